This is an optimization exercise on Yosys and OpenROAD, whose aim is small area, a short achievable clock period and few clock cycles, not a production implementation. At most, simulation tests tie the RTL to the original design; equivalence was not proved. The runs stand in the order in which they began. Some may have run side by side, so a run need not build on the results above it, and the first need not be the original design. The series may have gaps, and a smaller design here may also do less where the tests do not look. Only the layout flow was run in runs 8 to 13, 15 to 20, 31, 32, 41 and 42; the RTL was not checked for function there. Power is estimated from default activity; no workload was simulated.

[run.sh]
#!/bin/bash
# synth_recipe.tcl (not shown) runs the flow's synth.tcl, then flattens the netlist and writes it again
# the make line also repeats each setting of config.mk as NAME=value (left out here)
make -C /OpenROAD-flow-scripts/flow DESIGN_CONFIG=/design/flow/config.mk WORK_HOME=/design/flow/orfs CLKGATE_MAP_FILE= SYNTH_SCRIPT=/design/flow/synth_recipe.tcl finish
[config.mk]
export PLATFORM = sky130hd
export DESIGN_NAME = chip8_cpu
export DESIGN_NICKNAME = chip8_cpu
export VERILOG_FILES = /design/flow/design.v
export SDC_FILE = /design/flow/constraint.sdc
export NUM_CORES = 4
export LEC_CHECK = 0
export CAP_MARGIN = 20
export CORE_MARGIN = 2
export CORE_UTILIZATION = 40
export SLEW_MARGIN = 20
[constraint.sdc]
create_clock -name core_clock -period 10.0 [get_ports {clk}]
set_input_delay 2.0000 -clock core_clock [delete_from_list [all_inputs] [get_ports {clk}]]
set_output_delay 2.0000 -clock core_clock [all_outputs]
set_load 0.01 [all_outputs]
[design.v]
`timescale 1ns/1ns
`default_nettype none
package chip8_bus_pkg;
  typedef logic [11:0] addr_t;
  typedef logic [7:0] data_t;
  localparam addr_t PROGRAM_START = 12'h200;
  localparam addr_t INSTR_BYTES = 12'd2;
endpackage
`default_nettype wire
`timescale 1ns/1ns
`default_nettype none
package chip8_isa_pkg;
  typedef logic [3:0] reg_idx_t;
  typedef struct packed {
    logic [3:0] op;
    reg_idx_t x;
    reg_idx_t y;
    logic [3:0] n;
  } nib_view_t;
  typedef struct packed {
    logic [3:0] op;
    reg_idx_t x;
    logic [7:0] kk;
  } imm_view_t;
  typedef struct packed {
    logic [3:0] op;
    logic [11:0] nnn;
  } addr_view_t;
  typedef union packed {
    nib_view_t nib;
    imm_view_t imm;
    addr_view_t addr;
  } opcode_t;
  localparam logic [3:0] OP_SYS = 4'h0;
  localparam logic [3:0] OP_JP = 4'h1;
  localparam logic [3:0] OP_CALL = 4'h2;
  localparam logic [3:0] OP_SE_IMM = 4'h3;
  localparam logic [3:0] OP_SNE_IMM = 4'h4;
  localparam logic [3:0] OP_SE_REG = 4'h5;
  localparam logic [3:0] OP_LD_IMM = 4'h6;
  localparam logic [3:0] OP_ADD_IMM = 4'h7;
  localparam logic [3:0] OP_ALU = 4'h8;
  localparam logic [3:0] OP_SNE_REG = 4'h9;
  localparam logic [3:0] OP_LD_I = 4'hA;
  localparam logic [3:0] OP_JP_V0 = 4'hB;
  localparam logic [3:0] OP_MISC = 4'hF;
  localparam logic [7:0] MISC_GET_DT = 8'h07;
  localparam logic [7:0] MISC_SET_DT = 8'h15;
  localparam logic [7:0] MISC_ADD_I = 8'h1E;
  localparam logic [7:0] MISC_BCD = 8'h33;
  localparam logic [7:0] MISC_STORE = 8'h55;
  localparam logic [7:0] MISC_LOAD = 8'h65;
  localparam logic [15:0] OPC_RET = 16'h00EE;
  localparam reg_idx_t FLAG_REG = 4'hF;
endpackage
`default_nettype wire
`timescale 1ns/1ns
`default_nettype none
module chip8_alu (
  input wire chip8_bus_pkg::data_t a,
  input wire chip8_bus_pkg::data_t b,
  input wire [3:0] n,
  output chip8_bus_pkg::data_t result,
  output logic flag,
  output logic flag_en
);
  logic [8:0] sum;
  assign sum = {1'b0, a} + {1'b0, b};
  always_comb begin
    result = a;
    flag = 1'b0;
    flag_en = 1'b1;
    case (n)
      4'h0: begin
        result = b;
        flag_en = 1'b0;
      end
      4'h1: begin
        result = a | b;
        flag_en = 1'b0;
      end
      4'h2: begin
        result = a & b;
        flag_en = 1'b0;
      end
      4'h3: begin
        result = a ^ b;
        flag_en = 1'b0;
      end
      4'h4: begin
        result = sum[7:0];
        flag = sum[8];
      end
      4'h5: begin
        result = a - b;
        flag = (a >= b);
      end
      4'h6: begin
        result = a >> 1;
        flag = a[0];
      end
      4'h7: begin
        result = b - a;
        flag = (b > a);
      end
      4'hE: begin
        result = a << 1;
        flag = a[7];
      end
      default: flag_en = 1'b0;
    endcase
  end
endmodule
`default_nettype wire
`timescale 1ns/1ns
`default_nettype none
module chip8_regfile (
  input wire clk,
  input wire reset,
  input wire chip8_isa_pkg::reg_idx_t rd_x_idx,
  input wire chip8_isa_pkg::reg_idx_t rd_y_idx,
  input wire wr_en,
  input wire chip8_isa_pkg::reg_idx_t wr_idx,
  input wire chip8_bus_pkg::data_t wr_data,
  input wire flag_wr_en,
  input wire chip8_bus_pkg::data_t flag_data,
  output chip8_bus_pkg::data_t rd_x_data,
  output chip8_bus_pkg::data_t rd_y_data
);
  chip8_bus_pkg::data_t regs [16];
  assign rd_x_data = regs[rd_x_idx];
  assign rd_y_data = regs[rd_y_idx];
  always_ff @(posedge clk or posedge reset) begin
    if (reset) begin
      for (int r = 0; r < 16; r++) begin
        regs[r] <= '0;
      end
    end else begin
      if (wr_en) regs[wr_idx] <= wr_data;
      if (flag_wr_en) regs[chip8_isa_pkg::FLAG_REG] <= flag_data;
    end
  end
endmodule
`default_nettype wire
`timescale 1ns/1ns
`default_nettype none
module chip8_call_stack #(
  parameter int STACK_DEPTH = 16
) (
  input wire clk,
  input wire reset,
  input wire push,
  input wire pop,
  input wire chip8_bus_pkg::addr_t push_addr,
  output chip8_bus_pkg::addr_t top
);
  localparam int IDX_W = $clog2(STACK_DEPTH);
  localparam logic [IDX_W:0] FULL_COUNT = (IDX_W + 1)'(STACK_DEPTH);
  chip8_bus_pkg::addr_t entries [STACK_DEPTH];
  logic [IDX_W:0] count;
  logic [IDX_W-1:0] top_idx;
  assign top_idx = count[IDX_W-1:0] - IDX_W'(1);
  assign top = entries[top_idx];
  always_ff @(posedge clk or posedge reset) begin
    if (reset) begin
      count <= '0;
    end else if (push) begin
      count <= count + 1'b1;
    end else if (pop) begin
      count <= count - 1'b1;
    end
  end
  always_ff @(posedge clk) begin
    if (push) entries[count[IDX_W-1:0]] <= push_addr;
  end
endmodule
`default_nettype wire
`timescale 1ns/1ns
`default_nettype none
module chip8_delay_timer #(
  parameter int TICK_DIV = 64
) (
  input wire clk,
  input wire reset,
  input wire load,
  input wire chip8_bus_pkg::data_t load_value,
  output chip8_bus_pkg::data_t value
);
  localparam int CNT_W = $clog2(TICK_DIV + 1);
  localparam logic [CNT_W-1:0] LAST = CNT_W'(TICK_DIV - 1);
  logic [CNT_W-1:0] div_cnt;
  logic tick;
  assign tick = (div_cnt == LAST);
  always_ff @(posedge clk or posedge reset) begin
    if (reset) begin
      div_cnt <= '0;
      value <= '0;
    end else begin
      div_cnt <= tick ? '0 : div_cnt + 1'b1;
      if (load) begin
        value <= load_value;
      end else if (tick && value != '0) begin
        value <= value - 8'd1;
      end
    end
  end
endmodule
`default_nettype wire
`timescale 1ns/1ns
`default_nettype none
module chip8_control (
  input wire clk,
  input wire reset,
  input wire mem_req_ready,
  input wire mem_rsp_valid,
  input wire chip8_bus_pkg::data_t mem_rdata,
  input wire chip8_bus_pkg::data_t rd_x_data,
  input wire chip8_bus_pkg::data_t rd_y_data,
  input wire chip8_bus_pkg::data_t alu_result,
  input wire alu_flag,
  input wire alu_flag_en,
  input wire chip8_bus_pkg::addr_t stack_top,
  input wire chip8_bus_pkg::data_t timer_value,
  output logic mem_req_valid,
  output logic mem_req_write,
  output chip8_bus_pkg::addr_t mem_addr,
  output chip8_bus_pkg::data_t mem_wdata,
  output chip8_isa_pkg::reg_idx_t rd_x_idx,
  output chip8_isa_pkg::reg_idx_t rd_y_idx,
  output logic wr_en,
  output chip8_isa_pkg::reg_idx_t wr_idx,
  output chip8_bus_pkg::data_t wr_data,
  output logic flag_wr_en,
  output chip8_bus_pkg::data_t flag_data,
  output logic [3:0] alu_n,
  output logic stack_push,
  output logic stack_pop,
  output chip8_bus_pkg::addr_t push_addr,
  output logic timer_load,
  output chip8_bus_pkg::data_t timer_load_value
);
  typedef enum logic [3:0] {
    S_FETCH_HI, S_FETCH_HI_WAIT, S_FETCH_LO, S_FETCH_LO_WAIT,
    S_EXEC, S_BCD, S_STORE, S_LOAD, S_LOAD_WAIT
  } state_t;
  state_t state;
  chip8_bus_pkg::addr_t pc;
  chip8_bus_pkg::addr_t i_reg;
  chip8_isa_pkg::opcode_t ir;
  chip8_isa_pkg::reg_idx_t cnt;
  chip8_bus_pkg::addr_t blk_addr;
  chip8_bus_pkg::data_t bcd_digit;
  logic skip;
  logic is_ret;
  assign is_ret = (ir == chip8_isa_pkg::OPC_RET);
  assign blk_addr = i_reg + chip8_bus_pkg::addr_t'(cnt);
  assign rd_y_idx = ir.nib.y;
  assign alu_n = ir.nib.n;
  assign push_addr = pc + chip8_bus_pkg::INSTR_BYTES;
  assign timer_load_value = rd_x_data;
  assign flag_data = chip8_bus_pkg::data_t'(alu_flag);
  assign flag_wr_en = (state == S_EXEC) && (ir.nib.op == chip8_isa_pkg::OP_ALU) && alu_flag_en;
  always_comb begin
    case (cnt)
      4'd0: bcd_digit = rd_x_data / 8'd100;
      4'd1: bcd_digit = (rd_x_data / 8'd10) % 8'd10;
      default: bcd_digit = rd_x_data % 8'd10;
    endcase
  end
  always_comb begin
    rd_x_idx = ir.nib.x;
    if (state == S_STORE) begin
      rd_x_idx = cnt;
    end else if (ir.nib.op == chip8_isa_pkg::OP_JP_V0) begin
      rd_x_idx = '0;
    end
  end
  always_comb begin
    mem_req_valid = !reset;
    mem_req_write = 1'b0;
    mem_addr = pc;
    mem_wdata = rd_x_data;
    case (state)
      S_FETCH_HI: ;
      S_FETCH_LO: mem_addr = pc + 12'd1;
      S_BCD: begin
        mem_req_write = 1'b1;
        mem_addr = blk_addr;
        mem_wdata = bcd_digit;
      end
      S_STORE: begin
        mem_req_write = 1'b1;
        mem_addr = blk_addr;
      end
      S_LOAD: mem_addr = blk_addr;
      default: mem_req_valid = 1'b0;
    endcase
  end
  always_comb begin
    wr_en = 1'b0;
    wr_idx = ir.nib.x;
    wr_data = ir.imm.kk;
    stack_push = 1'b0;
    stack_pop = 1'b0;
    timer_load = 1'b0;
    skip = 1'b0;
    if (state == S_EXEC) begin
      case (ir.nib.op)
        chip8_isa_pkg::OP_SYS: stack_pop = is_ret;
        chip8_isa_pkg::OP_CALL: stack_push = 1'b1;
        chip8_isa_pkg::OP_SE_IMM: skip = (rd_x_data == ir.imm.kk);
        chip8_isa_pkg::OP_SNE_IMM: skip = (rd_x_data != ir.imm.kk);
        chip8_isa_pkg::OP_SE_REG: skip = (ir.nib.n == 4'h0) && (rd_x_data == rd_y_data);
        chip8_isa_pkg::OP_SNE_REG: skip = (ir.nib.n == 4'h0) && (rd_x_data != rd_y_data);
        chip8_isa_pkg::OP_LD_IMM: wr_en = 1'b1;
        chip8_isa_pkg::OP_ADD_IMM: begin
          wr_en = 1'b1;
          wr_data = rd_x_data + ir.imm.kk;
        end
        chip8_isa_pkg::OP_ALU: begin
          wr_en = 1'b1;
          wr_data = alu_result;
        end
        chip8_isa_pkg::OP_MISC: begin
          if (ir.imm.kk == chip8_isa_pkg::MISC_GET_DT) begin
            wr_en = 1'b1;
            wr_data = timer_value;
          end
          timer_load = (ir.imm.kk == chip8_isa_pkg::MISC_SET_DT);
        end
        default: ;
      endcase
    end else if (state == S_LOAD_WAIT && mem_rsp_valid) begin
      wr_en = 1'b1;
      wr_idx = cnt;
      wr_data = mem_rdata;
    end
  end
  always_ff @(posedge clk or posedge reset) begin
    if (reset) begin
      state <= S_FETCH_HI;
      pc <= chip8_bus_pkg::PROGRAM_START;
      i_reg <= '0;
      cnt <= '0;
    end else begin
      case (state)
        S_FETCH_HI: if (mem_req_ready) state <= S_FETCH_HI_WAIT;
        S_FETCH_LO: if (mem_req_ready) state <= S_FETCH_LO_WAIT;
        S_LOAD: if (mem_req_ready) state <= S_LOAD_WAIT;
        S_FETCH_HI_WAIT: begin
          if (mem_rsp_valid) begin
            ir[15:8] <= mem_rdata;
            state <= S_FETCH_LO;
          end
        end
        S_FETCH_LO_WAIT: begin
          if (mem_rsp_valid) begin
            ir[7:0] <= mem_rdata;
            state <= S_EXEC;
          end
        end
        S_EXEC: begin
          state <= S_FETCH_HI;
          cnt <= '0;
          pc <= pc + chip8_bus_pkg::INSTR_BYTES + (skip ? chip8_bus_pkg::INSTR_BYTES : 12'd0);
          case (ir.nib.op)
            chip8_isa_pkg::OP_SYS: if (is_ret) pc <= stack_top;
            chip8_isa_pkg::OP_JP: pc <= ir.addr.nnn;
            chip8_isa_pkg::OP_CALL: pc <= ir.addr.nnn;
            chip8_isa_pkg::OP_JP_V0: pc <= ir.addr.nnn + chip8_bus_pkg::addr_t'(rd_x_data);
            chip8_isa_pkg::OP_LD_I: i_reg <= ir.addr.nnn;
            chip8_isa_pkg::OP_MISC: begin
              case (ir.imm.kk)
                chip8_isa_pkg::MISC_ADD_I: i_reg <= i_reg + chip8_bus_pkg::addr_t'(rd_x_data);
                chip8_isa_pkg::MISC_BCD: state <= S_BCD;
                chip8_isa_pkg::MISC_STORE: state <= S_STORE;
                chip8_isa_pkg::MISC_LOAD: state <= S_LOAD;
                default: ;
              endcase
            end
            default: ;
          endcase
        end
        S_BCD: begin
          if (mem_req_ready) begin
            cnt <= cnt + 4'd1;
            if (cnt == 4'd2) state <= S_FETCH_HI;
          end
        end
        S_STORE: begin
          if (mem_req_ready) begin
            cnt <= cnt + 4'd1;
            if (cnt == ir.nib.x) state <= S_FETCH_HI;
          end
        end
        S_LOAD_WAIT: begin
          if (mem_rsp_valid) begin
            cnt <= cnt + 4'd1;
            state <= (cnt == ir.nib.x) ? S_FETCH_HI : S_LOAD;
          end
        end
        default: state <= S_FETCH_HI;
      endcase
    end
  end
endmodule
`default_nettype wire
`timescale 1ns/1ns
`default_nettype none
module chip8_cpu #(
  parameter int TICK_DIV = 64,
  parameter int STACK_DEPTH = 16
) (
  input wire clk,
  input wire reset,
  input wire mem_req_ready,
  input wire mem_rsp_valid,
  input wire chip8_bus_pkg::data_t mem_rdata,
  output logic mem_req_valid,
  output logic mem_req_write,
  output chip8_bus_pkg::addr_t mem_addr,
  output chip8_bus_pkg::data_t mem_wdata
);
  chip8_isa_pkg::reg_idx_t rd_x_idx;
  chip8_isa_pkg::reg_idx_t rd_y_idx;
  chip8_isa_pkg::reg_idx_t wr_idx;
  chip8_bus_pkg::data_t rd_x_data;
  chip8_bus_pkg::data_t rd_y_data;
  chip8_bus_pkg::data_t wr_data;
  chip8_bus_pkg::data_t flag_data;
  chip8_bus_pkg::data_t alu_result;
  chip8_bus_pkg::data_t timer_value;
  chip8_bus_pkg::data_t timer_load_value;
  chip8_bus_pkg::addr_t stack_top;
  chip8_bus_pkg::addr_t push_addr;
  logic [3:0] alu_n;
  logic wr_en;
  logic flag_wr_en;
  logic alu_flag;
  logic alu_flag_en;
  logic stack_push;
  logic stack_pop;
  logic timer_load;
  chip8_control chip8_control_inst (
    .clk, .reset,
    .mem_req_ready, .mem_rsp_valid, .mem_rdata,
    .rd_x_data, .rd_y_data,
    .alu_result, .alu_flag, .alu_flag_en,
    .stack_top, .timer_value,
    .mem_req_valid, .mem_req_write, .mem_addr, .mem_wdata,
    .rd_x_idx, .rd_y_idx,
    .wr_en, .wr_idx, .wr_data, .flag_wr_en, .flag_data,
    .alu_n, .stack_push, .stack_pop, .push_addr,
    .timer_load, .timer_load_value
  );
  chip8_regfile chip8_regfile_inst (
    .clk, .reset, .rd_x_idx, .rd_y_idx,
    .wr_en, .wr_idx, .wr_data, .flag_wr_en, .flag_data,
    .rd_x_data, .rd_y_data
  );
  chip8_alu chip8_alu_inst (
    .a(rd_x_data), .b(rd_y_data), .n(alu_n),
    .result(alu_result), .flag(alu_flag), .flag_en(alu_flag_en)
  );
  chip8_call_stack #(.STACK_DEPTH(STACK_DEPTH)) chip8_call_stack_inst (
    .clk, .reset, .push(stack_push), .pop(stack_pop), .push_addr, .top(stack_top)
  );
  chip8_delay_timer #(.TICK_DIV(TICK_DIV)) chip8_delay_timer_inst (
    .clk, .reset, .load(timer_load), .load_value(timer_load_value), .value(timer_value)
  );
endmodule
`default_nettype wire
==> notes.md, run 1 <==
- Post-cts hold buffer count: 0
- CP Class: flip-flop to output pin
- Ranking of synthesized cells by area: edfxtp_1, dfrtp_1, mux2_2
- IO buf count: 33
- Fin nets: 2,408
- Seq/Total Area, Yosys: 0.447
- WP data arrival: 7.69 ns
- Final setup TNS: 0 ns
- Ports: 34
- Commonest cells post-synth: edfxtp_1, nor2_1, dfrtp_1
- Vias: 19,800
- Post-Syn Area: 24,000 sq um
- R2r endpoint: chip8_regfile_inst.regs[14][5]
- Distinct cell type count after synthesis: 98
- Max Buffers Root-to-Sink: 3
- Hold path depth: 1
- Largest net degree at the start of global routing: 110
- First-pass GRT wire length: 126 mm
- CTS clk-pin slew, worst paths: 0.06 ns
- Root buf cell: clkbuf_16
- Rows: 89
- Period utilization: 0.969
- Top Metal Used: met5
- Max reg flops: 192
- Max cap viols: 0
- Synth top area share: 0.260
- Max transition margin: 0.271
- Die height: 249 um
- Post-DP HPWL: 60.8 mm
- Cell with the most instances after synthesis: edfxtp_1
- Vias in the first global route: 19,100
- Worst-Margin Slew: 1.09 ns
- WL met3: 6.96 mm
- Wire length per cell: 27.0 um
- Antenna violations before repair: 2
- Avg Inst Size Synth: 10.5 sq um
- Hold Path End: chip8_delay_timer_inst.div_cnt[0]
- Reg2reg setup slack: 2.31 ns
- Startpoint types: flip-flop
- Area Overhead vs Synth: 12.8%
- Status: finished clean
- # diodes: 0
- Crit Path Max Fanout: 10
- Number of remaining DRC errors: 0
- Final Hold Viols: 0
- Non-Filler Instances: 3,120
- F_max: 103 MHz
- LEAKAGE: 10.2 nW
- Final wirelength: 84.4 mm
- Initial DRC count: 2,341
- CP required: 8.00 ns
- Total GRT Usage: 0.267
- CTS tree: done
- Pwr per Cell Area: 270 nW/um^2
- Setup Viol. Count Final: 0
- Chip Width: 249 um
- CTS buffer count: 44
- Clock sink total: 387
- Share of layout cells above drive strength 1: 0.188
- Worst skew pair latency: 0.61 ns
- GPL Wtd Cong: 1.01
- Pre-Repair DR Iteration Count: 8
- Post-synthesis async set-or-reset flop share: 0.463
- M1 WL: 36.7 mm
- Number of synthesized register bits: 387
- Worst reg2reg path startpoint: chip8_control_inst.state[2]
- DP Cell Count: 3,028
- Worst Setup End Kind: output pin
- R2R depth: 22
- Total congestion overflow: 0
- Htree depth: 2
- Largest area contributor in the netlist: edfxtp_1
- EDFF count, synth: 208
- Worst hold start: chip8_delay_timer_inst.div_cnt[0]
- Peak VDD IR: 0.180 mV
- Core ar.: 59,100 sq um
- Synth Flop Type: edfxtp_1
- Die Area: 61,900 sq um
- Clock Skew: 0.0417 ns
- Post-route ant nets: 0
- Met2 wire len: 37.7 mm
- Yosys warnings: 6
- Min Tclk post-route: 9.69 ns
- Min-Delay Path Class: flip-flop to flip-flop
- Synth Instances: 2,281
- Initial Util: 0.406
- Post-DR vias/cell: 6.34
- Fin. max-slew vios: 0
[layout by cell type, fill, tap and decap left out, types with 60 or more instances in the layout]
cell type,n
edfxtp_1,208
nor2_1,197
dfrtp_1,173
a21oi_1,165
nand2_1,154
mux2_2,146
o21ai_0,142
buf_4,103
ha_1,77
inv_1,60
[kinds of logic (layout without fill, tap and decap cells)]
| group | count (synthesis) | after routing | share of synthesized area |
|---|---|---|---|
| AND/OR/NAND/NOR | 634 | 634 | 0.126 |
| AO/OA/AOI/OAI | 620 | 620 | 0.171 |
| flip-flops | 387 | 387 | 0.447 |
| multiplexers | 249 | 249 | 0.139 |
| buffers and inverters | 222 | 288 | 0.0393 |
| adder cells (fa/ha/maj) | 88 | 88 | 0.0478 |
| XOR/XNOR | 81 | 81 | 0.0296 |
[worst max-delay path, cell delays in order, from the launching register on]
cell and delay [ns]:
edfxtp_1 0.57, buf_4 0.28, nand2b_1 0.25, nor4_1 0.12, a21o_1 0.23, a221o_1 0.30, or4_1 0.54, o32a_4 0.37
clkinv_1 0.09, ha_1 0.15, nor2b_1 0.32, mux2i_1 0.16, a2bb2oi_1 0.15, a21oi_1 0.39, a21o_1 0.17, o211ai_1 0.18
inv_1 0.13, ha_1 0.19, inv_1 0.08, o41a_4 0.53, xnor2_1 0.27, ha_1 0.22, o21ai_0 0.12, and2_1 0.18
a31o_2 0.20, a31oi_1 0.22, o32ai_1 0.11, clkdlybuf4s50_1 0.52
[cell type report]
type / count / area [sq um]
well taps: 773 / 967
repair buffers: 137 / 1130
multi-input cells: 1672 / 12500
clock buffers: 54 / 1160
fillers: 5476 / 32100
clock inverters: 28 / 269
inverters: 69 / 272
flip-flops and latches: 387 / 10700
[how the worst max path moves through the flow]
| stage | from | endpoint | slack [ns] | cells after the start |
|---|---|---|---|---|
| 2_1_floorplan | chip8_control_inst.state[0] | mem_wdata[5] | 1.97 | 24 |
| 3_3_place_gp | chip8_control_inst.state[0] | mem_wdata[5] | 0.65 | 26 |
| 3_5_place_dp | chip8_control_inst.state[0] | mem_wdata[5] | 0.59 | 26 |
| 4_1_cts | chip8_control_inst.ir[12] | mem_wdata[5] | 0.15 | 26 |
| 5_1_grt | chip8_control_inst.state[2] | mem_wdata[5] | -0.002 | 26 |
| 6_report | chip8_control_inst.ir[9] | mem_wdata[5] | 0.31 | 27 |
[metal layers]
layer,global-route usage,up-vias
li1,-,8685
met1,0.377,9972
met2,0.412,928
met3,0.0499,191
met4,0.0937,2
met5,0,-
[where the power goes]
group | internal, mW | leakage (nW) | switching [mW]
sequential | 1.94 | 4.13 | 0.213
clock | 0.891 | 0.679 | 0.701
combinational | 1.36 | 5.35 | 2.19
total | 4.20 | 10.2 | 3.11
[stage by stage]
| stage | cell area (sq um) | hold slack, ns | setup slack (ns) | util | power [mW] |
|---|---|---|---|---|---|
| after floorplan | 24000 | 0.433 | 1.97 | - | 4.49 |
| after global placement | 25400 | 0.445 | 0.653 | 0.430 | 5.62 |
| after detailed placement | 25500 | 0.450 | 0.592 | 0.430 | 5.66 |
| after CTS | 26900 | 0.457 | 0.153 | 0.455 | 7.26 |
| after global routing | 27000 | 0.473 | -0.00172 | 0.457 | 7.69 |
| final | 27000 | 0.455 | 0.311 | 0.457 | 7.30 |
[repair_timing]
| action | in CTS | in global routing |
|---|---|---|
| gates resized for setup | 1 | 14 |
| pin swaps | 0 | 2 |
| setup endpoints to repair | 1 | 6 |
| setup buffers | 0 | 9 |
Testbench counts, summed over its fixed seeds: cycles 1,123,210.
==> run 2: changes to the inputs <==
--- a/design.v
+++ b/design.v
@@ -127,3 +127,4 @@
   output chip8_bus_pkg::data_t rd_x_data,
-  output chip8_bus_pkg::data_t rd_y_data
+  output chip8_bus_pkg::data_t rd_y_data,
+  output chip8_bus_pkg::data_t v0_data
 );
@@ -132,2 +133,3 @@
   assign rd_y_data = regs[rd_y_idx];
+  assign v0_data = regs[0];
   always_ff @(posedge clk or posedge reset) begin
@@ -218,2 +220,3 @@
   input wire chip8_bus_pkg::data_t rd_y_data,
+  input wire chip8_bus_pkg::data_t v0_data,
   input wire chip8_bus_pkg::data_t alu_result,
@@ -241,28 +244,103 @@
 );
-  typedef enum logic [3:0] {
-    S_FETCH_HI, S_FETCH_HI_WAIT, S_FETCH_LO, S_FETCH_LO_WAIT,
-    S_EXEC, S_BCD, S_STORE, S_LOAD, S_LOAD_WAIT
-  } state_t;
-  state_t state;
-  chip8_bus_pkg::addr_t pc;
+  localparam logic [1:0] MK_STORE = 2'd0;
+  localparam logic [1:0] MK_BCD = 2'd1;
+  localparam logic [1:0] MK_LOAD = 2'd2;
+  logic rq_v;
+  logic rq_w;
+  chip8_bus_pkg::addr_t rq_a;
+  chip8_bus_pkg::data_t rq_d;
+  logic [1:0] ocnt;      
+  logic [1:0] dcnt;      
+  logic use_npc;         
+  chip8_bus_pkg::addr_t npc;   
+  logic half;            
+  logic squash;          
+  chip8_bus_pkg::data_t hi_q;
+  chip8_bus_pkg::data_t lo_q;
+  logic ir_v;            
   chip8_bus_pkg::addr_t i_reg;
-  chip8_isa_pkg::opcode_t ir;
-  chip8_isa_pkg::reg_idx_t cnt;
-  chip8_bus_pkg::addr_t blk_addr;
-  chip8_bus_pkg::data_t bcd_digit;
+  logic m_iss;           
+  logic [1:0] m_kind;
+  logic [3:0] mcnt;      
+  logic [3:0] mlast;
+  logic l_act;           
+  logic [3:0] lidx;
+  logic [1:0] b_h;
+  logic [6:0] b_rem;
+  logic acc, acc_rd, slot_free;
+  logic [1:0] ocnt_a;
+  logic live, ld_rsp, ib, lo_b, lo_ok;
+  logic r_jp, r_call, r_ret, r_redir, r_mop, r_exec;
+  logic [3:0] op;
+  logic e_redir;
+  logic redirect;
+  chip8_bus_pkg::addr_t tgt;
+  chip8_bus_pkg::addr_t npc_inc;
+  chip8_bus_pkg::addr_t bnnn_tgt;
   logic skip;
-  logic is_ret;
-  assign is_ret = (ir == chip8_isa_pkg::OPC_RET);
-  assign blk_addr = i_reg + chip8_bus_pkg::addr_t'(cnt);
-  assign rd_y_idx = ir.nib.y;
-  assign alu_n = ir.nib.n;
-  assign push_addr = pc + chip8_bus_pkg::INSTR_BYTES;
+  chip8_bus_pkg::data_t e_data;
+  logic e_wr;
+  assign op = hi_q[7:4];
+  assign acc = rq_v & mem_req_ready;
+  assign acc_rd = acc & ~rq_w;
+  assign slot_free = ~rq_v | mem_req_ready;
+  assign ocnt_a = ocnt + {1'b0, acc_rd} - {1'b0, mem_rsp_valid};
+  assign live = mem_rsp_valid & (dcnt == 2'd0);
+  assign ld_rsp = live & l_act;
+  assign ib = live & ~l_act;
+  assign lo_b = ib & half;
+  assign lo_ok = lo_b & ~squash;
+  assign r_jp = lo_ok & (op == chip8_isa_pkg::OP_JP);
+  assign r_call = lo_ok & (op == chip8_isa_pkg::OP_CALL);
+  assign r_ret = lo_ok & (hi_q == 8'h00) & (mem_rdata == 8'hEE);
+  assign r_redir = r_jp | r_call | r_ret;
+  assign r_mop = lo_ok & (op == chip8_isa_pkg::OP_MISC) &
+                 ((mem_rdata == chip8_isa_pkg::MISC_BCD) ||
+                  (mem_rdata == chip8_isa_pkg::MISC_STORE) ||
+                  (mem_rdata == chip8_isa_pkg::MISC_LOAD));
+  assign r_exec = lo_ok & ~r_redir & ~r_mop;
+  assign npc_inc = npc + 12'd1;
+  assign bnnn_tgt = {hi_q[3:0], lo_q} + chip8_bus_pkg::addr_t'(v0_data);
+  assign e_redir = ir_v & (op == chip8_isa_pkg::OP_JP_V0);
+  assign redirect = r_redir | e_redir;
+  always_comb begin
+    if (r_ret) tgt = stack_top;
+    else if (r_redir) tgt = {hi_q[3:0], mem_rdata};
+    else tgt = bnnn_tgt;
+  end
+  assign push_addr = npc_inc;
+  assign stack_push = r_call;
+  assign stack_pop = r_ret;
+  assign rd_x_idx = m_iss ? mcnt : hi_q[3:0];
+  assign rd_y_idx = lo_q[7:4];
+  assign alu_n = lo_q[3:0];
   assign timer_load_value = rd_x_data;
   assign flag_data = chip8_bus_pkg::data_t'(alu_flag);
-  assign flag_wr_en = (state == S_EXEC) && (ir.nib.op == chip8_isa_pkg::OP_ALU) && alu_flag_en;
+  assign flag_wr_en = ir_v & (op == chip8_isa_pkg::OP_ALU) & alu_flag_en;
+  assign timer_load = ir_v & (op == chip8_isa_pkg::OP_MISC) & (lo_q == chip8_isa_pkg::MISC_SET_DT);
   always_comb begin
-    case (cnt)
-      4'd0: bcd_digit = rd_x_data / 8'd100;
-      4'd1: bcd_digit = (rd_x_data / 8'd10) % 8'd10;
-      default: bcd_digit = rd_x_data % 8'd10;
+    e_wr = 1'b0;
+    e_data = lo_q;
+    skip = 1'b0;
+    case (op)
+      chip8_isa_pkg::OP_SE_IMM: skip = (rd_x_data == lo_q);
+      chip8_isa_pkg::OP_SNE_IMM: skip = (rd_x_data != lo_q);
+      chip8_isa_pkg::OP_SE_REG: skip = (lo_q[3:0] == 4'h0) && (rd_x_data == rd_y_data);
+      chip8_isa_pkg::OP_SNE_REG: skip = (lo_q[3:0] == 4'h0) && (rd_x_data != rd_y_data);
+      chip8_isa_pkg::OP_LD_IMM: e_wr = 1'b1;
+      chip8_isa_pkg::OP_ADD_IMM: begin
+        e_wr = 1'b1;
+        e_data = rd_x_data + lo_q;
+      end
+      chip8_isa_pkg::OP_ALU: begin
+        e_wr = 1'b1;
+        e_data = alu_result;
+      end
+      chip8_isa_pkg::OP_MISC: begin
+        if (lo_q == chip8_isa_pkg::MISC_GET_DT) begin
+          e_wr = 1'b1;
+          e_data = timer_value;
+        end
+      end
+      default: ;
     endcase
@@ -270,135 +348,152 @@
   always_comb begin
-    rd_x_idx = ir.nib.x;
-    if (state == S_STORE) begin
-      rd_x_idx = cnt;
-    end else if (ir.nib.op == chip8_isa_pkg::OP_JP_V0) begin
-      rd_x_idx = '0;
+    if (ld_rsp) begin
+      wr_en = 1'b1;
+      wr_idx = lidx;
+      wr_data = mem_rdata;
+    end else begin
+      wr_en = ir_v & e_wr;
+      wr_idx = hi_q[3:0];
+      wr_data = e_data;
     end
   end
+  logic [1:0] h_dig;
+  logic [6:0] h_rem;
   always_comb begin
-    mem_req_valid = !reset;
-    mem_req_write = 1'b0;
-    mem_addr = pc;
-    mem_wdata = rd_x_data;
-    case (state)
-      S_FETCH_HI: ;
-      S_FETCH_LO: mem_addr = pc + 12'd1;
-      S_BCD: begin
-        mem_req_write = 1'b1;
-        mem_addr = blk_addr;
-        mem_wdata = bcd_digit;
-      end
-      S_STORE: begin
-        mem_req_write = 1'b1;
-        mem_addr = blk_addr;
-      end
-      S_LOAD: mem_addr = blk_addr;
-      default: mem_req_valid = 1'b0;
-    endcase
+    if (rd_x_data >= 8'd200) begin
+      h_dig = 2'd2;
+      h_rem = 7'(rd_x_data - 8'd200);
+    end else if (rd_x_data >= 8'd100) begin
+      h_dig = 2'd1;
+      h_rem = 7'(rd_x_data - 8'd100);
+    end else begin
+      h_dig = 2'd0;
+      h_rem = rd_x_data[6:0];
+    end
   end
+  logic [3:0] t_dig;
+  logic [3:0] u_dig;
+  assign t_dig = 4'(b_rem / 7'd10);
+  assign u_dig = 4'(b_rem % 7'd10);
+  logic m_iss_n;
+  logic [3:0] mcnt_n;
+  logic [3:0] mlast_n;
+  logic [1:0] m_kind_n;
+  logic m_go;        
+  logic f_go;        
+  logic use_npc_e;
+  chip8_bus_pkg::addr_t npc_n;
+  chip8_bus_pkg::data_t m_data;
+  assign npc_n = redirect ? tgt : (ib ? npc_inc : npc);
+  assign use_npc_e = use_npc | redirect | r_mop;
+  assign m_iss_n = m_iss | r_mop;
+  assign m_kind_n = r_mop ? ((mem_rdata == chip8_isa_pkg::MISC_STORE) ? MK_STORE :
+                             (mem_rdata == chip8_isa_pkg::MISC_BCD) ? MK_BCD : MK_LOAD) : m_kind;
+  assign mlast_n = r_mop ? ((mem_rdata == chip8_isa_pkg::MISC_BCD) ? 4'd2 : hi_q[3:0]) : mlast;
+  assign m_go = slot_free & m_iss_n & (m_kind_n == MK_LOAD ? (ocnt_a != 2'd2) : 1'b1);
+  assign f_go = slot_free & ~m_iss_n & (ocnt_a != 2'd2);
   always_comb begin
-    wr_en = 1'b0;
-    wr_idx = ir.nib.x;
-    wr_data = ir.imm.kk;
-    stack_push = 1'b0;
-    stack_pop = 1'b0;
-    timer_load = 1'b0;
-    skip = 1'b0;
-    if (state == S_EXEC) begin
-      case (ir.nib.op)
-        chip8_isa_pkg::OP_SYS: stack_pop = is_ret;
-        chip8_isa_pkg::OP_CALL: stack_push = 1'b1;
-        chip8_isa_pkg::OP_SE_IMM: skip = (rd_x_data == ir.imm.kk);
-        chip8_isa_pkg::OP_SNE_IMM: skip = (rd_x_data != ir.imm.kk);
-        chip8_isa_pkg::OP_SE_REG: skip = (ir.nib.n == 4'h0) && (rd_x_data == rd_y_data);
-        chip8_isa_pkg::OP_SNE_REG: skip = (ir.nib.n == 4'h0) && (rd_x_data != rd_y_data);
-        chip8_isa_pkg::OP_LD_IMM: wr_en = 1'b1;
-        chip8_isa_pkg::OP_ADD_IMM: begin
-          wr_en = 1'b1;
-          wr_data = rd_x_data + ir.imm.kk;
-        end
-        chip8_isa_pkg::OP_ALU: begin
-          wr_en = 1'b1;
-          wr_data = alu_result;
-        end
-        chip8_isa_pkg::OP_MISC: begin
-          if (ir.imm.kk == chip8_isa_pkg::MISC_GET_DT) begin
-            wr_en = 1'b1;
-            wr_data = timer_value;
-          end
-          timer_load = (ir.imm.kk == chip8_isa_pkg::MISC_SET_DT);
-        end
-        default: ;
-      endcase
-    end else if (state == S_LOAD_WAIT && mem_rsp_valid) begin
-      wr_en = 1'b1;
-      wr_idx = cnt;
-      wr_data = mem_rdata;
-    end
+    case (m_kind_n)
+      MK_STORE: m_data = m_iss ? rd_x_data : v0_data;
+      MK_BCD: begin
+        if (!m_iss) m_data = 8'(h_dig);
+        else if (mcnt == 4'd0) m_data = 8'(b_h);
+        else if (mcnt == 4'd1) m_data = 8'(t_dig);
+        else m_data = 8'(b_rem);
+      end
+      default: m_data = rd_x_data;
+    endcase
   end
+  assign mem_req_valid = rq_v;
+  assign mem_req_write = rq_w;
+  assign mem_addr = rq_a;
+  assign mem_wdata = rq_d;
   always_ff @(posedge clk or posedge reset) begin
     if (reset) begin
-      state <= S_FETCH_HI;
-      pc <= chip8_bus_pkg::PROGRAM_START;
+      rq_v <= 1'b0;
+      rq_w <= 1'b0;
+      rq_a <= '0;
+      rq_d <= '0;
+      ocnt <= '0;
+      dcnt <= '0;
+      use_npc <= 1'b1;
+      npc <= chip8_bus_pkg::PROGRAM_START;
+      half <= 1'b0;
+      squash <= 1'b0;
+      hi_q <= '0;
+      lo_q <= '0;
+      ir_v <= 1'b0;
       i_reg <= '0;
-      cnt <= '0;
+      m_iss <= 1'b0;
+      m_kind <= '0;
+      mcnt <= '0;
+      mlast <= '0;
+      l_act <= 1'b0;
+      lidx <= '0;
+      b_h <= '0;
+      b_rem <= '0;
     end else begin
-      case (state)
-        S_FETCH_HI: if (mem_req_ready) state <= S_FETCH_HI_WAIT;
-        S_FETCH_LO: if (mem_req_ready) state <= S_FETCH_LO_WAIT;
-        S_LOAD: if (mem_req_ready) state <= S_LOAD_WAIT;
-        S_FETCH_HI_WAIT: begin
-          if (mem_rsp_valid) begin
-            ir[15:8] <= mem_rdata;
-            state <= S_FETCH_LO;
-          end
-        end
-        S_FETCH_LO_WAIT: begin
-          if (mem_rsp_valid) begin
-            ir[7:0] <= mem_rdata;
-            state <= S_EXEC;
-          end
-        end
-        S_EXEC: begin
-          state <= S_FETCH_HI;
-          cnt <= '0;
-          pc <= pc + chip8_bus_pkg::INSTR_BYTES + (skip ? chip8_bus_pkg::INSTR_BYTES : 12'd0);
-          case (ir.nib.op)
-            chip8_isa_pkg::OP_SYS: if (is_ret) pc <= stack_top;
-            chip8_isa_pkg::OP_JP: pc <= ir.addr.nnn;
-            chip8_isa_pkg::OP_CALL: pc <= ir.addr.nnn;
-            chip8_isa_pkg::OP_JP_V0: pc <= ir.addr.nnn + chip8_bus_pkg::addr_t'(rd_x_data);
-            chip8_isa_pkg::OP_LD_I: i_reg <= ir.addr.nnn;
-            chip8_isa_pkg::OP_MISC: begin
-              case (ir.imm.kk)
-                chip8_isa_pkg::MISC_ADD_I: i_reg <= i_reg + chip8_bus_pkg::addr_t'(rd_x_data);
-                chip8_isa_pkg::MISC_BCD: state <= S_BCD;
-                chip8_isa_pkg::MISC_STORE: state <= S_STORE;
-                chip8_isa_pkg::MISC_LOAD: state <= S_LOAD;
-                default: ;
-              endcase
-            end
-            default: ;
-          endcase
-        end
-        S_BCD: begin
-          if (mem_req_ready) begin
-            cnt <= cnt + 4'd1;
-            if (cnt == 4'd2) state <= S_FETCH_HI;
-          end
-        end
-        S_STORE: begin
-          if (mem_req_ready) begin
-            cnt <= cnt + 4'd1;
-            if (cnt == ir.nib.x) state <= S_FETCH_HI;
-          end
+      ocnt <= ocnt_a;
+      npc <= npc_n;
+      m_kind <= m_kind_n;
+      mlast <= mlast_n;
+      if (redirect || r_mop) begin
+        dcnt <= ocnt_a + {1'b0, rq_v & ~mem_req_ready & ~rq_w};
+      end else if (mem_rsp_valid && dcnt != 2'd0) begin
+        dcnt <= dcnt - 2'd1;
+      end
+      if (redirect || r_mop) begin
+        half <= 1'b0;
+      end else if (ib) begin
+        half <= ~half;
+      end
+      if (ib && !half) hi_q <= mem_rdata;
+      if (r_exec) lo_q <= mem_rdata;
+      ir_v <= r_exec;
+      if (lo_b) squash <= 1'b0;
+      else if (ir_v && skip) squash <= 1'b1;
+      if (ir_v) begin
+        if (op == chip8_isa_pkg::OP_LD_I) i_reg <= {hi_q[3:0], lo_q};
+        else if (op == chip8_isa_pkg::OP_MISC && lo_q == chip8_isa_pkg::MISC_ADD_I)
+          i_reg <= i_reg + chip8_bus_pkg::addr_t'(rd_x_data);
+      end
+      if (r_mop) begin
+        b_h <= h_dig;
+        b_rem <= h_rem;
+      end else if (m_go && m_kind == MK_BCD && mcnt == 4'd1) begin
+        b_rem <= 7'(u_dig);
+      end
+      if (r_mop) begin
+        l_act <= (mem_rdata == chip8_isa_pkg::MISC_LOAD);
+        lidx <= '0;
+      end else if (ld_rsp) begin
+        lidx <= lidx + 4'd1;
+        if (lidx == mlast) l_act <= 1'b0;
+      end
+      if (slot_free) begin
+        if (m_go) begin
+          rq_v <= 1'b1;
+          rq_w <= (m_kind_n != MK_LOAD);
+          rq_a <= i_reg + chip8_bus_pkg::addr_t'(m_iss ? mcnt : 4'd0);
+          rq_d <= m_data;
+        end else if (f_go) begin
+          rq_v <= 1'b1;
+          rq_w <= 1'b0;
+          rq_a <= use_npc_e ? npc_n : rq_a + 12'd1;
+        end else begin
+          rq_v <= 1'b0;
         end
-        S_LOAD_WAIT: begin
-          if (mem_rsp_valid) begin
-            cnt <= cnt + 4'd1;
-            state <= (cnt == ir.nib.x) ? S_FETCH_HI : S_LOAD;
-          end
+      end
+      if (f_go) use_npc <= 1'b0;
+      else if (redirect || r_mop) use_npc <= 1'b1;
+      if (m_go) begin
+        if ((m_iss ? mcnt : 4'd0) == mlast_n) begin
+          m_iss <= 1'b0;
+          mcnt <= '0;
+        end else begin
+          m_iss <= 1'b1;
+          mcnt <= (m_iss ? mcnt : 4'd0) + 4'd1;
         end
-        default: state <= S_FETCH_HI;
-      endcase
+      end else begin
+        m_iss <= m_iss_n;
+      end
     end
@@ -428,2 +523,3 @@
   chip8_bus_pkg::data_t rd_y_data;
+  chip8_bus_pkg::data_t v0_data;
   chip8_bus_pkg::data_t wr_data;
@@ -446,3 +542,3 @@
     .mem_req_ready, .mem_rsp_valid, .mem_rdata,
-    .rd_x_data, .rd_y_data,
+    .rd_x_data, .rd_y_data, .v0_data,
     .alu_result, .alu_flag, .alu_flag_en,
@@ -458,3 +554,3 @@
     .wr_en, .wr_idx, .wr_data, .flag_wr_en, .flag_data,
-    .rd_x_data, .rd_y_data
+    .rd_x_data, .rd_y_data, .v0_data
   );
==> run 2 against run 1 <==
Effect of this change:
- still clean
- combinational power grew 8.4%
- wire length is 1.6% higher
- utilization shrank 0.65 points
- worst hold slack gained 0.031 ns
- die area increased by 6.2%
- clock skew grew 0.013 ns
==> notes.md, run 2 <==
- End point of the critical path: chip8_regfile_inst.regs[9][6]
- Worst reg2reg path startpoint: chip8_control_inst.mcnt[2]
- Reg2reg setup slack: 3.66 ns
- Post-route ant nets: 0
- Post-CTS Setup Inserts: 0
- Largest family of logic cells by synthesized area: compound AO/OA/AOI/OAI gates
- Pre-Repair DR Iteration Count: 8
- Met2 Usage GRT: 0.417
- Share of layout cells above drive strength 1: 0.164
- EDFF count, synth: 192
- Post-Syn Area: 25,500 sq um
- Ranking of synthesized cells by area: dfrtp_1, edfxtp_1, mux2_2
- Synth Instances: 2,345
- F_max: 158 MHz
- Area fraction in compound gates after synthesis: 0.162
- Post-DR vias/cell: 6.20
- Chip Width: 256 um
- CP Class: flip-flop to flip-flop
- Grt met1 use: 0.356
- Final Hold Viols: 0
- XOR/XNOR Fraction of Synth Area: 0.0371
- Status: finished clean
- Commonest cells post-synth: dfrtp_1, edfxtp_1, nor2_1
- Min Tclk post-route: 6.34 ns
- M3 GR Usage: 0.0360
- Max cap viols: 0
- Max Buffers Root-to-Sink: 3
- Avg Inst Size Synth: 10.9 sq um
- Worst hold margin: 0.487 ns
- Total congestion overflow: 0
- First-pass GRT wire length: 129 mm
- Period utilization: 0.634
- Ports: 34
- LEAKAGE: 11.1 nW
- Post-synthesis async set-or-reset flop share: 0.558
- Synth top area share: 0.236
- Final Util: 0.451
- Origin of the worst setup path: chip8_control_inst.mcnt[2]
- Initial DRC count: 2,448
- CTS tree: done
- R2r endpoint: chip8_regfile_inst.regs[9][6]
- Post-DP HPWL: 59.5 mm
- Die height: 256 um
- Antenna violations before repair: 2
- Largest area contributor in the netlist: dfrtp_1
- Simple-Gate Fraction of Synth Area: 0.119
- Die Area: 65,800 sq um
- Fin nets: 2,442
- Crit Path Max Fanout: 23
- Yosys warnings: 6
- Most frequent cells in the layout: dfrtp_1, edfxtp_1, nor2_1, a21oi_1, nand2_1
- WP data arrival: 6.76 ns
- Vias in the first global route: 19,500
- Crit path max-delay cell type: nor3b_1
- Fin. max-slew vios: 0
- R2R depth: 20
- Startpoint types: flip-flop
- CTS clk-pin slew, worst paths: 0.06 ns
- CTS resizes: 0
- Pwr per Cell Area: 288 nW/um^2
- Initial Util: 0.404
- Post-cts hold buffer count: 0
- Worst skew pair latency: 0.63 ns
- Vias: 20,000
- Core ar.: 63,100 sq um
- Worst Setup End Kind: flip-flop
- IO buf count: 33
- Final wirelength: 85.8 mm
- Final setup TNS: 0 ns
- Htree depth: 2
- GPL Wtd Cong: 0.981
- Unrepaired setup endpoints after global routing: false
- Max reg flops: 192
- Mux share of post-synthesis cell area: 0.133
- Root buf cell: clkbuf_16
- Most common cell after layout, fill and taps aside: dfrtp_1
- Crit path top cell by count: o21ai_0
- Largest net degree at the start of global routing: 120
- Area Overhead vs Synth: 11.6%
- Synth Flop Type: dfrtp_1
- CP required: 10.43 ns
- Clock Skew: 0.0544 ns
- Max stage delay on crit path: 0.97 ns
- Crit-path cells: nor3b_1 > o22ai_2 > and4_1 > nand4_1 > o22ai_2 > buf_4 > inv_1 > ha_1 > inv_1 > fa_1 > nor2b_1 > o21ai_0 > a21oi_1 > o21ai_0 > a21o_1 > a31oi_1 > o21ai_0 > a211o_1 > a22oi_2 > mux2i_1
- Peak VDD IR: 0.162 mV
- Adder-cell share of the synthesized area: 0.0470
- Worst-Margin Slew: 1.07 ns
- Max transition margin: 0.284
- Seq/Total Area, Yosys: 0.464
- Total GRT Usage: 0.258
- Setup Viol. Count Final: 0
- Min-Delay Path Class: flip-flop to flip-flop
- Distinct cell type count after synthesis: 97
- Number of synthesized register bits: 434
- Wire length per cell: 26.6 um
- Worst hold start: chip8_delay_timer_inst.div_cnt[4]
- Cell with the most instances after synthesis: dfrtp_1
- CTS buffer count: 48
- Clock sink total: 434
- Top Usage Layer GRT: met2
- Number of remaining DRC errors: 0
- Rows: 92
[run 2: logic make-up (layout without fill, tap and decap cells)]
| logic type | count (synthesis) | count (layout) |
|---|---|---|
| AOI/OAI and AO/OA | 632 | 632 |
| xor gates and xnor gates | 108 | 108 |
| adders and majority gates | 91 | 91 |
| buffers and inverters | 230 | 262 |
| DFF | 434 | 434 |
| muxes | 247 | 247 |
| other | 0 | 1 |
| and+or+nand+nor | 603 | 603 |
[run 2: worst min path at each step]
stage | to | depth (start not counted)
2_1_floorplan | chip8_delay_timer_inst.div_cnt[0] | 1
5_1_grt | chip8_delay_timer_inst.div_cnt[6] | 1
6_report | chip8_delay_timer_inst.div_cnt[4] | 1
3_5_place_dp | chip8_delay_timer_inst.div_cnt[0] | 1
4_1_cts | chip8_control_inst.b_h[1] | 2
3_3_place_gp | chip8_delay_timer_inst.div_cnt[0] | 1
[run 2: power breakdown]
part	leakage (nW)	internal, mW	switching, mW	total (mW)
clock	0.783	1.05	0.775	1.82
sequential	4.93	2.18	0.338	2.52
combinational	5.34	1.37	2.49	3.86
total	11.1	4.60	3.60	8.20
[run 2: critical path, delay by kind of cell (launching register included)]
| kind | cells | cell delay (ns) |
|---|---|---|
| buffers and inverters | 3 | 0.47 |
| muxes | 1 | 0.16 |
| DFF | 1 | 0.68 |
| AOI/OAI and AO/OA | 10 | 2.58 |
| adders and majority gates | 2 | 0.60 |
| and+or+nand+nor | 4 | 1.64 |
[run 2: layout make-up]
class	count	area, sq um
well taps	846	1060
fillers	5910	34600
clock buffers	60	1280
flip-flops and latches	434	11800
diodes	1	2.50
inverters	94	360
repair buffers	80	703
clock inverters	28	342
multi-input cells	1681	12900
[run 2: routing by layer]
| layer | wire length, um | vias up |
|---|---|---|
| met2 | 40000 | 962 |
| li1 | - | 8799 |
| met4 | 3230 | 2 |
| met5 | 14 | - |
| met1 | 36000 | 10000 |
| met3 | 6470 | 198 |
[run 2: per-stage QoR]
step           power [mW]  cell area (sq um)  std cells  worst slack (ns)
2_1_floorplan        4.99              25500       2345              1.36
3_3_place_gp         6.27              26700       3134              3.76
3_5_place_dp         6.29              26700       3134              3.76
4_1_cts              8.13              28300       3222              3.92
5_1_grt              8.62              28400       3223              3.43
6_report             8.20              28400       3224              3.66
Testbench counts for the RTL of run 2, summed over its fixed seeds: cycles 577,562.
==> run 3: changes to the inputs <==
--- a/config.mk
+++ b/config.mk
@@ -7,2 +7,3 @@
 export LEC_CHECK = 0
+export ABC_CLOCK_PERIOD_IN_PS = 4000
 export CAP_MARGIN = 20
@@ -10,2 +11,3 @@
 export CORE_UTILIZATION = 40
+export SETUP_SLACK_MARGIN = 5
 export SLEW_MARGIN = 20
==> run 3 against run 2 <==
Effect of this change:
- clock skew increased by 0.0079 ns
- critical endpoint is now chip8_regfile_inst.regs[3][2]
- synthesized cell count unchanged
- worst setup slack improved by 1.4 ns
- critical path depth decreased by 14
- final cell count increased by 2.3%
- clock-buffer cell count decreased by 4
- total power increased by 7.0%
- sequential power about the same
- utilization increased by 2.1 points
- maximum frequency increased by 28%
- highest routed layer is now met4
- worst hold slack got worse by 0.019 ns
- still clean
==> notes.md, run 3 <==
- Post-cts hold buffer count: 0
- Unrepaired setup endpoints after global routing: true
- Max reg flops: 192
- LEAKAGE: 11.5 nW
- Max transition margin: 0.293
- Number of remaining DRC errors: 0
- Pre-Repair DR Iteration Count: 6
- Synth top area share: 0.236
- Initial DRC count: 2,397
- Root buf cell: clkbuf_16
- CTS buffer count: 48
- Post-Syn Area: 25,500 sq um
- Most common cell after layout, fill and taps aside: dfrtp_1
- Hold path depth: 1
- Die Area: 65,800 sq um
- Final Hold Viols: 0
- Post-synthesis async set-or-reset flop share: 0.558
- Fin nets: 2,514
- Largest family of logic cells by synthesized area: compound AO/OA/AOI/OAI gates
- Distinct cell type count after synthesis: 97
- Yosys warnings: 6
- EDFF count, synth: 192
- Synth Flop Type: dfrtp_1
- Vias in the first global route: 20,000
- Ports: 34
- Cell with the most instances after synthesis: dfrtp_1
- Hold Path End: chip8_delay_timer_inst.div_cnt[0]
- Synth Instances: 2,345
- Number of synthesized register bits: 434
- Post-DP HPWL: 60.1 mm
- Chip Width: 256 um
- Avg Inst Size Synth: 10.9 sq um
- Reg2reg setup slack: 5.07 ns
- F_max: 203 MHz
- Simple-Gate Fraction of Synth Area: 0.119
- Seq/Total Area, Yosys: 0.464
- CTS clk-pin slew, worst paths: 0.06 ns
- Peak VDD IR: 0.204 mV
- Min-Delay Path Class: flip-flop to flip-flop
- Wire length per cell: 27.2 um
- Worst skew pair latency: 0.62 ns
- CTS tree: done
- Antenna violations before repair: 3
- Clock sink total: 434
- Area Overhead vs Synth: 16.8%
- XOR/XNOR Fraction of Synth Area: 0.0371
- Total congestion overflow: 0
- Largest net degree at the start of global routing: 120
- Worst reg2reg path startpoint: chip8_control_inst.m_iss
- Mux share of post-synthesis cell area: 0.133
- WP data arrival: 5.38 ns
- Placement Setup Slack: 3.74 ns
- Rows: 92
- Fin. max-slew vios: 0
- Largest area contributor in the netlist: dfrtp_1
- Most frequent cells in the layout: dfrtp_1, edfxtp_1, nor2_1, nand2_1, a21oi_1
- First-pass GRT wire length: 131 mm
- Commonest cells post-synth: dfrtp_1, edfxtp_1, nor2_1
- Vias: 20,800
- Pwr per Cell Area: 295 nW/um^2
- Max Buffers Root-to-Sink: 3
- CP Class: primary input to flip-flop
- CP required: 10.45 ns
- Min Tclk post-route: 4.93 ns
- Ranking of synthesized cells by area: dfrtp_1, edfxtp_1, mux2_2
- Worst-Margin Slew: 1.05 ns
- Area fraction in compound gates after synthesis: 0.162
- R2r endpoint: chip8_regfile_inst.regs[1][7]
- GPL Wtd Cong: 1.07
- Adder-cell share of the synthesized area: 0.0470
- Share of layout cells above drive strength 1: 0.236
- Core ar.: 63,100 sq um
- Period utilization: 0.493
- Final setup TNS: 0 ns
- Max cap viols: 0
- Worst hold start: chip8_delay_timer_inst.div_cnt[0]
- Final wirelength: 89.8 mm
- Post-DR vias/cell: 6.30
- Total GRT Usage: 0.263
- Htree depth: 2
- Worst Setup End Kind: flip-flop
- Setup Viol. Count Final: 0
- Initial Util: 0.404
- R2R depth: 20
- Startpoint types: primary input
- IO buf count: 33
- Clock Skew: 0.0623 ns
- Post-route ant nets: 0
- Die height: 256 um
- Setup ws final: 5.07 ns
- Crit Path Max Fanout: 16
- Status: finished clean
==> run 3: cell count changes in the layout (fill, tap and decap cells not counted), moves of 9 or more <==
cell and change:
o22ai_1 -12, o21ai_0 -10, buf_4 +53, inv_1 -9, dfrtp_1 -11, clkinvlp_4 +9
==> run 3: stage by stage <==
step | util | area (sq um) | instances | hold slack, ns | power, mW
detailed placement | 0.423 | 26700 | 3131 | 0.460 | 6.28
finish | 0.472 | 29800 | 3299 | 0.468 | 8.78
global placement | 0.423 | 26700 | 3131 | 0.448 | 6.25
floorplan | - | 25500 | 2345 | 0.433 | 4.99
global route | 0.472 | 29800 | 3296 | 0.484 | 9.20
CTS | 0.459 | 28900 | 3243 | 0.468 | 8.32
==> run 3: final cells by class <==
cell class | count | area (sq um)
fillers | 5799 | 33300
multi-input cells | 1681 | 13400
flip-flops and latches | 434 | 11900
repair buffers | 152 | 1400
clock buffers | 56 | 1240
well taps | 846 | 1060
clock inverters | 32 | 394
inverters | 94 | 385
diodes | 4 | 10.0
==> run 3: logic make-up after synthesis <==
group           after synthesis
compound gates              632
xor+xnor                    108
fa+ha+maj                    91
buf+inv                     230
flops                       434
mux                         247
simple gates                603
==> run 3: power by group <==
group,internal (mW),switching [mW]
registers,2.19,0.326
logic,1.67,2.75
clock network,1.06,0.779
==> run 3: worst max-delay path, cell delays in order <==
cell,delay (ns)
clkdlybuf4s50_1,0.64
and3_1,0.84
a21oi_1,0.29
or2_2,0.43
nor2_2,0.75
mux2_2,0.42
==> run 3: worst max-delay path by stage <==
stage / start / endpoint / cells after the start
after floorplan: reset / chip8_call_stack_inst.count[0] / 1
after CTS: chip8_control_inst.hi_q[2] / chip8_regfile_inst.regs[5][6] / 19
after detailed placement: chip8_control_inst.mcnt[2] / chip8_regfile_inst.regs[13][1] / 18
after global placement: chip8_control_inst.mcnt[2] / chip8_regfile_inst.regs[5][1] / 18
final: mem_rsp_valid / chip8_regfile_inst.regs[3][2] / 6
after global routing: chip8_control_inst.m_iss / chip8_regfile_inst.regs[5][7] / 23
==> run 3: per-layer routing <==
metal / vias to the layer above / track usage / wire [um]
li1: 8944 / - / -
met1: 10500 / 0.358 / 36900
met2: 1117 / 0.415 / 40900
met3: 274 / 0.0421 / 7580
met4: 0 / 0.113 / 4400
met5: - / 0 / 0
==> run 3: repair_timing <==
item,in CTS,in global routing
pin swaps,7,19
gates resized for setup,104,83
setup buffers,24,47
setup endpoints to repair,266,116
cloned,0,4
==> run 4: changes to the inputs <==
--- a/design.v
+++ b/design.v
@@ -59,11 +59,31 @@
 module chip8_alu (
+  input wire [3:0] op,
+  input wire chip8_bus_pkg::data_t kk,
   input wire chip8_bus_pkg::data_t a,
   input wire chip8_bus_pkg::data_t b,
-  input wire [3:0] n,
+  input wire chip8_bus_pkg::data_t timer,
   output chip8_bus_pkg::data_t result,
+  output logic wr,
   output logic flag,
-  output logic flag_en
+  output logic flag_en,
+  output logic skip
 );
+  logic [3:0] n;
+  logic is_alu;
+  logic inv_a;
+  logic inv_b;
+  chip8_bus_pkg::data_t p;
+  chip8_bus_pkg::data_t q;
   logic [8:0] sum;
-  assign sum = {1'b0, a} + {1'b0, b};
+  logic eq_ab;
+  logic eq_ak;
+  assign n = kk[3:0];
+  assign is_alu = (op == chip8_isa_pkg::OP_ALU);
+  assign inv_a = is_alu & (n == 4'h7);
+  assign inv_b = is_alu & (n == 4'h5);
+  assign p = inv_a ? ~a : a;
+  assign q = (op == chip8_isa_pkg::OP_ADD_IMM) ? kk : (inv_b ? ~b : b);
+  assign sum = {1'b0, p} + {1'b0, q} + {8'd0, inv_a | inv_b};
+  assign eq_ab = (a == b);
+  assign eq_ak = (a == kk);
   always_comb begin
@@ -71,20 +91,8 @@
     flag = 1'b0;
-    flag_en = 1'b1;
+    flag_en = 1'b0;
     case (n)
-      4'h0: begin
-        result = b;
-        flag_en = 1'b0;
-      end
-      4'h1: begin
-        result = a | b;
-        flag_en = 1'b0;
-      end
-      4'h2: begin
-        result = a & b;
-        flag_en = 1'b0;
-      end
-      4'h3: begin
-        result = a ^ b;
-        flag_en = 1'b0;
-      end
+      4'h0: result = b;
+      4'h1: result = a | b;
+      4'h2: result = a & b;
+      4'h3: result = a ^ b;
       4'h4: begin
@@ -92,6 +100,8 @@
         flag = sum[8];
+        flag_en = 1'b1;
       end
       4'h5: begin
-        result = a - b;
-        flag = (a >= b);
+        result = sum[7:0];
+        flag = sum[8];
+        flag_en = 1'b1;
       end
@@ -100,6 +110,8 @@
         flag = a[0];
+        flag_en = 1'b1;
       end
       4'h7: begin
-        result = b - a;
-        flag = (b > a);
+        result = sum[7:0];
+        flag = sum[8] & ~eq_ab;
+        flag_en = 1'b1;
       end
@@ -108,4 +120,27 @@
         flag = a[7];
+        flag_en = 1'b1;
       end
-      default: flag_en = 1'b0;
+      default: ;
+    endcase
+    case (op)
+      chip8_isa_pkg::OP_LD_IMM: result = kk;
+      chip8_isa_pkg::OP_ADD_IMM: result = sum[7:0];
+      chip8_isa_pkg::OP_MISC: result = timer;
+      default: ;
+    endcase
+    flag_en = flag_en & is_alu;
+  end
+  always_comb begin
+    wr = 1'b0;
+    skip = 1'b0;
+    case (op)
+      chip8_isa_pkg::OP_SE_IMM: skip = eq_ak;
+      chip8_isa_pkg::OP_SNE_IMM: skip = ~eq_ak;
+      chip8_isa_pkg::OP_SE_REG: skip = (n == 4'h0) & eq_ab;
+      chip8_isa_pkg::OP_SNE_REG: skip = (n == 4'h0) & ~eq_ab;
+      chip8_isa_pkg::OP_LD_IMM: wr = 1'b1;
+      chip8_isa_pkg::OP_ADD_IMM: wr = 1'b1;
+      chip8_isa_pkg::OP_ALU: wr = 1'b1;
+      chip8_isa_pkg::OP_MISC: wr = (kk == chip8_isa_pkg::MISC_GET_DT);
+      default: ;
     endcase
@@ -125,3 +160,3 @@
   input wire flag_wr_en,
-  input wire chip8_bus_pkg::data_t flag_data,
+  input wire flag_data,
   output chip8_bus_pkg::data_t rd_x_data,
@@ -134,10 +169,11 @@
   assign v0_data = regs[0];
-  always_ff @(posedge clk or posedge reset) begin
-    if (reset) begin
-      for (int r = 0; r < 16; r++) begin
+  always_ff @(posedge clk) begin
+    for (int r = 0; r < 16; r++) begin
+      if (reset) begin
         regs[r] <= '0;
+      end else if (flag_wr_en && r == 15) begin
+        regs[r] <= {7'd0, flag_data};
+      end else if (wr_en && wr_idx == 4'(r)) begin
+        regs[r] <= wr_data;
       end
-    end else begin
-      if (wr_en) regs[wr_idx] <= wr_data;
-      if (flag_wr_en) regs[chip8_isa_pkg::FLAG_REG] <= flag_data;
     end
@@ -221,5 +257,2 @@
   input wire chip8_bus_pkg::data_t v0_data,
-  input wire chip8_bus_pkg::data_t alu_result,
-  input wire alu_flag,
-  input wire alu_flag_en,
   input wire chip8_bus_pkg::addr_t stack_top,
@@ -236,4 +269,3 @@
   output logic flag_wr_en,
-  output chip8_bus_pkg::data_t flag_data,
-  output logic [3:0] alu_n,
+  output logic flag_data,
   output logic stack_push,
@@ -249,3 +281,3 @@
   logic rq_w;
-  chip8_bus_pkg::addr_t rq_a;
+  chip8_bus_pkg::addr_t rq_a;    
   chip8_bus_pkg::data_t rq_d;
@@ -258,4 +290,8 @@
   chip8_bus_pkg::data_t hi_q;
+  logic hi_jp, hi_call, hi_00, hi_f;
   chip8_bus_pkg::data_t lo_q;
   logic ir_v;            
+  chip8_bus_pkg::data_t opx;
+  chip8_bus_pkg::data_t opy;
+  chip8_isa_pkg::reg_idx_t xidx;
   chip8_bus_pkg::addr_t i_reg;
@@ -269,9 +305,17 @@
   logic [6:0] b_rem;
-  logic acc, acc_rd, slot_free;
-  logic [1:0] ocnt_a;
-  logic live, ld_rsp, ib, lo_b, lo_ok;
-  logic r_jp, r_call, r_ret, r_redir, r_mop, r_exec;
   logic [3:0] op;
-  logic e_redir;
-  logic redirect;
+  assign op = hi_q[7:4];
+  chip8_bus_pkg::data_t e_data;
+  logic e_wr, e_flag, e_flag_en, e_skip;
+  chip8_alu chip8_alu_inst (
+    .op, .kk(lo_q), .a(opx), .b(opy), .timer(timer_value),
+    .result(e_data), .wr(e_wr), .flag(e_flag), .flag_en(e_flag_en), .skip(e_skip)
+  );
+  logic acc_rd, slot_free;
+  logic [1:0] ocnt_a;
+  logic ocnt_room;
+  logic live, ld_rsp, ib, hi_b, lo_b, lo_ok;
+  logic r_jp, r_call, r_ret, r_redir, r_mop;
+  logic lo_mop, lo_store, lo_bcd, lo_load;
+  logic e_redir, redirect;
   chip8_bus_pkg::addr_t tgt;
@@ -279,10 +323,6 @@
   chip8_bus_pkg::addr_t bnnn_tgt;
-  logic skip;
-  chip8_bus_pkg::data_t e_data;
-  logic e_wr;
-  assign op = hi_q[7:4];
-  assign acc = rq_v & mem_req_ready;
-  assign acc_rd = acc & ~rq_w;
+  assign acc_rd = rq_v & mem_req_ready & ~rq_w;
   assign slot_free = ~rq_v | mem_req_ready;
   assign ocnt_a = ocnt + {1'b0, acc_rd} - {1'b0, mem_rsp_valid};
+  assign ocnt_room = (ocnt_a != 2'd2);
   assign live = mem_rsp_valid & (dcnt == 2'd0);
@@ -290,13 +330,14 @@
   assign ib = live & ~l_act;
+  assign hi_b = ib & ~half;
   assign lo_b = ib & half;
   assign lo_ok = lo_b & ~squash;
-  assign r_jp = lo_ok & (op == chip8_isa_pkg::OP_JP);
-  assign r_call = lo_ok & (op == chip8_isa_pkg::OP_CALL);
-  assign r_ret = lo_ok & (hi_q == 8'h00) & (mem_rdata == 8'hEE);
+  assign lo_store = (mem_rdata == chip8_isa_pkg::MISC_STORE);
+  assign lo_bcd = (mem_rdata == chip8_isa_pkg::MISC_BCD);
+  assign lo_load = (mem_rdata == chip8_isa_pkg::MISC_LOAD);
+  assign lo_mop = lo_store | lo_bcd | lo_load;
+  assign r_jp = lo_ok & hi_jp;
+  assign r_call = lo_ok & hi_call;
+  assign r_ret = lo_ok & hi_00 & (mem_rdata == 8'hEE);
   assign r_redir = r_jp | r_call | r_ret;
-  assign r_mop = lo_ok & (op == chip8_isa_pkg::OP_MISC) &
-                 ((mem_rdata == chip8_isa_pkg::MISC_BCD) ||
-                  (mem_rdata == chip8_isa_pkg::MISC_STORE) ||
-                  (mem_rdata == chip8_isa_pkg::MISC_LOAD));
-  assign r_exec = lo_ok & ~r_redir & ~r_mop;
+  assign r_mop = lo_ok & hi_f & lo_mop;
   assign npc_inc = npc + 12'd1;
@@ -313,36 +354,8 @@
   assign stack_pop = r_ret;
-  assign rd_x_idx = m_iss ? mcnt : hi_q[3:0];
-  assign rd_y_idx = lo_q[7:4];
-  assign alu_n = lo_q[3:0];
-  assign timer_load_value = rd_x_data;
-  assign flag_data = chip8_bus_pkg::data_t'(alu_flag);
-  assign flag_wr_en = ir_v & (op == chip8_isa_pkg::OP_ALU) & alu_flag_en;
+  assign rd_x_idx = xidx;
+  assign rd_y_idx = mem_rdata[7:4];
+  assign timer_load_value = opx;
   assign timer_load = ir_v & (op == chip8_isa_pkg::OP_MISC) & (lo_q == chip8_isa_pkg::MISC_SET_DT);
-  always_comb begin
-    e_wr = 1'b0;
-    e_data = lo_q;
-    skip = 1'b0;
-    case (op)
-      chip8_isa_pkg::OP_SE_IMM: skip = (rd_x_data == lo_q);
-      chip8_isa_pkg::OP_SNE_IMM: skip = (rd_x_data != lo_q);
-      chip8_isa_pkg::OP_SE_REG: skip = (lo_q[3:0] == 4'h0) && (rd_x_data == rd_y_data);
-      chip8_isa_pkg::OP_SNE_REG: skip = (lo_q[3:0] == 4'h0) && (rd_x_data != rd_y_data);
-      chip8_isa_pkg::OP_LD_IMM: e_wr = 1'b1;
-      chip8_isa_pkg::OP_ADD_IMM: begin
-        e_wr = 1'b1;
-        e_data = rd_x_data + lo_q;
-      end
-      chip8_isa_pkg::OP_ALU: begin
-        e_wr = 1'b1;
-        e_data = alu_result;
-      end
-      chip8_isa_pkg::OP_MISC: begin
-        if (lo_q == chip8_isa_pkg::MISC_GET_DT) begin
-          e_wr = 1'b1;
-          e_data = timer_value;
-        end
-      end
-      default: ;
-    endcase
-  end
+  assign flag_wr_en = ir_v & e_flag_en;
+  assign flag_data = e_flag;
   always_comb begin
@@ -377,18 +390,14 @@
   logic m_iss_n;
-  logic [3:0] mcnt_n;
-  logic [3:0] mlast_n;
   logic [1:0] m_kind_n;
-  logic m_go;        
-  logic f_go;        
-  logic use_npc_e;
-  chip8_bus_pkg::addr_t npc_n;
+  logic [3:0] mlast_n;
+  logic m_go, f_go;
+  logic m_done;
   chip8_bus_pkg::data_t m_data;
-  assign npc_n = redirect ? tgt : (ib ? npc_inc : npc);
-  assign use_npc_e = use_npc | redirect | r_mop;
+  chip8_bus_pkg::addr_t a_free;
   assign m_iss_n = m_iss | r_mop;
-  assign m_kind_n = r_mop ? ((mem_rdata == chip8_isa_pkg::MISC_STORE) ? MK_STORE :
-                             (mem_rdata == chip8_isa_pkg::MISC_BCD) ? MK_BCD : MK_LOAD) : m_kind;
-  assign mlast_n = r_mop ? ((mem_rdata == chip8_isa_pkg::MISC_BCD) ? 4'd2 : hi_q[3:0]) : mlast;
-  assign m_go = slot_free & m_iss_n & (m_kind_n == MK_LOAD ? (ocnt_a != 2'd2) : 1'b1);
-  assign f_go = slot_free & ~m_iss_n & (ocnt_a != 2'd2);
+  assign m_kind_n = r_mop ? (lo_store ? MK_STORE : lo_bcd ? MK_BCD : MK_LOAD) : m_kind;
+  assign mlast_n = r_mop ? (lo_bcd ? 4'd2 : hi_q[3:0]) : mlast;
+  assign m_go = slot_free & m_iss_n & ((m_kind_n != MK_LOAD) | ocnt_room);
+  assign f_go = slot_free & ~m_iss_n & ocnt_room;
+  assign m_done = (mcnt == mlast_n);
   always_comb begin
@@ -405,2 +414,9 @@
   end
+  always_comb begin
+    if (m_iss_n) a_free = i_reg + chip8_bus_pkg::addr_t'(mcnt);
+    else if (redirect) a_free = tgt;
+    else if (use_npc) a_free = npc;
+    else if (rq_v) a_free = rq_a + 12'd1;
+    else a_free = rq_a;
+  end
   assign mem_req_valid = rq_v;
@@ -409,2 +425,31 @@
   assign mem_wdata = rq_d;
+  always_ff @(posedge clk) begin
+    if (slot_free) begin
+      rq_w <= m_iss_n & (m_kind_n != MK_LOAD);
+      rq_a <= a_free;
+      rq_d <= m_data;
+    end
+    if (hi_b) begin
+      hi_q <= mem_rdata;
+      hi_jp <= (mem_rdata[7:4] == chip8_isa_pkg::OP_JP);
+      hi_call <= (mem_rdata[7:4] == chip8_isa_pkg::OP_CALL);
+      hi_00 <= (mem_rdata == 8'h00);
+      hi_f <= (mem_rdata[7:4] == chip8_isa_pkg::OP_MISC);
+    end
+    lo_q <= mem_rdata;
+    opx <= rd_x_data;
+    opy <= rd_y_data;
+    if (hi_b) xidx <= mem_rdata[3:0];
+    else if (r_mop) xidx <= {3'd0, m_go};
+    else if (m_go) xidx <= xidx + 4'd1;
+    if (r_mop) begin
+      mlast <= mlast_n;
+      b_h <= h_dig;
+      b_rem <= h_rem;
+      lidx <= '0;
+    end else begin
+      if (m_go && m_kind == MK_BCD && mcnt == 4'd1) b_rem <= 7'(u_dig);
+      if (ld_rsp) lidx <= lidx + 4'd1;
+    end
+  end
   always_ff @(posedge clk or posedge reset) begin
@@ -412,5 +457,2 @@
       rq_v <= 1'b0;
-      rq_w <= 1'b0;
-      rq_a <= '0;
-      rq_d <= '0;
       ocnt <= '0;
@@ -421,4 +463,2 @@
       squash <= 1'b0;
-      hi_q <= '0;
-      lo_q <= '0;
       ir_v <= 1'b0;
@@ -428,12 +468,8 @@
       mcnt <= '0;
-      mlast <= '0;
       l_act <= 1'b0;
-      lidx <= '0;
-      b_h <= '0;
-      b_rem <= '0;
     end else begin
       ocnt <= ocnt_a;
-      npc <= npc_n;
       m_kind <= m_kind_n;
-      mlast <= mlast_n;
+      if (redirect) npc <= tgt;
+      else if (ib) npc <= npc_inc;
       if (redirect || r_mop) begin
@@ -443,12 +479,7 @@
       end
-      if (redirect || r_mop) begin
-        half <= 1'b0;
-      end else if (ib) begin
-        half <= ~half;
-      end
-      if (ib && !half) hi_q <= mem_rdata;
-      if (r_exec) lo_q <= mem_rdata;
-      ir_v <= r_exec;
+      if (redirect) half <= 1'b0;
+      else if (ib) half <= ~half;
+      ir_v <= lo_ok & ~r_redir & ~r_mop;
       if (lo_b) squash <= 1'b0;
-      else if (ir_v && skip) squash <= 1'b1;
+      else if (ir_v && e_skip) squash <= 1'b1;
       if (ir_v) begin
@@ -456,41 +487,13 @@
         else if (op == chip8_isa_pkg::OP_MISC && lo_q == chip8_isa_pkg::MISC_ADD_I)
-          i_reg <= i_reg + chip8_bus_pkg::addr_t'(rd_x_data);
+          i_reg <= i_reg + chip8_bus_pkg::addr_t'(opx);
       end
-      if (r_mop) begin
-        b_h <= h_dig;
-        b_rem <= h_rem;
-      end else if (m_go && m_kind == MK_BCD && mcnt == 4'd1) begin
-        b_rem <= 7'(u_dig);
-      end
-      if (r_mop) begin
-        l_act <= (mem_rdata == chip8_isa_pkg::MISC_LOAD);
-        lidx <= '0;
-      end else if (ld_rsp) begin
-        lidx <= lidx + 4'd1;
-        if (lidx == mlast) l_act <= 1'b0;
-      end
-      if (slot_free) begin
-        if (m_go) begin
-          rq_v <= 1'b1;
-          rq_w <= (m_kind_n != MK_LOAD);
-          rq_a <= i_reg + chip8_bus_pkg::addr_t'(m_iss ? mcnt : 4'd0);
-          rq_d <= m_data;
-        end else if (f_go) begin
-          rq_v <= 1'b1;
-          rq_w <= 1'b0;
-          rq_a <= use_npc_e ? npc_n : rq_a + 12'd1;
-        end else begin
-          rq_v <= 1'b0;
-        end
-      end
-      if (f_go) use_npc <= 1'b0;
-      else if (redirect || r_mop) use_npc <= 1'b1;
+      if (r_mop) l_act <= lo_load;
+      else if (ld_rsp && lidx == mlast) l_act <= 1'b0;
+      if (slot_free) rq_v <= m_go | f_go;
+      if (r_mop) use_npc <= 1'b1;
+      else if (redirect) use_npc <= ~slot_free;
+      else if (slot_free && !m_iss_n) use_npc <= 1'b0;
       if (m_go) begin
-        if ((m_iss ? mcnt : 4'd0) == mlast_n) begin
-          m_iss <= 1'b0;
-          mcnt <= '0;
-        end else begin
-          m_iss <= 1'b1;
-          mcnt <= (m_iss ? mcnt : 4'd0) + 4'd1;
-        end
+        m_iss <= ~m_done;
+        mcnt <= m_done ? 4'd0 : mcnt + 4'd1;
       end else begin
@@ -525,4 +528,2 @@
   chip8_bus_pkg::data_t wr_data;
-  chip8_bus_pkg::data_t flag_data;
-  chip8_bus_pkg::data_t alu_result;
   chip8_bus_pkg::data_t timer_value;
@@ -531,7 +532,5 @@
   chip8_bus_pkg::addr_t push_addr;
-  logic [3:0] alu_n;
   logic wr_en;
   logic flag_wr_en;
-  logic alu_flag;
-  logic alu_flag_en;
+  logic flag_data;
   logic stack_push;
@@ -543,3 +542,2 @@
     .rd_x_data, .rd_y_data, .v0_data,
-    .alu_result, .alu_flag, .alu_flag_en,
     .stack_top, .timer_value,
@@ -548,3 +546,3 @@
     .wr_en, .wr_idx, .wr_data, .flag_wr_en, .flag_data,
-    .alu_n, .stack_push, .stack_pop, .push_addr,
+    .stack_push, .stack_pop, .push_addr,
     .timer_load, .timer_load_value
@@ -556,6 +554,2 @@
   );
-  chip8_alu chip8_alu_inst (
-    .a(rd_x_data), .b(rd_y_data), .n(alu_n),
-    .result(alu_result), .flag(alu_flag), .flag_en(alu_flag_en)
-  );
   chip8_call_stack #(.STACK_DEPTH(STACK_DEPTH)) chip8_call_stack_inst (
--- a/config.mk
+++ b/config.mk
@@ -7,3 +7,3 @@
 export LEC_CHECK = 0
-export ABC_CLOCK_PERIOD_IN_PS = 4000
+export ABC_CLOCK_PERIOD_IN_PS = 3000
 export CAP_MARGIN = 20
==> run 4 against run 3 <==
Effect of this change:
- sequential power about the same
- sequential share of layout area up 2.8 points
- synthesized cell count up 1.8%
- die area down 3.6%
- critical path depth up 6
==> notes.md, run 4 <==
- Ports: 34
- Max reg flops: 192
- Post-DP HPWL: 53.1 mm
- CP Class: primary input to flip-flop
- Chip Width: 252 um
- Final setup TNS: 0 ns
- Post-synthesis async set-or-reset flop share: 0.131
- Largest net degree at the start of global routing: 99
- R2R depth: 18
- Seq. cell area: 11,900 sq um
- IO buf count: 33
- Setup Viol. Count Final: 0
- Min Tclk post-route: 4.94 ns
- Max stage delay on crit path: 0.56 ns
- Ranking of synthesized cells by area: edfxtp_1, dfxtp_1, dfrtp_1
- Unrepaired setup endpoints after global routing: false
- Vias in the first global route: 18,800
- Clock sink total: 458
- Crit-path cells: clkdlybuf4s50_1 > buf_8 > or2_4 > or4_4 > o31ai_4 > nor2_4 > a21oi_4 > inv_4 > and3_4 > or3_4 > or3_4 > nand2_2
- Peak VDD IR: 0.167 mV
- Worst Setup End Kind: flip-flop
- Origin of the worst setup path: mem_rdata[6]
- Comb pwr share: 0.306
- Total GRT Usage: 0.241
- Rows: 90
- Initial Util: 0.406
- Net Sw Power: 2.28 mW
- Largest area contributor in the netlist: edfxtp_1
- Fillers: 5,505
- Top Usage Layer GRT: met2
- Non-Filler Instances: 3,215
- Crit Path Max Fanout: 38
- Synth top area share: 0.296
- Vias: 19,600
- # diodes: 0
- Crit path max-delay cell type: or4_4
- Most common cell after layout, fill and taps aside: edfxtp_1
- Yosys warnings: 6
- Multi-input gate area: 11,900 sq um
- Area Overhead vs Synth: 13.5%
- Post-Syn Area: 24,600 sq um
- Die height: 252 um
- GPL Wtd Cong: 0.968
- Period utilization: 0.494
- Grt met1 use: 0.329
- F_max: 202 MHz
- Distinct cell type count after synthesis: 92
- Power share of the sequential group: 0.376
- Max Buffers Root-to-Sink: 3
- Max cap viols: 0
- Htree depth: 2
- Worst reg2reg path startpoint: chip8_control_inst.hi_q[6]
- LEAKAGE: 10.1 nW
- Min-Delay Path Class: flip-flop to flip-flop
- Pint: 4.41 mW
- Fin nets: 2,481
- Core ar.: 60,600 sq um
- Seq/Total Area, Yosys: 0.484
- Initial DRC count: 2,082
- EDFF count, synth: 242
- End point of the critical path: chip8_control_inst.b_rem[2]
- Crit path top cell by count: or3_4
- Wire length per cell: 24.3 um
- Number of remaining DRC errors: 0
- CP required: 10.30 ns
- CTS tree: done
- Total congestion overflow: 0
- Worst skew pair latency: 0.65 ns
- Synth Instances: 2,388
- Reg2reg setup slack: 5.31 ns
- Cell with the most instances after synthesis: edfxtp_1
- Post-route ant nets: 0
- M3 GR Usage: 0.0313
- Synth Flop Type: edfxtp_1
- Met2 Usage GRT: 0.384
- Max transition margin: 0.236
- Antenna violations before repair: 0
- Share of layout cells above drive strength 1: 0.121
- Post-route cell area: 27,900 sq um
- Root buf cell: clkbuf_16
- Status: finished clean
- Commonest cells post-synth: edfxtp_1, nor2_1, nand2_1
- Worst-Margin Slew: 1.14 ns
- Worst hold margin: 0.459 ns
- CTS clk-pin slew, worst paths: 0.06 ns
- DP Cell Count: 3,112
- Net Sw Frac: 0.341
- Clock network fraction of design power: 0.318
- WP data arrival: 5.24 ns
- Clock Skew: 0.0564 ns
- Startpoint types: primary input
- Final Util: 0.460
- Post-DR vias/cell: 6.10
- Final wirelength: 78.0 mm
- Most frequent cells in the layout: edfxtp_1, nor2_1, nand2_1, o21ai_0, a21oi_1
- CTS buffer count: 51
- DP Area: 25,800 sq um
- R2r endpoint: chip8_regfile_inst.regs[1][2]
- Avg Inst Size Synth: 10.3 sq um
- Final Hold Viols: 0
- Die Area: 63,400 sq um
- First-pass GRT wire length: 117 mm
- Number of synthesized register bits: 458
- Fin. max-slew vios: 0
- Pwr per Cell Area: 240 nW/um^2
- Pre-Repair DR Iteration Count: 7
- Post-cts hold buffer count: 0
## run 4: how the worst min path moves through the flow
stage                                                 start                           endpoint  depth (start not counted)
after detailed placement  chip8_delay_timer_inst.div_cnt[0]  chip8_delay_timer_inst.div_cnt[0]                          1
after global placement    chip8_delay_timer_inst.div_cnt[0]  chip8_delay_timer_inst.div_cnt[0]                          1
after CTS                 chip8_delay_timer_inst.div_cnt[0]  chip8_delay_timer_inst.div_cnt[0]                          1
after global routing      chip8_delay_timer_inst.div_cnt[0]  chip8_delay_timer_inst.div_cnt[0]                          1
final                     chip8_delay_timer_inst.div_cnt[0]  chip8_delay_timer_inst.div_cnt[0]                          1
after floorplan           chip8_delay_timer_inst.div_cnt[0]  chip8_delay_timer_inst.div_cnt[0]                          1
## run 4: repair_timing
action,CTS,global route
pin swaps,5,0
setup buffers,6,0
endpoints found under the setup margin,73,56
gates resized for setup,14,8
cloned,1,0
## run 4: cell families after synthesis
logic type | count (synthesis) | share of synthesized area
AOI/OAI and AO/OA | 618 | 0.161
xor gates and xnor gates | 107 | 0.0381
adders and majority gates | 79 | 0.0421
buffers and inverters | 238 | 0.0380
DFF | 458 | 0.484
muxes | 175 | 0.102
and+or+nand+nor | 713 | 0.134
## run 4: area by class of cell
type,instances,share of cell area
clock inverter,33,0.0190
inverter,91,0.0123
clock buffer,63,0.0503
tap,782,0.0351
multi-input combinational,1693,0.428
sequential,458,0.427
timing repair buffer,95,0.0285
## run 4: critical path, delay by kind of cell
family / cells / cell delay (ns)
and+or+nand+nor: 7 / 2.17
buffers and inverters: 3 / 0.73
AOI/OAI and AO/OA: 2 / 0.32
## run 4: power by group through the flow
stage	clock network, mW	registers [mW]	logic (mW)
2_1_floorplan	0	2.43	1.38
3_3_place_gp	0	2.55	1.97
4_1_cts	2.16	2.51	2.03
3_5_place_dp	0	2.55	2.01
5_1_grt	2.22	2.54	2.21
6_report	2.13	2.52	2.05
## run 4: through the flow
stage	total power, mW	setup WS (ns)
2_1_floorplan	3.82	5.14
3_3_place_gp	4.52	3.82
3_5_place_dp	4.56	3.75
4_1_cts	6.70	5.01
5_1_grt	6.97	5.00
6_report	6.70	5.06
## run 4: routing by layer
| metal | vias to the layer above | share of wire |
|---|---|---|
| li1 | 8813 | - |
| met1 | 9669 | 0.42 |
| met2 | 929 | 0.46 |
| met3 | 195 | 0.077 |
| met4 | 0 | 0.047 |
| met5 | - | 0 |
Testbench counts for the RTL of run 4, summed over its fixed seeds: cycles 577,562.
==> run 5: changes to the inputs <==
--- a/config.mk
+++ b/config.mk
@@ -7,3 +7,2 @@
 export LEC_CHECK = 0
-export ABC_CLOCK_PERIOD_IN_PS = 3000
 export CAP_MARGIN = 20
@@ -11,3 +10,2 @@
 export CORE_UTILIZATION = 40
-export SETUP_SLACK_MARGIN = 5
 export SLEW_MARGIN = 20
==> run 5 against run 4 <==
Effect of this change:
- combinational power about the same
- synthesized cell count unchanged
- flip-flop and latch count unchanged
- total power decreased by 0.22%
- utilization decreased by 0.21 points
- still clean
- clock power about the same
- non-clock buffer count decreased by 6
==> notes.md, run 5 <==
- Vias: 19,600
- Min-Delay Path Class: flip-flop to flip-flop
- Chip Width: 252 um
- Distinct cell type count after synthesis: 92
- Max cap viols: 0
- Most frequent cells in the layout: edfxtp_1, nor2_1, nand2_1, o21ai_0, a21oi_1
- Die Area: 63,400 sq um
- # diodes: 0
- R2r endpoint: chip8_regfile_inst.regs[13][6]
- Htree depth: 2
- Net Sw Frac: 0.341
- Worst skew pair latency: 0.64 ns
- Total congestion overflow: 0
- Crit Path Max Fanout: 22
- Setup Viol. Count Final: 0
- Startpoint types: primary input
- Min Tclk post-route: 5.68 ns
- Rows: 90
- Fin. max-slew vios: 0
- Clock network fraction of design power: 0.319
- Unrepaired setup endpoints after global routing: false
- Worst Setup End Kind: flip-flop
- Max reg flops: 192
- LEAKAGE: 10.0 nW
- Core ar.: 60,600 sq um
- Avg Inst Size Synth: 10.3 sq um
- Total GRT Usage: 0.240
- Largest net degree at the start of global routing: 99
- Cell family with most CP delay: simple AND/OR/NAND/NOR gates
- Post-cts hold buffer count: 0
- Crit path top cell by count: or3_4
- Area Overhead vs Synth: 12.9%
- Worst hold margin: 0.459 ns
- Net Sw Power: 2.28 mW
- Most common cell after layout, fill and taps aside: edfxtp_1
- EDFF count, synth: 242
- End point of the critical path: chip8_control_inst.b_rem[2]
- CTS resizes: 0
- Post-route cell area: 27,700 sq um
- Ports: 34
- Fin nets: 2,474
- Synth Flop Type: edfxtp_1
- Number of synthesized register bits: 458
- Power share of the sequential group: 0.377
- Commonest cells post-synth: edfxtp_1, nor2_1, nand2_1
- Post-DR vias/cell: 6.12
- Crit-path cells: clkdlybuf4s50_1 > nand3b_1 > nor3b_4 > o211ai_4 > clkinv_1 > buf_4 > nor2_1 > or3_4 > or3_4 > nand2_1
- F_max: 176 MHz
- Pint: 4.41 mW
- Critical Path Stages: 10
- Ranking of synthesized cells by area: edfxtp_1, dfxtp_1, dfrtp_1
- Worst-Margin Slew: 1.18 ns
- Max stage delay on crit path: 0.60 ns
- Max Buffers Root-to-Sink: 3
- Post-synthesis async set-or-reset flop share: 0.131
- Post-DP HPWL: 53.1 mm
- Pwr per Cell Area: 241 nW/um^2
- Number of remaining DRC errors: 0
- Largest area contributor in the netlist: edfxtp_1
- Cell with the most instances after synthesis: edfxtp_1
- CTS clk-pin slew, worst paths: 0.06 ns
- Post-route ant nets: 0
- Crit path max-delay cell type: nor3b_4
- Initial DRC count: 2,035
- GPL Wtd Cong: 0.968
- R2R depth: 18
- Origin of the worst setup path: mem_rsp_valid
- Final Hold Viols: 0
- Crit path buf inv count: 3
- Post-CTS Setup Inserts: 0
- Share of layout cells above drive strength 1: 0.115
- CTS tree: done
- Wire length per cell: 24.2 um
- CP required: 10.28 ns
- Pre-Repair DR Iteration Count: 8
- IO buf count: 33
- CP Class: primary input to flip-flop
- Clock Skew: 0.0573 ns
- Root buf cell: clkbuf_16
- Seq/Total Area, Yosys: 0.484
- Yosys warnings: 6
- Peak VDD IR: 0.169 mV
- Final setup TNS: 0 ns
- Clock sink total: 458
- Comb pwr share: 0.304
- Die height: 252 um
- Vias in the first global route: 18,700
- Post-Syn Area: 24,600 sq um
- Synth top area share: 0.296
- Antenna violations before repair: 0
- Status: finished clean
- Worst reg2reg path startpoint: chip8_control_inst.hi_q[6]
- CTS buffer count: 51
- DP Area: 25,800 sq um
- Synth Instances: 2,388
- First-pass GRT wire length: 116 mm
- Final wirelength: 77.5 mm
- WP data arrival: 5.96 ns
- Max transition margin: 0.210
- Period utilization: 0.568
- Reg2reg setup slack: 4.69 ns
- Initial Util: 0.406
-- run 5: cell counts after synthesis --
No cell type changed its count.
-- run 5: power by group through the flow --
stage	clock network (mW)	logic (mW)	registers [mW]
2_1_floorplan	0	1.38	2.43
3_3_place_gp	0	1.97	2.55
3_5_place_dp	0	2.01	2.55
4_1_cts	2.16	2.02	2.51
5_1_grt	2.22	2.20	2.53
6_report	2.13	2.03	2.52
-- run 5: area by class of cell --
cell class / count / area (sq um)
fillers: 5522 / 32800
flip-flops and latches: 458 / 11900
multi-input cells: 1692 / 11900
clock buffers: 63 / 1400
well taps: 782 / 978
repair buffers: 89 / 733
clock inverters: 33 / 529
inverters: 91 / 344
-- run 5: metal layers --
metal  vias to the layer above  wire (um)  track usage
met1                      9717      32700        0.326
met5                         -          0            0
met4                         0       3730        0.108
met3                       207       5790       0.0315
li1                       8795          -            -
met2                       901      35300        0.383
-- run 5: metrics by stage --
stage	power, mW	setup slack, ns	utilization	instances
final	6.68	4.32	0.458	3208
after CTS	6.69	4.37	0.457	3208
after global routing	6.96	4.14	0.458	3208
after floorplan	3.82	5.14	-	2388
after detailed placement	4.56	3.75	0.425	3112
after global placement	4.52	3.82	0.425	3112
-- run 5: worst min-delay path by stage --
stage | end | startpoint | cells past startpoint | slack [ns]
2_1_floorplan | chip8_delay_timer_inst.div_cnt[0] | chip8_delay_timer_inst.div_cnt[0] | 1 | 0.43
3_3_place_gp | chip8_delay_timer_inst.div_cnt[0] | chip8_delay_timer_inst.div_cnt[0] | 1 | 0.45
3_5_place_dp | chip8_delay_timer_inst.div_cnt[0] | chip8_delay_timer_inst.div_cnt[0] | 1 | 0.45
4_1_cts | chip8_delay_timer_inst.div_cnt[0] | chip8_delay_timer_inst.div_cnt[0] | 1 | 0.46
5_1_grt | chip8_delay_timer_inst.div_cnt[0] | chip8_delay_timer_inst.div_cnt[0] | 1 | 0.49
6_report | chip8_delay_timer_inst.div_cnt[0] | chip8_delay_timer_inst.div_cnt[0] | 1 | 0.46
-- run 5: cell families after synthesis --
group | Yosys count | synth area share
compound gates | 618 | 0.161
xor+xnor | 107 | 0.0381
fa+ha+maj | 79 | 0.0421
buf+inv | 238 | 0.0380
flops | 458 | 0.484
mux | 175 | 0.102
simple gates | 713 | 0.134
==> run 6: changes to the inputs <==
==> flow/run.sh (new file) <==
#!/bin/bash
# the standard layout, with its timing repair aiming for a larger setup margin
set -euo pipefail
bash standard.sh SETUP_SLACK_MARGIN=6.5 finish > standard.log 2>&1
==> standard.sh (new file) <==
#!/bin/bash
# synth_recipe.tcl (not shown) runs the flow's synth.tcl, then flattens the netlist and writes it again
# the make line also repeats each setting of config.mk as NAME=value (left out here)
make -C /OpenROAD-flow-scripts/flow DESIGN_CONFIG=/design/flow/config.mk WORK_HOME=/design/flow/orfs CLKGATE_MAP_FILE= SYNTH_SCRIPT=/design/flow/synth_recipe.tcl "${@:-finish}"
--- a/config.mk
+++ b/config.mk
@@ -7,2 +7,3 @@
 export LEC_CHECK = 0
+export ABC_CLOCK_PERIOD_IN_PS = 3000
 export CAP_MARGIN = 20
@@ -10,2 +11,3 @@
 export CORE_UTILIZATION = 40
+export SETUP_SLACK_MARGIN = 5
 export SLEW_MARGIN = 20
removed: run.sh
==> run 6 against run 5 <==
Effect of this change:
- still clean
- wire length rose by 13%
- sequential share of layout area fell by 5.2 points
- register-to-register slack improved by 1.3 ns
- sequential power barely moved
- critical path type unchanged
- critical endpoint is now chip8_control_inst.b_rem[1]
- highest routed layer unchanged
==> notes.md, run 6 <==
- Largest family of logic cells by synthesized area: compound AO/OA/AOI/OAI gates
- Max cap viols: 0
- CP required: 10.33 ns
- CTS buffer count: 51
- Crit Path Max Fanout: 4
- Final Hold Viols: 0
- Net Sw Power: 2.51 mW
- Mux share of post-synthesis cell area: 0.102
- Clock sink total: 458
- Total congestion overflow: 0
- Unrepaired setup endpoints after global routing: true
- Commonest cells post-synth: edfxtp_1, nor2_1, nand2_1
- Most common cell after layout, fill and taps aside: edfxtp_1
- WP data arrival: 4.50 ns
- Worst-Margin Slew: 1.05 ns
- Max transition margin: 0.294
- Crit path max-delay cell type: or4_4
- Number of remaining DRC errors: 0
- Chip Width: 252 um
- Worst Setup End Kind: flip-flop
- Pre-Repair DR Iteration Count: 6
- Initial Util: 0.406
- Ranking of synthesized cells by area: edfxtp_1, dfxtp_1, dfrtp_1
- Worst skew pair latency: 0.64 ns
- Max reg flops: 192
- Min-Delay Path Class: flip-flop to flip-flop
- Net Sw Frac: 0.359
- Core ar.: 60,600 sq um
- Setup Viol. Count Final: 0
- Htree depth: 2
- Root buf cell: clkbuf_16
- Simple-Gate Fraction of Synth Area: 0.134
- Area fraction in compound gates after synthesis: 0.161
- Clock Skew: 0.0300 ns
- Number of synthesized register bits: 458
- Vias in the first global route: 19,900
- Worst hold start: chip8_delay_timer_inst.div_cnt[0]
- CTS clk-pin slew, worst paths: 0.06 ns
- Post-DP HPWL: 54.0 mm
- Multi-input gate area: 13,700 sq um
- IO buf count: 33
- Synth Instances: 2,388
- Final wirelength: 87.5 mm
- Post-synthesis async set-or-reset flop share: 0.131
- Max stage delay on crit path: 0.51 ns
- Final setup TNS: 0 ns
- Pwr per Cell Area: 221 nW/um^2
- Yosys warnings: 6
- Origin of the worst setup path: mem_rdata[6]
- Met2 Usage GRT: 0.419
- Largest area contributor in the netlist: edfxtp_1
- Fin. max-slew vios: 0
- CTS tree: done
- Synth top area share: 0.296
- Avg Inst Size Synth: 10.3 sq um
- XOR/XNOR Fraction of Synth Area: 0.0381
- EDFF count, synth: 242
- Top Usage Layer GRT: met2
- Vias: 20,900
- Most frequent cells in the layout: edfxtp_1, nor2_1, nand2_1, buf_4, dfxtp_1
- Grt met1 use: 0.353
- Distinct cell type count after synthesis: 92
- Ports: 34
- Max Buffers Root-to-Sink: 3
- Seq/Total Area, Yosys: 0.484
- First-pass GRT wire length: 128 mm
- Adder-cell share of the synthesized area: 0.0421
- Pint: 4.49 mW
- Fin nets: 2,659
- Largest net degree at the start of global routing: 75
- Seq. cell area: 11,900 sq um
- Share of layout cells above drive strength 1: 0.275
- Initial DRC count: 2,396
- Cell with the most instances after synthesis: edfxtp_1
- CP Class: primary input to flip-flop
- Antenna violations before repair: 4
- Peak VDD IR: 0.193 mV
- F_max: 240 MHz
- Synth Flop Type: edfxtp_1
- Clock network fraction of design power: 0.269
- M3 GR Usage: 0.0498
- Area Overhead vs Synth: 28.7%
- Die Area: 63,400 sq um
- Fillers: 5,154
- Post-route ant nets: 0
- GPL Wtd Cong: 0.977
- Post-DR vias/cell: 6.15
- Min Tclk post-route: 4.17 ns
- Wire length per cell: 25.8 um
- Final Util: 0.522
- Comb pwr share: 0.374
- Total GRT Usage: 0.267
- Crit-path cells: buf_12 > buf_12 > or2_4 > or4_4 > o31ai_4 > nor2_4 > a21oi_4 > inv_4 > and3_4 > or3_4 > or3_4 > o21ai_2
- Power share of the sequential group: 0.357
- Period utilization: 0.417
- LEAKAGE: 11.8 nW
- Rows: 90
- Startpoint types: primary input
- Post-Syn Area: 24,600 sq um
- Status: finished clean
- Die height: 252 um
- Worst reg2reg path startpoint: chip8_control_inst.xidx[1]
## run 6: kinds of logic (layout without fill, tap and decap cells)
group,after synthesis,count (layout)
AOI/OAI and AO/OA,618,619
xor gates and xnor gates,107,107
adders and majority gates,79,79
buffers and inverters,238,455
DFF,458,458
muxes,175,175
other,0,3
and+or+nand+nor,713,714
## run 6: through the flow
| step | power [mW] | area (sq um) | hold slack, ns | worst slack, ns | std cells |
|---|---|---|---|---|---|
| after global placement | 4.56 | 26000 | 0.449 | 3.95 | 3094 |
| after global routing | 7.30 | 31600 | 0.503 | 5.83 | 3389 |
| after detailed placement | 4.60 | 26000 | 0.463 | 3.86 | 3094 |
| after CTS | 6.79 | 30200 | 0.474 | 5.80 | 3321 |
| final | 7.01 | 31600 | 0.474 | 5.83 | 3392 |
| after floorplan | 3.87 | 25100 | 0.433 | 5.27 | 2388 |
## run 6: worst paths after layout
path	slack, ns	depth (start not counted)	end
max	5.83	12	chip8_control_inst.b_rem[1]
min	0.47	1	chip8_delay_timer_inst.div_cnt[0]
max reg2reg	6.01	16	chip8_control_inst.rq_d[0]
min reg2reg	0.47	1	chip8_delay_timer_inst.div_cnt[0]
max in group asynchronous	7.36	3	chip8_call_stack_inst.count[0]
min in group asynchronous	1.94	3	chip8_call_stack_inst.count[3]
## run 6: cell type report
cell class                 instances  area share
tap                              782      0.0309
clock inverter                    24     0.00886
timing repair buffer             272      0.0953
antenna                            3    0.000237
sequential                       458       0.376
multi-input combinational       1694       0.432
inverter                          91      0.0120
clock buffer                      68      0.0443
## run 6: repair_timing
item                       in CTS  in global routing
pin swaps                      84                105
gates cloned                   14                  2
setup buffers                 121                 66
setup endpoints to repair     447                305
resized for setup             308                205
hold buffers                    0                  0
## run 6: metal layers
layer	wire [um]	vias to the layer above	share of wire
li1	-	9173	-
met1	35200	10300	0.40
met2	40200	1083	0.46
met3	7220	297	0.083
met4	4940	0	0.056
met5	0	-	0
## run 6: critical path, delay by kind of cell
| family | cells | cell delay [ns] |
|---|---|---|
| AND/OR/NAND/NOR | 6 | 1.81 |
| buffers and inverters | 3 | 0.26 |
| AO/OA/AOI/OAI | 3 | 0.41 |
## run 6: power groups by stage
stage / Sequential, mW / Combinational [mW] / Clock (mW)
floorplan: 2.43 / 1.43 / 0
global placement: 2.54 / 2.02 / 0
detailed placement: 2.54 / 2.06 / 0
CTS: 2.49 / 2.39 / 1.91
global route: 2.52 / 2.78 / 2.00
finish: 2.50 / 2.62 / 1.88
==> run 7: changes to the inputs <==
==> flow/run.sh (replaced) <==
#!/bin/bash
# the standard layout, with its timing repair aiming for a larger setup margin
set -euo pipefail
bash standard.sh SETUP_SLACK_MARGIN=7.5 finish > standard.log 2>&1
==> run 7 against run 6 <==
Effect of this change:
- first-iteration DRC count rose by 10%
- non-clock buffer count rose by 168
- design area rose by 9.4%
- critical path depth did not move
==> notes.md, run 7 <==
- Chip Width: 252 um
- Post-DR vias/cell: 6.31
- Min Tclk post-route: 4.10 ns
- Total GRT Usage: 0.293
- EDFF count, synth: 242
- Largest area contributor in the netlist: edfxtp_1
- Crit Path Max Fanout: 4
- Non-Filler Instances: 3,577
- Hold path depth: 1
- CTS tree: done
- Post-cts hold buffer count: 0
- Post-synthesis async set-or-reset flop share: 0.131
- Antenna violations before repair: 0
- CTS buffer count: 50
- Peak VDD IR: 0.211 mV
- Fillers: 4,777
- Post-route ant nets: 0
- Max transition margin: 0.335
- CP required: 10.33 ns
- Net Sw Frac: 0.367
- Max Buffers Root-to-Sink: 3
- Cell with the most instances after synthesis: edfxtp_1
- Synth Flop Type: edfxtp_1
- WP data arrival: 4.43 ns
- Die Area: 63,400 sq um
- Root buf cell: clkbuf_16
- Pwr per Cell Area: 210 nW/um^2
- Final setup TNS: 0 ns
- Number of remaining DRC errors: 0
- Share of layout cells above drive strength 1: 0.371
- Total congestion overflow: 0
- Pre-Repair DR Iteration Count: 8
- Wire length per cell: 27.2 um
- Setup Viol. Count Final: 0
- Initial DRC count: 2,635
- Ports: 34
- Worst skew pair latency: 0.62 ns
- Fin nets: 2,844
- Clock Skew: 0.0242 ns
- Post-DP HPWL: 53.0 mm
- Vias: 22,600
- First-pass GRT wire length: 139 mm
- Final Hold Viols: 0
- Vias in the first global route: 21,400
- Number of synthesized register bits: 458
- Die height: 252 um
- Core ar.: 60,600 sq um
- Htree depth: 2
- Max stage delay on crit path: 0.52 ns
- Final wirelength: 97.4 mm
- IO buf count: 33
- Most frequent cells in the layout: edfxtp_1, buf_4, nand2_1, nor2_1, dfxtp_1
- Power share of the sequential group: 0.346
- Synth top area share: 0.296
- Seq/Total Area, Yosys: 0.484
- Worst reg2reg path startpoint: chip8_control_inst.xidx[0]
- Worst Setup End Kind: flip-flop
- Net Sw Power: 2.67 mW
- Crit path top cell by count: or3_4
- Avg Inst Size Synth: 10.3 sq um
- Area Overhead vs Synth: 40.8%
- GPL Wtd Cong: 0.931
- # diodes: 0
- Worst hold start: chip8_delay_timer_inst.div_cnt[0]
- R2R depth: 18
- Synth Instances: 2,388
- Largest net degree at the start of global routing: 75
- Pint: 4.61 mW
- Startpoint types: primary input
- Comb pwr share: 0.403
- Origin of the worst setup path: mem_rdata[7]
- Clock network fraction of design power: 0.251
- Initial Util: 0.406
- Fin. max-slew vios: 0
- Rows: 90
- CTS clk-pin slew, worst paths: 0.06 ns
- Multi-input gate area: 14,700 sq um
- Crit-path cells: buf_8 > buf_12 > or2_4 > or4_4 > o31ai_4 > nor2_4 > a21oi_4 > inv_4 > and3_4 > or3_4 > or3_4 > o21ai_2
- F_max: 244 MHz
- Status: finished clean
- Period utilization: 0.410
- Post-Syn Area: 24,600 sq um
- Seq. cell area: 11,900 sq um
- DP Cell Count: 3,083
- Commonest cells post-synth: edfxtp_1, nor2_1, nand2_1
- Crit path max-delay cell type: or4_4
- CP Class: primary input to flip-flop
- Most common cell after layout, fill and taps aside: edfxtp_1
- Distinct cell type count after synthesis: 92
- Ranking of synthesized cells by area: edfxtp_1, dfxtp_1, dfrtp_1
- Worst-Margin Slew: 0.997 ns
- LEAKAGE: 12.9 nW
- Min-Delay Path Class: flip-flop to flip-flop
- Max reg flops: 192
- Unrepaired setup endpoints after global routing: true
- Yosys warnings: 6
- Max cap viols: 0
- Clock sink total: 458
==> run 7: logic make-up (layout without fill, tap and decap cells) <==
group,count (synthesis),after routing,synth area share
and+or+nand+nor,713,728,0.134
AOI/OAI and AO/OA,618,623,0.161
DFF,458,458,0.484
buffers and inverters,238,625,0.0380
muxes,175,175,0.102
xor gates and xnor gates,107,107,0.0381
adders and majority gates,79,79,0.0421
==> run 7: final timing paths <==
| kind | endpoint | slack (ns) |
|---|---|---|
| setup / recovery | chip8_control_inst.b_rem[1] | 5.90 |
| hold / removal | chip8_delay_timer_inst.div_cnt[0] | 0.46 |
| setup reg to reg | chip8_control_inst.rq_d[0] | 6.10 |
| hold reg to reg | chip8_delay_timer_inst.div_cnt[0] | 0.46 |
| max in group asynchronous | chip8_delay_timer_inst.div_cnt[4] | 7.63 |
| min in group asynchronous | chip8_call_stack_inst.count[1] | 1.83 |
==> run 7: what timing repair did <==
action | in CTS | in global routing
setup buffers | 275 | 84
endpoints found under the setup margin | 610 | 548
pin swaps | 162 | 126
hold endpoints to repair | 0 | 0
gates cloned | 35 | 5
resized for setup | 576 | 240
==> run 7: critical path, delay by kind of cell <==
kind / cells / cell delay (ns)
simple gates: 6 / 1.74
compound gates: 3 / 0.39
buf+inv: 3 / 0.28
==> run 7: metrics by stage <==
step | power, mW | setup slack [ns] | utilization | hold slack (ns) | instance area [sq um]
after floorplan | 3.93 | 5.27 | - | 0.433 | 25800
after global placement | 4.58 | 3.78 | 0.434 | 0.447 | 26300
after detailed placement | 4.62 | 3.71 | 0.434 | 0.451 | 26300
after CTS | 6.98 | 5.88 | 0.540 | 0.460 | 32700
after global routing | 7.52 | 5.89 | 0.571 | 0.477 | 34600
final | 7.28 | 5.90 | 0.571 | 0.457 | 34600
==> run 7: power groups by stage <==
stage          clock network (mW)  registers (mW)  logic [mW]
6_report                     1.83            2.52        2.93
3_5_place_dp                    0            2.54        2.08
3_3_place_gp                    0            2.54        2.04
5_1_grt                      1.91            2.53        3.08
4_1_cts                      1.84            2.50        2.64
2_1_floorplan                   0            2.43        1.50
==> run 7: final cells by class <==
cell class / count / area share
clock inverters: 22 / 0.00655
inverters: 91 / 0.0119
flip-flops and latches: 458 / 0.345
multi-input cells: 1712 / 0.426
clock buffers: 72 / 0.0397
well taps: 782 / 0.0283
repair buffers: 440 / 0.142
==> run 7: metal layers <==
metal	vias to the layer above	global-route usage	share of wire
met5	-	0	0.00052
met4	2	0.168	0.074
met3	432	0.0746	0.11
met2	1460	0.454	0.44
met1	11100	0.374	0.37
li1	9582	-	-
==> run 8: changes to the inputs <==
--- a/design.v
+++ b/design.v
@@ -169,12 +169,12 @@
   assign v0_data = regs[0];
+  chip8_bus_pkg::data_t wd;
+  logic fd;
+  assign wd = wr_data & {8{~reset}};
+  assign fd = flag_data & ~reset;
   always_ff @(posedge clk) begin
-    for (int r = 0; r < 16; r++) begin
-      if (reset) begin
-        regs[r] <= '0;
-      end else if (flag_wr_en && r == 15) begin
-        regs[r] <= {7'd0, flag_data};
-      end else if (wr_en && wr_idx == 4'(r)) begin
-        regs[r] <= wr_data;
-      end
+    for (int r = 0; r < 15; r++) begin
+      if (reset || (wr_en && wr_idx == 4'(r))) regs[r] <= wd;
     end
+    if (reset || flag_wr_en) regs[15] <= {7'd0, fd};
+    else if (wr_en && wr_idx == 4'd15) regs[15] <= wd;
   end
@@ -313,9 +313,9 @@
   );
-  logic acc_rd, slot_free;
-  logic [1:0] ocnt_a;
-  logic ocnt_room;
-  logic live, ld_rsp, ib, hi_b, lo_b, lo_ok;
-  logic r_jp, r_call, r_ret, r_redir, r_mop;
+  logic dzero, en_ib, en_hi, en_lo, en_lo_ok, en_ld;
+  logic rsp, ib, hi_b, lo_b, lo_ok, ld_rsp;
+  logic r_jc, r_ret, r_redir, r_mop;
   logic lo_mop, lo_store, lo_bcd, lo_load;
   logic e_redir, redirect;
+  logic acc_rd, slot_free, stalled_rd, room;
+  logic [1:0] ocnt_a;
   chip8_bus_pkg::addr_t tgt;
@@ -323,12 +323,17 @@
   chip8_bus_pkg::addr_t bnnn_tgt;
-  assign acc_rd = rq_v & mem_req_ready & ~rq_w;
-  assign slot_free = ~rq_v | mem_req_ready;
-  assign ocnt_a = ocnt + {1'b0, acc_rd} - {1'b0, mem_rsp_valid};
-  assign ocnt_room = (ocnt_a != 2'd2);
-  assign live = mem_rsp_valid & (dcnt == 2'd0);
-  assign ld_rsp = live & l_act;
-  assign ib = live & ~l_act;
-  assign hi_b = ib & ~half;
-  assign lo_b = ib & half;
-  assign lo_ok = lo_b & ~squash;
+  chip8_bus_pkg::addr_t a_seq;
+  chip8_bus_pkg::addr_t a_base;
+  chip8_bus_pkg::addr_t a_free;
+  assign rsp = mem_rsp_valid;
+  assign dzero = (dcnt == 2'd0);
+  assign en_ib = dzero & ~l_act;
+  assign en_hi = en_ib & ~half;
+  assign en_lo = en_ib & half;
+  assign en_lo_ok = en_lo & ~squash;
+  assign en_ld = dzero & l_act;
+  assign ib = rsp & en_ib;
+  assign hi_b = rsp & en_hi;
+  assign lo_b = rsp & en_lo;
+  assign lo_ok = rsp & en_lo_ok;
+  assign ld_rsp = rsp & en_ld;
   assign lo_store = (mem_rdata == chip8_isa_pkg::MISC_STORE);
@@ -337,14 +342,18 @@
   assign lo_mop = lo_store | lo_bcd | lo_load;
-  assign r_jp = lo_ok & hi_jp;
-  assign r_call = lo_ok & hi_call;
+  assign r_jc = lo_ok & (hi_jp | hi_call);
   assign r_ret = lo_ok & hi_00 & (mem_rdata == 8'hEE);
-  assign r_redir = r_jp | r_call | r_ret;
+  assign r_redir = r_jc | r_ret;
   assign r_mop = lo_ok & hi_f & lo_mop;
-  assign npc_inc = npc + 12'd1;
-  assign bnnn_tgt = {hi_q[3:0], lo_q} + chip8_bus_pkg::addr_t'(v0_data);
   assign e_redir = ir_v & (op == chip8_isa_pkg::OP_JP_V0);
   assign redirect = r_redir | e_redir;
+  assign acc_rd = rq_v & mem_req_ready & ~rq_w;
+  assign slot_free = ~rq_v | mem_req_ready;
+  assign stalled_rd = rq_v & ~mem_req_ready & ~rq_w;
+  assign ocnt_a = ocnt + {1'b0, acc_rd} - {1'b0, rsp};
+  assign room = (ocnt_a != 2'd2);
+  assign npc_inc = npc + 12'd1;
+  assign bnnn_tgt = {hi_q[3:0], lo_q} + chip8_bus_pkg::addr_t'(v0_data);
   always_comb begin
     if (r_ret) tgt = stack_top;
-    else if (r_redir) tgt = {hi_q[3:0], mem_rdata};
+    else if (r_jc) tgt = {hi_q[3:0], mem_rdata};
     else tgt = bnnn_tgt;
@@ -352,5 +361,5 @@
   assign push_addr = npc_inc;
-  assign stack_push = r_call;
+  assign stack_push = lo_ok & hi_call;
   assign stack_pop = r_ret;
-  assign rd_x_idx = xidx;
+  assign rd_x_idx = m_iss ? mcnt : xidx;
   assign rd_y_idx = mem_rdata[7:4];
@@ -387,35 +396,27 @@
   logic [3:0] u_dig;
+  chip8_bus_pkg::data_t bcd_d;
   assign t_dig = 4'(b_rem / 7'd10);
   assign u_dig = 4'(b_rem % 7'd10);
-  logic m_iss_n;
-  logic [1:0] m_kind_n;
-  logic [3:0] mlast_n;
-  logic m_go, f_go;
-  logic m_done;
-  chip8_bus_pkg::data_t m_data;
-  chip8_bus_pkg::addr_t a_free;
-  assign m_iss_n = m_iss | r_mop;
-  assign m_kind_n = r_mop ? (lo_store ? MK_STORE : lo_bcd ? MK_BCD : MK_LOAD) : m_kind;
-  assign mlast_n = r_mop ? (lo_bcd ? 4'd2 : hi_q[3:0]) : mlast;
-  assign m_go = slot_free & m_iss_n & ((m_kind_n != MK_LOAD) | ocnt_room);
-  assign f_go = slot_free & ~m_iss_n & ocnt_room;
-  assign m_done = (mcnt == mlast_n);
+  assign bcd_d = mcnt[1] ? 8'(b_rem) : (mcnt[0] ? 8'(t_dig) : 8'(b_h));
+  logic m_first;         
+  logic s_go, c_go, f_go;
+  logic [1:0] s_kind;
+  logic [3:0] s_last;
+  assign s_kind = lo_store ? MK_STORE : (lo_bcd ? MK_BCD : MK_LOAD);
+  assign s_last = lo_bcd ? 4'd2 : hi_q[3:0];
+  assign s_go = slot_free & (~lo_load | room);
+  assign c_go = slot_free & m_iss & ((m_kind != MK_LOAD) | room);
+  assign f_go = slot_free & ~m_iss & ~r_mop & room;
+  assign a_seq = rq_v ? rq_a + 12'd1 : rq_a;
   always_comb begin
-    case (m_kind_n)
-      MK_STORE: m_data = m_iss ? rd_x_data : v0_data;
-      MK_BCD: begin
-        if (!m_iss) m_data = 8'(h_dig);
-        else if (mcnt == 4'd0) m_data = 8'(b_h);
-        else if (mcnt == 4'd1) m_data = 8'(t_dig);
-        else m_data = 8'(b_rem);
-      end
-      default: m_data = rd_x_data;
-    endcase
+    if (m_iss) a_base = m_first ? i_reg : a_seq;
+    else if (e_redir) a_base = bnnn_tgt;
+    else if (use_npc) a_base = npc;
+    else a_base = a_seq;
   end
   always_comb begin
-    if (m_iss_n) a_free = i_reg + chip8_bus_pkg::addr_t'(mcnt);
-    else if (redirect) a_free = tgt;
-    else if (use_npc) a_free = npc;
-    else if (rq_v) a_free = rq_a + 12'd1;
-    else a_free = rq_a;
+    if (r_ret) a_free = stack_top;
+    else if (r_jc) a_free = {hi_q[3:0], mem_rdata};
+    else if (r_mop) a_free = i_reg;
+    else a_free = a_base;
   end
@@ -427,5 +428,5 @@
     if (slot_free) begin
-      rq_w <= m_iss_n & (m_kind_n != MK_LOAD);
+      rq_w <= r_mop ? ~lo_load : (m_iss & (m_kind != MK_LOAD));
       rq_a <= a_free;
-      rq_d <= m_data;
+      rq_d <= r_mop ? (lo_bcd ? 8'(h_dig) : v0_data) : ((m_kind == MK_BCD) ? bcd_d : rd_x_data);
     end
@@ -437,2 +438,3 @@
       hi_f <= (mem_rdata[7:4] == chip8_isa_pkg::OP_MISC);
+      xidx <= mem_rdata[3:0];
     end
@@ -441,14 +443,11 @@
     opy <= rd_y_data;
-    if (hi_b) xidx <= mem_rdata[3:0];
-    else if (r_mop) xidx <= {3'd0, m_go};
-    else if (m_go) xidx <= xidx + 4'd1;
-    if (r_mop) begin
-      mlast <= mlast_n;
+    if (r_mop) mlast <= s_last;
+    if (!m_iss) begin
       b_h <= h_dig;
       b_rem <= h_rem;
-      lidx <= '0;
-    end else begin
-      if (m_go && m_kind == MK_BCD && mcnt == 4'd1) b_rem <= 7'(u_dig);
-      if (ld_rsp) lidx <= lidx + 4'd1;
+    end else if (slot_free && m_kind == MK_BCD && mcnt == 4'd1) begin
+      b_rem <= 7'(u_dig);
     end
+    if (!l_act) lidx <= '0;
+    else if (ld_rsp) lidx <= lidx + 4'd1;
   end
@@ -466,2 +465,3 @@
       m_iss <= 1'b0;
+      m_first <= 1'b0;
       m_kind <= '0;
@@ -471,10 +471,6 @@
       ocnt <= ocnt_a;
-      m_kind <= m_kind_n;
       if (redirect) npc <= tgt;
       else if (ib) npc <= npc_inc;
-      if (redirect || r_mop) begin
-        dcnt <= ocnt_a + {1'b0, rq_v & ~mem_req_ready & ~rq_w};
-      end else if (mem_rsp_valid && dcnt != 2'd0) begin
-        dcnt <= dcnt - 2'd1;
-      end
+      if (redirect || r_mop) dcnt <= ocnt_a + {1'b0, stalled_rd};
+      else if (rsp && !dzero) dcnt <= dcnt - 2'd1;
       if (redirect) half <= 1'b0;
@@ -491,11 +487,22 @@
       else if (ld_rsp && lidx == mlast) l_act <= 1'b0;
-      if (slot_free) rq_v <= m_go | f_go;
+      if (slot_free) rq_v <= r_mop ? s_go : (m_iss ? c_go : room);
       if (r_mop) use_npc <= 1'b1;
       else if (redirect) use_npc <= ~slot_free;
-      else if (slot_free && !m_iss_n) use_npc <= 1'b0;
-      if (m_go) begin
-        m_iss <= ~m_done;
-        mcnt <= m_done ? 4'd0 : mcnt + 4'd1;
+      else if (f_go) use_npc <= 1'b0;
+      if (r_mop) begin
+        m_kind <= s_kind;
+        m_first <= ~slot_free;
+        if (s_go) begin
+          m_iss <= (s_last != 4'd0);
+          mcnt <= 4'd1;
+        end else begin
+          m_iss <= 1'b1;
+          mcnt <= 4'd0;
+        end
       end else begin
-        m_iss <= m_iss_n;
+        if (slot_free) m_first <= 1'b0;
+        if (c_go) begin
+          m_iss <= (mcnt != mlast);
+          mcnt <= mcnt + 4'd1;
+        end
       end
==> run.sh (new file) <==
#!/bin/bash
# synth_recipe.tcl (not shown) runs the flow's synth.tcl, then flattens the netlist and writes it again
# the make line also repeats each setting of config.mk as NAME=value (left out here)
make -C /OpenROAD-flow-scripts/flow DESIGN_CONFIG=/design/flow/config.mk WORK_HOME=/design/flow/orfs CLKGATE_MAP_FILE= SYNTH_SCRIPT=/design/flow/synth_recipe.tcl finish
removed: flow/run.sh
removed: standard.sh
==> run 8 against run 7 <==
Effect of this change:
- still clean
- sequential power is 17% higher
- clock-buffer cell count shrank 15
- worst hold slack improved by 0.0031 ns
- maximum frequency decreased by 16%
- wire length is 17% lower
- area after synthesis rose by 0.37%
- worst setup slack worse by 0.76 ns
- sequential share of layout area increased by 12 points
- register-to-register slack got worse by 0.93 ns
- design area is 20% lower
- combinational power rose by 21%
- clock skew increased by 0.040 ns
==> notes.md, run 8 <==
- Antenna violations before repair: 3
- EDFF count, synth: 359
- Max cap viols: 0
- Crit Path Max Fanout: 36
- Chip Width: 252 um
- XOR/XNOR Fraction of Synth Area: 0.0384
- Most common cell after layout, fill and taps aside: edfxtp_1
- Vias: 19,100
- Final Hold Viols: 0
- DP Cell Count: 2,949
- Post-DR vias/cell: 6.27
- Seq/Total Area, Yosys: 0.528
- Startpoint types: primary input
- Number of synthesized register bits: 455
- Peak VDD IR: 0.167 mV
- Ranking of synthesized cells by area: edfxtp_1, dfrtp_1, mux4_2
- Total GRT Usage: 0.249
- Simple-Gate Fraction of Synth Area: 0.126
- Placement Setup Slack: 4.31 ns
- Max Buffers Root-to-Sink: 3
- Post-route cell area: 27,700 sq um
- Fin nets: 2,300
- Yosys warnings: 6
- Max transition margin: 0.153
- R2R depth: 13
- CTS buffer count: 50
- Net Sw Frac: 0.405
- Post-route ant nets: 0
- Worst reg2reg path startpoint: chip8_control_inst.m_iss
- Largest area contributor in the netlist: edfxtp_1
- Avg Inst Size Synth: 11.2 sq um
- Area fraction in compound gates after synthesis: 0.160
- Comb pwr share: 0.423
- Largest family of logic cells by synthesized area: compound AO/OA/AOI/OAI gates
- Power share of the sequential group: 0.353
- Post-DP HPWL: 55.7 mm
- Die height: 252 um
- Htree depth: 2
- Max reg flops: 192
- Area Overhead vs Synth: 12.3%
- Period utilization: 0.486
- F_max: 206 MHz
- Pwr per Cell Area: 302 nW/um^2
- Pint: 4.98 mW
- Final setup TNS: 0 ns
- CTS tree: done
- R2r endpoint: chip8_control_inst.b_rem[5]
- IO buf count: 33
- Initial Util: 0.402
- Final wirelength: 80.4 mm
- Clock sink total: 455
- Rows: 91
- Pre-Repair DR Iteration Count: 8
- Largest net degree at the start of global routing: 78
- CP required: 10.38 ns
- # diodes: 0
- Root buf cell: clkbuf_16
- Post-synthesis async set-or-reset flop share: 0.134
- Fin. max-slew vios: 0
- CTS clk-pin slew, worst paths: 0.06 ns
- Vias in the first global route: 18,100
- Reg2reg setup slack: 5.17 ns
- Status: finished clean
- Fillers: 5,589
- Distinct cell type count after synthesis: 91
- Unrepaired setup endpoints after global routing: false
- DP Area: 25,800 sq um
- Ports: 34
- Min Tclk post-route: 4.86 ns
- Die Area: 63,700 sq um
- Worst hold margin: 0.460 ns
- CP Class: primary input to flip-flop
- End point of the critical path: chip8_control_inst.rq_a[8]
- Setup Viol. Count Final: 0
- Worst hold start: chip8_delay_timer_inst.div_cnt[0]
- Initial DRC count: 2,430
- Commonest cells post-synth: edfxtp_1, nand2_1, nor2_1
- Origin of the worst setup path: mem_rdata[7]
- Tot Pwr: 8.37 mW
- Worst skew pair latency: 0.64 ns
- Clock network fraction of design power: 0.224
- Net Sw Power: 3.39 mW
- Most frequent cells in the layout: edfxtp_1, nand2_1, nor2_1, a21oi_1, o21ai_0
- First-pass GRT wire length: 119 mm
- Share of layout cells above drive strength 1: 0.121
- Total congestion overflow: 0
- Min-Delay Path Class: flip-flop to flip-flop
- Number of remaining DRC errors: 0
- Synth Instances: 2,210
- Post-Syn Area: 24,700 sq um
- Cell with the most instances after synthesis: edfxtp_1
- GPL Wtd Cong: 0.950
- Setup ws final: 5.14 ns
- Final Util: 0.451
- Clock Skew: 0.0645 ns
- Worst-Margin Slew: 1.27 ns
- Core ar.: 61,400 sq um
- LEAKAGE: 9.94 nW
- Mux share of post-synthesis cell area: 0.0744
- Worst Setup End Kind: flip-flop
- Wire length per cell: 26.4 um
- WP data arrival: 5.24 ns
- Non-Filler Instances: 3,050
- Synth top area share: 0.437
- Adder-cell share of the synthesized area: 0.0365
- Synth Flop Type: edfxtp_1
run 8: cell count changes in the layout (fill, tap and decap cells not counted), sizes merged, moves of 14 or more:
cell           delta
buf             -362
dfxtp           -121
edfxtp          +117
mux2i            -61
nor2             -52
o21ai            -42
nand2            -35
clkdlybuf4s50    +30
a21oi            -26
a22oi            -23
clkbuf           -22
a22o             +20
o211ai           +20
a31oi            +14
run 8: power by group through the flow:
stage          registers, mW  clock network (mW)  logic [mW]
6_report                2.95                1.88        3.54
5_1_grt                 2.98                1.98        3.80
4_1_cts                 2.94                1.91        3.45
3_5_place_dp            2.98                   0        3.42
3_3_place_gp            2.97                   0        3.37
2_1_floorplan           2.73                   0        2.45
run 8: metal layers:
metal  vias to the layer above  wire, um  part of all wire  GRT usage
met5                         -        40           0.00050          0
met2                      1126     36100              0.45      0.386
met3                       232      7500             0.093     0.0459
li1                       8340         -                 -          -
met1                      9406     33000              0.41      0.341
met4                         6      3770             0.047      0.110
run 8: cell type report:
class                   count  area, sq um  area share
well taps                 790          988      0.0357
clock inverters            36          393      0.0142
repair buffers             91          754      0.0272
multi-input cells        1529        10900       0.394
flip-flops and latches    455        13000       0.470
clock buffers              57         1280      0.0461
inverters                  92          347      0.0125
run 8: kinds of logic (layout without fill, tap and decap cells):
family,after synthesis,in the layout
simple gates,652,652
compound gates,593,593
flops,455,455
buf+inv,226,276
xor+xnor,108,108
mux,107,107
fa+ha+maj,69,69
run 8: critical path, cell delays in order:
cell and delay [ns]:
clkdlybuf4s50_1 0.40, buf_4 0.28, or2_2 0.41, nor4_4 0.51, o211ai_1 0.21, inv_2 0.09
buf_4 0.38, nor2_1 0.26, a32oi_1 0.24, o311ai_0 0.14, a21oi_1 0.18, a21oi_1 0.08
run 8: worst min-delay path by stage:
stage	endpoint	slack (ns)	cells past startpoint
after detailed placement	chip8_delay_timer_inst.div_cnt[0]	0.46	1
after global placement	chip8_delay_timer_inst.div_cnt[0]	0.45	1
after CTS	chip8_delay_timer_inst.div_cnt[0]	0.46	1
after global routing	chip8_delay_timer_inst.div_cnt[0]	0.48	1
after floorplan	chip8_delay_timer_inst.div_cnt[0]	0.43	1
final	chip8_delay_timer_inst.div_cnt[0]	0.46	1
run 8: what timing repair did:
item                                    in CTS  in global routing
gates resized for setup                      9                 11
pin swaps                                    0                  1
setup buffers                                0                  6
hold buffers                                 0                  0
cloned                                       0                  0
endpoints found under the setup margin      79                 93
==> run 9: changes to the inputs <==
==> flow/run.sh (new file) <==
#!/bin/bash
# the standard layout, with its timing repair aiming for a larger setup margin
set -euo pipefail
bash standard.sh SETUP_SLACK_MARGIN=6.5 finish > standard.log 2>&1
==> standard.sh (new file) <==
#!/bin/bash
# synth_recipe.tcl (not shown) runs the flow's synth.tcl, then flattens the netlist and writes it again
# the make line also repeats each setting of config.mk as NAME=value (left out here)
make -C /OpenROAD-flow-scripts/flow DESIGN_CONFIG=/design/flow/config.mk WORK_HOME=/design/flow/orfs CLKGATE_MAP_FILE= SYNTH_SCRIPT=/design/flow/synth_recipe.tcl "${@:-finish}"
removed: run.sh
==> run 9 against run 8 <==
Effect of this change:
- still clean
- clock skew shrank 0.016 ns
- final cell count increased by 5.1%
- design area increased by 11%
- clock-buffer cell count did not move
- global-route usage increased by 3.9 points
- critical endpoint is now chip8_regfile_inst.regs[2][2]
==> notes.md, run 9 <==
- Largest area contributor in the netlist: edfxtp_1
- F_max: 260 MHz
- CTS buffer count: 49
- Cell family with most CP delay: simple AND/OR/NAND/NOR gates
- Status: finished clean
- Post-route ant nets: 0
- Final Hold Viols: 0
- CP Class: flip-flop to flip-flop
- Wire length per cell: 29.0 um
- Post-cts hold buffer count: 0
- Vias in the first global route: 19,000
- Initial Util: 0.402
- Fin. max-slew vios: 0
- Worst-Margin Slew: 1.06 ns
- Startpoint types: flip-flop
- EDFF count, synth: 359
- Top Usage Layer GRT: met2
- Pre-Repair DR Iteration Count: 8
- Max reg flops: 192
- CTS clk-pin slew, worst paths: 0.06 ns
- Htree depth: 2
- Peak VDD IR: 0.150 mV
- Seq/Total Area, Yosys: 0.528
- IO buf count: 33
- Non-Filler Instances: 3,206
- Number of remaining DRC errors: 0
- Ranking of synthesized cells by area: edfxtp_1, dfrtp_1, mux4_2
- Tot Pwr: 9.42 mW
- Worst Setup End Kind: flip-flop
- Area Overhead vs Synth: 24.2%
- Fin nets: 2,457
- Crit-path cells: inv_2 > nand2_4 > nor3_4 > and2_4 > nand2_4 > xnor2_1 > fa_2 > fa_2 > buf_6 > buf_6 > xor2_4 > o22ai_4 > a2111oi_4 > nor2_1 > o21ai_2 > a31oi_4 > and2_4
- Crit path buf inv count: 3
- Setup Viol. Count Final: 0
- Total congestion overflow: 0
- Die Area: 63,700 sq um
- Crit path max-delay cell type: fa_2
- Distinct cell type count after synthesis: 91
- Max cap viols: 0
- Placement Setup Slack: 4.20 ns
- Post-DP HPWL: 61.8 mm
- Met2 Usage GRT: 0.454
- Clock sink total: 455
- WP data arrival: 4.28 ns
- Unrepaired setup endpoints after global routing: true
- Share of layout cells above drive strength 1: 0.244
- Most common cell after layout, fill and taps aside: edfxtp_1
- Clock Skew: 0.0488 ns
- Final setup TNS: 0 ns
- Post-DR vias/cell: 6.30
- DP Cell Count: 2,936
- Period utilization: 0.385
- Pwr per Cell Area: 308 nW/um^2
- # diodes: 0
- Chip Width: 252 um
- Fillers: 5,328
- Final wirelength: 92.9 mm
- Comb pwr share: 0.488
- Max transition margin: 0.292
- Avg Inst Size Synth: 11.2 sq um
- Power share of the sequential group: 0.312
- Largest net degree at the start of global routing: 54
- Core ar.: 61,400 sq um
- Setup ws final: 6.15 ns
- Synth top area share: 0.437
- Worst skew pair latency: 0.64 ns
- M3 GR Usage: 0.0484
- Die height: 252 um
- Final Util: 0.499
- First-pass GRT wire length: 134 mm
- Initial DRC count: 2,724
- Net Sw Power: 3.88 mW
- Root buf cell: clkbuf_16
- Min Tclk post-route: 3.85 ns
- Antenna violations before repair: 0
- GPL Wtd Cong: 0.980
- Ports: 34
- Cell with the most instances after synthesis: edfxtp_1
- Number of synthesized register bits: 455
- Max stage delay on crit path: 0.43 ns
- CP required: 10.43 ns
- Synth Instances: 2,210
- Vias: 20,200
- Grt met1 use: 0.390
- Yosys warnings: 6
- Commonest cells post-synth: edfxtp_1, nand2_1, nor2_1
- Rows: 91
- Post-Syn Area: 24,700 sq um
- LEAKAGE: 11.3 nW
- Max Buffers Root-to-Sink: 3
- Net Sw Frac: 0.412
- CTS tree: done
- Total GRT Usage: 0.288
- Pint: 5.54 mW
- Min-Delay Path Class: flip-flop to flip-flop
- Crit Path Max Fanout: 8
- Most frequent cells in the layout: edfxtp_1, nand2_1, buf_4, nor2_1, a21oi_1
- Synth Flop Type: edfxtp_1
- Clock network fraction of design power: 0.200
- Post-synthesis async set-or-reset flop share: 0.134
## run 9: cell counts after synthesis
No cell type changed its count.
## run 9: final timing paths
| check | from | endpoint | slack [ns] | cells after the start |
|---|---|---|---|---|
| max reg2reg | chip8_control_inst.hi_q[6] | chip8_regfile_inst.regs[2][2] | 6.15 | 17 |
| max | chip8_control_inst.hi_q[6] | chip8_regfile_inst.regs[2][2] | 6.15 | 17 |
| min | chip8_delay_timer_inst.div_cnt[0] | chip8_delay_timer_inst.div_cnt[0] | 0.47 | 1 |
| max in group asynchronous | reset | chip8_call_stack_inst.count[0] | 7.54 | 3 |
| min in group asynchronous | reset | chip8_delay_timer_inst.value[1] | 1.66 | 2 |
| min reg2reg | chip8_delay_timer_inst.div_cnt[0] | chip8_delay_timer_inst.div_cnt[0] | 0.47 | 1 |
## run 9: timing repair
item | CTS | global route
resized for setup | 238 | 85
pin swaps | 70 | 74
gates cloned | 15 | 0
setup buffers | 123 | 41
setup endpoints to repair | 541 | 270
## run 9: final cells by class
type | count | area, sq um | share of cell area
well taps | 790 | 988 | 0.0323
clock buffers | 57 | 1260 | 0.0410
repair inverters | 1 | 8.76 | 0.000286
clock inverters | 34 | 385 | 0.0126
repair buffers | 246 | 2560 | 0.0835
multi-input cells | 1531 | 12000 | 0.392
flip-flops and latches | 455 | 13000 | 0.425
inverters | 92 | 389 | 0.0127
## run 9: metrics by stage
stage / area, sq um / hold slack, ns
3_3_place_gp: 26100 / 0.450
6_report: 30600 / 0.468
4_1_cts: 29900 / 0.469
5_1_grt: 30600 / 0.496
2_1_floorplan: 25200 / 0.433
3_5_place_dp: 26100 / 0.461
## run 9: per-layer routing
layer | part of all wire | vias up | wire, um
li1 | - | 8665 | -
met1 | 0.40 | 10000 | 37500
met2 | 0.45 | 1194 | 42200
met3 | 0.086 | 301 | 7980
met4 | 0.055 | 0 | 5150
met5 | 0 | - | 0
## run 9: logic make-up (layout without fill, tap and decap cells)
kind of cell    count (synthesis)  after routing  synth area share
buf+inv                       226            430            0.0369
mux                           107            107            0.0744
fa+ha+maj                      69             69            0.0365
compound gates                593            593             0.160
simple gates                  652            654             0.126
flops                         455            455             0.528
xor+xnor                      108            108            0.0384
## run 9: power by group through the flow
stage               Sequential (mW)  Clock (mW)  Combinational (mW)
floorplan                      2.73           0                2.52
global placement               2.98           0                3.57
detailed placement             2.97           0                3.60
CTS                            2.92        1.90                4.27
global route                   2.95        1.97                4.86
finish                         2.94        1.88                4.60
==> run 10: changes to the inputs <==
--- a/design.v
+++ b/design.v
@@ -63,2 +63,5 @@
   input wire chip8_bus_pkg::data_t b,
+  input wire inv_a,
+  input wire inv_b,
+  input wire use_kk,
   input wire chip8_bus_pkg::data_t timer,
@@ -72,4 +75,2 @@
   logic is_alu;
-  logic inv_a;
-  logic inv_b;
   chip8_bus_pkg::data_t p;
@@ -81,6 +82,4 @@
   assign is_alu = (op == chip8_isa_pkg::OP_ALU);
-  assign inv_a = is_alu & (n == 4'h7);
-  assign inv_b = is_alu & (n == 4'h5);
-  assign p = inv_a ? ~a : a;
-  assign q = (op == chip8_isa_pkg::OP_ADD_IMM) ? kk : (inv_b ? ~b : b);
+  assign p = a ^ {8{inv_a}};
+  assign q = (use_kk ? kk : b) ^ {8{inv_b}};
   assign sum = {1'b0, p} + {1'b0, q} + {8'd0, inv_a | inv_b};
@@ -303,4 +302,3 @@
   logic [3:0] lidx;
-  logic [1:0] b_h;
-  logic [6:0] b_rem;
+  logic inv_a, inv_b, use_kk;    
   logic [3:0] op;
@@ -310,3 +308,3 @@
   chip8_alu chip8_alu_inst (
-    .op, .kk(lo_q), .a(opx), .b(opy), .timer(timer_value),
+    .op, .kk(lo_q), .a(opx), .b(opy), .inv_a, .inv_b, .use_kk, .timer(timer_value),
     .result(e_data), .wr(e_wr), .flag(e_flag), .flag_en(e_flag_en), .skip(e_skip)
@@ -363,3 +361,3 @@
   assign stack_pop = r_ret;
-  assign rd_x_idx = m_iss ? mcnt : xidx;
+  assign rd_x_idx = (m_iss && m_kind == MK_STORE) ? mcnt : xidx;
   assign rd_y_idx = mem_rdata[7:4];
@@ -381,15 +379,2 @@
   logic [1:0] h_dig;
-  logic [6:0] h_rem;
-  always_comb begin
-    if (rd_x_data >= 8'd200) begin
-      h_dig = 2'd2;
-      h_rem = 7'(rd_x_data - 8'd200);
-    end else if (rd_x_data >= 8'd100) begin
-      h_dig = 2'd1;
-      h_rem = 7'(rd_x_data - 8'd100);
-    end else begin
-      h_dig = 2'd0;
-      h_rem = rd_x_data[6:0];
-    end
-  end
   logic [3:0] t_dig;
@@ -397,5 +382,6 @@
   chip8_bus_pkg::data_t bcd_d;
-  assign t_dig = 4'(b_rem / 7'd10);
-  assign u_dig = 4'(b_rem % 7'd10);
-  assign bcd_d = mcnt[1] ? 8'(b_rem) : (mcnt[0] ? 8'(t_dig) : 8'(b_h));
+  assign h_dig = (rd_x_data >= 8'd200) ? 2'd2 : ((rd_x_data >= 8'd100) ? 2'd1 : 2'd0);
+  assign t_dig = 4'((opx / 8'd10) % 8'd10);
+  assign u_dig = 4'(opx % 8'd10);
+  assign bcd_d = mcnt[1] ? 8'(u_dig) : (mcnt[0] ? 8'(t_dig) : 8'(h_dig));
   logic m_first;         
@@ -444,8 +430,5 @@
     if (r_mop) mlast <= s_last;
-    if (!m_iss) begin
-      b_h <= h_dig;
-      b_rem <= h_rem;
-    end else if (slot_free && m_kind == MK_BCD && mcnt == 4'd1) begin
-      b_rem <= 7'(u_dig);
-    end
+    inv_a <= (op == chip8_isa_pkg::OP_ALU) && (mem_rdata[3:0] == 4'h7);
+    inv_b <= (op == chip8_isa_pkg::OP_ALU) && (mem_rdata[3:0] == 4'h5);
+    use_kk <= (op == chip8_isa_pkg::OP_ADD_IMM);
     if (!l_act) lidx <= '0;
==> run 10 against run 9 <==
Effect of this change:
- total power fell by 17%
- critical endpoint is now chip8_control_inst.rq_d[2]
- critical path depth fell by 4
- maximum frequency rose by 5.3%
- critical path type is now primary input to flip-flop
- still clean
==> notes.md, run 10 <==
- WP data arrival: 3.99 ns
- Seq. cell area: 12,800 sq um
- Min-Delay Path Class: flip-flop to flip-flop
- Largest net degree at the start of global routing: 54
- Non-Filler Instances: 3,177
- Vias in the first global route: 19,300
- Yosys warnings: 6
- Cell family with most CP delay: compound AO/OA/AOI/OAI gates
- Worst skew pair latency: 0.63 ns
- GPL Wtd Cong: 0.944
- Distinct cell type count after synthesis: 95
- Synth Instances: 2,212
- Crit Path Max Fanout: 7
- DP Cell Count: 2,954
- Number of remaining DRC errors: 0
- Placement Setup Slack: 4.30 ns
- Crit path max-delay cell type: a2111oi_2
- Wire length per cell: 28.7 um
- CTS clk-pin slew, worst paths: 0.06 ns
- Synth Flop Type: edfxtp_1
- Post-synthesis async set-or-reset flop share: 0.136
- Most frequent cells in the layout: edfxtp_1, nand2_1, nor2_1, buf_4, a21oi_1
- Worst Setup End Kind: flip-flop
- Initial DRC count: 2,670
- Clock sink total: 449
- Total congestion overflow: 0
- CTS tree: done
- CTS buffer count: 48
- Largest area contributor in the netlist: edfxtp_1
- Seq/Total Area, Yosys: 0.519
- Vias: 20,200
- Multi-input gate area: 12,100 sq um
- Avg Inst Size Synth: 11.1 sq um
- Initial Util: 0.402
- Post-cts hold buffer count: 0
- CP required: 10.33 ns
- CP Class: primary input to flip-flop
- Die height: 252 um
- Root buf cell: clkbuf_16
- Max transition margin: 0.332
- M3 GR Usage: 0.0563
- DP Area: 26,200 sq um
- Setup ws final: 6.34 ns
- Met2 Usage GRT: 0.440
- Crit path top cell by count: nand3_1
- Post-Syn Area: 24,700 sq um
- Most common cell after layout, fill and taps aside: edfxtp_1
- Final wirelength: 91.2 mm
- Chip Width: 252 um
- Post-DR vias/cell: 6.36
- Rows: 91
- Share of layout cells above drive strength 1: 0.230
- Cell with the most instances after synthesis: edfxtp_1
- Min Tclk post-route: 3.66 ns
- Max reg flops: 192
- Startpoint types: primary input
- Worst hold margin: 0.460 ns
- Worst-Margin Slew: 0.997 ns
- Final Util: 0.494
- Commonest cells post-synth: edfxtp_1, nand2_1, nor2_1
- Ranking of synthesized cells by area: edfxtp_1, dfrtp_1, mux4_2
- # diodes: 0
- Status: finished clean
- Tot Pwr: 7.84 mW
- Pwr per Cell Area: 259 nW/um^2
- Pre-Repair DR Iteration Count: 6
- Die Area: 63,600 sq um
- First-pass GRT wire length: 132 mm
- Htree depth: 2
- Clock Skew: 0.0448 ns
- Post-route ant nets: 0
- Max stage delay on crit path: 0.36 ns
- Antenna violations before repair: 2
- Fin. max-slew vios: 0
- Total GRT Usage: 0.281
- Unrepaired setup endpoints after global routing: true
- Final Hold Viols: 0
- Max Buffers Root-to-Sink: 3
- Fin nets: 2,426
- Peak VDD IR: 0.204 mV
- Post-DP HPWL: 59.0 mm
- F_max: 273 MHz
- Final setup TNS: 0 ns
- Top Usage Layer GRT: met2
- Max cap viols: 0
- Ports: 34
- Period utilization: 0.366
- Fillers: 5,385
- Grt met1 use: 0.384
- IO buf count: 33
- Area Overhead vs Synth: 23.1%
- Crit path buf inv count: 5
- Post-route cell area: 30,300 sq um
- Setup Viol. Count Final: 0
- EDFF count, synth: 350
- Core ar.: 61,400 sq um
- Number of synthesized register bits: 449
- Crit-path cells: buf_2 > buf_12 > nor2b_4 > o211ai_1 > a21boi_2 > buf_6 > nand2_8 > clkinv_16 > buf_4 > nand3_1 > nand3_1 > a2111oi_2 > a21oi_1
- Synth top area share: 0.426
- LEAKAGE: 11.2 nW
==> run 10: changes by cell type in the layout (fill, tap and decap cells not counted), sizes merged, moves of 12 or more <==
cell and change:
buf -31, mux2i +37, a211oi -12, nand3 +17, inv -18, nand2 +14
a21oi -19
==> run 10: area by class of cell <==
| class | instances | area share |
|---|---|---|
| repair inverters | 1 | 0.000536 |
| flip-flops and latches | 449 | 0.423 |
| well taps | 790 | 0.0326 |
| clock inverters | 29 | 0.0139 |
| clock buffers | 60 | 0.0411 |
| inverters | 78 | 0.0122 |
| multi-input cells | 1552 | 0.399 |
| repair buffers | 218 | 0.0779 |
==> run 10: cell families after synthesis <==
group | Yosys count | synth area share
simple gates | 690 | 0.133
compound gates | 534 | 0.144
flops | 449 | 0.519
buf+inv | 213 | 0.0364
mux | 148 | 0.0926
xor+xnor | 111 | 0.0394
fa+ha+maj | 67 | 0.0354
==> run 10: power by group <==
group          internal, mW  total (mW)  switching, mW  leakage (nW)
Clock                  1.10        1.90          0.792         0.802
Combinational          1.34        3.26           1.91          5.92
Sequential             2.42        2.69          0.274          4.43
==> run 10: worst reg2reg max path, delay by kind of cell, from the launching register on <==
kind	cells	cell delay [ns]
adder cells (fa/ha/maj)	3	0.76
AND/OR/NAND/NOR	5	0.48
buffers and inverters	2	0.17
AO/OA/AOI/OAI	7	1.69
flip-flops	1	0.33
==> run 10: timing repair <==
item / CTS / global route
setup endpoints to repair: 540 / 184
pin swaps: 44 / 51
setup buffers: 82 / 35
resized for setup: 189 / 105
cloned: 14 / 3
==> run 10: final timing paths <==
| path | from | to | slack [ns] | cells after the start |
|---|---|---|---|---|
| max | mem_rdata[5] | chip8_control_inst.rq_d[2] | 6.34 | 13 |
| min | chip8_delay_timer_inst.div_cnt[0] | chip8_delay_timer_inst.div_cnt[0] | 0.46 | 1 |
| max reg2reg | chip8_control_inst.opx[6] | chip8_control_inst.rq_d[2] | 6.35 | 17 |
| min reg2reg | chip8_delay_timer_inst.div_cnt[0] | chip8_delay_timer_inst.div_cnt[0] | 0.46 | 1 |
| max in group asynchronous | reset | chip8_control_inst.rq_v | 7.63 | 3 |
| min in group asynchronous | reset | chip8_control_inst.npc[4] | 1.60 | 2 |
==> run 10: per-layer routing <==
layer | up-vias | routed length [um]
li1 | 8649 | -
met2 | 1159 | 41400
met3 | 245 | 8840
met4 | 4 | 4250
met5 | - | 27
met1 | 10100 | 36700
==> run 11: changes to the inputs <==
==> flow/run.sh (replaced) <==
#!/bin/bash
# the standard layout, with its timing repair aiming for a larger setup margin
set -euo pipefail
bash standard.sh SETUP_SLACK_MARGIN=7 finish > standard.log 2>&1
==> run 11 against run 10 <==
Effect of this change:
- still clean
- synthesized cell count did not move
- sequential share of layout area fell by 3.8 points
- worst setup slack got worse by 0.020 ns
- clock skew fell by 0.0056 ns
- first-iteration DRC count rose by 2.8%
- critical path type is now flip-flop to flip-flop
- critical endpoint is now chip8_control_inst.rq_d[3]
- largest power group unchanged
- highest routed layer is now met4
==> notes.md, run 11 <==
- CP Class: flip-flop to flip-flop
- Placement Setup Slack: 4.29 ns
- Adder-cell share of the synthesized area: 0.0354
- Largest net degree at the start of global routing: 49
- Post-Syn Area: 24,700 sq um
- Net Sw Power: 3.20 mW
- Startpoint types: flip-flop
- Vias in the first global route: 20,300
- Fin nets: 2,560
- LEAKAGE: 12.4 nW
- Power share of the sequential group: 0.329
- Setup Viol. Count Final: 0
- Ports: 34
- Post-DP HPWL: 58.1 mm
- Period utilization: 0.368
- Mux share of post-synthesis cell area: 0.0926
- Ranking of synthesized cells by area: edfxtp_1, dfrtp_1, mux4_2
- Synth Flop Type: edfxtp_1
- Max transition margin: 0.289
- Number of synthesized register bits: 449
- GPL Wtd Cong: 0.971
- Pint: 5.02 mW
- CTS clk-pin slew, worst paths: 0.06 ns
- Min-Delay Path Class: flip-flop to flip-flop
- Antenna violations before repair: 0
- Max reg flops: 192
- Post-DR vias/cell: 6.39
- # diodes: 0
- Chip Width: 252 um
- Most common cell after layout, fill and taps aside: edfxtp_1
- Final setup TNS: 0 ns
- Final wirelength: 98.1 mm
- Worst-Margin Slew: 1.06 ns
- Root buf cell: clkbuf_16
- Number of remaining DRC errors: 0
- EDFF count, synth: 350
- F_max: 272 MHz
- IO buf count: 33
- Worst Setup End Kind: flip-flop
- Final Hold Viols: 0
- WP data arrival: 4.03 ns
- Yosys warnings: 6
- Distinct cell type count after synthesis: 95
- Worst hold margin: 0.460 ns
- Min Tclk post-route: 3.68 ns
- Wire length per cell: 29.6 um
- Die height: 252 um
- Total GRT Usage: 0.297
- Vias: 21,200
- Rows: 91
- Area fraction in compound gates after synthesis: 0.144
- Most frequent cells in the layout: edfxtp_1, buf_4, nand2_1, nor2_1, a21oi_1
- Net Sw Frac: 0.390
- Core ar.: 61,400 sq um
- Simple-Gate Fraction of Synth Area: 0.133
- XOR/XNOR Fraction of Synth Area: 0.0394
- Seq. cell area: 12,800 sq um
- Total congestion overflow: 0
- CTS buffer count: 49
- Die Area: 63,600 sq um
- Largest family of logic cells by synthesized area: compound AO/OA/AOI/OAI gates
- First-pass GRT wire length: 138 mm
- Area Overhead vs Synth: 35.4%
- Pre-Repair DR Iteration Count: 7
- Fillers: 4,945
- Htree depth: 2
- Comb pwr share: 0.444
- Share of layout cells above drive strength 1: 0.338
- Clock sink total: 449
- Crit Path Max Fanout: 5
- Worst skew pair latency: 0.65 ns
- Post-route cell area: 33,400 sq um
- Avg Inst Size Synth: 11.1 sq um
- CTS tree: done
- Synth Instances: 2,212
- Multi-input gate area: 13,400 sq um
- Pwr per Cell Area: 246 nW/um^2
- Clock Skew: 0.0392 ns
- Initial DRC count: 2,745
- Cell with the most instances after synthesis: edfxtp_1
- DP Area: 26,600 sq um
- Synth top area share: 0.426
- Setup ws final: 6.32 ns
- Post-route ant nets: 0
- Unrepaired setup endpoints after global routing: true
- Max cap viols: 0
- Fin. max-slew vios: 0
- Post-synthesis async set-or-reset flop share: 0.136
- Clock network fraction of design power: 0.227
- Initial Util: 0.402
- Seq/Total Area, Yosys: 0.519
- Max Buffers Root-to-Sink: 3
- Largest area contributor in the netlist: edfxtp_1
- Peak VDD IR: 0.196 mV
- Status: finished clean
- Commonest cells post-synth: edfxtp_1, nand2_1, nor2_1
- CP required: 10.36 ns
-- run 11: worst max-delay path, cell delays in order, from the launching register on --
cell      delay [ns]
dfxtp_2         0.34
buf_12          0.12
inv_8           0.03
ha_4            0.21
and2_4          0.16
a32oi_4         0.19
a21o_1          0.24
nand2_1         0.11
o211ai_1        0.30
ha_2            0.25
and2_4          0.14
nand4_1         0.09
a21o_1          0.23
ha_2            0.17
o21bai_1        0.15
mux2_4          0.30
a221oi_4        0.31
a211oi_2        0.08
-- run 11: worst paths after layout --
kind	from	endpoint	slack [ns]	cells after the start
worst max register to register	chip8_control_inst.opx[6]	chip8_control_inst.rq_d[3]	6.32	17
max in group asynchronous	reset	chip8_control_inst.npc[9]	7.66	3
worst max-delay path	chip8_control_inst.opx[6]	chip8_control_inst.rq_d[3]	6.32	17
min in group asynchronous	reset	chip8_call_stack_inst.count[0]	1.98	3
worst min-delay path	chip8_delay_timer_inst.div_cnt[0]	chip8_delay_timer_inst.div_cnt[0]	0.46	1
worst min register to register	chip8_delay_timer_inst.div_cnt[0]	chip8_delay_timer_inst.div_cnt[0]	0.46	1
-- run 11: layer usage --
metal | track usage | share of wire | wire (um) | vias up
met2 | 0.461 | 0.44 | 43600 | 1440
met5 | 0 | 0 | 0 | -
met4 | 0.161 | 0.074 | 7270 | 0
li1 | - | - | - | 8914
met1 | 0.386 | 0.38 | 37200 | 10400
met3 | 0.0680 | 0.10 | 10100 | 451
-- run 11: through the flow --
| stage | instances | utilization | total power, mW |
|---|---|---|---|
| after detailed placement | 2941 | 0.433 | 5.61 |
| after floorplan | 2212 | - | 4.65 |
| after global placement | 2941 | 0.433 | 5.54 |
| after global routing | 3313 | 0.544 | 8.54 |
| after CTS | 3250 | 0.521 | 7.90 |
| final | 3313 | 0.544 | 8.22 |
-- run 11: final cells by class --
| type | count | area share |
|---|---|---|
| inverters | 78 | 0.0112 |
| multi-input cells | 1556 | 0.401 |
| clock buffers | 61 | 0.0387 |
| flip-flops and latches | 449 | 0.384 |
| repair inverters | 1 | 0.000487 |
| clock inverters | 31 | 0.0106 |
| well taps | 790 | 0.0296 |
| repair buffers | 347 | 0.125 |
-- run 11: power groups by stage --
stage	combinational, mW	clock (mW)	sequential (mW)
detailed placement	2.85	0	2.76
floorplan	2.05	0	2.61
CTS	3.32	1.88	2.69
finish	3.65	1.87	2.70
global route	3.88	1.95	2.72
global placement	2.78	0	2.76
-- run 11: kinds of logic after synthesis --
group | Yosys count
multiplexers | 148
adder cells (fa/ha/maj) | 67
XOR/XNOR | 111
AND/OR/NAND/NOR | 690
flip-flops | 449
buffers and inverters | 213
AO/OA/AOI/OAI | 534
-- run 11: repair_timing --
action	CTS	global route
gates cloned	21	2
setup buffers	196	60
gates resized for setup	426	185
hold buffers	0	0
pin swaps	124	102
setup endpoints to repair	622	489
==> run 12: changes to the inputs <==
--- a/design.v
+++ b/design.v
@@ -301,2 +301,4 @@
   logic l_act;           
+  logic l_pend;          
+  logic kept;            
   logic [3:0] lidx;
@@ -395,2 +397,8 @@
   assign f_go = slot_free & ~m_iss & ~r_mop & room;
+  logic keep;
+  chip8_bus_pkg::addr_t wr_off;
+  logic wr_hits;
+  assign wr_off = npc_inc - i_reg;
+  assign wr_hits = ~lo_load & (wr_off[11:4] == 8'd0) & (wr_off[3:0] <= s_last);
+  assign keep = (ocnt_a == 2'd1) & ~stalled_rd & ~wr_hits;
   assign a_seq = rq_v ? rq_a + 12'd1 : rq_a;
@@ -399,3 +407,3 @@
     else if (e_redir) a_base = bnnn_tgt;
-    else if (use_npc) a_base = npc;
+    else if (use_npc) a_base = kept ? npc_inc : npc;
     else a_base = a_seq;
@@ -427,3 +435,3 @@
     lo_q <= mem_rdata;
-    opx <= rd_x_data;
+    if (!(m_iss && m_kind == MK_BCD)) opx <= rd_x_data;
     opy <= rd_y_data;
@@ -441,2 +449,4 @@
       dcnt <= '0;
+      kept <= 1'b0;
+      l_pend <= 1'b0;
       use_npc <= 1'b1;
@@ -456,4 +466,7 @@
       else if (ib) npc <= npc_inc;
-      if (redirect || r_mop) dcnt <= ocnt_a + {1'b0, stalled_rd};
+      if (redirect || (r_mop && !keep)) dcnt <= ocnt_a + {1'b0, stalled_rd};
+      else if (r_mop) dcnt <= 2'd0;
       else if (rsp && !dzero) dcnt <= dcnt - 2'd1;
+      if (r_mop) kept <= keep;
+      else if (rsp && dzero) kept <= 1'b0;
       if (redirect) half <= 1'b0;
@@ -468,4 +481,11 @@
       end
-      if (r_mop) l_act <= lo_load;
-      else if (ld_rsp && lidx == mlast) l_act <= 1'b0;
+      if (r_mop) begin
+        l_act <= lo_load & ~keep;
+        l_pend <= lo_load & keep;
+      end else if (rsp && dzero && kept) begin
+        l_act <= l_pend;
+        l_pend <= 1'b0;
+      end else if (ld_rsp && lidx == mlast) begin
+        l_act <= 1'b0;
+      end
       if (slot_free) rq_v <= r_mop ? s_go : (m_iss ? c_go : room);
==> flow/run.sh (replaced) <==
#!/bin/bash
# the standard layout, with its timing repair aiming for a larger setup margin
set -euo pipefail
bash standard.sh SETUP_SLACK_MARGIN=6.5 finish > standard.log 2>&1
==> run 12 against run 11 <==
Effect of this change:
- still clean on timing, DRC and antenna
- clock-buffer cell count decreased by 7
- critical path depth fell by 2
- worst setup slack got worse by 0.18 ns
- first-iteration DRC count down 2.7%
- maximum frequency decreased by 4.6%
- critical endpoint is now chip8_control_inst.kept
- highest routed layer is now met5
==> notes.md, run 12 <==
- Status: finished clean
- Initial DRC count: 2,671
- Largest area contributor in the netlist: edfxtp_1
- Chip Width: 256 um
- Cell with the most instances after synthesis: edfxtp_1
- Die Area: 65,600 sq um
- Most frequent cells in the layout: edfxtp_1, nand2_1, nor2_1, buf_4, o21ai_0
- Ranking of synthesized cells by area: edfxtp_1, dfrtp_1, mux4_2
- Fillers: 5,586
- Pre-Repair DR Iteration Count: 6
- Min Tclk post-route: 3.85 ns
- Max cap viols: 0
- Min-Delay Path Class: flip-flop to flip-flop
- WP data arrival: 4.42 ns
- IO buf count: 33
- Worst reg2reg path startpoint: chip8_control_inst.npc[0]
- Post-DP HPWL: 60.4 mm
- CTS tree: done
- R2r endpoint: chip8_control_inst.kept
- Avg Inst Size Synth: 11.0 sq um
- Period utilization: 0.385
- # diodes: 0
- EDFF count, synth: 358
- Final wirelength: 92.6 mm
- Initial Util: 0.404
- Vias in the first global route: 20,000
- CTS buffer count: 50
- GPL Wtd Cong: 1.01
- Hold path depth: 1
- First-pass GRT wire length: 135 mm
- Post-synthesis async set-or-reset flop share: 0.140
- Ports: 34
- Post-route ant nets: 0
- Total congestion overflow: 0
- Max Buffers Root-to-Sink: 3
- Final Hold Viols: 0
- Final setup TNS: 0 ns
- Share of layout cells above drive strength 1: 0.217
- Antenna violations before repair: 1
- Clock Skew: 0.0734 ns
- Setup Viol. Count Final: 0
- Rows: 92
- Number of remaining DRC errors: 0
- F_max: 259 MHz
- Number of synthesized register bits: 451
- Max transition margin: 0.256
- R2R depth: 13
- Worst skew pair latency: 0.67 ns
- Most common cell after layout, fill and taps aside: edfxtp_1
- CTS clk-pin slew, worst paths: 0.07 ns
- Core ar.: 63,000 sq um
- Synth Flop Type: edfxtp_1
- Max reg flops: 192
- Yosys warnings: 6
- Peak VDD IR: 0.167 mV
- Crit Path Max Fanout: 4
- Htree depth: 2
- Vias: 20,700
- Total GRT Usage: 0.276
- Commonest cells post-synth: edfxtp_1, nand2_1, nor2_1
- Area Overhead vs Synth: 22.1%
- Synth Instances: 2,308
- Reg2reg setup slack: 6.33 ns
- Synth top area share: 0.423
- Startpoint types: primary input
- Fin. max-slew vios: 0
- Fin nets: 2,509
- Die height: 256 um
- CP Class: primary input to flip-flop
- Post-cts hold buffer count: 0
- Hold Path End: chip8_delay_timer_inst.div_cnt[0]
- Post-DR vias/cell: 6.26
- Largest net degree at the start of global routing: 62
- Worst hold margin: 0.466 ns
- Pwr per Cell Area: 251 nW/um^2
- Seq/Total Area, Yosys: 0.508
- Wire length per cell: 28.1 um
- Unrepaired setup endpoints after global routing: true
- Distinct cell type count after synthesis: 88
- Clock sink total: 451
- Worst Setup End Kind: flip-flop
- CP required: 10.56 ns
- Worst-Margin Slew: 1.11 ns
- LEAKAGE: 11.3 nW
- Root buf cell: clkbuf_16
- Worst hold start: chip8_delay_timer_inst.div_cnt[0]
- Post-Syn Area: 25,400 sq um
-- run 12: worst max path at each step --
stage / startpoint / endpoint / slack (ns) / cells after the start
2_1_floorplan: mem_rdata[6] / chip8_control_inst.kept / 5.75 / 15
3_3_place_gp: mem_rdata[1] / chip8_control_inst.kept / 4.38 / 15
3_5_place_dp: mem_rdata[1] / chip8_control_inst.kept / 4.29 / 15
4_1_cts: mem_rdata[3] / chip8_control_inst.kept / 6.21 / 15
5_1_grt: mem_rdata[3] / chip8_control_inst.kept / 6.08 / 15
6_report: mem_rdata[3] / chip8_control_inst.kept / 6.15 / 15
-- run 12: kinds of logic (layout without fill, tap and decap cells) --
group	after synthesis	in the layout	share of synthesized area
buffers and inverters	234	380	0.0358
xor gates and xnor gates	129	129	0.0444
and+or+nand+nor	709	709	0.134
muxes	162	164	0.0947
DFF	451	451	0.508
adders and majority gates	83	83	0.0424
AOI/OAI and AO/OA	540	540	0.140
-- run 12: worst max-delay path, stage by stage --
cell      delay [ns]
buf_12          0.11
nor4bb_4        0.26
nand4_1         0.17
nand2b_1        0.14
inv_2           0.06
ha_4            0.24
nor2b_4         0.13
o21ai_2         0.11
nand2b_1        0.09
a21oi_2         0.17
a41oi_2         0.06
nor4_1          0.20
nand4_1         0.14
a22o_1          0.30
a22o_1          0.22
-- run 12: power by group --
| part | leakage (nW) | internal [mW] | switching, mW |
|---|---|---|---|
| registers | 4.45 | 2.40 | 0.266 |
| clock network | 0.852 | 1.19 | 0.842 |
| logic | 5.96 | 1.30 | 1.80 |
-- run 12: what timing repair did --
item / in CTS / in global routing
gates cloned: 13 / 1
pin swaps: 40 / 42
resized for setup: 166 / 84
hold endpoints to repair: 0 / 0
setup buffers: 62 / 32
endpoints found under the setup margin: 522 / 200
-- run 12: layout make-up --
| type | count | area (sq um) | area share |
|---|---|---|---|
| sequential | 451 | 12900 | 0.417 |
| tap | 846 | 1060 | 0.0341 |
| clock inverter | 38 | 537 | 0.0173 |
| multi-input combinational | 1625 | 12800 | 0.413 |
| clock buffer | 54 | 1270 | 0.0408 |
| timing repair buffer | 188 | 2030 | 0.0653 |
| inverter | 99 | 405 | 0.0131 |
| timing repair inverter | 1 | 5.00 | 0.000161 |
-- run 12: routing by layer --
| layer | GRT usage | routed length (um) |
|---|---|---|
| met2 | 0.421 | 40600 |
| met4 | 0.150 | 6160 |
| met1 | 0.373 | 37500 |
| met3 | 0.0486 | 8370 |
| met5 | 0 | 11 |
-- run 12: through the flow --
stage / instance area (sq um) / power [mW] / std cells / utilization / setup WS, ns
3_5_place_dp: 27300 / 5.46 / 3102 / 0.433 / 4.29
6_report: 31100 / 7.80 / 3302 / 0.493 / 6.15
3_3_place_gp: 27300 / 5.42 / 3102 / 0.433 / 4.38
4_1_cts: 30400 / 7.68 / 3269 / 0.483 / 6.21
5_1_grt: 31100 / 8.12 / 3302 / 0.493 / 6.08
2_1_floorplan: 26200 / 4.52 / 2308 / - / 5.75
==> run 13: changes to the inputs <==
--- a/design.v
+++ b/design.v
@@ -301,4 +301,2 @@
   logic l_act;           
-  logic l_pend;          
-  logic kept;            
   logic [3:0] lidx;
@@ -397,8 +395,2 @@
   assign f_go = slot_free & ~m_iss & ~r_mop & room;
-  logic keep;
-  chip8_bus_pkg::addr_t wr_off;
-  logic wr_hits;
-  assign wr_off = npc_inc - i_reg;
-  assign wr_hits = ~lo_load & (wr_off[11:4] == 8'd0) & (wr_off[3:0] <= s_last);
-  assign keep = (ocnt_a == 2'd1) & ~stalled_rd & ~wr_hits;
   assign a_seq = rq_v ? rq_a + 12'd1 : rq_a;
@@ -407,3 +399,3 @@
     else if (e_redir) a_base = bnnn_tgt;
-    else if (use_npc) a_base = kept ? npc_inc : npc;
+    else if (use_npc) a_base = npc;
     else a_base = a_seq;
@@ -435,3 +427,3 @@
     lo_q <= mem_rdata;
-    if (!(m_iss && m_kind == MK_BCD)) opx <= rd_x_data;
+    opx <= rd_x_data;
     opy <= rd_y_data;
@@ -449,4 +441,2 @@
       dcnt <= '0;
-      kept <= 1'b0;
-      l_pend <= 1'b0;
       use_npc <= 1'b1;
@@ -466,7 +456,4 @@
       else if (ib) npc <= npc_inc;
-      if (redirect || (r_mop && !keep)) dcnt <= ocnt_a + {1'b0, stalled_rd};
-      else if (r_mop) dcnt <= 2'd0;
+      if (redirect || r_mop) dcnt <= ocnt_a + {1'b0, stalled_rd};
       else if (rsp && !dzero) dcnt <= dcnt - 2'd1;
-      if (r_mop) kept <= keep;
-      else if (rsp && dzero) kept <= 1'b0;
       if (redirect) half <= 1'b0;
@@ -481,11 +468,4 @@
       end
-      if (r_mop) begin
-        l_act <= lo_load & ~keep;
-        l_pend <= lo_load & keep;
-      end else if (rsp && dzero && kept) begin
-        l_act <= l_pend;
-        l_pend <= 1'b0;
-      end else if (ld_rsp && lidx == mlast) begin
-        l_act <= 1'b0;
-      end
+      if (r_mop) l_act <= lo_load;
+      else if (ld_rsp && lidx == mlast) l_act <= 1'b0;
       if (slot_free) rq_v <= r_mop ? s_go : (m_iss ? c_go : room);
==> flow/run.sh (replaced) <==
#!/bin/bash
# the standard layout, with its timing repair aiming for a larger setup margin,
# plain buffers on the ports and cell sizing not held to the same footprint
set -euo pipefail
bash standard.sh SETUP_SLACK_MARGIN=6.5 MATCH_CELL_FOOTPRINT=0 "BUFFER_PORTS_ARGS=-buffer_cell sky130_fd_sc_hd__buf_4" finish > standard.log 2>&1
==> run 13 against run 12 <==
Effect of this change:
- still clean
- register-to-register slack is essentially flat
- design area is 4.0% lower
- sequential power is 3% higher
- utilization decreased by 0.74 points
- maximum frequency is 4.6% higher
- final cell count down 4.5%
- wire length shrank 3.2%
- total power shrank 1.3%
- sequential share of layout area is 1.3 points higher
- critical endpoint is now chip8_control_inst.rq_d[3]
==> notes.md, run 13 <==
- Core ar.: 61,400 sq um
- Commonest cells post-synth: edfxtp_1, nand2_1, nor2_1
- Mux share of post-synthesis cell area: 0.0926
- Most frequent cells in the layout: edfxtp_1, nand2_1, nor2_1, buf_4, o21ai_0
- Cell family with most CP delay: compound AO/OA/AOI/OAI gates
- Area Overhead vs Synth: 21.0%
- Pwr per Cell Area: 258 nW/um^2
- Yosys warnings: 6
- Unrepaired setup endpoints after global routing: true
- Crit path buf inv count: 1
- Avg Inst Size Synth: 11.1 sq um
- Final wirelength: 89.7 mm
- Post-synthesis async set-or-reset flop share: 0.136
- Crit-path cells: clkinvlp_4 > ha_4 > a22o_1 > a221o_1 > a31o_2 > o211ai_1 > ha_2 > and2_4 > nand4_1 > a21o_1 > ha_4 > o21bai_4 > mux2_4 > a221oi_4 > a211oi_2
- Status: finished clean
- Clock sink total: 449
- Largest area contributor in the netlist: edfxtp_1
- Post-route cell area: 29,800 sq um
- Rows: 91
- WP data arrival: 4.02 ns
- XOR/XNOR Fraction of Synth Area: 0.0394
- Met2 wire len: 39.9 mm
- Htree depth: 2
- Final setup TNS: 0 ns
- LEAKAGE: 10.8 nW
- CP Class: flip-flop to flip-flop
- Total congestion overflow: 0
- M1 WL: 35.6 mm
- Number of remaining DRC errors: 0
- Max cap viols: 0
- Crit path max-delay cell type: dfxtp_4
- Min Tclk post-route: 3.68 ns
- Top Metal Used: met5
- Crit Path Max Fanout: 4
- Hold path depth: 1
- First-pass GRT wire length: 132 mm
- Die height: 252 um
- CTS buffer count: 49
- Initial DRC count: 2,352
- Post-DP HPWL: 58.7 mm
- R2R depth: 15
- Min-Delay Path Class: flip-flop to flip-flop
- Adder-cell share of the synthesized area: 0.0354
- Max reg flops: 192
- Pre-Repair DR Iteration Count: 6
- Synth Flop Type: edfxtp_1
- Setup Viol. Count Final: 0
- Largest net degree at the start of global routing: 46
- Ports: 34
- Vias: 19,900
- Peak VDD IR: 0.171 mV
- Root buf cell: clkbuf_16
- Vias in the first global route: 19,300
- Distinct cell type count after synthesis: 95
- Antenna violations before repair: 1
- Chip Width: 252 um
- Largest family of logic cells by synthesized area: compound AO/OA/AOI/OAI gates
- Final Hold Viols: 0
- Post-cts hold buffer count: 0
- Die Area: 63,600 sq um
- CTS tree: done
- Post-Syn Area: 24,700 sq um
- Initial Util: 0.402
- Seq/Total Area, Yosys: 0.519
- Max Buffers Root-to-Sink: 3
- Worst skew pair latency: 0.65 ns
- Area fraction in compound gates after synthesis: 0.144
- Max transition margin: 0.263
- Fin. max-slew vios: 0
- Worst Setup End Kind: flip-flop
- Cell with the most instances after synthesis: edfxtp_1
- CTS clk-pin slew, worst paths: 0.07 ns
- Number of synthesized register bits: 449
- Crit path top cell by count: ha_4
- Clock Skew: 0.0594 ns
- DP Area: 26,100 sq um
- Post-route ant nets: 0
- F_max: 271 MHz
- Worst-Margin Slew: 1.10 ns
- Simple-Gate Fraction of Synth Area: 0.133
- Ranking of synthesized cells by area: edfxtp_1, dfrtp_1, mux4_2
- Synth top area share: 0.426
- DP Cell Count: 2,945
- Startpoint types: flip-flop
- Share of layout cells above drive strength 1: 0.231
- Critical Path Stages: 15
- Synth Instances: 2,212
- Final Util: 0.486
- Non-Filler Instances: 3,153
- Most common cell after layout, fill and taps aside: edfxtp_1
- Fin nets: 2,400
- Period utilization: 0.368
- Wire length per cell: 28.4 um
- IO buf count: 33
- CP required: 10.33 ns
- Total GRT Usage: 0.281
- Post-DR vias/cell: 6.32
- WL met3: 9.20 mm
- EDFF count, synth: 350
- GPL Wtd Cong: 0.996
- Max stage delay on crit path: 0.37 ns
## run 13: layout make-up
class,instances,area [sq um]
inverter,78,319
timing repair buffer,192,1980
fill,5419,31500
timing repair inverter,1,7.51
antenna,1,2.50
tap,790,988
multi-input combinational,1551,12100
clock buffer,64,1320
sequential,449,12800
clock inverter,27,282
## run 13: metal layers
metal	track usage	vias to the layer above
li1	-	8590
met1	0.383	9797
met2	0.432	1236
met3	0.0551	300
met4	0.130	2
met5	0	-
## run 13: timing repair
action	4_1_cts	5_1_grt
endpoints found under the setup margin	493	238
gates resized for setup	125	89
setup buffers	64	37
cloned	13	2
pin swaps	37	59
## run 13: cell families after synthesis
logic type | Yosys count
buffers and inverters | 213
multiplexers | 148
AND/OR/NAND/NOR | 690
AO/OA/AOI/OAI | 534
adder cells (fa/ha/maj) | 67
flip-flops | 449
XOR/XNOR | 111
## run 13: worst reg2reg max path, delay by kind of cell, from the launching register on
family	cells	cell delay (ns)
fa+ha+maj	3	0.65
compound gates	8	1.76
mux	1	0.29
buf+inv	1	0.11
flops	1	0.37
simple gates	2	0.23
## run 13: report_power, final
part	internal, mW	switching (mW)
sequential	2.42	0.315
clock	1.02	0.809
combinational	1.30	1.84
total	4.74	2.96
## run 13: through the flow
stage	hold WS (ns)	setup slack, ns	power (mW)
final	0.478	6.32	7.70
after global routing	0.519	6.20	8.05
after CTS	0.489	6.38	7.53
after detailed placement	0.478	4.03	5.54
after global placement	0.444	4.13	5.46
after floorplan	0.433	6.17	4.57
## run 13: final timing paths
check,slack [ns],to,from
max,6.32,chip8_control_inst.rq_d[3],chip8_control_inst.opx[6]
min,0.48,chip8_delay_timer_inst.div_cnt[0],chip8_delay_timer_inst.div_cnt[0]
max reg2reg,6.32,chip8_control_inst.rq_d[3],chip8_control_inst.opx[6]
min reg2reg,0.48,chip8_delay_timer_inst.div_cnt[0],chip8_delay_timer_inst.div_cnt[0]
max in group asynchronous,7.78,chip8_call_stack_inst.count[0],reset
min in group asynchronous,1.49,chip8_control_inst.dcnt[0],reset
==> run 14: changes to the inputs <==
--- a/design.v
+++ b/design.v
@@ -301,2 +301,4 @@
   logic l_act;           
+  logic l_pend;          
+  logic kept;            
   logic [3:0] lidx;
@@ -395,2 +397,9 @@
   assign f_go = slot_free & ~m_iss & ~r_mop & room;
+  logic keep;
+  chip8_bus_pkg::addr_t wr_off;
+  logic wr_near;
+  assign wr_off = npc_inc - i_reg;
+  assign wr_near = (wr_off[11:4] == 8'd0) &
+                   ((wr_off[3:0] <= hi_q[3:0]) | (wr_off[3:0] <= 4'd2));
+  assign keep = (ocnt_a == 2'd1) & ~stalled_rd & ~wr_near;
   assign a_seq = rq_v ? rq_a + 12'd1 : rq_a;
@@ -399,3 +408,3 @@
     else if (e_redir) a_base = bnnn_tgt;
-    else if (use_npc) a_base = npc;
+    else if (use_npc) a_base = kept ? npc_inc : npc;
     else a_base = a_seq;
@@ -427,3 +436,3 @@
     lo_q <= mem_rdata;
-    opx <= rd_x_data;
+    if (!(m_iss && m_kind == MK_BCD)) opx <= rd_x_data;
     opy <= rd_y_data;
@@ -441,2 +450,4 @@
       dcnt <= '0;
+      kept <= 1'b0;
+      l_pend <= 1'b0;
       use_npc <= 1'b1;
@@ -456,4 +467,7 @@
       else if (ib) npc <= npc_inc;
-      if (redirect || r_mop) dcnt <= ocnt_a + {1'b0, stalled_rd};
+      if (redirect || (r_mop && !keep)) dcnt <= ocnt_a + {1'b0, stalled_rd};
+      else if (r_mop) dcnt <= 2'd0;
       else if (rsp && !dzero) dcnt <= dcnt - 2'd1;
+      if (r_mop) kept <= keep;
+      else if (rsp && dzero) kept <= 1'b0;
       if (redirect) half <= 1'b0;
@@ -468,4 +482,11 @@
       end
-      if (r_mop) l_act <= lo_load;
-      else if (ld_rsp && lidx == mlast) l_act <= 1'b0;
+      if (r_mop) begin
+        l_act <= lo_load & ~keep;
+        l_pend <= lo_load & keep;
+      end else if (rsp && dzero && kept) begin
+        l_act <= l_pend;
+        l_pend <= 1'b0;
+      end else if (ld_rsp && lidx == mlast) begin
+        l_act <= 1'b0;
+      end
       if (slot_free) rq_v <= r_mop ? s_go : (m_iss ? c_go : room);
==> flow/run.sh (replaced) <==
#!/bin/bash
# the standard layout, with its timing repair aiming for a larger setup margin
set -euo pipefail
bash standard.sh SETUP_SLACK_MARGIN=6.5 finish > standard.log 2>&1
==> run 14 against run 13 <==
Effect of this change:
- highest routed layer unchanged
- worst setup slack improved by 0.14 ns
- wire length increased by 1.2%
- critical path type is now primary input to flip-flop
- sequential share of layout area decreased by 1.2 points
- non-clock buffer count increased by 9
- total power increased by 3.8%
==> notes.md, run 14 <==
- Wire length per cell: 27.7 um
- Number of synthesized register bits: 451
- Worst reg2reg path startpoint: chip8_control_inst.m_kind[1]
- Clock sink total: 451
- Clock Skew: 0.0565 ns
- Net Sw Frac: 0.377
- Peak VDD IR: 0.256 mV
- Comb pwr share: 0.420
- Seq/Total Area, Yosys: 0.509
- CP Class: primary input to flip-flop
- Max reg flops: 192
- Post-DP HPWL: 60.2 mm
- Share of layout cells above drive strength 1: 0.230
- WP data arrival: 3.91 ns
- Setup Viol. Count Final: 0
- End point of the critical path: chip8_control_inst.rq_d[1]
- Startpoint types: primary input
- Final wirelength: 90.7 mm
- Post-Syn Area: 25,400 sq um
- Initial Util: 0.403
- Min Tclk post-route: 3.54 ns
- Number of remaining DRC errors: 0
- R2r endpoint: chip8_control_inst.rq_d[1]
- Most common cell after layout, fill and taps aside: edfxtp_1
- Synth top area share: 0.423
- Worst Setup End Kind: flip-flop
- Total GRT Usage: 0.267
- Post-synthesis async set-or-reset flop share: 0.140
- Worst-Margin Slew: 0.981 ns
- Ports: 34
- Origin of the worst setup path: mem_rdata[0]
- Worst skew pair latency: 0.64 ns
- Max transition margin: 0.343
- Fillers: 5,591
- Pint: 4.98 mW
- Largest area contributor in the netlist: edfxtp_1
- Root buf cell: clkbuf_16
- Net Sw Power: 3.02 mW
- Initial DRC count: 2,430
- Fin nets: 2,485
- Fin. max-slew vios: 0
- Power share of the sequential group: 0.336
- Die height: 256 um
- Pre-Repair DR Iteration Count: 6
- DP Area: 27,000 sq um
- Clock network fraction of design power: 0.244
- CP required: 10.37 ns
- GPL Wtd Cong: 0.982
- F_max: 282 MHz
- Post-route cell area: 31,000 sq um
- CTS buffer count: 51
- Antenna violations before repair: 3
- Htree depth: 2
- Vias in the first global route: 19,300
- R2R depth: 9
- First-pass GRT wire length: 131 mm
- Final setup TNS: 0 ns
- Distinct cell type count after synthesis: 87
- IO buf count: 33
- Ranking of synthesized cells by area: edfxtp_1, dfrtp_1, mux4_2
- Post-DR vias/cell: 6.17
- Pwr per Cell Area: 258 nW/um^2
- Max Buffers Root-to-Sink: 3
- Multi-input gate area: 12,800 sq um
- Crit Path Max Fanout: 8
- Chip Width: 256 um
- Commonest cells post-synth: edfxtp_1, nand2_1, nor2_1
- Largest net degree at the start of global routing: 62
- CTS clk-pin slew, worst paths: 0.06 ns
- EDFF count, synth: 358
- Total congestion overflow: 0
- Unrepaired setup endpoints after global routing: true
- Seq. cell area: 13,000 sq um
- Synth Flop Type: edfxtp_1
- LEAKAGE: 11.2 nW
- Yosys warnings: 6
- Final Hold Viols: 0
- Status: finished clean
- Vias: 20,200
- Core ar.: 63,000 sq um
- Post-route ant nets: 0
- Area Overhead vs Synth: 21.9%
- Die Area: 65,500 sq um
- Post-cts hold buffer count: 0
- CTS tree: done
- Rows: 92
- Reg2reg setup slack: 6.50 ns
- Avg Inst Size Synth: 11.1 sq um
- Most frequent cells in the layout: edfxtp_1, nand2_1, nor2_1, buf_4, a21oi_1
- Min-Delay Path Class: flip-flop to flip-flop
- Synth Instances: 2,281
- Period utilization: 0.354
- Cell with the most instances after synthesis: edfxtp_1
- Max cap viols: 0
- # diodes: 0
## run 14: changes by cell type in the layout (fill, tap and decap cells not counted), sizes merged, moves of 18 or more
cell | previous run | this run
dlygate4sd2 | 0 | 22
nand3 | 72 | 52
xnor2 | 61 | 81
inv | 75 | 94
o21ai | 140 | 122
## run 14: cell families (layout without fill, tap and decap cells)
group / Yosys count / in the layout / synth area share
buf+inv: 235 / 386 / 0.0363
flops: 451 / 451 / 0.509
mux: 155 / 155 / 0.0950
fa+ha+maj: 83 / 83 / 0.0425
compound gates: 539 / 539 / 0.143
xor+xnor: 124 / 124 / 0.0428
simple gates: 694 / 695 / 0.132
## run 14: repair_timing
action | CTS | global route
cloned | 4 | 8
pin swaps | 36 | 40
endpoints found under the setup margin | 540 | 144
resized for setup | 181 | 111
setup buffers | 66 | 47
## run 14: cell type report
cell class / count / area share
Clock buffer: 64 / 0.0458
Clock inverter: 30 / 0.0106
Inverter: 89 / 0.0117
Multi-Input combinational cell: 1596 / 0.413
Sequential cell: 451 / 0.418
Tap cell: 846 / 0.0342
Timing Repair Buffer: 201 / 0.0656
Timing Repair inverter: 2 / 0.000566
## run 14: per-stage QoR
step                 util  instances  worst slack [ns]  hold slack [ns]  power [mW]
global route        0.492       3279              6.40            0.503        8.35
finish              0.492       3279              6.46            0.466        8.00
detailed placement  0.429       3060              4.07            0.469        5.54
floorplan               -       2281              6.02            0.433        4.55
global placement    0.429       3060              4.32            0.446        5.48
CTS                 0.477       3224              6.35            0.477        7.72
## run 14: worst min-delay path by stage
stage | startpoint | to | cells after the start
6_report | chip8_delay_timer_inst.div_cnt[0] | chip8_delay_timer_inst.div_cnt[0] | 1
3_5_place_dp | chip8_delay_timer_inst.div_cnt[0] | chip8_delay_timer_inst.div_cnt[0] | 1
5_1_grt | chip8_delay_timer_inst.div_cnt[6] | chip8_delay_timer_inst.div_cnt[6] | 1
2_1_floorplan | chip8_delay_timer_inst.div_cnt[0] | chip8_delay_timer_inst.div_cnt[0] | 1
4_1_cts | chip8_delay_timer_inst.div_cnt[0] | chip8_delay_timer_inst.div_cnt[0] | 1
3_3_place_gp | chip8_delay_timer_inst.div_cnt[0] | chip8_delay_timer_inst.div_cnt[0] | 1
## run 14: critical path: stages
cell             delay, ns
clkdlybuf4s15_2       0.31
nor2b_4               0.27
nand4_1               0.19
a21boi_2              0.27
nand2_4               0.17
inv_16                0.12
nor2_1                0.07
a31oi_1               0.18
a21oi_1               0.06
a221o_1               0.26
## run 14: power groups by stage
stage | registers, mW | logic, mW | clock network (mW)
floorplan | 2.57 | 1.99 | 0
global placement | 2.74 | 2.74 | 0
detailed placement | 2.74 | 2.80 | 0
CTS | 2.69 | 3.06 | 1.97
global route | 2.71 | 3.59 | 2.04
finish | 2.69 | 3.36 | 1.95
## run 14: routing by layer
| layer | wire (um) | vias up | GRT usage |
|---|---|---|---|
| li1 | - | 8832 | - |
| met1 | 36600 | 10100 | 0.361 |
| met2 | 42300 | 1014 | 0.429 |
| met3 | 7420 | 278 | 0.0461 |
| met4 | 4360 | 4 | 0.104 |
| met5 | 28 | - | 0 |
Testbench counts for the RTL of run 14, summed over its fixed seeds: cycles 560,435.
==> run 15: changes to the inputs <==
--- a/design.v
+++ b/design.v
@@ -425,3 +425,3 @@
       rq_a <= a_free;
-      rq_d <= r_mop ? (lo_bcd ? 8'(h_dig) : v0_data) : ((m_kind == MK_BCD) ? bcd_d : rd_x_data);
+      rq_d <= m_iss ? ((m_kind == MK_BCD) ? bcd_d : rd_x_data) : (mem_rdata[1] ? 8'(h_dig) : v0_data);
     end
==> flow/run.sh (replaced) <==
#!/bin/bash
# the standard layout, with its timing repair aiming for a larger setup margin,
# plain buffers on the ports and cell sizing not held to the same footprint
set -euo pipefail
bash standard.sh SETUP_SLACK_MARGIN=6.5 MATCH_CELL_FOOTPRINT=0 "BUFFER_PORTS_ARGS=-buffer_cell sky130_fd_sc_hd__buf_4" finish > standard.log 2>&1
==> run 15 against run 14 <==
Effect of this change:
- combinational power is 3% higher
- register-to-register slack better by 0.08 ns
- highest routed layer is now met4
- die area is 0.83% lower
- largest cell class unchanged
==> notes.md, run 15 <==
- Rows: 91
- Htree depth: 2
- Core ar.: 61,900 sq um
- Fin nets: 2,354
- Clock Skew: 0.0263 ns
- Most frequent cells in the layout: edfxtp_1, nand2_1, nor2_1, buf_4, o21ai_0
- Min Tclk post-route: 3.51 ns
- Distinct cell type count after synthesis: 92
- R2r endpoint: chip8_control_inst.l_pend
- Non-Filler Instances: 3,135
- Total GRT Usage: 0.252
- Post-DR vias/cell: 6.21
- Chip Width: 255 um
- LEAKAGE: 10.4 nW
- Max reg flops: 192
- Startpoint types: primary input
- Cell with the most instances after synthesis: edfxtp_1
- CTS clk-pin slew, worst paths: 0.06 ns
- Ranking of synthesized cells by area: edfxtp_1, dfrtp_1, mux4_2
- Post-Syn Area: 25,200 sq um
- Peak VDD IR: 0.175 mV
- Area Overhead vs Synth: 17.9%
- Commonest cells post-synth: edfxtp_1, nand2_1, nor2_1
- First-pass GRT wire length: 121 mm
- Final Hold Viols: 0
- IO buf count: 33
- Hold path depth: 1
- F_max: 285 MHz
- Total congestion overflow: 0
- Synth Instances: 2,211
- Most common cell after layout, fill and taps aside: edfxtp_1
- DP Cell Count: 2,968
- Status: finished clean
- Worst skew pair latency: 0.61 ns
- Synth Flop Type: edfxtp_1
- WP data arrival: 3.93 ns
- Reg2reg setup slack: 6.58 ns
- Root buf cell: clkbuf_16
- Max Buffers Root-to-Sink: 3
- Seq/Total Area, Yosys: 0.513
- Worst reg2reg path startpoint: chip8_control_inst.npc[0]
- Setup Viol. Count Final: 0
- Fillers: 5,555
- Ports: 34
- Vias: 19,500
- Clock sink total: 451
- Synth top area share: 0.427
- Post-DP HPWL: 55.7 mm
- Yosys warnings: 6
- Pwr per Cell Area: 270 nW/um^2
- R2R depth: 14
- Seq. cell area: 12,900 sq um
- Max transition margin: 0.298
- GPL Wtd Cong: 0.959
- Share of layout cells above drive strength 1: 0.211
- Worst hold start: chip8_delay_timer_inst.div_cnt[0]
- Worst Setup End Kind: flip-flop
- Final wirelength: 82.6 mm
- Max cap viols: 0
- EDFF count, synth: 358
- Post-synthesis async set-or-reset flop share: 0.140
- Hold Path End: chip8_delay_timer_inst.div_cnt[0]
- Unrepaired setup endpoints after global routing: true
- Pre-Repair DR Iteration Count: 8
- CP Class: primary input to flip-flop
- Initial DRC count: 2,354
- Min-Delay Path Class: flip-flop to flip-flop
- CTS tree: done
- Largest area contributor in the netlist: edfxtp_1
- Crit Path Max Fanout: 40
- Post-route ant nets: 0
- CP required: 10.42 ns
- Multi-input gate area: 12,400 sq um
- CTS buffer count: 46
- Vias in the first global route: 18,400
- Wire length per cell: 26.3 um
- Antenna violations before repair: 0
- Number of remaining DRC errors: 0
- Final setup TNS: 0 ns
- Largest net degree at the start of global routing: 61
- Die Area: 65,000 sq um
- Avg Inst Size Synth: 11.4 sq um
- Number of synthesized register bits: 451
- Period utilization: 0.351
- Initial Util: 0.407
- Worst-Margin Slew: 1.05 ns
- Fin. max-slew vios: 0
- Die height: 255 um
==> run 15: through the flow <==
| step | utilization | hold WS (ns) | power (mW) | worst slack [ns] | cell area [sq um] |
|---|---|---|---|---|---|
| 2_1_floorplan | - | 0.433 | 4.72 | 6.12 | 25600 |
| 3_3_place_gp | 0.429 | 0.447 | 5.71 | 5.08 | 26600 |
| 3_5_place_dp | 0.429 | 0.463 | 5.77 | 5.05 | 26600 |
| 4_1_cts | 0.467 | 0.471 | 7.75 | 6.45 | 28900 |
| 5_1_grt | 0.480 | 0.483 | 8.36 | 6.45 | 29700 |
| 6_report | 0.480 | 0.464 | 8.02 | 6.49 | 29700 |
==> run 15: worst max path at each step <==
stage | start | slack, ns | end | cells after the start
after floorplan | mem_rsp_valid | 6.12 | chip8_call_stack_inst.count[3] | 13
after global routing | chip8_control_inst.npc[0] | 6.45 | chip8_control_inst.l_pend | 13
final | mem_rdata[7] | 6.49 | chip8_control_inst.opy[1] | 7
after detailed placement | mem_rsp_valid | 5.05 | chip8_control_inst.dcnt[0] | 11
after global placement | mem_rsp_valid | 5.08 | chip8_control_inst.dcnt[0] | 11
after CTS | chip8_control_inst.npc[0] | 6.45 | chip8_control_inst.l_pend | 14
==> run 15: where the power goes <==
| group | leakage [nW] | internal, mW | switching [mW] | total, mW |
|---|---|---|---|---|
| Clock | 0.769 | 1.03 | 0.786 | 1.82 |
| Combinational | 5.20 | 1.47 | 1.99 | 3.46 |
| Sequential | 4.48 | 2.43 | 0.314 | 2.75 |
| Total | 10.4 | 4.93 | 3.09 | 8.02 |
==> run 15: layout make-up <==
type	count	area share
multi-input combinational	1533	0.417
antenna	1	0.0000842
timing repair buffer	143	0.0473
clock inverter	33	0.0132
timing repair inverter	1	0.000168
inverter	85	0.0114
clock buffer	51	0.0401
sequential	451	0.436
tap	837	0.0352
==> run 15: cell families (layout without fill, tap and decap cells) <==
| family | Yosys count | in the layout | share of synthesized area |
|---|---|---|---|
| and+or+nand+nor | 658 | 658 | 0.135 |
| AOI/OAI and AO/OA | 524 | 524 | 0.139 |
| DFF | 451 | 451 | 0.513 |
| buffers and inverters | 227 | 313 | 0.0364 |
| muxes | 139 | 139 | 0.0893 |
| xor gates and xnor gates | 128 | 128 | 0.0445 |
| adders and majority gates | 84 | 84 | 0.0432 |
| other | 0 | 1 | 0 |
==> run 15: critical path: stages <==
cell and delay, ns:
buf_12 0.20, nor2b_1 0.52, nand2b_1 0.12, nand2_1 0.09, a21oi_1 0.05, a2111oi_0 0.64
a21oi_1 0.27
==> run 15: per-layer routing <==
layer / part of all wire / vias to the layer above / track usage
met5: 0 / - / 0
met4: 0.038 / 0 / 0.0872
met3: 0.084 / 189 / 0.0406
met2: 0.45 / 981 / 0.391
met1: 0.43 / 9778 / 0.358
li1: - / 8522 / -
==> run 15: what timing repair did <==
item                                   in CTS  in global routing
setup endpoints to repair                 441                142
hold buffers                                0                  0
pin swaps                                  20                 23
gates resized for setup                    94                 74
gates cloned                                1                  1
setup buffers                              30                 50
endpoints found under the hold margin       0                  0
==> run 16: changes to the inputs <==
--- a/design.v
+++ b/design.v
@@ -225,3 +225,3 @@
 );
-  localparam int CNT_W = $clog2(TICK_DIV + 1);
+  localparam int CNT_W = (TICK_DIV > 1) ? $clog2(TICK_DIV) : 1;
   localparam logic [CNT_W-1:0] LAST = CNT_W'(TICK_DIV - 1);
@@ -396,9 +396,8 @@
   assign c_go = slot_free & m_iss & ((m_kind != MK_LOAD) | room);
-  assign f_go = slot_free & ~m_iss & ~r_mop & room;
+  assign f_go = slot_free & ~m_iss & ~r_mop & ~kept & room;
   logic keep;
-  chip8_bus_pkg::addr_t wr_off;
+  logic [3:0] i_page_up;
   logic wr_near;
-  assign wr_off = npc_inc - i_reg;
-  assign wr_near = (wr_off[11:4] == 8'd0) &
-                   ((wr_off[3:0] <= hi_q[3:0]) | (wr_off[3:0] <= 4'd2));
+  assign i_page_up = i_reg[11:8] + 4'd1;
+  assign wr_near = (npc_inc[11:8] == i_reg[11:8]) | (npc_inc[11:8] == i_page_up);
   assign keep = (ocnt_a == 2'd1) & ~stalled_rd & ~wr_near;
@@ -408,3 +407,3 @@
     else if (e_redir) a_base = bnnn_tgt;
-    else if (use_npc) a_base = kept ? npc_inc : npc;
+    else if (use_npc) a_base = npc;
     else a_base = a_seq;
@@ -491,3 +490,3 @@
       end
-      if (slot_free) rq_v <= r_mop ? s_go : (m_iss ? c_go : room);
+      if (slot_free) rq_v <= r_mop ? s_go : (m_iss ? c_go : (room & ~kept));
       if (r_mop) use_npc <= 1'b1;
==> run 16 against run 15 <==
Effect of this change:
- die area decreased by 0.43%
- critical path depth increased by 3
- design area increased by 1.5%
- maximum frequency decreased by 0.90%
- first-iteration DRC count increased by 5.2%
==> notes.md, run 16 <==
- Total GRT Usage: 0.271
- Clock network fraction of design power: 0.218
- Min Tclk post-route: 3.54 ns
- Synth Flop Type: edfxtp_1
- CTS tree: done
- Worst Setup End Kind: flip-flop
- IO buf count: 33
- CTS clk-pin slew, worst paths: 0.06 ns
- Chip Width: 254 um
- Yosys warnings: 6
- Vias in the first global route: 19,100
- CP required: 10.33 ns
- Min-Delay Path Class: flip-flop to flip-flop
- Total congestion overflow: 0
- Ranking of synthesized cells by area: edfxtp_1, dfrtp_1, mux4_2
- Htree depth: 2
- Cell family with most CP delay: compound AO/OA/AOI/OAI gates
- Core ar.: 61,800 sq um
- Wire length per cell: 27.6 um
- Period utilization: 0.354
- Non-Filler Instances: 3,197
- Worst-Margin Slew: 1.03 ns
- Final setup TNS: 0 ns
- Status: finished clean
- Synth Instances: 2,238
- EDFF count, synth: 358
- Worst skew pair latency: 0.62 ns
- Vias: 20,000
- # diodes: 0
- Largest net degree at the start of global routing: 52
- Fin nets: 2,397
- Die height: 254 um
- Power share of the sequential group: 0.328
- Avg Inst Size Synth: 11.2 sq um
- Initial DRC count: 2,477
- Rows: 91
- Ports: 34
- Startpoint types: flip-flop
- Net Sw Frac: 0.403
- Root buf cell: clkbuf_16
- Post-synthesis async set-or-reset flop share: 0.138
- Final Hold Viols: 0
- Crit Path Max Fanout: 10
- Post-route ant nets: 0
- Max transition margin: 0.310
- Max reg flops: 192
- Synth top area share: 0.429
- Share of layout cells above drive strength 1: 0.220
- Fin. max-slew vios: 0
- Comb pwr share: 0.454
- Max stage delay on crit path: 0.56 ns
- Setup Viol. Count Final: 0
- Largest area contributor in the netlist: edfxtp_1
- Number of synthesized register bits: 450
- Seq/Total Area, Yosys: 0.515
- Post-DR vias/cell: 6.25
- Die Area: 64,700 sq um
- WP data arrival: 3.87 ns
- Cell with the most instances after synthesis: edfxtp_1
- Peak VDD IR: 0.216 mV
- Pint: 5.07 mW
- Net Sw Power: 3.42 mW
- Number of remaining DRC errors: 0
- CP Class: flip-flop to flip-flop
- Crit path buf inv count: 2
- Antenna violations before repair: 1
- Most common cell after layout, fill and taps aside: edfxtp_1
- Area Overhead vs Synth: 20.3%
- Tot Pwr: 8.49 mW
- Post-cts hold buffer count: 0
- Crit-path cells: or3b_4 > clkbuf_16 > mux2_2 > a21oi_1 > a311oi_1 > o41ai_4 > inv_2 > o311a_4 > o31ai_4 > o221ai_2
- Unrepaired setup endpoints after global routing: true
- Final wirelength: 88.3 mm
- Most frequent cells in the layout: edfxtp_1, nand2_1, buf_4, nor2_1, o21ai_0
- Max cap viols: 0
- First-pass GRT wire length: 129 mm
- Max Buffers Root-to-Sink: 3
- Initial Util: 0.406
- Pre-Repair DR Iteration Count: 8
- Clock Skew: 0.0441 ns
- Worst hold margin: 0.484 ns
- Pwr per Cell Area: 281 nW/um^2
- Post-Syn Area: 25,100 sq um
- Post-DP HPWL: 60.6 mm
- Commonest cells post-synth: edfxtp_1, nand2_1, o21ai_0
- Clock sink total: 450
- DP Cell Count: 3,007
- GPL Wtd Cong: 0.986
- Distinct cell type count after synthesis: 97
- CTS buffer count: 50
- LEAKAGE: 10.8 nW
- F_max: 282 MHz
- Crit path max-delay cell type: o41ai_4
==> run 16: through the flow <==
stage	cell area [sq um]	setup WS [ns]	utilization
finish	30200	6.46	0.488
global placement	26800	5.00	0.433
CTS	29500	6.43	0.477
floorplan	25800	6.16	-
detailed placement	26800	4.93	0.433
global route	30200	6.45	0.488
==> run 16: final timing paths <==
path / from / end / slack, ns / cells after the start
min reg2reg: chip8_delay_timer_inst.div_cnt[4] / chip8_delay_timer_inst.div_cnt[4] / 0.48 / 1
min in group asynchronous: reset / chip8_call_stack_inst.count[0] / 1.63 / 2
max in group asynchronous: reset / chip8_delay_timer_inst.div_cnt[4] / 7.39 / 3
min: chip8_delay_timer_inst.div_cnt[4] / chip8_delay_timer_inst.div_cnt[4] / 0.48 / 1
max reg2reg: chip8_control_inst.m_kind[1] / chip8_control_inst.rq_d[1] / 6.46 / 10
max: chip8_control_inst.m_kind[1] / chip8_control_inst.rq_d[1] / 6.46 / 10
==> run 16: power by group through the flow <==
stage	Clock (mW)	Combinational, mW	Sequential, mW
detailed placement	0	3.42	2.83
finish	1.85	3.86	2.78
floorplan	0	2.38	2.67
global placement	0	3.39	2.83
global route	1.94	4.11	2.81
CTS	1.87	3.62	2.79
==> run 16: logic make-up (layout without fill, tap and decap cells) <==
kind of cell	Yosys count	in the layout	share of synthesized area
AND/OR/NAND/NOR	659	659	0.131
AO/OA/AOI/OAI	549	549	0.144
flip-flops	450	450	0.515
buffers and inverters	235	357	0.0372
multiplexers	161	161	0.0974
XOR/XNOR	117	117	0.0409
adder cells (fa/ha/maj)	67	67	0.0348
==> run 16: metal layers <==
| metal | vias to the layer above | part of all wire | track usage |
|---|---|---|---|
| met3 | 189 | 0.077 | 0.0362 |
| met4 | 0 | 0.044 | 0.117 |
| met5 | - | 0 | 0 |
| met1 | 10100 | 0.42 | 0.376 |
| met2 | 988 | 0.46 | 0.425 |
| li1 | 8665 | - | - |
==> run 16: layout make-up <==
class                           count  area, sq um
Timing Repair Buffer              172         1770
Tap cell                          837         1050
Clock inverter                     27          287
Clock buffer                       66         1360
Multi-Input combinational cell   1553        12400
Inverter                           92          384
Sequential cell                   450        12900
Fill cell                        5437        31700
==> run 16: repair_timing <==
action | in CTS | in global routing
gates resized for setup | 104 | 60
cloned | 2 | 1
setup buffers | 50 | 44
setup endpoints to repair | 454 | 196
pin swaps | 32 | 25
==> run 17: changes to the inputs <==
==> flow/run.sh (replaced) <==
#!/bin/bash
# the standard layout, with its timing repair aiming for a larger setup margin,
# plain buffers on the ports, cell sizing not held to the same footprint and
# larger clock tree clusters
set -euo pipefail
bash standard.sh SETUP_SLACK_MARGIN=6.5 MATCH_CELL_FOOTPRINT=0 "BUFFER_PORTS_ARGS=-buffer_cell sky130_fd_sc_hd__buf_4" \
  CTS_CLUSTER_SIZE=30 "CTS_BUF_LIST=sky130_fd_sc_hd__clkbuf_8 sky130_fd_sc_hd__clkbuf_4" finish > standard.log 2>&1
==> run 17 against run 16 <==
Effect of this change:
- register-to-register slack lost 0.02 ns
- worst setup slack lost 0.020 ns
- critical path depth grew 1
- non-clock buffer count shrank 16
- first-iteration DRC count grew 2.5%
- largest cell class unchanged
==> notes.md, run 17 <==
- Post-synthesis async set-or-reset flop share: 0.138
- Clock Skew: 0.0378 ns
- Startpoint types: flip-flop
- Seq/Total Area, Yosys: 0.515
- Post-Syn Area: 25,100 sq um
- Total GRT Usage: 0.271
- Wire length per cell: 27.3 um
- F_max: 281 MHz
- Max cap viols: 0
- WP data arrival: 3.99 ns
- Vias: 20,000
- Htree depth: 3
- GPL Wtd Cong: 0.986
- Post-route cell area: 29,900 sq um
- Share of layout cells above drive strength 1: 0.232
- Die height: 254 um
- Commonest cells post-synth: edfxtp_1, nand2_1, o21ai_0
- Period utilization: 0.356
- LEAKAGE: 10.7 nW
- CTS clk-pin slew, worst paths: 0.06 ns
- Worst hold margin: 0.485 ns
- DP Area: 26,800 sq um
- Final Hold Viols: 0
- Unrepaired setup endpoints after global routing: true
- Min Tclk post-route: 3.56 ns
- Final setup TNS: 0 ns
- Setup Viol. Count Final: 0
- CP Class: flip-flop to flip-flop
- Core ar.: 61,800 sq um
- Most common cell after layout, fill and taps aside: edfxtp_1
- Pwr per Cell Area: 280 nW/um^2
- Clock sink total: 450
- Crit Path Max Fanout: 6
- Max transition margin: 0.327
- First-pass GRT wire length: 128 mm
- Avg Inst Size Synth: 11.2 sq um
- Post-DR vias/cell: 6.19
- Worst-Margin Slew: 1.01 ns
- Initial DRC count: 2,538
- Min-Delay Path Class: flip-flop to flip-flop
- Distinct cell type count after synthesis: 97
- Rows: 91
- Worst Setup End Kind: flip-flop
- Status: finished clean
- Number of synthesized register bits: 450
- Vias in the first global route: 19,300
- Synth top area share: 0.429
- Ports: 34
- Fin. max-slew vios: 0
- Number of remaining DRC errors: 0
- Yosys warnings: 6
- Initial Util: 0.406
- Root buf cell: clkbuf_8
- Most frequent cells in the layout: edfxtp_1, nand2_1, nor2_1, o21ai_0, buf_4
- CTS buffer count: 80
- Ranking of synthesized cells by area: edfxtp_1, dfrtp_1, mux4_2
- Post-route ant nets: 0
- CTS tree: done
- Pre-Repair DR Iteration Count: 7
- Total congestion overflow: 0
- Fillers: 5,512
- Chip Width: 254 um
- Fin nets: 2,411
- Final wirelength: 88.2 mm
- Die Area: 64,700 sq um
- Post-DP HPWL: 60.6 mm
- Area Overhead vs Synth: 19.4%
- Tot Pwr: 8.39 mW
- Synth Flop Type: edfxtp_1
- Synth Instances: 2,238
- CP required: 10.42 ns
- Largest area contributor in the netlist: edfxtp_1
- Peak VDD IR: 0.194 mV
- Antenna violations before repair: 4
- Worst skew pair latency: 0.71 ns
- EDFF count, synth: 358
- Max reg flops: 192
- Largest net degree at the start of global routing: 52
- Max Buffers Root-to-Sink: 3
- Cell with the most instances after synthesis: edfxtp_1
- IO buf count: 33
run 17: cell types whose count changed in the layout (fill, tap and decap cells not counted), sizes merged:
cell,previous run,this run
clkbuf,69,103
buf,169,152
clkinv,19,33
inv,92,96
diode,0,2
clkinvlp,5,6
run 17: path summary, 6_finish.rpt:
path                       depth (start not counted)  slack, ns                               from                           endpoint
setup / recovery                                  11       6.44       chip8_control_inst.m_kind[1]         chip8_control_inst.rq_d[1]
hold / removal                                     1       0.49  chip8_delay_timer_inst.div_cnt[5]  chip8_delay_timer_inst.div_cnt[5]
setup reg to reg                                  11       6.44       chip8_control_inst.m_kind[1]         chip8_control_inst.rq_d[1]
hold reg to reg                                    1       0.49  chip8_delay_timer_inst.div_cnt[5]  chip8_delay_timer_inst.div_cnt[5]
max in group asynchronous                          3       7.47                              reset         chip8_control_inst.m_first
min in group asynchronous                          2       1.57                              reset     chip8_call_stack_inst.count[2]
run 17: area by class of cell:
class / count / area, sq um / share of cell area
antenna: 2 / 5.00 / 0.000167
clock buffer: 99 / 1270 / 0.0426
clock inverter: 46 / 385 / 0.0129
inverter: 92 / 374 / 0.0125
multi-input combinational: 1553 / 12400 / 0.413
sequential: 450 / 12900 / 0.432
tap: 837 / 1050 / 0.0350
timing repair buffer: 156 / 1560 / 0.0522
run 17: per-layer routing:
metal | vias up | GRT usage | wire length [um]
met3 | 224 | 0.0420 | 6850
li1 | 8721 | - | -
met2 | 985 | 0.419 | 39900
met5 | - | 0 | 0
met1 | 10100 | 0.374 | 36900
met4 | 0 | 0.128 | 4550
run 17: repair_timing:
action / 4_1_cts / 5_1_grt
endpoints found under the setup margin: 448 / 212
cloned: 1 / 2
hold buffers: 0 / 0
setup buffers: 47 / 31
pin swaps: 27 / 18
gates resized for setup: 94 / 60
run 17: cell families after synthesis:
family	synth area share
adders and majority gates	0.0348
DFF	0.515
and+or+nand+nor	0.131
muxes	0.0974
xor gates and xnor gates	0.0409
buffers and inverters	0.0372
AOI/OAI and AO/OA	0.144
run 17: stage by stage:
step,cells,setup WS [ns],utilization
detailed placement,3007,4.93,0.433
finish,3235,6.44,0.484
global route,3235,6.45,0.484
CTS,3200,6.41,0.475
global placement,3006,5.00,0.433
floorplan,2238,6.16,-
run 17: worst max-delay path, stage by stage (launching register included):
cell,delay (ns)
dfrtp_2,0.43
or3b_4,0.50
buf_12,0.19
mux2_4,0.36
a222oi_1,0.45
nand2_1,0.16
nor4_4,0.26
buf_4,0.19
inv_1,0.08
o311a_4,0.33
o31ai_4,0.20
o221ai_2,0.12
run 17: power by group:
part | internal (mW) | switching, mW | leakage (nW) | total (mW)
combinational | 1.52 | 2.28 | 5.43 | 3.80
clock | 0.946 | 0.839 | 0.868 | 1.78
sequential | 2.48 | 0.320 | 4.45 | 2.80
==> run 18: changes to the inputs <==
==> flow/run.sh (replaced) <==
#!/bin/bash
# the standard layout, with its timing repair aiming for a larger setup margin,
# plain buffers on the ports and cell sizing not held to the same footprint
set -euo pipefail
bash standard.sh SETUP_SLACK_MARGIN=6.5 MATCH_CELL_FOOTPRINT=0 "BUFFER_PORTS_ARGS=-buffer_cell sky130_fd_sc_hd__buf_4" finish > standard.log 2>&1
--- a/config.mk
+++ b/config.mk
@@ -7,3 +7,3 @@
 export LEC_CHECK = 0
-export ABC_CLOCK_PERIOD_IN_PS = 3000
+export ABC_CLOCK_PERIOD_IN_PS = 2500
 export CAP_MARGIN = 20
==> run 18 against run 17 <==
Effect of this change:
- still clean on timing, DRC and antenna
- total power rose by 1.2%
- sequential power about the same
- critical path depth fell by 1
- maximum frequency grew 0.56%
- synthesized cell count is the same
- combinational power is 2% higher
- largest cell class unchanged
- largest power group unchanged
==> notes.md, run 18 <==
- # diodes: 0
- Synth Flop Type: edfxtp_1
- Post-synthesis async set-or-reset flop share: 0.138
- Post-DR vias/cell: 6.25
- Antenna violations before repair: 1
- EDFF count, synth: 358
- Reg2reg setup slack: 6.46 ns
- Number of remaining DRC errors: 0
- Die Area: 64,700 sq um
- Initial DRC count: 2,477
- Avg Inst Size Synth: 11.2 sq um
- Peak VDD IR: 0.216 mV
- Fin. max-slew vios: 0
- First-pass GRT wire length: 129 mm
- Startpoint types: flip-flop
- Yosys warnings: 6
- Setup Viol. Count Final: 0
- Seq/Total Area, Yosys: 0.515
- Setup ws final: 6.46 ns
- Initial Util: 0.406
- Non-Filler Instances: 3,197
- DP Cell Count: 3,007
- Htree depth: 2
- Fillers: 5,437
- Crit Path Max Fanout: 10
- Largest area contributor in the netlist: edfxtp_1
- Total congestion overflow: 0
- CP required: 10.33 ns
- Worst reg2reg path startpoint: chip8_control_inst.m_kind[1]
- Vias: 20,000
- Max transition margin: 0.310
- Commonest cells post-synth: edfxtp_1, nand2_1, o21ai_0
- Met2 Usage GRT: 0.425
- Total GRT Usage: 0.271
- WP data arrival: 3.87 ns
- Pre-Repair DR Iteration Count: 8
- Seq. cell area: 12,900 sq um
- Placement Setup Slack: 4.93 ns
- Post-route ant nets: 0
- Pwr per Cell Area: 281 nW/um^2
- CTS tree: done
- R2R depth: 10
- Min-Delay Path Class: flip-flop to flip-flop
- Post-cts hold buffer count: 0
- Worst Setup End Kind: flip-flop
- Synth top area share: 0.429
- Worst hold margin: 0.484 ns
- Clock sink total: 450
- Ranking of synthesized cells by area: edfxtp_1, dfrtp_1, mux4_2
- CTS clk-pin slew, worst paths: 0.06 ns
- Number of synthesized register bits: 450
- Cell with the most instances after synthesis: edfxtp_1
- Die height: 254 um
- Min Tclk post-route: 3.54 ns
- Most common cell after layout, fill and taps aside: edfxtp_1
- R2r endpoint: chip8_control_inst.rq_d[1]
- Fin nets: 2,397
- M3 GR Usage: 0.0362
- Multi-input gate area: 12,400 sq um
- Area Overhead vs Synth: 20.3%
- End point of the critical path: chip8_control_inst.rq_d[1]
- Final Hold Viols: 0
- Final Util: 0.488
- Origin of the worst setup path: chip8_control_inst.m_kind[1]
- Final setup TNS: 0 ns
- Root buf cell: clkbuf_16
- Unrepaired setup endpoints after global routing: true
- Wire length per cell: 27.6 um
- LEAKAGE: 10.8 nW
- Worst-Margin Slew: 1.03 ns
- Vias in the first global route: 19,100
- Post-route cell area: 30,200 sq um
- Final wirelength: 88.3 mm
- DP Area: 26,800 sq um
- Ports: 34
- CTS buffer count: 50
- Worst skew pair latency: 0.62 ns
- Period utilization: 0.354
- Max Buffers Root-to-Sink: 3
- Top Usage Layer GRT: met2
- Distinct cell type count after synthesis: 97
- Tot Pwr: 8.49 mW
- Clock Skew: 0.0441 ns
- Rows: 91
- Most frequent cells in the layout: edfxtp_1, nand2_1, buf_4, nor2_1, o21ai_0
- Chip Width: 254 um
- IO buf count: 33
- Core ar.: 61,800 sq um
- Grt met1 use: 0.376
- CP Class: flip-flop to flip-flop
- Max reg flops: 192
- Post-Syn Area: 25,100 sq um
- Synth Instances: 2,238
- Max cap viols: 0
- F_max: 282 MHz
- Post-DP HPWL: 60.6 mm
- Share of layout cells above drive strength 1: 0.220
- GPL Wtd Cong: 0.986
- Status: finished clean
- Largest net degree at the start of global routing: 52
run 18: layout make-up:
class,count,area share
inverters,92,0.0127
repair buffers,172,0.0586
well taps,837,0.0347
clock buffers,66,0.0451
multi-input cells,1553,0.411
clock inverters,27,0.00950
flip-flops and latches,450,0.428
run 18: logic make-up (layout without fill, tap and decap cells):
group / after synthesis / after routing / synth area share
fa+ha+maj: 67 / 67 / 0.0348
flops: 450 / 450 / 0.515
compound gates: 549 / 549 / 0.144
xor+xnor: 117 / 117 / 0.0409
mux: 161 / 161 / 0.0974
buf+inv: 235 / 357 / 0.0372
simple gates: 659 / 659 / 0.131
run 18: power by group:
group          internal, mW  total [mW]  leakage (nW)  switching [mW]
Combinational          1.54        3.86          5.52            2.32
Sequential             2.48        2.78          4.45           0.305
Clock                  1.05        1.85         0.798           0.799
run 18: what timing repair did:
action / CTS / global route
cloned: 2 / 1
setup buffers: 50 / 44
resized for setup: 104 / 60
pin swaps: 32 / 25
setup endpoints to repair: 454 / 196
run 18: worst max-delay path, cell delays in order, from the launching register on:
cell and delay (ns):
dfrtp_2 0.43, or3b_4 0.48, clkbuf_16 0.22, mux2_2 0.41, a21oi_1 0.20, a311oi_1 0.12
o41ai_4 0.56, inv_2 0.12, o311a_4 0.40, o31ai_4 0.20, o221ai_2 0.12
run 18: worst min-delay path by stage:
| stage | from | to | slack (ns) | cells past startpoint |
|---|---|---|---|---|
| 2_1_floorplan | chip8_delay_timer_inst.div_cnt[5] | chip8_delay_timer_inst.div_cnt[5] | 0.44 | 1 |
| 3_3_place_gp | chip8_delay_timer_inst.div_cnt[4] | chip8_delay_timer_inst.div_cnt[4] | 0.47 | 1 |
| 3_5_place_dp | chip8_delay_timer_inst.div_cnt[5] | chip8_delay_timer_inst.div_cnt[5] | 0.47 | 1 |
| 4_1_cts | chip8_delay_timer_inst.div_cnt[5] | chip8_delay_timer_inst.div_cnt[5] | 0.49 | 1 |
| 5_1_grt | chip8_delay_timer_inst.div_cnt[4] | chip8_delay_timer_inst.div_cnt[4] | 0.50 | 1 |
| 6_report | chip8_delay_timer_inst.div_cnt[4] | chip8_delay_timer_inst.div_cnt[4] | 0.48 | 1 |
run 18: layer usage:
layer | share of wire | wire [um]
met4 | 0.044 | 3890
met3 | 0.077 | 6800
met5 | 0 | 0
met1 | 0.42 | 36900
met2 | 0.46 | 40700
==> run 19: changes to the inputs <==
--- a/config.mk
+++ b/config.mk
@@ -7,3 +7,4 @@
 export LEC_CHECK = 0
-export ABC_CLOCK_PERIOD_IN_PS = 2500
+export ABC_AREA = 1
+export ABC_CLOCK_PERIOD_IN_PS = 3000
 export CAP_MARGIN = 20
==> run 19 against run 18 <==
Effect of this change:
- still clean
- sequential share of layout area rose by 2.6 points
- flip-flop and latch count unchanged
- non-clock buffer count shrank 24
- die area fell by 6.0%
- design area decreased by 5.7%
- critical path type is now primary input to flip-flop
- critical endpoint is now chip8_control_inst.opy[2]
==> notes.md, run 19 <==
- Non-Filler Instances: 3,414
- Setup Viol. Count Final: 0
- Commonest cells post-synth: nand2_1, edfxtp_1, nor2_1
- CTS tree: done
- Multi-input gate area: 10,300 sq um
- Synth Instances: 2,485
- Rows: 88
- DP Cell Count: 3,231
- Worst Setup End Kind: flip-flop
- R2r endpoint: chip8_regfile_inst.regs[8][4]
- Final setup TNS: 0 ns
- Crit-path cells: buf_4 > inv_1 > nor2_1 > inv_1 > nor2_1 > buf_4 > nand2_1 > nand3_1 > a2111oi_0 > o211ai_1
- Hold Path End: chip8_delay_timer_inst.div_cnt[0]
- Clock Skew: 0.0330 ns
- LEAKAGE: 11.0 nW
- Vias in the first global route: 18,800
- Met2 Usage GRT: 0.419
- WP data arrival: 3.95 ns
- Seq. cell area: 12,900 sq um
- Area Overhead vs Synth: 20.8%
- Grt met1 use: 0.380
- Die height: 247 um
- Post-synthesis async set-or-reset flop share: 0.138
- Post-cts hold buffer count: 0
- Max stage delay on crit path: 0.78 ns
- Unrepaired setup endpoints after global routing: true
- Post-route ant nets: 0
- Crit Path Max Fanout: 8
- Max transition margin: 0.265
- Period utilization: 0.355
- Seq/Total Area, Yosys: 0.548
- Tot Pwr: 8.62 mW
- Reg2reg setup slack: 6.53 ns
- Clock sink total: 450
- Max Buffers Root-to-Sink: 3
- Ranking of synthesized cells by area: edfxtp_1, nand2_1, dfrtp_1
- Most common cell after layout, fill and taps aside: nand2_1
- Number of synthesized register bits: 450
- CTS clk-pin slew, worst paths: 0.06 ns
- Largest area contributor in the netlist: edfxtp_1
- Synth top area share: 0.457
- IO buf count: 33
- Fin. max-slew vios: 0
- Top Usage Layer GRT: met2
- Ports: 34
- M3 GR Usage: 0.0393
- Post-Syn Area: 23,500 sq um
- Distinct cell type count after synthesis: 63
- Final wirelength: 83.0 mm
- Core ar.: 57,900 sq um
- GPL Wtd Cong: 0.997
- # diodes: 0
- Htree depth: 2
- Max cap viols: 0
- Wire length per cell: 24.3 um
- Chip Width: 247 um
- Worst hold margin: 0.471 ns
- Avg Inst Size Synth: 9.47 sq um
- Total congestion overflow: 0
- Cell with the most instances after synthesis: nand2_1
- CTS buffer count: 50
- CP required: 10.40 ns
- Worst hold start: chip8_delay_timer_inst.div_cnt[0]
- Number of remaining DRC errors: 0
- Pwr per Cell Area: 303 nW/um^2
- Die Area: 60,800 sq um
- Yosys warnings: 6
- Fillers: 5,351
- Post-DR vias/cell: 5.89
- Peak VDD IR: 0.205 mV
- Hold path depth: 1
- First-pass GRT wire length: 121 mm
- Crit path max-delay cell type: a2111oi_0
- R2R depth: 16
- Largest net degree at the start of global routing: 97
- Worst-Margin Slew: 1.10 ns
- Post-DP HPWL: 57.6 mm
- Antenna violations before repair: 1
- Initial Util: 0.406
- CP Class: primary input to flip-flop
- EDFF count, synth: 358
- Worst skew pair latency: 0.63 ns
- Synth Flop Type: edfxtp_1
- Root buf cell: clkbuf_16
- Startpoint types: primary input
- Initial DRC count: 2,126
- Final Hold Viols: 0
- Vias: 20,100
- Max reg flops: 192
- Min-Delay Path Class: flip-flop to flip-flop
- F_max: 282 MHz
- Most frequent cells in the layout: nand2_1, edfxtp_1, nor2_1, inv_1, o21ai_0
- Status: finished clean
- Fin nets: 2,687
- Pre-Repair DR Iteration Count: 5
- Share of layout cells above drive strength 1: 0.175
- Worst reg2reg path startpoint: chip8_control_inst.opx[0]
- Total GRT Usage: 0.268
- Min Tclk post-route: 3.55 ns
==> run 19: cell types whose count changed in the layout (fill, tap and decap cells not counted), moves of 36 or more <==
cell and delta:
nor2b_1 -36, inv_1 +131, xnor2_1 -45, mux4_2 -61, nor2_1 +137, nand2_1 +261
mux2i_1 -46, o21ai_0 +65
==> run 19: layout make-up <==
cell class | count | share of cell area
timing repair buffer | 148 | 0.0494
inverter | 270 | 0.0384
clock inverter | 33 | 0.0158
timing repair inverter | 1 | 0.000176
multi-input combinational | 1688 | 0.363
clock buffer | 59 | 0.0452
tap | 765 | 0.0336
sequential | 450 | 0.455
==> run 19: how the worst max path moves through the flow <==
stage,end,slack (ns),depth (start not counted),start
after global routing,chip8_regfile_inst.regs[1][6],6.38,15,chip8_control_inst.opx[0]
after detailed placement,chip8_control_inst.m_iss,5.08,16,mem_rdata[6]
after CTS,chip8_control_inst.rq_d[3],6.50,29,chip8_control_inst.opx[7]
final,chip8_control_inst.opy[2],6.45,10,mem_rdata[4]
after global placement,chip8_control_inst.m_iss,5.15,15,mem_rdata[6]
after floorplan,chip8_control_inst.rq_a[1],6.25,12,mem_rdata[6]
==> run 19: power breakdown <==
group          leakage (nW)  internal [mW]  total (mW)  switching [mW]
clock                 0.826           1.14        1.94           0.805
sequential             4.48           2.44        2.68           0.245
combinational          5.67           1.35        4.00            2.65
==> run 19: logic make-up after synthesis <==
logic type,count (synthesis),share of synthesized area
xor+xnor,82,0.0305
mux,14,0.00595
simple gates,947,0.168
flops,450,0.548
buf+inv,348,0.0568
fa+ha+maj,66,0.0367
compound gates,578,0.154
==> run 19: what timing repair did <==
item | in CTS | in global routing
cloned | 3 | 1
setup endpoints to repair | 332 | 254
setup buffers | 38 | 49
pin swaps | 14 | 42
resized for setup | 82 | 117
==> run 19: stage by stage <==
step	worst slack, ns	utilization	instance area (sq um)
floorplan	6.25	-	24100
global placement	5.15	0.435	25200
detailed placement	5.08	0.435	25200
CTS	6.50	0.476	27600
global route	6.38	0.491	28400
finish	6.45	0.491	28400
==> run 19: metal layers <==
| metal | wire length (um) | vias up |
|---|---|---|
| met1 | 35300 | 9878 |
| li1 | - | 9028 |
| met5 | 12 | - |
| met3 | 7210 | 174 |
| met2 | 37600 | 1014 |
| met4 | 2890 | 2 |
==> run 19: worst max-delay path: cells and delay by family <==
kind	cells	cell delay (ns)
AO/OA/AOI/OAI	2	1.05
buffers and inverters	4	0.60
AND/OR/NAND/NOR	4	0.29
==> run 20: changes to the inputs <==
==> flow/run.sh (replaced) <==
#!/bin/bash
# the standard layout, with its timing repair aiming for a larger setup margin,
# plain buffers on the ports and cell sizing not held to the same footprint
set -euo pipefail
bash standard.sh SETUP_SLACK_MARGIN=6.8 MATCH_CELL_FOOTPRINT=0 "BUFFER_PORTS_ARGS=-buffer_cell sky130_fd_sc_hd__buf_4" finish > standard.log 2>&1
==> run 20 against run 19 <==
Effect of this change:
- still clean on timing, DRC and antenna
- clock skew grew 0.0062 ns
- flip-flop and latch count is the same
- worst hold slack lost 0.0055 ns
- non-clock buffer count grew 140
- critical endpoint is now chip8_control_inst.dcnt[1]
- largest cell class unchanged
- highest routed layer unchanged
==> notes.md, run 20 <==
- Placement Setup Slack: 5.01 ns
- Number of synthesized register bits: 450
- Fillers: 5,092
- Non-Filler Instances: 3,558
- Total GRT Usage: 0.281
- Crit path max-delay cell type: buf_4
- Rows: 88
- DP Cell Count: 3,224
- Net Sw Power: 4.06 mW
- Most common cell after layout, fill and taps aside: nand2_1
- Status: finished clean
- Crit Path Max Fanout: 7
- Crit-path cells: buf_12 > inv_4 > nor2_4 > clkinv_4 > nor2_4 > inv_2 > nor2_4 > inv_2 > o211ai_1 > buf_4 > nand3_4 > buf_4 > buf_6 > o21ai_4 > nand2_1 > o21ai_0 > nand2_1 > o21ai_1
- Post-Syn Area: 23,500 sq um
- Max stage delay on crit path: 0.21 ns
- Largest net degree at the start of global routing: 97
- Post-synthesis async set-or-reset flop share: 0.138
- Core ar.: 57,900 sq um
- Worst skew pair latency: 0.63 ns
- R2R depth: 16
- Ranking of synthesized cells by area: edfxtp_1, nand2_1, dfrtp_1
- Most frequent cells in the layout: nand2_1, edfxtp_1, nor2_1, inv_1, buf_4
- Vias: 20,700
- Comb pwr share: 0.515
- Die height: 247 um
- Avg Inst Size Synth: 9.47 sq um
- CP Class: primary input to flip-flop
- Initial DRC count: 2,095
- Post-route ant nets: 0
- Cell family with most CP delay: buffers and inverters
- Total congestion overflow: 0
- Max Buffers Root-to-Sink: 3
- Final Util: 0.535
- Share of layout cells above drive strength 1: 0.272
- Commonest cells post-synth: nand2_1, edfxtp_1, nor2_1
- LEAKAGE: 12.0 nW
- GPL Wtd Cong: 1.01
- CTS clk-pin slew, worst paths: 0.06 ns
- Startpoint types: primary input
- Synth top area share: 0.457
- Min-Delay Path Class: flip-flop to flip-flop
- Multi-input gate area: 11,400 sq um
- Wire length per cell: 24.7 um
- Unrepaired setup endpoints after global routing: true
- Clock network fraction of design power: 0.196
- Vias in the first global route: 19,600
- Setup ws final: 6.57 ns
- Synth Flop Type: edfxtp_1
- Die Area: 60,800 sq um
- Crit path buf inv count: 8
- WP data arrival: 3.98 ns
- Tot Pwr: 9.27 mW
- Clock sink total: 450
- Origin of the worst setup path: mem_rdata[5]
- Pint: 5.20 mW
- Synth Instances: 2,485
- Peak VDD IR: 0.220 mV
- Chip Width: 247 um
- IO buf count: 33
- Largest area contributor in the netlist: edfxtp_1
- Min Tclk post-route: 3.43 ns
- Ports: 34
- Max reg flops: 192
- Final Hold Viols: 0
- Max transition margin: 0.445
- CP required: 10.55 ns
- F_max: 291 MHz
- Power share of the sequential group: 0.289
- Seq/Total Area, Yosys: 0.548
- Crit path top cell by count: nor2_4
- Seq. cell area: 12,900 sq um
- # diodes: 0
- Setup Viol. Count Final: 0
- Root buf cell: clkbuf_16
- Final wirelength: 88.0 mm
- Htree depth: 2
- Number of remaining DRC errors: 0
- Worst Setup End Kind: flip-flop
- EDFF count, synth: 358
- First-pass GRT wire length: 127 mm
- Max cap viols: 0
- Pre-Repair DR Iteration Count: 5
- Initial Util: 0.406
- Reg2reg setup slack: 6.61 ns
- Area Overhead vs Synth: 31.7%
- Fin. max-slew vios: 0
- Cell with the most instances after synthesis: nand2_1
- Antenna violations before repair: 1
- End point of the critical path: chip8_control_inst.dcnt[1]
- Final setup TNS: 0 ns
- Post-DP HPWL: 58.7 mm
- Distinct cell type count after synthesis: 63
- Period utilization: 0.343
- CTS tree: done
- Pwr per Cell Area: 299 nW/um^2
- R2r endpoint: chip8_regfile_inst.regs[11][7]
- Yosys warnings: 6
- Net Sw Frac: 0.438
- Fin nets: 2,830
- CTS buffer count: 50
- Worst-Margin Slew: 0.832 ns
- Post-DR vias/cell: 5.82
- Clock Skew: 0.0392 ns
- Worst reg2reg path startpoint: chip8_control_inst.opx[4]
- Critical Path Stages: 18
run 20: cell count changes in the layout (fill, tap and decap cells not counted), sizes merged:
cell	previous run	this run
clkinv	27	37
inv	258	255
nand3	92	93
bufinv	8	3
buf	146	285
clkinvlp	11	13
run 20: through the flow:
step | hold slack, ns | cell area, sq um
final | 0.466 | 31000
after global routing | 0.489 | 31000
after floorplan | 0.429 | 24200
after global placement | 0.449 | 25200
after CTS | 0.472 | 29300
after detailed placement | 0.462 | 25200
run 20: repair_timing:
| item | in CTS | in global routing |
|---|---|---|
| pin swaps | 85 | 130 |
| setup buffers | 148 | 86 |
| hold buffers | 0 | 0 |
| resized for setup | 268 | 224 |
| gates cloned | 6 | 1 |
| setup endpoints to repair | 512 | 369 |
run 20: final cells by class:
class,instances,area share
repair inverters,3,0.000767
repair buffers,288,0.0957
clock buffers,58,0.0413
clock inverters,35,0.00985
well taps,765,0.0309
inverters,270,0.0376
multi-input cells,1689,0.366
flip-flops and latches,450,0.417
run 20: layer usage:
layer	global-route usage	vias up	share of wire
li1	-	9320	-
met1	0.374	10300	0.41
met2	0.468	902	0.47
met3	0.0333	195	0.070
met4	0.110	2	0.046
met5	0	-	0.00018
run 20: logic make-up after synthesis:
kind of cell / share of synthesized area
buffers and inverters: 0.0568
AND/OR/NAND/NOR: 0.168
XOR/XNOR: 0.0305
multiplexers: 0.00595
flip-flops: 0.548
AO/OA/AOI/OAI: 0.154
adder cells (fa/ha/maj): 0.0367
run 20: worst min-delay path by stage:
stage | start | to | depth (start not counted)
global route | chip8_delay_timer_inst.div_cnt[0] | chip8_delay_timer_inst.div_cnt[0] | 1
finish | chip8_delay_timer_inst.div_cnt[0] | chip8_delay_timer_inst.div_cnt[0] | 1
CTS | chip8_delay_timer_inst.div_cnt[0] | chip8_delay_timer_inst.div_cnt[0] | 1
detailed placement | chip8_delay_timer_inst.div_cnt[0] | chip8_delay_timer_inst.div_cnt[0] | 1
global placement | chip8_delay_timer_inst.div_cnt[0] | chip8_delay_timer_inst.div_cnt[0] | 1
floorplan | chip8_delay_timer_inst.div_cnt[0] | chip8_delay_timer_inst.div_cnt[0] | 1
run 20: power groups by stage:
stage                     logic [mW]  clock network (mW)  registers [mW]
final                           4.77                1.81            2.68
after global routing            5.09                1.90            2.69
after CTS                       4.21                1.83            2.67
after detailed placement        3.46                   0            2.79
after global placement          3.40                   0            2.79
after floorplan                 2.35                   0            2.62
==> run 21: changes to the inputs <==
--- a/design.v
+++ b/design.v
@@ -297,2 +297,3 @@
   logic m_iss;           
+  logic st_q;            
   logic [1:0] m_kind;
@@ -363,3 +364,3 @@
   assign stack_pop = r_ret;
-  assign rd_x_idx = (m_iss && m_kind == MK_STORE) ? mcnt : xidx;
+  assign rd_x_idx = st_q ? mcnt : xidx;
   assign rd_y_idx = mem_rdata[7:4];
@@ -458,2 +459,3 @@
       m_iss <= 1'b0;
+      st_q <= 1'b0;
       m_first <= 1'b0;
@@ -499,2 +501,3 @@
           m_iss <= (s_last != 4'd0);
+          st_q <= lo_store & (s_last != 4'd0);
           mcnt <= 4'd1;
@@ -502,2 +505,3 @@
           m_iss <= 1'b1;
+          st_q <= lo_store;
           mcnt <= 4'd0;
@@ -508,2 +512,3 @@
           m_iss <= (mcnt != mlast);
+          st_q <= st_q & (mcnt != mlast);
           mcnt <= mcnt + 4'd1;
==> flow/run.sh (replaced) <==
#!/bin/bash
# the standard layout, with its timing repair aiming for a larger setup margin,
# plain buffers on the ports and cell sizing not held to the same footprint
set -euo pipefail
bash standard.sh SETUP_SLACK_MARGIN=6.5 MATCH_CELL_FOOTPRINT=0 "BUFFER_PORTS_ARGS=-buffer_cell sky130_fd_sc_hd__buf_4" finish > standard.log 2>&1
==> run 21 against run 20 <==
Effect of this change:
- highest routed layer unchanged
- wire length is 9.8% lower
- still clean on timing, DRC and antenna
- synthesized cell count is 0.44% higher
- clock skew decreased by 0.0042 ns
- first-iteration DRC count increased by 0.91%
- global-route usage is 2.1 points lower
==> notes.md, run 21 <==
- Status: finished clean
- Most frequent cells in the layout: nand2_1, edfxtp_1, nor2_1, inv_1, o21ai_0
- Initial Util: 0.403
- Synth Flop Type: edfxtp_1
- Setup Viol. Count Final: 0
- Period utilization: 0.352
- Htree depth: 2
- Worst-Margin Slew: 0.953 ns
- Worst reg2reg path startpoint: chip8_control_inst.st_q
- First-pass GRT wire length: 118 mm
- Seq/Total Area, Yosys: 0.547
- Max Buffers Root-to-Sink: 3
- Min-Delay Path Class: flip-flop to flip-flop
- Post-DR vias/cell: 5.74
- Final Util: 0.481
- Largest area contributor in the netlist: edfxtp_1
- Max cap viols: 0
- Rows: 89
- Antenna violations before repair: 3
- Ranking of synthesized cells by area: edfxtp_1, nand2_1, dfrtp_1
- Worst hold start: chip8_delay_timer_inst.div_cnt[0]
- Commonest cells post-synth: nand2_1, edfxtp_1, nor2_1
- LEAKAGE: 10.8 nW
- Final setup TNS: 0 ns
- Crit-path cells: buf_4 > inv_1 > nor2_1 > inv_2 > nor2_1 > nand2_1 > nand4_1 > a2111oi_1 > o211ai_1
- Min Tclk post-route: 3.52 ns
- Wire length per cell: 23.3 um
- Avg Inst Size Synth: 9.47 sq um
- Fin nets: 2,676
- Synth Instances: 2,496
- Total congestion overflow: 0
- Core ar.: 58,700 sq um
- Post-route ant nets: 0
- Max reg flops: 192
- Synth top area share: 0.455
- Area Overhead vs Synth: 19.4%
- Vias: 19,600
- Ports: 34
- Origin of the worst setup path: mem_rdata[4]
- Total GRT Usage: 0.260
- Clock Skew: 0.0350 ns
- Fin. max-slew vios: 0
- Final wirelength: 79.3 mm
- F_max: 284 MHz
- Vias in the first global route: 18,700
- CTS tree: done
- Die height: 247 um
- Max stage delay on crit path: 0.74 ns
- Crit path max-delay cell type: a2111oi_1
- Share of layout cells above drive strength 1: 0.165
- WP data arrival: 3.91 ns
- Final Hold Viols: 0
- Post-Syn Area: 23,600 sq um
- Startpoint types: primary input
- Fillers: 5,453
- CP Class: primary input to flip-flop
- Yosys warnings: 6
- Initial DRC count: 2,114
- GPL Wtd Cong: 0.970
- Distinct cell type count after synthesis: 65
- Worst Setup End Kind: flip-flop
- CTS clk-pin slew, worst paths: 0.06 ns
- CTS buffer count: 49
- Pre-Repair DR Iteration Count: 6
- Most common cell after layout, fill and taps aside: nand2_1
- IO buf count: 33
- Post-DP HPWL: 56.4 mm
- Chip Width: 247 um
- Worst skew pair latency: 0.63 ns
- EDFF count, synth: 358
- Number of remaining DRC errors: 0
- Number of synthesized register bits: 451
- Crit Path Max Fanout: 8
- Max transition margin: 0.364
- Clock sink total: 451
- Tot Pwr: 7.55 mW
- Peak VDD IR: 0.148 mV
- CP required: 10.39 ns
- Root buf cell: clkbuf_16
- Largest net degree at the start of global routing: 97
- Post-cts hold buffer count: 0
- Unrepaired setup endpoints after global routing: true
- Pwr per Cell Area: 268 nW/um^2
- Post-synthesis async set-or-reset flop share: 0.140
- Cell family with most CP delay: compound AO/OA/AOI/OAI gates
- Crit path buf inv count: 3
- Cell with the most instances after synthesis: nand2_1
- Crit path top cell by count: nor2_1
- Die Area: 61,000 sq um
run 21: cell types whose count changed after synthesis, moves of 7 or more:
cell      before  now
nand4_1       33   48
nand3_1       86   79
a221oi_1      22   12
o21ai_0      233  219
nand2_1      449  467
o22ai_1       23   30
run 21: layout make-up:
type,instances,area [sq um],area share
Antenna cell,1,2.50,0.0000887
Clock buffer,61,1280,0.0454
Clock inverter,30,404,0.0143
Inverter,276,1130,0.0400
Multi-Input combinational cell,1692,10300,0.366
Sequential cell,451,13000,0.459
Tap cell,773,967,0.0343
Timing Repair Buffer,126,1140,0.0404
Timing Repair inverter,2,13.8,0.000488
run 21: logic make-up (layout without fill, tap and decap cells):
group / count (synthesis) / after routing / share of synthesized area
XOR/XNOR: 85 / 85 / 0.0315
buffers and inverters: 353 / 495 / 0.0575
AO/OA/AOI/OAI: 558 / 558 / 0.148
other: 0 / 1 / 0
adder cells (fa/ha/maj): 66 / 66 / 0.0365
flip-flops: 451 / 451 / 0.547
AND/OR/NAND/NOR: 969 / 969 / 0.173
multiplexers: 14 / 14 / 0.00593
run 21: worst paths after layout:
check / to / slack [ns] / cells past startpoint
min reg2reg: chip8_delay_timer_inst.div_cnt[0] / 0.47 / 1
max: chip8_control_inst.opy[4] / 6.48 / 9
min: chip8_delay_timer_inst.div_cnt[0] / 0.47 / 1
min in group asynchronous: chip8_delay_timer_inst.div_cnt[5] / 1.50 / 2
max reg2reg: chip8_control_inst.rq_d[1] / 6.61 / 16
max in group asynchronous: chip8_control_inst.npc[9] / 7.67 / 3
run 21: per-stage QoR:
step	hold slack [ns]	instances	worst slack (ns)	cell area, sq um
after floorplan	0.429	2496	6.29	24300
after global placement	0.449	3249	5.28	25300
after detailed placement	0.470	3249	5.21	25300
after CTS	0.478	3371	6.50	27600
after global routing	0.504	3411	6.48	28200
final	0.470	3412	6.48	28200
run 21: repair_timing:
item / 4_1_cts / 5_1_grt
gates resized for setup: 87 / 67
endpoints found under the setup margin: 422 / 320
pin swaps: 12 / 21
setup buffers: 30 / 39
endpoints found under the hold margin: 0 / 0
gates cloned: 1 / 1
run 21: routing by layer:
layer,GRT usage,wire [um]
met4,0.0850,2720
met1,0.358,34000
met3,0.0425,5730
met2,0.417,36800
met5,0,13
run 21: power breakdown:
group | internal (mW) | switching (mW)
clock | 1.10 | 0.799
combinational | 0.986 | 2.02
sequential | 2.42 | 0.226
total | 4.51 | 3.04
Testbench counts for the RTL of run 21, summed over its fixed seeds: cycles 560,864.
==> run 22: changes to the inputs <==
==> flow/run.sh (replaced) <==
#!/bin/bash
# the standard layout, with its timing repair aiming for a larger setup margin,
# plain buffers on the ports and cell sizing not held to the same footprint
set -euo pipefail
bash standard.sh SETUP_SLACK_MARGIN=6.2 MATCH_CELL_FOOTPRINT=0 "BUFFER_PORTS_ARGS=-buffer_cell sky130_fd_sc_hd__buf_4" finish > standard.log 2>&1
==> run 22 against run 21 <==
Effect of this change:
- maximum frequency fell by 6.5%
- global-route usage fell by 0.79 points
- flip-flop and latch count did not move
- synthesized cell count did not move
- clock power barely moved
- critical path type is now flip-flop to flip-flop
- total power fell by 2.2%
==> notes.md, run 22 <==
- Status: finished clean
- First-pass GRT wire length: 115 mm
- Startpoint types: flip-flop
- Placement Setup Slack: 4.32 ns
- WP data arrival: 4.20 ns
- CTS buffer count: 49
- Pre-Repair DR Iteration Count: 5
- Final Hold Viols: 0
- Die height: 247 um
- Final wirelength: 77.6 mm
- Final setup TNS: 0 ns
- Crit-path cells: o21ai_1 > nor2_1 > inv_1 > nor2_2 > nand2_1 > nand4_1 > nor3_1 > o211ai_1 > inv_2 > nand2_1 > o211ai_1 > nand2_1 > inv_1 > nand3_1 > nand3_1 > o211ai_1 > o21ai_1
- Chip Width: 247 um
- Max reg flops: 192
- Top Usage Layer GRT: met2
- Final Util: 0.466
- Rows: 89
- CP required: 10.43 ns
- Ranking of synthesized cells by area: edfxtp_1, nand2_1, dfrtp_1
- Total GRT Usage: 0.252
- Clock Skew: 0.0204 ns
- Crit path max-delay cell type: edfxtp_1
- Crit path buf inv count: 3
- Post-route cell area: 27,400 sq um
- Largest net degree at the start of global routing: 97
- Post-DR vias/cell: 5.72
- Synth top area share: 0.455
- GPL Wtd Cong: 0.950
- Max cap viols: 0
- Unrepaired setup endpoints after global routing: true
- Most common cell after layout, fill and taps aside: nand2_1
- Max transition margin: 0.271
- Ports: 34
- Commonest cells post-synth: nand2_1, edfxtp_1, nor2_1
- Root buf cell: clkbuf_16
- Fillers: 5,501
- Worst hold margin: 0.461 ns
- Max stage delay on crit path: 0.58 ns
- Yosys warnings: 6
- Number of synthesized register bits: 451
- Min-Delay Path Class: flip-flop to flip-flop
- Fin. max-slew vios: 0
- CP Class: flip-flop to flip-flop
- Post-synthesis async set-or-reset flop share: 0.140
- Most frequent cells in the layout: nand2_1, edfxtp_1, nor2_1, inv_1, o21ai_0
- Min Tclk post-route: 3.77 ns
- CTS clk-pin slew, worst paths: 0.06 ns
- LEAKAGE: 10.6 nW
- Setup ws final: 6.23 ns
- Initial Util: 0.403
- Crit Path Max Fanout: 8
- Worst skew pair latency: 0.61 ns
- EDFF count, synth: 358
- Worst Setup End Kind: flip-flop
- Clock sink total: 451
- Worst-Margin Slew: 1.09 ns
- Fin nets: 2,658
- Initial DRC count: 1,956
- Die Area: 61,000 sq um
- DP Cell Count: 3,264
- Cell with the most instances after synthesis: nand2_1
- Peak VDD IR: 0.213 mV
- CTS tree: done
- Share of layout cells above drive strength 1: 0.123
- Number of remaining DRC errors: 0
- IO buf count: 33
- Avg Inst Size Synth: 9.47 sq um
- Largest area contributor in the netlist: edfxtp_1
- Max Buffers Root-to-Sink: 3
- Synth Flop Type: edfxtp_1
- Area Overhead vs Synth: 15.9%
- Grt met1 use: 0.335
- Setup Viol. Count Final: 0
- Met2 Usage GRT: 0.418
- Vias in the first global route: 18,200
- Core ar.: 58,700 sq um
- Htree depth: 2
- Antenna violations before repair: 2
- DP Area: 24,900 sq um
- Seq. cell area: 12,900 sq um
- Vias: 19,400
- Non-Filler Instances: 3,393
- Post-Syn Area: 23,600 sq um
- Period utilization: 0.377
- Seq/Total Area, Yosys: 0.547
- Post-route ant nets: 0
- Synth Instances: 2,496
- M3 GR Usage: 0.0328
- Multi-input gate area: 9760 sq um
- Wire length per cell: 22.9 um
- Post-DP HPWL: 55.0 mm
- Pwr per Cell Area: 270 nW/um^2
- Tot Pwr: 7.39 mW
- Cell family with most CP delay: simple AND/OR/NAND/NOR gates
- Total congestion overflow: 0
- F_max: 266 MHz
- Distinct cell type count after synthesis: 65
[run 22: cell counts after synthesis]
No cell type changed its count.
[run 22: what timing repair did]
action,CTS,global route
resized for setup,68,26
setup endpoints to repair,219,214
hold endpoints to repair,0,0
hold buffers,0,0
pin swaps,3,11
cloned,4,0
setup buffers,10,24
[run 22: cell families (layout without fill, tap and decap cells)]
kind of cell    count (synthesis)  count (layout)  share of synthesized area
simple gates                  969             969                      0.173
mux                            14              14                    0.00593
xor+xnor                       85              85                     0.0315
other cells                     0               1                          0
compound gates                558             558                      0.148
buf+inv                       353             476                     0.0575
fa+ha+maj                      66              66                     0.0365
flops                         451             451                      0.547
[run 22: worst paths after layout]
kind	slack, ns	cells after the start	from	end
setup / recovery	6.23	17	chip8_control_inst.xidx[2]	chip8_control_inst.rq_d[0]
setup reg to reg	6.23	17	chip8_control_inst.xidx[2]	chip8_control_inst.rq_d[0]
hold reg to reg	0.46	1	chip8_delay_timer_inst.div_cnt[0]	chip8_delay_timer_inst.div_cnt[0]
min in group asynchronous	1.48	2	reset	chip8_delay_timer_inst.value[0]
max in group asynchronous	7.48	3	reset	chip8_call_stack_inst.count[0]
hold / removal	0.46	1	chip8_delay_timer_inst.div_cnt[0]	chip8_delay_timer_inst.div_cnt[0]
[run 22: metal layers]
layer  part of all wire  routed length [um]  vias up
li1                   -                   -     8967
met1               0.42               32700     9527
met2               0.48               36900      758
met3              0.065                5030      142
met4              0.037                2850        0
met5                  0                   0        -
[run 22: final cells by class]
class	count	area share
Antenna cell	1	0.0000914
Clock buffer	60	0.0481
Clock inverter	30	0.0145
Inverter	276	0.0392
Multi-Input combinational cell	1692	0.357
Sequential cell	451	0.473
Tap cell	773	0.0353
Timing Repair Buffer	106	0.0325
Timing Repair inverter	4	0.000914
[run 22: power breakdown]
part	switching (mW)	leakage (nW)	internal, mW
registers	0.243	4.49	2.42
logic	1.92	5.29	0.872
clock network	0.785	0.833	1.15
==> run 23: changes to the inputs <==
==> flow/run.sh (replaced) <==
#!/bin/bash
# the standard layout, with its timing repair aiming for a larger setup margin,
# plain buffers on the ports and cell sizing not held to the same footprint
set -euo pipefail
bash standard.sh SETUP_SLACK_MARGIN=6.5 MATCH_CELL_FOOTPRINT=0 "BUFFER_PORTS_ARGS=-buffer_cell sky130_fd_sc_hd__buf_4" finish > standard.log 2>&1
--- a/config.mk
+++ b/config.mk
@@ -11,3 +11,3 @@
 export CORE_MARGIN = 2
-export CORE_UTILIZATION = 40
+export CORE_UTILIZATION = 55
 export SETUP_SLACK_MARGIN = 5
==> run 23 against run 22 <==
Effect of this change:
- clock-buffer cell count increased by 4
- synthesized cell count is the same
- global-route usage increased by 8.6 points
- combinational power is 3% higher
- worst hold slack improved by 0.039 ns
- worst setup slack better by 0.20 ns
- sequential share of layout area shrank 0.47 points
- critical path depth decreased by 9
- maximum frequency up 5.6%
- first-iteration DRC count shrank 0.87%
- die area down 27%
- critical endpoint is now chip8_regfile_inst.regs[6][5]
==> notes.md, run 23 <==
- Fin. max-slew vios: 0
- Vias: 19,800
- Pwr per Cell Area: 262 nW/um^2
- LEAKAGE: 10.7 nW
- Final Hold Viols: 0
- Distinct cell type count after synthesis: 65
- Crit-path cells: buf_4 > nand2_8 > nor2_4 > buf_4 > nand2_1 > o21ai_2 > nand3_2 > o21ai_2
- Cell with the most instances after synthesis: nand2_1
- Ports: 34
- Max transition margin: 0.249
- CTS buffer count: 47
- Worst Setup End Kind: flip-flop
- Status: finished clean
- Clock Skew: 0.0205 ns
- Ranking of synthesized cells by area: edfxtp_1, nand2_1, dfrtp_1
- Share of layout cells above drive strength 1: 0.160
- Worst-Margin Slew: 1.13 ns
- GPL Wtd Cong: 0.975
- Min-Delay Path Class: flip-flop to flip-flop
- Tot Pwr: 7.24 mW
- Rows: 75
- Max stage delay on crit path: 0.51 ns
- Root buf cell: clkbuf_16
- Final setup TNS: 0 ns
- Crit path buf inv count: 2
- Max Buffers Root-to-Sink: 3
- Most common cell after layout, fill and taps aside: nand2_1
- Max reg flops: 192
- Largest area contributor in the netlist: edfxtp_1
- Worst skew pair latency: 0.61 ns
- Cell family with most CP delay: compound AO/OA/AOI/OAI gates
- Post-route cell area: 27,700 sq um
- Number of synthesized register bits: 451
- R2R depth: 9
- Synth top area share: 0.455
- Largest net degree at the start of global routing: 100
- Critical Path Stages: 8
- Yosys warnings: 6
- Avg Inst Size Synth: 9.47 sq um
- Final wirelength: 75.4 mm
- Min Tclk post-route: 3.57 ns
- Synth Instances: 2,496
- Worst reg2reg path startpoint: chip8_control_inst.opx[0]
- Setup Viol. Count Final: 0
- Seq/Total Area, Yosys: 0.547
- CP Class: primary input to flip-flop
- Number of remaining DRC errors: 0
- Antenna violations before repair: 1
- Origin of the worst setup path: mem_rsp_valid
- Total GRT Usage: 0.338
- CTS clk-pin slew, worst paths: 0.06 ns
- End point of the critical path: chip8_regfile_inst.regs[6][5]
- R2r endpoint: chip8_regfile_inst.regs[0][1]
- Fin nets: 2,666
- # diodes: 0
- Clock sink total: 451
- Synth Flop Type: edfxtp_1
- Most frequent cells in the layout: nand2_1, edfxtp_1, nor2_1, inv_1, o21ai_0
- Startpoint types: primary input
- Unrepaired setup endpoints after global routing: true
- Die height: 211 um
- Post-DP HPWL: 53.3 mm
- Post-DR vias/cell: 6.26
- Wire length per cell: 23.8 um
- IO buf count: 33
- Period utilization: 0.357
- Initial Util: 0.561
- Htree depth: 2
- First-pass GRT wire length: 112 mm
- Commonest cells post-synth: nand2_1, edfxtp_1, nor2_1
- Pre-Repair DR Iteration Count: 7
- Crit path max-delay cell type: o21ai_2
- Reg2reg setup slack: 6.56 ns
- Peak VDD IR: 0.191 mV
- Final Util: 0.657
- Chip Width: 211 um
- Max cap viols: 0
- Post-Syn Area: 23,600 sq um
- WP data arrival: 3.81 ns
- Initial DRC count: 1,939
- CTS tree: done
- F_max: 280 MHz
- Post-synthesis async set-or-reset flop share: 0.140
- CP required: 10.24 ns
- Area Overhead vs Synth: 17.1%
- Crit Path Max Fanout: 12
- EDFF count, synth: 358
- DP Area: 25,000 sq um
- Core ar.: 42,100 sq um
- Die Area: 44,600 sq um
- Vias in the first global route: 18,700
- Total congestion overflow: 0
- Post-cts hold buffer count: 0
- Post-route ant nets: 0
==> run 23: cells by family after synthesis <==
family / synth area share
AOI/OAI and AO/OA: 0.148
xor gates and xnor gates: 0.0315
adders and majority gates: 0.0365
buffers and inverters: 0.0575
DFF: 0.547
muxes: 0.00593
and+or+nand+nor: 0.173
==> run 23: per-stage QoR <==
stage | hold slack, ns | worst slack [ns] | cells
2_1_floorplan | 0.429 | 6.29 | 2496
3_3_place_gp | 0.469 | 5.30 | 3009
5_1_grt | 0.523 | 6.38 | 3166
4_1_cts | 0.499 | 6.43 | 3129
6_report | 0.500 | 6.43 | 3166
3_5_place_dp | 0.487 | 5.22 | 3009
==> run 23: layer usage <==
metal,vias to the layer above,GRT usage,wire [um]
met2,950,0.556,35700
met4,2,0.151,3790
met5,-,0,11
met1,9644,0.439,29500
li1,8970,-,-
met3,252,0.0596,6370
==> run 23: final cells by class <==
type / count / area, sq um
inverter: 276 / 1120
tap: 539 / 674
multi-input combinational: 1693 / 10300
clock buffer: 64 / 1280
clock inverter: 24 / 214
timing repair inverter: 1 / 5.00
timing repair buffer: 118 / 1130
fill: 3395 / 14500
sequential: 451 / 12900
==> run 23: worst register-to-register path, stage by stage, from the launching register on <==
cell      delay (ns)
edfxtp_1        0.49
xnor2_1         0.20
fa_1            0.47
fa_1            0.57
inv_1           0.06
a221oi_1        0.32
o211ai_1        0.18
o211a_1         0.15
o31ai_1         0.42
nor2_2          0.27
==> run 23: where the power goes <==
part | switching (mW) | internal (mW) | total (mW)
clock network | 0.762 | 0.957 | 1.72
registers | 0.226 | 2.42 | 2.65
logic | 1.94 | 0.937 | 2.87
total | 2.92 | 4.32 | 7.24
==> run 23: what timing repair did <==
item                       4_1_cts  5_1_grt
gates cloned                     1        1
pin swaps                       18       26
resized for setup               62       75
setup endpoints to repair      409      242
setup buffers                   31       36
==> run 23: worst min-delay path by stage <==
stage                                       from                                end  slack (ns)  depth (start not counted)
5_1_grt           chip8_regfile_inst.regs[15][6]     chip8_regfile_inst.regs[15][6]        0.52                          2
3_5_place_dp        chip8_control_inst.m_kind[0]       chip8_control_inst.m_kind[0]        0.49                          2
3_3_place_gp   chip8_delay_timer_inst.div_cnt[0]  chip8_delay_timer_inst.div_cnt[0]        0.47                          1
4_1_cts           chip8_regfile_inst.regs[15][2]     chip8_regfile_inst.regs[15][2]        0.50                          2
6_report       chip8_delay_timer_inst.div_cnt[5]  chip8_delay_timer_inst.div_cnt[5]        0.50                          1
2_1_floorplan  chip8_delay_timer_inst.div_cnt[0]  chip8_delay_timer_inst.div_cnt[0]        0.43                          1
==> run 24: changes to the inputs <==
--- a/config.mk
+++ b/config.mk
@@ -11,3 +11,3 @@
 export CORE_MARGIN = 2
-export CORE_UTILIZATION = 55
+export CORE_UTILIZATION = 65
 export SETUP_SLACK_MARGIN = 5
==> run 24 against run 23 <==
Effect of this change:
- still clean on timing, DRC and antenna
- final cell count is 2.7% lower
- flip-flop and latch count is the same
- worst hold slack worse by 0.027 ns
- critical path type unchanged
- largest cell class unchanged
==> notes.md, run 24 <==
- Clock network fraction of design power: 0.234
- Post-cts hold buffer count: 0
- Worst hold start: chip8_delay_timer_inst.div_cnt[0]
- Period utilization: 0.349
- Seq/Total Area, Yosys: 0.547
- Comb pwr share: 0.405
- Pint: 4.34 mW
- CTS tree: done
- Post-DR vias/cell: 6.68
- Final setup TNS: 0 ns
- Largest area contributor in the netlist: edfxtp_1
- Share of layout cells above drive strength 1: 0.161
- Crit Path Max Fanout: 9
- Ranking of synthesized cells by area: edfxtp_1, nand2_1, dfrtp_1
- Avg Inst Size Synth: 9.47 sq um
- Worst reg2reg path startpoint: chip8_control_inst.xidx[1]
- Post-synthesis async set-or-reset flop share: 0.140
- Wire length per cell: 25.1 um
- Worst skew pair latency: 0.62 ns
- Rows: 69
- Unrepaired setup endpoints after global routing: true
- Setup Viol. Count Final: 0
- Crit path top cell by count: buf_4
- Net Sw Power: 3.03 mW
- Synth top area share: 0.455
- Number of remaining DRC errors: 0
- Final wirelength: 77.4 mm
- Post-Syn Area: 23,600 sq um
- Origin of the worst setup path: mem_rsp_valid
- Initial Util: 0.663
- Die height: 195 um
- Fillers: 2,370
- Max Buffers Root-to-Sink: 3
- Post-route ant nets: 0
- Most common cell after layout, fill and taps aside: nand2_1
- Fin nets: 2,664
- Clock Skew: 0.0413 ns
- First-pass GRT wire length: 114 mm
- CP required: 10.37 ns
- Setup ws final: 6.51 ns
- # diodes: 0
- Min-Delay Path Class: flip-flop to flip-flop
- Htree depth: 2
- Fin. max-slew vios: 0
- Initial DRC count: 2,880
- EDFF count, synth: 358
- Clock sink total: 451
- Root buf cell: clkbuf_16
- Status: finished clean
- WP data arrival: 3.86 ns
- CTS clk-pin slew, worst paths: 0.06 ns
- Power share of the sequential group: 0.362
- LEAKAGE: 10.7 nW
- Worst Setup End Kind: flip-flop
- Startpoint types: primary input
- IO buf count: 33
- Post-DP HPWL: 51.5 mm
- Commonest cells post-synth: nand2_1, edfxtp_1, nor2_1
- Crit-path cells: buf_4 > nand2_8 > nor2_4 > buf_4 > buf_4 > a21oi_4 > inv_1 > nand2_1 > o21ai_4 > buf_12
- Most frequent cells in the layout: nand2_1, edfxtp_1, nor2_1, inv_1, o21ai_0
- Number of synthesized register bits: 451
- Max transition margin: 0.398
- Vias: 20,600
- GPL Wtd Cong: 1.00
- Total GRT Usage: 0.398
- CTS buffer count: 45
- Cell with the most instances after synthesis: nand2_1
- Core ar.: 35,700 sq um
- Crit path max-delay cell type: a21oi_4
- Largest net degree at the start of global routing: 97
- Pre-Repair DR Iteration Count: 8
- Vias in the first global route: 19,500
- Area Overhead vs Synth: 16.7%
- Net Sw Frac: 0.411
- Yosys warnings: 6
- Die Area: 37,900 sq um
- Max cap viols: 0
- Peak VDD IR: 0.205 mV
- Chip Width: 195 um
- Tot Pwr: 7.37 mW
- Synth Instances: 2,496
- CP Class: primary input to flip-flop
- Synth Flop Type: edfxtp_1
- Total congestion overflow: 0
- Max reg flops: 192
- Antenna violations before repair: 0
- Pwr per Cell Area: 267 nW/um^2
- Final Hold Viols: 0
- F_max: 287 MHz
- Ports: 34
- Placement Setup Slack: 5.26 ns
- Worst-Margin Slew: 0.893 ns
- Min Tclk post-route: 3.49 ns
- Distinct cell type count after synthesis: 65
- Max stage delay on crit path: 0.34 ns
-- run 24: cell counts after synthesis --
No cell type changed its count.
-- run 24: through the flow --
step | cells | hold WS (ns) | utilization | cell area (sq um)
2_1_floorplan | 2496 | 0.429 | - | 24300
3_3_place_gp | 2925 | 0.448 | 0.697 | 24800
3_5_place_dp | 2925 | 0.464 | 0.698 | 24900
4_1_cts | 3036 | 0.474 | 0.752 | 26800
5_1_grt | 3082 | 0.515 | 0.773 | 27600
6_report | 3082 | 0.473 | 0.773 | 27600
-- run 24: kinds of logic (layout without fill, tap and decap cells) --
kind of cell | Yosys count | count (layout) | share of synthesized area
buffers and inverters | 353 | 477 | 0.0575
muxes | 14 | 14 | 0.00593
and+or+nand+nor | 969 | 969 | 0.173
AOI/OAI and AO/OA | 558 | 559 | 0.148
xor gates and xnor gates | 85 | 85 | 0.0315
DFF | 451 | 451 | 0.547
adders and majority gates | 66 | 66 | 0.0365
-- run 24: power by group through the flow --
stage / registers [mW] / clock network (mW) / logic, mW
floorplan: 2.60 / 0 / 1.85
global placement: 2.76 / 0 / 2.46
detailed placement: 2.76 / 0 / 2.55
CTS: 2.68 / 1.70 / 2.73
global route: 2.68 / 1.77 / 3.18
finish: 2.66 / 1.72 / 2.98
-- run 24: critical path: cells and delay by family --
family	cells	cell delay (ns)
compound gates	2	0.45
buf+inv	5	0.88
simple gates	3	0.51
-- run 24: path summary, 6_finish.rpt --
kind	slack (ns)	depth (start not counted)	to
setup / recovery	6.51	10	chip8_regfile_inst.regs[1][3]
hold / removal	0.47	1	chip8_delay_timer_inst.div_cnt[0]
setup reg to reg	6.54	16	chip8_control_inst.rq_d[0]
hold reg to reg	0.47	1	chip8_delay_timer_inst.div_cnt[0]
max in group asynchronous	7.66	3	chip8_control_inst.use_npc
min in group asynchronous	1.47	2	chip8_delay_timer_inst.value[3]
-- run 24: routing by layer --
metal	GRT usage	vias to the layer above	part of all wire
li1	-	8962	-
met1	0.506	9746	0.35
met2	0.664	1540	0.47
met3	0.0840	350	0.12
met4	0.175	0	0.057
met5	0	-	0
-- run 24: area by class of cell --
class                      count  area, sq um  area share
timing repair inverter         3         18.8    0.000681
timing repair buffer         116         1060      0.0386
inverter                     276         1110      0.0403
multi-input combinational   1693        10400       0.376
tap                          461          577      0.0209
clock buffer                  55         1170      0.0426
clock inverter                27          304      0.0110
sequential                   451        13000       0.470
-- run 24: timing repair --
item	CTS	global route
gates cloned	3	2
pin swaps	12	26
setup endpoints to repair	353	311
setup buffers	26	44
resized for setup	69	76
==> run 25: changes to the inputs <==
--- a/config.mk
+++ b/config.mk
@@ -11,4 +11,5 @@
 export CORE_MARGIN = 2
-export CORE_UTILIZATION = 65
+export CORE_UTILIZATION = 40
 export SETUP_SLACK_MARGIN = 5
 export SLEW_MARGIN = 20
+export TNS_END_PERCENT = 5
==> run 25 against run 24 <==
Effect of this change:
- sequential power barely moved
- final cell count increased by 10%
- non-clock buffer count down 7
- clock-buffer cell count grew 11
- flip-flop and latch count is the same
- register-to-register slack worse by 0.22 ns
- critical path depth decreased by 1
- synthesized cell count stayed put
- clock power up 12%
- first-iteration DRC count decreased by 24%
- area after synthesis unchanged
- largest cell class unchanged
==> notes.md, run 25 <==
- Pre-Repair DR Iteration Count: 8
- Synth top area share: 0.455
- Seq/Total Area, Yosys: 0.547
- Crit-path cells: buf_4 > inv_1 > nor2_1 > inv_1 > nor2_1 > nand2_1 > nand4_1 > a2111oi_1 > o211ai_1
- Crit path max-delay cell type: a2111oi_1
- Commonest cells post-synth: nand2_1, edfxtp_1, nor2_1
- CTS tree: done
- CTS buffer count: 50
- Most common cell after layout, fill and taps aside: nand2_1
- Cell with the most instances after synthesis: nand2_1
- Status: finished clean
- Share of layout cells above drive strength 1: 0.138
- F_max: 268 MHz
- Clock Skew: 0.0452 ns
- Ports: 34
- Total GRT Usage: 0.261
- Period utilization: 0.373
- Rows: 89
- Fin nets: 2,661
- EDFF count, synth: 358
- WP data arrival: 4.10 ns
- CP Class: primary input to flip-flop
- DP Area: 25,000 sq um
- Total congestion overflow: 0
- First-pass GRT wire length: 119 mm
- Post-route ant nets: 0
- IO buf count: 33
- Post-route cell area: 27,700 sq um
- Worst Setup End Kind: flip-flop
- Pwr per Cell Area: 270 nW/um^2
- Largest area contributor in the netlist: edfxtp_1
- Area Overhead vs Synth: 17.3%
- Pint: 4.47 mW
- Max transition margin: 0.388
- Peak VDD IR: 0.195 mV
- Post-DR vias/cell: 5.78
- Max reg flops: 192
- Synth Instances: 2,496
- Min Tclk post-route: 3.73 ns
- Avg Inst Size Synth: 9.47 sq um
- Post-Syn Area: 23,600 sq um
- Die Area: 61,000 sq um
- Final Util: 0.472
- Min-Delay Path Class: flip-flop to flip-flop
- Max cap viols: 0
- Post-DP HPWL: 56.5 mm
- Comb pwr share: 0.386
- Synth Flop Type: edfxtp_1
- Chip Width: 247 um
- Wire length per cell: 23.5 um
- CP required: 10.37 ns
- Worst skew pair latency: 0.63 ns
- Clock network fraction of design power: 0.257
- Fin. max-slew vios: 0
- Post-synthesis async set-or-reset flop share: 0.140
- Antenna violations before repair: 2
- Largest net degree at the start of global routing: 97
- Final wirelength: 79.7 mm
- Number of remaining DRC errors: 0
- Final setup TNS: 0 ns
- Initial DRC count: 2,199
- Final Hold Viols: 0
- LEAKAGE: 10.7 nW
- Distinct cell type count after synthesis: 65
- Number of synthesized register bits: 451
- # diodes: 0
- Ranking of synthesized cells by area: edfxtp_1, nand2_1, dfrtp_1
- Most frequent cells in the layout: nand2_1, edfxtp_1, nor2_1, inv_1, o21ai_0
- Power share of the sequential group: 0.357
- Worst-Margin Slew: 0.916 ns
- Startpoint types: primary input
- Htree depth: 2
- Setup Viol. Count Final: 0
- Cell family with most CP delay: compound AO/OA/AOI/OAI gates
- CTS clk-pin slew, worst paths: 0.06 ns
- Crit path buf inv count: 3
- Yosys warnings: 6
- Vias in the first global route: 18,800
- GPL Wtd Cong: 0.989
- Net Sw Frac: 0.402
- Net Sw Power: 3.00 mW
- Initial Util: 0.403
- Worst hold margin: 0.471 ns
- Multi-input gate area: 10,000 sq um
- Max Buffers Root-to-Sink: 3
- Max stage delay on crit path: 0.81 ns
- Fillers: 5,454
- Die height: 247 um
- Seq. cell area: 12,900 sq um
- Core ar.: 58,700 sq um
- Unrepaired setup endpoints after global routing: true
- Clock sink total: 451
- Root buf cell: clkbuf_16
- Vias: 19,600
- Crit Path Max Fanout: 8
[run 25: cell families after synthesis]
group                      after synthesis  share of synthesized area
DFF                                    451                      0.547
buffers and inverters                  353                     0.0575
muxes                                   14                    0.00593
xor gates and xnor gates                85                     0.0315
adders and majority gates               66                     0.0365
and+or+nand+nor                        969                      0.173
AOI/OAI and AO/OA                      558                      0.148
[run 25: layout make-up]
class                   instances  area share
clock buffers                  66      0.0484
well taps                     773      0.0349
inverters                     276      0.0392
repair inverters                2    0.000452
multi-input cells            1693       0.361
flip-flops and latches        451       0.467
repair buffers                109      0.0348
clock inverters                25      0.0135
[run 25: worst reg2reg max path, cell delays in order (launching register included)]
cell and delay, ns:
edfxtp_1 0.45, inv_1 0.24, o21ai_2 0.25, inv_1 0.09
nor2_1 0.27, inv_1 0.22, nor2_2 0.40, nand2_1 0.13
o21ai_0 0.10, nor3_1 0.11, a22oi_2 0.33, o211ai_1 0.15
buf_4 0.17, nand2_1 0.09, inv_1 0.05, nand3_1 0.06
nand3_1 0.06, o211ai_1 0.08, o21ai_1 0.14
[run 25: per-layer routing]
metal | global-route usage | wire length (um) | up-vias
li1 | - | - | 8951
met4 | 0.0817 | 2540 | 2
met1 | 0.360 | 34000 | 9642
met3 | 0.0428 | 6440 | 150
met5 | 0 | 13 | -
met2 | 0.419 | 36800 | 880
[run 25: power by group through the flow]
stage / registers [mW] / clock network [mW] / logic [mW]
6_report: 2.66 / 1.92 / 2.89
5_1_grt: 2.69 / 2.02 / 3.14
4_1_cts: 2.68 / 1.95 / 2.80
3_5_place_dp: 2.73 / 0 / 2.64
3_3_place_gp: 2.73 / 0 / 2.60
2_1_floorplan: 2.60 / 0 / 1.79
[run 25: what timing repair did]
| action | CTS | global route |
|---|---|---|
| resized for setup | 89 | 41 |
| setup endpoints to repair | 492 | 489 |
| setup buffers | 28 | 24 |
| cloned | 4 | 0 |
| pin swaps | 9 | 7 |
| hold buffers | 0 | 0 |
| hold endpoints to repair | 0 | 0 |
[run 25: final timing paths]
check / from / depth (start not counted) / slack, ns / to
worst max-delay path: mem_rdata[4] / 9 / 6.27 / chip8_control_inst.opy[4]
worst min-delay path: chip8_delay_timer_inst.div_cnt[0] / 1 / 0.47 / chip8_delay_timer_inst.div_cnt[0]
worst max register to register: chip8_control_inst.hi_q[3] / 18 / 6.32 / chip8_control_inst.rq_d[0]
worst min register to register: chip8_delay_timer_inst.div_cnt[0] / 1 / 0.47 / chip8_delay_timer_inst.div_cnt[0]
max in group asynchronous: reset / 3 / 7.43 / chip8_call_stack_inst.count[0]
min in group asynchronous: reset / 3 / 1.97 / chip8_delay_timer_inst.value[5]
[run 25: per-stage QoR]
step | setup slack, ns | power (mW) | instances
after global routing | 6.27 | 7.85 | 3395
final | 6.27 | 7.47 | 3395
after global placement | 5.15 | 5.33 | 3248
after detailed placement | 5.00 | 5.38 | 3248
after floorplan | 6.27 | 4.38 | 2496
after CTS | 6.30 | 7.42 | 3371
==> run 26: changes to the inputs <==
--- a/config.mk
+++ b/config.mk
@@ -9,3 +9,3 @@
 export ABC_CLOCK_PERIOD_IN_PS = 3000
-export CAP_MARGIN = 20
+export CAP_MARGIN = 5
 export CORE_MARGIN = 2
@@ -13,3 +13,2 @@
 export SETUP_SLACK_MARGIN = 5
-export SLEW_MARGIN = 20
-export TNS_END_PERCENT = 5
+export SLEW_MARGIN = 5
==> run 26 against run 25 <==
Effect of this change:
- combinational power is 3% higher
- critical path depth is 1 lower
- design area is 1.7% higher
- die area stayed put
- sequential power hardly changed
- via count is 0.15% higher
- utilization is 0.82 points higher
- sequential share of layout area is 0.78 points lower
- non-clock buffer count is 13 higher
- register-to-register slack better by 0.30 ns
- worst setup slack better by 0.21 ns
- clock power hardly changed
- largest cell class unchanged
- largest power group unchanged
==> notes.md, run 26 <==
- WP data arrival: 3.77 ns
- Post-cts hold buffer count: 0
- Synth Flop Type: edfxtp_1
- Peak VDD IR: 0.189 mV
- Seq/Total Area, Yosys: 0.547
- Worst skew pair latency: 0.63 ns
- Synth Instances: 2,496
- Yosys warnings: 6
- Min-Delay Path Class: flip-flop to flip-flop
- GPL Wtd Cong: 0.970
- Final Hold Viols: 0
- Max stage delay on crit path: 0.55 ns
- Post-route ant nets: 0
- Commonest cells post-synth: nand2_1, edfxtp_1, nor2_1
- Period utilization: 0.352
- CTS clk-pin slew, worst paths: 0.06 ns
- Number of synthesized register bits: 451
- Status: finished clean
- Initial Util: 0.403
- Root buf cell: clkbuf_16
- Pwr per Cell Area: 267 nW/um^2
- Min Tclk post-route: 3.52 ns
- Crit-path cells: buf_4 > nand2_8 > nor2_4 > buf_4 > nand2_1 > o21ai_1 > nand2_2 > o31ai_4
- Wire length per cell: 23.4 um
- Tot Pwr: 7.53 mW
- Startpoint types: primary input
- Area Overhead vs Synth: 19.3%
- Crit Path Max Fanout: 8
- EDFF count, synth: 358
- F_max: 284 MHz
- Number of remaining DRC errors: 0
- M1 WL: 33.9 mm
- Total GRT Usage: 0.259
- Clock sink total: 451
- Worst Setup End Kind: flip-flop
- Non-Filler Instances: 3,411
- CP Class: primary input to flip-flop
- Max reg flops: 192
- Multi-input gate area: 10,300 sq um
- Post-DP HPWL: 56.3 mm
- Worst hold margin: 0.468 ns
- Core ar.: 58,700 sq um
- Die Area: 61,000 sq um
- Most frequent cells in the layout: nand2_1, edfxtp_1, nor2_1, inv_1, o21ai_0
- Vias: 19,700
- Top Metal Used: met5
- Fillers: 5,398
- Largest net degree at the start of global routing: 97
- CTS tree: done
- Fin. max-slew vios: 0
- Distinct cell type count after synthesis: 65
- Worst-Margin Slew: 1.22 ns
- LEAKAGE: 10.8 nW
- Unrepaired setup endpoints after global routing: true
- Pre-Repair DR Iteration Count: 6
- Seq. cell area: 13,000 sq um
- Rows: 89
- Htree depth: 2
- IO buf count: 33
- Most common cell after layout, fill and taps aside: nand2_1
- Avg Inst Size Synth: 9.47 sq um
- Antenna violations before repair: 3
- Die height: 247 um
- Final setup TNS: 0 ns
- Max cap viols: 0
- CTS buffer count: 50
- Chip Width: 247 um
- Cell with the most instances after synthesis: nand2_1
- Fin nets: 2,673
- Setup Viol. Count Final: 0
- Post-DR vias/cell: 5.76
- Max Buffers Root-to-Sink: 3
- Post-synthesis async set-or-reset flop share: 0.140
- Total congestion overflow: 0
- Share of layout cells above drive strength 1: 0.161
- Ranking of synthesized cells by area: edfxtp_1, nand2_1, dfrtp_1
- DP Cell Count: 3,249
- First-pass GRT wire length: 118 mm
- Final wirelength: 79.8 mm
- CP required: 10.25 ns
- Max transition margin: 0.186
- Synth top area share: 0.455
- Clock Skew: 0.0456 ns
- Post-Syn Area: 23,600 sq um
- Initial DRC count: 2,302
- Met2 wire len: 37.0 mm
- Largest area contributor in the netlist: edfxtp_1
- DP Area: 25,300 sq um
- Ports: 34
- Crit path top cell by count: buf_4
- Post-route cell area: 28,200 sq um
- Crit path max-delay cell type: o31ai_4
- WL met3: 6.29 mm
- Vias in the first global route: 18,600
## run 26: worst paths after layout
path,from,to,slack [ns],depth (start not counted)
setup / recovery,mem_rsp_valid,chip8_regfile_inst.regs[3][4],6.48,8
hold / removal,chip8_delay_timer_inst.div_cnt[0],chip8_delay_timer_inst.div_cnt[0],0.47,1
setup reg to reg,chip8_control_inst.opx[0],chip8_regfile_inst.regs[3][1],6.62,9
hold reg to reg,chip8_delay_timer_inst.div_cnt[0],chip8_delay_timer_inst.div_cnt[0],0.47,1
max in group asynchronous,reset,chip8_control_inst.npc[9],7.67,3
min in group asynchronous,reset,chip8_call_stack_inst.count[3],1.49,2
## run 26: what timing repair did
item / in CTS / in global routing
gates cloned: 1 / 2
pin swaps: 12 / 19
setup buffers: 32 / 32
setup endpoints to repair: 423 / 283
resized for setup: 91 / 68
## run 26: routing by layer
metal  vias up  global-route usage
met5         -                   0
met4         2              0.0836
met3       168              0.0559
met2       851               0.416
met1      9623               0.349
li1       9011                   -
## run 26: worst max-delay path, delay by kind of cell
family                 cells  cell delay (ns)
AOI/OAI and AO/OA          2             0.84
and+or+nand+nor            4             0.60
buffers and inverters      2             0.31
## run 26: logic make-up after synthesis
| kind of cell | share of synthesized area |
|---|---|
| xor gates and xnor gates | 0.0315 |
| DFF | 0.547 |
| buffers and inverters | 0.0575 |
| muxes | 0.00593 |
| adders and majority gates | 0.0365 |
| AOI/OAI and AO/OA | 0.148 |
| and+or+nand+nor | 0.173 |
## run 26: where the power goes
part           switching (mW)  total, mW  internal (mW)  leakage, nW
clock network           0.793       1.91           1.11        0.834
logic                    2.02       2.98          0.962         5.48
registers               0.227       2.65           2.42         4.49
total                    3.04       7.53           4.50         10.8
## run 26: per-stage QoR
stage | setup slack (ns) | util
2_1_floorplan | 6.29 | -
3_3_place_gp | 5.28 | 0.432
3_5_place_dp | 5.25 | 0.432
4_1_cts | 6.50 | 0.471
5_1_grt | 6.47 | 0.480
6_report | 6.48 | 0.480
## run 26: cell type report
class                      count  area share
sequential                   451       0.459
clock buffer                  70      0.0495
inverter                     276      0.0402
timing repair buffer         122      0.0399
timing repair inverter         1    0.000178
tap                          773      0.0343
antenna                        1   0.0000888
clock inverter                24      0.0112
multi-input combinational   1693       0.365
==> run 27: changes to the inputs <==
--- a/config.mk
+++ b/config.mk
@@ -9,6 +9,7 @@
 export ABC_CLOCK_PERIOD_IN_PS = 3000
-export CAP_MARGIN = 5
+export CAP_MARGIN = 20
 export CORE_MARGIN = 2
-export CORE_UTILIZATION = 40
+export CORE_UTILIZATION = 60
+export PLACE_DENSITY = 0.75
 export SETUP_SLACK_MARGIN = 5
-export SLEW_MARGIN = 5
+export SLEW_MARGIN = 20
==> run 27 against run 26 <==
Effect of this change:
- sequential power about the same
- global-route usage grew 10 points
- total power down 1.0%
- critical path depth fell by 1
- combinational power shrank 3%
- worst setup slack better by 0.027 ns
- design area decreased by 1.6%
- clock skew fell by 0.015 ns
==> notes.md, run 27 <==
- Status: finished clean
- Fin. max-slew vios: 0
- CP required: 10.45 ns
- Post-DR vias/cell: 6.40
- Pre-Repair DR Iteration Count: 6
- Clock Skew: 0.0306 ns
- Core ar.: 38,700 sq um
- Most common cell after layout, fill and taps aside: nand2_1
- CTS tree: done
- F_max: 286 MHz
- Wire length per cell: 23.9 um
- CTS buffer count: 46
- Max cap viols: 0
- Peak VDD IR: 0.220 mV
- Htree depth: 2
- Largest net degree at the start of global routing: 97
- Hold Path End: chip8_delay_timer_inst.div_cnt[0]
- # diodes: 0
- Total congestion overflow: 0
- Tot Pwr: 7.46 mW
- Worst Setup End Kind: flip-flop
- Unrepaired setup endpoints after global routing: true
- Worst skew pair latency: 0.61 ns
- Avg Inst Size Synth: 9.47 sq um
- Chip Width: 202 um
- Ports: 34
- Final setup TNS: 0 ns
- Max transition margin: 0.392
- R2r endpoint: chip8_regfile_inst.regs[7][7]
- First-pass GRT wire length: 112 mm
- Seq/Total Area, Yosys: 0.547
- Hold path depth: 1
- Die Area: 41,000 sq um
- Post-cts hold buffer count: 0
- Vias in the first global route: 18,700
- Total GRT Usage: 0.359
- WP data arrival: 3.94 ns
- Worst reg2reg path startpoint: chip8_control_inst.opy[1]
- Initial Util: 0.610
- Setup Viol. Count Final: 0
- Rows: 72
- Final wirelength: 75.0 mm
- Worst-Margin Slew: 0.903 ns
- Max reg flops: 192
- CTS clk-pin slew, worst paths: 0.06 ns
- R2R depth: 18
- Crit path buf inv count: 3
- Ranking of synthesized cells by area: edfxtp_1, nand2_1, dfrtp_1
- Synth top area share: 0.455
- Yosys warnings: 6
- Cell with the most instances after synthesis: nand2_1
- Commonest cells post-synth: nand2_1, edfxtp_1, nor2_1
- Max Buffers Root-to-Sink: 3
- Crit-path cells: buf_4 > inv_1 > nor2_1 > inv_1 > nor2_1 > a221oi_1 > a41oi_1
- Largest family of logic cells by synthesized area: simple AND/OR/NAND/NOR gates
- Number of remaining DRC errors: 0
- Number of synthesized register bits: 451
- Startpoint types: primary input
- Area fraction in compound gates after synthesis: 0.148
- Mux share of post-synthesis cell area: 0.00593
- Die height: 202 um
- Max stage delay on crit path: 0.68 ns
- Worst hold start: chip8_delay_timer_inst.div_cnt[0]
- Simple-Gate Fraction of Synth Area: 0.173
- XOR/XNOR Fraction of Synth Area: 0.0315
- Fillers: 2,768
- Post-Syn Area: 23,600 sq um
- Crit path max-delay cell type: nor2_1
- LEAKAGE: 10.7 nW
- Min-Delay Path Class: flip-flop to flip-flop
- Most frequent cells in the layout: nand2_1, edfxtp_1, nor2_1, inv_1, o21ai_0
- Synth Flop Type: edfxtp_1
- Area Overhead vs Synth: 17.4%
- Pwr per Cell Area: 269 nW/um^2
- GPL Wtd Cong: 1.05
- Final Hold Viols: 0
- Period utilization: 0.349
- Largest area contributor in the netlist: edfxtp_1
- Min Tclk post-route: 3.49 ns
- Initial DRC count: 2,428
- Fin nets: 2,654
- Crit Path Max Fanout: 7
- CP Class: primary input to flip-flop
- IO buf count: 33
- Distinct cell type count after synthesis: 65
- Adder-cell share of the synthesized area: 0.0365
- Synth Instances: 2,496
- Clock sink total: 451
- Vias: 20,000
- Root buf cell: clkbuf_16
- Share of layout cells above drive strength 1: 0.156
- Post-synthesis async set-or-reset flop share: 0.140
- Post-route ant nets: 0
- Cell family with most CP delay: simple AND/OR/NAND/NOR gates
- Antenna violations before repair: 0
- EDFF count, synth: 358
- Reg2reg setup slack: 6.56 ns
- Post-DP HPWL: 51.8 mm
-- run 27: cells by family (layout without fill, tap and decap cells) --
logic type / after synthesis / in the layout
multiplexers: 14 / 14
flip-flops: 451 / 451
AO/OA/AOI/OAI: 558 / 559
buffers and inverters: 353 / 470
adder cells (fa/ha/maj): 66 / 66
XOR/XNOR: 85 / 85
AND/OR/NAND/NOR: 969 / 969
-- run 27: how the worst max path moves through the flow --
| stage | startpoint | endpoint | slack (ns) | cells after the start |
|---|---|---|---|---|
| after floorplan | mem_rsp_valid | chip8_call_stack_inst.count[3] | 6.29 | 14 |
| after global placement | mem_rdata[5] | chip8_control_inst.npc[7] | 5.30 | 17 |
| after detailed placement | mem_rdata[5] | chip8_control_inst.npc[7] | 5.25 | 17 |
| after CTS | mem_rsp_valid | chip8_call_stack_inst.count[3] | 6.45 | 15 |
| after global routing | chip8_control_inst.st_q | chip8_control_inst.rq_d[0] | 6.37 | 16 |
| final | mem_rdata[4] | chip8_control_inst.opy[3] | 6.51 | 7 |
-- run 27: per-stage QoR --
stage	hold slack, ns	setup WS, ns	instance area (sq um)	cells	utilization
after floorplan	0.429	6.29	24300	2496	-
after global placement	0.448	5.30	24900	2982	0.643
after detailed placement	0.450	5.25	24900	2983	0.644
after CTS	0.457	6.45	27200	3104	0.703
after global routing	0.492	6.37	27700	3132	0.716
final	0.456	6.51	27700	3132	0.716
-- run 27: per-layer routing --
metal  global-route usage  routed length [um]  up-vias  part of all wire
met1                0.489               28800     9661              0.38
met3               0.0543                7480      240              0.10
met5                    0                   0        -                 0
li1                     -                   -     8956                 -
met4                0.144                3440        0             0.046
met2                0.583               35200     1187              0.47
-- run 27: power breakdown --
group | internal [mW] | switching (mW) | total (mW)
clock network | 1.13 | 0.772 | 1.90
logic | 0.929 | 1.95 | 2.88
registers | 2.42 | 0.254 | 2.68
-- run 27: layout make-up --
type	instances	area, sq um	area share
repair inverters	2	12.5	0.000451
multi-input cells	1693	10300	0.372
flip-flops and latches	451	12900	0.467
clock inverters	29	425	0.0153
clock buffers	57	1240	0.0448
well taps	518	648	0.0234
repair buffers	106	1040	0.0377
inverters	276	1110	0.0400
-- run 27: what timing repair did --
action                                  CTS  global route
gates cloned                              2             1
pin swaps                                18            15
resized for setup                        68            57
hold endpoints to repair                  0             0
setup buffers                            33            27
endpoints found under the setup margin  400           365
==> run 28: changes to the inputs <==
--- a/config.mk
+++ b/config.mk
@@ -11,4 +11,5 @@
 export CORE_MARGIN = 2
-export CORE_UTILIZATION = 60
-export PLACE_DENSITY = 0.75
+export CORE_UTILIZATION = 40
+export CTS_BUF_LIST = sky130_fd_sc_hd__clkbuf_8
+export CTS_CLUSTER_DIAMETER = 60
 export SETUP_SLACK_MARGIN = 5
==> run 28 against run 27 <==
Effect of this change:
- still clean
- register-to-register slack improved by 0.07 ns
- synthesized cell count stayed put
- global-route usage shrank 9.8 points
- largest cell class unchanged
- largest power group unchanged
==> notes.md, run 28 <==
- Peak VDD IR: 0.144 mV
- Fin. max-slew vios: 0
- Htree depth: 3
- Most common cell after layout, fill and taps aside: nand2_1
- Die height: 247 um
- Initial Util: 0.403
- Commonest cells post-synth: nand2_1, edfxtp_1, nor2_1
- GPL Wtd Cong: 0.970
- Vias: 19,800
- Core ar.: 58,700 sq um
- Max Buffers Root-to-Sink: 3
- CTS buffer count: 79
- Worst skew pair latency: 0.69 ns
- Synth top area share: 0.455
- CTS clk-pin slew, worst paths: 0.06 ns
- Post-route cell area: 28,100 sq um
- Min-Delay Path Class: flip-flop to flip-flop
- Number of synthesized register bits: 451
- First-pass GRT wire length: 119 mm
- Unrepaired setup endpoints after global routing: true
- Fin nets: 2,703
- Area Overhead vs Synth: 18.8%
- Post-synthesis async set-or-reset flop share: 0.140
- Startpoint types: primary input
- WP data arrival: 3.77 ns
- Final Util: 0.478
- Placement Setup Slack: 5.21 ns
- Synth Flop Type: edfxtp_1
- Die Area: 61,000 sq um
- Vias in the first global route: 19,000
- Worst-Margin Slew: 0.988 ns
- Status: finished clean
- Number of remaining DRC errors: 0
- Root buf cell: clkbuf_8
- Total GRT Usage: 0.262
- Largest net degree at the start of global routing: 97
- LEAKAGE: 10.9 nW
- Post-Syn Area: 23,600 sq um
- Post-cts hold buffer count: 0
- Final Hold Viols: 0
- Post-route ant nets: 0
- EDFF count, synth: 358
- Min Tclk post-route: 3.45 ns
- Yosys warnings: 6
- Post-DR vias/cell: 5.72
- Most frequent cells in the layout: nand2_1, edfxtp_1, inv_1, nor2_1, o21ai_0
- Ports: 34
- Max cap viols: 0
- DP Area: 25,300 sq um
- Clock Skew: 0.0504 ns
- Period utilization: 0.345
- Chip Width: 247 um
- Crit Path Max Fanout: 13
- Wire length per cell: 23.0 um
- Crit path buf inv count: 3
- Pre-Repair DR Iteration Count: 7
- Final wirelength: 79.7 mm
- CTS tree: done
- Max stage delay on crit path: 0.37 ns
- Share of layout cells above drive strength 1: 0.170
- Antenna violations before repair: 4
- Initial DRC count: 2,006
- Crit-path cells: buf_4 > nand2_8 > nor2_4 > inv_2 > o21ai_2 > inv_1 > nor2_1 > nand2_1 > o21ai_4
- Rows: 89
- Ranking of synthesized cells by area: edfxtp_1, nand2_1, dfrtp_1
- Distinct cell type count after synthesis: 65
- Clock sink total: 451
- Final setup TNS: 0 ns
- Post-DP HPWL: 56.4 mm
- IO buf count: 33
- F_max: 290 MHz
- Crit path max-delay cell type: o21ai_4
- Max transition margin: 0.339
- Pwr per Cell Area: 258 nW/um^2
- Largest area contributor in the netlist: edfxtp_1
- Avg Inst Size Synth: 9.47 sq um
- Cell with the most instances after synthesis: nand2_1
- Cell family with most CP delay: compound AO/OA/AOI/OAI gates
- Setup Viol. Count Final: 0
- CP required: 10.32 ns
- Synth Instances: 2,496
- Seq/Total Area, Yosys: 0.547
- Total congestion overflow: 0
- Worst Setup End Kind: flip-flop
- Max reg flops: 192
- Setup ws final: 6.55 ns
- CP Class: primary input to flip-flop
[run 28: worst paths after layout]
check / from / end / slack (ns) / cells after the start
max in group asynchronous: reset / chip8_control_inst.st_q / 7.60 / 3
hold / removal: chip8_delay_timer_inst.div_cnt[0] / chip8_delay_timer_inst.div_cnt[0] / 0.47 / 1
setup / recovery: mem_rsp_valid / chip8_regfile_inst.regs[1][4] / 6.55 / 9
hold reg to reg: chip8_delay_timer_inst.div_cnt[0] / chip8_delay_timer_inst.div_cnt[0] / 0.47 / 1
setup reg to reg: chip8_control_inst.opx[0] / chip8_regfile_inst.regs[7][6] / 6.63 / 13
min in group asynchronous: reset / chip8_delay_timer_inst.div_cnt[3] / 1.44 / 2
[run 28: cell families (layout without fill, tap and decap cells)]
group | after synthesis | in the layout | share of synthesized area
AOI/OAI and AO/OA | 558 | 558 | 0.148
and+or+nand+nor | 969 | 969 | 0.173
adders and majority gates | 66 | 66 | 0.0365
DFF | 451 | 451 | 0.547
xor gates and xnor gates | 85 | 85 | 0.0315
buffers and inverters | 353 | 543 | 0.0575
other | 0 | 3 | 0
muxes | 14 | 14 | 0.00593
[run 28: final cells by class]
type / count / area (sq um)
clock inverter: 58 / 322
antenna: 3 / 7.51
tap: 773 / 967
multi-input combinational: 1692 / 10300
inverter: 276 / 1120
sequential: 451 / 13000
clock buffer: 84 / 1160
fill: 5478 / 30600
timing repair buffer: 124 / 1240
timing repair inverter: 1 / 5.00
[run 28: report_power, final]
group / total [mW] / switching (mW) / internal [mW]
Combinational: 2.98 / 2.00 / 0.979
Clock: 1.61 / 0.797 / 0.816
Sequential: 2.66 / 0.233 / 2.42
Total: 7.25 / 3.03 / 4.22
[run 28: what timing repair did]
| action | CTS | global route |
|---|---|---|
| gates cloned | 1 | 0 |
| endpoints found under the setup margin | 360 | 364 |
| setup buffers | 40 | 27 |
| pin swaps | 20 | 16 |
| gates resized for setup | 83 | 65 |
[run 28: routing by layer]
metal / track usage / part of all wire / vias up
li1: - / - / 9073
met1: 0.355 / 0.43 / 9736
met2: 0.421 / 0.47 / 814
met3: 0.0454 / 0.072 / 172
met4: 0.0920 / 0.031 / 2
met5: 0 / 0.00015 / -
[run 28: through the flow]
| stage | power, mW | hold WS [ns] | instances |
|---|---|---|---|
| 2_1_floorplan | 4.45 | 0.429 | 2496 |
| 3_3_place_gp | 5.41 | 0.449 | 3249 |
| 3_5_place_dp | 5.44 | 0.470 | 3249 |
| 4_1_cts | 7.17 | 0.478 | 3432 |
| 5_1_grt | 7.66 | 0.505 | 3461 |
| 6_report | 7.25 | 0.471 | 3462 |
==> run 29: changes to the inputs <==
==> flow/run.sh (replaced) <==
#!/bin/bash
# the standard layout, with its timing repair aiming for a larger setup margin,
# plain buffers on the ports, cell sizing not held to the same footprint, and
# the floorplan's timing repair left to the later, placement-aware repairs
set -euo pipefail
bash standard.sh SETUP_SLACK_MARGIN=6.5 MATCH_CELL_FOOTPRINT=0 REMOVE_ABC_BUFFERS=1 "BUFFER_PORTS_ARGS=-buffer_cell sky130_fd_sc_hd__buf_4" finish > standard.log 2>&1
--- a/config.mk
+++ b/config.mk
@@ -12,4 +12,2 @@
 export CORE_UTILIZATION = 40
-export CTS_BUF_LIST = sky130_fd_sc_hd__clkbuf_8
-export CTS_CLUSTER_DIAMETER = 60
 export SETUP_SLACK_MARGIN = 5
==> run 29 against run 28 <==
Effect of this change:
- area after synthesis is the same
- die area stayed put
- sequential power hardly changed
- first-iteration DRC count shrank 0.50%
- register-to-register slack got worse by 0.08 ns
- still clean
- largest power group unchanged
- global-route usage about the same
- final cell count decreased by 0.64%
- flip-flop and latch count unchanged
==> notes.md, run 29 <==
- Status: finished clean
- Clock sink total: 451
- CP required: 10.33 ns
- Initial DRC count: 1,996
- Post-route cell area: 28,100 sq um
- Total congestion overflow: 0
- Crit-path cells: buf_4 > nand2_8 > nor2_4 > clkinvlp_4 > o21ai_2 > inv_1 > or2_2 > o31ai_4 > buf_12
- CTS tree: done
- Placement Setup Slack: 4.02 ns
- Number of remaining DRC errors: 0
- Unrepaired setup endpoints after global routing: true
- Max Buffers Root-to-Sink: 3
- Max cap viols: 0
- F_max: 287 MHz
- First-pass GRT wire length: 118 mm
- Cell family with most CP delay: simple AND/OR/NAND/NOR gates
- Setup Viol. Count Final: 0
- Vias: 19,900
- Synth Instances: 2,496
- GPL Wtd Cong: 0.976
- Seq/Total Area, Yosys: 0.547
- Max transition margin: 0.268
- Min-Delay Path Class: flip-flop to flip-flop
- Max stage delay on crit path: 0.39 ns
- Initial Util: 0.403
- Antenna violations before repair: 1
- Htree depth: 2
- Wire length per cell: 23.7 um
- Startpoint types: primary input
- Pwr per Cell Area: 270 nW/um^2
- Worst Setup End Kind: flip-flop
- Top Usage Layer GRT: met2
- Share of layout cells above drive strength 1: 0.166
- Post-Syn Area: 23,600 sq um
- Period utilization: 0.349
- EDFF count, synth: 358
- Most common cell after layout, fill and taps aside: nand2_1
- Clock Skew: 0.0408 ns
- CTS buffer count: 50
- Fillers: 5,400
- Largest area contributor in the netlist: edfxtp_1
- CTS clk-pin slew, worst paths: 0.05 ns
- Final setup TNS: 0 ns
- Setup ws final: 6.51 ns
- Crit Path Max Fanout: 8
- Die Area: 61,000 sq um
- Post-DP HPWL: 56.2 mm
- Core ar.: 58,700 sq um
- Worst-Margin Slew: 1.10 ns
- Total GRT Usage: 0.261
- Number of synthesized register bits: 451
- Crit path buf inv count: 4
- Cell with the most instances after synthesis: nand2_1
- Fin. max-slew vios: 0
- Yosys warnings: 6
- # diodes: 0
- IO buf count: 33
- Synth Flop Type: edfxtp_1
- DP Area: 24,800 sq um
- Most frequent cells in the layout: nand2_1, edfxtp_1, nor2_1, inv_1, o21ai_0
- Pre-Repair DR Iteration Count: 7
- Distinct cell type count after synthesis: 65
- Rows: 89
- Worst skew pair latency: 0.62 ns
- Largest net degree at the start of global routing: 85
- Final wirelength: 81.5 mm
- Chip Width: 247 um
- Die height: 247 um
- Ports: 34
- Post-route ant nets: 0
- Post-DR vias/cell: 5.78
- WP data arrival: 3.82 ns
- Min Tclk post-route: 3.49 ns
- Max reg flops: 192
- Post-synthesis async set-or-reset flop share: 0.140
- Avg Inst Size Synth: 9.47 sq um
- Ranking of synthesized cells by area: edfxtp_1, nand2_1, dfrtp_1
- Final Hold Viols: 0
- M3 GR Usage: 0.0462
- Synth top area share: 0.455
- Crit path max-delay cell type: or2_2
- CP Class: primary input to flip-flop
- Grt met1 use: 0.383
- LEAKAGE: 10.9 nW
- Tot Pwr: 7.58 mW
- Area Overhead vs Synth: 18.9%
- Peak VDD IR: 0.165 mV
- Vias in the first global route: 18,300
- Fin nets: 2,705
- Commonest cells post-synth: nand2_1, edfxtp_1, nor2_1
- Post-cts hold buffer count: 0
- Root buf cell: clkbuf_16
- Met2 Usage GRT: 0.395
-- run 29: cell counts after synthesis --
Identical to the previous run, type by type.
-- run 29: logic make-up (layout without fill, tap and decap cells) --
family | Yosys count | after routing | share of synthesized area
AO/OA/AOI/OAI | 558 | 558 | 0.148
XOR/XNOR | 85 | 85 | 0.0315
adder cells (fa/ha/maj) | 66 | 66 | 0.0365
buffers and inverters | 353 | 524 | 0.0575
flip-flops | 451 | 451 | 0.547
multiplexers | 14 | 14 | 0.00593
AND/OR/NAND/NOR | 969 | 969 | 0.173
-- run 29: what timing repair did --
action | 4_1_cts | 5_1_grt
endpoints found under the setup margin | 496 | 274
gates cloned | 4 | 1
resized for setup | 140 | 119
pin swaps | 19 | 45
setup buffers | 40 | 47
-- run 29: stage by stage --
| step | hold WS [ns] | util | cells |
|---|---|---|---|
| global placement | 0.448 | 0.423 | 3255 |
| finish | 0.482 | 0.479 | 3440 |
| CTS | 0.487 | 0.466 | 3392 |
| detailed placement | 0.473 | 0.423 | 3256 |
| global route | 0.507 | 0.479 | 3440 |
| floorplan | 0.429 | - | 2419 |
-- run 29: final timing paths --
check	startpoint	endpoint	slack (ns)	cells past startpoint
max	mem_rsp_valid	chip8_regfile_inst.regs[7][4]	6.51	9
min	chip8_delay_timer_inst.div_cnt[0]	chip8_delay_timer_inst.div_cnt[0]	0.48	1
max reg2reg	chip8_control_inst.lo_q[0]	chip8_regfile_inst.regs[10][6]	6.55	15
min reg2reg	chip8_delay_timer_inst.div_cnt[0]	chip8_delay_timer_inst.div_cnt[0]	0.48	1
max in group asynchronous	reset	chip8_delay_timer_inst.value[4]	7.69	3
min in group asynchronous	reset	chip8_control_inst.m_kind[0]	1.95	3
-- run 29: layout make-up --
cell class / instances / area, sq um / share of cell area
clock buffer: 66 / 1380 / 0.0493
clock inverter: 26 / 265 / 0.00944
inverter: 276 / 1100 / 0.0390
multi-input combinational: 1692 / 10100 / 0.360
sequential: 451 / 13000 / 0.461
tap: 773 / 967 / 0.0344
timing repair buffer: 151 / 1260 / 0.0449
timing repair inverter: 5 / 35.0 / 0.00125
-- run 29: routing by layer --
layer | share of wire | up-vias
met4 | 0.028 | 2
li1 | - | 9049
met2 | 0.44 | 899
met5 | 0.00033 | -
met1 | 0.45 | 9790
met3 | 0.080 | 151
-- run 29: where the power goes --
group	leakage (nW)	internal, mW	switching [mW]
clock	0.800	1.08	0.785
combinational	5.59	1.00	2.05
sequential	4.49	2.42	0.240
==> run 30: changes to the inputs <==
--- a/config.mk
+++ b/config.mk
@@ -12,2 +12,4 @@
 export CORE_UTILIZATION = 40
+export CTS_BUF_LIST = sky130_fd_sc_hd__clkbuf_8
+export CTS_CLUSTER_DIAMETER = 60
 export SETUP_SLACK_MARGIN = 5
==> run 30 against run 29 <==
Effect of this change:
- first-iteration DRC count up 0.70%
- clock skew down 0.00094 ns
- design area down 0.37%
- flip-flop and latch count unchanged
- sequential share of layout area up 0.16 points
- critical path depth unchanged
- total power down 2.4%
- via count up 0.31%
==> notes.md, run 30 <==
- Synth Instances: 2,496
- Initial Util: 0.403
- Post-cts hold buffer count: 0
- Final setup TNS: 0 ns
- Wire length per cell: 23.4 um
- Period utilization: 0.355
- Status: finished clean
- Unrepaired setup endpoints after global routing: true
- Crit-path cells: buf_4 > nand2_4 > nor2_4 > clkinvlp_4 > o21ai_1 > inv_1 > or2_2 > o31ai_4 > buf_12
- Post-DR vias/cell: 5.71
- Synth Flop Type: edfxtp_1
- Post-route cell area: 28,000 sq um
- Area fraction in compound gates after synthesis: 0.148
- Rows: 89
- First-pass GRT wire length: 119 mm
- Fin. max-slew vios: 0
- Crit path max-delay cell type: or2_2
- Max Buffers Root-to-Sink: 3
- Number of remaining DRC errors: 0
- EDFF count, synth: 358
- Final Hold Viols: 0
- Commonest cells post-synth: nand2_1, edfxtp_1, nor2_1
- Post-Syn Area: 23,600 sq um
- Power share of the sequential group: 0.360
- Antenna violations before repair: 2
- LEAKAGE: 11.0 nW
- WL met3: 7.07 mm
- Largest family of logic cells by synthesized area: simple AND/OR/NAND/NOR gates
- Post-DP HPWL: 56.2 mm
- Fin nets: 2,729
- Most frequent cells in the layout: nand2_1, edfxtp_1, nor2_1, inv_1, o21ai_0
- Clock network fraction of design power: 0.234
- Largest net degree at the start of global routing: 85
- CTS tree: done
- Htree depth: 3
- Worst Setup End Kind: flip-flop
- Startpoint types: primary input
- Distinct cell type count after synthesis: 65
- Mux share of post-synthesis cell area: 0.00593
- Final wirelength: 81.6 mm
- CP required: 10.38 ns
- Peak VDD IR: 0.147 mV
- Vias in the first global route: 18,500
- Total GRT Usage: 0.263
- Core ar.: 58,700 sq um
- Initial DRC count: 2,010
- Clock Skew: 0.0398 ns
- Yosys warnings: 6
- Post-synthesis async set-or-reset flop share: 0.140
- Seq/Total Area, Yosys: 0.547
- Min Tclk post-route: 3.55 ns
- Total congestion overflow: 0
- Ports: 34
- Pint: 4.32 mW
- Ranking of synthesized cells by area: edfxtp_1, nand2_1, dfrtp_1
- Die Area: 61,000 sq um
- Post-route ant nets: 0
- Clock sink total: 451
- Adder-cell share of the synthesized area: 0.0365
- IO buf count: 33
- Max cap viols: 0
- Pwr per Cell Area: 265 nW/um^2
- Avg Inst Size Synth: 9.47 sq um
- Share of layout cells above drive strength 1: 0.166
- XOR/XNOR Fraction of Synth Area: 0.0315
- Area Overhead vs Synth: 18.4%
- DP Area: 24,800 sq um
- CTS buffer count: 81
- Root buf cell: clkbuf_8
- Max stage delay on crit path: 0.40 ns
- Comb pwr share: 0.405
- Number of synthesized register bits: 451
- Worst skew pair latency: 0.70 ns
- Final Util: 0.477
- Chip Width: 247 um
- WP data arrival: 3.93 ns
- Vias: 20,000
- Max transition margin: 0.299
- CTS clk-pin slew, worst paths: 0.06 ns
- Setup Viol. Count Final: 0
- Top Metal Used: met4
- M1 WL: 36.4 mm
- Simple-Gate Fraction of Synth Area: 0.173
- Met2 wire len: 35.8 mm
- Pre-Repair DR Iteration Count: 5
- Net Sw Power: 3.08 mW
- Die height: 247 um
- Min-Delay Path Class: flip-flop to flip-flop
- Net Sw Frac: 0.417
- Largest area contributor in the netlist: edfxtp_1
- Synth top area share: 0.455
- Max reg flops: 192
- F_max: 282 MHz
- CP Class: primary input to flip-flop
- GPL Wtd Cong: 0.976
- Most common cell after layout, fill and taps aside: nand2_1
- Fillers: 5,454
- Worst-Margin Slew: 1.05 ns
- Crit Path Max Fanout: 8
- Cell with the most instances after synthesis: nand2_1
-- run 30: cell count changes in the layout (fill, tap and decap cells not counted), sizes merged --
cell    before  now
diode        0    2
clkbuf      67   88
clkinv      25   23
buf        150  144
inv        263  300
-- run 30: what timing repair did --
action / 4_1_cts / 5_1_grt
resized for setup: 119 / 102
endpoints found under the setup margin: 495 / 236
pin swaps: 14 / 33
cloned: 3 / 2
setup buffers: 39 / 41
-- run 30: stage by stage --
step           setup slack, ns  total power, mW  hold slack (ns)  std cells
2_1_floorplan             3.67             4.30            0.429       2419
3_3_place_gp              4.28             5.30            0.448       3255
3_5_place_dp              4.02             5.34            0.473       3256
4_1_cts                   6.50             7.21            0.487       3447
5_1_grt                   6.38             7.79            0.507       3491
6_report                  6.45             7.40            0.479       3492
-- run 30: layout make-up --
type	count	area, sq um	share of cell area
multi-input cells	1692	10000	0.359
well taps	773	967	0.0346
flip-flops and latches	451	13000	0.463
clock buffers	88	1210	0.0433
diodes	2	5.00	0.000179
inverters	276	1090	0.0390
repair buffers	144	1270	0.0455
repair inverters	5	32.5	0.00116
clock inverters	61	399	0.0143
-- run 30: cells by family (layout without fill, tap and decap cells) --
group | after synthesis | after routing
multiplexers | 14 | 14
AO/OA/AOI/OAI | 558 | 558
flip-flops | 451 | 451
XOR/XNOR | 85 | 85
buffers and inverters | 353 | 574
adder cells (fa/ha/maj) | 66 | 66
other | 0 | 2
AND/OR/NAND/NOR | 969 | 969
-- run 30: path summary, 6_finish.rpt --
kind                                                    from                           endpoint  slack (ns)  depth (start not counted)
min in group asynchronous                              reset        chip8_control_inst.i_reg[2]        1.88                          3
hold / removal             chip8_delay_timer_inst.div_cnt[0]  chip8_delay_timer_inst.div_cnt[0]        0.48                          1
hold reg to reg            chip8_delay_timer_inst.div_cnt[0]  chip8_delay_timer_inst.div_cnt[0]        0.48                          1
setup reg to reg                  chip8_control_inst.mcnt[1]         chip8_control_inst.rq_d[0]        6.51                         20
max in group asynchronous                              reset     chip8_call_stack_inst.count[0]        7.66                          3
setup / recovery                               mem_rsp_valid      chip8_regfile_inst.regs[7][4]        6.45                          9
-- run 30: critical path, delay by kind of cell --
family / cells / cell delay, ns
buffers and inverters: 4 / 0.55
and+or+nand+nor: 3 / 0.74
AOI/OAI and AO/OA: 2 / 0.62
-- run 30: layer usage --
layer	track usage	vias up
met5	0	-
met4	0.0815	0
met3	0.0476	148
met2	0.394	969
met1	0.385	9727
li1	-	9109
-- run 30: power by group through the flow --
stage / registers [mW] / clock network (mW) / logic [mW]
5_1_grt: 2.69 / 1.84 / 3.26
3_3_place_gp: 2.73 / 0 / 2.57
4_1_cts: 2.67 / 1.76 / 2.77
6_report: 2.67 / 1.73 / 3.00
3_5_place_dp: 2.73 / 0 / 2.61
2_1_floorplan: 2.66 / 0 / 1.64
==> run 31: changes to the inputs <==
--- a/design.v
+++ b/design.v
@@ -289,3 +289,8 @@
   chip8_bus_pkg::data_t hi_q;
-  logic hi_jp, hi_call, hi_00, hi_f;
+  logic hi_jp, hi_call, hi_00, hi_f, hi_b_op;
+  assign hi_jp = (hi_q[7:4] == chip8_isa_pkg::OP_JP);
+  assign hi_call = (hi_q[7:4] == chip8_isa_pkg::OP_CALL);
+  assign hi_00 = (hi_q == 8'h00);
+  assign hi_f = (hi_q[7:4] == chip8_isa_pkg::OP_MISC);
+  assign hi_b_op = (hi_q[7:4] == chip8_isa_pkg::OP_JP_V0);
   chip8_bus_pkg::data_t lo_q;
@@ -355,3 +360,5 @@
   assign npc_inc = npc + 12'd1;
-  assign bnnn_tgt = {hi_q[3:0], lo_q} + chip8_bus_pkg::addr_t'(v0_data);
+  chip8_bus_pkg::addr_t add_sum;
+  assign add_sum = (hi_b_op ? {hi_q[3:0], lo_q} : i_reg) + chip8_bus_pkg::addr_t'(opx);
+  assign bnnn_tgt = add_sum;
   always_comb begin
@@ -364,3 +371,3 @@
   assign stack_pop = r_ret;
-  assign rd_x_idx = st_q ? mcnt : xidx;
+  assign rd_x_idx = st_q ? mcnt : (hi_b_op ? 4'd0 : xidx);
   assign rd_y_idx = mem_rdata[7:4];
@@ -429,6 +436,2 @@
       hi_q <= mem_rdata;
-      hi_jp <= (mem_rdata[7:4] == chip8_isa_pkg::OP_JP);
-      hi_call <= (mem_rdata[7:4] == chip8_isa_pkg::OP_CALL);
-      hi_00 <= (mem_rdata == 8'h00);
-      hi_f <= (mem_rdata[7:4] == chip8_isa_pkg::OP_MISC);
       xidx <= mem_rdata[3:0];
@@ -481,3 +484,3 @@
         else if (op == chip8_isa_pkg::OP_MISC && lo_q == chip8_isa_pkg::MISC_ADD_I)
-          i_reg <= i_reg + chip8_bus_pkg::addr_t'(opx);
+          i_reg <= add_sum;
       end
==> flow/run.sh (replaced) <==
#!/bin/bash
# the standard layout, with its timing repair aiming for a larger setup margin,
# plain buffers on the ports and cell sizing not held to the same footprint
set -euo pipefail
bash standard.sh SETUP_SLACK_MARGIN=6.5 MATCH_CELL_FOOTPRINT=0 "BUFFER_PORTS_ARGS=-buffer_cell sky130_fd_sc_hd__buf_4" finish > standard.log 2>&1
==> run 31 against run 30 <==
Effect of this change:
- still clean
- sequential power shrank 1%
- worst hold slack worse by 0.015 ns
- area after synthesis is 0.70% lower
- wire length shrank 3.3%
- clock-buffer cell count is 2 lower
- utilization is 0.82 points higher
- flip-flop and latch count decreased by 4
- critical endpoint is now chip8_control_inst.opy[4]
- largest power group unchanged
==> notes.md, run 31 <==
- Die height: 246 um
- Placement Setup Slack: 4.85 ns
- CTS clk-pin slew, worst paths: 0.05 ns
- Comb pwr share: 0.436
- Number of remaining DRC errors: 0
- First-pass GRT wire length: 115 mm
- Post-synthesis async set-or-reset flop share: 0.141
- Rows: 88
- Ranking of synthesized cells by area: edfxtp_1, nand2_1, dfrtp_1
- Initial DRC count: 2,217
- Initial Util: 0.406
- Vias: 19,700
- F_max: 275 MHz
- Cell family with most CP delay: compound AO/OA/AOI/OAI gates
- Fillers: 5,373
- Cell with the most instances after synthesis: nand2_1
- Post-DP HPWL: 54.3 mm
- Net Sw Frac: 0.429
- Vias in the first global route: 18,800
- Clock Skew: 0.0589 ns
- GPL Wtd Cong: 0.958
- Final setup TNS: 0 ns
- EDFF count, synth: 354
- Area Overhead vs Synth: 19.5%
- Post-cts hold buffer count: 0
- XOR/XNOR Fraction of Synth Area: 0.0317
- Worst Setup End Kind: flip-flop
- Pre-Repair DR Iteration Count: 6
- Synth Instances: 2,428
- Synth Flop Type: edfxtp_1
- Htree depth: 3
- Most frequent cells in the layout: nand2_1, edfxtp_1, nor2_1, inv_1, o21ai_0
- Status: finished clean
- Max reg flops: 192
- Root buf cell: clkbuf_8
- Crit Path Max Fanout: 8
- Most common cell after layout, fill and taps aside: nand2_1
- Core ar.: 57,800 sq um
- Post-DR vias/cell: 5.79
- Crit path max-delay cell type: a2111oi_1
- Commonest cells post-synth: nand2_1, edfxtp_1, nor2_1
- Synth top area share: 0.453
- Worst skew pair latency: 0.69 ns
- Seq/Total Area, Yosys: 0.546
- Final Hold Viols: 0
- CTS buffer count: 80
- Max stage delay on crit path: 0.73 ns
- Pwr per Cell Area: 270 nW/um^2
- Chip Width: 246 um
- Largest family of logic cells by synthesized area: simple AND/OR/NAND/NOR gates
- Max Buffers Root-to-Sink: 3
- Yosys warnings: 6
- Largest net degree at the start of global routing: 89
- CP required: 10.47 ns
- Reg2reg setup slack: 6.58 ns
- Total GRT Usage: 0.254
- Clock network fraction of design power: 0.217
- Share of layout cells above drive strength 1: 0.201
- Net Sw Power: 3.24 mW
- Power share of the sequential group: 0.347
- Unrepaired setup endpoints after global routing: true
- IO buf count: 33
- DP Area: 25,000 sq um
- Largest area contributor in the netlist: edfxtp_1
- Fin. max-slew vios: 0
- WP data arrival: 4.11 ns
- Fin nets: 2,650
- Peak VDD IR: 0.232 mV
- Max cap viols: 0
- LEAKAGE: 10.8 nW
- Adder-cell share of the synthesized area: 0.0317
- CTS tree: done
- Crit path buf inv count: 4
- Tot Pwr: 7.57 mW
- Setup Viol. Count Final: 0
- Min-Delay Path Class: flip-flop to flip-flop
- Startpoint types: primary input
- Pint: 4.33 mW
- Setup ws final: 6.36 ns
- Distinct cell type count after synthesis: 70
- Wire length per cell: 23.1 um
- Final wirelength: 78.8 mm
- Period utilization: 0.364
- Avg Inst Size Synth: 9.66 sq um
- CP Class: primary input to flip-flop
- Number of synthesized register bits: 447
- Crit-path cells: buf_4 > inv_1 > nor2_1 > inv_1 > nor2_1 > buf_4 > nand2_1 > nand4_1 > a2111oi_1 > o211ai_1
- Post-Syn Area: 23,500 sq um
- Min Tclk post-route: 3.64 ns
- Simple-Gate Fraction of Synth Area: 0.178
- Post-route cell area: 28,000 sq um
- Area fraction in compound gates after synthesis: 0.148
- Mux share of post-synthesis cell area: 0.00896
- Die Area: 60,600 sq um
- Clock sink total: 447
- Max transition margin: 0.303
- Total congestion overflow: 0
- Post-route ant nets: 0
- Antenna violations before repair: 2
- Worst-Margin Slew: 1.04 ns
- Ports: 34
==> run 31: cell count changes in the layout (fill, tap and decap cells not counted), moves of 14 or more <==
cell and change:
nor2_2 +19, o21ai_0 -44, a21oi_1 -18, nand2_2 +14
nand2_1 -41, nor2_1 -23, inv_1 -32
==> run 31: worst register-to-register path: stages (launching register included) <==
cell        delay, ns
dfxtp_1          0.38
inv_2            0.08
o21ai_2          0.14
xor2_1           0.23
inv_1            0.07
ha_1             0.27
nand2_1          0.06
o21ai_2          0.16
a21oi_1          0.08
o21bai_1         0.19
buf_4            0.15
xor2_2           0.15
inv_2            0.08
nand2_1          0.09
o2111ai_1        0.11
o31ai_1          0.32
nand2_1          0.14
nand2_2          0.16
clkinvlp_4       0.12
buf_12           0.16
==> run 31: power by group through the flow <==
stage,Sequential (mW),Combinational (mW),Clock [mW]
floorplan,2.59,2.02,0
global placement,2.69,2.90,0
detailed placement,2.69,2.95,0
CTS,2.62,3.11,1.66
global route,2.65,3.56,1.74
finish,2.63,3.30,1.64
==> run 31: worst paths after layout <==
| path | start | end | depth (start not counted) |
|---|---|---|---|
| setup / recovery | mem_rdata[5] | chip8_control_inst.opy[4] | 10 |
| hold / removal | chip8_delay_timer_inst.div_cnt[0] | chip8_delay_timer_inst.div_cnt[0] | 1 |
| setup reg to reg | chip8_control_inst.opy[1] | chip8_regfile_inst.regs[5][5] | 19 |
| hold reg to reg | chip8_delay_timer_inst.div_cnt[0] | chip8_delay_timer_inst.div_cnt[0] | 1 |
| max in group asynchronous | reset | chip8_control_inst.rq_v | 3 |
| min in group asynchronous | reset | chip8_control_inst.i_reg[6] | 2 |
==> run 31: cells by family after synthesis <==
logic type               Yosys count
AO/OA/AOI/OAI                    535
XOR/XNOR                          84
adder cells (fa/ha/maj)           57
buffers and inverters            338
flip-flops                       447
multiplexers                      21
AND/OR/NAND/NOR                  946
==> run 31: final cells by class <==
class	instances	area, sq um	share of cell area
timing repair buffer	144	1310	0.0466
antenna	1	2.50	0.0000893
multi-input combinational	1645	10400	0.370
inverter	262	1050	0.0374
clock buffer	86	1180	0.0422
timing repair inverter	1	8.76	0.000312
tap	765	957	0.0341
clock inverter	60	335	0.0120
sequential	447	12800	0.458
==> run 31: layer usage <==
metal  vias up  wire length, um  track usage
li1       8886                -            -
met1      9689            34800        0.359
met2       972            35000        0.392
met3       197             6120       0.0439
met4         0             2950       0.0882
met5         -                0            0
==> run 31: through the flow <==
step | cells | hold WS (ns) | utilization
2_1_floorplan | 2428 | 0.429 | -
3_3_place_gp | 3174 | 0.445 | 0.432
3_5_place_dp | 3176 | 0.458 | 0.433
4_1_cts | 3354 | 0.465 | 0.469
5_1_grt | 3411 | 0.481 | 0.485
6_report | 3411 | 0.464 | 0.485
==> run 31: what timing repair did <==
item	in CTS	in global routing
setup endpoints to repair	421	229
pin swaps	13	45
gates resized for setup	78	117
cloned	0	4
setup buffers	32	52
==> run 32: changes to the inputs <==
--- a/config.mk
+++ b/config.mk
@@ -12,4 +12,2 @@
 export CORE_UTILIZATION = 40
-export CTS_BUF_LIST = sky130_fd_sc_hd__clkbuf_8
-export CTS_CLUSTER_DIAMETER = 60
 export SETUP_SLACK_MARGIN = 5
==> run 32 against run 31 <==
Effect of this change:
- area after synthesis is the same
- sequential power is essentially flat
- final cell count down 1.3%
- clock-buffer cell count fell by 27
==> notes.md, run 32 <==
- Fillers: 5,288
- Final wirelength: 78.9 mm
- CP Class: primary input to flip-flop
- Setup ws final: 6.44 ns
- Largest net degree at the start of global routing: 89
- Clock Skew: 0.0581 ns
- Final Util: 0.489
- WP data arrival: 4.03 ns
- Cell family with most CP delay: simple AND/OR/NAND/NOR gates
- Vias in the first global route: 18,700
- Share of layout cells above drive strength 1: 0.194
- Crit path buf inv count: 5
- Commonest cells post-synth: nand2_1, edfxtp_1, nor2_1
- Worst reg2reg path startpoint: chip8_control_inst.opy[1]
- Seq/Total Area, Yosys: 0.546
- Ports: 34
- EDFF count, synth: 354
- F_max: 281 MHz
- Status: finished clean
- Avg Inst Size Synth: 9.66 sq um
- Pwr per Cell Area: 273 nW/um^2
- First-pass GRT wire length: 116 mm
- CTS clk-pin slew, worst paths: 0.06 ns
- CP required: 10.47 ns
- Multi-input gate area: 10,400 sq um
- Area Overhead vs Synth: 20.5%
- Crit path max-delay cell type: nor3_2
- Number of remaining DRC errors: 0
- Yosys warnings: 6
- Post-cts hold buffer count: 0
- Crit-path cells: buf_4 > inv_1 > nand2_1 > nor2_1 > inv_1 > nor3_2 > nand3b_1 > buf_6 > nand3_4 > buf_4 > o2111ai_1 > o21ai_0 > o21ai_1
- Startpoint types: primary input
- Max reg flops: 192
- Placement Setup Slack: 4.85 ns
- Origin of the worst setup path: mem_rdata[1]
- Most frequent cells in the layout: nand2_1, edfxtp_1, nor2_1, inv_1, o21ai_0
- Initial Util: 0.406
- Post-Syn Area: 23,500 sq um
- Wire length per cell: 23.4 um
- Final Hold Viols: 0
- Total GRT Usage: 0.255
- Fin nets: 2,629
- Setup Viol. Count Final: 0
- Met2 wire len: 35.5 mm
- Post-synthesis async set-or-reset flop share: 0.141
- Peak VDD IR: 0.220 mV
- Clock sink total: 447
- Ranking of synthesized cells by area: edfxtp_1, nand2_1, dfrtp_1
- Fin. max-slew vios: 0
- Root buf cell: clkbuf_16
- Vias: 19,600
- GPL Wtd Cong: 0.958
- Period utilization: 0.356
- WL met3: 6.95 mm
- Post-DR vias/cell: 5.83
- Cell with the most instances after synthesis: nand2_1
- CTS tree: done
- Final setup TNS: 0 ns
- Min-Delay Path Class: flip-flop to flip-flop
- Htree depth: 2
- Distinct cell type count after synthesis: 70
- Worst Setup End Kind: flip-flop
- Most common cell after layout, fill and taps aside: nand2_1
- Rows: 88
- IO buf count: 33
- Worst skew pair latency: 0.62 ns
- Max cap viols: 0
- Synth Flop Type: edfxtp_1
- Max Buffers Root-to-Sink: 3
- Post-DP HPWL: 54.3 mm
- Top Metal Used: met4
- Seq. cell area: 12,800 sq um
- Largest area contributor in the netlist: edfxtp_1
- Max transition margin: 0.328
- LEAKAGE: 10.7 nW
- Crit Path Max Fanout: 7
- Synth Instances: 2,428
- Pre-Repair DR Iteration Count: 6
- Die Area: 60,600 sq um
- Worst hold start: chip8_delay_timer_inst.div_cnt[0]
- CTS buffer count: 49
- Post-route ant nets: 0
- Chip Width: 246 um
- Die height: 246 um
- Unrepaired setup endpoints after global routing: true
- Worst hold margin: 0.468 ns
- M1 WL: 33.8 mm
- Synth top area share: 0.453
- Initial DRC count: 2,071
- Number of synthesized register bits: 447
- Max stage delay on crit path: 0.28 ns
- Core ar.: 57,800 sq um
- Worst-Margin Slew: 1.01 ns
- Antenna violations before repair: 2
- Total congestion overflow: 0
- Min Tclk post-route: 3.56 ns
## run 32: area by class of cell
cell class	instances	area share
Antenna cell	1	0.0000885
Clock buffer	59	0.0454
Clock inverter	33	0.0112
Inverter	262	0.0371
Multi-Input combinational cell	1646	0.368
Sequential cell	447	0.454
Tap cell	765	0.0339
Timing Repair Buffer	154	0.0502
## run 32: layer usage
metal,global-route usage,up-vias
li1,-,8826
met1,0.364,9614
met2,0.395,1015
met3,0.0387,160
met4,0.0872,0
met5,0,-
## run 32: power breakdown
| group | switching, mW | total [mW] | internal, mW |
|---|---|---|---|
| clock | 0.785 | 1.81 | 1.03 |
| sequential | 0.214 | 2.63 | 2.41 |
| combinational | 2.22 | 3.29 | 1.07 |
## run 32: repair_timing
item                       4_1_cts  5_1_grt
pin swaps                       25       37
setup endpoints to repair      428      218
resized for setup              105       90
cloned                           3        1
setup buffers                   56       38
## run 32: logic make-up after synthesis
logic type                 synth area share
buffers and inverters                0.0559
muxes                               0.00896
xor gates and xnor gates             0.0317
AOI/OAI and AO/OA                     0.148
adders and majority gates            0.0317
and+or+nand+nor                       0.178
DFF                                   0.546
## run 32: final timing paths
kind / end / slack [ns] / cells past startpoint
min in group asynchronous: chip8_control_inst.i_reg[3] / 1.68 / 2
setup reg to reg: chip8_regfile_inst.regs[5][5] / 6.57 / 18
hold reg to reg: chip8_delay_timer_inst.div_cnt[0] / 0.47 / 1
max in group asynchronous: chip8_call_stack_inst.count[0] / 7.17 / 3
hold / removal: chip8_delay_timer_inst.div_cnt[0] / 0.47 / 1
setup / recovery: chip8_control_inst.rq_a[7] / 6.44 / 13
## run 32: worst reg2reg max path, delay by kind of cell, from the launching register on
| kind | cells | cell delay, ns |
|---|---|---|
| compound gates | 6 | 1.00 |
| buf+inv | 5 | 0.56 |
| simple gates | 4 | 0.48 |
| xor+xnor | 2 | 0.41 |
| flops | 1 | 0.37 |
| fa+ha+maj | 1 | 0.31 |
## run 32: through the flow
stage | instance area [sq um] | power (mW) | cells
after floorplan | 23900 | 4.61 | 2428
after detailed placement | 25000 | 5.64 | 3176
final | 28300 | 7.73 | 3367
after global placement | 25000 | 5.59 | 3174
after CTS | 27600 | 7.58 | 3327
after global routing | 28300 | 8.10 | 3367
==> run 33: changes to the inputs <==
--- a/design.v
+++ b/design.v
@@ -289,8 +289,3 @@
   chip8_bus_pkg::data_t hi_q;
-  logic hi_jp, hi_call, hi_00, hi_f, hi_b_op;
-  assign hi_jp = (hi_q[7:4] == chip8_isa_pkg::OP_JP);
-  assign hi_call = (hi_q[7:4] == chip8_isa_pkg::OP_CALL);
-  assign hi_00 = (hi_q == 8'h00);
-  assign hi_f = (hi_q[7:4] == chip8_isa_pkg::OP_MISC);
-  assign hi_b_op = (hi_q[7:4] == chip8_isa_pkg::OP_JP_V0);
+  logic hi_jp, hi_call, hi_00, hi_f;
   chip8_bus_pkg::data_t lo_q;
@@ -360,5 +355,3 @@
   assign npc_inc = npc + 12'd1;
-  chip8_bus_pkg::addr_t add_sum;
-  assign add_sum = (hi_b_op ? {hi_q[3:0], lo_q} : i_reg) + chip8_bus_pkg::addr_t'(opx);
-  assign bnnn_tgt = add_sum;
+  assign bnnn_tgt = {hi_q[3:0], lo_q} + chip8_bus_pkg::addr_t'(v0_data);
   always_comb begin
@@ -371,3 +364,3 @@
   assign stack_pop = r_ret;
-  assign rd_x_idx = st_q ? mcnt : (hi_b_op ? 4'd0 : xidx);
+  assign rd_x_idx = st_q ? mcnt : xidx;
   assign rd_y_idx = mem_rdata[7:4];
@@ -436,2 +429,6 @@
       hi_q <= mem_rdata;
+      hi_jp <= (mem_rdata[7:4] == chip8_isa_pkg::OP_JP);
+      hi_call <= (mem_rdata[7:4] == chip8_isa_pkg::OP_CALL);
+      hi_00 <= (mem_rdata == 8'h00);
+      hi_f <= (mem_rdata[7:4] == chip8_isa_pkg::OP_MISC);
       xidx <= mem_rdata[3:0];
@@ -484,3 +481,3 @@
         else if (op == chip8_isa_pkg::OP_MISC && lo_q == chip8_isa_pkg::MISC_ADD_I)
-          i_reg <= add_sum;
+          i_reg <= i_reg + chip8_bus_pkg::addr_t'(opx);
       end
--- a/config.mk
+++ b/config.mk
@@ -12,2 +12,4 @@
 export CORE_UTILIZATION = 40
+export CTS_BUF_LIST = sky130_fd_sc_hd__clkbuf_4
+export CTS_CLUSTER_DIAMETER = 40
 export SETUP_SLACK_MARGIN = 5
==> run 33 against run 32 <==
Effect of this change:
- still clean on timing, DRC and antenna
- design area is 1.1% lower
- combinational power is 7.0% lower
- critical path depth is 12 lower
- via count is 2.0% higher
- final cell count is 5.0% higher
- register-to-register slack better by 0.07 ns
- flip-flop and latch count is 4 higher
- wire length is 1.2% higher
- largest cell class unchanged
- largest power group unchanged
- highest routed layer is now met5
==> notes.md, run 33 <==
- Number of remaining DRC errors: 0
- Fillers: 5,575
- Worst hold margin: 0.472 ns
- WP data arrival: 1.52 ns
- Total congestion overflow: 0
- Max stage delay on crit path: 0.46 ns
- Die Area: 61,000 sq um
- Crit path buf inv count: 1
- Max Buffers Root-to-Sink: 3
- Ports: 34
- R2r endpoint: chip8_regfile_inst.regs[12][6]
- Largest net degree at the start of global routing: 97
- Max cap viols: 0
- Min-Delay Path Class: flip-flop to flip-flop
- Share of layout cells above drive strength 1: 0.193
- Yosys warnings: 6
- CTS tree: done
- Area Overhead vs Synth: 18.4%
- Reg2reg setup slack: 6.64 ns
- R2R depth: 13
- Max reg flops: 192
- Fin. max-slew vios: 0
- Number of synthesized register bits: 451
- IO buf count: 33
- Post-DP HPWL: 56.4 mm
- Hold Path End: chip8_delay_timer_inst.div_cnt[0]
- First-pass GRT wire length: 119 mm
- Peak VDD IR: 0.150 mV
- Initial DRC count: 1,911
- Post-cts hold buffer count: 0
- Pint: 4.26 mW
- F_max: 284 MHz
- Pwr per Cell Area: 262 nW/um^2
- Distinct cell type count after synthesis: 65
- Setup Viol. Count Final: 0
- Max transition margin: 0.329
- CP Class: flip-flop to output pin
- Power share of the sequential group: 0.360
- CTS buffer count: 118
- Core ar.: 58,700 sq um
- Unrepaired setup endpoints after global routing: true
- Post-route ant nets: 0
- Final wirelength: 79.8 mm
- Clock network fraction of design power: 0.223
- CP required: 8.00 ns
- Vias: 20,000
- Pre-Repair DR Iteration Count: 7
- Post-Syn Area: 23,600 sq um
- Crit-path cells: buf_6
- Period utilization: 0.352
- Startpoint types: flip-flop
- Crit path max-delay cell type: edfxtp_1
- Worst reg2reg path startpoint: chip8_control_inst.opx[0]
- Antenna violations before repair: 3
- Seq/Total Area, Yosys: 0.547
- EDFF count, synth: 358
- Most frequent cells in the layout: nand2_1, edfxtp_1, nor2_1, inv_1, o21ai_0
- Largest area contributor in the netlist: edfxtp_1
- Fin nets: 2,737
- Synth Instances: 2,496
- Crit Path Max Fanout: 2
- Worst hold start: chip8_delay_timer_inst.div_cnt[0]
- Net Sw Frac: 0.419
- Net Sw Power: 3.07 mW
- Clock Skew: 0.0653 ns
- Initial Util: 0.403
- Commonest cells post-synth: nand2_1, edfxtp_1, nor2_1
- Most common cell after layout, fill and taps aside: nand2_1
- Multi-input gate area: 10,300 sq um
- Worst-Margin Slew: 1.00 ns
- Post-DR vias/cell: 5.66
- Synth top area share: 0.455
- GPL Wtd Cong: 0.970
- Htree depth: 3
- Cell with the most instances after synthesis: nand2_1
- Worst skew pair latency: 0.92 ns
- Clock sink total: 451
- Ranking of synthesized cells by area: edfxtp_1, nand2_1, dfrtp_1
- CTS clk-pin slew, worst paths: 0.07 ns
- Chip Width: 247 um
- Vias in the first global route: 19,300
- Final setup TNS: 0 ns
- Cell family with most CP delay: flip-flops
- Root buf cell: clkbuf_4
- Total GRT Usage: 0.262
- Status: finished clean
- Tot Pwr: 7.32 mW
- Final Hold Viols: 0
- Worst Setup End Kind: output pin
- Synth Flop Type: edfxtp_1
- Wire length per cell: 22.6 um
- Hold path depth: 1
- Comb pwr share: 0.418
- Avg Inst Size Synth: 9.47 sq um
- Rows: 89
- Post-synthesis async set-or-reset flop share: 0.140
- Die height: 247 um
- LEAKAGE: 10.9 nW
- Seq. cell area: 13,000 sq um
- Min Tclk post-route: 3.52 ns
-- run 33: stage by stage --
| step | utilization | cells | instance area (sq um) | setup slack, ns |
|---|---|---|---|---|
| floorplan | - | 2496 | 24300 | 6.29 |
| global placement | 0.432 | 3249 | 25300 | 5.28 |
| detailed placement | 0.432 | 3249 | 25300 | 5.21 |
| CTS | 0.469 | 3502 | 27500 | 6.41 |
| global route | 0.477 | 3535 | 28000 | 6.41 |
| finish | 0.477 | 3536 | 28000 | 6.48 |
-- run 33: cells by family (layout without fill, tap and decap cells) --
logic type	count (synthesis)	after routing	share of synthesized area
and+or+nand+nor	969	969	0.173
AOI/OAI and AO/OA	558	558	0.148
DFF	451	451	0.547
buffers and inverters	353	617	0.0575
xor gates and xnor gates	85	85	0.0315
adders and majority gates	66	66	0.0365
muxes	14	14	0.00593
other	0	3	0
-- run 33: layout make-up --
type	instances	area share
repair inverters	1	0.000179
multi-input cells	1692	0.367
clock inverters	53	0.0106
well taps	773	0.0346
repair buffers	119	0.0399
clock buffers	168	0.0451
inverters	276	0.0396
diodes	3	0.000268
flip-flops and latches	451	0.463
-- run 33: what timing repair did --
action                                  in CTS  in global routing
endpoints found under the setup margin     187                227
pin swaps                                    7                 14
cloned                                       0                  1
gates resized for setup                     92                 55
setup buffers                               32                 30
-- run 33: routing by layer --
layer | vias up | GRT usage | routed length (um)
li1 | 9229 | - | -
met1 | 9806 | 0.352 | 34100
met2 | 807 | 0.418 | 37300
met3 | 172 | 0.0489 | 5680
met4 | 2 | 0.105 | 2730
met5 | - | 0 | 12
-- run 33: power by group through the flow --
stage / Combinational, mW / Sequential (mW) / Clock, mW
floorplan: 1.85 / 2.60 / 0
global placement: 2.68 / 2.72 / 0
detailed placement: 2.72 / 2.72 / 0
CTS: 2.94 / 2.64 / 1.66
global route: 3.33 / 2.65 / 1.77
finish: 3.06 / 2.63 / 1.63
-- run 33: worst max-delay path by stage --
stage,from,endpoint,slack [ns],cells past startpoint
floorplan,mem_rsp_valid,chip8_call_stack_inst.count[3],6.29,14
detailed placement,mem_rdata[5],chip8_control_inst.npc[7],5.21,17
global route,chip8_control_inst.rq_w,mem_req_write,6.41,1
finish,chip8_control_inst.rq_a[6],mem_addr[6],6.48,1
global placement,mem_rdata[5],chip8_control_inst.npc[7],5.28,17
CTS,chip8_control_inst.rq_w,mem_req_write,6.41,1
Testbench counts for the RTL of run 33, summed over its fixed seeds: cycles 560,864.
==> run 34: changes to the inputs <==
--- a/design.v
+++ b/design.v
@@ -289,3 +289,3 @@
   chip8_bus_pkg::data_t hi_q;
-  logic hi_jp, hi_call, hi_00, hi_f;
+  logic hi_jp, hi_call, hi_00, hi_f, hi_b_op;
   chip8_bus_pkg::data_t lo_q;
@@ -355,3 +355,5 @@
   assign npc_inc = npc + 12'd1;
-  assign bnnn_tgt = {hi_q[3:0], lo_q} + chip8_bus_pkg::addr_t'(v0_data);
+  chip8_bus_pkg::addr_t add_sum;
+  assign add_sum = (hi_b_op ? {hi_q[3:0], lo_q} : i_reg) + chip8_bus_pkg::addr_t'(opx);
+  assign bnnn_tgt = add_sum;
   always_comb begin
@@ -364,3 +366,3 @@
   assign stack_pop = r_ret;
-  assign rd_x_idx = st_q ? mcnt : xidx;
+  assign rd_x_idx = st_q ? mcnt : (hi_b_op ? 4'd0 : xidx);
   assign rd_y_idx = mem_rdata[7:4];
@@ -433,2 +435,3 @@
       hi_f <= (mem_rdata[7:4] == chip8_isa_pkg::OP_MISC);
+      hi_b_op <= (mem_rdata[7:4] == chip8_isa_pkg::OP_JP_V0);
       xidx <= mem_rdata[3:0];
@@ -481,3 +484,3 @@
         else if (op == chip8_isa_pkg::OP_MISC && lo_q == chip8_isa_pkg::MISC_ADD_I)
-          i_reg <= i_reg + chip8_bus_pkg::addr_t'(opx);
+          i_reg <= add_sum;
       end
--- a/config.mk
+++ b/config.mk
@@ -12,4 +12,4 @@
 export CORE_UTILIZATION = 40
-export CTS_BUF_LIST = sky130_fd_sc_hd__clkbuf_4
-export CTS_CLUSTER_DIAMETER = 40
+export CTS_BUF_LIST = sky130_fd_sc_hd__clkbuf_8
+export CTS_CLUSTER_DIAMETER = 60
 export SETUP_SLACK_MARGIN = 5
==> run 34 against run 33 <==
Effect of this change:
- first-iteration DRC count grew 6.3%
- worst hold slack got worse by 0.012 ns
- flip-flop and latch count rose by 1
- register-to-register slack got worse by 0.09 ns
- clock power up 2%
- highest routed layer is now met4
- via count is 1.7% lower
==> notes.md, run 34 <==
- Rows: 88
- Number of remaining DRC errors: 0
- Number of synthesized register bits: 452
- Die height: 247 um
- CTS buffer count: 79
- CTS tree: done
- Post-cts hold buffer count: 0
- Crit Path Max Fanout: 8
- Seq/Total Area, Yosys: 0.551
- Most common cell after layout, fill and taps aside: nand2_1
- CP required: 10.30 ns
- Max transition margin: 0.264
- Final setup TNS: 0 ns
- Most frequent cells in the layout: nand2_1, edfxtp_1, nor2_1, inv_1, o21ai_0
- DP Area: 24,900 sq um
- CP Class: primary input to flip-flop
- F_max: 286 MHz
- Post-route ant nets: 0
- Crit path max-delay cell type: o21ai_2
- Max reg flops: 192
- Area fraction in compound gates after synthesis: 0.146
- Htree depth: 3
- Total congestion overflow: 0
- Fillers: 5,433
- Post-synthesis async set-or-reset flop share: 0.139
- Status: finished clean
- Adder-cell share of the synthesized area: 0.0316
- Min Tclk post-route: 3.50 ns
- Pwr per Cell Area: 254 nW/um^2
- Chip Width: 247 um
- Largest family of logic cells by synthesized area: simple AND/OR/NAND/NOR gates
- Distinct cell type count after synthesis: 69
- WP data arrival: 3.80 ns
- Avg Inst Size Synth: 9.49 sq um
- Fin. max-slew vios: 0
- Area Overhead vs Synth: 17.4%
- LEAKAGE: 10.6 nW
- Synth top area share: 0.458
- Final Hold Viols: 0
- Initial DRC count: 2,031
- Worst-Margin Slew: 1.10 ns
- Share of layout cells above drive strength 1: 0.166
- XOR/XNOR Fraction of Synth Area: 0.0301
- Pre-Repair DR Iteration Count: 6
- Cell family with most CP delay: buffers and inverters
- Initial Util: 0.406
- Tot Pwr: 7.02 mW
- Multi-input gate area: 10000 sq um
- Fin nets: 2,677
- Max stage delay on crit path: 0.58 ns
- Period utilization: 0.350
- Clock Skew: 0.0494 ns
- Ranking of synthesized cells by area: edfxtp_1, nand2_1, dfrtp_1
- Largest area contributor in the netlist: edfxtp_1
- Unrepaired setup endpoints after global routing: true
- Post-DR vias/cell: 5.73
- Worst skew pair latency: 0.71 ns
- Ports: 34
- Reg2reg setup slack: 6.55 ns
- Commonest cells post-synth: nand2_1, edfxtp_1, nor2_1
- EDFF count, synth: 359
- Die Area: 60,800 sq um
- Post-DP HPWL: 53.0 mm
- Peak VDD IR: 0.170 mV
- CTS clk-pin slew, worst paths: 0.06 ns
- Final wirelength: 76.2 mm
- Simple-Gate Fraction of Synth Area: 0.177
- Crit-path cells: buf_12 > nand2_8 > buf_12 > nor2_4 > buf_4 > buf_4 > a21oi_4 > inv_2 > nand3_1 > o21ai_2
- Cell with the most instances after synthesis: nand2_1
- Wire length per cell: 22.2 um
- Yosys warnings: 6
- Total GRT Usage: 0.246
- Vias in the first global route: 19,000
- Clock sink total: 452
- Setup Viol. Count Final: 0
- Vias: 19,700
- Synth Flop Type: edfxtp_1
- IO buf count: 33
- Largest net degree at the start of global routing: 97
- Post-Syn Area: 23,500 sq um
- Worst Setup End Kind: flip-flop
- Root buf cell: clkbuf_8
- Post-route cell area: 27,600 sq um
- Min-Delay Path Class: flip-flop to flip-flop
- First-pass GRT wire length: 114 mm
- Max Buffers Root-to-Sink: 3
- Crit path buf inv count: 5
- Seq. cell area: 13,000 sq um
- Core ar.: 57,900 sq um
- Final Util: 0.477
- Startpoint types: primary input
- Synth Instances: 2,481
- Antenna violations before repair: 1
- Max cap viols: 0
- GPL Wtd Cong: 0.938
- Mux share of post-synthesis cell area: 0.00638
[run 34: changes by cell type after synthesis, moves of 7 or more]
cell and delta:
a21oi_1 -22, nand2_1 +17, o211ai_1 +11, o21ai_0 -10
o2111ai_1 +9, ha_1 -8, inv_1 -8, o21ai_1 -7
[run 34: worst reg2reg max path: cells and delay by family, from the launching register on]
family / cells / cell delay, ns
AND/OR/NAND/NOR: 12 / 1.62
buffers and inverters: 4 / 0.45
flip-flops: 1 / 0.45
AO/OA/AOI/OAI: 3 / 0.68
[run 34: final timing paths]
path / startpoint / to / cells after the start
hold reg to reg: chip8_delay_timer_inst.div_cnt[0] / chip8_delay_timer_inst.div_cnt[0] / 1
setup / recovery: mem_rsp_valid / chip8_regfile_inst.regs[2][3] / 10
hold / removal: chip8_delay_timer_inst.div_cnt[0] / chip8_delay_timer_inst.div_cnt[0] / 1
setup reg to reg: chip8_control_inst.hi_b_op / chip8_control_inst.rq_d[0] / 19
max in group asynchronous: reset / chip8_call_stack_inst.count[0] / 3
min in group asynchronous: reset / chip8_delay_timer_inst.value[4] / 2
[run 34: metal layers]
metal	share of wire	wire [um]	track usage
met5	0	0	0
met1	0.43	33100	0.333
met2	0.47	35700	0.402
met4	0.030	2290	0.0840
met3	0.067	5120	0.0394
[run 34: kinds of logic after synthesis]
kind of cell               after synthesis
muxes                                   15
xor gates and xnor gates                81
AOI/OAI and AO/OA                      537
adders and majority gates               57
and+or+nand+nor                        990
DFF                                    452
buffers and inverters                  349
[run 34: per-stage QoR]
step | setup slack [ns] | hold slack (ns) | cells
floorplan | 6.26 | 0.429 | 2481
CTS | 6.34 | 0.465 | 3384
global placement | 4.49 | 0.447 | 3216
finish | 6.50 | 0.460 | 3434
detailed placement | 4.41 | 0.457 | 3216
global route | 6.34 | 0.490 | 3434
[run 34: area by class of cell]
type	instances	share of cell area
flip-flops and latches	452	0.470
multi-input cells	1681	0.362
clock buffers	85	0.0423
repair buffers	122	0.0386
inverters	267	0.0386
well taps	765	0.0346
clock inverters	56	0.0127
repair inverters	5	0.00131
diodes	1	0.0000906
[run 34: repair_timing]
action,CTS,global route
setup buffers,24,44
gates cloned,3,5
setup endpoints to repair,384,266
pin swaps,11,30
gates resized for setup,68,110
[run 34: power breakdown]
group	internal, mW	switching, mW
clock	0.853	0.813
combinational	0.894	1.85
sequential	2.40	0.213
Testbench counts for the RTL of run 34, summed over its fixed seeds: cycles 560,864.
==> run 35: changes to the inputs <==
--- a/config.mk
+++ b/config.mk
@@ -12,4 +12,4 @@
 export CORE_UTILIZATION = 40
-export CTS_BUF_LIST = sky130_fd_sc_hd__clkbuf_8
-export CTS_CLUSTER_DIAMETER = 60
+export CTS_BUF_LIST = sky130_fd_sc_hd__clkbuf_4
+export CTS_CLUSTER_DIAMETER = 40
 export SETUP_SLACK_MARGIN = 5
==> run 35 against run 34 <==
Effect of this change:
- still clean
- die area unchanged
- sequential share of layout area about the same
- area after synthesis unchanged
- synthesized cell count is the same
- combinational power grew 2%
- first-iteration DRC count is 8.7% lower
- total power rose by 0.78%
- worst hold slack worse by 0.00086 ns
- register-to-register slack about the same
- clock skew decreased by 0.00093 ns
- utilization is 0.058 points higher
- critical path type is now flip-flop to output pin
- critical endpoint is now mem_addr[9]
- largest cell class unchanged
==> notes.md, run 35 <==
- Post-DP HPWL: 53.0 mm
- Commonest cells post-synth: nand2_1, edfxtp_1, nor2_1
- Die height: 247 um
- LEAKAGE: 10.7 nW
- Post-DR vias/cell: 5.63
- Final Hold Viols: 0
- Synth Flop Type: edfxtp_1
- Peak VDD IR: 0.171 mV
- Post-Syn Area: 23,500 sq um
- Area Overhead vs Synth: 17.6%
- R2r endpoint: chip8_regfile_inst.regs[15][0]
- CTS buffer count: 119
- Crit-path cells: buf_6
- Hold path depth: 1
- GPL Wtd Cong: 0.938
- Yosys warnings: 6
- Root buf cell: clkbuf_4
- CP required: 8.00 ns
- Pre-Repair DR Iteration Count: 7
- Number of remaining DRC errors: 0
- Seq/Total Area, Yosys: 0.551
- Clock sink total: 452
- Most common cell after layout, fill and taps aside: nand2_1
- Number of synthesized register bits: 452
- Fin nets: 2,720
- Largest area contributor in the netlist: edfxtp_1
- Post-synthesis async set-or-reset flop share: 0.139
- Max stage delay on crit path: 0.46 ns
- Synth Instances: 2,481
- Total congestion overflow: 0
- F_max: 282 MHz
- CTS tree: done
- Total GRT Usage: 0.247
- Rows: 88
- Worst Setup End Kind: output pin
- Final setup TNS: 0 ns
- IO buf count: 33
- Min Tclk post-route: 3.55 ns
- Chip Width: 247 um
- Setup Viol. Count Final: 0
- CP Class: flip-flop to output pin
- Crit Path Max Fanout: 3
- Most frequent cells in the layout: nand2_1, edfxtp_1, nor2_1, inv_1, o21ai_0
- Max transition margin: 0.307
- Tot Pwr: 7.08 mW
- Max reg flops: 192
- First-pass GRT wire length: 114 mm
- R2R depth: 8
- Initial DRC count: 1,854
- Worst reg2reg path startpoint: chip8_control_inst.opx[3]
- Antenna violations before repair: 1
- Final wirelength: 75.6 mm
- CTS clk-pin slew, worst paths: 0.07 ns
- Unrepaired setup endpoints after global routing: true
- Distinct cell type count after synthesis: 69
- Wire length per cell: 21.5 um
- Fillers: 5,476
- Min-Delay Path Class: flip-flop to flip-flop
- Largest net degree at the start of global routing: 97
- Synth top area share: 0.458
- EDFF count, synth: 359
- Clock Skew: 0.0484 ns
- DP Area: 24,900 sq um
- Htree depth: 3
- Cell with the most instances after synthesis: nand2_1
- Vias in the first global route: 19,200
- Fin. max-slew vios: 0
- Status: finished clean
- WP data arrival: 1.55 ns
- Post-route ant nets: 0
- Initial Util: 0.406
- Worst hold start: chip8_delay_timer_inst.div_cnt[0]
- Core ar.: 57,900 sq um
- Ports: 34
- Max Buffers Root-to-Sink: 3
- Reg2reg setup slack: 6.56 ns
- Period utilization: 0.355
- Worst-Margin Slew: 1.04 ns
- Ranking of synthesized cells by area: edfxtp_1, nand2_1, dfrtp_1
- Crit path buf inv count: 1
- Hold Path End: chip8_delay_timer_inst.div_cnt[0]
- Share of layout cells above drive strength 1: 0.191
- Worst skew pair latency: 0.96 ns
- Max cap viols: 0
- Cell family with most CP delay: flip-flops
- Avg Inst Size Synth: 9.49 sq um
- Crit path max-delay cell type: edfxtp_1
- Die Area: 60,800 sq um
- Pwr per Cell Area: 256 nW/um^2
- Startpoint types: flip-flop
- Post-route cell area: 27,700 sq um
- Vias: 19,700
[run 35: cell types whose count changed in the layout (fill, tap and decap cells not counted), sizes merged]
cell	before	now
buf	121	126
clkbuf	86	171
clkinv	26	37
clkinvlp	11	10
inv	289	263
[run 35: repair_timing]
item,4_1_cts,5_1_grt
hold buffers,0,0
setup buffers,28,46
setup endpoints to repair,179,355
gates resized for setup,91,73
gates cloned,4,1
pin swaps,8,24
[run 35: per-stage QoR]
step	cells	utilization	setup WS, ns	hold WS (ns)
after floorplan	2481	-	6.26	0.429
after global placement	3216	0.430	4.49	0.447
after detailed placement	3216	0.430	4.41	0.457
after CTS	3460	0.467	6.38	0.465
after global routing	3508	0.478	6.40	0.491
final	3508	0.478	6.45	0.459
[run 35: worst max-delay path by stage]
| stage | from | endpoint | slack [ns] | depth (start not counted) |
|---|---|---|---|---|
| floorplan | mem_rsp_valid | chip8_call_stack_inst.count[3] | 6.26 | 15 |
| global placement | mem_rdata[5] | chip8_control_inst.npc[2] | 4.49 | 17 |
| detailed placement | mem_rdata[5] | chip8_control_inst.npc[5] | 4.41 | 17 |
| CTS | chip8_control_inst.rq_a[8] | mem_addr[8] | 6.38 | 1 |
| global route | chip8_control_inst.hi_q[3] | chip8_control_inst.rq_d[0] | 6.40 | 18 |
| finish | chip8_control_inst.rq_a[9] | mem_addr[9] | 6.45 | 1 |
[run 35: kinds of logic after synthesis]
logic type,share of synthesized area
AO/OA/AOI/OAI,0.146
XOR/XNOR,0.0301
adder cells (fa/ha/maj),0.0316
buffers and inverters,0.0576
flip-flops,0.551
multiplexers,0.00638
AND/OR/NAND/NOR,0.177
[run 35: per-layer routing]
metal | global-route usage | up-vias | share of wire | routed length [um]
met3 | 0.0424 | 153 | 0.068 | 5150
met1 | 0.332 | 9633 | 0.43 | 32800
li1 | - | 9159 | - | -
met5 | 0 | - | 0 | 0
met2 | 0.398 | 790 | 0.47 | 35200
met4 | 0.0925 | 0 | 0.033 | 2470
[run 35: cell type report]
| class | count | area, sq um | share of cell area |
|---|---|---|---|
| Clock inverter | 42 | 293 | 0.0106 |
| Timing Repair Buffer | 127 | 1160 | 0.0420 |
| Tap cell | 765 | 957 | 0.0346 |
| Sequential cell | 452 | 13000 | 0.469 |
| Timing Repair inverter | 3 | 20.0 | 0.000724 |
| Multi-Input combinational cell | 1681 | 9920 | 0.358 |
| Antenna cell | 1 | 2.50 | 0.0000904 |
| Clock buffer | 170 | 1280 | 0.0461 |
| Inverter | 267 | 1050 | 0.0381 |
[run 35: report_power, final]
group	internal (mW)	leakage, nW	switching [mW]
Sequential	2.40	4.50	0.200
Clock	0.850	0.926	0.824
Combinational	0.949	5.30	1.86
Total	4.20	10.7	2.88
==> run 36: changes to the inputs <==
==> flow/run.sh (replaced) <==
#!/bin/bash
# the standard layout, with its timing repair aiming for a larger setup margin,
# plain buffers on the ports and cell sizing not held to the same footprint
set -euo pipefail
bash standard.sh SETUP_SLACK_MARGIN=6.4 MATCH_CELL_FOOTPRINT=0 "BUFFER_PORTS_ARGS=-buffer_cell sky130_fd_sc_hd__buf_4" finish > standard.log 2>&1
--- a/config.mk
+++ b/config.mk
@@ -12,4 +12,4 @@
 export CORE_UTILIZATION = 40
-export CTS_BUF_LIST = sky130_fd_sc_hd__clkbuf_4
-export CTS_CLUSTER_DIAMETER = 40
+export CTS_BUF_LIST = sky130_fd_sc_hd__clkbuf_8
+export CTS_CLUSTER_DIAMETER = 60
 export SETUP_SLACK_MARGIN = 5
==> run 36 against run 35 <==
Effect of this change:
- via count fell by 1.4%
- maximum frequency fell by 1.8%
- final cell count fell by 2.5%
- flip-flop and latch count did not move
- synthesized cell count did not move
- critical endpoint is now chip8_regfile_inst.regs[3][3]
- area after synthesis did not move
- critical path depth rose by 14
==> notes.md, run 36 <==
- Total congestion overflow: 0
- F_max: 276 MHz
- Post-synthesis async set-or-reset flop share: 0.139
- Final setup TNS: 0 ns
- Post-DP HPWL: 53.8 mm
- Root buf cell: clkbuf_8
- Setup ws final: 6.38 ns
- Worst-Margin Slew: 1.04 ns
- Yosys warnings: 6
- Wire length per cell: 22.4 um
- Synth Flop Type: edfxtp_1
- Clock Skew: 0.0515 ns
- Unrepaired setup endpoints after global routing: true
- Distinct cell type count after synthesis: 69
- WP data arrival: 4.00 ns
- Fin nets: 2,658
- Min Tclk post-route: 3.62 ns
- # diodes: 0
- Final Hold Viols: 0
- Ports: 34
- Max Buffers Root-to-Sink: 3
- Met2 Usage GRT: 0.387
- Synth Instances: 2,481
- Total GRT Usage: 0.249
- Placement Setup Slack: 4.58 ns
- Vias: 19,500
- CTS tree: done
- Core ar.: 57,900 sq um
- Post-DR vias/cell: 5.69
- Worst skew pair latency: 0.69 ns
- Fin. max-slew vios: 0
- Period utilization: 0.362
- EDFF count, synth: 359
- Max cap viols: 0
- Most common cell after layout, fill and taps aside: nand2_1
- Max transition margin: 0.304
- Die height: 247 um
- Worst Setup End Kind: flip-flop
- Number of synthesized register bits: 452
- Share of layout cells above drive strength 1: 0.161
- Peak VDD IR: 0.188 mV
- Fillers: 5,461
- Rows: 88
- Max reg flops: 192
- Initial Util: 0.406
- Top Usage Layer GRT: met2
- Min-Delay Path Class: flip-flop to flip-flop
- Initial DRC count: 1,918
- Die Area: 60,800 sq um
- Antenna violations before repair: 0
- Startpoint types: flip-flop
- Synth top area share: 0.458
- Pre-Repair DR Iteration Count: 6
- Setup Viol. Count Final: 0
- CP required: 10.39 ns
- Number of remaining DRC errors: 0
- GPL Wtd Cong: 1.01
- Avg Inst Size Synth: 9.49 sq um
- IO buf count: 33
- Tot Pwr: 7.03 mW
- M3 GR Usage: 0.0426
- CTS clk-pin slew, worst paths: 0.06 ns
- Post-route ant nets: 0
- CP Class: flip-flop to flip-flop
- Pwr per Cell Area: 256 nW/um^2
- First-pass GRT wire length: 113 mm
- Status: finished clean
- Chip Width: 247 um
- LEAKAGE: 10.6 nW
- Ranking of synthesized cells by area: edfxtp_1, nand2_1, dfrtp_1
- Largest area contributor in the netlist: edfxtp_1
- Clock sink total: 452
- Seq/Total Area, Yosys: 0.551
- Largest net degree at the start of global routing: 97
- Area Overhead vs Synth: 16.9%
- Cell with the most instances after synthesis: nand2_1
- Post-Syn Area: 23,500 sq um
- Commonest cells post-synth: nand2_1, edfxtp_1, nor2_1
- Most frequent cells in the layout: nand2_1, edfxtp_1, nor2_1, inv_1, o21ai_0
- Final wirelength: 76.6 mm
- CTS buffer count: 81
- Htree depth: 3
- Grt met1 use: 0.357
- Crit Path Max Fanout: 9
- Vias in the first global route: 18,500
[run 36: power breakdown]
group	internal (mW)	switching [mW]
clock	0.978	0.829
combinational	0.855	1.74
sequential	2.40	0.230
total	4.23	2.80
[run 36: per-stage QoR]
stage | hold slack, ns | cells | cell area, sq um | utilization
2_1_floorplan | 0.429 | 2481 | 23800 | -
3_3_place_gp | 0.447 | 3218 | 24800 | 0.428
3_5_place_dp | 0.455 | 3218 | 24800 | 0.428
4_1_cts | 0.462 | 3385 | 26900 | 0.464
5_1_grt | 0.481 | 3422 | 27500 | 0.475
6_report | 0.459 | 3422 | 27500 | 0.475
[run 36: worst paths after layout]
| path | startpoint | endpoint | slack [ns] | cells after the start |
|---|---|---|---|---|
| max | chip8_control_inst.lo_q[2] | chip8_regfile_inst.regs[3][3] | 6.38 | 15 |
| min | chip8_delay_timer_inst.div_cnt[0] | chip8_delay_timer_inst.div_cnt[0] | 0.46 | 1 |
| max reg2reg | chip8_control_inst.lo_q[2] | chip8_regfile_inst.regs[3][3] | 6.38 | 15 |
| min reg2reg | chip8_delay_timer_inst.div_cnt[0] | chip8_delay_timer_inst.div_cnt[0] | 0.46 | 1 |
| max in group asynchronous | reset | chip8_call_stack_inst.count[0] | 7.26 | 3 |
| min in group asynchronous | reset | chip8_control_inst.st_q | 2.09 | 3 |
[run 36: worst max-delay path, stage by stage, from the launching register on]
cell	delay, ns
dfxtp_2	0.49
nand2_1	0.08
o21ai_1	0.11
xor2_1	0.20
ha_1	0.31
a21oi_2	0.16
o21ai_2	0.09
xnor2_1	0.35
o22ai_1	0.14
a221oi_1	0.22
nand3_1	0.15
a21oi_1	0.17
o2111ai_1	0.28
nand3_1	0.27
clkinvlp_4	0.12
buf_4	0.19
[run 36: final cells by class]
cell class	instances	area [sq um]	share of cell area
flip-flops and latches	452	13000	0.472
multi-input cells	1680	9850	0.358
clock buffers	86	1180	0.0430
inverters	267	1040	0.0378
repair buffers	107	983	0.0357
well taps	765	957	0.0348
clock inverters	65	515	0.0187
[run 36: per-layer routing]
metal  up-vias  part of all wire
met2       820              0.45
li1       8961                 -
met1      9558              0.45
met4         0             0.025
met5         -                 0
met3       121             0.078
[run 36: cell families (layout without fill, tap and decap cells)]
family                   count (synthesis)  in the layout  synth area share
multiplexers                            15             15           0.00638
buffers and inverters                  349            525            0.0576
AND/OR/NAND/NOR                        990            990             0.177
adder cells (fa/ha/maj)                 57             57            0.0316
XOR/XNOR                                81             81            0.0301
flip-flops                             452            452             0.551
AO/OA/AOI/OAI                          537            537             0.146
[run 36: repair_timing]
item	4_1_cts	5_1_grt
setup endpoints to repair	266	412
endpoints found under the hold margin	0	0
hold buffers	0	0
setup buffers	16	36
pin swaps	7	31
gates cloned	0	1
resized for setup	62	84
==> run 37: changes to the inputs <==
==> flow/run.sh (replaced) <==
#!/bin/bash
# the standard layout, with its timing repair aiming for a larger setup margin,
# plain buffers on the ports and cell sizing not held to the same footprint
set -euo pipefail
bash standard.sh SETUP_SLACK_MARGIN=6.7 MATCH_CELL_FOOTPRINT=0 "BUFFER_PORTS_ARGS=-buffer_cell sky130_fd_sc_hd__buf_4" finish > standard.log 2>&1
==> run 37 against run 36 <==
Effect of this change:
- via count grew 4.0%
- first-iteration DRC count shrank 4.3%
- worst setup slack better by 0.24 ns
- wire length rose by 5.6%
- highest routed layer is now met5
==> notes.md, run 37 <==
- Area Overhead vs Synth: 24.9%
- Setup Viol. Count Final: 0
- Rows: 88
- CTS tree: done
- F_max: 296 MHz
- Max transition margin: 0.283
- Cell with the most instances after synthesis: nand2_1
- Max cap viols: 0
- Adder-cell share of the synthesized area: 0.0316
- Chip Width: 247 um
- Post-Syn Area: 23,500 sq um
- Synth Instances: 2,481
- Synth Flop Type: edfxtp_1
- Simple-Gate Fraction of Synth Area: 0.177
- Initial Util: 0.406
- Setup ws final: 6.62 ns
- Post-DP HPWL: 54.7 mm
- Max Buffers Root-to-Sink: 3
- Worst skew pair latency: 0.71 ns
- Clock Skew: 0.0424 ns
- WP data arrival: 3.97 ns
- Ports: 34
- Fin nets: 2,778
- Post-route ant nets: 0
- LEAKAGE: 11.4 nW
- Synth top area share: 0.458
- GPL Wtd Cong: 0.963
- Largest area contributor in the netlist: edfxtp_1
- Largest net degree at the start of global routing: 97
- Final wirelength: 80.9 mm
- Vias in the first global route: 19,500
- Total GRT Usage: 0.261
- Most frequent cells in the layout: nand2_1, edfxtp_1, nor2_1, inv_1, buf_4
- Worst reg2reg path startpoint: chip8_control_inst.opx[0]
- Post-DR vias/cell: 5.72
- Antenna violations before repair: 4
- Startpoint types: primary input
- Tot Pwr: 7.28 mW
- Avg Inst Size Synth: 9.49 sq um
- Fin. max-slew vios: 0
- Core ar.: 57,900 sq um
- Commonest cells post-synth: nand2_1, edfxtp_1, nor2_1
- Ranking of synthesized cells by area: edfxtp_1, nand2_1, dfrtp_1
- Clock sink total: 452
- Total congestion overflow: 0
- M1 WL: 34.1 mm
- Peak VDD IR: 0.192 mV
- Seq/Total Area, Yosys: 0.551
- CP required: 10.59 ns
- IO buf count: 33
- CP Class: primary input to flip-flop
- Origin of the worst setup path: mem_rsp_valid
- Top Metal Used: met5
- Final setup TNS: 0 ns
- Yosys warnings: 6
- Share of layout cells above drive strength 1: 0.235
- First-pass GRT wire length: 119 mm
- Min Tclk post-route: 3.38 ns
- Met2 wire len: 38.3 mm
- Post-synthesis async set-or-reset flop share: 0.139
- Distinct cell type count after synthesis: 69
- Wire length per cell: 22.8 um
- Placement Setup Slack: 4.33 ns
- Initial DRC count: 1,836
- Final Hold Viols: 0
- CTS clk-pin slew, worst paths: 0.05 ns
- CTS buffer count: 79
- Worst hold start: chip8_delay_timer_inst.div_cnt[0]
- Pre-Repair DR Iteration Count: 6
- Most common cell after layout, fill and taps aside: nand2_1
- Worst Setup End Kind: flip-flop
- Crit Path Max Fanout: 5
- WL met3: 5.90 mm
- Area fraction in compound gates after synthesis: 0.146
- Die Area: 60,800 sq um
- Largest family of logic cells by synthesized area: simple AND/OR/NAND/NOR gates
- Fillers: 5,254
- Period utilization: 0.338
- Mux share of post-synthesis cell area: 0.00638
- Die height: 247 um
- Number of remaining DRC errors: 0
- EDFF count, synth: 359
- Unrepaired setup endpoints after global routing: true
- Htree depth: 3
- Number of synthesized register bits: 452
- Status: finished clean
- Final Util: 0.508
- Worst-Margin Slew: 1.07 ns
- Vias: 20,200
- Min-Delay Path Class: flip-flop to flip-flop
- Max reg flops: 192
- Pwr per Cell Area: 248 nW/um^2
- XOR/XNOR Fraction of Synth Area: 0.0301
- Root buf cell: clkbuf_8
run 37: cell counts after synthesis:
No cell type changed its count.
run 37: per-stage QoR:
| step | std cells | hold slack (ns) | cell area (sq um) |
|---|---|---|---|
| floorplan | 2481 | 0.429 | 24100 |
| global placement | 3221 | 0.447 | 25100 |
| detailed placement | 3221 | 0.457 | 25100 |
| CTS | 3457 | 0.465 | 27900 |
| global route | 3539 | 0.490 | 29400 |
| finish | 3540 | 0.457 | 29400 |
run 37: metal layers:
layer	global-route usage	vias up
met5	0	-
met4	0.0900	2
met3	0.0497	159
met1	0.349	10000
li1	-	9211
met2	0.423	860
run 37: layout make-up:
class	instances	area [sq um]	share of cell area
Sequential cell	452	13000	0.442
Multi-Input combinational cell	1681	10600	0.362
Timing Repair Buffer	225	2210	0.0750
Clock buffer	81	1110	0.0379
Inverter	267	1090	0.0370
Tap cell	765	957	0.0326
Clock inverter	63	369	0.0126
Timing Repair inverter	3	21.3	0.000724
Antenna cell	3	7.51	0.000255
run 37: path summary, 6_finish.rpt:
check                                                         end  slack (ns)  depth (start not counted)
min in group asynchronous         chip8_delay_timer_inst.value[3]        1.34                          2
worst max-delay path               chip8_call_stack_inst.count[3]        6.62                         16
worst max register to register      chip8_regfile_inst.regs[9][6]        6.71                         14
worst min-delay path            chip8_delay_timer_inst.div_cnt[0]        0.46                          1
max in group asynchronous          chip8_call_stack_inst.count[0]        7.51                          3
worst min register to register  chip8_delay_timer_inst.div_cnt[0]        0.46                          1
run 37: worst max-delay path, stage by stage:
cell,delay [ns]
buf_12,0.10
nand2_8,0.06
nor2_4,0.14
nand2_2,0.09
nor2_4,0.16
inv_2,0.07
nor2_4,0.21
inv_4,0.08
ha_4,0.23
nand2_2,0.06
nor2_2,0.04
a211oi_2,0.27
o21ai_1,0.11
o21ai_1,0.12
xor2_1,0.16
inv_1,0.05
run 37: cell families after synthesis:
logic type,Yosys count
AND/OR/NAND/NOR,990
AO/OA/AOI/OAI,537
flip-flops,452
buffers and inverters,349
XOR/XNOR,81
adder cells (fa/ha/maj),57
multiplexers,15
run 37: report_power, final:
group          total, mW  internal [mW]  switching, mW
Sequential          2.58           2.40          0.185
Clock               1.63          0.820          0.814
Combinational       3.06           1.07           1.99
run 37: timing repair:
action,in CTS,in global routing
hold buffers,0,0
endpoints found under the hold margin,0,0
pin swaps,36,98
resized for setup,160,191
gates cloned,5,2
setup endpoints to repair,439,345
setup buffers,87,78
==> run 38: changes to the inputs <==
==> flow/run.sh (replaced) <==
#!/bin/bash
# the standard layout, with its timing repair aiming for a larger setup margin,
# plain buffers on the ports and cell sizing not held to the same footprint
set -euo pipefail
bash standard.sh SETUP_SLACK_MARGIN=6.6 MATCH_CELL_FOOTPRINT=0 "BUFFER_PORTS_ARGS=-buffer_cell sky130_fd_sc_hd__buf_4" finish > standard.log 2>&1
==> run 38 against run 37 <==
Effect of this change:
- synthesized cell count is the same
- sequential power barely moved
- via count fell by 1.4%
- die area stayed put
- worst hold slack improved by 0.0022 ns
- area after synthesis did not move
- worst setup slack worse by 0.050 ns
- combinational power shrank 6.9%
- wire length shrank 3.6%
- total power down 2.8%
- sequential share of layout area increased by 1.9 points
- critical path type unchanged
==> notes.md, run 38 <==
- Ports: 34
- Mux share of post-synthesis cell area: 0.00638
- Synth Instances: 2,481
- DP Cell Count: 3,225
- Commonest cells post-synth: nand2_1, edfxtp_1, nor2_1
- Post-DP HPWL: 54.1 mm
- Share of layout cells above drive strength 1: 0.186
- Total GRT Usage: 0.254
- Worst-Margin Slew: 1.04 ns
- Vias in the first global route: 19,000
- EDFF count, synth: 359
- Pwr per Cell Area: 251 nW/um^2
- Clock sink total: 452
- Htree depth: 3
- Worst hold start: chip8_delay_timer_inst.div_cnt[0]
- Avg Inst Size Synth: 9.49 sq um
- Clock Skew: 0.0382 ns
- WP data arrival: 3.71 ns
- Number of remaining DRC errors: 0
- Initial Util: 0.406
- Total congestion overflow: 0
- Worst reg2reg path startpoint: chip8_control_inst.hi_b_op
- Period utilization: 0.343
- Unrepaired setup endpoints after global routing: true
- Rows: 88
- Origin of the worst setup path: mem_rsp_valid
- # diodes: 0
- Die height: 247 um
- Worst skew pair latency: 0.69 ns
- Vias: 20,000
- Final Hold Viols: 0
- Startpoint types: primary input
- Synth top area share: 0.458
- LEAKAGE: 10.9 nW
- Seq/Total Area, Yosys: 0.551
- Max Buffers Root-to-Sink: 3
- CTS buffer count: 79
- CTS clk-pin slew, worst paths: 0.06 ns
- Post-route ant nets: 0
- DP Area: 25,100 sq um
- Cell with the most instances after synthesis: nand2_1
- Final wirelength: 78.0 mm
- Most frequent cells in the layout: nand2_1, edfxtp_1, nor2_1, inv_1, o21ai_0
- Adder-cell share of the synthesized area: 0.0316
- CP required: 10.28 ns
- Status: finished clean
- Fin nets: 2,704
- Initial DRC count: 2,154
- Setup Viol. Count Final: 0
- Most common cell after layout, fill and taps aside: nand2_1
- Area fraction in compound gates after synthesis: 0.146
- Root buf cell: clkbuf_8
- Crit Path Max Fanout: 8
- Post-DR vias/cell: 5.76
- Min-Delay Path Class: flip-flop to flip-flop
- Post-Syn Area: 23,500 sq um
- Wire length per cell: 22.5 um
- Largest family of logic cells by synthesized area: simple AND/OR/NAND/NOR gates
- First-pass GRT wire length: 116 mm
- Core ar.: 57,900 sq um
- Max transition margin: 0.298
- Post-synthesis async set-or-reset flop share: 0.139
- Ranking of synthesized cells by area: edfxtp_1, nand2_1, dfrtp_1
- Area Overhead vs Synth: 19.6%
- Peak VDD IR: 0.220 mV
- Die Area: 60,800 sq um
- CP Class: primary input to flip-flop
- Distinct cell type count after synthesis: 69
- F_max: 291 MHz
- Largest net degree at the start of global routing: 101
- Chip Width: 247 um
- IO buf count: 33
- XOR/XNOR Fraction of Synth Area: 0.0301
- Max cap viols: 0
- Worst Setup End Kind: flip-flop
- Simple-Gate Fraction of Synth Area: 0.177
- Post-route cell area: 28,100 sq um
- Synth Flop Type: edfxtp_1
- Max reg flops: 192
- Number of synthesized register bits: 452
- Largest area contributor in the netlist: edfxtp_1
- Pre-Repair DR Iteration Count: 8
- GPL Wtd Cong: 0.953
- CTS tree: done
- Final setup TNS: 0 ns
- Tot Pwr: 7.07 mW
- Non-Filler Instances: 3,464
- Yosys warnings: 6
- Min Tclk post-route: 3.43 ns
- Fin. max-slew vios: 0
- Antenna violations before repair: 0
## run 38: cell counts after synthesis
No cell type changed its count.
## run 38: repair_timing
| item | CTS | global route |
|---|---|---|
| pin swaps | 17 | 48 |
| cloned | 3 | 5 |
| setup buffers | 46 | 39 |
| gates resized for setup | 95 | 131 |
| endpoints found under the setup margin | 371 | 180 |
| hold buffers | 0 | 0 |
## run 38: cell type report
type | instances | area (sq um)
inverter | 267 | 1090
timing repair buffer | 150 | 1330
clock inverter | 60 | 349
clock buffer | 85 | 1170
timing repair inverter | 4 | 27.5
fill | 5458 | 29800
multi-input combinational | 1681 | 10200
tap | 765 | 957
sequential | 452 | 13000
## run 38: worst paths after layout
kind,slack [ns],cells past startpoint,to
hold reg to reg,0.46,1,chip8_delay_timer_inst.div_cnt[0]
min in group asynchronous,1.47,2,chip8_delay_timer_inst.value[5]
hold / removal,0.46,1,chip8_delay_timer_inst.div_cnt[0]
max in group asynchronous,7.47,3,chip8_call_stack_inst.count[0]
setup / recovery,6.57,9,chip8_regfile_inst.regs[11][3]
setup reg to reg,6.63,20,chip8_control_inst.rq_d[0]
## run 38: cells by family after synthesis
group           after synthesis
xor+xnor                     81
simple gates                990
mux                          15
compound gates              537
flops                       452
buf+inv                     349
fa+ha+maj                    57
## run 38: critical path, cell delays in order
cell and delay (ns):
buf_6 0.12, nand2_8 0.07, buf_4 0.15, nor2_4 0.11, buf_4 0.20, o21ai_2 0.17, nor2_1 0.17, inv_2 0.12
o31ai_4 0.59
## run 38: stage by stage
| step | utilization | hold WS (ns) | worst slack (ns) |
|---|---|---|---|
| floorplan | - | 0.429 | 6.26 |
| global placement | 0.433 | 0.445 | 4.56 |
| detailed placement | 0.433 | 0.455 | 4.46 |
| CTS | 0.471 | 0.463 | 6.59 |
| global route | 0.486 | 0.494 | 6.39 |
| finish | 0.486 | 0.459 | 6.57 |
## run 38: routing by layer
metal	share of wire	vias to the layer above	GRT usage
li1	-	9072	-
met1	0.42	9798	0.347
met2	0.47	899	0.405
met3	0.081	181	0.0465
met4	0.034	0	0.0873
met5	0	-	0
## run 38: where the power goes
part / internal [mW] / switching, mW
Clock: 0.846 / 0.799
Sequential: 2.40 / 0.177
Combinational: 0.946 / 1.91
==> run 39: changes to the inputs <==
==> flow/run.sh (replaced) <==
#!/bin/bash
# the standard layout, with its timing repair aiming for a larger setup margin,
# plain buffers on the ports and cell sizing not held to the same footprint
set -euo pipefail
bash standard.sh SETUP_SLACK_MARGIN=6.55 MATCH_CELL_FOOTPRINT=0 "BUFFER_PORTS_ARGS=-buffer_cell sky130_fd_sc_hd__buf_4" finish > standard.log 2>&1
==> run 39 against run 38 <==
Effect of this change:
- wire length hardly changed
- critical path type unchanged
- largest power group unchanged
- worst setup slack about the same
- sequential share of layout area grew 0.18 points
- critical endpoint is now chip8_call_stack_inst.count[3]
- utilization fell by 0.20 points
- still clean
- total power is 0.54% higher
- register-to-register slack lost 0.04 ns
- synthesized cell count unchanged
- final cell count is 0.14% lower
- design area shrank 0.40%
==> notes.md, run 39 <==
- Largest family of logic cells by synthesized area: simple AND/OR/NAND/NOR gates
- Unrepaired setup endpoints after global routing: true
- Pwr per Cell Area: 254 nW/um^2
- Distinct cell type count after synthesis: 69
- Peak VDD IR: 0.148 mV
- Critical Path Stages: 16
- Die height: 247 um
- Initial Util: 0.406
- Htree depth: 3
- CTS clk-pin slew, worst paths: 0.06 ns
- Max reg flops: 192
- CTS buffer count: 78
- Tot Pwr: 7.11 mW
- Final Hold Viols: 0
- Commonest cells post-synth: nand2_1, edfxtp_1, nor2_1
- Initial DRC count: 1,913
- Largest area contributor in the netlist: edfxtp_1
- Synth Instances: 2,481
- Final wirelength: 77.9 mm
- Adder-cell share of the synthesized area: 0.0316
- M3 GR Usage: 0.0398
- Setup Viol. Count Final: 0
- Post-route ant nets: 0
- Synth Flop Type: edfxtp_1
- Post-DP HPWL: 53.7 mm
- Seq/Total Area, Yosys: 0.551
- Total congestion overflow: 0
- WP data arrival: 4.01 ns
- Simple-Gate Fraction of Synth Area: 0.177
- Max stage delay on crit path: 0.31 ns
- Post-synthesis async set-or-reset flop share: 0.139
- Crit path top cell by count: nor2_4
- Area fraction in compound gates after synthesis: 0.146
- Chip Width: 247 um
- Hold path depth: 1
- # diodes: 0
- Number of remaining DRC errors: 0
- Avg Inst Size Synth: 9.49 sq um
- Crit-path cells: buf_12 > nand2_8 > nor2_4 > nand2_2 > nor2_4 > inv_2 > nor2_4 > inv_4 > ha_4 > nand2_2 > nor2_2 > a211oi_2 > o21ai_1 > o21ai_1 > xor2_1 > inv_1
- Most frequent cells in the layout: nand2_1, edfxtp_1, inv_1, nor2_1, o21ai_0
- Met2 Usage GRT: 0.412
- Max Buffers Root-to-Sink: 3
- XOR/XNOR Fraction of Synth Area: 0.0301
- Fin nets: 2,697
- CP required: 10.57 ns
- Cell family with most CP delay: simple AND/OR/NAND/NOR gates
- Wire length per cell: 22.5 um
- Post-Syn Area: 23,500 sq um
- Total GRT Usage: 0.255
- Worst Setup End Kind: flip-flop
- Rows: 88
- Share of layout cells above drive strength 1: 0.176
- Number of synthesized register bits: 452
- Period utilization: 0.343
- Status: finished clean
- Pre-Repair DR Iteration Count: 6
- Min-Delay Path Class: flip-flop to flip-flop
- Clock sink total: 452
- Worst hold margin: 0.467 ns
- Final setup TNS: 0 ns
- Worst skew pair latency: 0.68 ns
- Top Usage Layer GRT: met2
- Max transition margin: 0.389
- Ranking of synthesized cells by area: edfxtp_1, nand2_1, dfrtp_1
- R2R depth: 14
- Clock Skew: 0.0399 ns
- Vias in the first global route: 19,000
- CTS tree: done
- Yosys warnings: 6
- CP Class: primary input to flip-flop
- Core ar.: 57,900 sq um
- Cell with the most instances after synthesis: nand2_1
- Crit path max-delay cell type: a211oi_2
- Crit Path Max Fanout: 5
- Max cap viols: 0
- Ports: 34
- First-pass GRT wire length: 117 mm
- Antenna violations before repair: 2
- Largest net degree at the start of global routing: 97
- LEAKAGE: 10.8 nW
- GPL Wtd Cong: 0.990
- Mux share of post-synthesis cell area: 0.00638
- Worst-Margin Slew: 0.913 ns
- Most common cell after layout, fill and taps aside: nand2_1
- EDFF count, synth: 359
- Post-DR vias/cell: 5.71
- Grt met1 use: 0.346
- F_max: 291 MHz
- Fin. max-slew vios: 0
- Crit path buf inv count: 4
- Area Overhead vs Synth: 19.1%
- Startpoint types: primary input
- Root buf cell: clkbuf_8
- Synth top area share: 0.458
- Min Tclk post-route: 3.43 ns
- Vias: 19,700
- Die Area: 60,800 sq um
- IO buf count: 33
==> run 39: cell counts after synthesis <==
Identical to the previous run, type by type.
==> run 39: what timing repair did <==
item | 4_1_cts | 5_1_grt
setup buffers | 32 | 56
resized for setup | 95 | 118
cloned | 6 | 1
pin swaps | 18 | 44
setup endpoints to repair | 379 | 206
hold buffers | 0 | 0
==> run 39: path summary, 6_finish.rpt <==
path | slack (ns) | to | start
max in group asynchronous | 7.51 | chip8_call_stack_inst.count[0] | reset
hold reg to reg | 0.47 | chip8_delay_timer_inst.div_cnt[0] | chip8_delay_timer_inst.div_cnt[0]
setup / recovery | 6.57 | chip8_call_stack_inst.count[3] | mem_rsp_valid
hold / removal | 0.47 | chip8_delay_timer_inst.div_cnt[0] | chip8_delay_timer_inst.div_cnt[0]
setup reg to reg | 6.59 | chip8_regfile_inst.regs[4][6] | chip8_control_inst.opx[0]
min in group asynchronous | 1.31 | chip8_delay_timer_inst.value[1] | reset
==> run 39: cells by family (layout without fill, tap and decap cells) <==
logic type / after synthesis / in the layout
XOR/XNOR: 81 / 81
buffers and inverters: 349 / 560
AND/OR/NAND/NOR: 990 / 992
adder cells (fa/ha/maj): 57 / 57
flip-flops: 452 / 452
multiplexers: 15 / 15
AO/OA/AOI/OAI: 537 / 537
==> run 39: power by group <==
group | internal, mW | switching, mW
Sequential | 2.40 | 0.198
Combinational | 0.939 | 1.90
Clock | 0.854 | 0.819
==> run 39: per-layer routing <==
metal | wire length, um | up-vias
met1 | 33100 | 9655
met5 | 22 | -
li1 | - | 9043
met4 | 2810 | 4
met3 | 5940 | 183
met2 | 36000 | 858
==> run 39: cell type report <==
cell class / count / area, sq um
Multi-Input combinational cell: 1682 / 10100
Fill cell: 5394 / 29900
Inverter: 267 / 1060
Sequential cell: 452 / 13000
Timing Repair inverter: 3 / 18.8
Clock inverter: 64 / 407
Clock buffer: 82 / 1130
Timing Repair Buffer: 144 / 1340
Tap cell: 765 / 957
==> run 39: worst register-to-register path: stages, from the launching register on <==
cell	delay, ns
edfxtp_1	0.41
buf_4	0.19
xnor2_2	0.14
fa_2	0.38
fa_2	0.38
o21ai_2	0.19
a21oi_2	0.08
o21ai_2	0.21
xnor2_2	0.19
o221ai_2	0.17
a21oi_2	0.17
o2111ai_2	0.20
nand3_2	0.15
clkinvlp_4	0.10
buf_12	0.15
==> run 39: stage by stage <==
step            util  std cells  instance area [sq um]  setup slack [ns]
2_1_floorplan      -       2481                  23900              6.26
3_3_place_gp   0.430       3218                  24900              4.48
3_5_place_dp   0.430       3218                  24900              4.38
4_1_cts        0.468       3402                  27100              6.38
5_1_grt        0.484       3459                  28000              6.40
6_report       0.484       3459                  28000              6.57
==> run 40: changes to the inputs <==
==> flow/run.sh (replaced) <==
#!/bin/bash
# the standard layout, with its timing repair aiming for a larger setup margin,
# plain buffers on the ports and cell sizing not held to the same footprint
set -euo pipefail
bash standard.sh SETUP_SLACK_MARGIN=6.6 MATCH_CELL_FOOTPRINT=0 "BUFFER_PORTS_ARGS=-buffer_cell sky130_fd_sc_hd__buf_4" finish > standard.log 2>&1
--- a/config.mk
+++ b/config.mk
@@ -11,3 +11,3 @@
 export CORE_MARGIN = 2
-export CORE_UTILIZATION = 40
+export CORE_UTILIZATION = 60
 export CTS_BUF_LIST = sky130_fd_sc_hd__clkbuf_8
==> run 40 against run 39 <==
Effect of this change:
- still clean
- sequential share of layout area shrank 0.44 points
- first-iteration DRC count increased by 30%
- die area is 33% lower
- sequential power barely moved
- design area rose by 0.96%
- wire length increased by 1.4%
- critical path type is now flip-flop to flip-flop
- highest routed layer is now met4
==> notes.md, run 40 <==
- IO buf count: 33
- Crit path max-delay cell type: edfxtp_1
- First-pass GRT wire length: 115 mm
- Ranking of synthesized cells by area: edfxtp_1, nand2_1, dfrtp_1
- R2R depth: 18
- CTS clk-pin slew, worst paths: 0.07 ns
- Wire length per cell: 24.5 um
- CTS tree: done
- Hold Path End: chip8_delay_timer_inst.div_cnt[0]
- DP Cell Count: 2,977
- Seq/Total Area, Yosys: 0.551
- Number of remaining DRC errors: 0
- WP data arrival: 3.92 ns
- Max reg flops: 192
- Yosys warnings: 6
- Min-Delay Path Class: flip-flop to flip-flop
- Synth Flop Type: edfxtp_1
- Post-synthesis async set-or-reset flop share: 0.139
- CTS buffer count: 73
- Final wirelength: 79.0 mm
- DP Area: 24,800 sq um
- Post-route ant nets: 0
- F_max: 285 MHz
- Fin nets: 2,719
- Max stage delay on crit path: 0.49 ns
- Non-Filler Instances: 3,228
- Hold path depth: 1
- Period utilization: 0.351
- Area Overhead vs Synth: 20.2%
- Setup Viol. Count Final: 0
- Vias in the first global route: 19,500
- Post-DR vias/cell: 6.29
- Synth Instances: 2,481
- Worst hold margin: 0.457 ns
- Synth top area share: 0.458
- Final Util: 0.732
- Max cap viols: 0
- Ports: 34
- Chip Width: 202 um
- Share of layout cells above drive strength 1: 0.208
- Placement Setup Slack: 4.61 ns
- Most frequent cells in the layout: nand2_1, edfxtp_1, nor2_1, inv_1, o21ai_0
- Final setup TNS: 0 ns
- Avg Inst Size Synth: 9.49 sq um
- Pwr per Cell Area: 252 nW/um^2
- Clock Skew: 0.0243 ns
- Post-DP HPWL: 53.7 mm
- # diodes: 0
- Clock sink total: 452
- Tot Pwr: 7.12 mW
- R2r endpoint: chip8_control_inst.rq_a[11]
- Largest area contributor in the netlist: edfxtp_1
- GPL Wtd Cong: 1.04
- Setup ws final: 6.49 ns
- Total congestion overflow: 0
- Root buf cell: clkbuf_8
- Die Area: 40,800 sq um
- Total GRT Usage: 0.377
- Rows: 72
- Peak VDD IR: 0.223 mV
- Pre-Repair DR Iteration Count: 8
- Largest net degree at the start of global routing: 97
- EDFF count, synth: 359
- Startpoint types: flip-flop
- Die height: 202 um
- Status: finished clean
- Worst-Margin Slew: 1.01 ns
- Htree depth: 3
- Initial Util: 0.609
- Unrepaired setup endpoints after global routing: true
- Crit-path cells: buf_6 > buf_4 > buf_4 > nand2_1 > o21ai_0 > ha_1 > a21oi_1 > o211ai_1 > nand2_1 > a21oi_2 > nand3_1 > xor2_1 > o21ai_1 > o2111ai_1 > o211ai_1 > o21ai_0 > nand2_1 > nand2_1
- Cell family with most CP delay: compound AO/OA/AOI/OAI gates
- Post-Syn Area: 23,500 sq um
- Cell with the most instances after synthesis: nand2_1
- Number of synthesized register bits: 452
- Max transition margin: 0.321
- Distinct cell type count after synthesis: 69
- CP required: 10.41 ns
- Worst hold start: chip8_delay_timer_inst.div_cnt[0]
- Initial DRC count: 2,481
- Antenna violations before repair: 0
- Post-route cell area: 28,300 sq um
- Worst skew pair latency: 0.66 ns
- Min Tclk post-route: 3.51 ns
- Worst Setup End Kind: flip-flop
- Fin. max-slew vios: 0
- Final Hold Viols: 0
- CP Class: flip-flop to flip-flop
- Post-cts hold buffer count: 0
- Vias: 20,300
- Core ar.: 38,600 sq um
- Commonest cells post-synth: nand2_1, edfxtp_1, nor2_1
- Crit Path Max Fanout: 4
- Fillers: 2,729
- Crit path buf inv count: 3
- Reg2reg setup slack: 6.49 ns
- Worst reg2reg path startpoint: chip8_control_inst.hi_b_op
- Most common cell after layout, fill and taps aside: nand2_1
- Max Buffers Root-to-Sink: 3
- LEAKAGE: 11.0 nW
- Crit path top cell by count: nand2_1
==> run 40: cell count changes in the layout (fill, tap and decap cells not counted), moves of 6 or more <==
cell      previous run  this run
nand2_2             24        30
nand2_1            473       461
inv_6                1         7
nor2_1             253       247
inv_2               23        30
inv_1              257       235
o21ai_1             30        17
o21ai_4             12        21
nor2_4              37        46
o21ai_0            165       171
buf_4              120       146
clkinv_1            18         9
==> run 40: area by class of cell <==
type,count,area [sq um],area share
multi-input combinational,1681,10500,0.370
clock inverter,48,299,0.0106
timing repair buffer,172,1560,0.0552
clock buffer,87,1200,0.0423
sequential,452,13000,0.459
tap,518,648,0.0229
inverter,267,1090,0.0386
timing repair inverter,3,23.8,0.000840
==> run 40: how the worst max path moves through the flow <==
stage / endpoint / cells past startpoint / startpoint
floorplan: chip8_call_stack_inst.count[3] / 15 / mem_rsp_valid
global placement: chip8_control_inst.npc[9] / 17 / mem_rdata[5]
detailed placement: chip8_control_inst.npc[9] / 17 / mem_rdata[5]
CTS: chip8_control_inst.npc[8] / 17 / mem_rsp_valid
global route: chip8_control_inst.rq_a[11] / 18 / chip8_control_inst.hi_b_op
finish: chip8_control_inst.rq_a[11] / 18 / chip8_control_inst.hi_b_op
==> run 40: power breakdown <==
| group | switching [mW] | leakage (nW) | internal, mW |
|---|---|---|---|
| Sequential | 0.211 | 4.50 | 2.40 |
| Clock | 0.789 | 0.858 | 0.856 |
| Combinational | 1.90 | 5.66 | 0.963 |
| Total | 2.90 | 11.0 | 4.22 |
==> run 40: cell families (layout without fill, tap and decap cells) <==
family | count (synthesis) | after routing | synth area share
AO/OA/AOI/OAI | 537 | 537 | 0.146
XOR/XNOR | 81 | 81 | 0.0301
adder cells (fa/ha/maj) | 57 | 57 | 0.0316
buffers and inverters | 349 | 577 | 0.0576
flip-flops | 452 | 452 | 0.551
multiplexers | 15 | 15 | 0.00638
AND/OR/NAND/NOR | 990 | 991 | 0.177
==> run 40: per-layer routing <==
layer  share of wire  track usage
met1            0.35        0.440
met2            0.49        0.634
met3           0.088       0.0740
met5               0            0
met4           0.073        0.252
==> run 40: repair_timing <==
item                                   4_1_cts  5_1_grt
setup endpoints to repair                  438      254
endpoints found under the hold margin        0        0
gates resized for setup                    153      126
setup buffers                               51       58
pin swaps                                   29       77
gates cloned                                 3        4
==> run 41: changes to the inputs <==
--- a/design.v
+++ b/design.v
@@ -290,2 +290,7 @@
   logic hi_jp, hi_call, hi_00, hi_f, hi_b_op;
+  assign hi_jp = (hi_q[7:4] == chip8_isa_pkg::OP_JP);
+  assign hi_call = (hi_q[7:4] == chip8_isa_pkg::OP_CALL);
+  assign hi_00 = (hi_q == 8'h00);
+  assign hi_f = (hi_q[7:4] == chip8_isa_pkg::OP_MISC);
+  assign hi_b_op = (hi_q[7:4] == chip8_isa_pkg::OP_JP_V0);
   chip8_bus_pkg::data_t lo_q;
@@ -431,7 +436,2 @@
       hi_q <= mem_rdata;
-      hi_jp <= (mem_rdata[7:4] == chip8_isa_pkg::OP_JP);
-      hi_call <= (mem_rdata[7:4] == chip8_isa_pkg::OP_CALL);
-      hi_00 <= (mem_rdata == 8'h00);
-      hi_f <= (mem_rdata[7:4] == chip8_isa_pkg::OP_MISC);
-      hi_b_op <= (mem_rdata[7:4] == chip8_isa_pkg::OP_JP_V0);
       xidx <= mem_rdata[3:0];
--- a/config.mk
+++ b/config.mk
@@ -11,3 +11,3 @@
 export CORE_MARGIN = 2
-export CORE_UTILIZATION = 60
+export CORE_UTILIZATION = 40
 export CTS_BUF_LIST = sky130_fd_sc_hd__clkbuf_8
==> run 41 against run 40 <==
Effect of this change:
- clock skew is 0.032 ns higher
- critical endpoint is now chip8_call_stack_inst.count[3]
- combinational power grew 17%
- sequential share of layout area shrank 1.1 points
- largest cell class unchanged
- sequential power is essentially flat
- global-route usage fell by 12 points
- still clean
- die area grew 48%
- design area up 1.3%
- worst hold slack about the same
- flip-flop and latch count decreased by 5
- total power up 7.6%
- via count decreased by 1.9%
==> notes.md, run 41 <==
- Max transition margin: 0.274
- Synth Instances: 2,428
- CP required: 10.55 ns
- Antenna violations before repair: 1
- Clock Skew: 0.0567 ns
- Startpoint types: primary input
- GPL Wtd Cong: 1.01
- Post-cts hold buffer count: 0
- Worst hold margin: 0.457 ns
- F_max: 287 MHz
- Area Overhead vs Synth: 22.2%
- Max cap viols: 0
- Post-DP HPWL: 53.1 mm
- DP Cell Count: 3,169
- Die Area: 60,600 sq um
- CTS tree: done
- Fin. max-slew vios: 0
- Initial DRC count: 2,170
- Most frequent cells in the layout: nand2_1, edfxtp_1, nor2_1, inv_1, o21ai_0
- Clock sink total: 447
- First-pass GRT wire length: 117 mm
- Htree depth: 3
- WP data arrival: 4.03 ns
- Final setup TNS: 0 ns
- Share of layout cells above drive strength 1: 0.222
- Total congestion overflow: 0
- Initial Util: 0.406
- Avg Inst Size Synth: 9.66 sq um
- Final Hold Viols: 0
- Setup ws final: 6.52 ns
- Post-DR vias/cell: 5.79
- Status: finished clean
- LEAKAGE: 11.0 nW
- Total GRT Usage: 0.256
- Min Tclk post-route: 3.48 ns
- Number of synthesized register bits: 447
- Largest net degree at the start of global routing: 97
- Pwr per Cell Area: 267 nW/um^2
- Crit path max-delay cell type: ha_1
- Post-route cell area: 28,700 sq um
- Pre-Repair DR Iteration Count: 6
- Worst-Margin Slew: 1.09 ns
- Post-synthesis async set-or-reset flop share: 0.141
- Die height: 246 um
- Core ar.: 57,800 sq um
- Worst Setup End Kind: flip-flop
- Synth top area share: 0.453
- Number of remaining DRC errors: 0
- Seq. cell area: 12,800 sq um
- Fillers: 5,211
- Post-route ant nets: 0
- Worst skew pair latency: 0.69 ns
- Wire length per cell: 22.8 um
- Min-Delay Path Class: flip-flop to flip-flop
- CTS buffer count: 80
- Setup Viol. Count Final: 0
- Chip Width: 246 um
- Max reg flops: 192
- Vias: 19,900
- Crit Path Max Fanout: 5
- Crit-path cells: buf_8 > nand2_8 > nor2_4 > nand2_2 > nor2_4 > clkinv_4 > nor3_4 > inv_2 > ha_1 > nand2_2 > o21ai_2 > mux2i_1 > xor2_1 > inv_1
- Post-Syn Area: 23,500 sq um
- Max stage delay on crit path: 0.31 ns
- EDFF count, synth: 354
- Ranking of synthesized cells by area: edfxtp_1, nand2_1, dfrtp_1
- Fin nets: 2,685
- Synth Flop Type: edfxtp_1
- Seq/Total Area, Yosys: 0.546
- CTS clk-pin slew, worst paths: 0.06 ns
- Multi-input gate area: 10,600 sq um
- Yosys warnings: 6
- Ports: 34
- Max Buffers Root-to-Sink: 3
- Unrepaired setup endpoints after global routing: true
- Rows: 88
- IO buf count: 33
- Placement Setup Slack: 4.89 ns
- Most common cell after layout, fill and taps aside: nand2_1
- Non-Filler Instances: 3,442
- Peak VDD IR: 0.158 mV
- Distinct cell type count after synthesis: 70
- DP Area: 25,000 sq um
- Period utilization: 0.348
- Final wirelength: 78.5 mm
- Cell family with most CP delay: simple AND/OR/NAND/NOR gates
- Vias in the first global route: 18,900
- Commonest cells post-synth: nand2_1, edfxtp_1, nor2_1
- Crit path buf inv count: 4
- Cell with the most instances after synthesis: nand2_1
- CP Class: primary input to flip-flop
- Root buf cell: clkbuf_8
- Largest area contributor in the netlist: edfxtp_1
==> run 41: changes by cell type in the layout (fill, tap and decap cells not counted), moves of 12 or more <==
| cell | previous run | this run |
|---|---|---|
| o21ai_1 | 17 | 33 |
| o211ai_1 | 55 | 43 |
| nor2_4 | 46 | 33 |
| nand4_1 | 52 | 35 |
| o21ai_0 | 171 | 151 |
| nand2_1 | 461 | 410 |
==> run 41: kinds of logic after synthesis <==
| kind of cell | Yosys count | share of synthesized area |
|---|---|---|
| AO/OA/AOI/OAI | 535 | 0.148 |
| XOR/XNOR | 84 | 0.0317 |
| adder cells (fa/ha/maj) | 57 | 0.0317 |
| buffers and inverters | 338 | 0.0559 |
| flip-flops | 447 | 0.546 |
| multiplexers | 21 | 0.00896 |
| AND/OR/NAND/NOR | 946 | 0.178 |
==> run 41: cell type report <==
class | count | area share
flip-flops and latches | 447 | 0.448
multi-input cells | 1646 | 0.368
repair buffers | 179 | 0.0608
clock buffers | 86 | 0.0413
inverters | 262 | 0.0368
well taps | 765 | 0.0334
clock inverters | 56 | 0.0119
diodes | 1 | 0.0000873
==> run 41: power breakdown <==
group / total (mW) / switching [mW] / internal, mW
clock network: 1.66 / 0.789 / 0.874
registers: 2.64 / 0.229 / 2.41
logic: 3.36 / 2.24 / 1.12
total: 7.66 / 3.26 / 4.40
==> run 41: per-layer routing <==
layer	global-route usage	part of all wire	up-vias
met3	0.0516	0.090	147
li1	-	-	8941
met4	0.0979	0.031	0
met1	0.359	0.43	9861
met2	0.390	0.45	989
met5	0	0	-
==> run 41: final timing paths <==
kind / startpoint / endpoint / slack, ns / depth (start not counted)
max: mem_rsp_valid / chip8_call_stack_inst.count[3] / 6.52 / 14
min: chip8_delay_timer_inst.div_cnt[0] / chip8_delay_timer_inst.div_cnt[0] / 0.46 / 1
max reg2reg: chip8_control_inst.opy[0] / chip8_regfile_inst.regs[6][6] / 6.60 / 15
min reg2reg: chip8_delay_timer_inst.div_cnt[0] / chip8_delay_timer_inst.div_cnt[0] / 0.46 / 1
max in group asynchronous: reset / chip8_call_stack_inst.count[0] / 7.17 / 3
min in group asynchronous: reset / chip8_control_inst.m_kind[0] / 1.50 / 2
==> run 41: worst reg2reg max path, delay by kind of cell (launching register included) <==
kind / cells / cell delay [ns]
and+or+nand+nor: 1 / 0.21
AOI/OAI and AO/OA: 7 / 1.13
DFF: 1 / 0.38
xor gates and xnor gates: 2 / 0.25
buffers and inverters: 3 / 0.35
adders and majority gates: 2 / 0.81
==> run 41: timing repair <==
action,in CTS,in global routing
setup buffers,57,69
gates resized for setup,124,118
pin swaps,27,59
endpoints found under the setup margin,486,386
cloned,4,0
==> run 41: stage by stage <==
step,utilization,power [mW]
final,0.496,7.66
after global routing,0.496,8.06
after CTS,0.479,7.48
after detailed placement,0.432,5.63
after global placement,0.432,5.58
after floorplan,-,4.61
==> run 42: changes to the inputs <==
--- a/design.v
+++ b/design.v
@@ -279,2 +279,3 @@
   logic rq_v;
+  logic rq_rd;           
   logic rq_w;
@@ -290,7 +291,2 @@
   logic hi_jp, hi_call, hi_00, hi_f, hi_b_op;
-  assign hi_jp = (hi_q[7:4] == chip8_isa_pkg::OP_JP);
-  assign hi_call = (hi_q[7:4] == chip8_isa_pkg::OP_CALL);
-  assign hi_00 = (hi_q == 8'h00);
-  assign hi_f = (hi_q[7:4] == chip8_isa_pkg::OP_MISC);
-  assign hi_b_op = (hi_q[7:4] == chip8_isa_pkg::OP_JP_V0);
   chip8_bus_pkg::data_t lo_q;
@@ -354,5 +350,5 @@
   assign redirect = r_redir | e_redir;
-  assign acc_rd = rq_v & mem_req_ready & ~rq_w;
+  assign acc_rd = rq_rd & mem_req_ready;
   assign slot_free = ~rq_v | mem_req_ready;
-  assign stalled_rd = rq_v & ~mem_req_ready & ~rq_w;
+  assign stalled_rd = rq_rd & ~mem_req_ready;
   assign ocnt_a = ocnt + {1'b0, acc_rd} - {1'b0, rsp};
@@ -436,2 +432,7 @@
       hi_q <= mem_rdata;
+      hi_jp <= (mem_rdata[7:4] == chip8_isa_pkg::OP_JP);
+      hi_call <= (mem_rdata[7:4] == chip8_isa_pkg::OP_CALL);
+      hi_00 <= (mem_rdata == 8'h00);
+      hi_f <= (mem_rdata[7:4] == chip8_isa_pkg::OP_MISC);
+      hi_b_op <= (mem_rdata[7:4] == chip8_isa_pkg::OP_JP_V0);
       xidx <= mem_rdata[3:0];
@@ -451,2 +452,3 @@
       rq_v <= 1'b0;
+      rq_rd <= 1'b0;
       ocnt <= '0;
@@ -495,3 +497,6 @@
       end
-      if (slot_free) rq_v <= r_mop ? s_go : (m_iss ? c_go : (room & ~kept));
+      if (slot_free) begin
+        rq_v <= r_mop ? s_go : (m_iss ? c_go : (room & ~kept));
+        rq_rd <= r_mop ? (s_go & lo_load) : (m_iss ? (c_go & (m_kind == MK_LOAD)) : (room & ~kept));
+      end
       if (r_mop) use_npc <= 1'b1;
==> run 42 against run 41 <==
Effect of this change:
- worst setup slack got worse by 0.034 ns
- wire length rose by 4.8%
- synthesized cell count up 2.1%
- critical path depth is 7 higher
- area after synthesis up 0.61%
- utilization up 0.34 points
- register-to-register slack lost 0.12 ns
- critical path type is now flip-flop to flip-flop
- highest routed layer is now met5
==> notes.md, run 42 <==
- CTS tree: done
- Wire length per cell: 23.3 um
- Setup ws final: 6.48 ns
- Area Overhead vs Synth: 24.2%
- Pwr per Cell Area: 273 nW/um^2
- Avg Inst Size Synth: 9.52 sq um
- Worst reg2reg path startpoint: chip8_control_inst.hi_b_op
- Synth Flop Type: edfxtp_1
- Seq. cell area: 13,000 sq um
- Adder-cell share of the synthesized area: 0.0315
- CTS buffer count: 80
- Fin nets: 2,761
- Post-route cell area: 29,300 sq um
- Startpoint types: flip-flop
- Root buf cell: clkbuf_8
- F_max: 284 MHz
- DP Cell Count: 3,227
- CP Class: flip-flop to flip-flop
- Post-synthesis async set-or-reset flop share: 0.141
- LEAKAGE: 11.3 nW
- Htree depth: 3
- DP Area: 25,200 sq um
- Worst hold start: chip8_delay_timer_inst.div_cnt[0]
- Worst-Margin Slew: 1.11 ns
- Rows: 89
- Initial DRC count: 1,862
- First-pass GRT wire length: 120 mm
- Antenna violations before repair: 4
- Post-cts hold buffer count: 0
- Max cap viols: 0
- Synth Instances: 2,480
- Vias: 20,200
- Worst skew pair latency: 0.70 ns
- Total GRT Usage: 0.265
- Multi-input gate area: 10,600 sq um
- XOR/XNOR Fraction of Synth Area: 0.0304
- Final Hold Viols: 0
- Final wirelength: 82.3 mm
- Distinct cell type count after synthesis: 67
- Fillers: 5,354
- Vias in the first global route: 19,300
- Simple-Gate Fraction of Synth Area: 0.164
- Fin. max-slew vios: 0
- CP required: 10.54 ns
- Crit Path Max Fanout: 2
- Most frequent cells in the layout: nand2_1, edfxtp_1, inv_1, nor2_1, o21ai_0
- Final setup TNS: 0 ns
- IO buf count: 33
- Setup Viol. Count Final: 0
- Ports: 34
- Die Area: 61,000 sq um
- Mux share of post-synthesis cell area: 0.00636
- Post-DP HPWL: 56.7 mm
- Unrepaired setup endpoints after global routing: true
- Placement Setup Slack: 5.14 ns
- Post-Syn Area: 23,600 sq um
- Power share of the sequential group: 0.335
- Min-Delay Path Class: flip-flop to flip-flop
- Share of layout cells above drive strength 1: 0.228
- EDFF count, synth: 359
- Largest net degree at the start of global routing: 98
- Comb pwr share: 0.443
- Clock sink total: 453
- GPL Wtd Cong: 0.977
- Die height: 247 um
- Most common cell after layout, fill and taps aside: nand2_1
- Min Tclk post-route: 3.52 ns
- Core ar.: 58,700 sq um
- R2r endpoint: chip8_control_inst.rq_a[10]
- Cell with the most instances after synthesis: nand2_1
- Number of remaining DRC errors: 0
- Pint: 4.62 mW
- Worst Setup End Kind: flip-flop
- Origin of the worst setup path: chip8_control_inst.hi_b_op
- Worst hold margin: 0.468 ns
- Status: finished clean
- Non-Filler Instances: 3,530
- Largest area contributor in the netlist: edfxtp_1
- Clock Skew: 0.0434 ns
- Number of synthesized register bits: 453
- Yosys warnings: 6
- Reg2reg setup slack: 6.48 ns
- WP data arrival: 4.05 ns
- Hold path depth: 1
- CTS clk-pin slew, worst paths: 0.06 ns
- Net Sw Power: 3.38 mW
- Chip Width: 247 um
- Largest family of logic cells by synthesized area: simple AND/OR/NAND/NOR gates
- Max reg flops: 192
- Max Buffers Root-to-Sink: 3
- Ranking of synthesized cells by area: edfxtp_1, nand2_1, dfrtp_1
- Peak VDD IR: 0.296 mV
- Initial Util: 0.402
- R2R depth: 21
- Commonest cells post-synth: nand2_1, edfxtp_1, nor2_1
- Max transition margin: 0.259
- Synth top area share: 0.457
- Net Sw Frac: 0.422
- Clock network fraction of design power: 0.222
- Total congestion overflow: 0
- Post-route ant nets: 0
- Pre-Repair DR Iteration Count: 6
- Area fraction in compound gates after synthesis: 0.155
- Post-DR vias/cell: 5.71
- Hold Path End: chip8_delay_timer_inst.div_cnt[0]
- Seq/Total Area, Yosys: 0.550
- Period utilization: 0.352
[run 42: metal layers]
metal / GRT usage / routed length, um
met5: 0 / 31
met4: 0.128 / 3770
met3: 0.0472 / 6550
met2: 0.413 / 37700
met1: 0.358 / 34200
[run 42: logic make-up after synthesis]
| family | Yosys count |
|---|---|
| AOI/OAI and AO/OA | 580 |
| adders and majority gates | 57 |
| xor gates and xnor gates | 82 |
| and+or+nand+nor | 919 |
| DFF | 453 |
| muxes | 15 |
| buffers and inverters | 374 |
[run 42: cell type report]
type,count,area share
timing repair inverter,3,0.000683
clock buffer,87,0.0409
tap,773,0.0330
sequential,453,0.444
antenna,4,0.000342
multi-input combinational,1653,0.361
inverter,296,0.0408
clock inverter,56,0.0143
timing repair buffer,205,0.0645
[run 42: worst max-delay path, stage by stage, from the launching register on]
cell and delay, ns:
edfxtp_1 0.41, buf_6 0.14, buf_6 0.10, o21ai_2 0.11
ha_2 0.20, inv_2 0.04, fa_2 0.42, o21ai_4 0.20
a21oi_2 0.09, o21ai_2 0.19, a21oi_1 0.12, o21ai_1 0.19
nand3_1 0.11, xor2_1 0.22, inv_1 0.11, o21ai_1 0.14
nand2_1 0.07, a21oi_1 0.16, a21oi_1 0.05, o21ai_1 0.15
nand2_1 0.08, nand2_1 0.07
[run 42: what timing repair did]
action / CTS / global route
gates resized for setup: 146 / 153
setup buffers: 84 / 69
cloned: 3 / 0
setup endpoints to repair: 464 / 207
hold endpoints to repair: 0 / 0
pin swaps: 48 / 90
[run 42: through the flow]
| stage | power (mW) | util |
|---|---|---|
| 3_3_place_gp | 5.60 | 0.429 |
| 6_report | 8.00 | 0.499 |
| 5_1_grt | 8.41 | 0.499 |
| 4_1_cts | 7.65 | 0.478 |
| 2_1_floorplan | 4.60 | - |
| 3_5_place_dp | 5.64 | 0.429 |
[run 42: worst max path at each step]
stage | endpoint | slack, ns
2_1_floorplan | chip8_call_stack_inst.count[3] | 6.21
3_3_place_gp | chip8_control_inst.rq_a[10] | 5.26
3_5_place_dp | chip8_control_inst.rq_a[10] | 5.14
4_1_cts | chip8_control_inst.rq_a[10] | 6.51
5_1_grt | chip8_control_inst.rq_a[10] | 6.36
6_report | chip8_control_inst.rq_a[10] | 6.48
[run 42: power by group through the flow]
| stage | logic, mW | registers (mW) | clock network, mW |
|---|---|---|---|
| floorplan | 1.97 | 2.63 | 0 |
| global placement | 2.86 | 2.74 | 0 |
| detailed placement | 2.90 | 2.74 | 0 |
| CTS | 3.18 | 2.67 | 1.80 |
| global route | 3.83 | 2.70 | 1.88 |
| finish | 3.54 | 2.68 | 1.78 |

## afterwards: timing with drivers on the ports
In the flow no input, the clock included, has a driving cell. The finished layouts below were timed again as built, in two steps.
Step 1, drivers: a clkbuf_16 drives clk and a buf_2 each remaining input, both assumed.
Step 2 also shifts input and output timing later by t, the mid clock arrival at the registers, as if the neighbouring blocks saw the same clock.
Slacks: no drivers / after step 1 / after step 2; pairs: no drivers / after step 1.
run	t (ns)	slack for setup (ns)	latest minus earliest clock arrival (ns)	slew at the worst register clock pin (ns)
run 1	0.649	0.311 / 0.253 / 0.902	0.041 / 0.042	0.07 / 0.07
run 2	0.670	3.662 / 3.662 / 3.619	0.054 / 0.054	0.07 / 0.07
run 3	0.651	5.068 / 5.071 / 4.449	0.062 / 0.062	0.07 / 0.07
run 4	0.679	5.055 / 5.094 / 4.414	0.057 / 0.057	0.07 / 0.07
run 5	0.677	4.320 / 4.356 / 3.679	0.060 / 0.059	0.07 / 0.07
run 6	0.682	5.834 / 5.847 / 5.165	0.035 / 0.035	0.07 / 0.07
run 7	0.674	5.895 / 5.907 / 5.233	0.025 / 0.024	0.07 / 0.07
run 8	0.673	5.138 / 5.171 / 4.511	0.065 / 0.065	0.07 / 0.07
run 9	0.673	6.148 / 6.148 / 5.641	0.052 / 0.052	0.08 / 0.08
run 10	0.666	6.342 / 6.345 / 5.679	0.045 / 0.045	0.07 / 0.07
run 11	0.688	6.322 / 6.322 / 5.658	0.047 / 0.046	0.07 / 0.07
run 12	0.692	6.145 / 6.154 / 5.462	0.074 / 0.074	0.07 / 0.07
run 13	0.679	6.316 / 6.288 / 5.608	0.060 / 0.059	0.07 / 0.07
run 14	0.675	6.457 / 6.487 / 5.812	0.058 / 0.058	0.07 / 0.07
run 15	0.665	6.490 / 6.440 / 5.775	0.027 / 0.028	0.07 / 0.07
run 16	0.664	6.458 / 6.458 / 5.832	0.051 / 0.050	0.06 / 0.06
run 17	0.748	6.438 / 6.438 / 5.758	0.044 / 0.043	0.07 / 0.07
run 18	0.664	6.458 / 6.458 / 5.832	0.051 / 0.050	0.06 / 0.06
run 19	0.669	6.450 / 6.455 / 5.814	0.042 / 0.041	0.07 / 0.07
run 20	0.673	6.567 / 6.564 / 5.891	0.039 / 0.039	0.07 / 0.07
run 21	0.670	6.479 / 6.475 / 5.843	0.036 / 0.036	0.07 / 0.07
run 22	0.665	6.234 / 6.234 / 5.628	0.021 / 0.021	0.07 / 0.07
run 23	0.651	6.432 / 6.464 / 5.814	0.021 / 0.021	0.06 / 0.06
run 24	0.660	6.513 / 6.537 / 5.882	0.042 / 0.042	0.07 / 0.07
run 25	0.663	6.270 / 6.300 / 5.638	0.045 / 0.045	0.07 / 0.07
run 26	0.668	6.482 / 6.490 / 5.829	0.046 / 0.046	0.06 / 0.06
run 27	0.655	6.508 / 6.539 / 5.885	0.030 / 0.031	0.07 / 0.07
run 28	0.716	6.554 / 6.565 / 5.849	0.051 / 0.050	0.06 / 0.06
run 29	0.656	6.514 / 6.479 / 5.823	0.042 / 0.042	0.07 / 0.07
run 30	0.728	6.450 / 6.422 / 5.695	0.047 / 0.047	0.07 / 0.07
run 31	0.722	6.364 / 6.369 / 5.647	0.059 / 0.059	0.07 / 0.07
run 32	0.659	6.439 / 6.436 / 5.777	0.059 / 0.059	0.07 / 0.07
run 33	0.946	6.475 / 6.421 / 5.625	0.067 / 0.067	0.08 / 0.08
run 34	0.738	6.503 / 6.482 / 5.744	0.050 / 0.050	0.07 / 0.07
run 35	0.989	6.449 / 6.395 / 5.629	0.051 / 0.052	0.07 / 0.07
run 36	0.715	6.383 / 6.383 / 5.737	0.052 / 0.052	0.07 / 0.07
run 37	0.741	6.618 / 6.564 / 5.869	0.043 / 0.042	0.07 / 0.07
run 38	0.718	6.569 / 6.571 / 5.853	0.044 / 0.045	0.08 / 0.08
run 39	0.720	6.569 / 6.542 / 5.836	0.049 / 0.050	0.07 / 0.07
run 40	0.707	6.490 / 6.490 / 5.861	0.029 / 0.028	0.07 / 0.07
run 41	0.718	6.519 / 6.521 / 5.803	0.057 / 0.057	0.07 / 0.07
run 42	0.730	6.485 / 6.485 / 5.896	0.045 / 0.045	0.07 / 0.07
After both steps setup and hold are still met in every run listed. The setup slack of run 33, which loses most, moves by -0.054 ns with the drivers and by -0.850 ns with both steps.
